Background: an optimization exercise with open tools, aiming at small area. Do not read the settings as production practice.
At most, simulation tests tie the RTL to the original design; equivalence was not proved.
Runs are listed by start time; runs that overlapped did not see each other's results, and the first one shown may already differ from the original design.
Not every run is shown, and edits may drop behaviour that the tests do not exercise.
For runs 3 to 7 and 10 to 14, only the layout was checked, not whether the RTL still works.
Power and IR drop assume default switching activity.

### config.mk
export PLATFORM = sky130hd
export DESIGN_NAME = smpq_top
export DESIGN_NICKNAME = smpq_top
export VERILOG_FILES = /design/flow/design.v
export SDC_FILE = /design/flow/constraint.sdc
export NUM_CORES = 4
export LEC_CHECK = 0
export CAP_MARGIN = 20
export CORE_MARGIN = 2
export CORE_UTILIZATION = 45
export PLACE_DENSITY = 0.6
export SLEW_MARGIN = 20
### constraint.sdc
create_clock -name core_clock -period 5.0 [get_ports {clk}]
set_input_delay 1.0000 -clock core_clock [delete_from_list [all_inputs] [get_ports {clk}]]
set_output_delay 1.0000 -clock core_clock [all_outputs]
set_load 0.01 [all_outputs]
### design.v
package smpq_pkg;
	localparam int DEF_QUEUE_DEPTH = 16;
	localparam int VALUE_W         = 32;
	localparam int OCC_W           = 5;
	localparam logic [1:0] OP_INSERT = 2'd0;
	localparam logic [1:0] OP_REMOVE = 2'd1;
	localparam logic [1:0] OP_PEEK   = 2'd2;
	localparam logic [1:0] OP_NONE   = 2'd3;
	localparam logic [1:0] ST_OK    = 2'd0;
	localparam logic [1:0] ST_EMPTY = 2'd1;
	localparam logic [1:0] ST_FULL  = 2'd2;
endpackage
module smpq_ctrl (
	input  logic       clk,
	input  logic       arst_n,
	input  logic       start,
	input  logic [1:0] cmd_op,
	input  logic       full,
	input  logic       empty,
	input  logic       lt,
	output logic       busy,
	output logic       done,
	output logic [3:0] phase,
	output logic [4:0] count,
	output logic       win,
	output logic       sel_prev,
	output logic       sel_new,
	output logic [1:0] rsp_status,
	output logic       show_head
);
	logic [3:0] phase_q;
	logic [4:0] count_q;
	logic       win_q;
	logic       placed_q;
	logic       done_q;
	logic [1:0] status_q;
	logic       show_q;
	logic is_ins, is_rem, is_peek, is_none;
	logic ins_go, read_go;
	logic ready, take, last_step;
	assign is_ins  = (cmd_op == smpq_pkg::OP_INSERT);
	assign is_rem  = (cmd_op == smpq_pkg::OP_REMOVE);
	assign is_peek = (cmd_op == smpq_pkg::OP_PEEK);
	assign is_none = (cmd_op == smpq_pkg::OP_NONE);
	assign ins_go  = is_ins && !full;
	assign read_go = (is_rem || is_peek) && !empty;
	assign win       = win_q || (start && ins_go && phase_q == 4'd15);
	assign last_step = win_q && phase_q == 4'd14;
	assign sel_prev  = win && lt;
	assign sel_new   = win && !lt && !(win_q && placed_q);
	always_comb begin
		if (ins_go)       ready = last_step;
		else if (read_go) ready = (phase_q == 4'd15);
		else              ready = 1'b1;
	end
	assign busy = !ready;
	assign take = start && ready;
	always_ff @(posedge clk or negedge arst_n) begin
		if (!arst_n) begin
			phase_q  <= 4'd0;
			count_q  <= 5'd0;
			win_q    <= 1'b0;
			placed_q <= 1'b0;
			done_q   <= 1'b0;
			status_q <= smpq_pkg::ST_OK;
			show_q   <= 1'b0;
		end else begin
			if (take && ins_go)
				phase_q <= phase_q + 4'd2;
			else if (!(take && is_rem && !empty))
				phase_q <= phase_q + 4'd1;
			if (take && ins_go)
				count_q <= count_q + 5'd1;
			else if (take && is_rem && !empty)
				count_q <= count_q - 5'd1;
			win_q    <= win && !last_step;
			placed_q <= win && (sel_new || (win_q && placed_q));
			done_q   <= take;
			if (is_ins && full)
				status_q <= smpq_pkg::ST_FULL;
			else if ((is_rem || is_peek) && empty)
				status_q <= smpq_pkg::ST_EMPTY;
			else
				status_q <= smpq_pkg::ST_OK;
			show_q <= take && read_go;
		end
	end
	assign done       = done_q;
	assign phase      = phase_q;
	assign count      = count_q;
	assign rsp_status = status_q;
	assign show_head  = show_q;
endmodule
module smpq_datapath (
	input  logic        clk,
	input  logic [31:0] cmd_value,
	input  logic        sel_prev,
	input  logic        sel_new,
	output logic [31:0] last,
	output logic [31:0] head
);
	logic [31:0] ring_q [16];
	always_ff @(posedge clk) begin
		if (sel_prev)
			ring_q[0] <= ring_q[14];
		else if (sel_new)
			ring_q[0] <= cmd_value;
		else
			ring_q[0] <= ring_q[15];
		for (int i = 1; i < 16; i++)
			ring_q[i] <= ring_q[i-1];
	end
	assign last = ring_q[15];
	assign head = ring_q[14];
endmodule
module sorted_min_priority_queue_core (
	input  logic        clk,
	input  logic        arst_n,
	input  logic        start,
	input  logic [1:0]  cmd_op,
	input  logic [31:0] cmd_value,
	output logic        busy,
	output logic        done,
	output logic [31:0] rsp_head,
	output logic [1:0]  rsp_status,
	output logic        rsp_empty,
	output logic [4:0]  rsp_count
);
	logic [3:0]  phase;
	logic [4:0]  count;
	logic        full;
	logic        empty;
	logic        win;
	logic        lt;
	logic        sel_prev;
	logic        sel_new;
	logic [31:0] last;
	logic [31:0] head;
	logic        show_head;
	assign full  = count[4];
	assign empty = (count == 5'd0);
	smpq_ctrl u_ctrl (
		.clk        (clk),
		.arst_n     (arst_n),
		.start      (start),
		.cmd_op     (cmd_op),
		.full       (full),
		.empty      (empty),
		.lt         (lt),
		.busy       (busy),
		.done       (done),
		.phase      (phase),
		.count      (count),
		.win        (win),
		.sel_prev   (sel_prev),
		.sel_new    (sel_new),
		.rsp_status (rsp_status),
		.show_head  (show_head)
	);
	smpq_datapath u_datapath (
		.clk       (clk),
		.cmd_value (cmd_value),
		.sel_prev  (sel_prev),
		.sel_new   (sel_new),
		.last      (last),
		.head      (head)
	);
	assign lt = ({1'b0, phase + 4'd1} < count) && ({~head[31], head[30:0]} < {~cmd_value[31], cmd_value[30:0]});
	assign rsp_head  = show_head ? last : 32'd0;
	assign rsp_empty = empty;
	assign rsp_count = count;
endmodule
module smpq_top (
	input  logic        clk,
	input  logic        arst_n,
	input  logic        start,
	input  logic [1:0]  cmd_op,
	input  logic [31:0] cmd_value,
	output logic        busy,
	output logic        done,
	output logic [31:0] rsp_head,
	output logic [1:0]  rsp_status,
	output logic        rsp_empty,
	output logic [4:0]  rsp_count
);
	sorted_min_priority_queue_core u_core (
		.clk        (clk),
		.arst_n     (arst_n),
		.start      (start),
		.cmd_op     (cmd_op),
		.cmd_value  (cmd_value),
		.busy       (busy),
		.done       (done),
		.rsp_head   (rsp_head),
		.rsp_status (rsp_status),
		.rsp_empty  (rsp_empty),
		.rsp_count  (rsp_count)
	);
endmodule
### run.sh
#!/bin/bash
# synth_recipe.tcl (not shown) runs the flow's synth.tcl, then flattens the netlist and writes it again
# the make line also repeats each setting of config.mk as NAME=value (left out here)
make -C /OpenROAD-flow-scripts/flow DESIGN_CONFIG=/design/flow/config.mk WORK_HOME=/design/flow/orfs CLKGATE_MAP_FILE= SYNTH_SCRIPT=/design/flow/synth_recipe.tcl finish
==> key figures, run 1 <==
Worst setup path
  – FF-to-FF path depth: 12
  – Max incr delay on CP: 0.60 ns
  – WP data arrival: 2.88 ns
  – CP Capture Type: output pin
  – Top cell by count, worst path: clkdlybuf4s50_1
  – Start point of the critical path: cmd_op[0]
  – Buf/Inv on CP: 3
  – Worst setup SP type: primary input
  – Crit Path Max Fanout: 3
  – Reg2Reg Setup Slack: 1.53 ns
  – RR Startpoint: u_core.u_ctrl.phase_q[0]
  – Critical path class: in2out
  – RR Endpoint: u_core.u_datapath.ring_q[0][0]
  – CP max-delay cell: clkdlybuf4s50_1
  – Crit path max-delay family: buffers and inverters
  – Crit-path cells: clkdlybuf4s50_1, inv_1, ha_1, o21ai_0, o31ai_1, clkdlybuf4s50_1
  – Critical path required time: 4.00 ns

STA
  – Final min period: 3.88 ns
  – Skew final: 0.0238 ns
  – Slew margin rel.: 0.442
  – Final period util: 0.775
  – RSZ-0062 raised after global routing: false
  – Fmax: 258 MHz
  – Worst Max-Slew Pin Slew: 0.833 ns
  – Final hold violations: 0
  – Setup TNS: 0 ns
  – Final setup fails: 0
  – Hold WS: 0.314 ns
  – Slew Limit Fails: 0

Synth
  – Cell taking the most area after synthesis: dfxtp_1
  – Ys async rst share: 0.0285
  – Largest cells by area after synthesis: dfxtp_1, ha_1, a221oi_2, dfrtp_1, inv_1
  – Most frequently used flop master after synthesis: dfxtp_1
  – Avg Cell Area, Syn: 15.1 um^2
  – Most frequent cell after synthesis: dfxtp_1
  – Number of synthesized flops with an enable pin: 0
  – Top-area cell type share of the netlist area: 0.785
  – Post-synth top cells: dfxtp_1, inv_1, ha_1
  – Mapped Cells: 865
  – #FFs+latches synth: 527
  – Ys Warns: 3
  – Synth unique cells: 45
  – Seq/Total Area, Yosys: 0.814
  – Post-synthesis cell area: 13100 um^2
  – Syn Nets: 945

Drt
  – Number of vias in the routed layout: 6085
  – Detailed Route Iter0 Violations: 254
  – Antenna-violating nets left: 0
  – Routed wire length: 19.5 mm
  – WL per Instance: 13.9 um
  – First drt pass iteration count: 4
  – Vias per cell: 4.34
  – DRC viols: 0

Place
  – IO Port Bufs: 78
  – Routability cong.: 0.770
  – Dpl hpwl: 12.2 mm

Floorplan
  – Core area: 28600 um^2
  – DIE AREA: 30400 um^2
  – Height of the die: 174 um
  – Die W: 174 um
  – Io pins: 79
  – Site Rows: 62
  – Initial Util: 0.456

Final layout
  – Nets: 1060
  – Synth-to-Final Area Change: 21.7%
  – Share of cells above drive strength 1: 0.118

Hold path
  – Hold depth: 0
  – HP Class: reg2reg
  – Hold Path End: u_core.u_datapath.ring_q[12][10]
  – Beginning of the worst hold path: u_core.u_datapath.ring_q[11][10]

Clock network
  – Reg clk slew, reported paths: 0.06 ns
  – Root Buffer: clkbuf_16
  – Post-CTS Hold Fix Bufs: 0
  – CTS Buffer Depth: 3
  – TritonCTS clock tree: done
  – H-tree levels: 2
  – Cts repair resizes: 0
  – Total clock sinks: 527
  – TritonCTS Buffers: 48
  – Clock latency on the worst-skew pair: 0.55 ns
  – Post-CTS Setup Repair Bufs: 0

Pwr
  – P per Cell Area: 745 nW/um^2
  – Internal power: 9.00 mW
  – Clock power frac: 0.302
  – Combinational share of power: 0.122
  – Sw power: 2.84 mW
  – Peak supply drop: 0.310 mV
  – Leakage power: 6.82 nW
  – Switch share: 0.240
  – Sequential Power Share: 0.577

Global routing
  – Vias in the first global route: 6058
  – Initial antenna violation count: 0
  – Largest net degree at the start of global routing: 53
  – Gr ovfl total: 0
  – First-pass GRT wire length: 31.3 mm
  – GRT Resource Usage Total: 0.131

Status
  – Run status: timing/DRC/antenna clean

Run
  – Max-cap violations: 0
## registers in the layout, summed over array words and instances (netlist names)
signal and cells:
u_core.u_ctrl.phase_q 4, u_core.u_ctrl.done_q 1, u_core.u_ctrl.count_q 5, u_core.u_datapath.ring_q 512
u_core.u_ctrl.status_q 2, u_core.u_ctrl.placed_q 1, u_core.u_ctrl.show_q 1, u_core.u_ctrl.win_q 1
## metrics by stage
step / power, mW / area (um^2) / instances / utilization / setup WS (ns)
final: 11.8 / 15900 / 1403 / 0.555 / 1.12
after global routing: 12.5 / 15900 / 1402 / 0.555 / 1.03
after CTS: 12.0 / 15900 / 1402 / 0.555 / 1.11
after detailed placement: 8.35 / 14300 / 1314 / 0.499 / 0.738
after global placement: 8.28 / 14300 / 1314 / 0.499 / 0.842
after floorplan: 7.69 / 13100 / 865 / - / 1.94
## worst register-to-register path: stages (launching register included)
cell	delay, ns
dfrtp_1	0.49
inv_1	0.08
ha_1	0.31
inv_1	0.05
ha_1	0.26
a21boi_1	0.12
o21ai_1	0.12
a211oi_1	0.14
a2111oi_2	0.48
nor4b_4	0.38
buf_12	0.32
nor3_1	0.11
a221oi_1	0.45
## power groups by stage
stage                     clock network (mW)  registers (mW)  logic (mW)
after global placement                     0            6.87        1.41
after global routing                    3.86            7.04        1.61
final                                   3.57            6.83        1.44
after CTS                               3.67            6.86        1.46
after detailed placement                   0            6.90        1.44
after floorplan                            0            6.63        1.06
## cell type report
cell class / instances / area (um^2)
clock buffers: 71 / 1440
multi-input cells: 245 / 2050
fillers: 2307 / 12700
repair buffers: 83 / 843
flip-flops and latches: 527 / 10600
clock inverters: 17 / 164
well taps: 384 / 480
inverters: 75 / 282
diodes: 1 / 2.50
## worst max path at each step
stage	end	slack [ns]	cells past startpoint
floorplan	u_core.u_ctrl.count_q[4]	1.94	12
global placement	u_core.u_datapath.ring_q[0][2]	0.84	10
detailed placement	u_core.u_datapath.ring_q[0][0]	0.74	10
CTS	busy	1.11	6
global route	busy	1.03	6
finish	busy	1.12	6
## layout by cell type, fill, tap and decap left out, drive strengths merged, types with 4 or more instances in the layout
cell type / count
dfxtp: 512
a21o: 7
clkinv: 13
ha: 42
a21oi: 18
nand2: 14
a221oi: 32
buf: 5
inv: 76
o21ai: 14
nor2: 7
nand3: 4
nand4: 5
clkdlybuf4s50: 78
nor3: 33
clkbuf: 71
and2: 34
dfrtp: 15
## cell families after synthesis
logic type | count (synthesis) | share of synthesized area
AOI/OAI and AO/OA | 86 | 0.0618
xor gates and xnor gates | 6 | 0.00403
adders and majority gates | 43 | 0.0418
buffers and inverters | 93 | 0.0311
DFF | 527 | 0.814
and+or+nand+nor | 110 | 0.0474
## metal layers
metal,share of wire,GRT usage,up-vias
met5,0,0,-
met1,0.50,0.180,2872
met2,0.43,0.199,107
met4,0.028,0.0504,0
li1,-,-,3064
met3,0.039,0.0319,42
==> inputs of run 2 (changes only) <==
--- a/config.mk
+++ b/config.mk
@@ -7,6 +7,6 @@
 export LEC_CHECK = 0
 export CAP_MARGIN = 20
 export CORE_MARGIN = 2
-export CORE_UTILIZATION = 45
-export PLACE_DENSITY = 0.6
+export CORE_UTILIZATION = 65
+export PLACE_DENSITY = 0.75
 export SLEW_MARGIN = 20
==> key figures, run 2 <==
Final layout
  – Max reg flops: 512 (unchanged)
  – Most frequent cells in the layout: dfxtp_1, clkdlybuf4s50_1, inv_1, clkbuf_16, ha_1
  – Synth-to-Final Area Change: 20.8%
  – Commonest non-fill, non-tap cell in the layout: dfxtp_1
  – Layout filler cell count: 1037 (-55%)
  – Share of cells above drive strength 1: 0.116 (-0.00227)
  – Largest Register: u_core.u_datapath.ring_q
  – Number of inserted diodes: 0 (-1)
  – Nets: 1057 (-0.28%)
  – Area of the multi-input gates: 2040 um^2 (-0.37%)
  – Final non-filler cell area: 15800 um^2 (-0.72%)
  – Sequential cell area: 10600 um^2 (about the same)
  – Largest regs: u_core.u_datapath.ring_q (512), u_core.u_ctrl.count_q (5), u_core.u_ctrl.phase_q (4)

Pwr
  – Sequential Power Share: 0.567 (-0.010)
  – Switch share: 0.246 (+0.00614)
  – Clock power frac: 0.310 (+0.008)
  – Final total power: 12.2 mW (+3.1%)
  – Peak supply drop: 0.628 mV (+100%)
  – Leakage power: 6.83 nW (+0.23%)
  – P per Cell Area: 774 nW/um^2 (+3.8%)
  – Internal power: 9.20 mW (+2.3%)
  – Sw power: 3.01 mW (+5.7%)
  – Combinational share of power: 0.123 (about the same)

Place
  – Dpl hpwl: 12.9 mm (+5.6%)
  – IO Port Bufs: 78 (unchanged)
  – Area after DPL: 14100 um^2 (-1.2%)
  – Routability cong.: 0.799 (+3.8%)
  – Dpl ws: 0.871 ns (+0.133 ns)

Global routing
  – Initial antenna violation count: 0 (unchanged)
  – Vias in the first global route: 6904 (+14%)
  – First-pass GRT wire length: 36.2 mm (+16%)
  – Gr ovfl total: 0 (unchanged)
  – GRT Resource Usage Total: 0.216 (+0.0853)
  – Largest net degree at the start of global routing: 41 (-23%)

Synth
  – Ys Warns: 3 (unchanged)
  – Most frequent cell after synthesis: dfxtp_1
  – Ys async rst share: 0.0285 (unchanged)
  – Top-area cell type share of the netlist area: 0.785 (unchanged)
  – Cell taking the most area after synthesis: dfxtp_1
  – #FFs+latches synth: 527 (unchanged)
  – Avg Cell Area, Syn: 15.1 um^2 (unchanged)
  – Post-synthesis cell area: 13100 um^2 (unchanged)
  – Post-synth top cells: dfxtp_1, inv_1, ha_1
  – Syn Nets: 945 (unchanged)
  – Seq/Total Area, Yosys: 0.814 (unchanged)
  – Largest cells by area after synthesis: dfxtp_1, ha_1, a221oi_2, dfrtp_1, inv_1
  – Synth unique cells: 45 (unchanged)
  – Mapped Cells: 865 (unchanged)
  – Most frequently used flop master after synthesis: dfxtp_1
  – Number of synthesized flops with an enable pin: 0 (unchanged)

STA
  – Final period util: 0.804 (+0.0291)
  – Slew margin rel.: 0.322 (-0.120)
  – Fmax: 249 MHz (-3.6%)
  – Final setup fails: 0 (unchanged)
  – Hold WS: 0.320 ns (+0.00611 ns)
  – Worst Max-Slew Pin Slew: 1.02 ns (+0.184 ns)
  – Setup TNS: 0 ns (unchanged)
  – Final WS setup: 0.978 ns (-0.145 ns)
  – Slew Limit Fails: 0 (unchanged)
  – Final hold violations: 0 (unchanged)
  – RSZ-0062 raised after global routing: false
  – Final min period: 4.02 ns (+0.145 ns)
  – Skew final: 0.0130 ns (-0.0108 ns)

Floorplan
  – Die W: 146 um (-16%)
  – Site Rows: 51 (-18%)
  – Io pins: 79 (unchanged)
  – DIE AREA: 21200 um^2 (-30%)
  – Initial Util: 0.666 (+0.210)
  – Core area: 19600 um^2 (-32%)
  – Height of the die: 146 um (-16%)

Run
  – Max-cap violations: 0 (unchanged)

Clock network
  – Reg clk slew, reported paths: 0.06 ns (about the same)
  – Post-CTS Hold Fix Bufs: 0 (unchanged)
  – TritonCTS clock tree: done
  – TritonCTS Buffers: 46 (-4.2%)
  – CTS Buffer Depth: 3 (unchanged)
  – Cts repair resizes: 0 (unchanged)
  – Total clock sinks: 527 (unchanged)
  – Clock latency on the worst-skew pair: 0.53 ns (-0.02 ns)
  – Post-CTS Setup Repair Bufs: 0 (unchanged)
  – Root Buffer: clkbuf_16
  – H-tree levels: 2 (unchanged)

Drt
  – First drt pass iteration count: 4 (unchanged)
  – Detailed Route Iter0 Violations: 251 (-1.2%)
  – Vias per cell: 4.93 (+14%)
  – WL per Instance: 17.3 um (+25%)
  – Routed wire length: 22.1 mm (+14%)
  – Number of vias in the routed layout: 6298 (+3.5%)
  – DRC viols: 0 (unchanged)
  – Antenna-violating nets left: 0 (unchanged)

Worst setup path
  – Critical path required time: 4.00 ns (about the same)
  – FF-to-FF path depth: 12 (unchanged)
  – RR Endpoint: u_core.u_datapath.ring_q[0][1]
  – WP data arrival: 3.02 ns (+0.14 ns)
  – RR Startpoint: u_core.u_ctrl.phase_q[0]
  – Reg2Reg Setup Slack: 1.49 ns (-0.04 ns)
  – Start point of the critical path: cmd_op[0]
  – CP endpoint: busy
  – Crit Path Max Fanout: 3 (unchanged)
  – CP Capture Type: output pin
  – Critical path class: in2out
  – Worst setup SP type: primary input

Hold path
  – HP Class: reg2reg

Status
  – Run status: timing/DRC/antenna clean
==> run 2: through the flow <==
stage / utilization / std cells
floorplan: - / 865
global placement: 0.720 / 1194
detailed placement: 0.720 / 1194
CTS: 0.805 / 1277
global route: 0.805 / 1277
finish: 0.805 / 1277
==> run 2: worst min path at each step <==
| stage | start | cells after the start | slack [ns] | endpoint |
|---|---|---|---|---|
| finish | u_core.u_datapath.ring_q[9][16] | 0 | 0.32 | u_core.u_datapath.ring_q[10][16] |
| global route | u_core.u_datapath.ring_q[11][7] | 0 | 0.32 | u_core.u_datapath.ring_q[12][7] |
| CTS | u_core.u_datapath.ring_q[3][8] | 0 | 0.32 | u_core.u_datapath.ring_q[4][8] |
| detailed placement | u_core.u_datapath.ring_q[3][29] | 0 | 0.31 | u_core.u_datapath.ring_q[4][29] |
| global placement | u_core.u_datapath.ring_q[0][4] | 0 | 0.31 | u_core.u_datapath.ring_q[1][4] |
| floorplan | u_core.u_datapath.ring_q[9][0] | 0 | 0.31 | u_core.u_datapath.ring_q[10][0] |
==> run 2: power groups by stage <==
stage	clock network (mW)	registers, mW	logic, mW
6_report	3.78	6.93	1.50
5_1_grt	4.02	7.12	1.64
4_1_cts	3.86	6.97	1.50
3_5_place_dp	0	6.95	1.45
3_3_place_gp	0	6.84	1.38
2_1_floorplan	0	6.63	1.06
==> run 2: per-layer routing <==
metal	share of wire	GRT usage	wire length [um]	vias to the layer above
met5	0	0	0	-
met4	0.028	0.0873	622	0
met3	0.034	0.0392	759	51
met2	0.49	0.363	10900	145
met1	0.44	0.279	9820	3042
li1	-	-	-	3060
==> run 2: worst max-delay path, stage by stage <==
cell,delay [ns]
clkdlybuf4s50_1,0.50
inv_1,0.06
ha_1,0.28
o21ai_0,0.19
o31ai_1,0.39
clkdlybuf4s50_1,0.61
==> run 2: final cells by class <==
type	instances	area share
Sequential cell	527	0.674
Inverter	75	0.0178
Timing Repair Buffer	82	0.0522
Clock buffer	61	0.0851
Clock inverter	22	0.0208
Multi-Input combinational cell	245	0.130
Tap cell	265	0.0210
==> run 2: kinds of logic after synthesis <==
logic type	after synthesis	synth area share
and+or+nand+nor	110	0.0474
AOI/OAI and AO/OA	86	0.0618
adders and majority gates	43	0.0418
buffers and inverters	93	0.0311
DFF	527	0.814
xor gates and xnor gates	6	0.00403
==> inputs of run 3 (changes only) <==
--- a/design.v
+++ b/design.v
@@ -165,10 +165,43 @@
 		.last      (last),
 		.head      (head)
 	);
-	assign lt = ({1'b0, phase + 4'd1} < count) && ({~head[31], head[30:0]} < {~cmd_value[31], cmd_value[30:0]});
+	logic [31:0] a;
+	logic [31:0] b;
+	logic        key_lt;
+	assign a = {~head[31], head[30:0]};
+	assign b = {~cmd_value[31], cmd_value[30:0]};
+	smpq_cmp #(.W(32)) u_cmp (
+		.a  (a),
+		.b  (b),
+		.lt (key_lt),
+		.eq ()
+	);
+	assign lt = ({1'b0, phase + 4'd1} < count) && key_lt;
 	assign rsp_head  = show_head ? last : 32'd0;
 	assign rsp_empty = empty;
 	assign rsp_count = count;
+endmodule
+module smpq_cmp #(
+	parameter int W = 32
+) (
+	input  logic [W-1:0] a,
+	input  logic [W-1:0] b,
+	output logic         lt,
+	output logic         eq
+);
+	generate
+		if (W == 1) begin : g_bit
+			assign lt = !a[0] && b[0];
+			assign eq = (a[0] == b[0]);
+		end else begin : g_split
+			localparam int L = W / 2;
+			logic lt_hi, eq_hi, lt_lo, eq_lo;
+			smpq_cmp #(.W(W - L)) u_hi (.a(a[W-1:L]), .b(b[W-1:L]), .lt(lt_hi), .eq(eq_hi));
+			smpq_cmp #(.W(L))     u_lo (.a(a[L-1:0]), .b(b[L-1:0]), .lt(lt_lo), .eq(eq_lo));
+			assign lt = lt_hi || (eq_hi && lt_lo);
+			assign eq = eq_hi && eq_lo;
+		end
+	endgenerate
 endmodule
 module smpq_top (
 	input  logic        clk,
--- a/config.mk
+++ b/config.mk
@@ -7,6 +7,7 @@
 export LEC_CHECK = 0
 export CAP_MARGIN = 20
 export CORE_MARGIN = 2
-export CORE_UTILIZATION = 65
-export PLACE_DENSITY = 0.75
+export CORE_UTILIZATION = 45
+export CTS_BUF_LIST = sky130_fd_sc_hd__clkbuf_4 sky130_fd_sc_hd__clkbuf_8
+export PLACE_DENSITY = 0.6
 export SLEW_MARGIN = 20
==> key figures, run 3 <==
Status
  – Run status: timing/DRC/antenna clean

Synth
  – Post-synthesis xor/xnor area fraction: 0.00406 (+0.0000335)
  – Post-synthesis cell area: 12900 um^2 (-0.82%)
  – Simple-Gate Fraction of Synth Area: 0.0397 (-0.00763)
  – Post-synthesis compound-gate area fraction: 0.0729 (+0.0110)
  – Mapped Cells: 845 (-2.3%)
  – Adder-Cell Fraction of Synth Area: 0.0421 (+0.000347)
  – Syn Nets: 925 (-2.1%)
  – Cell taking the most area after synthesis: dfxtp_1
  – Largest cells by area after synthesis: dfxtp_1, ha_1, dfrtp_1, a221o_1, a2111oi_0
  – Top-area cell type share of the netlist area: 0.792 (+0.00653)
  – Avg Cell Area, Syn: 15.3 um^2 (+1.5%)
  – Number of synthesized flops with an enable pin: 0 (unchanged)
  – Ys Warns: 3 (unchanged)
  – Synth unique cells: 47 (+4.4%)
  – Most frequently used flop master after synthesis: dfxtp_1
  – Seq/Total Area, Yosys: 0.821 (+0.00677)
  – Most frequent cell after synthesis: dfxtp_1
  – Largest family of logic cells by synthesized area: compound AO/OA/AOI/OAI gates
  – Ys async rst share: 0.0285 (unchanged)
  – #FFs+latches synth: 527 (unchanged)
  – Mux cell area share after synthesis: 0 (unchanged)
  – Post-synth top cells: dfxtp_1, ha_1, inv_1

Worst setup path
  – Worst setup SP type: primary input
  – WP data arrival: 2.72 ns (-0.30 ns)
  – Crit Path Max Fanout: 3 (unchanged)
  – CP Capture Type: output pin
  – Top cell by count, worst path: clkdlybuf4s50_1
  – Critical path class: in2out
  – Max incr delay on CP: 0.57 ns (-0.04 ns)
  – Crit-path cells: clkdlybuf4s50_1, inv_1, ha_1, nand2b_1, o2111ai_1, o21ai_0, clkdlybuf4s50_1
  – Critical path required time: 4.00 ns (about the same)
  – CP max-delay cell: clkdlybuf4s50_1

STA
  – Hold WS: 0.305 ns (-0.0159 ns)
  – RSZ-0062 raised after global routing: false
  – Final min period: 3.72 ns (-0.301 ns)
  – Fmax: 269 MHz (+8.1%)
  – Final hold violations: 0 (unchanged)
  – Setup TNS: 0 ns (unchanged)
  – Final period util: 0.744 (-0.0602)
  – Slew margin rel.: 0.351 (+0.0291)
  – Worst Max-Slew Pin Slew: 0.973 ns (-0.0437 ns)
  – Slew Limit Fails: 0 (unchanged)
  – Final setup fails: 0 (unchanged)
  – Skew final: 0.0287 ns (+0.0157 ns)

Global routing
  – First-pass GRT wire length: 33.8 mm (-6.7%)
  – GRT Resource Usage Total: 0.143 (-0.0733)
  – Initial antenna violation count: 1 (+1)
  – Vias in the first global route: 6716 (-2.7%)
  – Gr ovfl total: 0 (unchanged)
  – Largest net degree at the start of global routing: 36 (-12%)

Drt
  – Routed wire length: 20.8 mm (-6.2%)
  – Vias per cell: 4.50 (-8.7%)
  – First drt pass iteration count: 4 (unchanged)
  – Number of vias in the routed layout: 6463 (+2.6%)
  – WL per Instance: 14.5 um (-17%)
  – Antenna-violating nets left: 0 (unchanged)
  – DRC viols: 0 (unchanged)
  – Detailed Route Iter0 Violations: 311 (+24%)

Final layout
  – Max reg flops: 512 (unchanged)
  – Commonest non-fill, non-tap cell in the layout: dfxtp_1
  – Most frequent cells in the layout: dfxtp_1, clkbuf_8, clkdlybuf4s50_1, ha_1, inv_1
  – Largest regs: u_core.u_datapath.ring_q (512), u_core.u_ctrl.count_q (5), u_core.u_ctrl.phase_q (4)
  – Synth-to-Final Area Change: 22.9%
  – Finished Layout Cells: 1435 (+12%)
  – Largest Register: u_core.u_datapath.ring_q
  – Share of cells above drive strength 1: 0.151 (+0.0358)
  – Nets: 1067 (+0.95%)

Clock network
  – TritonCTS clock tree: done
  – Post-CTS Setup Repair Bufs: 0 (unchanged)
  – CTS Buffer Depth: 3 (unchanged)
  – TritonCTS Buffers: 78 (+70%)
  – Root Buffer: clkbuf_8
  – Cts repair resizes: 0 (unchanged)
  – Post-CTS Hold Fix Bufs: 0 (unchanged)
  – Total clock sinks: 527 (unchanged)
  – H-tree levels: 3 (+1)
  – Reg clk slew, reported paths: 0.06 ns (about the same)
  – Clock latency on the worst-skew pair: 0.58 ns (+0.05 ns)

Pwr
  – Final total power: 11.4 mW (-6.6%)
  – P per Cell Area: 716 nW/um^2 (-7.5%)
  – Leakage power: 6.47 nW (-5.3%)
  – Peak supply drop: 0.269 mV (-57%)

Place
  – Routability cong.: 0.797 (-0.33%)
  – IO Port Bufs: 78 (unchanged)
  – Dpl hpwl: 12.8 mm (-0.57%)
  – Placed Cells: 1291 (+8.1%)

Run
  – Max-cap violations: 0 (unchanged)

Floorplan
  – Initial Util: 0.453 (-0.213)
  – DIE AREA: 30100 um^2 (+42%)
  – Core area: 28500 um^2 (+46%)
  – Die W: 174 um (+19%)
  – Io pins: 79 (unchanged)
  – Site Rows: 62 (+22%)
  – Height of the die: 174 um (+19%)

Hold path
  – HP Class: reg2reg
run 3: cell types whose count changed in the layout (fill, tap and decap cells not counted), sizes merged, moves of 3 or more:
cell	before	now
nand3	4	7
buf	4	7
a21oi	18	14
a221oi	32	2
clkbuf	61	123
a2111oi	1	30
bufinv	8	3
nor3	33	1
and4	1	5
nand2	14	17
a221o	2	33
inv	76	44
a211oi	2	5
run 3: power breakdown:
part | leakage [nW] | switching, mW | internal, mW
Sequential | 4.39 | 0.523 | 5.84
Clock | 0.909 | 1.51 | 2.11
Combinational | 1.18 | 0.823 | 0.592
Total | 6.47 | 2.86 | 8.54
run 3: layout make-up:
class	count	area, um^2
fillers	2426	12600
clock buffers	123	1520
multi-input cells	254	2090
repair buffers	85	833
flip-flops and latches	527	10600
clock inverters	20	204
well taps	384	480
diodes	1	2.50
inverters	41	154
run 3: kinds of logic after synthesis:
| kind of cell | count (synthesis) |
|---|---|
| xor+xnor | 6 |
| simple gates | 90 |
| fa+ha+maj | 43 |
| compound gates | 115 |
| buf+inv | 64 |
| flops | 527 |
run 3: worst paths after layout:
| kind | cells after the start | to | slack [ns] | startpoint |
|---|---|---|---|---|
| setup / recovery | 7 | busy | 1.28 | cmd_op[0] |
| hold / removal | 0 | u_core.u_datapath.ring_q[7][16] | 0.30 | u_core.u_datapath.ring_q[6][16] |
| setup reg to reg | 11 | u_core.u_datapath.ring_q[0][4] | 1.61 | u_core.u_ctrl.phase_q[0] |
| hold reg to reg | 0 | u_core.u_datapath.ring_q[7][16] | 0.30 | u_core.u_datapath.ring_q[6][16] |
| max in group asynchronous | 1 | u_core.u_ctrl.count_q[0] | 3.64 | arst_n |
| min in group asynchronous | 1 | u_core.u_ctrl.status_q[0] | 0.88 | arst_n |
run 3: worst max-delay path, delay by kind of cell:
kind / cells / cell delay (ns)
AO/OA/AOI/OAI: 2 / 0.29
adder cells (fa/ha/maj): 1 / 0.21
buffers and inverters: 3 / 1.10
AND/OR/NAND/NOR: 1 / 0.12
run 3: per-layer routing:
metal / wire length (um) / GRT usage / vias up
li1: - / - / 3177
met1: 10200 / 0.190 / 3097
met2: 9080 / 0.211 / 145
met3: 891 / 0.0395 / 44
met4: 594 / 0.0791 / 0
met5: 0 / 0 / -
run 3: per-stage QoR:
| stage | util | worst slack, ns | instance area (um^2) |
|---|---|---|---|
| 2_1_floorplan | - | 2.07 | 12900 |
| 3_3_place_gp | 0.497 | 0.866 | 14200 |
| 3_5_place_dp | 0.497 | 0.813 | 14200 |
| 4_1_cts | 0.557 | 1.29 | 15900 |
| 5_1_grt | 0.557 | 1.12 | 15900 |
| 6_report | 0.558 | 1.28 | 15900 |
==> inputs of run 4 (changes only) <==
--- a/config.mk
+++ b/config.mk
@@ -8,6 +8,8 @@
 export CAP_MARGIN = 20
 export CORE_MARGIN = 2
 export CORE_UTILIZATION = 45
-export CTS_BUF_LIST = sky130_fd_sc_hd__clkbuf_4 sky130_fd_sc_hd__clkbuf_8
+export CTS_BUF_LIST = sky130_fd_sc_hd__clkbuf_4
+export CTS_CLUSTER_DIAMETER = 50
+export CTS_CLUSTER_SIZE = 10
 export PLACE_DENSITY = 0.6
 export SLEW_MARGIN = 20
==> key figures, run 4 <==
Status
  – Run status: timing/DRC/antenna clean

Drt
  – Routed wire length: 20.1 mm (-3.2%)
  – Detailed Route Iter0 Violations: 297 (-4.5%)
  – DR WL met2: 8.76 mm (-3.5%)
  – WL per Instance: 14.8 um (+1.9%)
  – DRC viols: 0 (unchanged)
  – WL met1: 9.76 mm (-4.5%)
  – Antenna-violating nets left: 0 (unchanged)
  – Max layer used: met4
  – Number of vias in the routed layout: 6352 (-1.7%)
  – Met3 wire len: 1.00 mm (+12%)
  – First drt pass iteration count: 4 (unchanged)
  – Vias per cell: 4.66 (+3.5%)

STA
  – RSZ-0062 raised after global routing: false
  – Final setup fails: 0 (unchanged)
  – Skew final: 0.0384 ns (+0.00973 ns)
  – Final hold violations: 0 (unchanged)
  – Worst Max-Slew Pin Slew: 0.986 ns (+0.0124 ns)
  – Fmax: 269 MHz (about the same)
  – Setup TNS: 0 ns (unchanged)
  – Slew margin rel.: 0.343 (-0.00827)
  – Final period util: 0.744 (about the same)
  – Slew Limit Fails: 0 (unchanged)
  – Final min period: 3.72 ns (-0.00201 ns)

Global routing
  – First-pass GRT wire length: 32.7 mm (-3.0%)
  – GRT Resource Usage Total: 0.138 (-0.00507)
  – Initial antenna violation count: 2 (+1)
  – Largest net degree at the start of global routing: 36 (unchanged)
  – Vias in the first global route: 6433 (-4.2%)
  – Gr ovfl total: 0 (unchanged)

Place
  – Area after DPL: 14200 um^2 (unchanged)
  – Dpl hpwl: 12.8 mm (unchanged)
  – IO Port Bufs: 78 (unchanged)
  – Routability cong.: 0.797 (unchanged)

Final layout
  – Largest regs: u_core.u_datapath.ring_q (512), u_core.u_ctrl.count_q (5), u_core.u_ctrl.phase_q (4)
  – Most frequent cells in the layout: dfxtp_1, clkdlybuf4s50_1, clkbuf_4, ha_1, inv_1
  – Largest Register: u_core.u_datapath.ring_q
  – Share of cells above drive strength 1: 0.0839 (-0.0675)
  – Commonest non-fill, non-tap cell in the layout: dfxtp_1
  – Sequential cell area: 10600 um^2 (unchanged)
  – Nets: 1048 (-1.8%)
  – Layout filler cell count: 2554 (+5.3%)
  – Core Util, Final: 0.516 (-0.0419)
  – Max reg flops: 512 (unchanged)
  – Synth-to-Final Area Change: 13.7%
  – Final non-filler cell area: 14700 um^2 (-7.5%)
  – Area of the multi-input gates: 2090 um^2 (unchanged)

Clock network
  – Clock latency on the worst-skew pair: 0.71 ns (+0.13 ns)
  – TritonCTS Buffers: 59 (-24%)
  – Cts repair resizes: 0 (unchanged)
  – H-tree levels: 2 (-1)
  – Post-CTS Hold Fix Bufs: 0 (unchanged)
  – Post-CTS Setup Repair Bufs: 0 (unchanged)
  – Root Buffer: clkbuf_4
  – Total clock sinks: 527 (unchanged)
  – CTS Buffer Depth: 3 (unchanged)
  – Reg clk slew, reported paths: 0.10 ns (+0.04 ns)
  – TritonCTS clock tree: done

Worst setup path
  – Reg2Reg Setup Slack: 1.61 ns (about the same)
  – Crit-path cells: clkdlybuf4s50_1, inv_1, ha_1, nand2b_1, o2111ai_1, o21ai_0, clkdlybuf4s50_1
  – RR Endpoint: u_core.u_datapath.ring_q[0][9]
  – Crit path max-delay family: buffers and inverters
  – Crit Path Max Fanout: 3 (unchanged)
  – Worst setup SP type: primary input
  – Critical path class: in2out
  – Buf/Inv on CP: 3 (unchanged)
  – Top cell by count, worst path: clkdlybuf4s50_1
  – Critical path depth in cells: 7 (unchanged)
  – CP max-delay cell: clkdlybuf4s50_1
  – FF-to-FF path depth: 11 (unchanged)
  – Max incr delay on CP: 0.57 ns (about the same)
  – Critical path required time: 4.00 ns (about the same)
  – CP Capture Type: output pin
  – RR Startpoint: u_core.u_ctrl.phase_q[0]
  – WP data arrival: 2.72 ns (about the same)

Synth
  – Seq/Total Area, Yosys: 0.821 (unchanged)
  – #FFs+latches synth: 527 (unchanged)
  – Cell taking the most area after synthesis: dfxtp_1
  – Most frequent cell after synthesis: dfxtp_1
  – Number of synthesized flops with an enable pin: 0 (unchanged)
  – Top-area cell type share of the netlist area: 0.792 (unchanged)
  – Post-synth top cells: dfxtp_1, ha_1, inv_1
  – Ys async rst share: 0.0285 (unchanged)
  – Most frequently used flop master after synthesis: dfxtp_1
  – Avg Cell Area, Syn: 15.3 um^2 (unchanged)
  – Post-synthesis cell area: 12900 um^2 (unchanged)
  – Mapped Cells: 845 (unchanged)
  – Ys Warns: 3 (unchanged)
  – Synth unique cells: 47 (unchanged)
  – Largest cells by area after synthesis: dfxtp_1, ha_1, dfrtp_1, a221o_1, a2111oi_0
  – Syn Nets: 925 (unchanged)

Floorplan
  – Die W: 174 um (unchanged)
  – Core area: 28500 um^2 (unchanged)
  – Site Rows: 62 (unchanged)
  – Height of the die: 174 um (unchanged)
  – DIE AREA: 30100 um^2 (unchanged)
  – Initial Util: 0.453 (unchanged)
  – Io pins: 79 (unchanged)

Hold path
  – HP Class: reg2reg
  – Beginning of the worst hold path: u_core.u_datapath.ring_q[13][4]
  – Hold Path End: u_core.u_datapath.ring_q[14][4]
  – Hold depth: 0 (unchanged)

Run
  – Max-cap violations: 0 (unchanged)

Pwr
  – Leakage power: 5.88 nW (-9.2%)
  – Final total power: 9.57 mW (-16%)
  – Peak supply drop: 0.241 mV (-10%)
  – P per Cell Area: 650 nW/um^2 (-9.2%)
==> run 4: cell counts after synthesis <==
Identical to the previous run, type by type.
==> run 4: area by class of cell <==
type / instances / share of cell area
Antenna cell: 2 / 0.000340
Timing Repair Buffer: 85 / 0.0566
Clock inverter: 7 / 0.00383
Clock buffer: 63 / 0.0321
Sequential cell: 527 / 0.722
Inverter: 41 / 0.0105
Tap cell: 384 / 0.0326
Multi-Input combinational cell: 254 / 0.142
==> run 4: cell families (layout without fill, tap and decap cells) <==
| group | Yosys count | in the layout | synth area share |
|---|---|---|---|
| other | 0 | 2 | 0 |
| buffers and inverters | 64 | 196 | 0.0205 |
| AO/OA/AOI/OAI | 115 | 115 | 0.0729 |
| AND/OR/NAND/NOR | 90 | 90 | 0.0397 |
| adder cells (fa/ha/maj) | 43 | 43 | 0.0421 |
| flip-flops | 527 | 527 | 0.821 |
| XOR/XNOR | 6 | 6 | 0.00406 |
==> run 4: per-layer routing <==
layer	GRT usage	vias to the layer above
li1	-	3117
met1	0.188	3060
met2	0.210	124
met3	0.0338	51
met4	0.0578	0
met5	0	-
==> run 4: worst max-delay path by stage <==
stage                                      endpoint                startpoint
floorplan           u_core.u_datapath.ring_q[0][10]             cmd_value[31]
global placement    u_core.u_datapath.ring_q[0][10]             cmd_value[10]
detailed placement   u_core.u_datapath.ring_q[0][5]             cmd_value[10]
CTS                                            busy  u_core.u_ctrl.count_q[2]
global route                                   busy  u_core.u_ctrl.count_q[2]
finish                                         busy                 cmd_op[0]
==> run 4: power by group <==
part | internal [mW] | switching, mW | leakage (nW) | total [mW]
logic | 0.592 | 0.820 | 1.18 | 1.41
registers | 5.82 | 0.518 | 4.39 | 6.34
clock network | 0.635 | 1.18 | 0.315 | 1.81
total | 7.05 | 2.52 | 5.88 | 9.57
==> run 4: stage by stage <==
| step | worst slack (ns) | std cells | hold slack (ns) |
|---|---|---|---|
| 6_report | 1.28 | 1363 | 0.318 |
| 2_1_floorplan | 2.07 | 845 | 0.310 |
| 5_1_grt | 1.11 | 1362 | 0.312 |
| 3_3_place_gp | 0.866 | 1291 | 0.310 |
| 4_1_cts | 1.29 | 1361 | 0.318 |
| 3_5_place_dp | 0.813 | 1291 | 0.312 |
==> inputs of run 5 (changes only) <==
--- a/config.mk
+++ b/config.mk
@@ -8,8 +8,8 @@
 export CAP_MARGIN = 20
 export CORE_MARGIN = 2
 export CORE_UTILIZATION = 45
-export CTS_BUF_LIST = sky130_fd_sc_hd__clkbuf_4
-export CTS_CLUSTER_DIAMETER = 50
-export CTS_CLUSTER_SIZE = 10
+export CTS_BUF_LIST = sky130_fd_sc_hd__clkbuf_8
+export CTS_CLUSTER_DIAMETER = 60
+export CTS_CLUSTER_SIZE = 20
 export PLACE_DENSITY = 0.6
 export SLEW_MARGIN = 20
==> key figures, run 5 <==
Place
  – IO Port Bufs: 78 (unchanged)
  – Routability cong.: 0.797 (unchanged)
  – Area after DPL: 14200 um^2 (unchanged)
  – Dpl hpwl: 12.8 mm (unchanged)

Synth
  – Cell taking the most area after synthesis: dfxtp_1
  – #FFs+latches synth: 527 (unchanged)
  – Ys Warns: 3 (unchanged)
  – Most frequently used flop master after synthesis: dfxtp_1
  – Number of synthesized flops with an enable pin: 0 (unchanged)
  – Avg Cell Area, Syn: 15.3 um^2 (unchanged)
  – Top-area cell type share of the netlist area: 0.792 (unchanged)
  – Mapped Cells: 845 (unchanged)
  – Ys async rst share: 0.0285 (unchanged)
  – Most frequent cell after synthesis: dfxtp_1
  – Largest cells by area after synthesis: dfxtp_1, ha_1, dfrtp_1, a221o_1, a2111oi_0
  – Post-synth top cells: dfxtp_1, ha_1, inv_1
  – Synth unique cells: 47 (unchanged)
  – Post-synthesis cell area: 12900 um^2 (unchanged)
  – Seq/Total Area, Yosys: 0.821 (unchanged)
  – Syn Nets: 925 (unchanged)

STA
  – Final setup fails: 0 (unchanged)
  – Slew margin rel.: 0.364 (+0.0209)
  – Final period util: 0.745 (+0.00119)
  – Final hold violations: 0 (unchanged)
  – Skew final: 0.0220 ns (-0.0164 ns)
  – Hold WS: 0.311 ns (-0.00735 ns)
  – Slew Limit Fails: 0 (unchanged)
  – Setup TNS: 0 ns (unchanged)
  – Final min period: 3.72 ns (+0.00596 ns)
  – Fmax: 268 MHz (-0.16%)
  – Worst Max-Slew Pin Slew: 0.954 ns (-0.0314 ns)
  – RSZ-0062 raised after global routing: false

Final layout
  – Most frequent cells in the layout: dfxtp_1, clkdlybuf4s50_1, inv_1, ha_1, clkbuf_8
  – Synth-to-Final Area Change: 14.9%
  – Commonest non-fill, non-tap cell in the layout: dfxtp_1
  – Max reg flops: 512 (unchanged)
  – Largest regs: u_core.u_datapath.ring_q (512), u_core.u_ctrl.count_q (5), u_core.u_ctrl.phase_q (4)
  – Nets: 1024 (-2.3%)
  – Final non-filler cell area: 14900 um^2 (+1.1%)
  – Share of cells above drive strength 1: 0.0669 (-0.0171)
  – Largest Register: u_core.u_datapath.ring_q

Pwr
  – Final total power: 9.85 mW (+3.0%)
  – Peak supply drop: 0.284 mV (+18%)
  – Leakage power: 5.92 nW (+0.75%)
  – P per Cell Area: 662 nW/um^2 (+1.9%)

Clock network
  – Clock latency on the worst-skew pair: 0.55 ns (-0.16 ns)
  – Total clock sinks: 527 (unchanged)
  – H-tree levels: 2 (unchanged)
  – CTS Buffer Depth: 3 (unchanged)
  – TritonCTS Buffers: 35 (-41%)
  – Reg clk slew, reported paths: 0.12 ns (+0.02 ns)
  – Cts repair resizes: 0 (unchanged)
  – TritonCTS clock tree: done
  – Root Buffer: clkbuf_8
  – Post-CTS Setup Repair Bufs: 0 (unchanged)
  – Post-CTS Hold Fix Bufs: 0 (unchanged)

Worst setup path
  – Top cell by count, worst path: clkdlybuf4s50_1
  – CP max-delay cell: clkdlybuf4s50_1
  – WP data arrival: 2.72 ns (about the same)
  – Crit Path Max Fanout: 3 (unchanged)
  – Worst setup SP type: primary input
  – FF-to-FF path depth: 11 (unchanged)
  – Max incr delay on CP: 0.57 ns (about the same)
  – Critical path class: in2out
  – Crit-path cells: clkdlybuf4s50_1, inv_1, ha_1, nand2b_1, o2111ai_1, o21ai_0, clkdlybuf4s50_1
  – CP Capture Type: output pin
  – Critical path required time: 4.00 ns (about the same)

Drt
  – WL per Instance: 14.9 um (+0.83%)
  – First drt pass iteration count: 4 (unchanged)
  – Antenna-violating nets left: 0 (unchanged)
  – Vias per cell: 4.60 (-1.3%)
  – DRC viols: 0 (unchanged)
  – Number of vias in the routed layout: 6170 (-2.9%)
  – Routed wire length: 20.0 mm (-0.73%)
  – Detailed Route Iter0 Violations: 302 (+1.7%)

Global routing
  – First-pass GRT wire length: 32.2 mm (-1.7%)
  – Gr ovfl total: 0 (unchanged)
  – GRT Resource Usage Total: 0.136 (-0.00201)
  – Vias in the first global route: 6211 (-3.5%)
  – Largest net degree at the start of global routing: 36 (unchanged)
  – Initial antenna violation count: 1 (-1)

Floorplan
  – Die W: 174 um (unchanged)
  – Io pins: 79 (unchanged)
  – Site Rows: 62 (unchanged)
  – Core area: 28500 um^2 (unchanged)
  – DIE AREA: 30100 um^2 (unchanged)
  – Height of the die: 174 um (unchanged)
  – Initial Util: 0.453 (unchanged)

Hold path
  – Hold depth: 0 (unchanged)
  – HP Class: reg2reg

Status
  – Run status: timing/DRC/antenna clean

Run
  – Max-cap violations: 0 (unchanged)
run 5: changes by cell type in the layout (fill, tap and decap cells not counted), sizes merged:
cell	previous run	this run
bufinv	1	2
diode	2	1
clkbuf	63	40
clkinv	4	1
inv	42	47
run 5: power by group:
part	switching, mW	internal (mW)	total, mW	leakage (nW)
Sequential	0.514	5.82	6.33	4.39
Clock	1.24	0.863	2.10	0.359
Combinational	0.827	0.592	1.42	1.18
Total	2.58	7.27	9.85	5.92
run 5: worst paths after layout:
check	startpoint	end	slack, ns
min	u_core.u_datapath.ring_q[6][9]	u_core.u_datapath.ring_q[7][9]	0.31
max	cmd_op[0]	busy	1.28
max reg2reg	u_core.u_ctrl.phase_q[0]	u_core.u_datapath.ring_q[0][9]	1.60
max in group asynchronous	arst_n	u_core.u_ctrl.count_q[0]	3.62
min reg2reg	u_core.u_datapath.ring_q[6][9]	u_core.u_datapath.ring_q[7][9]	0.31
min in group asynchronous	arst_n	u_core.u_ctrl.phase_q[3]	0.89
run 5: final cells by class:
cell class                 count  area, um^2
antenna                        1        2.50
clock buffer                  40         551
clock inverter                10         141
fill                        2492       13700
inverter                      41         154
multi-input combinational    254        2090
sequential                   527       10600
tap                          384         480
timing repair buffer          85         833
run 5: logic make-up after synthesis:
group	share of synthesized area
buffers and inverters	0.0205
flip-flops	0.821
XOR/XNOR	0.00406
AO/OA/AOI/OAI	0.0729
AND/OR/NAND/NOR	0.0397
adder cells (fa/ha/maj)	0.0421
run 5: per-layer routing:
metal,up-vias,part of all wire,global-route usage
met1,2971,0.50,0.191
met4,0,0.039,0.0606
met2,103,0.42,0.202
li1,3043,-,-
met3,53,0.039,0.0285
met5,-,0,0
run 5: worst max-delay path, delay by kind of cell:
kind                     cells  cell delay [ns]
AO/OA/AOI/OAI                2             0.29
adder cells (fa/ha/maj)      1             0.21
buffers and inverters        3             1.10
AND/OR/NAND/NOR              1             0.12
run 5: through the flow:
step,setup slack [ns],cells,utilization
after floorplan,2.07,845,-
after global placement,0.866,1291,0.497
after detailed placement,0.813,1291,0.497
after CTS,1.29,1341,0.521
after global routing,1.12,1341,0.521
final,1.28,1342,0.521
==> inputs of run 6 (changes only) <==
==> flow/run.sh (new file) <==
#!/bin/bash
# Standard layout, with the port buffers made of the smallest buffer cell.
export BUFFER_PORTS_ARGS="-buffer_cell sky130_fd_sc_hd__buf_1"
bash standard.sh > standard.log 2>&1
==> standard.sh (new file) <==
#!/bin/bash
# synth_recipe.tcl (not shown) runs the flow's synth.tcl, then flattens the netlist and writes it again
# the make line also repeats each setting of config.mk as NAME=value (left out here)
make -C /OpenROAD-flow-scripts/flow DESIGN_CONFIG=/design/flow/config.mk WORK_HOME=/design/flow/orfs CLKGATE_MAP_FILE= SYNTH_SCRIPT=/design/flow/synth_recipe.tcl "${@:-finish}"
--- a/config.mk
+++ b/config.mk
@@ -8,8 +8,8 @@
 export CAP_MARGIN = 20
 export CORE_MARGIN = 2
 export CORE_UTILIZATION = 45
-export CTS_BUF_LIST = sky130_fd_sc_hd__clkbuf_8
-export CTS_CLUSTER_DIAMETER = 60
-export CTS_CLUSTER_SIZE = 20
+export CTS_BUF_LIST = sky130_fd_sc_hd__clkbuf_4
+export CTS_CLUSTER_DIAMETER = 50
+export CTS_CLUSTER_SIZE = 10
 export PLACE_DENSITY = 0.6
 export SLEW_MARGIN = 20
removed: run.sh
==> key figures, run 6 <==
Status
  – Run status: timing/DRC/antenna clean

Pwr
  – Leakage power: 5.67 nW (-4.2%)
  – Sequential Power Share: 0.673 (+0.030)
  – P per Cell Area: 664 nW/um^2 (+0.33%)
  – Internal power: 6.93 mW (-4.7%)
  – Peak supply drop: 0.203 mV (-29%)
  – Combinational share of power: 0.140 (-0.004)
  – Switch share: 0.265 (+0.00326)
  – Clock power frac: 0.188 (-0.025)
  – Sw power: 2.50 mW (-3.1%)

Final layout
  – Largest regs: u_core.u_datapath.ring_q (512), u_core.u_ctrl.count_q (5), u_core.u_ctrl.phase_q (4)
  – Largest Register: u_core.u_datapath.ring_q
  – Commonest non-fill, non-tap cell in the layout: dfxtp_1
  – Nets: 1045 (+2.1%)
  – Max reg flops: 512 (unchanged)
  – Layout filler cell count: 2523 (+1.2%)
  – Most frequent cells in the layout: dfxtp_1, buf_1, clkbuf_4, ha_1, inv_1
  – Synth-to-Final Area Change: 9.65%
  – Share of cells above drive strength 1: 0.0843 (+0.0174)

STA
  – Fmax: 282 MHz (+5.0%)
  – Setup TNS: 0 ns (unchanged)
  – Skew final: 0.0408 ns (+0.0188 ns)
  – Final period util: 0.710 (-0.0353)
  – Slew margin rel.: 0.316 (-0.0475)
  – Final min period: 3.55 ns (-0.176 ns)
  – Slew Limit Fails: 0 (unchanged)
  – Final setup fails: 0 (unchanged)
  – Final hold violations: 0 (unchanged)
  – RSZ-0062 raised after global routing: false
  – Final WS setup: 1.45 ns (+0.176 ns)
  – Worst Max-Slew Pin Slew: 1.02 ns (+0.0690 ns)

Place
  – IO Port Bufs: 78 (unchanged)
  – Routability cong.: 0.849 (+6.5%)
  – Dpl ws: 1.03 ns (+0.216 ns)
  – Dpl hpwl: 12.7 mm (-0.80%)

Drt
  – Antenna-violating nets left: 0 (unchanged)
  – Routed wire length: 19.8 mm (-0.63%)
  – DRC viols: 0 (unchanged)
  – Number of vias in the routed layout: 6294 (+2.0%)
  – WL per Instance: 14.6 um (-1.9%)
  – Vias per cell: 4.63 (+0.66%)
  – First drt pass iteration count: 4 (unchanged)
  – Detailed Route Iter0 Violations: 371 (+23%)

Synth
  – Largest cells by area after synthesis: dfxtp_1, ha_1, dfrtp_1, a221o_1, a2111oi_0
  – Most frequently used flop master after synthesis: dfxtp_1
  – Post-synth top cells: dfxtp_1, ha_1, inv_1
  – Post-synthesis cell area: 12900 um^2 (unchanged)
  – Synth unique cells: 47 (unchanged)
  – Mapped Cells: 845 (unchanged)
  – Avg Cell Area, Syn: 15.3 um^2 (unchanged)
  – Ys Warns: 3 (unchanged)
  – Number of synthesized flops with an enable pin: 0 (unchanged)
  – Syn Nets: 925 (unchanged)
  – Cell taking the most area after synthesis: dfxtp_1
  – #FFs+latches synth: 527 (unchanged)
  – Top-area cell type share of the netlist area: 0.792 (unchanged)
  – Ys async rst share: 0.0285 (unchanged)
  – Most frequent cell after synthesis: dfxtp_1
  – Seq/Total Area, Yosys: 0.821 (unchanged)

Clock network
  – H-tree levels: 2 (unchanged)
  – Clock latency on the worst-skew pair: 0.68 ns (+0.13 ns)
  – CTS Buffer Depth: 3 (unchanged)
  – Post-CTS Setup Repair Bufs: 0 (unchanged)
  – Reg clk slew, reported paths: 0.10 ns (-0.02 ns)
  – TritonCTS Buffers: 58 (+66%)
  – Post-CTS Hold Fix Bufs: 0 (unchanged)
  – Total clock sinks: 527 (unchanged)
  – TritonCTS clock tree: done
  – Root Buffer: clkbuf_4
  – Cts repair resizes: 0 (unchanged)

Global routing
  – Gr ovfl total: 0 (unchanged)
  – First-pass GRT wire length: 31.8 mm (-1.3%)
  – Initial antenna violation count: 4 (+3)
  – GRT Resource Usage Total: 0.134 (-0.00120)
  – Largest net degree at the start of global routing: 35 (-2.8%)
  – Vias in the first global route: 6204 (-0.11%)

Hold path
  – Beginning of the worst hold path: u_core.u_datapath.ring_q[11][23]
  – HP Class: reg2reg

Floorplan
  – Height of the die: 174 um (unchanged)
  – Io pins: 79 (unchanged)
  – Core area: 28500 um^2 (unchanged)
  – DIE AREA: 30100 um^2 (unchanged)
  – Site Rows: 62 (unchanged)
  – Initial Util: 0.453 (unchanged)
  – Die W: 174 um (unchanged)

Worst setup path
  – Critical path class: reg2reg
  – WP data arrival: 4.15 ns (+1.43 ns)
  – CP Capture Type: flop
  – RR Startpoint: u_core.u_ctrl.phase_q[0]
  – Start point of the critical path: u_core.u_ctrl.phase_q[0]
  – Critical path required time: 5.60 ns (+1.60 ns)
  – Worst setup SP type: flop
  – Crit Path Max Fanout: 17 (+14)

Run
  – Max-cap violations: 0 (unchanged)
## run 6: stage by stage
step	utilization	hold slack [ns]	area (um^2)	std cells	total power, mW
floorplan	-	0.310	12900	845	7.16
global placement	0.479	0.310	13700	1289	7.68
detailed placement	0.479	0.312	13700	1289	7.76
finish	0.497	0.302	14200	1360	9.43
CTS	0.497	0.302	14200	1357	9.57
global route	0.497	0.310	14200	1359	10.0
## run 6: worst paths after layout
path | endpoint | slack [ns] | cells past startpoint
max | u_core.u_datapath.ring_q[0][30] | 1.45 | 11
min | u_core.u_datapath.ring_q[12][23] | 0.30 | 0
max reg2reg | u_core.u_datapath.ring_q[0][30] | 1.45 | 11
min reg2reg | u_core.u_datapath.ring_q[12][23] | 0.30 | 0
max in group asynchronous | u_core.u_ctrl.win_q | 4.03 | 1
min in group asynchronous | u_core.u_ctrl.done_q | 0.41 | 1
## run 6: per-layer routing
layer,GRT usage,vias up,wire [um]
met4,0.0739,0,867
met5,0,-,0
met1,0.187,3018,9960
met2,0.193,125,8220
met3,0.0336,52,790
li1,-,3099,-
## run 6: cell type report
type	count	area (um^2)	share of cell area
Timing Repair Buffer	83	330	0.0233
Inverter	41	154	0.0108
Multi-Input combinational cell	254	2090	0.147
Clock inverter	1	3.75	0.000264
Tap cell	384	480	0.0338
Sequential cell	527	10600	0.748
Antenna cell	3	7.51	0.000529
Clock buffer	67	503	0.0354
## run 6: kinds of logic (layout without fill, tap and decap cells)
kind of cell / Yosys count / after routing / share of synthesized area
adders and majority gates: 43 / 43 / 0.0421
xor gates and xnor gates: 6 / 6 / 0.00406
buffers and inverters: 64 / 192 / 0.0205
DFF: 527 / 527 / 0.821
AOI/OAI and AO/OA: 115 / 115 / 0.0729
other: 0 / 3 / 0
and+or+nand+nor: 90 / 90 / 0.0397
## run 6: critical path, cell delays in order, from the launching register on
cell and delay (ns):
dfrtp_1 0.47, inv_1 0.07, ha_1 0.30, inv_1 0.05
ha_1 0.25, a21boi_0 0.15, o21ai_0 0.09, a211oi_1 0.59
nor2_1 0.18, a211oi_4 0.76, buf_4 0.37, a221o_1 0.19
## run 6: power groups by stage
stage	clock, mW	combinational, mW	sequential (mW)
5_1_grt	2.06	1.48	6.51
6_report	1.77	1.32	6.34
3_3_place_gp	0	1.28	6.40
2_1_floorplan	0	0.950	6.21
4_1_cts	1.88	1.32	6.37
3_5_place_dp	0	1.31	6.45
==> inputs of run 7 (changes only) <==
==> design.v (replaced) <==
package smpq_pkg;
	localparam int DEF_QUEUE_DEPTH = 16;
	localparam int VALUE_W         = 32;
	localparam int OCC_W           = 5;
	localparam logic [1:0] OP_INSERT = 2'd0;
	localparam logic [1:0] OP_REMOVE = 2'd1;
	localparam logic [1:0] OP_PEEK   = 2'd2;
	localparam logic [1:0] OP_NONE   = 2'd3;
	localparam logic [1:0] ST_OK    = 2'd0;
	localparam logic [1:0] ST_EMPTY = 2'd1;
	localparam logic [1:0] ST_FULL  = 2'd2;
endpackage
module smpq_ctrl (
	input  logic       clk,
	input  logic       arst_n,
	input  logic       start,
	input  logic [1:0] cmd_op,
	input  logic       full,
	input  logic       empty,
	input  logic       lt,
	output logic       busy,
	output logic       done,
	output logic [3:0] phase,
	output logic [4:0] count,
	output logic       sel_prev,
	output logic       sel_new,
	output logic [1:0] rsp_status,
	output logic       show_head
);
	logic [3:0] phase_q;
	logic [4:0] count_q;
	logic       armed_q;
	logic       win_q;
	logic       placed_q;
	logic       done_q;
	logic [1:0] status_q;
	logic       show_q;
	logic is_ins, is_rem, is_peek;
	logic ins_go, read_go;
	logic win, ready, take, last_step;
	assign is_ins  = (cmd_op == smpq_pkg::OP_INSERT);
	assign is_rem  = (cmd_op == smpq_pkg::OP_REMOVE);
	assign is_peek = (cmd_op == smpq_pkg::OP_PEEK);
	assign ins_go  = is_ins && !full;
	assign read_go = (is_rem || is_peek) && !empty;
	assign win       = win_q || (armed_q && ins_go && phase_q == 4'd15);
	assign last_step = win_q && phase_q == 4'd14;
	assign sel_prev  = win && lt;
	assign sel_new   = win && !lt && !(win_q && placed_q);
	always_comb begin
		if (ins_go)       ready = last_step;
		else if (read_go) ready = (phase_q == 4'd15);
		else              ready = 1'b1;
	end
	assign busy = !ready;
	assign take = start && ready;
	always_ff @(posedge clk or negedge arst_n) begin
		if (!arst_n) begin
			phase_q <= 4'd0;
			count_q <= 5'd0;
			armed_q <= 1'b0;
			win_q   <= 1'b0;
			done_q  <= 1'b0;
		end else begin
			if (take && ins_go)
				phase_q <= phase_q + 4'd2;
			else if (!(take && is_rem && !empty))
				phase_q <= phase_q + 4'd1;
			if (take && ins_go)
				count_q <= count_q + 5'd1;
			else if (take && is_rem && !empty)
				count_q <= count_q - 5'd1;
			armed_q <= start && !take && (armed_q || phase_q == 4'd11);
			win_q   <= win && !last_step;
			done_q  <= take;
		end
	end
	always_ff @(posedge clk) begin
		placed_q <= sel_new || (win_q && placed_q);
		if (is_ins && full)
			status_q <= smpq_pkg::ST_FULL;
		else if ((is_rem || is_peek) && empty)
			status_q <= smpq_pkg::ST_EMPTY;
		else
			status_q <= smpq_pkg::ST_OK;
		show_q <= read_go;
	end
	assign done       = done_q;
	assign phase      = phase_q;
	assign count      = count_q;
	assign rsp_status = status_q;
	assign show_head  = show_q;
endmodule
module smpq_datapath (
	input  logic        clk,
	input  logic [31:0] cmd_value,
	input  logic        sel_prev,
	input  logic        sel_new,
	input  logic        show_head,
	output logic        key_lt,
	output logic [31:0] rsp_head
);
	logic [31:0] ring_q [16];
	logic [31:0] entry;
	logic [31:0] a;
	logic [31:0] b;
	logic [32:0] c;
	logic [31:0] co;
	logic [2:0]  carry_q;
	logic        sel_keep;
	assign sel_keep = !sel_prev && !sel_new;
	always_ff @(posedge clk) begin
		ring_q[0] <= entry;
		for (int i = 1; i < 16; i++)
			ring_q[i] <= ring_q[i-1];
	end
	assign a = {~ring_q[14][31], ring_q[14][30:24], ring_q[13][23:16], ring_q[12][15:8], ring_q[11][7:0]};
	assign b = {~cmd_value[31], cmd_value[30:0]};
	genvar i;
	generate
		for (i = 0; i < 32; i++) begin : g_bit
			if (i == 0)
				assign c[i] = 1'b0;
			else if (i % 8 == 0)
				assign c[i] = carry_q[i/8 - 1];
			else
				assign c[i] = co[i-1];
			smpq_slice u_slice (
				.prev  (ring_q[14][i]),
				.keep  (ring_q[15][i]),
				.key   (cmd_value[i]),
				.sel_prev (sel_prev),
				.sel_new  (sel_new),
				.sel_keep (sel_keep),
				.a     (a[i]),
				.b     (b[i]),
				.ci    (c[i]),
				.show  (show_head),
				.entry (entry[i]),
				.co    (co[i]),
				.head  (rsp_head[i])
			);
		end
	endgenerate
	always_ff @(posedge clk) begin
		carry_q <= {co[23], co[15], co[7]};
	end
	assign key_lt = co[31];
endmodule
module smpq_slice (
	input  logic prev,
	input  logic keep,
	input  logic key,
	input  logic sel_prev,
	input  logic sel_new,
	input  logic sel_keep,
	input  logic a,
	input  logic b,
	input  logic ci,
	input  logic show,
	output logic entry,
	output logic co,
	output logic head
);
	assign entry = (prev & sel_prev) | (key & sel_new) | (keep & sel_keep);
	assign co    = (b & ~a) | (b & ci) | (~a & ci);
	assign head  = keep & show;
endmodule
module sorted_min_priority_queue_core (
	input  logic        clk,
	input  logic        arst_n,
	input  logic        start,
	input  logic [1:0]  cmd_op,
	input  logic [31:0] cmd_value,
	output logic        busy,
	output logic        done,
	output logic [31:0] rsp_head,
	output logic [1:0]  rsp_status,
	output logic        rsp_empty,
	output logic [4:0]  rsp_count
);
	logic [3:0]  phase;
	logic [4:0]  count;
	logic        full;
	logic        empty;
	logic        lt;
	logic        key_lt;
	logic        sel_prev;
	logic        sel_new;
	logic        show_head;
	assign full  = count[4];
	assign empty = (count == 5'd0);
	smpq_ctrl u_ctrl (
		.clk        (clk),
		.arst_n     (arst_n),
		.start      (start),
		.cmd_op     (cmd_op),
		.full       (full),
		.empty      (empty),
		.lt         (lt),
		.busy       (busy),
		.done       (done),
		.phase      (phase),
		.count      (count),
		.sel_prev   (sel_prev),
		.sel_new    (sel_new),
		.rsp_status (rsp_status),
		.show_head  (show_head)
	);
	smpq_datapath u_datapath (
		.clk       (clk),
		.cmd_value (cmd_value),
		.sel_prev  (sel_prev),
		.sel_new   (sel_new),
		.show_head (show_head),
		.key_lt    (key_lt),
		.rsp_head  (rsp_head)
	);
	assign lt = ({1'b0, phase + 4'd1} < count) && key_lt;
	assign rsp_empty = empty;
	assign rsp_count = count;
endmodule
module smpq_top (
	input  logic        clk,
	input  logic        arst_n,
	input  logic        start,
	input  logic [1:0]  cmd_op,
	input  logic [31:0] cmd_value,
	output logic        busy,
	output logic        done,
	output logic [31:0] rsp_head,
	output logic [1:0]  rsp_status,
	output logic        rsp_empty,
	output logic [4:0]  rsp_count
);
	sorted_min_priority_queue_core u_core (
		.clk        (clk),
		.arst_n     (arst_n),
		.start      (start),
		.cmd_op     (cmd_op),
		.cmd_value  (cmd_value),
		.busy       (busy),
		.done       (done),
		.rsp_head   (rsp_head),
		.rsp_status (rsp_status),
		.rsp_empty  (rsp_empty),
		.rsp_count  (rsp_count)
	);
endmodule
==> run.sh (new file) <==
#!/bin/bash
# synth_recipe.tcl (not shown) runs the flow's synth.tcl, then flattens the netlist and writes it again
# the make line also repeats each setting of config.mk as NAME=value (left out here)
make -C /OpenROAD-flow-scripts/flow DESIGN_CONFIG=/design/flow/config.mk WORK_HOME=/design/flow/orfs CLKGATE_MAP_FILE= SYNTH_SCRIPT=/design/flow/synth_recipe.tcl finish
--- a/config.mk
+++ b/config.mk
@@ -10,6 +10,7 @@
 export CORE_UTILIZATION = 45
 export CTS_BUF_LIST = sky130_fd_sc_hd__clkbuf_4
 export CTS_CLUSTER_DIAMETER = 50
-export CTS_CLUSTER_SIZE = 10
+export CTS_CLUSTER_SIZE = 8
 export PLACE_DENSITY = 0.6
 export SLEW_MARGIN = 20
+export SYNTH_HIERARCHICAL = 1
removed: flow/run.sh
removed: standard.sh
==> key figures, run 7 <==
Worst setup path
  – CP max-delay cell: clkdlybuf4s50_1
  – Critical path required time: 5.59 ns (about the same)
  – Max incr delay on CP: 0.43 ns (-0.33 ns)
  – Critical path class: in2reg
  – Worst setup SP type: primary input
  – Top cell by count, worst path: maj3_2
  – Crit Path Max Fanout: 32 (+15)
  – CP Capture Type: flop
  – Crit-path cells: clkdlybuf4s50_1, maj3_2, maj3_2, maj3_2, maj3_2, maj3_2, maj3_2, maj3_2, maj3_2, o311a_1, nor3b_4, buf_4, a222oi_1, inv_1
  – WP data arrival: 4.99 ns (+0.84 ns)

Synth
  – Seq/Total Area, Yosys: 0.857 (+0.0362)
  – Top-area cell type share of the netlist area: 0.833 (+0.0411)
  – Post-synth top cells: dfxtp_1, inv_1, and2_1
  – #FFs+latches synth: 531 (+0.76%)
  – Number of synthesized flops with an enable pin: 0 (unchanged)
  – Cell taking the most area after synthesis: dfxtp_1
  – Syn Nets: 837 (-9.5%)
  – Avg Cell Area, Syn: 15.9 um^2 (+3.5%)
  – Ys async rst share: 0.0226 (-0.00586)
  – Ys Warns: 10 (+7)
  – Most frequently used flop master after synthesis: dfxtp_1
  – Most frequent cell after synthesis: dfxtp_1
  – Largest cells by area after synthesis: dfxtp_1, a222oi_1, maj3_1, dfrtp_1, inv_1
  – Mapped Cells: 787 (-6.9%)
  – Post-synthesis cell area: 12500 um^2 (-3.6%)
  – Synth unique cells: 43 (-8.5%)

Place
  – IO Port Bufs: 78 (unchanged)
  – Dpl hpwl: 10.9 mm (-14%)
  – Dpl ws: -0.0798 ns (-1.11 ns)
  – Area after DPL: 13900 um^2 (+1.3%)
  – Routability cong.: 0.769 (-9.4%)
  – Placed Cells: 1244 (-3.5%)

Clock network
  – Post-CTS Setup Repair Bufs: 0 (unchanged)
  – TritonCTS clock tree: done
  – H-tree levels: 3 (+1)
  – Cts repair resizes: 0 (unchanged)
  – TritonCTS Buffers: 77 (+33%)
  – Root Buffer: clkbuf_4
  – Total clock sinks: 531 (+0.76%)
  – Post-CTS Hold Fix Bufs: 0 (unchanged)
  – Clock latency on the worst-skew pair: 0.68 ns (about the same)
  – CTS Buffer Depth: 3 (unchanged)
  – Reg clk slew, reported paths: 0.09 ns (about the same)

Global routing
  – First-pass GRT wire length: 28.7 mm (-9.6%)
  – GRT Resource Usage Total: 0.128 (-0.00609)
  – Vias in the first global route: 5651 (-8.9%)
  – Initial antenna violation count: 1 (-3)
  – Largest net degree at the start of global routing: 33 (-5.7%)
  – Gr ovfl total: 0 (unchanged)

Drt
  – DRC viols: 0 (unchanged)
  – WL per Instance: 13.5 um (-7.3%)
  – Antenna-violating nets left: 0 (unchanged)
  – Vias per cell: 4.28 (-7.6%)
  – First drt pass iteration count: 7 (+3)
  – Detailed Route Iter0 Violations: 357 (-3.8%)
  – Number of vias in the routed layout: 5711 (-9.3%)
  – Routed wire length: 18.1 mm (-9.0%)

Final layout
  – Finished Layout Cells: 1335 (-1.8%)
  – Commonest non-fill, non-tap cell in the layout: dfxtp_1
  – Largest Register: u_core.u_datapath.ring_q
  – Most frequent cells in the layout: dfxtp_1, inv_1, clkbuf_4, clkdlybuf4s50_1, and2_1
  – Final non-filler cell area: 14600 um^2 (+2.8%)
  – Nets: 1001 (-4.2%)
  – Largest regs: u_core.u_datapath.ring_q (512), u_core.u_ctrl.count_q (5), u_core.u_ctrl.phase_q (4)
  – Synth-to-Final Area Change: 17.0%
  – Share of cells above drive strength 1: 0.120 (+0.0353)
  – Core Util, Final: 0.538 (+0.0412)
  – Max reg flops: 512 (unchanged)

STA
  – Hold WS: 0.301 ns (-0.000958 ns)
  – Slew Limit Fails: 0 (unchanged)
  – Final min period: 4.40 ns (+0.856 ns)
  – Slew margin rel.: 0.501 (+0.184)
  – Final setup fails: 0 (unchanged)
  – Skew final: 0.0541 ns (+0.0134 ns)
  – Final WS setup: 0.595 ns (-0.856 ns)
  – Final hold violations: 0 (unchanged)
  – Final period util: 0.881 (+0.171)
  – Fmax: 227 MHz (-19%)
  – Worst Max-Slew Pin Slew: 0.745 ns (-0.278 ns)
  – RSZ-0062 raised after global routing: false

Floorplan
  – Initial Util: 0.460 (+0.00684)
  – Site Rows: 60 (-3.2%)
  – Die W: 171 um (-1.8%)
  – Io pins: 79 (unchanged)
  – Height of the die: 171 um (-1.8%)
  – Core area: 27100 um^2 (-5.1%)
  – DIE AREA: 29100 um^2 (-3.6%)

Hold path
  – HP Class: reg2reg

Pwr
  – Leakage power: 5.99 nW (+5.7%)
  – P per Cell Area: 535 nW/um^2 (-20%)
  – Peak supply drop: 0.264 mV (+30%)

Run
  – Max-cap violations: 0 (unchanged)

Status
  – Run status: timing/DRC/antenna clean
==> run 7: cell count changes after synthesis, sizes merged, moves of 7 or more <==
cell,previous run,this run
a21oi,14,4
a221o,33,1
inv,41,80
nand2,17,5
o21ai,15,2
a222oi,0,32
clkbuf,11,0
ha,42,12
buf,12,0
maj3,0,32
dfxtp,512,519
a2111oi,30,0
==> run 7: cells by family after synthesis <==
logic type	share of synthesized area
AOI/OAI and AO/OA	0.0367
xor gates and xnor gates	0.00491
adders and majority gates	0.0393
buffers and inverters	0.0241
DFF	0.857
muxes	0.00421
other	0.000301
and+or+nand+nor	0.0336
==> run 7: metrics by stage <==
step	power, mW	TNS, ns
floorplan	5.41	-2.39
global placement	5.72	0
detailed placement	5.74	-1.92
CTS	7.92	0
global route	8.23	0
finish	7.80	0
==> run 7: worst max-delay path, delay by kind of cell <==
kind            cells  cell delay (ns)
fa+ha+maj           8             2.47
simple gates        1             0.25
compound gates      2             0.33
buf+inv             3             0.93
==> run 7: layer usage <==
metal  track usage  vias up  share of wire  routed length (um)
met3        0.0421       21          0.053                 959
met5             0        -              0                   0
met1         0.186     2665           0.53                9500
met2         0.173      133           0.41                7370
li1              -     2892              -                   -
met4        0.0587        0          0.013                 228
==> run 7: final timing paths <==
| kind | start | end | slack [ns] | depth (start not counted) |
|---|---|---|---|---|
| min in group asynchronous | arst_n | u_core.u_ctrl.armed_q | 0.69 | 1 |
| min reg2reg | u_core.u_datapath.ring_q[0][10] | u_core.u_datapath.ring_q[1][10] | 0.30 | 0 |
| max in group asynchronous | arst_n | u_core.u_ctrl.count_q[1] | 3.89 | 1 |
| max | cmd_value[24] | u_core.u_datapath.ring_q[0][13] | 0.60 | 14 |
| max reg2reg | u_core.u_datapath.ring_q[14][24] | u_core.u_datapath.ring_q[0][13] | 0.96 | 14 |
| min | u_core.u_datapath.ring_q[0][10] | u_core.u_datapath.ring_q[1][10] | 0.30 | 0 |
==> run 7: per-module statistics from Yosys, one instance, submodules excluded, excerpt <==
module / flip-flops and latches / area, um^2 / cells inside / times used
smpq_datapath: 515 / 10300 / 519 / 1
smpq_ctrl: 16 / 935 / 90 / 1
smpq_slice: 0 / 33.8 / 5 / 32
sorted_min_priority_queue_core: 0 / 135 / 18 / 1
==> run 7: power by group <==
group	total, mW	switching, mW	leakage (nW)	internal (mW)
Clock	2.16	1.26	0.427	0.907
Sequential	4.99	0.221	4.34	4.77
Combinational	0.642	0.305	1.23	0.337
==> run 7: cell type report <==
cell class                 count  area, um^2
sequential                   531       10700
fill                        2256       12500
multi-input combinational    176        1520
clock inverter                10         129
tap                          372         465
timing repair buffer          85         883
antenna                        1        2.50
inverter                      80         300
clock buffer                  80         601
==> inputs of run 8 (changes only) <==
--- a/design.v
+++ b/design.v
@@ -23,9 +23,10 @@
 	output logic [3:0] phase,
 	output logic [4:0] count,
 	output logic       sel_prev,
-	output logic       sel_new,
+	output logic       sel_keep,
+	output logic       sel_new_n,
 	output logic [1:0] rsp_status,
-	output logic       show_head
+	output logic       show_n
 );
 	logic [3:0] phase_q;
 	logic [4:0] count_q;
@@ -35,9 +36,10 @@
 	logic       done_q;
 	logic [1:0] status_q;
 	logic       show_q;
+	logic       removed_q;
 	logic is_ins, is_rem, is_peek;
 	logic ins_go, read_go;
-	logic win, ready, take, last_step;
+	logic win, ready, take, last_step, behind, sel_new;
 	assign is_ins  = (cmd_op == smpq_pkg::OP_INSERT);
 	assign is_rem  = (cmd_op == smpq_pkg::OP_REMOVE);
 	assign is_peek = (cmd_op == smpq_pkg::OP_PEEK);
@@ -45,8 +47,11 @@
 	assign read_go = (is_rem || is_peek) && !empty;
 	assign win       = win_q || (armed_q && ins_go && phase_q == 4'd15);
 	assign last_step = win_q && phase_q == 4'd14;
-	assign sel_prev  = win && lt;
-	assign sel_new   = win && !lt && !(win_q && placed_q);
+	assign behind    = lt && !last_step;
+	assign sel_prev  = win && behind;
+	assign sel_new   = win && !behind && !(win_q && placed_q);
+	assign sel_new_n = !sel_new;
+	assign sel_keep  = !win && !(empty || removed_q) || (win && !behind && win_q && placed_q);
 	always_comb begin
 		if (ins_go)       ready = last_step;
 		else if (read_go) ready = (phase_q == 4'd15);
@@ -84,61 +89,61 @@
 		else
 			status_q <= smpq_pkg::ST_OK;
 		show_q <= read_go;
+		removed_q <= take && is_rem && !empty;
 	end
 	assign done       = done_q;
 	assign phase      = phase_q;
 	assign count      = count_q;
 	assign rsp_status = status_q;
-	assign show_head  = show_q;
+	assign show_n     = !show_q;
 endmodule
 module smpq_datapath (
 	input  logic        clk,
 	input  logic [31:0] cmd_value,
 	input  logic        sel_prev,
-	input  logic        sel_new,
-	input  logic        show_head,
+	input  logic        sel_keep,
+	input  logic        sel_new_n,
+	input  logic        show_n,
 	output logic        key_lt,
 	output logic [31:0] rsp_head
 );
 	logic [31:0] ring_q [16];
 	logic [31:0] entry;
 	logic [31:0] a;
-	logic [31:0] b;
-	logic [32:0] c;
+	logic [31:0] c;
 	logic [31:0] co;
 	logic [2:0]  carry_q;
-	logic        sel_keep;
-	assign sel_keep = !sel_prev && !sel_new;
 	always_ff @(posedge clk) begin
 		ring_q[0] <= entry;
 		for (int i = 1; i < 16; i++)
 			ring_q[i] <= ring_q[i-1];
 	end
-	assign a = {~ring_q[14][31], ring_q[14][30:24], ring_q[13][23:16], ring_q[12][15:8], ring_q[11][7:0]};
-	assign b = {~cmd_value[31], cmd_value[30:0]};
+	assign a = {ring_q[14][31:24], ring_q[13][23:16], ring_q[12][15:8], ring_q[11][7:0]};
 	genvar i;
 	generate
 		for (i = 0; i < 32; i++) begin : g_bit
-			if (i == 0)
+			if (i == 0) begin : g_c0
 				assign c[i] = 1'b0;
-			else if (i % 8 == 0)
+			end else if (i % 8 == 0) begin : g_cq
 				assign c[i] = carry_q[i/8 - 1];
-			else
+			end else begin : g_ci
 				assign c[i] = co[i-1];
-			smpq_slice u_slice (
-				.prev  (ring_q[14][i]),
-				.keep  (ring_q[15][i]),
-				.key   (cmd_value[i]),
-				.sel_prev (sel_prev),
-				.sel_new  (sel_new),
-				.sel_keep (sel_keep),
-				.a     (a[i]),
-				.b     (b[i]),
-				.ci    (c[i]),
-				.show  (show_head),
-				.entry (entry[i]),
-				.co    (co[i]),
-				.head  (rsp_head[i])
+			end
+			smpq_slice #(
+				.SIGN (i == 31)
+			) u_slice (
+				.prev      (ring_q[14][i]),
+				.keep      (ring_q[15][i]),
+				.key       (cmd_value[i]),
+				.sel_prev  (sel_prev),
+				.sel_keep  (sel_keep),
+				.sel_new_n (sel_new_n),
+				.a         (a[i]),
+				.ci        (c[i]),
+				.show_n    (show_n),
+				.entry     (entry[i]),
+				.co        (co[i]),
+				.head      (rsp_head[i])
 			);
 		end
 	endgenerate
@@ -147,24 +152,29 @@
 	end
 	assign key_lt = co[31];
 endmodule
-module smpq_slice (
+module smpq_slice #(
+	parameter bit SIGN = 1'b0
+) (
 	input  logic prev,
 	input  logic keep,
 	input  logic key,
 	input  logic sel_prev,
-	input  logic sel_new,
 	input  logic sel_keep,
+	input  logic sel_new_n,
 	input  logic a,
-	input  logic b,
 	input  logic ci,
-	input  logic show,
+	input  logic show_n,
 	output logic entry,
 	output logic co,
 	output logic head
 );
-	assign entry = (prev & sel_prev) | (key & sel_new) | (keep & sel_keep);
-	assign co    = (b & ~a) | (b & ci) | (~a & ci);
-	assign head  = keep & show;
+	logic held;   
+	logic u;      
+	assign held  = SIGN ? key : ~key;
+	assign u     = SIGN ? ~key : key;
+	assign entry = (prev & sel_prev) | (keep & sel_keep) | (held & ~sel_new_n);
+	assign co    = (u & a) | (u & ci) | (a & ci);
+	assign head  = (SIGN ? keep : ~keep) & ~show_n;
 endmodule
 module sorted_min_priority_queue_core (
 	input  logic        clk,
@@ -183,11 +193,11 @@
 	logic [4:0]  count;
 	logic        full;
 	logic        empty;
-	logic        lt;
 	logic        key_lt;
+	logic        sel_keep;
 	logic        sel_prev;
-	logic        sel_new;
-	logic        show_head;
+	logic        sel_new_n;
+	logic        show_n;
 	assign full  = count[4];
 	assign empty = (count == 5'd0);
 	smpq_ctrl u_ctrl (
@@ -197,26 +207,27 @@
 		.cmd_op     (cmd_op),
 		.full       (full),
 		.empty      (empty),
-		.lt         (lt),
+		.lt         (key_lt),
 		.busy       (busy),
 		.done       (done),
 		.phase      (phase),
 		.count      (count),
 		.sel_prev   (sel_prev),
-		.sel_new    (sel_new),
+		.sel_keep   (sel_keep),
+		.sel_new_n  (sel_new_n),
 		.rsp_status (rsp_status),
-		.show_head  (show_head)
+		.show_n     (show_n)
 	);
 	smpq_datapath u_datapath (
 		.clk       (clk),
 		.cmd_value (cmd_value),
 		.sel_prev  (sel_prev),
-		.sel_new   (sel_new),
-		.show_head (show_head),
+		.sel_keep  (sel_keep),
+		.sel_new_n (sel_new_n),
+		.show_n    (show_n),
 		.key_lt    (key_lt),
 		.rsp_head  (rsp_head)
 	);
-	assign lt = ({1'b0, phase + 4'd1} < count) && key_lt;
 	assign rsp_empty = empty;
 	assign rsp_count = count;
 endmodule
==> flow/run.sh (new file) <==
#!/bin/bash
# The standard layout, with each port's buffer made of the smallest buffer cell.
export BUFFER_PORTS_ARGS="-buffer_cell sky130_fd_sc_hd__buf_1"
bash standard.sh > standard.log 2>&1
==> standard.sh (new file) <==
#!/bin/bash
# synth_recipe.tcl (not shown) runs the flow's synth.tcl, then flattens the netlist and writes it again
# the make line also repeats each setting of config.mk as NAME=value (left out here)
make -C /OpenROAD-flow-scripts/flow DESIGN_CONFIG=/design/flow/config.mk WORK_HOME=/design/flow/orfs CLKGATE_MAP_FILE= SYNTH_SCRIPT=/design/flow/synth_recipe.tcl "${@:-finish}"
--- a/config.mk
+++ b/config.mk
@@ -10,7 +10,7 @@
 export CORE_UTILIZATION = 45
 export CTS_BUF_LIST = sky130_fd_sc_hd__clkbuf_4
 export CTS_CLUSTER_DIAMETER = 50
-export CTS_CLUSTER_SIZE = 8
+export CTS_CLUSTER_SIZE = 10
 export PLACE_DENSITY = 0.6
 export SLEW_MARGIN = 20
 export SYNTH_HIERARCHICAL = 1
removed: run.sh
==> key figures, run 8 <==
Worst setup path
  – Crit Path Max Fanout: 23 (-28%)
  – Crit-path cells: buf_1, maj3_2, maj3_2, maj3_2, maj3_2, maj3_2, maj3_2, maj3_2, nor2_1, o21ai_0, nand2_1, nand2b_1, nand2b_2, buf_12, nor2_1, a221o_1
  – RR Startpoint: u_core.u_datapath.ring_q[14][24]
  – WP data arrival: 4.52 ns (-0.47 ns)
  – FF-to-FF path depth: 15 (+1)
  – Critical path required time: 5.62 ns (+0.03 ns)
  – Max incr delay on CP: 0.33 ns (-0.10 ns)
  – Critical path class: in2reg
  – Reg2Reg Setup Slack: 1.22 ns (+0.26 ns)
  – CP Capture Type: flop
  – Start point of the critical path: cmd_value[24]
  – Worst setup SP type: primary input
  – Top cell by count, worst path: maj3_2
  – CP max-delay cell: nand2b_2
  – RR Endpoint: u_core.u_datapath.ring_q[0][16]

Clock network
  – Root Buffer: clkbuf_4
  – Clock latency on the worst-skew pair: 0.69 ns (about the same)
  – Reg clk slew, reported paths: 0.10 ns (about the same)
  – CTS Buffer Depth: 3 (unchanged)
  – Post-CTS Setup Repair Bufs: 0 (unchanged)
  – Post-CTS Hold Fix Bufs: 0 (unchanged)
  – Total clock sinks: 532 (+0.19%)
  – Cts repair resizes: 0 (unchanged)
  – TritonCTS Buffers: 60 (-22%)
  – TritonCTS clock tree: done
  – H-tree levels: 2 (-1)

Place
  – IO Port Bufs: 78 (unchanged)
  – Routability cong.: 0.678 (-12%)
  – Placed Cells: 1160 (-6.8%)
  – Dpl hpwl: 10.2 mm (-6.1%)

Final layout
  – Commonest non-fill, non-tap cell in the layout: dfxtp_1
  – Max reg flops: 512 (unchanged)
  – Largest regs: u_core.u_datapath.ring_q (512), u_core.u_ctrl.count_q (5), u_core.u_ctrl.phase_q (4)
  – Most frequent cells in the layout: dfxtp_1, buf_1, nor2_1, clkbuf_4, a221o_1
  – Core Util, Final: 0.505 (-0.0333)
  – Nets: 927 (-7.4%)
  – Largest Register: u_core.u_datapath.ring_q
  – Finished Layout Cells: 1229 (-7.9%)
  – Synth-to-Final Area Change: 11.0%
  – Share of cells above drive strength 1: 0.126 (+0.00673)
  – Layout filler cell count: 2290 (+1.5%)

STA
  – Fmax: 256 MHz (+13%)
  – Final min period: 3.90 ns (-0.506 ns)
  – Final hold violations: 0 (unchanged)
  – Slew Limit Fails: 0 (unchanged)
  – Hold WS: 0.319 ns (+0.0179 ns)
  – Final setup fails: 0 (unchanged)
  – Worst Max-Slew Pin Slew: 0.925 ns (+0.180 ns)
  – Skew final: 0.0201 ns (-0.0340 ns)
  – Setup TNS: 0 ns (unchanged)
  – Final period util: 0.780 (-0.101)
  – RSZ-0062 raised after global routing: false
  – Slew margin rel.: 0.382 (-0.119)

Synth
  – Ys Warns: 10 (unchanged)
  – Ys async rst share: 0.0226 (-0.0000425)
  – Post-synthesis cell area: 12200 um^2 (-2.2%)
  – Seq/Total Area, Yosys: 0.878 (+0.0208)
  – Synth unique cells: 42 (-2.3%)
  – Avg Cell Area, Syn: 16.5 um^2 (+4.3%)
  – Mapped Cells: 738 (-6.2%)
  – Syn Nets: 784 (-6.3%)
  – Most frequent cell after synthesis: dfxtp_1
  – Cell taking the most area after synthesis: dfxtp_1
  – Largest cells by area after synthesis: dfxtp_1, maj3_2, a221o_1, dfrtp_1, nor2_1
  – #FFs+latches synth: 532 (+0.19%)
  – Top-area cell type share of the netlist area: 0.853 (+0.0203)
  – Most frequently used flop master after synthesis: dfxtp_1
  – Post-synth top cells: dfxtp_1, nor2_1, a221o_1
  – Number of synthesized flops with an enable pin: 0 (unchanged)

Pwr
  – P per Cell Area: 511 nW/um^2 (-4.4%)
  – Leakage power: 5.41 nW (-9.7%)
  – Peak supply drop: 0.283 mV (+7.2%)
  – Final total power: 6.92 mW (-11%)

Global routing
  – Largest net degree at the start of global routing: 33 (unchanged)
  – Initial antenna violation count: 1 (unchanged)
  – Gr ovfl total: 0 (unchanged)
  – GRT Resource Usage Total: 0.125 (-0.00365)
  – Vias in the first global route: 5531 (-2.1%)
  – First-pass GRT wire length: 28.0 mm (-2.5%)

Drt
  – First drt pass iteration count: 4 (-3)
  – Routed wire length: 17.1 mm (-5.3%)
  – Antenna-violating nets left: 0 (unchanged)
  – Vias per cell: 4.37 (+2.1%)
  – Number of vias in the routed layout: 5369 (-6.0%)
  – WL per Instance: 13.9 um (+2.9%)
  – Detailed Route Iter0 Violations: 196 (-45%)
  – DRC viols: 0 (unchanged)

Floorplan
  – Io pins: 79 (unchanged)
  – Die W: 169 um (-1.1%)
  – Initial Util: 0.455 (-0.00502)
  – Core area: 26800 um^2 (-1.1%)
  – Site Rows: 60 (unchanged)
  – DIE AREA: 28500 um^2 (-2.1%)
  – Height of the die: 169 um (-1.1%)

Run
  – Max-cap violations: 0 (unchanged)

Hold path
  – HP Class: reg2reg
  – Hold Path End: u_core.u_datapath.ring_q[3][18]
  – Hold depth: 0 (unchanged)
  – Beginning of the worst hold path: u_core.u_datapath.ring_q[2][18]

Status
  – Run status: timing/DRC/antenna clean
[run 8: cell count changes in the layout (fill, tap and decap cells not counted), moves of 17 or more]
| cell | before | now |
|---|---|---|
| nor2_1 | 5 | 69 |
| maj3_1 | 24 | 0 |
| and2_1 | 34 | 1 |
| clkbuf_4 | 80 | 63 |
| a222oi_1 | 32 | 0 |
| clkdlybuf4s50_1 | 78 | 0 |
| inv_1 | 80 | 6 |
| a221o_1 | 0 | 32 |
| buf_1 | 0 | 78 |
| maj3_2 | 8 | 31 |
[run 8: metrics by stage]
stage / setup slack, ns / area (um^2)
6_report: 1.10 / 13500
5_1_grt: 0.931 / 13500
4_1_cts: 1.18 / 13500
3_5_place_dp: 0.421 / 13000
3_3_place_gp: 0.470 / 13000
2_1_floorplan: 0.634 / 12200
[run 8: worst max-delay path, delay by kind of cell]
kind	cells	cell delay, ns
adder cells (fa/ha/maj)	7	2.21
AO/OA/AOI/OAI	2	0.18
AND/OR/NAND/NOR	5	0.77
buffers and inverters	2	0.35
[run 8: logic make-up after synthesis]
family | after synthesis | share of synthesized area
AOI/OAI and AO/OA | 50 | 0.0367
DFF | 532 | 0.878
buffers and inverters | 7 | 0.00215
xor gates and xnor gates | 5 | 0.00359
adders and majority gates | 40 | 0.0384
muxes | 5 | 0.00441
other | 1 | 0.000307
and+or+nand+nor | 98 | 0.0367
[run 8: worst max path at each step]
stage	end	depth (start not counted)
final	u_core.u_datapath.ring_q[0][16]	16
after global routing	u_core.u_datapath.ring_q[0][6]	16
after CTS	u_core.u_datapath.ring_q[0][13]	16
after detailed placement	u_core.u_datapath.ring_q[0][13]	16
after global placement	u_core.u_datapath.ring_q[0][10]	16
after floorplan	u_core.u_datapath.ring_q[0][0]	12
[run 8: metal layers]
metal  vias to the layer above  share of wire  global-route usage
li1                       2721              -                   -
met5                         -              0                   0
met2                       108           0.42               0.184
met3                        35          0.055              0.0365
met1                      2505           0.50               0.171
met4                         0          0.021              0.0540
[run 8: cell type report]
type                            count  area (um^2)  share of cell area
Clock inverter                      5         82.6             0.00610
Antenna cell                        1         2.50            0.000185
Timing Repair Buffer               81          340              0.0251
Inverter                            7         26.3             0.00194
Clock buffer                       63          473              0.0349
Tap cell                          341          427              0.0315
Multi-Input combinational cell    199         1480               0.109
Sequential cell                   532        10700               0.791
[run 8: where the power goes]
| part | switching (mW) | leakage, nW | internal (mW) |
|---|---|---|---|
| combinational | 0.290 | 0.754 | 0.194 |
| clock | 1.19 | 0.319 | 0.689 |
| sequential | 0.105 | 4.34 | 4.45 |
[run 8: modules after synthesis, one instance, submodules excluded, excerpt]
| module | area (um^2) | cells | copies in the design |
|---|---|---|---|
| smpq_ctrl | 943 | 90 | 1 |
| smpq_datapath | 10300 | 516 | 1 |
| sorted_min_priority_queue_core | 11.3 | 2 | 1 |
==> inputs of run 9 (changes only) <==
--- a/config.mk
+++ b/config.mk
@@ -7,10 +7,10 @@
 export LEC_CHECK = 0
 export CAP_MARGIN = 20
 export CORE_MARGIN = 2
-export CORE_UTILIZATION = 45
+export CORE_UTILIZATION = 70
 export CTS_BUF_LIST = sky130_fd_sc_hd__clkbuf_4
 export CTS_CLUSTER_DIAMETER = 50
 export CTS_CLUSTER_SIZE = 10
-export PLACE_DENSITY = 0.6
+export PLACE_DENSITY = 0.85
 export SLEW_MARGIN = 20
 export SYNTH_HIERARCHICAL = 1
==> key figures, run 9 <==
Final layout
  – Final non-filler cell area: 13300 um^2 (-1.5%)
  – Nets: 928 (+0.11%)
  – Share of cells above drive strength 1: 0.125 (-0.00113)
  – Most frequent cells in the layout: dfxtp_1, buf_1, nor2_1, clkbuf_4, a221o_1
  – Core Util, Final: 0.776 (+0.271)
  – Finished Layout Cells: 1112 (-9.5%)
  – Largest Register: u_core.u_datapath.ring_q
  – Largest regs: u_core.u_datapath.ring_q (512), u_core.u_ctrl.count_q (5), u_core.u_ctrl.phase_q (4)
  – Commonest non-fill, non-tap cell in the layout: dfxtp_1
  – Area of the multi-input gates: 1480 um^2 (about the same)
  – Layout filler cell count: 976 (-57%)
  – Synth-to-Final Area Change: 9.26%
  – Number of inserted diodes: 0 (-1)
  – Max reg flops: 512 (unchanged)
  – Sequential cell area: 10700 um^2 (unchanged)

Worst setup path
  – CP endpoint: u_core.u_datapath.ring_q[0][1]
  – RR Startpoint: u_core.u_datapath.ring_q[14][24]
  – CP Capture Type: flop
  – RR Endpoint: u_core.u_datapath.ring_q[0][1]
  – Reg2Reg Setup Slack: 1.23 ns (about the same)
  – Worst setup SP type: primary input
  – Critical path required time: 5.63 ns (about the same)
  – WP data arrival: 4.47 ns (-0.05 ns)
  – FF-to-FF path depth: 13 (-2)
  – Crit Path Max Fanout: 32 (+39%)
  – Start point of the critical path: cmd_value[24]
  – Critical path class: in2reg

Synth
  – Syn Nets: 784 (unchanged)
  – Ys async rst share: 0.0226 (unchanged)
  – Top-area cell type share of the netlist area: 0.853 (unchanged)
  – Most frequent cell after synthesis: dfxtp_1
  – Avg Cell Area, Syn: 16.5 um^2 (unchanged)
  – Most frequently used flop master after synthesis: dfxtp_1
  – Cell taking the most area after synthesis: dfxtp_1
  – Synth unique cells: 42 (unchanged)
  – Post-synth top cells: dfxtp_1, nor2_1, a221o_1
  – Number of synthesized flops with an enable pin: 0 (unchanged)
  – #FFs+latches synth: 532 (unchanged)
  – Seq/Total Area, Yosys: 0.878 (unchanged)
  – Ys Warns: 10 (unchanged)
  – Mapped Cells: 738 (unchanged)
  – Post-synthesis cell area: 12200 um^2 (unchanged)
  – Largest cells by area after synthesis: dfxtp_1, maj3_2, a221o_1, dfrtp_1, nor2_1

Pwr
  – Internal power: 5.23 mW (-2.0%)
  – Sequential Power Share: 0.668 (+0.010)
  – Peak supply drop: 0.292 mV (+3.3%)
  – Combinational share of power: 0.074 (+0.004)
  – Leakage power: 5.39 nW (-0.45%)
  – Clock power frac: 0.258 (-0.014)
  – Switch share: 0.235 (+0.00592)
  – P per Cell Area: 513 nW/um^2 (+0.33%)
  – Final total power: 6.83 mW (-1.2%)
  – Sw power: 1.61 mW (+1.4%)

Clock network
  – TritonCTS clock tree: done
  – Reg clk slew, reported paths: 0.11 ns (about the same)
  – Total clock sinks: 532 (unchanged)
  – H-tree levels: 2 (unchanged)
  – Cts repair resizes: 0 (unchanged)
  – Post-CTS Setup Repair Bufs: 0 (unchanged)
  – TritonCTS Buffers: 59 (-1.7%)
  – Post-CTS Hold Fix Bufs: 0 (unchanged)
  – Root Buffer: clkbuf_4
  – CTS Buffer Depth: 3 (unchanged)
  – Clock latency on the worst-skew pair: 0.69 ns (about the same)

STA
  – Slew margin rel.: 0.395 (+0.0127)
  – Skew final: 0.0224 ns (+0.00225 ns)
  – Hold WS: 0.298 ns (-0.0205 ns)
  – Final min period: 3.84 ns (-0.0539 ns)
  – Final setup fails: 0 (unchanged)
  – Setup TNS: 0 ns (unchanged)
  – Worst Max-Slew Pin Slew: 0.906 ns (-0.0190 ns)
  – Final hold violations: 0 (unchanged)
  – Fmax: 260 MHz (+1.4%)
  – Final period util: 0.769 (-0.0108)
  – RSZ-0062 raised after global routing: false
  – Slew Limit Fails: 0 (unchanged)
  – Final WS setup: 1.16 ns (+0.0539 ns)

Drt
  – Antenna-violating nets left: 0 (unchanged)
  – WL per Instance: 17.4 um (+25%)
  – DRC viols: 0 (unchanged)
  – Vias per cell: 5.03 (+15%)
  – First drt pass iteration count: 5 (+1)
  – Number of vias in the routed layout: 5590 (+4.1%)
  – Detailed Route Iter0 Violations: 235 (+20%)
  – Routed wire length: 19.4 mm (+13%)

Global routing
  – GRT Resource Usage Total: 0.221 (+0.0961)
  – Vias in the first global route: 6091 (+10%)
  – First-pass GRT wire length: 31.3 mm (+12%)
  – Gr ovfl total: 0 (unchanged)
  – Largest net degree at the start of global routing: 33 (unchanged)
  – Initial antenna violation count: 1 (unchanged)

Run
  – Max-cap violations: 0 (unchanged)

Floorplan
  – Die W: 136 um (-19%)
  – Site Rows: 48 (-20%)
  – Core area: 17200 um^2 (-36%)
  – Height of the die: 136 um (-19%)
  – Io pins: 79 (unchanged)
  – Initial Util: 0.710 (+0.255)
  – DIE AREA: 18500 um^2 (-35%)

Place
  – IO Port Bufs: 78 (unchanged)
  – Routability cong.: 0.793 (+17%)
  – Area after DPL: 12800 um^2 (-1.1%)
  – Placed Cells: 1046 (-9.8%)
  – Dpl ws: 0.463 ns (+0.0413 ns)
  – Dpl hpwl: 12.1 mm (+18%)

Status
  – Run status: timing/DRC/antenna clean

Hold path
  – HP Class: in2async
==> run 9: per-module statistics from Yosys (local to each module, per instance), excerpt <==
| module | cells | times used |
|---|---|---|
| sorted_min_priority_queue_core | 2 | 1 |
| smpq_datapath | 516 | 1 |
| smpq_ctrl | 90 | 1 |
==> run 9: how the worst min path moves through the flow <==
| stage | startpoint | endpoint | cells past startpoint |
|---|---|---|---|
| global route | arst_n | u_core.u_ctrl.count_q[2] | 1 |
| global placement | u_core.u_datapath.ring_q[11][20] | u_core.u_datapath.ring_q[12][20] | 0 |
| finish | arst_n | u_core.u_ctrl.count_q[3] | 1 |
| CTS | arst_n | u_core.u_ctrl.count_q[2] | 1 |
| floorplan | u_core.u_datapath.ring_q[9][0] | u_core.u_datapath.ring_q[10][0] | 0 |
| detailed placement | u_core.u_datapath.ring_q[9][13] | u_core.u_datapath.ring_q[10][13] | 0 |
==> run 9: cell type report <==
type | count | area share
clock buffer | 63 | 0.0355
sequential | 532 | 0.803
tap | 225 | 0.0211
multi-input combinational | 199 | 0.111
inverter | 7 | 0.00197
timing repair buffer | 83 | 0.0259
clock inverter | 3 | 0.00150
==> run 9: kinds of logic (layout without fill, tap and decap cells) <==
group                    after synthesis  after routing  synth area share
AO/OA/AOI/OAI                         50             50            0.0367
XOR/XNOR                               5              5           0.00359
adder cells (fa/ha/maj)               40             40            0.0384
buffers and inverters                  7            156           0.00215
flip-flops                           532            532             0.878
multiplexers                           5              5           0.00441
other                                  1              1          0.000307
AND/OR/NAND/NOR                       98             98            0.0367
==> run 9: worst max-delay path: stages <==
cell and delay [ns]:
buf_1 0.09, maj3_2 0.31, maj3_2 0.31, maj3_2 0.31
maj3_2 0.31, maj3_2 0.32, maj3_2 0.32, maj3_2 0.32
nor2_1 0.08, o21ai_0 0.08, nand2_1 0.17, a32o_1 0.21
buf_4 0.38, a221o_1 0.24
==> run 9: power groups by stage <==
stage	clock (mW)	sequential (mW)	combinational, mW
3_5_place_dp	0	4.66	0.502
3_3_place_gp	0	4.64	0.452
2_1_floorplan	0	4.63	0.292
4_1_cts	1.82	4.57	0.509
5_1_grt	1.97	4.59	0.552
6_report	1.76	4.57	0.506
==> run 9: per-layer routing <==
metal  routed length [um]  vias up  GRT usage
met4                  401        2     0.0804
met1                 8570     2708      0.282
met3                  804       38     0.0500
li1                     -     2709          -
met5                   11        -          0
met2                 9570      133      0.372
==> inputs of run 10 (changes only) <==
--- a/design.v
+++ b/design.v
@@ -40,6 +40,7 @@
 	logic is_ins, is_rem, is_peek;
 	logic ins_go, read_go;
 	logic win, ready, take, last_step, behind, sel_new;
+	logic take_ins, take_rem;
 	assign is_ins  = (cmd_op == smpq_pkg::OP_INSERT);
 	assign is_rem  = (cmd_op == smpq_pkg::OP_REMOVE);
 	assign is_peek = (cmd_op == smpq_pkg::OP_PEEK);
@@ -59,6 +60,8 @@
 	end
 	assign busy = !ready;
 	assign take = start && ready;
+	assign take_ins = take && ins_go;
+	assign take_rem = take && is_rem && !empty;
 	always_ff @(posedge clk or negedge arst_n) begin
 		if (!arst_n) begin
 			phase_q <= 4'd0;
@@ -67,14 +70,9 @@
 			win_q   <= 1'b0;
 			done_q  <= 1'b0;
 		end else begin
-			if (take && ins_go)
-				phase_q <= phase_q + 4'd2;
-			else if (!(take && is_rem && !empty))
-				phase_q <= phase_q + 4'd1;
-			if (take && ins_go)
-				count_q <= count_q + 5'd1;
-			else if (take && is_rem && !empty)
-				count_q <= count_q - 5'd1;
+			phase_q <= ((phase_q + 4'd1) & {4{!take_ins}}) | {4{take_rem}};
+			if (take_ins || take_rem)
+				count_q <= count_q + {{4{take_rem}}, 1'b1};
 			armed_q <= start && !take && (armed_q || phase_q == 4'd11);
 			win_q   <= win && !last_step;
 			done_q  <= take;
@@ -89,7 +87,7 @@
 		else
 			status_q <= smpq_pkg::ST_OK;
 		show_q <= read_go;
-		removed_q <= take && is_rem && !empty;
+		removed_q <= take_rem;
 	end
 	assign done       = done_q;
 	assign phase      = phase_q;
--- a/config.mk
+++ b/config.mk
@@ -8,9 +8,9 @@
 export CAP_MARGIN = 20
 export CORE_MARGIN = 2
 export CORE_UTILIZATION = 70
-export CTS_BUF_LIST = sky130_fd_sc_hd__clkbuf_4
-export CTS_CLUSTER_DIAMETER = 50
-export CTS_CLUSTER_SIZE = 10
+export CTS_BUF_LIST = sky130_fd_sc_hd__clkbuf_8
+export CTS_CLUSTER_DIAMETER = 60
+export CTS_CLUSTER_SIZE = 20
 export PLACE_DENSITY = 0.85
 export SLEW_MARGIN = 20
 export SYNTH_HIERARCHICAL = 1
==> key figures, run 10 <==
Worst setup path
  – Worst setup SP type: primary input
  – Start point of the critical path: cmd_value[24]
  – Critical path required time: 5.54 ns (-0.09 ns)
  – Crit Path Max Fanout: 32 (unchanged)
  – Reg2Reg Setup Slack: 1.18 ns (-0.05 ns)
  – FF-to-FF path depth: 14 (+1)
  – Critical path class: in2reg
  – RR Startpoint: u_core.u_datapath.ring_q[14][24]
  – CP endpoint: u_core.u_datapath.ring_q[0][16]
  – CP Capture Type: flop
  – WP data arrival: 4.51 ns (+0.04 ns)
  – RR Endpoint: u_core.u_datapath.ring_q[0][16]

Drt
  – First drt pass iteration count: 4 (-1)
  – DRC viols: 0 (unchanged)
  – Antenna-violating nets left: 0 (unchanged)
  – Routed wire length: 19.0 mm (-1.8%)
  – WL per Instance: 17.7 um (+1.5%)
  – Detailed Route Iter0 Violations: 243 (+3.4%)
  – Number of vias in the routed layout: 5351 (-4.3%)
  – Vias per cell: 4.97 (-1.1%)

Final layout
  – Nets: 891 (-4.0%)
  – Largest regs: u_core.u_datapath.ring_q (512), u_core.u_ctrl.count_q (5), u_core.u_ctrl.phase_q (4)
  – Sequential cell area: 10700 um^2 (unchanged)
  – Share of cells above drive strength 1: 0.0940 (-0.0311)
  – Layout filler cell count: 972 (-0.41%)
  – Number of inserted diodes: 0 (unchanged)
  – Core Util, Final: 0.773 (-0.00372)
  – Area of the multi-input gates: 1450 um^2 (-1.8%)
  – Commonest non-fill, non-tap cell in the layout: dfxtp_1
  – Most frequent cells in the layout: dfxtp_1, buf_1, nor2_1, a221o_1
  – Finished Layout Cells: 1076 (-3.2%)
  – Synth-to-Final Area Change: 8.90%
  – Largest Register: u_core.u_datapath.ring_q
  – Max reg flops: 512 (unchanged)

Pwr
  – P per Cell Area: 528 nW/um^2 (+3.0%)
  – Leakage power: 5.36 nW (-0.40%)
  – Peak supply drop: 0.360 mV (+23%)

STA
  – Fmax: 252 MHz (-3.2%)
  – Final hold violations: 0 (unchanged)
  – Final period util: 0.795 (+0.0256)
  – Final setup fails: 0 (unchanged)
  – Slew Limit Fails: 0 (unchanged)
  – Setup TNS: 0 ns (unchanged)
  – Worst Max-Slew Pin Slew: 0.709 ns (-0.197 ns)
  – RSZ-0062 raised after global routing: false
  – Slew margin rel.: 0.527 (+0.132)
  – Hold WS: 0.318 ns (+0.0196 ns)
  – Skew final: 0.0179 ns (-0.00451 ns)
  – Final min period: 3.97 ns (+0.128 ns)

Place
  – IO Port Bufs: 78 (unchanged)
  – Placed Cells: 1039 (-0.67%)
  – Dpl hpwl: 11.7 mm (-3.2%)
  – Routability cong.: 0.773 (-2.5%)

Global routing
  – Largest net degree at the start of global routing: 33 (unchanged)
  – Initial antenna violation count: 0 (-1)
  – Vias in the first global route: 5784 (-5.0%)
  – Gr ovfl total: 0 (unchanged)
  – First-pass GRT wire length: 30.2 mm (-3.6%)
  – GRT Resource Usage Total: 0.212 (-0.00848)

Synth
  – Avg Cell Area, Syn: 16.6 um^2 (+0.66%)
  – #FFs+latches synth: 532 (unchanged)
  – Seq/Total Area, Yosys: 0.879 (+0.00135)
  – Most frequently used flop master after synthesis: dfxtp_1
  – Most frequent cell after synthesis: dfxtp_1
  – Post-synthesis cell area: 12200 um^2 (-0.15%)
  – Synth unique cells: 35 (-17%)
  – Syn Nets: 777 (-0.89%)
  – Ys Warns: 10 (unchanged)
  – Number of synthesized flops with an enable pin: 0 (unchanged)
  – Cell taking the most area after synthesis: dfxtp_1
  – Largest cells by area after synthesis: dfxtp_1, maj3_2, a221o_1, dfrtp_1, nor2_1
  – Top-area cell type share of the netlist area: 0.854 (+0.00131)
  – Post-synth top cells: dfxtp_1, nor2_1, a221o_1
  – Ys async rst share: 0.0226 (unchanged)
  – Mapped Cells: 732 (-0.81%)

Run
  – Max-cap violations: 0 (unchanged)

Clock network
  – Post-CTS Setup Repair Bufs: 0 (unchanged)
  – Clock latency on the worst-skew pair: 0.59 ns (-0.10 ns)
  – Cts repair resizes: 0 (unchanged)
  – Post-CTS Hold Fix Bufs: 0 (unchanged)
  – TritonCTS Buffers: 30 (-49%)
  – Root Buffer: clkbuf_8
  – CTS Buffer Depth: 3 (unchanged)
  – Total clock sinks: 532 (unchanged)
  – Reg clk slew, reported paths: 0.12 ns (about the same)
  – TritonCTS clock tree: done
  – H-tree levels: 1 (-1)

Floorplan
  – Core area: 17200 um^2 (unchanged)
  – Initial Util: 0.709 (-0.00109)
  – DIE AREA: 18500 um^2 (-0.15%)
  – Io pins: 79 (unchanged)
  – Die W: 136 um (about the same)
  – Height of the die: 136 um (about the same)
  – Site Rows: 48 (unchanged)

Hold path
  – HP Class: reg2reg

Status
  – Run status: timing/DRC/antenna clean
[run 10: cell types whose count changed in the layout (fill, tap and decap cells not counted), moves of 2 or more]
cell        delta
buf_8          -2
clkinvlp_4     -2
clkbuf_8      +31
a21oi_1        +2
nand4_1        -2
clkbuf_4      -63
inv_1          +7
mux2_4         +3
mux2_1         -3
[run 10: worst min-delay path by stage]
stage	start	to	depth (start not counted)
global route	u_core.u_datapath.ring_q[13][4]	u_core.u_datapath.ring_q[14][4]	0
finish	u_core.u_datapath.ring_q[13][4]	u_core.u_datapath.ring_q[14][4]	0
detailed placement	u_core.u_datapath.ring_q[1][13]	u_core.u_datapath.ring_q[2][13]	0
global placement	u_core.u_datapath.ring_q[0][9]	u_core.u_datapath.ring_q[1][9]	0
CTS	u_core.u_datapath.ring_q[13][4]	u_core.u_datapath.ring_q[14][4]	0
floorplan	u_core.u_datapath.ring_q[9][0]	u_core.u_datapath.ring_q[10][0]	0
[run 10: power by group]
group | internal [mW] | leakage [nW] | switching (mW)
Sequential | 4.55 | 4.34 | 0.144
Combinational | 0.225 | 0.770 | 0.368
Clock | 0.566 | 0.254 | 1.15
[run 10: final cells by class]
cell class,instances,share of cell area
flip-flops and latches,532,0.807
multi-input cells,192,0.109
clock buffers,31,0.0322
repair buffers,82,0.0258
well taps,225,0.0212
inverters,8,0.00226
clock inverters,6,0.00207
[run 10: worst max-delay path, stage by stage]
cell	delay, ns
buf_1	0.09
maj3_2	0.31
maj3_2	0.32
maj3_2	0.31
maj3_2	0.31
maj3_2	0.31
maj3_2	0.31
maj3_2	0.33
nor2_1	0.10
o21ai_0	0.10
nand2_1	0.13
inv_1	0.09
o21ai_2	0.15
buf_4	0.39
a221o_1	0.24
[run 10: cell families (layout without fill, tap and decap cells)]
family,Yosys count,after routing,synth area share
buf+inv,8,127,0.00246
simple gates,93,93,0.0340
compound gates,49,49,0.0379
fa+ha+maj,39,39,0.0375
xor+xnor,6,6,0.00431
mux,4,4,0.00452
other cells,1,1,0.000308
flops,532,532,0.879
[run 10: stage by stage]
step                total power, mW  area [um^2]  setup slack (ns)
floorplan                      5.08        12200             0.136
global placement               5.29        12800             0.614
detailed placement             5.37        12800             0.485
CTS                            7.03        13300              1.07
global route                   7.25        13300             0.863
finish                         7.01        13300              1.03
[run 10: per-layer routing]
| layer | vias up | wire length, um | GRT usage |
|---|---|---|---|
| li1 | 2598 | - | - |
| met1 | 2582 | 8630 | 0.284 |
| met2 | 113 | 8950 | 0.348 |
| met3 | 58 | 810 | 0.0451 |
| met4 | 0 | 619 | 0.0741 |
| met5 | - | 0 | 0 |
[run 10: modules after synthesis, one instance, submodules excluded, a selection]
module                          times used  cell area (um^2)  flip-flops and latches
smpq_ctrl                                1               925                      17
sorted_min_priority_queue_core           1              11.3                       0
smpq_datapath                            1             10300                     515
==> inputs of run 11 (changes only) <==
==> flow/run.sh (replaced) <==
#!/bin/bash
# The standard layout, with each port's buffer made of the smallest buffer cell
# and a clock tree without dummy loads.
export BUFFER_PORTS_ARGS="-buffer_cell sky130_fd_sc_hd__buf_1"
export CTS_ARGS="-sink_clustering_enable -repair_clock_nets -sink_clustering_size 10 -sink_clustering_max_diameter 50 -buf_list sky130_fd_sc_hd__clkbuf_4 -dont_use_dummy_load"
bash standard.sh > standard.log 2>&1
--- a/config.mk
+++ b/config.mk
@@ -8,9 +8,10 @@
 export CAP_MARGIN = 20
 export CORE_MARGIN = 2
 export CORE_UTILIZATION = 70
-export CTS_BUF_LIST = sky130_fd_sc_hd__clkbuf_8
-export CTS_CLUSTER_DIAMETER = 60
-export CTS_CLUSTER_SIZE = 20
+export CTS_BUF_LIST = sky130_fd_sc_hd__clkbuf_4
+export CTS_CLUSTER_DIAMETER = 50
+export CTS_CLUSTER_SIZE = 10
+export GPL_TIMING_DRIVEN = 0
 export PLACE_DENSITY = 0.85
 export SLEW_MARGIN = 20
 export SYNTH_HIERARCHICAL = 1
==> key figures, run 11 <==
STA
  – Final min period: 4.31 ns (+0.333 ns)
  – Fmax: 232 MHz (-7.7%)
  – Final period util: 0.861 (+0.0666)
  – Worst Max-Slew Pin Slew: 0.749 ns (+0.0390 ns)
  – Final hold violations: 0 (unchanged)
  – RSZ-0062 raised after global routing: false
  – Final setup fails: 0 (unchanged)
  – Slew margin rel.: 0.499 (-0.0279)
  – Slew Limit Fails: 0 (unchanged)
  – Skew final: 0.0504 ns (+0.0326 ns)

Final layout
  – Commonest non-fill, non-tap cell in the layout: dfxtp_1
  – Final non-filler cell area: 13300 um^2 (+0.35%)
  – Core Util, Final: 0.775 (+0.00270)
  – Max reg flops: 512 (unchanged)
  – Finished Layout Cells: 1102 (+2.4%)
  – Share of cells above drive strength 1: 0.127 (+0.0327)
  – Largest regs: u_core.u_datapath.ring_q (512), u_core.u_ctrl.count_q (5), u_core.u_ctrl.phase_q (4)
  – Nets: 923 (+3.6%)
  – Area of the multi-input gates: 1460 um^2 (+0.86%)
  – Largest Register: u_core.u_datapath.ring_q
  – Most frequent cells in the layout: dfxtp_1, buf_1, nor2_1, clkbuf_4, a221o_1
  – Synth-to-Final Area Change: 9.28%
  – Layout filler cell count: 991 (+2.0%)
  – Sequential cell area: 10700 um^2 (unchanged)

Synth
  – Number of synthesized flops with an enable pin: 0 (unchanged)
  – Post-synthesis cell area: 12200 um^2 (unchanged)
  – Ys Warns: 10 (unchanged)
  – Most frequent cell after synthesis: dfxtp_1
  – Top-area cell type share of the netlist area: 0.854 (unchanged)
  – Syn Nets: 777 (unchanged)
  – Mapped Cells: 732 (unchanged)
  – Cell taking the most area after synthesis: dfxtp_1
  – #FFs+latches synth: 532 (unchanged)
  – Synth unique cells: 35 (unchanged)
  – Most frequently used flop master after synthesis: dfxtp_1
  – Largest cells by area after synthesis: dfxtp_1, maj3_2, a221o_1, dfrtp_1, nor2_1
  – Post-synth top cells: dfxtp_1, nor2_1, a221o_1
  – Seq/Total Area, Yosys: 0.879 (unchanged)
  – Ys async rst share: 0.0226 (unchanged)
  – Avg Cell Area, Syn: 16.6 um^2 (unchanged)

Floorplan
  – Height of the die: 136 um (unchanged)
  – Initial Util: 0.709 (unchanged)
  – Die W: 136 um (unchanged)
  – DIE AREA: 18500 um^2 (unchanged)
  – Core area: 17200 um^2 (unchanged)
  – Io pins: 79 (unchanged)
  – Site Rows: 48 (unchanged)

Clock network
  – Cts repair resizes: 0 (unchanged)
  – Total clock sinks: 532 (unchanged)
  – Reg clk slew, reported paths: 0.09 ns (-0.03 ns)
  – H-tree levels: 2 (+1)
  – Post-CTS Hold Fix Bufs: 0 (unchanged)
  – Post-CTS Setup Repair Bufs: 0 (unchanged)
  – Root Buffer: clkbuf_4
  – Clock latency on the worst-skew pair: 0.67 ns (+0.08 ns)
  – TritonCTS Buffers: 59 (+97%)
  – CTS Buffer Depth: 3 (unchanged)
  – TritonCTS clock tree: done

Place
  – Placed Cells: 1042 (+0.29%)
  – Routability cong.: 0.758 (-1.9%)
  – Dpl hpwl: 11.1 mm (-4.8%)
  – IO Port Bufs: 78 (unchanged)
  – Area after DPL: 12900 um^2 (+0.43%)

Worst setup path
  – Critical path required time: 5.59 ns (+0.05 ns)
  – Crit path max-delay family: adder cells
  – Crit-path cells: buf_1, maj3_2, maj3_2, maj3_2, maj3_2, maj3_2, maj3_2, maj3_2, nor2_1, o21ai_0, nand2_1, inv_1, o21ai_4, buf_16, a221o_1
  – Top cell by count, worst path: maj3_2
  – CP max-delay cell: o21ai_4
  – Crit Path Max Fanout: 17 (-47%)
  – Max incr delay on CP: 0.62 ns (+0.23 ns)
  – WP data arrival: 4.90 ns (+0.39 ns)
  – Critical path class: in2reg
  – Buf/Inv on CP: 3 (unchanged)
  – Worst setup SP type: primary input
  – CP Capture Type: flop

Drt
  – Routed wire length: 17.9 mm (-6.0%)
  – WL per Instance: 16.2 um (-8.2%)
  – Detailed Route Iter0 Violations: 277 (+14%)
  – Number of vias in the routed layout: 5456 (+2.0%)
  – Vias per cell: 4.95 (-0.44%)
  – Antenna-violating nets left: 0 (unchanged)
  – DRC viols: 0 (unchanged)
  – First drt pass iteration count: 4 (unchanged)

Hold path
  – HP Class: reg2reg

Status
  – Run status: timing/DRC/antenna clean

Global routing
  – GRT Resource Usage Total: 0.200 (-0.0117)
  – First-pass GRT wire length: 28.5 mm (-5.7%)
  – Vias in the first global route: 5747 (-0.64%)
  – Largest net degree at the start of global routing: 33 (unchanged)
  – Gr ovfl total: 0 (unchanged)
  – Initial antenna violation count: 1 (+1)

Pwr
  – P per Cell Area: 525 nW/um^2 (-0.60%)
  – Peak supply drop: 0.318 mV (-12%)
  – Leakage power: 5.40 nW (+0.69%)

Run
  – Max-cap violations: 0 (unchanged)
[run 11: cell count changes in the layout (fill, tap and decap cells not counted)]
cell,before,now
buf_16,1,2
buf_4,3,5
clkbuf_4,0,59
clkbuf_8,31,0
diode_2,0,1
inv_1,13,7
inv_2,0,1
inv_6,1,0
nor2_2,1,0
nor2_4,1,2
o21ai_2,1,0
o21ai_4,1,2
[run 11: cells by family after synthesis]
| group | count (synthesis) | synth area share |
|---|---|---|
| buf+inv | 8 | 0.00246 |
| flops | 532 | 0.879 |
| compound gates | 49 | 0.0379 |
| fa+ha+maj | 39 | 0.0375 |
| xor+xnor | 6 | 0.00431 |
| mux | 4 | 0.00452 |
| simple gates | 93 | 0.0340 |
| other cells | 1 | 0.000308 |
[run 11: final timing paths]
check                      cells past startpoint                               to                              from  slack, ns
setup / recovery                              15  u_core.u_datapath.ring_q[0][13]                     cmd_value[24]       0.69
hold / removal                                 0   u_core.u_datapath.ring_q[4][2]    u_core.u_datapath.ring_q[3][2]       0.27
setup reg to reg                              14  u_core.u_datapath.ring_q[0][13]  u_core.u_datapath.ring_q[14][24]       0.78
hold reg to reg                                0   u_core.u_datapath.ring_q[4][2]    u_core.u_datapath.ring_q[3][2]       0.27
max in group asynchronous                      1              u_core.u_ctrl.win_q                            arst_n       4.26
min in group asynchronous                      1         u_core.u_ctrl.count_q[4]                            arst_n       0.29
[run 11: modules after synthesis (local to each module, per instance), a selection]
module / cell area (um^2) / cells inside
smpq_datapath: 10300 / 516
smpq_ctrl: 925 / 84
sorted_min_priority_queue_core: 11.3 / 2
[run 11: layer usage]
layer / vias up / global-route usage / wire length (um)
met1: 2609 / 0.267 / 8340
met5: - / 0 / 0
li1: 2691 / - / -
met4: 0 / 0.0804 / 377
met2: 122 / 0.316 / 8360
met3: 34 / 0.0544 / 796
[run 11: cell type report]
cell class	count	share of cell area
sequential	532	0.804
multi-input combinational	192	0.110
clock buffer	59	0.0333
timing repair buffer	85	0.0289
tap	225	0.0211
inverter	8	0.00226
antenna	1	0.000188
[run 11: power by group]
| group | internal, mW | switching (mW) | leakage (nW) |
|---|---|---|---|
| Sequential | 4.55 | 0.134 | 4.34 |
| Clock | 0.542 | 1.15 | 0.271 |
| Combinational | 0.237 | 0.371 | 0.789 |
[run 11: stage by stage]
step	hold slack [ns]	worst slack [ns]	total power, mW	TNS, ns
floorplan	0.310	0.136	5.08	0
global placement	0.311	-1.43	5.29	-43.44
detailed placement	0.312	0.0574	5.38	0
CTS	0.236	0.806	7.03	0
global route	0.261	0.642	7.27	0
finish	0.270	0.694	6.99	0
==> inputs of run 12 (changes only) <==
--- a/design.v
+++ b/design.v
@@ -36,11 +36,10 @@
 	logic       done_q;
 	logic [1:0] status_q;
 	logic       show_q;
-	logic       removed_q;
 	logic is_ins, is_rem, is_peek;
 	logic ins_go, read_go;
 	logic win, ready, take, last_step, behind, sel_new;
-	logic take_ins, take_rem;
+	logic take_ins, take_rem, removed;
 	assign is_ins  = (cmd_op == smpq_pkg::OP_INSERT);
 	assign is_rem  = (cmd_op == smpq_pkg::OP_REMOVE);
 	assign is_peek = (cmd_op == smpq_pkg::OP_PEEK);
@@ -52,7 +51,8 @@
 	assign sel_prev  = win && behind;
 	assign sel_new   = win && !behind && !(win_q && placed_q);
 	assign sel_new_n = !sel_new;
-	assign sel_keep  = !win && !(empty || removed_q) || (win && !behind && win_q && placed_q);
+	assign removed   = show_q && phase_q == 4'd15;
+	assign sel_keep  = !win && !(empty || removed) || (win && !behind && win_q && placed_q);
 	always_comb begin
 		if (ins_go)       ready = last_step;
 		else if (read_go) ready = (phase_q == 4'd15);
@@ -86,8 +86,7 @@
 			status_q <= smpq_pkg::ST_EMPTY;
 		else
 			status_q <= smpq_pkg::ST_OK;
-		show_q <= read_go;
-		removed_q <= take_rem;
+		show_q <= take && read_go;
 	end
 	assign done       = done_q;
 	assign phase      = phase_q;
==> flow/run.sh (replaced) <==
#!/bin/bash
# The standard layout, with each port's buffer made of the smallest buffer cell
# and a clock tree without dummy loads.
export BUFFER_PORTS_ARGS="-buffer_cell sky130_fd_sc_hd__buf_1"
export CTS_ARGS="-sink_clustering_enable -repair_clock_nets -sink_clustering_size 16 -sink_clustering_max_diameter 50 -buf_list sky130_fd_sc_hd__clkbuf_8 -dont_use_dummy_load"
bash standard.sh > standard.log 2>&1
--- a/config.mk
+++ b/config.mk
@@ -8,10 +8,9 @@
 export CAP_MARGIN = 20
 export CORE_MARGIN = 2
 export CORE_UTILIZATION = 70
-export CTS_BUF_LIST = sky130_fd_sc_hd__clkbuf_4
+export CTS_BUF_LIST = sky130_fd_sc_hd__clkbuf_8
 export CTS_CLUSTER_DIAMETER = 50
-export CTS_CLUSTER_SIZE = 10
-export GPL_TIMING_DRIVEN = 0
+export CTS_CLUSTER_SIZE = 16
 export PLACE_DENSITY = 0.85
 export SLEW_MARGIN = 20
 export SYNTH_HIERARCHICAL = 1
==> key figures, run 12 <==
Status
  – Run status: timing/DRC/antenna clean

Global routing
  – Vias in the first global route: 5855 (+1.9%)
  – Gr ovfl total: 0 (unchanged)
  – GRT Resource Usage Total: 0.217 (+0.0164)
  – Initial antenna violation count: 0 (-1)
  – Largest net degree at the start of global routing: 33 (unchanged)
  – First-pass GRT wire length: 30.2 mm (+6.1%)

Place
  – Area after DPL: 12800 um^2 (-0.71%)
  – Routability cong.: 0.778 (+2.6%)
  – Placed Cells: 1040 (-0.19%)
  – IO Port Bufs: 78 (unchanged)
  – Dpl hpwl: 11.5 mm (+3.1%)
  – Dpl ws: 0.421 ns (+0.364 ns)

Clock network
  – CTS Buffer Depth: 3 (unchanged)
  – Total clock sinks: 531 (-0.19%)
  – TritonCTS Buffers: 39 (-34%)
  – TritonCTS clock tree: done
  – Post-CTS Hold Fix Bufs: 0 (unchanged)
  – Reg clk slew, reported paths: 0.09 ns (about the same)
  – Root Buffer: clkbuf_8
  – H-tree levels: 2 (unchanged)
  – Post-CTS Setup Repair Bufs: 0 (unchanged)
  – Clock latency on the worst-skew pair: 0.54 ns (-0.13 ns)
  – Cts repair resizes: 0 (unchanged)

Worst setup path
  – Crit Path Max Fanout: 32 (+15)
  – Critical path required time: 5.45 ns (-0.14 ns)
  – Critical path class: in2reg
  – Reg2Reg Setup Slack: 1.10 ns (+0.32 ns)
  – FF-to-FF path depth: 14 (unchanged)
  – Worst setup SP type: primary input
  – WP data arrival: 4.59 ns (-0.31 ns)
  – CP Capture Type: flop
  – RR Endpoint: u_core.u_datapath.ring_q[0][3]
  – RR Startpoint: u_core.u_datapath.ring_q[14][24]

Drt
  – Detailed Route Iter0 Violations: 325 (+17%)
  – Number of vias in the routed layout: 5390 (-1.2%)
  – WL per Instance: 18.0 um (+11%)
  – Routed wire length: 19.4 mm (+8.6%)
  – Antenna-violating nets left: 0 (unchanged)
  – First drt pass iteration count: 4 (unchanged)
  – Vias per cell: 5.00 (+0.90%)
  – DRC viols: 0 (unchanged)

Final layout
  – Number of inserted diodes: 0 (-1)
  – Max reg flops: 512 (unchanged)
  – Commonest non-fill, non-tap cell in the layout: dfxtp_1
  – Final non-filler cell area: 13300 um^2 (unchanged)
  – Layout filler cell count: 940 (-5.1%)
  – Nets: 901 (-2.4%)
  – Synth-to-Final Area Change: 9.50%
  – Most frequent cells in the layout: dfxtp_1, buf_1, nor2_1, clkbuf_8, a221o_1
  – Share of cells above drive strength 1: 0.105 (-0.0213)
  – Core Util, Final: 0.778 (+0.00272)
  – Finished Layout Cells: 1079 (-2.1%)
  – Largest regs: u_core.u_datapath.ring_q (512), u_core.u_ctrl.count_q (5), u_core.u_ctrl.phase_q (4)
  – Largest Register: u_core.u_datapath.ring_q

Floorplan
  – Height of the die: 136 um (about the same)
  – Site Rows: 48 (unchanged)
  – Io pins: 79 (unchanged)
  – Initial Util: 0.710 (+0.00110)
  – Core area: 17100 um^2 (-0.35%)
  – Die W: 136 um (about the same)
  – DIE AREA: 18400 um^2 (-0.19%)

Pwr
  – P per Cell Area: 533 nW/um^2 (+1.5%)
  – Peak supply drop: 0.361 mV (+14%)
  – Final total power: 7.09 mW (+1.5%)
  – Leakage power: 5.40 nW (about the same)

Synth
  – Most frequent cell after synthesis: dfxtp_1
  – Post-synthesis cell area: 12200 um^2 (-0.20%)
  – Avg Cell Area, Syn: 16.6 um^2 (-0.33%)
  – #FFs+latches synth: 531 (-0.19%)
  – Most frequently used flop master after synthesis: dfxtp_1
  – Mapped Cells: 733 (+0.14%)
  – Synth unique cells: 37 (+5.7%)
  – Cell taking the most area after synthesis: dfxtp_1
  – Post-synth top cells: dfxtp_1, nor2_1, a221o_1
  – Syn Nets: 778 (+0.13%)
  – Top-area cell type share of the netlist area: 0.854 (about the same)
  – Number of synthesized flops with an enable pin: 0 (unchanged)
  – Ys Warns: 10 (unchanged)
  – Seq/Total Area, Yosys: 0.879 (about the same)
  – Ys async rst share: 0.0226 (+0.0000425)
  – Largest cells by area after synthesis: dfxtp_1, maj3_2, a221o_1, dfrtp_1, nor2_1

STA
  – Slew margin rel.: 0.562 (+0.0629)
  – Setup TNS: 0 ns (unchanged)
  – Hold WS: 0.292 ns (+0.0226 ns)
  – Final hold violations: 0 (unchanged)
  – Skew final: 0.0403 ns (-0.0102 ns)
  – Final min period: 4.14 ns (-0.167 ns)
  – Slew Limit Fails: 0 (unchanged)
  – Final setup fails: 0 (unchanged)
  – Fmax: 242 MHz (+4.0%)
  – Final WS setup: 0.861 ns (+0.167 ns)
  – Worst Max-Slew Pin Slew: 0.657 ns (-0.0915 ns)
  – RSZ-0062 raised after global routing: false
  – Final period util: 0.828 (-0.0335)

Hold path
  – Hold Path End: u_core.u_datapath.ring_q[1][0]
  – Beginning of the worst hold path: u_core.u_datapath.ring_q[0][0]
  – HP Class: reg2reg
  – Hold depth: 0 (unchanged)

Run
  – Max-cap violations: 0 (unchanged)
[run 12: logic make-up (layout without fill, tap and decap cells)]
group,count (synthesis),count (layout),synth area share
other,1,1,0.000308
AND/OR/NAND/NOR,93,93,0.0345
flip-flops,531,531,0.879
XOR/XNOR,6,6,0.00432
AO/OA/AOI/OAI,51,51,0.0378
adder cells (fa/ha/maj),39,39,0.0376
multiplexers,3,3,0.00370
buffers and inverters,9,130,0.00278
[run 12: worst max-delay path, cell delays in order]
cell and delay [ns]:
buf_1 0.11, maj3_2 0.33, maj3_2 0.31, maj3_2 0.32, maj3_2 0.33, maj3_2 0.31, maj3_2 0.32, maj3_2 0.32
nor2_1 0.08, o21ai_0 0.11, nand2_1 0.15, inv_1 0.11, o21ai_4 0.14, buf_4 0.38, a221o_1 0.23
[run 12: power by group]
group | switching (mW) | internal, mW
sequential | 0.151 | 4.55
combinational | 0.309 | 0.200
clock | 1.17 | 0.704
[run 12: area by class of cell]
cell class	instances	area, um^2	share of cell area
sequential	531	10700	0.803
inverter	9	33.8	0.00254
multi-input combinational	193	1450	0.109
timing repair buffer	82	323	0.0242
clock buffer	39	537	0.0403
tap	225	282	0.0211
[run 12: per-module statistics from Yosys, one instance, submodules excluded, excerpt]
| module | cells inside | copies in the design | area [um^2] |
|---|---|---|---|
| smpq_ctrl | 85 | 1 | 901 |
| smpq_datapath | 516 | 1 | 10300 |
| sorted_min_priority_queue_core | 2 | 1 | 11.3 |
[run 12: worst max path at each step]
| stage | slack, ns | to | depth (start not counted) | start |
|---|---|---|---|---|
| finish | 0.86 | u_core.u_datapath.ring_q[0][3] | 15 | cmd_value[24] |
| global route | 0.73 | u_core.u_datapath.ring_q[0][13] | 15 | cmd_value[24] |
| CTS | 0.92 | u_core.u_datapath.ring_q[0][13] | 15 | cmd_value[24] |
| detailed placement | 0.42 | u_core.u_datapath.ring_q[0][13] | 15 | cmd_value[24] |
| global placement | 0.58 | u_core.u_datapath.ring_q[0][14] | 15 | cmd_value[24] |
| floorplan | 0.13 | u_core.u_datapath.ring_q[0][0] | 13 | cmd_value[24] |
[run 12: per-layer routing]
layer / global-route usage / vias up / wire length [um]
met3: 0.0426 / 47 / 704
met5: 0 / - / 0
li1: - / 2613 / -
met1: 0.283 / 2617 / 8760
met4: 0.0885 / 0 / 546
met2: 0.360 / 113 / 9410
==> inputs of run 13 (changes only) <==
--- a/design.v
+++ b/design.v
@@ -109,20 +109,20 @@
 	logic [31:0] a;
 	logic [31:0] c;
 	logic [31:0] co;
-	logic [2:0]  carry_q;
+	logic [1:0]  carry_q;
 	always_ff @(posedge clk) begin
 		ring_q[0] <= entry;
 		for (int i = 1; i < 16; i++)
 			ring_q[i] <= ring_q[i-1];
 	end
-	assign a = {ring_q[14][31:24], ring_q[13][23:16], ring_q[12][15:8], ring_q[11][7:0]};
+	assign a = {ring_q[14][31:24], ring_q[13][23:12], ring_q[12][11:0]};
 	genvar i;
 	generate
 		for (i = 0; i < 32; i++) begin : g_bit
 			if (i == 0) begin : g_c0
 				assign c[i] = 1'b0;
-			end else if (i % 8 == 0) begin : g_cq
-				assign c[i] = carry_q[i/8 - 1];
+			end else if (i == 12 || i == 24) begin : g_cq
+				assign c[i] = carry_q[i/12 - 1];
 			end else begin : g_ci
 				assign c[i] = co[i-1];
 			end
@@ -145,7 +145,7 @@
 		end
 	endgenerate
 	always_ff @(posedge clk) begin
-		carry_q <= {co[23], co[15], co[7]};
+		carry_q <= {co[23], co[11]};
 	end
 	assign key_lt = co[31];
 endmodule
==> flow/run.sh (replaced) <==
#!/bin/bash
# The standard layout, with each port's buffer made of the smallest buffer cell,
# a clock tree without dummy loads, and gates off the critical paths downsized
# after global routing.
export BUFFER_PORTS_ARGS="-buffer_cell sky130_fd_sc_hd__buf_1"
export CTS_ARGS="-sink_clustering_enable -repair_clock_nets -sink_clustering_size 10 -sink_clustering_max_diameter 50 -buf_list sky130_fd_sc_hd__clkbuf_4 -dont_use_dummy_load"
export RECOVER_POWER=100
bash standard.sh > standard.log 2>&1
--- a/config.mk
+++ b/config.mk
@@ -8,9 +8,9 @@
 export CAP_MARGIN = 20
 export CORE_MARGIN = 2
 export CORE_UTILIZATION = 70
-export CTS_BUF_LIST = sky130_fd_sc_hd__clkbuf_8
+export CTS_BUF_LIST = sky130_fd_sc_hd__clkbuf_4
 export CTS_CLUSTER_DIAMETER = 50
-export CTS_CLUSTER_SIZE = 16
+export CTS_CLUSTER_SIZE = 10
 export PLACE_DENSITY = 0.85
 export SLEW_MARGIN = 20
 export SYNTH_HIERARCHICAL = 1
==> key figures, run 13 <==
Status
  – Run status: complete, but fails checks
  – SO Viols: capacitance limit, slew limit

Drt
  – DR WL met2: 8.81 mm (-6.4%)
  – Max layer used: met4
  – Detailed Route Iter0 Violations: 230 (-29%)
  – Routed wire length: 18.1 mm (-6.7%)
  – DRC viols: 0 (unchanged)
  – Vias per cell: 5.04 (+0.86%)
  – First drt pass iteration count: 4 (unchanged)
  – Antenna-violating nets left: 0 (unchanged)
  – WL met1: 8.16 mm (-6.8%)
  – WL per Instance: 16.5 um (-8.3%)
  – Number of vias in the routed layout: 5532 (+2.6%)
  – Met3 wire len: 780 um (+11%)

Clock network
  – Root Buffer: clkbuf_4
  – TritonCTS Buffers: 58 (+49%)
  – TritonCTS clock tree: done
  – Reg clk slew, reported paths: 0.10 ns (about the same)
  – Clock latency on the worst-skew pair: 0.68 ns (+0.14 ns)
  – Cts repair resizes: 0 (unchanged)
  – Post-CTS Hold Fix Bufs: 0 (unchanged)
  – H-tree levels: 2 (unchanged)
  – Post-CTS Setup Repair Bufs: 0 (unchanged)
  – CTS Buffer Depth: 3 (unchanged)
  – Total clock sinks: 530 (-0.19%)

Final layout
  – Synth-to-Final Area Change: 8.39%
  – Layout filler cell count: 987 (+5.0%)
  – Commonest non-fill, non-tap cell in the layout: dfxtp_1
  – Max reg flops: 512 (unchanged)
  – Most frequent cells in the layout: dfxtp_1, buf_1, nor2_1, clkbuf_4, a221o_1
  – Largest regs: u_core.u_datapath.ring_q (512), u_core.u_ctrl.count_q (5), u_core.u_ctrl.phase_q (4)
  – Nets: 919 (+2.0%)
  – Share of cells above drive strength 1: 0.106 (+0.000118)
  – Area of the multi-input gates: 1410 um^2 (-3.0%)
  – Sequential cell area: 10700 um^2 (-0.19%)
  – Finished Layout Cells: 1098 (+1.8%)
  – Largest Register: u_core.u_datapath.ring_q

Synth
  – Ys Warns: 10 (unchanged)
  – Avg Cell Area, Syn: 16.6 um^2 (about the same)
  – #FFs+latches synth: 530 (-0.19%)
  – Post-synthesis cell area: 12100 um^2 (-0.16%)
  – Cell taking the most area after synthesis: dfxtp_1
  – Top-area cell type share of the netlist area: 0.854 (about the same)
  – Seq/Total Area, Yosys: 0.879 (about the same)
  – Syn Nets: 777 (-0.13%)
  – Number of synthesized flops with an enable pin: 0 (unchanged)
  – Largest cells by area after synthesis: dfxtp_1, maj3_2, a221o_1, dfrtp_1, nor2_1
  – Mapped Cells: 732 (-0.14%)
  – Synth unique cells: 37 (unchanged)
  – Most frequently used flop master after synthesis: dfxtp_1
  – Post-synth top cells: dfxtp_1, nor2_1, a221o_1
  – Most frequent cell after synthesis: dfxtp_1
  – Ys async rst share: 0.0226 (+0.0000426)

Floorplan
  – DIE AREA: 18400 um^2 (-0.15%)
  – Io pins: 79 (unchanged)
  – Core area: 17100 um^2 (unchanged)
  – Die W: 136 um (about the same)
  – Height of the die: 136 um (about the same)
  – Site Rows: 48 (unchanged)
  – Initial Util: 0.709 (-0.00117)

Worst setup path
  – Top cell by count, worst path: maj3_1
  – WP data arrival: 5.08 ns (+0.49 ns)
  – Worst setup SP type: primary input
  – Crit path max-delay family: adder cells
  – FF-to-FF path depth: 13 (-1)
  – Reg2Reg Setup Slack: 0.52 ns (-0.58 ns)
  – CP max-delay cell: clkbuf_2
  – RR Endpoint: u_core.u_datapath.ring_q[0][26]
  – Crit-path cells: buf_1, maj3_1, maj3_1, maj3_1, maj3_1, maj3_1, maj3_1, maj3_1, nor2_1, o21ai_0, nand2_1, nor2_2, clkbuf_2, a221o_1
  – Crit Path Max Fanout: 32 (unchanged)
  – CP Capture Type: flop
  – Critical path class: in2reg
  – Critical path required time: 5.52 ns (+0.07 ns)
  – Max incr delay on CP: 0.51 ns (+0.13 ns)
  – RR Startpoint: u_core.u_datapath.ring_q[14][24]
  – Buf/Inv on CP: 2 (-1)
  – Critical path depth in cells: 14 (-1)

STA
  – Final setup fails: 0 (unchanged)
  – Final hold violations: 0 (unchanged)
  – Setup TNS: 0 ns (unchanged)
  – Fmax: 219 MHz (-9.2%)
  – Slew Limit Fails: 33 (+33)
  – RSZ-0062 raised after global routing: false
  – Final min period: 4.56 ns (+0.418 ns)
  – Final period util: 0.911 (+0.0836)
  – Worst Max-Slew Pin Slew: 1.83 ns (+1.17 ns)
  – Slew margin rel.: -0.220 (-0.782)
  – Skew final: 0.0559 ns (+0.0157 ns)

Global routing
  – First-pass GRT wire length: 28.8 mm (-4.5%)
  – Gr ovfl total: 0 (unchanged)
  – Vias in the first global route: 5820 (-0.60%)
  – Initial antenna violation count: 1 (+1)
  – Largest net degree at the start of global routing: 33 (unchanged)
  – GRT Resource Usage Total: 0.205 (-0.0123)

Pwr
  – Switch share: 0.228 (-0.00248)
  – P per Cell Area: 519 nW/um^2 (-2.5%)
  – Leakage power: 5.35 nW (-0.96%)
  – Clock power frac: 0.243 (-0.022)
  – Internal power: 5.27 mW (-3.4%)
  – Sequential Power Share: 0.686 (+0.023)
  – Sw power: 1.56 mW (-4.7%)
  – Combinational share of power: 0.071 (about the same)
  – Peak supply drop: 0.318 mV (-12%)

Place
  – IO Port Bufs: 78 (unchanged)
  – Dpl hpwl: 11.2 mm (-2.4%)
  – Placed Cells: 1039 (-0.096%)
  – Routability cong.: 0.767 (-1.3%)

Hold path
  – Hold depth: 0 (unchanged)
  – Beginning of the worst hold path: u_core.u_datapath.ring_q[6][25]
  – HP Class: reg2reg
  – Hold Path End: u_core.u_datapath.ring_q[7][25]

Run
  – Max-cap violations: 1 (+1)
[run 13: per-module statistics from Yosys (local to each module, per instance), a selection]
module                          times used  cell area [um^2]  flip-flops and latches
smpq_ctrl                                1               901                      16
smpq_datapath                            1             10300                     514
sorted_min_priority_queue_core           1              11.3                       0
[run 13: metrics by stage]
stage	total power [mW]	cell area, um^2	worst slack, ns	hold slack [ns]	util
after detailed placement	5.28	12800	0.0101	0.312	0.746
after global routing	7.14	13200	0.351	0.284	0.769
after CTS	6.92	13200	0.689	0.273	0.771
final	6.83	13200	0.444	0.292	0.769
after floorplan	5.04	12100	0.130	0.310	-
after global placement	5.23	12800	0.0398	0.311	0.746
[run 13: worst max-delay path by stage]
stage	from	slack, ns	to
2_1_floorplan	cmd_value[24]	0.13	u_core.u_datapath.ring_q[0][0]
3_3_place_gp	cmd_value[0]	0.04	u_core.u_datapath.carry_q[0]
3_5_place_dp	cmd_value[0]	0.01	u_core.u_datapath.carry_q[0]
4_1_cts	u_core.u_datapath.carry_q[0]	0.69	u_core.u_datapath.carry_q[1]
5_1_grt	cmd_value[24]	0.35	u_core.u_datapath.ring_q[0][26]
6_report	cmd_value[24]	0.44	u_core.u_datapath.ring_q[0][26]
[run 13: cells by family after synthesis]
family / after synthesis / share of synthesized area
other: 1 / 0.000309
muxes: 3 / 0.00371
and+or+nand+nor: 93 / 0.0345
buffers and inverters: 9 / 0.00278
xor gates and xnor gates: 6 / 0.00433
adders and majority gates: 39 / 0.0376
DFF: 530 / 0.879
AOI/OAI and AO/OA: 51 / 0.0378
[run 13: metal layers]
layer / track usage / up-vias
met1: 0.267 / 2703
met4: 0.0845 / 0
li1: - / 2673
met5: 0 / -
met2: 0.331 / 123
met3: 0.0505 / 33
[run 13: power groups by stage]
| stage | Combinational (mW) | Sequential (mW) | Clock, mW |
|---|---|---|---|
| 3_3_place_gp | 0.472 | 4.76 | 0 |
| 2_1_floorplan | 0.301 | 4.74 | 0 |
| 5_1_grt | 0.529 | 4.72 | 1.89 |
| 3_5_place_dp | 0.499 | 4.78 | 0 |
| 4_1_cts | 0.503 | 4.69 | 1.73 |
| 6_report | 0.484 | 4.68 | 1.66 |
[run 13: cell type report]
| type | instances | share of cell area |
|---|---|---|
| Multi-Input combinational cell | 193 | 0.107 |
| Sequential cell | 530 | 0.811 |
| Clock buffer | 58 | 0.0331 |
| Timing Repair Buffer | 82 | 0.0250 |
| Antenna cell | 1 | 0.000190 |
| Inverter | 9 | 0.00257 |
| Tap cell | 225 | 0.0214 |
==> inputs of run 14 (changes only) <==
==> flow/run.sh (replaced) <==
#!/bin/bash
# The standard layout, with each port's buffer made of the smallest buffer cell,
# a clock tree without dummy loads.
export BUFFER_PORTS_ARGS="-buffer_cell sky130_fd_sc_hd__buf_1"
export CTS_ARGS="-sink_clustering_enable -repair_clock_nets -sink_clustering_size 10 -sink_clustering_max_diameter 50 -buf_list sky130_fd_sc_hd__clkbuf_4 -dont_use_dummy_load"
bash standard.sh > standard.log 2>&1
==> key figures, run 14 <==
STA
  – Hold WS: 0.294 ns (+0.00196 ns)
  – Final hold violations: 0 (unchanged)
  – Final setup fails: 0 (unchanged)
  – RSZ-0062 raised after global routing: false
  – Worst Max-Slew Pin Slew: 0.652 ns (-1.18 ns)
  – Setup TNS: 0 ns (unchanged)
  – Skew final: 0.0602 ns (+0.00423 ns)
  – Slew Limit Fails: 0 (-100%)
  – Final min period: 4.36 ns (-0.201 ns)
  – Fmax: 230 MHz (+4.6%)
  – Final period util: 0.871 (-0.0401)
  – Slew margin rel.: 0.566 (+0.785)

Drt
  – Vias per cell: 5.02 (-0.27%)
  – First drt pass iteration count: 4 (unchanged)
  – Number of vias in the routed layout: 5517 (-0.27%)
  – Detailed Route Iter0 Violations: 220 (-4.3%)
  – Routed wire length: 18.1 mm (-0.25%)
  – WL per Instance: 16.5 um (-0.25%)
  – Antenna-violating nets left: 0 (unchanged)
  – DRC viols: 0 (unchanged)

Run
  – Max-cap violations: 0 (-1)

Synth
  – Most frequently used flop master after synthesis: dfxtp_1
  – Post-synth top cells: dfxtp_1, nor2_1, a221o_1
  – Adder-Cell Fraction of Synth Area: 0.0376 (unchanged)
  – Mux cell area share after synthesis: 0.00371 (unchanged)
  – Mapped Cells: 732 (unchanged)
  – Top-area cell type share of the netlist area: 0.854 (unchanged)
  – Ys async rst share: 0.0226 (unchanged)
  – Number of synthesized flops with an enable pin: 0 (unchanged)
  – Largest family of logic cells by synthesized area: compound AO/OA/AOI/OAI gates
  – #FFs+latches synth: 530 (unchanged)
  – Post-synthesis compound-gate area fraction: 0.0378 (unchanged)
  – Cell taking the most area after synthesis: dfxtp_1
  – Ys Warns: 10 (unchanged)
  – Post-synthesis xor/xnor area fraction: 0.00433 (unchanged)
  – Syn Nets: 777 (unchanged)
  – Post-synthesis cell area: 12100 um^2 (unchanged)
  – Synth unique cells: 37 (unchanged)
  – Seq/Total Area, Yosys: 0.879 (unchanged)
  – Most frequent cell after synthesis: dfxtp_1
  – Avg Cell Area, Syn: 16.6 um^2 (unchanged)
  – Largest cells by area after synthesis: dfxtp_1, maj3_2, a221o_1, dfrtp_1, nor2_1
  – Simple-Gate Fraction of Synth Area: 0.0345 (unchanged)

Floorplan
  – Initial Util: 0.709 (unchanged)
  – Height of the die: 136 um (unchanged)
  – Site Rows: 48 (unchanged)
  – Io pins: 79 (unchanged)
  – Core area: 17100 um^2 (unchanged)
  – Die W: 136 um (unchanged)
  – DIE AREA: 18400 um^2 (unchanged)

Worst setup path
  – Critical path required time: 5.57 ns (+0.05 ns)
  – Critical path class: in2reg
  – Top cell by count, worst path: maj3_2
  – Crit Path Max Fanout: 2 (-94%)
  – CP max-delay cell: maj3_2
  – Crit path max-delay family: adder cells
  – CP Capture Type: flop
  – Buf/Inv on CP: 1 (-1)
  – Worst setup SP type: primary input
  – Critical path depth in cells: 13 (-1)
  – WP data arrival: 4.92 ns (-0.16 ns)
  – FF-to-FF path depth: 12 (-1)
  – Crit-path cells: buf_1, maj3_2, maj3_2, maj3_2, maj3_2, maj3_2, maj3_2, maj3_2, maj3_2, maj3_2, maj3_2, maj3_2, maj3_2
  – Max incr delay on CP: 0.33 ns (-0.18 ns)

Clock network
  – Post-CTS Setup Repair Bufs: 0 (unchanged)
  – Cts repair resizes: 0 (unchanged)
  – Clock latency on the worst-skew pair: 0.68 ns (about the same)
  – Total clock sinks: 530 (unchanged)
  – Reg clk slew, reported paths: 0.10 ns (about the same)
  – TritonCTS clock tree: done
  – CTS Buffer Depth: 3 (unchanged)
  – TritonCTS Buffers: 58 (unchanged)
  – H-tree levels: 2 (unchanged)
  – Root Buffer: clkbuf_4
  – Post-CTS Hold Fix Bufs: 0 (unchanged)

Global routing
  – Gr ovfl total: 0 (unchanged)
  – First-pass GRT wire length: 28.8 mm (unchanged)
  – Largest net degree at the start of global routing: 33 (unchanged)
  – Initial antenna violation count: 1 (unchanged)
  – GRT Resource Usage Total: 0.205 (unchanged)
  – Vias in the first global route: 5820 (unchanged)

Final layout
  – Nets: 919 (unchanged)
  – Largest Register: u_core.u_datapath.ring_q
  – Layout filler cell count: 975 (-1.2%)
  – Largest regs: u_core.u_datapath.ring_q (512), u_core.u_ctrl.count_q (5), u_core.u_ctrl.phase_q (4)
  – Synth-to-Final Area Change: 8.74%
  – Most frequent cells in the layout: dfxtp_1, buf_1, nor2_1, clkbuf_4, a221o_1
  – Max reg flops: 512 (unchanged)
  – Commonest non-fill, non-tap cell in the layout: dfxtp_1
  – Share of cells above drive strength 1: 0.125 (+0.0195)

Pwr
  – Internal power: 5.28 mW (+0.22%)
  – Clock power frac: 0.243 (about the same)
  – Leakage power: 5.38 nW (+0.66%)
  – Peak supply drop: 0.316 mV (-0.59%)
  – Sequential Power Share: 0.684 (-0.002)
  – Combinational share of power: 0.073 (+0.002)
  – P per Cell Area: 519 nW/um^2 (about the same)
  – Switch share: 0.228 (+0.000270)
  – Sw power: 1.56 mW (+0.38%)

Place
  – Routability cong.: 0.767 (unchanged)
  – IO Port Bufs: 78 (unchanged)
  – Dpl hpwl: 11.2 mm (unchanged)

Status
  – Run status: timing/DRC/antenna clean

Hold path
  – HP Class: reg2reg
  – Hold depth: 0 (unchanged)
[run 14: cell counts after synthesis]
Identical to the previous run, type by type.
[run 14: per-stage QoR]
stage	instance area [um^2]	setup slack (ns)	util	total power [mW]	instances
after floorplan	12100	0.130	-	5.04	732
after global placement	12800	0.0398	0.746	5.23	1039
after detailed placement	12800	0.0101	0.746	5.28	1039
after CTS	13200	0.689	0.771	6.92	1097
after global routing	13200	0.613	0.771	7.16	1098
final	13200	0.644	0.771	6.85	1098
[run 14: worst register-to-register path: cells and delay by family, from the launching register on]
| kind | cells | cell delay [ns] |
|---|---|---|
| DFF | 1 | 0.36 |
| adders and majority gates | 12 | 3.85 |
[run 14: worst paths after layout]
check	slack (ns)	to	start
worst max-delay path	0.64	u_core.u_datapath.carry_q[1]	cmd_value[12]
worst min-delay path	0.29	u_core.u_datapath.ring_q[3][25]	u_core.u_datapath.ring_q[2][25]
worst max register to register	0.69	u_core.u_datapath.carry_q[1]	u_core.u_datapath.carry_q[0]
worst min register to register	0.29	u_core.u_datapath.ring_q[3][25]	u_core.u_datapath.ring_q[2][25]
max in group asynchronous	4.23	u_core.u_ctrl.win_q	arst_n
min in group asynchronous	0.32	u_core.u_ctrl.count_q[4]	arst_n
[run 14: cell type report]
| class | count | area (um^2) | area share |
|---|---|---|---|
| antenna | 1 | 2.50 | 0.000190 |
| clock buffer | 58 | 435 | 0.0330 |
| inverter | 9 | 33.8 | 0.00256 |
| multi-input combinational | 193 | 1440 | 0.109 |
| sequential | 530 | 10700 | 0.808 |
| tap | 225 | 282 | 0.0213 |
| timing repair buffer | 82 | 335 | 0.0254 |
[run 14: logic make-up after synthesis]
logic type                 count (synthesis)
muxes                                      3
DFF                                      530
adders and majority gates                 39
AOI/OAI and AO/OA                         51
xor gates and xnor gates                   6
buffers and inverters                      9
other                                      1
and+or+nand+nor                           93
[run 14: power groups by stage]
stage	sequential, mW	clock (mW)	combinational [mW]
2_1_floorplan	4.74	0	0.301
3_3_place_gp	4.76	0	0.472
3_5_place_dp	4.78	0	0.499
4_1_cts	4.69	1.73	0.503
5_1_grt	4.72	1.89	0.547
6_report	4.69	1.66	0.500
[run 14: modules after synthesis, one instance, submodules excluded, a selection]
module | flip-flops and latches | cells inside | times used
smpq_ctrl | 16 | 85 | 1
smpq_datapath | 514 | 515 | 1
sorted_min_priority_queue_core | 0 | 2 | 1
[run 14: layer usage]
metal,GRT usage,up-vias,routed length (um)
met5,0,-,0
met4,0.0845,0,353
met3,0.0505,32,837
met2,0.331,133,8780
met1,0.267,2677,8100
li1,-,2675,-
==> inputs of run 15 (changes only) <==
--- a/design.v
+++ b/design.v
@@ -20,7 +20,6 @@
 	input  logic       lt,
 	output logic       busy,
 	output logic       done,
-	output logic [3:0] phase,
 	output logic [4:0] count,
 	output logic       sel_prev,
 	output logic       sel_keep,
@@ -40,22 +39,27 @@
 	logic ins_go, read_go;
 	logic win, ready, take, last_step, behind, sel_new;
 	logic take_ins, take_rem, removed;
+	logic at11, at14, at15, feedback;
 	assign is_ins  = (cmd_op == smpq_pkg::OP_INSERT);
 	assign is_rem  = (cmd_op == smpq_pkg::OP_REMOVE);
 	assign is_peek = (cmd_op == smpq_pkg::OP_PEEK);
 	assign ins_go  = is_ins && !full;
 	assign read_go = (is_rem || is_peek) && !empty;
-	assign win       = win_q || (armed_q && ins_go && phase_q == 4'd15);
-	assign last_step = win_q && phase_q == 4'd14;
+	assign at11 = (phase_q == 4'd7);
+	assign at14 = (phase_q == 4'd12);
+	assign at15 = (phase_q == 4'd8);
+	assign feedback = phase_q[3] ^ phase_q[2] ^ (phase_q[2:0] == 3'd0);
+	assign win       = win_q || (armed_q && ins_go && at15);
+	assign last_step = win_q && at14;
 	assign behind    = lt && !last_step;
 	assign sel_prev  = win && behind;
 	assign sel_new   = win && !behind && !(win_q && placed_q);
 	assign sel_new_n = !sel_new;
-	assign removed   = show_q && phase_q == 4'd15;
+	assign removed   = show_q && at15;
 	assign sel_keep  = !win && !(empty || removed) || (win && !behind && win_q && placed_q);
 	always_comb begin
 		if (ins_go)       ready = last_step;
-		else if (read_go) ready = (phase_q == 4'd15);
+		else if (read_go) ready = at15;
 		else              ready = 1'b1;
 	end
 	assign busy = !ready;
@@ -70,10 +74,10 @@
 			win_q   <= 1'b0;
 			done_q  <= 1'b0;
 		end else begin
-			phase_q <= ((phase_q + 4'd1) & {4{!take_ins}}) | {4{take_rem}};
+			phase_q <= {take_rem || (phase_q[2] && !take_ins), phase_q[1:0], feedback};
 			if (take_ins || take_rem)
 				count_q <= count_q + {{4{take_rem}}, 1'b1};
-			armed_q <= start && !take && (armed_q || phase_q == 4'd11);
+			armed_q <= start && !take && (armed_q || at11);
 			win_q   <= win && !last_step;
 			done_q  <= take;
 		end
@@ -89,7 +93,6 @@
 		show_q <= take && read_go;
 	end
 	assign done       = done_q;
-	assign phase      = phase_q;
 	assign count      = count_q;
 	assign rsp_status = status_q;
 	assign show_n     = !show_q;
@@ -186,7 +189,6 @@
 	output logic        rsp_empty,
 	output logic [4:0]  rsp_count
 );
-	logic [3:0]  phase;
 	logic [4:0]  count;
 	logic        full;
 	logic        empty;
@@ -207,7 +209,6 @@
 		.lt         (key_lt),
 		.busy       (busy),
 		.done       (done),
-		.phase      (phase),
 		.count      (count),
 		.sel_prev   (sel_prev),
 		.sel_keep   (sel_keep),
==> key figures, run 15 <==
Status
  – Run status: timing/DRC/antenna clean

Worst setup path
  – Max incr delay on CP: 0.34 ns (about the same)
  – Worst setup SP type: primary input
  – Crit Path Max Fanout: 2 (unchanged)
  – CP Capture Type: flop
  – Reg2Reg Setup Slack: 0.73 ns (+0.04 ns)
  – Top cell by count, worst path: maj3_2
  – Crit-path cells: buf_1, maj3_2, maj3_2, maj3_2, maj3_2, maj3_2, maj3_2, maj3_2, maj3_2, maj3_2, maj3_2, maj3_2, maj3_2
  – RR Startpoint: u_core.u_datapath.ring_q[13][12]
  – CP max-delay cell: maj3_2
  – WP data arrival: 4.88 ns (-0.04 ns)
  – Critical path class: in2reg
  – Start point of the critical path: cmd_value[12]
  – RR Endpoint: u_core.u_datapath.carry_q[1]
  – FF-to-FF path depth: 12 (unchanged)
  – CP endpoint: u_core.u_datapath.carry_q[1]
  – Critical path required time: 5.53 ns (-0.04 ns)

Clock network
  – Cts repair resizes: 0 (unchanged)
  – Total clock sinks: 530 (unchanged)
  – Post-CTS Setup Repair Bufs: 0 (unchanged)
  – Root Buffer: clkbuf_4
  – H-tree levels: 2 (unchanged)
  – CTS Buffer Depth: 3 (unchanged)
  – TritonCTS Buffers: 59 (+1.7%)
  – Clock latency on the worst-skew pair: 0.69 ns (about the same)
  – TritonCTS clock tree: done
  – Reg clk slew, reported paths: 0.09 ns (about the same)
  – Post-CTS Hold Fix Bufs: 0 (unchanged)

Drt
  – WL per Instance: 16.7 um (+1.3%)
  – First drt pass iteration count: 4 (unchanged)
  – DRC viols: 0 (unchanged)
  – Vias per cell: 5.03 (about the same)
  – Detailed Route Iter0 Violations: 204 (-7.3%)
  – Number of vias in the routed layout: 5509 (-0.15%)
  – Antenna-violating nets left: 0 (unchanged)
  – Routed wire length: 18.3 mm (+1.1%)

Pwr
  – Peak supply drop: 0.366 mV (+16%)
  – Leakage power: 5.42 nW (+0.70%)
  – P per Cell Area: 568 nW/um^2 (+9.5%)

Synth
  – Top-area cell type share of the netlist area: 0.855 (+0.00123)
  – #FFs+latches synth: 530 (unchanged)
  – Most frequently used flop master after synthesis: dfxtp_1
  – Syn Nets: 776 (-0.13%)
  – Post-synth top cells: dfxtp_1, nor2_1, a221o_1
  – Synth unique cells: 35 (-5.4%)
  – Post-synthesis cell area: 12100 um^2 (-0.14%)
  – Largest cells by area after synthesis: dfxtp_1, maj3_2, a221o_1, dfrtp_1, nor2_1
  – Most frequent cell after synthesis: dfxtp_1
  – Number of synthesized flops with an enable pin: 0 (unchanged)
  – Avg Cell Area, Syn: 16.6 um^2 (+0.13%)
  – Seq/Total Area, Yosys: 0.880 (+0.00127)
  – Cell taking the most area after synthesis: dfxtp_1
  – Mapped Cells: 730 (-0.27%)
  – Ys async rst share: 0.0226 (unchanged)
  – Ys Warns: 10 (unchanged)

Floorplan
  – Die W: 136 um (about the same)
  – Core area: 17100 um^2 (unchanged)
  – DIE AREA: 18400 um^2 (-0.14%)
  – Site Rows: 48 (unchanged)
  – Io pins: 79 (unchanged)
  – Initial Util: 0.708 (-0.00102)
  – Height of the die: 136 um (about the same)

Final layout
  – Finished Layout Cells: 1096 (-0.18%)
  – Largest regs: u_core.u_datapath.ring_q (512), u_core.u_ctrl.count_q (5), u_core.u_ctrl.phase_q (4)
  – Largest Register: u_core.u_datapath.ring_q
  – Most frequent cells in the layout: dfxtp_1, buf_1, nor2_1, clkbuf_4, a221o_1
  – Nets: 919 (unchanged)
  – Area of the multi-input gates: 1430 um^2 (-1.1%)
  – Synth-to-Final Area Change: 8.83% (about the same)
  – Number of inserted diodes: 0 (-1)
  – Share of cells above drive strength 1: 0.125 (+0.000144)
  – Sequential cell area: 10700 um^2 (unchanged)
  – Commonest non-fill, non-tap cell in the layout: dfxtp_1
  – Layout filler cell count: 988 (+1.3%)
  – Final non-filler cell area: 13200 um^2 (about the same)
  – Max reg flops: 512 (unchanged)

STA
  – Skew final: 0.0596 ns (-0.000608 ns)
  – Final setup fails: 0 (unchanged)
  – Hold WS: 0.274 ns (-0.0206 ns)
  – RSZ-0062 raised after global routing: false
  – Final hold violations: 0 (unchanged)
  – Slew Limit Fails: 0 (unchanged)
  – Slew margin rel.: 0.292 (-0.273)
  – Final period util: 0.871 (about the same)
  – Worst Max-Slew Pin Slew: 1.06 ns (+0.407 ns)
  – Final min period: 4.35 ns (-0.00300 ns)
  – Fmax: 230 MHz (about the same)

Place
  – IO Port Bufs: 78 (unchanged)
  – Placed Cells: 1037 (-0.19%)
  – Dpl hpwl: 11.3 mm (+0.43%)
  – Area after DPL: 12800 um^2 (about the same)
  – Routability cong.: 0.766 (-0.13%)

Global routing
  – Met3 usage: 0.0539 (+0.00337)
  – First-pass GRT wire length: 29.3 mm (+1.6%)
  – Met2 usage: 0.339 (+0.00758)
  – Vias in the first global route: 5905 (+1.5%)
  – Largest net degree at the start of global routing: 33 (unchanged)
  – Gr busiest metal: met2
  – Initial antenna violation count: 0 (-1)
  – Gr ovfl total: 0 (unchanged)
  – GRT Resource Usage Total: 0.209 (+0.00403)
  – Met1 Usage GRT: 0.274 (+0.00707)

Hold path
  – HP Class: reg2reg

Run
  – Max-cap violations: 0 (unchanged)
-- run 15: cell types whose count changed after synthesis, moves of 2 or more --
cell / delta
xor2_1: -3
o21ai_1: -5
a41oi_1: -2
nand2b_1: +4
o21ai_0: -2
xnor2_1: +2
inv_1: +2
a31oi_1: +2
mux2i_1: +2
-- run 15: cell families (layout without fill, tap and decap cells) --
| logic type | after synthesis | after routing | share of synthesized area |
|---|---|---|---|
| AO/OA/AOI/OAI | 43 | 43 | 0.0331 |
| XOR/XNOR | 5 | 5 | 0.00361 |
| adder cells (fa/ha/maj) | 40 | 40 | 0.0387 |
| buffers and inverters | 10 | 151 | 0.00310 |
| flip-flops | 530 | 530 | 0.880 |
| multiplexers | 4 | 4 | 0.00413 |
| other | 1 | 1 | 0.000309 |
| AND/OR/NAND/NOR | 97 | 97 | 0.0368 |
-- run 15: per-layer routing --
layer | vias up | part of all wire | wire length [um]
met5 | - | 0 | 0
met4 | 0 | 0.020 | 365
met3 | 37 | 0.047 | 850
met2 | 141 | 0.48 | 8710
met1 | 2676 | 0.46 | 8350
li1 | 2655 | - | -
-- run 15: worst min-delay path by stage --
stage | startpoint | to | slack (ns) | depth (start not counted)
final | u_core.u_datapath.ring_q[11][8] | u_core.u_datapath.ring_q[12][8] | 0.27 | 0
after global placement | u_core.u_datapath.ring_q[0][4] | u_core.u_datapath.ring_q[1][4] | 0.31 | 0
after global routing | u_core.u_datapath.ring_q[11][8] | u_core.u_datapath.ring_q[12][8] | 0.27 | 0
after detailed placement | u_core.u_datapath.ring_q[0][18] | u_core.u_datapath.ring_q[1][18] | 0.31 | 0
after floorplan | u_core.u_datapath.ring_q[9][0] | u_core.u_datapath.ring_q[10][0] | 0.31 | 0
after CTS | u_core.u_datapath.ring_q[11][8] | u_core.u_datapath.ring_q[12][8] | 0.28 | 0
-- run 15: per-stage QoR --
stage	TNS, ns	setup WS (ns)	util	power, mW
after floorplan	0	0.258	-	5.58
after global placement	0	0.0269	0.745	5.82
after detailed placement	-0.0519	-0.0293	0.745	5.90
after CTS	0	0.700	0.771	7.56
after global routing	0	0.643	0.771	7.82
final	0	0.647	0.771	7.49
-- run 15: final cells by class --
class | instances | share of cell area
Clock buffer | 59 | 0.0336
Inverter | 10 | 0.00284
Multi-Input combinational cell | 190 | 0.108
Sequential cell | 530 | 0.809
Tap cell | 225 | 0.0213
Timing Repair Buffer | 82 | 0.0254
-- run 15: modules after synthesis (local to each module, per instance), a selection --
module	cells	area [um^2]	times used	flip-flops and latches
sorted_min_priority_queue_core	2	11.3	1	0
smpq_ctrl	83	883	1	16
smpq_datapath	515	10300	1	514
-- run 15: worst max-delay path: cells and delay by family --
family	cells	cell delay, ns
buffers and inverters	1	0.11
adder cells (fa/ha/maj)	12	3.79
-- run 15: power by group --
| group | total, mW | switching, mW | internal, mW |
|---|---|---|---|
| Clock | 1.68 | 1.13 | 0.543 |
| Combinational | 0.558 | 0.308 | 0.249 |
| Sequential | 5.26 | 0.280 | 4.98 |
| Total | 7.49 | 1.72 | 5.77 |
==> inputs of run 16 (changes only) <==
==> flow/run.sh (replaced) <==
#!/bin/bash
# The standard layout, with each port's buffer made of the smallest buffer cell,
# a clock tree without dummy loads.
export BUFFER_PORTS_ARGS="-buffer_cell sky130_fd_sc_hd__buf_1"
export CTS_ARGS="-sink_clustering_enable -repair_clock_nets -sink_clustering_size 12 -sink_clustering_max_diameter 50 -buf_list sky130_fd_sc_hd__clkbuf_4 -dont_use_dummy_load"
bash standard.sh > standard.log 2>&1
--- a/config.mk
+++ b/config.mk
@@ -10,7 +10,7 @@
 export CORE_UTILIZATION = 70
 export CTS_BUF_LIST = sky130_fd_sc_hd__clkbuf_4
 export CTS_CLUSTER_DIAMETER = 50
-export CTS_CLUSTER_SIZE = 10
+export CTS_CLUSTER_SIZE = 12
 export PLACE_DENSITY = 0.85
 export SLEW_MARGIN = 20
 export SYNTH_HIERARCHICAL = 1
==> key figures, run 16 <==
Synth
  – Largest cells by area after synthesis: dfxtp_1, maj3_2, a221o_1, dfrtp_1, nor2_1
  – Post-synth top cells: dfxtp_1, nor2_1, a221o_1
  – Post-synthesis cell area: 12100 um^2 (unchanged)
  – Ys Warns: 10 (unchanged)
  – Synth unique cells: 35 (unchanged)
  – Largest family of logic cells by synthesized area: adder cells
  – #FFs+latches synth: 530 (unchanged)
  – Post-synthesis compound-gate area fraction: 0.0331 (unchanged)
  – Most frequent cell after synthesis: dfxtp_1
  – Number of synthesized flops with an enable pin: 0 (unchanged)
  – Mux cell area share after synthesis: 0.00413 (unchanged)
  – Ys async rst share: 0.0226 (unchanged)
  – Mapped Cells: 730 (unchanged)
  – Seq/Total Area, Yosys: 0.880 (unchanged)
  – Syn Nets: 776 (unchanged)
  – Adder-Cell Fraction of Synth Area: 0.0387 (unchanged)
  – Most frequently used flop master after synthesis: dfxtp_1
  – Top-area cell type share of the netlist area: 0.855 (unchanged)
  – Simple-Gate Fraction of Synth Area: 0.0368 (unchanged)
  – Avg Cell Area, Syn: 16.6 um^2 (unchanged)
  – Cell taking the most area after synthesis: dfxtp_1
  – Post-synthesis xor/xnor area fraction: 0.00361 (unchanged)

Worst setup path
  – Critical path depth in cells: 13 (unchanged)
  – Buf/Inv on CP: 1 (unchanged)
  – FF-to-FF path depth: 12 (unchanged)
  – Critical path class: in2reg
  – Max incr delay on CP: 0.33 ns (about the same)
  – Critical path required time: 5.56 ns (+0.03 ns)
  – WP data arrival: 4.90 ns (+0.02 ns)
  – Crit Path Max Fanout: 2 (unchanged)
  – Crit path max-delay family: adder cells
  – Worst setup SP type: primary input
  – Crit-path cells: buf_1, maj3_2, maj3_2, maj3_2, maj3_2, maj3_2, maj3_2, maj3_2, maj3_2, maj3_2, maj3_2, maj3_2, maj3_2
  – CP max-delay cell: maj3_2
  – Top cell by count, worst path: maj3_2
  – CP Capture Type: flop

Run
  – Max-cap violations: 0 (unchanged)

Floorplan
  – DIE AREA: 18400 um^2 (unchanged)
  – Core area: 17100 um^2 (unchanged)
  – Die W: 136 um (unchanged)
  – Initial Util: 0.708 (unchanged)
  – Height of the die: 136 um (unchanged)
  – Io pins: 79 (unchanged)
  – Site Rows: 48 (unchanged)

Clock network
  – Post-CTS Setup Repair Bufs: 0 (unchanged)
  – CTS Buffer Depth: 3 (unchanged)
  – Reg clk slew, reported paths: 0.12 ns (+0.03 ns)
  – TritonCTS Buffers: 50 (-15%)
  – Clock latency on the worst-skew pair: 0.67 ns (-0.02 ns)
  – Root Buffer: clkbuf_4
  – Cts repair resizes: 0 (unchanged)
  – TritonCTS clock tree: done
  – H-tree levels: 2 (unchanged)
  – Total clock sinks: 530 (unchanged)
  – Post-CTS Hold Fix Bufs: 0 (unchanged)

Global routing
  – GRT Resource Usage Total: 0.209 (about the same)
  – Gr ovfl total: 0 (unchanged)
  – First-pass GRT wire length: 29.3 mm (about the same)
  – Vias in the first global route: 5707 (-3.4%)
  – Initial antenna violation count: 0 (unchanged)
  – Largest net degree at the start of global routing: 33 (unchanged)

Final layout
  – Largest Register: u_core.u_datapath.ring_q
  – Area of the multi-input gates: 1430 um^2 (unchanged)
  – Commonest non-fill, non-tap cell in the layout: dfxtp_1
  – Synth-to-Final Area Change: 8.28%
  – Most frequent cells in the layout: dfxtp_1, buf_1, nor2_1, clkbuf_4, a221o_1
  – Share of cells above drive strength 1: 0.116 (-0.00913)
  – Nets: 910 (-0.98%)
  – Finished Layout Cells: 1087 (-0.82%)
  – Final non-filler cell area: 13100 um^2 (-0.51%)
  – Largest regs: u_core.u_datapath.ring_q (512), u_core.u_ctrl.count_q (5), u_core.u_ctrl.phase_q (4)
  – Max reg flops: 512 (unchanged)
  – Layout filler cell count: 1011 (+2.3%)
  – Sequential cell area: 10700 um^2 (unchanged)
  – Number of inserted diodes: 0 (unchanged)

STA
  – RSZ-0062 raised after global routing: false
  – Setup TNS: 0 ns (unchanged)
  – Skew final: 0.0396 ns (-0.0200 ns)
  – Final WS setup: 0.660 ns (+0.0128 ns)
  – Slew margin rel.: 0.290 (-0.00256)
  – Final min period: 4.34 ns (-0.0128 ns)
  – Slew Limit Fails: 0 (unchanged)
  – Final hold violations: 0 (unchanged)
  – Final period util: 0.868 (-0.00255)
  – Worst Max-Slew Pin Slew: 1.06 ns (+0.00383 ns)
  – Fmax: 230 MHz (+0.29%)
  – Final setup fails: 0 (unchanged)

Drt
  – WL per Instance: 16.8 um (+0.88%)
  – Met3 wire len: 869 um (+2.2%)
  – Detailed Route Iter0 Violations: 165 (-19%)
  – Antenna-violating nets left: 0 (unchanged)
  – DRC viols: 0 (unchanged)
  – First drt pass iteration count: 4 (unchanged)
  – Vias per cell: 4.97 (-1.0%)
  – Routed wire length: 18.3 mm (about the same)
  – Max layer used: met4
  – WL met1: 8.49 mm (+1.8%)
  – DR WL met2: 8.60 mm (-1.2%)
  – Number of vias in the routed layout: 5407 (-1.9%)

Pwr
  – P per Cell Area: 564 nW/um^2 (-0.61%)
  – Peak supply drop: 0.383 mV (+4.5%)
  – Leakage power: 5.38 nW (-0.76%)

Hold path
  – HP Class: in2async

Status
  – Run status: timing/DRC/antenna clean

Place
  – Dpl hpwl: 11.3 mm (unchanged)
  – Routability cong.: 0.766 (unchanged)
  – Dpl ws: -0.0293 ns (unchanged)
  – Area after DPL: 12800 um^2 (unchanged)
  – IO Port Bufs: 78 (unchanged)
  – Placed Cells: 1037 (unchanged)
==> run 16: cell counts after synthesis <==
Identical to the previous run, type by type.
==> run 16: worst paths after layout <==
kind	from	to	slack, ns
setup reg to reg	u_core.u_datapath.ring_q[12][0]	u_core.u_datapath.carry_q[0]	0.77
hold reg to reg	u_core.u_datapath.ring_q[12][17]	u_core.u_datapath.ring_q[13][17]	0.32
min in group core_clock	u_core.u_datapath.ring_q[12][17]	u_core.u_datapath.ring_q[13][17]	0.32
max in group asynchronous	arst_n	u_core.u_ctrl.armed_q	4.22
setup / recovery	cmd_value[0]	u_core.u_datapath.carry_q[0]	0.66
hold / removal	arst_n	u_core.u_ctrl.win_q	0.32
==> run 16: kinds of logic after synthesis <==
family	after synthesis
DFF	530
and+or+nand+nor	97
AOI/OAI and AO/OA	43
adders and majority gates	40
buffers and inverters	10
xor gates and xnor gates	5
muxes	4
other	1
==> run 16: Yosys stat by module (local to each module, per instance), a selection <==
module / cells inside / cell area (um^2) / flip-flops and latches
sorted_min_priority_queue_core: 2 / 11.3 / 0
smpq_datapath: 515 / 10300 / 514
smpq_ctrl: 83 / 883 / 16
==> run 16: power by group <==
group | leakage [nW] | switching [mW] | internal [mW]
clock network | 0.230 | 1.13 | 0.463
logic | 0.767 | 0.309 | 0.250
registers | 4.38 | 0.277 | 4.97
total | 5.38 | 1.72 | 5.69
==> run 16: layer usage <==
layer | GRT usage | vias to the layer above
li1 | - | 2630
met1 | 0.283 | 2630
met2 | 0.337 | 120
met3 | 0.0550 | 27
met4 | 0.0608 | 0
met5 | 0 | -
==> run 16: final cells by class <==
| type | count | area share |
|---|---|---|
| well taps | 225 | 0.0214 |
| multi-input cells | 190 | 0.109 |
| inverters | 10 | 0.00286 |
| flip-flops and latches | 530 | 0.813 |
| clock buffers | 50 | 0.0286 |
| repair buffers | 82 | 0.0255 |
==> run 16: per-stage QoR <==
step           hold slack, ns  total power, mW  utilization
2_1_floorplan           0.310             5.58            -
3_3_place_gp            0.311             5.82        0.745
3_5_place_dp            0.312             5.90        0.745
4_1_cts                 0.288             7.46        0.767
5_1_grt                 0.300             7.73        0.767
6_report                0.316             7.41        0.767
==> inputs of run 17 (changes only) <==
==> flow/run.sh (replaced) <==
#!/bin/bash
# The standard layout, with each port's buffer made of the smallest buffer cell,
# a clock tree without dummy loads.
export BUFFER_PORTS_ARGS="-buffer_cell sky130_fd_sc_hd__buf_1"
export CTS_ARGS="-sink_clustering_enable -repair_clock_nets -sink_clustering_size 12 -sink_clustering_max_diameter 30 -buf_list sky130_fd_sc_hd__clkbuf_4 -dont_use_dummy_load"
bash standard.sh > standard.log 2>&1
--- a/config.mk
+++ b/config.mk
@@ -9,7 +9,7 @@
 export CORE_MARGIN = 2
 export CORE_UTILIZATION = 70
 export CTS_BUF_LIST = sky130_fd_sc_hd__clkbuf_4
-export CTS_CLUSTER_DIAMETER = 50
+export CTS_CLUSTER_DIAMETER = 30
 export CTS_CLUSTER_SIZE = 12
 export PLACE_DENSITY = 0.85
 export SLEW_MARGIN = 20
==> key figures, run 17 <==
Floorplan
  – Die W: 136 um (unchanged)
  – Site Rows: 48 (unchanged)
  – Io pins: 79 (unchanged)
  – Core area: 17100 um^2 (unchanged)
  – Initial Util: 0.708 (unchanged)
  – DIE AREA: 18400 um^2 (unchanged)
  – Height of the die: 136 um (unchanged)

Global routing
  – GRT Resource Usage Total: 0.210 (+0.000868)
  – First-pass GRT wire length: 29.4 mm (+0.38%)
  – Gr ovfl total: 0 (unchanged)
  – Vias in the first global route: 5807 (+1.8%)
  – Largest net degree at the start of global routing: 33 (unchanged)
  – Initial antenna violation count: 0 (unchanged)

Synth
  – Synth unique cells: 35 (unchanged)
  – Largest family of logic cells by synthesized area: adder cells
  – Most frequently used flop master after synthesis: dfxtp_1
  – Seq/Total Area, Yosys: 0.880 (unchanged)
  – Post-synthesis cell area: 12100 um^2 (unchanged)
  – Most frequent cell after synthesis: dfxtp_1
  – Cell taking the most area after synthesis: dfxtp_1
  – Top-area cell type share of the netlist area: 0.855 (unchanged)
  – Post-synthesis xor/xnor area fraction: 0.00361 (unchanged)
  – Mapped Cells: 730 (unchanged)
  – Post-synth top cells: dfxtp_1, nor2_1, a221o_1
  – Ys Warns: 10 (unchanged)
  – #FFs+latches synth: 530 (unchanged)
  – Adder-Cell Fraction of Synth Area: 0.0387 (unchanged)
  – Ys async rst share: 0.0226 (unchanged)
  – Syn Nets: 776 (unchanged)
  – Simple-Gate Fraction of Synth Area: 0.0368 (unchanged)
  – Number of synthesized flops with an enable pin: 0 (unchanged)
  – Largest cells by area after synthesis: dfxtp_1, maj3_2, a221o_1, dfrtp_1, nor2_1
  – Avg Cell Area, Syn: 16.6 um^2 (unchanged)
  – Mux cell area share after synthesis: 0.00413 (unchanged)
  – Post-synthesis compound-gate area fraction: 0.0331 (unchanged)

Final layout
  – Largest regs: u_core.u_datapath.ring_q (512), u_core.u_ctrl.count_q (5), u_core.u_ctrl.phase_q (4)
  – Nets: 917 (+0.77%)
  – Number of inserted diodes: 0 (unchanged)
  – Max reg flops: 512 (unchanged)
  – Synth-to-Final Area Change: 8.71%
  – Core Util, Final: 0.770 (+0.00307)
  – Commonest non-fill, non-tap cell in the layout: dfxtp_1
  – Most frequent cells in the layout: dfxtp_1, buf_1, nor2_1, clkbuf_4, a221o_1
  – Largest Register: u_core.u_datapath.ring_q
  – Share of cells above drive strength 1: 0.123 (+0.00712)

Worst setup path
  – Max incr delay on CP: 0.33 ns (about the same)
  – Crit-path cells: buf_1, maj3_2, maj3_2, maj3_2, maj3_2, maj3_2, maj3_2, maj3_2, maj3_2, maj3_2, maj3_2, maj3_2, maj3_2
  – Critical path class: in2reg
  – CP max-delay cell: maj3_2
  – Crit Path Max Fanout: 2 (unchanged)
  – WP data arrival: 4.89 ns (about the same)
  – Critical path required time: 5.55 ns (about the same)
  – CP Capture Type: flop
  – Worst setup SP type: primary input
  – Top cell by count, worst path: maj3_2

STA
  – Fmax: 231 MHz (about the same)
  – Final WS setup: 0.662 ns (+0.00186 ns)
  – Setup TNS: 0 ns (unchanged)
  – Worst Max-Slew Pin Slew: 1.08 ns (+0.0144 ns)
  – Skew final: 0.0724 ns (+0.0328 ns)
  – Final hold violations: 0 (unchanged)
  – RSZ-0062 raised after global routing: false
  – Slew Limit Fails: 0 (unchanged)
  – Slew margin rel.: 0.280 (-0.00959)
  – Final period util: 0.868 (about the same)
  – Final setup fails: 0 (unchanged)
  – Final min period: 4.34 ns (-0.00186 ns)

Drt
  – DRC viols: 0 (unchanged)
  – Number of vias in the routed layout: 5439 (+0.59%)
  – Vias per cell: 4.97 (about the same)
  – WL per Instance: 16.8 um (about the same)
  – First drt pass iteration count: 4 (unchanged)
  – Antenna-violating nets left: 0 (unchanged)
  – Routed wire length: 18.4 mm (+0.65%)
  – Detailed Route Iter0 Violations: 224 (+36%)

Clock network
  – Reg clk slew, reported paths: 0.11 ns (about the same)
  – TritonCTS Buffers: 57 (+14%)
  – CTS Buffer Depth: 3 (unchanged)
  – Total clock sinks: 530 (unchanged)
  – TritonCTS clock tree: done
  – Post-CTS Setup Repair Bufs: 0 (unchanged)
  – Post-CTS Hold Fix Bufs: 0 (unchanged)
  – Cts repair resizes: 0 (unchanged)
  – Root Buffer: clkbuf_4
  – Clock latency on the worst-skew pair: 0.69 ns (+0.02 ns)
  – H-tree levels: 2 (unchanged)

Run
  – Max-cap violations: 0 (unchanged)

Hold path
  – HP Class: reg2reg

Pwr
  – Leakage power: 5.41 nW (+0.60%)
  – P per Cell Area: 567 nW/um^2 (+0.57%)
  – Peak supply drop: 0.339 mV (-11%)
  – Final total power: 7.48 mW (+0.97%)

Place
  – Routability cong.: 0.766 (unchanged)
  – Dpl ws: -0.0293 ns (unchanged)
  – IO Port Bufs: 78 (unchanged)
  – Dpl hpwl: 11.3 mm (unchanged)

Status
  – Run status: timing/DRC/antenna clean
[run 17: where the power goes]
part,internal (mW),switching [mW]
Sequential,4.98,0.280
Clock,0.524,1.14
Combinational,0.250,0.309
Total,5.75,1.73
[run 17: modules after synthesis (local to each module, per instance), excerpt]
module / area, um^2 / flip-flops and latches
sorted_min_priority_queue_core: 11.3 / 0
smpq_datapath: 10300 / 514
smpq_ctrl: 883 / 16
[run 17: area by class of cell]
class	instances	area (um^2)
sequential	530	10700
fill	1000	3940
multi-input combinational	190	1430
clock buffer	57	428
timing repair buffer	82	335
tap	225	282
inverter	10	37.5
[run 17: worst max-delay path, delay by kind of cell]
family,cells,cell delay [ns]
adders and majority gates,12,3.78
buffers and inverters,1,0.11
[run 17: logic make-up after synthesis]
| logic type | count (synthesis) |
|---|---|
| multiplexers | 4 |
| buffers and inverters | 10 |
| other | 1 |
| adder cells (fa/ha/maj) | 40 |
| AO/OA/AOI/OAI | 43 |
| AND/OR/NAND/NOR | 97 |
| XOR/XNOR | 5 |
| flip-flops | 530 |
[run 17: path summary, 6_finish.rpt]
check                                                start                               to  slack [ns]  depth (start not counted)
max                                          cmd_value[12]     u_core.u_datapath.carry_q[1]        0.66                         13
min                        u_core.u_datapath.ring_q[5][14]  u_core.u_datapath.ring_q[6][14]        0.28                          0
max reg2reg                u_core.u_datapath.ring_q[12][0]     u_core.u_datapath.carry_q[0]        0.78                         12
min reg2reg                u_core.u_datapath.ring_q[5][14]  u_core.u_datapath.ring_q[6][14]        0.28                          0
max in group asynchronous                           arst_n         u_core.u_ctrl.phase_q[1]        4.24                          1
min in group asynchronous                           arst_n         u_core.u_ctrl.phase_q[0]        0.31                          1
[run 17: routing by layer]
metal,vias up,wire length (um),global-route usage
li1,2647,-,-
met1,2628,8540,0.283
met2,130,8730,0.337
met3,34,776,0.0460
met4,0,349,0.0804
met5,-,0,0
[run 17: metrics by stage]
stage	hold slack, ns	instances	instance area [um^2]
after floorplan	0.310	730	12100
after global placement	0.311	1037	12800
after detailed placement	0.312	1037	12800
after CTS	0.261	1094	13200
after global routing	0.290	1094	13200
final	0.280	1094	13200
==> inputs of run 18 (changes only) <==
--- a/design.v
+++ b/design.v
@@ -173,7 +173,7 @@
 	assign held  = SIGN ? key : ~key;
 	assign u     = SIGN ? ~key : key;
 	assign entry = (prev & sel_prev) | (keep & sel_keep) | (held & ~sel_new_n);
-	assign co    = (u & a) | (u & ci) | (a & ci);
+	assign co    = ~((~u & ~a) | (~ci & (~u | ~a)));
 	assign head  = (SIGN ? keep : ~keep) & ~show_n;
 endmodule
 module sorted_min_priority_queue_core (
==> flow/run.sh (replaced) <==
#!/bin/bash
# The standard layout, with each port's buffer made of the smallest buffer cell,
# a clock tree without dummy loads.
export BUFFER_PORTS_ARGS="-buffer_cell sky130_fd_sc_hd__buf_1"
export CTS_ARGS="-sink_clustering_enable -repair_clock_nets -sink_clustering_size 18 -sink_clustering_max_diameter 40 -buf_list sky130_fd_sc_hd__clkbuf_8 -dont_use_dummy_load"
bash standard.sh > standard.log 2>&1
--- a/config.mk
+++ b/config.mk
@@ -9,8 +9,8 @@
 export CORE_MARGIN = 2
 export CORE_UTILIZATION = 70
 export CTS_BUF_LIST = sky130_fd_sc_hd__clkbuf_4
-export CTS_CLUSTER_DIAMETER = 30
-export CTS_CLUSTER_SIZE = 12
+export CTS_CLUSTER_DIAMETER = 50
+export CTS_CLUSTER_SIZE = 10
 export PLACE_DENSITY = 0.85
 export SLEW_MARGIN = 20
 export SYNTH_HIERARCHICAL = 1
==> key figures, run 18 <==
Status
  – Run status: timing/DRC/antenna clean

Final layout
  – Largest Register: u_core.u_datapath.ring_q
  – Synth-to-Final Area Change: 9.58%
  – Number of inserted diodes: 0 (unchanged)
  – Share of cells above drive strength 1: 0.105 (-0.0185)
  – Finished Layout Cells: 1076 (-1.6%)
  – Most frequent cells in the layout: dfxtp_1, buf_1, clkbuf_8, nor2_1
  – Nets: 899 (-2.0%)
  – Largest regs: u_core.u_datapath.ring_q (512), u_core.u_ctrl.count_q (5), u_core.u_ctrl.phase_q (4)
  – Max reg flops: 512 (unchanged)
  – Commonest non-fill, non-tap cell in the layout: dfxtp_1
  – Core Util, Final: 0.776 (+0.00587)

Worst setup path
  – Crit path max-delay family: adder cells
  – Critical path depth in cells: 13 (unchanged)
  – CP max-delay cell: maj3_2
  – Buf/Inv on CP: 1 (unchanged)
  – CP Capture Type: flop
  – Reg2Reg Setup Slack: 0.74 ns (-0.04 ns)
  – Critical path required time: 5.42 ns (-0.13 ns)
  – Max incr delay on CP: 0.33 ns (about the same)
  – WP data arrival: 4.86 ns (-0.03 ns)
  – Top cell by count, worst path: maj3_2
  – Crit-path cells: buf_1, maj3_2, maj3_2, maj3_2, maj3_2, maj3_2, maj3_2, maj3_2, maj3_2, maj3_2, maj3_2, maj3_2, maj3_2
  – FF-to-FF path depth: 12 (unchanged)
  – RR Startpoint: u_core.u_datapath.ring_q[12][0]
  – Critical path class: in2reg
  – Worst setup SP type: primary input
  – Start point of the critical path: cmd_value[0]
  – RR Endpoint: u_core.u_datapath.carry_q[0]
  – Crit Path Max Fanout: 2 (unchanged)

Floorplan
  – Site Rows: 48 (unchanged)
  – DIE AREA: 18300 um^2 (-0.38%)
  – Io pins: 79 (unchanged)
  – Initial Util: 0.708 (about the same)
  – Die W: 135 um (-0.19%)
  – Height of the die: 135 um (-0.19%)
  – Core area: 17100 um^2 (-0.35%)

Drt
  – Number of vias in the routed layout: 5334 (-1.9%)
  – First drt pass iteration count: 4 (unchanged)
  – Vias per cell: 4.96 (-0.29%)
  – Antenna-violating nets left: 0 (unchanged)
  – Detailed Route Iter0 Violations: 239 (+6.7%)
  – WL per Instance: 17.0 um (+0.88%)
  – DRC viols: 0 (unchanged)
  – Routed wire length: 18.3 mm (-0.78%)

Synth
  – Post-synthesis cell area: 12100 um^2 (-0.39%)
  – Number of synthesized flops with an enable pin: 0 (unchanged)
  – Syn Nets: 775 (-0.13%)
  – Largest family of logic cells by synthesized area: adder cells
  – Post-synthesis compound-gate area fraction: 0.0395 (+0.00635)
  – #FFs+latches synth: 530 (unchanged)
  – Ys Warns: 10 (unchanged)
  – Simple-Gate Fraction of Synth Area: 0.0256 (-0.0113)
  – Post-synth top cells: dfxtp_1, nor2_1, a22oi_1, maj3_2, o21ai_0
  – Ys async rst share: 0.0226 (unchanged)
  – Mapped Cells: 729 (-0.14%)
  – Synth unique cells: 34 (-2.9%)
  – Top-area cell type share of the netlist area: 0.859 (+0.00337)
  – Seq/Total Area, Yosys: 0.884 (+0.00347)
  – Post-synthesis xor/xnor area fraction: 0.00363 (+0.0000142)
  – Avg Cell Area, Syn: 16.6 um^2 (-0.26%)
  – Mux cell area share after synthesis: 0.00414 (+0.0000163)
  – Most frequent cell after synthesis: dfxtp_1
  – Largest cells by area after synthesis: dfxtp_1, maj3_2, dfrtp_1, a22oi_1, o21ai_0
  – Most frequently used flop master after synthesis: dfxtp_1
  – Adder-Cell Fraction of Synth Area: 0.0398 (+0.00108)
  – Cell taking the most area after synthesis: dfxtp_1

Global routing
  – Gr busiest metal: met2
  – Met1 Usage GRT: 0.275 (-0.00786)
  – Vias in the first global route: 5748 (-1.0%)
  – Initial antenna violation count: 0 (unchanged)
  – Largest net degree at the start of global routing: 33 (unchanged)
  – Met3 usage: 0.0468 (+0.000748)
  – First-pass GRT wire length: 29.5 mm (+0.14%)
  – Gr ovfl total: 0 (unchanged)
  – GRT Resource Usage Total: 0.209 (-0.000617)
  – Met2 usage: 0.349 (+0.0116)

Pwr
  – Final total power: 7.63 mW (+2.0%)
  – Clock power frac: 0.242 (+0.019)
  – Combinational share of power: 0.070 (-0.005)
  – Sequential Power Share: 0.688 (-0.015)
  – P per Cell Area: 577 nW/um^2 (+1.6%)
  – Leakage power: 5.35 nW (-1.0%)
  – Peak supply drop: 0.414 mV (+22%)
  – Switch share: 0.226 (-0.00472)
  – Sw power: 1.73 mW (about the same)
  – Internal power: 5.90 mW (+2.7%)

Clock network
  – Post-CTS Hold Fix Bufs: 0 (unchanged)
  – CTS Buffer Depth: 3 (unchanged)
  – Post-CTS Setup Repair Bufs: 0 (unchanged)
  – Cts repair resizes: 0 (unchanged)
  – Clock latency on the worst-skew pair: 0.52 ns (-0.17 ns)
  – Root Buffer: clkbuf_8
  – TritonCTS Buffers: 39 (-32%)
  – Reg clk slew, reported paths: 0.10 ns (about the same)
  – H-tree levels: 2 (unchanged)
  – TritonCTS clock tree: done
  – Total clock sinks: 530 (unchanged)

STA
  – Worst Max-Slew Pin Slew: 1.07 ns (-0.0118 ns)
  – Slew margin rel.: 0.288 (+0.00789)
  – RSZ-0062 raised after global routing: false
  – Final hold violations: 0 (unchanged)
  – Setup TNS: 0 ns (unchanged)
  – Skew final: 0.0517 ns (-0.0206 ns)
  – Fmax: 225 MHz (-2.5%)
  – Final min period: 4.45 ns (+0.110 ns)
  – Final period util: 0.890 (+0.0220)
  – Slew Limit Fails: 0 (unchanged)
  – Final setup fails: 0 (unchanged)

Hold path
  – HP Class: reg2reg
  – Hold Path End: u_core.u_datapath.ring_q[9][6]
  – Beginning of the worst hold path: u_core.u_datapath.ring_q[8][6]
  – Hold depth: 0 (unchanged)

Place
  – Dpl hpwl: 11.3 mm (+0.68%)
  – IO Port Bufs: 78 (unchanged)
  – Routability cong.: 0.799 (+4.2%)
  – Placed Cells: 1037 (unchanged)

Run
  – Max-cap violations: 0 (unchanged)
run 18: power by group through the flow:
stage	logic, mW	clock network (mW)	registers (mW)
after floorplan	0.326	0	5.23
after global placement	0.490	0	5.29
after detailed placement	0.525	0	5.34
after CTS	0.536	1.88	5.26
after global routing	0.587	2.03	5.32
final	0.534	1.84	5.25
run 18: routing by layer:
metal / vias up / share of wire
met5: - / 0
met4: 0 / 0.020
met3: 39 / 0.049
met2: 121 / 0.48
met1: 2574 / 0.45
li1: 2600 / -
run 18: Yosys stat by module, one instance, submodules excluded, a selection:
module | cell area, um^2 | flops+latches | copies in the design | cells
smpq_datapath | 10300 | 514 | 1 | 515
smpq_ctrl | 883 | 16 | 1 | 83
sorted_min_priority_queue_core | 11.3 | 0 | 1 | 2
run 18: worst max path at each step:
| stage | slack (ns) | end |
|---|---|---|
| floorplan | 0.26 | u_core.u_datapath.carry_q[0] |
| global route | 0.50 | u_core.u_datapath.carry_q[0] |
| CTS | 0.56 | u_core.u_datapath.carry_q[0] |
| detailed placement | -0.02 | u_core.u_datapath.carry_q[0] |
| finish | 0.55 | u_core.u_datapath.carry_q[0] |
| global placement | 0.08 | u_core.u_datapath.carry_q[1] |
run 18: cells by family (layout without fill, tap and decap cells):
kind of cell / after synthesis / after routing
other: 1 / 1
and+or+nand+nor: 63 / 63
adders and majority gates: 41 / 41
buffers and inverters: 11 / 133
muxes: 4 / 4
AOI/OAI and AO/OA: 74 / 74
DFF: 530 / 530
xor gates and xnor gates: 5 / 5
run 18: area by class of cell:
cell class | instances | area [um^2]
fillers | 945 | 3820
multi-input cells | 188 | 1370
clock buffers | 39 | 537
inverters | 11 | 41.3
flip-flops and latches | 530 | 10700
well taps | 225 | 282
repair buffers | 83 | 330
run 18: stage by stage:
step / setup slack (ns) / cell area (um^2) / hold slack (ns)
global route: 0.499 / 13200 / 0.266
detailed placement: -0.0205 / 12700 / 0.312
CTS: 0.559 / 13200 / 0.260
floorplan: 0.262 / 12100 / 0.310
finish: 0.552 / 13200 / 0.265
global placement: 0.0753 / 12700 / 0.311
==> inputs of run 19 (changes only) <==
==> flow/run.sh (replaced) <==
#!/bin/bash
# The standard layout, with each port's buffer made of the smallest buffer cell,
# a clock tree without dummy loads.
export BUFFER_PORTS_ARGS="-buffer_cell sky130_fd_sc_hd__buf_1"
export CTS_ARGS="-sink_clustering_enable -repair_clock_nets -sink_clustering_size 10 -sink_clustering_max_diameter 50 -buf_list sky130_fd_sc_hd__clkbuf_4 -dont_use_dummy_load"
bash standard.sh > standard.log 2>&1
==> key figures, run 19 <==
Pwr
  – Sequential Power Share: 0.704 (+0.016)
  – Leakage power: 5.34 nW (-0.25%)
  – Combinational share of power: 0.071 (about the same)
  – Clock power frac: 0.225 (-0.017)
  – P per Cell Area: 568 nW/um^2 (-1.5%)
  – Internal power: 5.73 mW (-2.9%)
  – Peak supply drop: 0.322 mV (-22%)
  – Sw power: 1.72 mW (-0.18%)
  – Switch share: 0.231 (+0.00486)

Worst setup path
  – Crit Path Max Fanout: 2 (unchanged)
  – WP data arrival: 4.89 ns (+0.03 ns)
  – Crit path max-delay family: adder cells
  – Worst setup SP type: primary input
  – Buf/Inv on CP: 1 (unchanged)
  – Critical path class: in2reg
  – Crit-path cells: buf_1, maj3_2, maj3_2, maj3_2, maj3_2, maj3_2, maj3_2, maj3_2, maj3_2, maj3_2, maj3_2, maj3_2, maj3_2
  – Critical path required time: 5.56 ns (+0.14 ns)
  – Top cell by count, worst path: maj3_2
  – Max incr delay on CP: 0.33 ns (about the same)
  – CP Capture Type: flop
  – CP max-delay cell: maj3_2

Drt
  – Vias per cell: 4.99 (+0.59%)
  – Routed wire length: 18.5 mm (+1.2%)
  – DRC viols: 0 (unchanged)
  – Detailed Route Iter0 Violations: 214 (-10%)
  – Antenna-violating nets left: 0 (unchanged)
  – Number of vias in the routed layout: 5465 (+2.5%)
  – WL per Instance: 16.9 um (-0.64%)
  – First drt pass iteration count: 4 (unchanged)

Clock network
  – Post-CTS Setup Repair Bufs: 0 (unchanged)
  – TritonCTS clock tree: done
  – Post-CTS Hold Fix Bufs: 0 (unchanged)
  – Root Buffer: clkbuf_4
  – Reg clk slew, reported paths: 0.10 ns (about the same)
  – Cts repair resizes: 0 (unchanged)
  – Clock latency on the worst-skew pair: 0.67 ns (+0.15 ns)
  – CTS Buffer Depth: 3 (unchanged)
  – Total clock sinks: 530 (unchanged)
  – TritonCTS Buffers: 58 (+49%)
  – H-tree levels: 2 (unchanged)

Floorplan
  – Initial Util: 0.708 (unchanged)
  – DIE AREA: 18300 um^2 (unchanged)
  – Die W: 135 um (unchanged)
  – Io pins: 79 (unchanged)
  – Site Rows: 48 (unchanged)
  – Core area: 17100 um^2 (unchanged)
  – Height of the die: 135 um (unchanged)

Synth
  – Cell taking the most area after synthesis: dfxtp_1
  – Ys Warns: 10 (unchanged)
  – Ys async rst share: 0.0226 (unchanged)
  – Seq/Total Area, Yosys: 0.884 (unchanged)
  – Top-area cell type share of the netlist area: 0.859 (unchanged)
  – Post-synthesis cell area: 12100 um^2 (unchanged)
  – Avg Cell Area, Syn: 16.6 um^2 (unchanged)
  – Synth unique cells: 34 (unchanged)
  – Mapped Cells: 729 (unchanged)
  – Most frequently used flop master after synthesis: dfxtp_1
  – Syn Nets: 775 (unchanged)
  – Number of synthesized flops with an enable pin: 0 (unchanged)
  – #FFs+latches synth: 530 (unchanged)
  – Largest cells by area after synthesis: dfxtp_1, maj3_2, dfrtp_1, a22oi_1, o21ai_0
  – Post-synth top cells: dfxtp_1, nor2_1, a22oi_1, maj3_2, o21ai_0
  – Most frequent cell after synthesis: dfxtp_1

Final layout
  – Nets: 918 (+2.1%)
  – Final non-filler cell area: 13100 um^2 (-0.75%)
  – Largest regs: u_core.u_datapath.ring_q (512), u_core.u_ctrl.count_q (5), u_core.u_ctrl.phase_q (4)
  – Finished Layout Cells: 1096 (+1.9%)
  – Largest Register: u_core.u_datapath.ring_q
  – Most frequent cells in the layout: dfxtp_1, buf_1, clkbuf_4, nor2_1
  – Synth-to-Final Area Change: 8.77%
  – Max reg flops: 512 (unchanged)
  – Share of cells above drive strength 1: 0.124 (+0.0196)
  – Commonest non-fill, non-tap cell in the layout: dfxtp_1

STA
  – Slew Limit Fails: 0 (unchanged)
  – RSZ-0062 raised after global routing: false
  – Skew final: 0.0291 ns (-0.0226 ns)
  – Final min period: 4.33 ns (-0.117 ns)
  – Final hold violations: 0 (unchanged)
  – Fmax: 231 MHz (+2.7%)
  – Worst Max-Slew Pin Slew: 1.06 ns (-0.0103 ns)
  – Slew margin rel.: 0.295 (+0.00687)
  – Final setup fails: 0 (unchanged)
  – Final period util: 0.866 (-0.0234)

Global routing
  – Initial antenna violation count: 1 (+1)
  – Gr ovfl total: 0 (unchanged)
  – Vias in the first global route: 5950 (+3.5%)
  – First-pass GRT wire length: 29.7 mm (+0.63%)
  – GRT Resource Usage Total: 0.211 (+0.00186)
  – Largest net degree at the start of global routing: 33 (unchanged)

Status
  – Run status: timing/DRC/antenna clean

Place
  – Area after DPL: 12700 um^2 (unchanged)
  – IO Port Bufs: 78 (unchanged)
  – Routability cong.: 0.799 (unchanged)
  – Placed Cells: 1037 (unchanged)
  – Dpl hpwl: 11.3 mm (unchanged)

Hold path
  – HP Class: reg2reg

Run
  – Max-cap violations: 0 (unchanged)
run 19: changes by cell type in the layout (fill, tap and decap cells not counted):
cell,before,now
clkbuf_8,39,0
diode_2,0,1
clkbuf_4,0,58
run 19: layout make-up:
type	instances	area, um^2
Fill cell	983	3920
Tap cell	225	282
Sequential cell	530	10700
Antenna cell	1	2.50
Clock buffer	58	435
Multi-Input combinational cell	188	1370
Timing Repair Buffer	83	330
Inverter	11	41.3
run 19: power groups by stage:
| stage | registers [mW] | clock network [mW] | logic, mW |
|---|---|---|---|
| after floorplan | 5.23 | 0 | 0.326 |
| after global placement | 5.29 | 0 | 0.490 |
| after detailed placement | 5.34 | 0 | 0.525 |
| after CTS | 5.26 | 1.72 | 0.531 |
| after global routing | 5.33 | 1.88 | 0.579 |
| final | 5.25 | 1.67 | 0.530 |
run 19: routing by layer:
metal	track usage	wire length, um
met1	0.273	8310
met4	0.0712	277
met5	0	0
met2	0.350	9040
met3	0.0557	851
run 19: cell families (layout without fill, tap and decap cells):
| group | Yosys count | in the layout | share of synthesized area |
|---|---|---|---|
| AOI/OAI and AO/OA | 74 | 74 | 0.0395 |
| xor gates and xnor gates | 5 | 5 | 0.00363 |
| adders and majority gates | 41 | 41 | 0.0398 |
| buffers and inverters | 11 | 152 | 0.00342 |
| DFF | 530 | 530 | 0.884 |
| muxes | 4 | 4 | 0.00414 |
| other | 1 | 2 | 0.000311 |
| and+or+nand+nor | 63 | 63 | 0.0256 |
run 19: stage by stage:
stage               setup WS (ns)   util  setup TNS, ns  hold slack, ns  power (mW)
floorplan                   0.262      -              0           0.310        5.56
global placement           0.0753  0.744              0           0.311        5.78
detailed placement        -0.0205  0.744        -0.0205           0.312        5.86
CTS                         0.694  0.770              0           0.290        7.51
global route                0.627  0.770              0           0.316        7.78
finish                      0.669  0.770              0           0.317        7.46
run 19: final timing paths:
kind | start | to | slack [ns] | cells after the start
worst max-delay path | cmd_value[0] | u_core.u_datapath.carry_q[0] | 0.67 | 13
worst min-delay path | u_core.u_datapath.ring_q[7][5] | u_core.u_datapath.ring_q[8][5] | 0.32 | 0
worst max register to register | u_core.u_datapath.ring_q[12][0] | u_core.u_datapath.carry_q[0] | 0.72 | 12
worst min register to register | u_core.u_datapath.ring_q[7][5] | u_core.u_datapath.ring_q[8][5] | 0.32 | 0
max in group asynchronous | arst_n | u_core.u_ctrl.win_q | 4.23 | 1
min in group asynchronous | arst_n | u_core.u_ctrl.count_q[4] | 0.33 | 1
run 19: Yosys stat by module, one instance, submodules excluded, excerpt:
module | cells | flops+latches | cell area, um^2
sorted_min_priority_queue_core | 2 | 0 | 11.3
smpq_ctrl | 83 | 16 | 883
smpq_datapath | 515 | 514 | 10300
run 19: worst register-to-register path: cells and delay by family, from the launching register on:
kind / cells / cell delay, ns
adders and majority gates: 12 / 3.81
DFF: 1 / 0.35
==> inputs of run 20 (changes only) <==
==> flow/run.sh (replaced) <==
#!/bin/bash
# The standard layout, with each port's buffer made of the smallest buffer cell,
# a clock tree without dummy loads.
export BUFFER_PORTS_ARGS="-buffer_cell sky130_fd_sc_hd__buf_1"
export CTS_ARGS="-sink_clustering_enable -repair_clock_nets -sink_clustering_size 11 -sink_clustering_max_diameter 50 -buf_list sky130_fd_sc_hd__clkbuf_4 -dont_use_dummy_load"
bash standard.sh > standard.log 2>&1
==> key figures, run 20 <==
STA
  – Slew Limit Fails: 0 (unchanged)
  – Final hold violations: 0 (unchanged)
  – Skew final: 0.0561 ns (+0.0270 ns)
  – Final min period: 4.32 ns (-0.00689 ns)
  – Worst Max-Slew Pin Slew: 1.07 ns (+0.0100 ns)
  – Final period util: 0.865 (-0.00138)
  – Fmax: 231 MHz (+0.16%)
  – Final setup fails: 0 (unchanged)
  – Setup TNS: 0 ns (unchanged)
  – Slew margin rel.: 0.288 (-0.00670)
  – RSZ-0062 raised after global routing: false

Global routing
  – Gr ovfl total: 0 (unchanged)
  – Initial antenna violation count: 1 (unchanged)
  – Largest net degree at the start of global routing: 33 (unchanged)
  – Vias in the first global route: 5857 (-1.6%)
  – GRT Resource Usage Total: 0.208 (-0.00288)
  – First-pass GRT wire length: 29.3 mm (-1.2%)

Worst setup path
  – Critical path class: in2reg
  – WP data arrival: 4.88 ns (about the same)
  – CP Capture Type: flop
  – Crit Path Max Fanout: 2 (unchanged)
  – Critical path required time: 5.56 ns (about the same)
  – Worst setup SP type: primary input

Drt
  – Number of vias in the routed layout: 5407 (-1.1%)
  – Detailed Route Iter0 Violations: 235 (+9.8%)
  – WL per Instance: 16.8 um (-0.63%)
  – DRC viols: 0 (unchanged)
  – Routed wire length: 18.3 mm (-0.99%)
  – First drt pass iteration count: 4 (unchanged)
  – Antenna-violating nets left: 0 (unchanged)
  – Vias per cell: 4.95 (-0.70%)

Synth
  – #FFs+latches synth: 530 (unchanged)
  – Synth unique cells: 34 (unchanged)
  – Post-synthesis cell area: 12100 um^2 (unchanged)
  – Largest cells by area after synthesis: dfxtp_1, maj3_2, dfrtp_1, a22oi_1, o21ai_0
  – Ys Warns: 10 (unchanged)
  – Cell taking the most area after synthesis: dfxtp_1
  – Avg Cell Area, Syn: 16.6 um^2 (unchanged)
  – Mapped Cells: 729 (unchanged)
  – Ys async rst share: 0.0226 (unchanged)
  – Seq/Total Area, Yosys: 0.884 (unchanged)
  – Most frequently used flop master after synthesis: dfxtp_1
  – Number of synthesized flops with an enable pin: 0 (unchanged)
  – Top-area cell type share of the netlist area: 0.859 (unchanged)
  – Syn Nets: 775 (unchanged)
  – Most frequent cell after synthesis: dfxtp_1
  – Post-synth top cells: dfxtp_1, nor2_1, a22oi_1, maj3_2, o21ai_0

Final layout
  – Most frequent cells in the layout: dfxtp_1, buf_1, clkbuf_4, nor2_1
  – Largest regs: u_core.u_datapath.ring_q (512), u_core.u_ctrl.count_q (5), u_core.u_ctrl.phase_q (4)
  – Largest Register: u_core.u_datapath.ring_q
  – Max reg flops: 512 (unchanged)
  – Commonest non-fill, non-tap cell in the layout: dfxtp_1
  – Core Util, Final: 0.768 (-0.00176)
  – Share of cells above drive strength 1: 0.120 (-0.00405)
  – Nets: 914 (-0.44%)
  – Synth-to-Final Area Change: 8.52%

Hold path
  – HP Class: reg2reg

Clock network
  – Cts repair resizes: 0 (unchanged)
  – TritonCTS clock tree: done
  – Root Buffer: clkbuf_4
  – Reg clk slew, reported paths: 0.10 ns (about the same)
  – Post-CTS Setup Repair Bufs: 0 (unchanged)
  – CTS Buffer Depth: 3 (unchanged)
  – Total clock sinks: 530 (unchanged)
  – H-tree levels: 2 (unchanged)
  – Post-CTS Hold Fix Bufs: 0 (unchanged)
  – Clock latency on the worst-skew pair: 0.66 ns (about the same)
  – TritonCTS Buffers: 54 (-6.9%)

Place
  – Dpl hpwl: 11.3 mm (unchanged)
  – IO Port Bufs: 78 (unchanged)
  – Routability cong.: 0.799 (unchanged)

Pwr
  – Peak supply drop: 0.341 mV (+5.8%)
  – P per Cell Area: 566 nW/um^2 (-0.37%)
  – Leakage power: 5.32 nW (-0.34%)

Floorplan
  – Core area: 17100 um^2 (unchanged)
  – Site Rows: 48 (unchanged)
  – DIE AREA: 18300 um^2 (unchanged)
  – Height of the die: 135 um (unchanged)
  – Initial Util: 0.708 (unchanged)
  – Die W: 135 um (unchanged)
  – Io pins: 79 (unchanged)

Status
  – Run status: timing/DRC/antenna clean

Run
  – Max-cap violations: 0 (unchanged)
-- run 20: worst max-delay path, cell delays in order --
cell and delay, ns:
buf_1 0.08, maj3_2 0.30, maj3_2 0.32, maj3_2 0.32, maj3_2 0.32, maj3_2 0.32, maj3_2 0.33, maj3_2 0.32
maj3_2 0.31, maj3_2 0.31, maj3_2 0.31, maj3_2 0.31, maj3_2 0.32
-- run 20: layout make-up --
type,instances,area (um^2)
Sequential cell,530,10700
Fill cell,982,3950
Multi-Input combinational cell,188,1370
Clock buffer,54,405
Timing Repair Buffer,83,330
Tap cell,225,282
Inverter,11,41.3
Antenna cell,1,2.50
-- run 20: path summary, 6_finish.rpt --
check | start | end | slack (ns) | cells past startpoint
max in group asynchronous | arst_n | u_core.u_ctrl.win_q | 4.20 | 1
worst min register to register | u_core.u_datapath.ring_q[8][6] | u_core.u_datapath.ring_q[9][6] | 0.26 | 0
worst min-delay path | u_core.u_datapath.ring_q[8][6] | u_core.u_datapath.ring_q[9][6] | 0.26 | 0
min in group asynchronous | arst_n | u_core.u_ctrl.count_q[1] | 0.35 | 1
worst max-delay path | cmd_value[0] | u_core.u_datapath.carry_q[0] | 0.68 | 13
worst max register to register | u_core.u_datapath.ring_q[12][0] | u_core.u_datapath.carry_q[0] | 0.73 | 12
-- run 20: modules after synthesis (local to each module, per instance), excerpt --
module / flops+latches / copies in the design / cell area (um^2) / cells inside
smpq_datapath: 514 / 1 / 10300 / 515
sorted_min_priority_queue_core: 0 / 1 / 11.3 / 2
smpq_ctrl: 16 / 1 / 883 / 83
-- run 20: logic make-up (layout without fill, tap and decap cells) --
logic type	count (synthesis)	in the layout	synth area share
simple gates	63	63	0.0256
buf+inv	11	148	0.00342
fa+ha+maj	41	41	0.0398
compound gates	74	74	0.0395
flops	530	530	0.884
other cells	1	2	0.000311
xor+xnor	5	5	0.00363
mux	4	4	0.00414
-- run 20: stage by stage --
step	area (um^2)	cells	worst slack (ns)	total power, mW	hold slack [ns]
after floorplan	12100	729	0.262	5.56	0.310
after global placement	12700	1037	0.0753	5.78	0.311
after detailed placement	12700	1037	-0.0205	5.86	0.312
after CTS	13100	1091	0.723	7.47	0.258
after global routing	13100	1092	0.637	7.74	0.268
final	13100	1092	0.676	7.41	0.257
-- run 20: report_power, final --
part | leakage (nW) | switching, mW | internal (mW)
Sequential | 4.38 | 0.275 | 4.97
Combinational | 0.693 | 0.307 | 0.224
Clock | 0.248 | 1.13 | 0.498
-- run 20: routing by layer --
layer | track usage | up-vias | wire [um]
met5 | 0 | - | 0
met4 | 0.0793 | 0 | 314
met3 | 0.0524 | 28 | 855
met2 | 0.340 | 109 | 8910
met1 | 0.272 | 2621 | 8210
li1 | - | 2649 | -
==> inputs of run 21 (changes only) <==
==> flow/run.sh (replaced) <==
#!/bin/bash
# The standard layout, with each port's buffer made of the smallest buffer cell,
# a clock tree without dummy loads.
export BUFFER_PORTS_ARGS="-buffer_cell sky130_fd_sc_hd__buf_1"
export CTS_ARGS='-sink_clustering_enable -repair_clock_nets -sink_clustering_size 10 -sink_clustering_max_diameter 50 -buf_list {sky130_fd_sc_hd__clkbuf_2 sky130_fd_sc_hd__clkbuf_4 sky130_fd_sc_hd__clkbuf_8} -dont_use_dummy_load'
bash standard.sh > standard.log 2>&1
==> key figures, run 21 <==
Status
  – Run status: timing/DRC/antenna clean

Pwr
  – Peak supply drop: 0.404 mV (+19%)
  – P per Cell Area: 597 nW/um^2 (+5.6%)
  – Combinational share of power: 0.067 (-0.005)
  – Clock power frac: 0.280 (+0.060)
  – Sequential Power Share: 0.653 (-0.055)
  – Final total power: 8.06 mW (+8.8%)
  – Internal power: 6.23 mW (+9.4%)
  – Leakage power: 5.49 nW (+3.2%)
  – Sw power: 1.83 mW (+6.6%)
  – Switch share: 0.227 (-0.00467)

STA
  – Slew Limit Fails: 0 (unchanged)
  – Slew margin rel.: 0.286 (-0.00187)
  – Worst Max-Slew Pin Slew: 1.07 ns (+0.00279 ns)
  – Hold WS: 0.310 ns (+0.0532 ns)
  – Final min period: 4.51 ns (+0.187 ns)
  – RSZ-0062 raised after global routing: false
  – Final setup fails: 0 (unchanged)
  – Setup TNS: 0 ns (unchanged)
  – Final hold violations: 0 (unchanged)
  – Skew final: 0.0209 ns (-0.0352 ns)
  – Fmax: 222 MHz (-4.1%)
  – Final period util: 0.902 (+0.0374)

Floorplan
  – Io pins: 79 (unchanged)
  – Core area: 17100 um^2 (unchanged)
  – Site Rows: 48 (unchanged)
  – DIE AREA: 18300 um^2 (unchanged)
  – Die W: 135 um (unchanged)
  – Height of the die: 135 um (unchanged)
  – Initial Util: 0.708 (unchanged)

Synth
  – Most frequent cell after synthesis: dfxtp_1
  – Avg Cell Area, Syn: 16.6 um^2 (unchanged)
  – Post-synthesis cell area: 12100 um^2 (unchanged)
  – Most frequently used flop master after synthesis: dfxtp_1
  – #FFs+latches synth: 530 (unchanged)
  – Post-synth top cells: dfxtp_1, nor2_1, a22oi_1, maj3_2, o21ai_0
  – Syn Nets: 775 (unchanged)
  – Seq/Total Area, Yosys: 0.884 (unchanged)
  – Largest cells by area after synthesis: dfxtp_1, maj3_2, dfrtp_1, a22oi_1, o21ai_0
  – Mapped Cells: 729 (unchanged)
  – Top-area cell type share of the netlist area: 0.859 (unchanged)
  – Number of synthesized flops with an enable pin: 0 (unchanged)
  – Ys Warns: 10 (unchanged)
  – Synth unique cells: 34 (unchanged)
  – Ys async rst share: 0.0226 (unchanged)
  – Cell taking the most area after synthesis: dfxtp_1

Hold path
  – Hold depth: 0 (unchanged)
  – Hold Path End: u_core.u_datapath.ring_q[8][5]
  – HP Class: reg2reg
  – Beginning of the worst hold path: u_core.u_datapath.ring_q[7][5]

Final layout
  – Commonest non-fill, non-tap cell in the layout: dfxtp_1
  – Max reg flops: 512 (unchanged)
  – Finished Layout Cells: 1095 (+0.27%)
  – Nets: 918 (+0.44%)
  – Largest Register: u_core.u_datapath.ring_q
  – Most frequent cells in the layout: dfxtp_1, buf_1, clkbuf_8, nor2_1
  – Number of inserted diodes: 0 (-1)
  – Synth-to-Final Area Change: 11.8%
  – Core Util, Final: 0.791 (+0.0229)
  – Layout filler cell count: 891 (-9.3%)
  – Share of cells above drive strength 1: 0.124 (+0.00405)
  – Largest regs: u_core.u_datapath.ring_q (512), u_core.u_ctrl.count_q (5), u_core.u_ctrl.phase_q (4)

Worst setup path
  – Crit-path cells: buf_1, maj3_2, maj3_2, maj3_2, maj3_2, maj3_2, maj3_2, maj3_2, maj3_2, maj3_2, maj3_2, maj3_2, maj3_2
  – WP data arrival: 4.96 ns (+0.08 ns)
  – Crit Path Max Fanout: 2 (unchanged)
  – Max incr delay on CP: 0.34 ns (about the same)
  – Top cell by count, worst path: maj3_2
  – RR Startpoint: u_core.u_datapath.ring_q[12][0]
  – FF-to-FF path depth: 12 (unchanged)
  – Reg2Reg Setup Slack: 0.64 ns (-0.09 ns)
  – Critical path required time: 5.45 ns (-0.11 ns)
  – Critical path class: in2reg
  – Worst setup SP type: primary input
  – CP max-delay cell: maj3_2
  – CP Capture Type: flop
  – RR Endpoint: u_core.u_datapath.carry_q[0]
  – Buf/Inv on CP: 1 (unchanged)
  – Crit path max-delay family: adder cells

Drt
  – Vias per cell: 5.01 (+1.2%)
  – First drt pass iteration count: 4 (unchanged)
  – WL per Instance: 17.6 um (+4.8%)
  – Number of vias in the routed layout: 5486 (+1.5%)
  – Antenna-violating nets left: 0 (unchanged)
  – Routed wire length: 19.2 mm (+5.1%)
  – DRC viols: 0 (unchanged)
  – Detailed Route Iter0 Violations: 255 (+8.5%)

Clock network
  – CTS Buffer Depth: 3 (unchanged)
  – Clock latency on the worst-skew pair: 0.57 ns (-0.09 ns)
  – Post-CTS Setup Repair Bufs: 0 (unchanged)
  – Total clock sinks: 530 (unchanged)
  – Root Buffer: clkbuf_8
  – TritonCTS Buffers: 58 (+7.4%)
  – Cts repair resizes: 0 (unchanged)
  – Post-CTS Hold Fix Bufs: 0 (unchanged)
  – H-tree levels: 2 (unchanged)
  – TritonCTS clock tree: done
  – Reg clk slew, reported paths: 0.07 ns (-0.03 ns)

Place
  – IO Port Bufs: 78 (unchanged)
  – Dpl hpwl: 11.3 mm (unchanged)
  – Routability cong.: 0.799 (unchanged)
  – Placed Cells: 1037 (unchanged)

Global routing
  – First-pass GRT wire length: 30.7 mm (+4.8%)
  – Vias in the first global route: 5987 (+2.2%)
  – GRT Resource Usage Total: 0.220 (+0.0122)
  – Gr ovfl total: 0 (unchanged)
  – Largest net degree at the start of global routing: 33 (unchanged)
  – Initial antenna violation count: 0 (-1)

Run
  – Max-cap violations: 0 (unchanged)
==> run 21: cell count changes in the layout (fill, tap and decap cells not counted) <==
cell and delta:
clkbuf_8 +58, diode_2 -1, clkbuf_4 -54
==> run 21: through the flow <==
| step | setup slack [ns] | area, um^2 |
|---|---|---|
| after floorplan | 0.262 | 12100 |
| after detailed placement | -0.0205 | 12700 |
| after global routing | 0.477 | 13500 |
| final | 0.489 | 13500 |
| after CTS | 0.515 | 13500 |
| after global placement | 0.0753 | 12700 |
==> run 21: metal layers <==
metal / part of all wire / GRT usage
met5: 0 / 0
met4: 0.020 / 0.0868
met3: 0.045 / 0.0539
met2: 0.49 / 0.370
met1: 0.44 / 0.278
==> run 21: power by group through the flow <==
stage          clock, mW  sequential [mW]  combinational [mW]
3_3_place_gp           0             5.29               0.490
6_report            2.26             5.26               0.540
2_1_floorplan          0             5.23               0.326
4_1_cts             2.32             5.27               0.539
5_1_grt             2.47             5.33               0.584
3_5_place_dp           0             5.34               0.525
==> run 21: how the worst max path moves through the flow <==
stage,start,slack [ns],endpoint,depth (start not counted)
finish,cmd_value[0],0.49,u_core.u_datapath.carry_q[0],13
global route,cmd_value[0],0.48,u_core.u_datapath.carry_q[0],13
CTS,cmd_value[0],0.52,u_core.u_datapath.carry_q[0],13
detailed placement,cmd_value[0],-0.02,u_core.u_datapath.carry_q[0],13
global placement,cmd_value[12],0.08,u_core.u_datapath.carry_q[1],13
floorplan,cmd_value[0],0.26,u_core.u_datapath.carry_q[0],12
==> run 21: cell type report <==
| type | instances | area, um^2 | share of cell area |
|---|---|---|---|
| Multi-Input combinational cell | 188 | 1370 | 0.102 |
| Tap cell | 225 | 282 | 0.0209 |
| Inverter | 11 | 41.3 | 0.00306 |
| Sequential cell | 530 | 10700 | 0.791 |
| Clock buffer | 58 | 798 | 0.0592 |
| Timing Repair Buffer | 83 | 330 | 0.0245 |
==> run 21: cells by family (layout without fill, tap and decap cells) <==
logic type / count (synthesis) / in the layout / share of synthesized area
AND/OR/NAND/NOR: 63 / 63 / 0.0256
multiplexers: 4 / 4 / 0.00414
other: 1 / 1 / 0.000311
buffers and inverters: 11 / 152 / 0.00342
AO/OA/AOI/OAI: 74 / 74 / 0.0395
flip-flops: 530 / 530 / 0.884
adder cells (fa/ha/maj): 41 / 41 / 0.0398
XOR/XNOR: 5 / 5 / 0.00363
==> run 21: per-module statistics from Yosys, one instance, submodules excluded, excerpt <==
| module | times used | flops+latches | cells inside |
|---|---|---|---|
| smpq_ctrl | 1 | 16 | 83 |
| smpq_datapath | 1 | 514 | 515 |
| sorted_min_priority_queue_core | 1 | 0 | 2 |
==> run 21: worst register-to-register path, stage by stage (launching register included) <==
cell     delay (ns)
dfxtp_1        0.34
maj3_2         0.32
maj3_2         0.33
maj3_2         0.32
maj3_2         0.32
maj3_2         0.33
maj3_2         0.32
maj3_2         0.34
maj3_2         0.35
maj3_2         0.32
maj3_2         0.31
maj3_2         0.31
maj3_2         0.32
==> inputs of run 22 (changes only) <==
==> flow/run.sh (replaced) <==
#!/bin/bash
# The standard layout, with each port's buffer made of the smallest buffer cell,
# a clock tree without dummy loads.
export BUFFER_PORTS_ARGS="-buffer_cell sky130_fd_sc_hd__buf_1"
export CTS_ARGS="-sink_clustering_enable -repair_clock_nets -sink_clustering_size 11 -sink_clustering_max_diameter 35 -buf_list sky130_fd_sc_hd__clkbuf_4 -dont_use_dummy_load"
bash standard.sh > standard.log 2>&1
==> key figures, run 22 <==
Status
  – Run status: timing/DRC/antenna clean

Final layout
  – Finished Layout Cells: 1093 (-0.18%)
  – Most frequent cells in the layout: dfxtp_1, buf_1, clkbuf_4, nor2_1
  – Synth-to-Final Area Change: 8.58%
  – Share of cells above drive strength 1: 0.121 (-0.00303)
  – Layout filler cell count: 985 (+11%)
  – Largest Register: u_core.u_datapath.ring_q
  – Commonest non-fill, non-tap cell in the layout: dfxtp_1
  – Max reg flops: 512 (unchanged)
  – Nets: 915 (-0.33%)
  – Largest regs: u_core.u_datapath.ring_q (512), u_core.u_ctrl.count_q (5), u_core.u_ctrl.phase_q (4)

Drt
  – Detailed Route Iter0 Violations: 236 (-7.5%)
  – Vias per cell: 4.98 (-0.64%)
  – First drt pass iteration count: 4 (unchanged)
  – WL per Instance: 16.8 um (-4.2%)
  – Antenna-violating nets left: 0 (unchanged)
  – DRC viols: 0 (unchanged)
  – Number of vias in the routed layout: 5441 (-0.82%)
  – Routed wire length: 18.4 mm (-4.3%)

Worst setup path
  – Max incr delay on CP: 0.32 ns (-0.02 ns)
  – CP Capture Type: flop
  – RR Startpoint: u_core.u_datapath.ring_q[12][0]
  – FF-to-FF path depth: 12 (unchanged)
  – CP max-delay cell: maj3_2
  – CP endpoint: u_core.u_datapath.carry_q[0]
  – Worst setup SP type: primary input
  – Start point of the critical path: cmd_value[0]
  – Critical path required time: 5.57 ns (+0.12 ns)
  – WP data arrival: 4.88 ns (-0.08 ns)
  – Crit-path cells: buf_1, maj3_2, maj3_2, maj3_2, maj3_2, maj3_2, maj3_2, maj3_2, maj3_2, maj3_2, maj3_2, maj3_2, maj3_2
  – Crit Path Max Fanout: 2 (unchanged)
  – Critical path depth in cells: 13 (unchanged)
  – Buf/Inv on CP: 1 (unchanged)
  – RR Endpoint: u_core.u_datapath.carry_q[0]
  – Top cell by count, worst path: maj3_2
  – Critical path class: in2reg
  – Reg2Reg Setup Slack: 0.74 ns (+0.10 ns)
  – Crit path max-delay family: adder cells

Clock network
  – Clock latency on the worst-skew pair: 0.68 ns (+0.11 ns)
  – TritonCTS Buffers: 55 (-5.2%)
  – CTS Buffer Depth: 3 (unchanged)
  – Post-CTS Hold Fix Bufs: 0 (unchanged)
  – Cts repair resizes: 0 (unchanged)
  – Post-CTS Setup Repair Bufs: 0 (unchanged)
  – H-tree levels: 2 (unchanged)
  – Root Buffer: clkbuf_4
  – Reg clk slew, reported paths: 0.10 ns (+0.03 ns)
  – TritonCTS clock tree: done
  – Total clock sinks: 530 (unchanged)

Synth
  – #FFs+latches synth: 530 (unchanged)
  – Syn Nets: 775 (unchanged)
  – Top-area cell type share of the netlist area: 0.859 (unchanged)
  – Post-synth top cells: dfxtp_1, nor2_1, a22oi_1, maj3_2, o21ai_0
  – Cell taking the most area after synthesis: dfxtp_1
  – Synth unique cells: 34 (unchanged)
  – Largest cells by area after synthesis: dfxtp_1, maj3_2, dfrtp_1, a22oi_1, o21ai_0
  – Mapped Cells: 729 (unchanged)
  – Most frequently used flop master after synthesis: dfxtp_1
  – Number of synthesized flops with an enable pin: 0 (unchanged)
  – Post-synthesis cell area: 12100 um^2 (unchanged)
  – Seq/Total Area, Yosys: 0.884 (unchanged)
  – Most frequent cell after synthesis: dfxtp_1
  – Avg Cell Area, Syn: 16.6 um^2 (unchanged)
  – Ys async rst share: 0.0226 (unchanged)
  – Ys Warns: 10 (unchanged)

Floorplan
  – Io pins: 79 (unchanged)
  – Core area: 17100 um^2 (unchanged)
  – DIE AREA: 18300 um^2 (unchanged)
  – Site Rows: 48 (unchanged)
  – Initial Util: 0.708 (unchanged)
  – Die W: 135 um (unchanged)
  – Height of the die: 135 um (unchanged)

Global routing
  – Initial antenna violation count: 1 (+1)
  – GRT Resource Usage Total: 0.211 (-0.00879)
  – Gr ovfl total: 0 (unchanged)
  – First-pass GRT wire length: 29.8 mm (-3.0%)
  – Largest net degree at the start of global routing: 33 (unchanged)
  – Vias in the first global route: 5955 (-0.53%)

Place
  – Dpl hpwl: 11.3 mm (unchanged)
  – Routability cong.: 0.799 (unchanged)
  – Placed Cells: 1037 (unchanged)
  – Dpl ws: -0.0205 ns (unchanged)
  – IO Port Bufs: 78 (unchanged)

STA
  – RSZ-0062 raised after global routing: false
  – Slew margin rel.: 0.295 (+0.00839)
  – Skew final: 0.0566 ns (+0.0357 ns)
  – Final WS setup: 0.683 ns (+0.194 ns)
  – Final min period: 4.32 ns (-0.194 ns)
  – Worst Max-Slew Pin Slew: 1.06 ns (-0.0126 ns)
  – Slew Limit Fails: 0 (unchanged)
  – Final hold violations: 0 (unchanged)
  – Setup TNS: 0 ns (unchanged)
  – Final period util: 0.863 (-0.0389)
  – Fmax: 232 MHz (+4.5%)
  – Final setup fails: 0 (unchanged)

Pwr
  – Leakage power: 5.33 nW (-3.0%)
  – Peak supply drop: 0.342 mV (-15%)
  – P per Cell Area: 566 nW/um^2 (-5.2%)

Hold path
  – HP Class: reg2reg
  – Hold depth: 0 (unchanged)

Run
  – Max-cap violations: 0 (unchanged)
## run 22: cell count changes in the layout (fill, tap and decap cells not counted), sizes merged
| cell | previous run | this run |
|---|---|---|
| clkbuf | 58 | 55 |
| diode | 0 | 1 |
## run 22: metal layers
| layer | part of all wire | GRT usage | vias to the layer above |
|---|---|---|---|
| met5 | 0 | 0 | - |
| met4 | 0.016 | 0.0804 | 0 |
| met3 | 0.046 | 0.0513 | 29 |
| met2 | 0.49 | 0.351 | 110 |
| met1 | 0.45 | 0.272 | 2646 |
| li1 | - | - | 2656 |
## run 22: worst min path at each step
stage,endpoint,from
global placement,u_core.u_datapath.ring_q[14][2],u_core.u_datapath.ring_q[13][2]
finish,u_core.u_datapath.ring_q[13][24],u_core.u_datapath.ring_q[12][24]
global route,u_core.u_datapath.ring_q[1][31],u_core.u_datapath.ring_q[0][31]
detailed placement,u_core.u_datapath.ring_q[7][16],u_core.u_datapath.ring_q[6][16]
floorplan,u_core.u_datapath.ring_q[10][0],u_core.u_datapath.ring_q[9][0]
CTS,u_core.u_ctrl.phase_q[2],arst_n
## run 22: cell families (layout without fill, tap and decap cells)
family	after synthesis	in the layout	synth area share
other cells	1	2	0.000311
simple gates	63	63	0.0256
fa+ha+maj	41	41	0.0398
mux	4	4	0.00414
compound gates	74	74	0.0395
flops	530	530	0.884
xor+xnor	5	5	0.00363
buf+inv	11	149	0.00342
## run 22: area by class of cell
type                       count  area (um^2)  share of cell area
antenna                        1         2.50            0.000191
inverter                      11         41.3             0.00315
tap                          225          282              0.0215
clock buffer                  55          413              0.0315
timing repair buffer          83          330              0.0252
multi-input combinational    188         1370               0.105
sequential                   530        10700               0.814
## run 22: stage by stage
stage / power, mW / area (um^2) / util / hold slack [ns]
final: 7.42 / 13100 / 0.769 / 0.300
after detailed placement: 5.86 / 12700 / 0.744 / 0.312
after global placement: 5.78 / 12700 / 0.744 / 0.311
after floorplan: 5.56 / 12100 / - / 0.310
after global routing: 7.77 / 13100 / 0.769 / 0.296
after CTS: 7.50 / 13100 / 0.769 / 0.299
## run 22: report_power, final
group / total, mW / leakage (nW) / internal (mW) / switching [mW]
clock: 1.64 / 0.253 / 0.507 / 1.13
combinational: 0.531 / 0.693 / 0.224 / 0.307
sequential: 5.25 / 4.38 / 4.97 / 0.277
total: 7.42 / 5.33 / 5.71 / 1.72
## run 22: modules after synthesis (local to each module, per instance), a selection
module                          flops+latches  cells  cell area (um^2)
smpq_ctrl                                  16     83               883
smpq_datapath                             514    515             10300
sorted_min_priority_queue_core              0      2              11.3
==> inputs of run 23 (changes only) <==
--- a/design.v
+++ b/design.v
@@ -75,8 +75,10 @@
 			done_q  <= 1'b0;
 		end else begin
 			phase_q <= {take_rem || (phase_q[2] && !take_ins), phase_q[1:0], feedback};
-			if (take_ins || take_rem)
-				count_q <= count_q + {{4{take_rem}}, 1'b1};
+			if (take_ins)
+				count_q <= count_q + 5'd1;
+			else if (take_rem)
+				count_q <= count_q - 5'd1;
 			armed_q <= start && !take && (armed_q || at11);
 			win_q   <= win && !last_step;
 			done_q  <= take;
==> flow/run.sh (replaced) <==
#!/bin/bash
# The standard layout, with each port's buffer made of the smallest buffer cell,
# a clock tree without dummy loads.
export BUFFER_PORTS_ARGS="-buffer_cell sky130_fd_sc_hd__buf_1"
export CTS_ARGS="-sink_clustering_enable -repair_clock_nets -sink_clustering_size 10 -sink_clustering_max_diameter 50 -buf_list sky130_fd_sc_hd__clkbuf_4 -dont_use_dummy_load"
bash standard.sh > standard.log 2>&1
==> key figures, run 23 <==
Worst setup path
  – CP max-delay cell: maj3_2
  – RR Endpoint: u_core.u_datapath.carry_q[0]
  – Start point of the critical path: cmd_value[0]
  – Reg2Reg Setup Slack: 0.74 ns (about the same)
  – FF-to-FF path depth: 12 (unchanged)
  – Critical path required time: 5.58 ns (about the same)
  – Crit-path cells: buf_1, maj3_2, maj3_2, maj3_2, maj3_2, maj3_2, maj3_2, maj3_2, maj3_2, maj3_2, maj3_2, maj3_2, maj3_2
  – Max incr delay on CP: 0.34 ns (+0.02 ns)
  – CP endpoint: u_core.u_datapath.carry_q[0]
  – WP data arrival: 4.90 ns (+0.02 ns)
  – Critical path class: in2reg
  – RR Startpoint: u_core.u_datapath.ring_q[12][0]
  – CP Capture Type: flop
  – Worst setup SP type: primary input
  – Crit Path Max Fanout: 2 (unchanged)
  – Top cell by count, worst path: maj3_2

Floorplan
  – Die W: 135 um (-0.10%)
  – Height of the die: 135 um (-0.10%)
  – Site Rows: 47 (-2.1%)
  – Core area: 16700 um^2 (-2.1%)
  – DIE AREA: 18300 um^2 (-0.21%)
  – Io pins: 79 (unchanged)
  – Initial Util: 0.721 (+0.0135)

Final layout
  – Largest regs: u_core.u_datapath.ring_q (512), u_core.u_ctrl.count_q (5), u_core.u_ctrl.phase_q (4)
  – Most frequent cells in the layout: dfxtp_1, buf_1, clkbuf_4, nor2_1
  – Synth-to-Final Area Change: 8.73%
  – Share of cells above drive strength 1: 0.117 (-0.00434)
  – Nets: 913 (-0.22%)
  – Final non-filler cell area: 13100 um^2 (about the same)
  – Max reg flops: 512 (unchanged)
  – Commonest non-fill, non-tap cell in the layout: dfxtp_1
  – Largest Register: u_core.u_datapath.ring_q

Synth
  – #FFs+latches synth: 530 (unchanged)
  – Syn Nets: 770 (-0.65%)
  – Seq/Total Area, Yosys: 0.886 (+0.00193)
  – Post-synth top cells: dfxtp_1, nor2_1, a22oi_1, maj3_2, o21ai_0
  – Synth unique cells: 35 (+2.9%)
  – Post-synthesis cell area: 12000 um^2 (-0.22%)
  – Top-area cell type share of the netlist area: 0.861 (+0.00187)
  – Most frequently used flop master after synthesis: dfxtp_1
  – Ys Warns: 10 (unchanged)
  – Cell taking the most area after synthesis: dfxtp_1
  – Largest cells by area after synthesis: dfxtp_1, maj3_2, dfrtp_1, a22oi_1, o21ai_0
  – Ys async rst share: 0.0226 (unchanged)
  – Most frequent cell after synthesis: dfxtp_1
  – Mapped Cells: 724 (-0.69%)
  – Number of synthesized flops with an enable pin: 0 (unchanged)
  – Avg Cell Area, Syn: 16.6 um^2 (+0.47%)

STA
  – Final min period: 4.32 ns (+0.00601 ns)
  – Slew Limit Fails: 0 (unchanged)
  – Worst Max-Slew Pin Slew: 1.01 ns (-0.0488 ns)
  – Fmax: 231 MHz (-0.14%)
  – Hold WS: 0.289 ns (-0.0111 ns)
  – Final WS setup: 0.677 ns (-0.00601 ns)
  – Setup TNS: 0 ns (unchanged)
  – Skew final: 0.0710 ns (+0.0143 ns)
  – Final hold violations: 0 (unchanged)
  – Final setup fails: 0 (unchanged)
  – RSZ-0062 raised after global routing: false
  – Final period util: 0.865 (+0.00120)
  – Slew margin rel.: 0.327 (+0.0326)

Drt
  – Number of vias in the routed layout: 5511 (+1.3%)
  – WL per Instance: 17.2 um (+2.0%)
  – Detailed Route Iter0 Violations: 280 (+19%)
  – Antenna-violating nets left: 0 (unchanged)
  – Routed wire length: 18.6 mm (+1.4%)
  – Vias per cell: 5.07 (+1.9%)
  – First drt pass iteration count: 6 (+2)
  – DRC viols: 0 (unchanged)

Clock network
  – TritonCTS Buffers: 58 (+5.5%)
  – Post-CTS Setup Repair Bufs: 0 (unchanged)
  – H-tree levels: 2 (unchanged)
  – Root Buffer: clkbuf_4
  – TritonCTS clock tree: done
  – Total clock sinks: 530 (unchanged)
  – Cts repair resizes: 0 (unchanged)
  – CTS Buffer Depth: 3 (unchanged)
  – Post-CTS Hold Fix Bufs: 0 (unchanged)
  – Reg clk slew, reported paths: 0.10 ns (about the same)
  – Clock latency on the worst-skew pair: 0.69 ns (about the same)

Place
  – Dpl hpwl: 11.8 mm (+3.9%)
  – Dpl ws: -0.0306 ns (-0.0101 ns)
  – IO Port Bufs: 78 (unchanged)
  – Routability cong.: 0.784 (-1.8%)
  – Area after DPL: 12700 um^2 (-0.26%)

Global routing
  – GRT Resource Usage Total: 0.211 (-0.000887)
  – Initial antenna violation count: 2 (+1)
  – Gr ovfl total: 0 (unchanged)
  – Largest net degree at the start of global routing: 33 (unchanged)
  – First-pass GRT wire length: 29.5 mm (-0.81%)
  – Vias in the first global route: 5845 (-1.8%)

Hold path
  – HP Class: reg2reg

Status
  – Run status: timing/DRC/antenna clean

Pwr
  – P per Cell Area: 518 nW/um^2 (-8.5%)
  – Peak supply drop: 0.338 mV (-1.3%)
  – Leakage power: 5.21 nW (-2.2%)

Run
  – Max-cap violations: 0 (unchanged)
## run 23: cell count changes after synthesis, sizes merged, moves of 2 or more
cell    delta
inv        -3
nand2b     -3
nand2      -5
mux2i      -2
nor2       -3
## run 23: worst min path at each step
stage | start | end | cells after the start
global route | u_core.u_datapath.ring_q[7][29] | u_core.u_datapath.ring_q[8][29] | 0
global placement | u_core.u_datapath.ring_q[13][1] | u_core.u_datapath.ring_q[14][1] | 0
finish | u_core.u_datapath.ring_q[2][31] | u_core.u_datapath.ring_q[3][31] | 0
CTS | u_core.u_datapath.ring_q[2][23] | u_core.u_datapath.ring_q[3][23] | 0
floorplan | u_core.u_datapath.ring_q[9][0] | u_core.u_datapath.ring_q[10][0] | 0
detailed placement | u_core.u_datapath.ring_q[5][0] | u_core.u_datapath.ring_q[6][0] | 0
## run 23: layout make-up
type / instances / area, um^2
diodes: 1 / 2.50
inverters: 8 / 30.0
multi-input cells: 186 / 1360
well taps: 220 / 275
flip-flops and latches: 530 / 10700
clock buffers: 58 / 435
fillers: 962 / 3600
repair buffers: 83 / 330
## run 23: critical path: cells and delay by family
family                   cells  cell delay (ns)
buffers and inverters        1             0.10
adder cells (fa/ha/maj)     12             3.81
## run 23: through the flow
stage / util / power [mW] / instances
4_1_cts: 0.784 / 6.83 / 1085
5_1_grt: 0.784 / 7.06 / 1086
2_1_floorplan: - / 4.97 / 724
6_report: 0.784 / 6.79 / 1086
3_5_place_dp: 0.758 / 5.19 / 1027
3_3_place_gp: 0.758 / 5.14 / 1027
## run 23: metal layers
metal,track usage,wire length [um],up-vias
met3,0.0520,949,50
met2,0.345,9100,152
met4,0.0828,481,0
met1,0.274,8110,2666
li1,-,-,2643
met5,0,0,-
## run 23: where the power goes
| part | switching, mW | total [mW] | leakage [nW] | internal (mW) |
|---|---|---|---|---|
| Combinational | 0.267 | 0.442 | 0.620 | 0.175 |
| Clock | 1.15 | 1.68 | 0.267 | 0.534 |
| Sequential | 0.138 | 4.66 | 4.32 | 4.52 |
## run 23: cells by family (layout without fill, tap and decap cells)
logic type,Yosys count,in the layout,share of synthesized area
compound gates,80,80,0.0433
xor+xnor,5,5,0.00363
fa+ha+maj,41,41,0.0399
buf+inv,8,149,0.00249
flops,530,530,0.886
mux,3,3,0.00280
other cells,1,2,0.000311
simple gates,56,56,0.0220
## run 23: per-module statistics from Yosys (local to each module, per instance), excerpt
module                          cells  times used  flops+latches  cell area [um^2]
smpq_datapath                     515           1            514             10300
smpq_ctrl                          78           1             16               857
sorted_min_priority_queue_core      2           1              0              11.3
==> inputs of run 24 (changes only) <==
==> flow/run.sh (replaced) <==
#!/bin/bash
# The standard layout, with each port's buffer made of the smallest buffer cell,
# a clock tree without dummy loads.
export BUFFER_PORTS_ARGS="-buffer_cell sky130_fd_sc_hd__buf_1"
export CTS_ARGS="-sink_clustering_enable -repair_clock_nets -sink_clustering_size 12 -sink_clustering_max_diameter 40 -buf_list sky130_fd_sc_hd__clkbuf_4 -dont_use_dummy_load"
bash standard.sh > standard.log 2>&1
--- a/config.mk
+++ b/config.mk
@@ -7,10 +7,10 @@
 export LEC_CHECK = 0
 export CAP_MARGIN = 20
 export CORE_MARGIN = 2
-export CORE_UTILIZATION = 70
+export CORE_UTILIZATION = 85
 export CTS_BUF_LIST = sky130_fd_sc_hd__clkbuf_4
 export CTS_CLUSTER_DIAMETER = 50
 export CTS_CLUSTER_SIZE = 10
-export PLACE_DENSITY = 0.85
+export PLACE_DENSITY = 0.95
 export SLEW_MARGIN = 20
 export SYNTH_HIERARCHICAL = 1
==> key figures, run 24 <==
Synth
  – Largest family of logic cells by synthesized area: compound AO/OA/AOI/OAI gates
  – Cell taking the most area after synthesis: dfxtp_1
  – Mux cell area share after synthesis: 0.00280 (unchanged)
  – Number of synthesized flops with an enable pin: 0 (unchanged)
  – Adder-Cell Fraction of Synth Area: 0.0399 (unchanged)
  – Post-synth top cells: dfxtp_1, nor2_1, a22oi_1, maj3_2, o21ai_0
  – Mapped Cells: 724 (unchanged)
  – Syn Nets: 770 (unchanged)
  – #FFs+latches synth: 530 (unchanged)
  – Largest cells by area after synthesis: dfxtp_1, maj3_2, dfrtp_1, a22oi_1, o21ai_0
  – Most frequent cell after synthesis: dfxtp_1
  – Post-synthesis xor/xnor area fraction: 0.00363 (unchanged)
  – Post-synthesis cell area: 12000 um^2 (unchanged)
  – Simple-Gate Fraction of Synth Area: 0.0220 (unchanged)
  – Synth unique cells: 35 (unchanged)
  – Avg Cell Area, Syn: 16.6 um^2 (unchanged)
  – Most frequently used flop master after synthesis: dfxtp_1
  – Post-synthesis compound-gate area fraction: 0.0433 (unchanged)
  – Ys async rst share: 0.0226 (unchanged)
  – Top-area cell type share of the netlist area: 0.861 (unchanged)
  – Ys Warns: 10 (unchanged)
  – Seq/Total Area, Yosys: 0.886 (unchanged)

Floorplan
  – Site Rows: 43 (-8.5%)
  – Io pins: 79 (unchanged)
  – Height of the die: 123 um (-9.0%)
  – Die W: 123 um (-9.0%)
  – Initial Util: 0.868 (+0.147)

Place
  – IO Port Bufs: 78 (unchanged)
  – Routability cong.: 0.799 (+1.8%)

Status
  – Failed at: 3_5_place_dp
  – Error msg: Error: detail_place.tcl, 38 bad optional access
  – Run status: aborted with a tool error
run 24: logic make-up after synthesis:
logic type | count (synthesis)
mux | 3
flops | 530
compound gates | 80
other cells | 1
fa+ha+maj | 41
xor+xnor | 5
simple gates | 56
buf+inv | 8
run 24: Yosys stat by module (local to each module, per instance), excerpt:
module / times used / cell area (um^2)
smpq_datapath: 1 / 10300
smpq_ctrl: 1 / 857
sorted_min_priority_queue_core: 1 / 11.3
run 24: how the worst max path moves through the flow:
stage,start,endpoint,slack (ns),depth (start not counted)
after floorplan,cmd_value[0],u_core.u_datapath.carry_q[0],0.26,12
after global placement,cmd_value[12],u_core.u_datapath.carry_q[1],0.09,13
run 24: power groups by stage:
| stage | logic, mW | registers [mW] | clock network [mW] |
|---|---|---|---|
| floorplan | 0.258 | 4.71 | 0 |
| global placement | 0.404 | 4.73 | 0 |
run 24: metrics by stage:
step	instance area (um^2)	power [mW]	hold slack, ns	setup slack (ns)	std cells
after floorplan	12000	4.97	0.310	0.262	724
after global placement	12600	5.13	0.312	0.0868	988
==> inputs of run 25 (changes only) <==
==> flow/run.sh (replaced) <==
#!/bin/bash
# The standard layout, with each port's buffer made of the smallest buffer cell,
# a clock tree without dummy loads.
export BUFFER_PORTS_ARGS="-buffer_cell sky130_fd_sc_hd__buf_1"
export CTS_ARGS="-sink_clustering_enable -repair_clock_nets -sink_clustering_size 11 -sink_clustering_max_diameter 35 -buf_list sky130_fd_sc_hd__clkbuf_4 -dont_use_dummy_load"
bash standard.sh > standard.log 2>&1
--- a/config.mk
+++ b/config.mk
@@ -7,10 +7,10 @@
 export LEC_CHECK = 0
 export CAP_MARGIN = 20
 export CORE_MARGIN = 2
-export CORE_UTILIZATION = 85
+export CORE_UTILIZATION = 70
 export CTS_BUF_LIST = sky130_fd_sc_hd__clkbuf_4
-export CTS_CLUSTER_DIAMETER = 50
-export CTS_CLUSTER_SIZE = 10
-export PLACE_DENSITY = 0.95
+export CTS_CLUSTER_DIAMETER = 35
+export CTS_CLUSTER_SIZE = 11
+export PLACE_DENSITY = 0.85
 export SLEW_MARGIN = 20
 export SYNTH_HIERARCHICAL = 1
==> key figures, run 25 <==
Clock network
  – TritonCTS clock tree: done
  – Total clock sinks: 530
  – Post-CTS Hold Fix Bufs: 0
  – Root Buffer: clkbuf_4
  – Reg clk slew, reported paths: 0.11 ns
  – Post-CTS Setup Repair Bufs: 0
  – TritonCTS Buffers: 55
  – Cts repair resizes: 0
  – CTS Buffer Depth: 3
  – H-tree levels: 2
  – Clock latency on the worst-skew pair: 0.68 ns

Synth
  – Seq/Total Area, Yosys: 0.886 (unchanged)
  – #FFs+latches synth: 530 (unchanged)
  – Adder-Cell Fraction of Synth Area: 0.0399 (unchanged)
  – Synth unique cells: 35 (unchanged)
  – Top-area cell type share of the netlist area: 0.861 (unchanged)
  – Avg Cell Area, Syn: 16.6 um^2 (unchanged)
  – Ys Warns: 10 (unchanged)
  – Post-synthesis compound-gate area fraction: 0.0433 (unchanged)
  – Mapped Cells: 724 (unchanged)
  – Most frequently used flop master after synthesis: dfxtp_1
  – Ys async rst share: 0.0226 (unchanged)
  – Simple-Gate Fraction of Synth Area: 0.0220 (unchanged)
  – Most frequent cell after synthesis: dfxtp_1
  – Post-synthesis cell area: 12000 um^2 (unchanged)
  – Largest family of logic cells by synthesized area: compound AO/OA/AOI/OAI gates
  – Mux cell area share after synthesis: 0.00280 (unchanged)
  – Cell taking the most area after synthesis: dfxtp_1
  – Number of synthesized flops with an enable pin: 0 (unchanged)
  – Post-synthesis xor/xnor area fraction: 0.00363 (unchanged)
  – Post-synth top cells: dfxtp_1, nor2_1, a22oi_1, maj3_2, o21ai_0
  – Largest cells by area after synthesis: dfxtp_1, maj3_2, dfrtp_1, a22oi_1, o21ai_0
  – Syn Nets: 770 (unchanged)

Floorplan
  – Io pins: 79 (unchanged)
  – Initial Util: 0.721 (-0.147)
  – Die W: 135 um (+9.9%)
  – Height of the die: 135 um (+9.9%)
  – Core area: 16700 um^2
  – Site Rows: 47 (+9.3%)
  – DIE AREA: 18300 um^2

Pwr
  – Combinational share of power: 0.065
  – Switch share: 0.229
  – Leakage power: 5.20 nW
  – Internal power: 5.20 mW
  – Peak supply drop: 0.418 mV
  – Sequential Power Share: 0.690
  – Clock power frac: 0.244
  – Sw power: 1.54 mW
  – Final total power: 6.75 mW
  – P per Cell Area: 516 nW/um^2

Worst setup path
  – Worst setup SP type: primary input
  – CP max-delay cell: maj3_2
  – RR Startpoint: u_core.u_datapath.ring_q[12][0]
  – Top cell by count, worst path: maj3_2
  – FF-to-FF path depth: 12
  – Crit path max-delay family: adder cells
  – Critical path class: in2reg
  – Critical path required time: 5.58 ns
  – Crit-path cells: buf_1, maj3_2, maj3_2, maj3_2, maj3_2, maj3_2, maj3_2, maj3_2, maj3_2, maj3_2, maj3_2, maj3_2, maj3_2
  – Critical path depth in cells: 13
  – CP Capture Type: flop
  – Crit Path Max Fanout: 2
  – WP data arrival: 4.91 ns
  – Buf/Inv on CP: 1
  – Max incr delay on CP: 0.34 ns
  – Start point of the critical path: cmd_value[0]

Place
  – Routability cong.: 0.784 (-1.8%)
  – IO Port Bufs: 78 (unchanged)
  – Area after DPL: 12700 um^2
  – Dpl hpwl: 11.8 mm

Drt
  – DRC viols: 0
  – WL per Instance: 17.1 um
  – Number of vias in the routed layout: 5432
  – Routed wire length: 18.5 mm
  – Antenna-violating nets left: 0
  – First drt pass iteration count: 4
  – Detailed Route Iter0 Violations: 232
  – Vias per cell: 5.02

Global routing
  – Initial antenna violation count: 2
  – GRT Resource Usage Total: 0.213
  – First-pass GRT wire length: 29.8 mm
  – Vias in the first global route: 5846
  – Gr ovfl total: 0
  – Largest net degree at the start of global routing: 33

STA
  – Slew margin rel.: 0.331
  – Final hold violations: 0
  – Final period util: 0.866
  – Worst Max-Slew Pin Slew: 1.00 ns
  – RSZ-0062 raised after global routing: false
  – Fmax: 231 MHz
  – Skew final: 0.0397 ns
  – Slew Limit Fails: 0
  – Final min period: 4.33 ns
  – Final setup fails: 0

Hold path
  – Beginning of the worst hold path: u_core.u_datapath.ring_q[8][7]
  – Hold depth: 0
  – HP Class: reg2reg

Final layout
  – Synth-to-Final Area Change: 8.55%
  – Largest Register: u_core.u_datapath.ring_q
  – Nets: 910
  – Commonest non-fill, non-tap cell in the layout: dfxtp_1
  – Max reg flops: 512
  – Layout filler cell count: 958
  – Most frequent cells in the layout: dfxtp_1, buf_1, clkbuf_4, nor2_1
  – Share of cells above drive strength 1: 0.114
  – Final non-filler cell area: 13100 um^2
  – Core Util, Final: 0.783
  – Largest regs: u_core.u_datapath.ring_q (512), u_core.u_ctrl.count_q (5), u_core.u_ctrl.phase_q (4)

Run
  – Max-cap violations: 0

Status
  – Run status: timing/DRC/antenna clean
## run 25: cell counts after synthesis
Identical to the previous run, type by type.
## run 25: cell families after synthesis
family | count (synthesis)
other | 1
buffers and inverters | 8
adders and majority gates | 41
and+or+nand+nor | 56
AOI/OAI and AO/OA | 80
DFF | 530
xor gates and xnor gates | 5
muxes | 3
## run 25: worst paths after layout
check | slack (ns) | to
max in group asynchronous | 4.23 | u_core.u_ctrl.count_q[1]
min in group asynchronous | 0.32 | u_core.u_ctrl.phase_q[3]
setup / recovery | 0.67 | u_core.u_datapath.carry_q[0]
setup reg to reg | 0.74 | u_core.u_datapath.carry_q[0]
hold reg to reg | 0.30 | u_core.u_datapath.ring_q[9][7]
hold / removal | 0.30 | u_core.u_datapath.ring_q[9][7]
## run 25: per-module statistics from Yosys (local to each module, per instance), a selection
module	times used	cells	flip-flops and latches
smpq_ctrl	1	78	16
smpq_datapath	1	515	514
sorted_min_priority_queue_core	1	2	0
## run 25: worst reg2reg max path: stages, from the launching register on
cell,delay (ns)
dfxtp_1,0.35
maj3_2,0.32
maj3_2,0.32
maj3_2,0.31
maj3_2,0.31
maj3_2,0.32
maj3_2,0.32
maj3_2,0.34
maj3_2,0.34
maj3_2,0.32
maj3_2,0.31
maj3_2,0.32
maj3_2,0.30
## run 25: routing by layer
layer	share of wire	GRT usage
met5	0	0
met2	0.48	0.347
met1	0.45	0.281
met3	0.047	0.0509
met4	0.023	0.0816
## run 25: layout make-up
| type | instances | area, um^2 | share of cell area |
|---|---|---|---|
| Clock buffer | 55 | 413 | 0.0316 |
| Tap cell | 220 | 275 | 0.0210 |
| Sequential cell | 530 | 10700 | 0.816 |
| Inverter | 8 | 30.0 | 0.00230 |
| Timing Repair Buffer | 83 | 330 | 0.0253 |
| Multi-Input combinational cell | 186 | 1360 | 0.104 |
| Antenna cell | 1 | 2.50 | 0.000191 |
## run 25: power groups by stage
stage               clock network (mW)  logic (mW)  registers, mW
finish                            1.65       0.442           4.66
global route                      1.86       0.483           4.69
CTS                               1.70       0.441           4.66
detailed placement                   0       0.438           4.75
global placement                     0       0.409           4.73
floorplan                            0       0.258           4.71
## run 25: stage by stage
| stage | worst slack (ns) | TNS, ns | hold WS [ns] | std cells |
|---|---|---|---|---|
| after detailed placement | -0.0306 | -0.0306 | 0.312 | 1027 |
| after CTS | 0.732 | 0 | 0.288 | 1082 |
| final | 0.670 | 0 | 0.300 | 1083 |
| after floorplan | 0.262 | 0 | 0.310 | 724 |
| after global placement | 0.0720 | 0 | 0.311 | 1027 |
| after global routing | 0.640 | 0 | 0.302 | 1083 |
==> inputs of run 26 (changes only) <==
--- a/config.mk
+++ b/config.mk
@@ -5,12 +5,12 @@
 export SDC_FILE = /design/flow/constraint.sdc
 export NUM_CORES = 4
 export LEC_CHECK = 0
-export CAP_MARGIN = 20
+export CAP_MARGIN = 0
 export CORE_MARGIN = 2
 export CORE_UTILIZATION = 70
 export CTS_BUF_LIST = sky130_fd_sc_hd__clkbuf_4
 export CTS_CLUSTER_DIAMETER = 35
 export CTS_CLUSTER_SIZE = 11
 export PLACE_DENSITY = 0.85
-export SLEW_MARGIN = 20
+export SLEW_MARGIN = 0
 export SYNTH_HIERARCHICAL = 1
==> key figures, run 26 <==
Status
  – Run status: timing/DRC/antenna clean

Final layout
  – Finished Layout Cells: 1083 (unchanged)
  – Largest regs: u_core.u_datapath.ring_q (512), u_core.u_ctrl.count_q (5), u_core.u_ctrl.phase_q (4)
  – Commonest non-fill, non-tap cell in the layout: dfxtp_1
  – Largest Register: u_core.u_datapath.ring_q
  – Layout filler cell count: 958 (unchanged)
  – Max reg flops: 512 (unchanged)
  – Synth-to-Final Area Change: 8.55% (unchanged)
  – Nets: 910 (unchanged)
  – Most frequent cells in the layout: dfxtp_1, buf_1, clkbuf_4, nor2_1
  – Core Util, Final: 0.783 (unchanged)
  – Share of cells above drive strength 1: 0.114 (unchanged)

STA
  – Final setup fails: 0 (unchanged)
  – Setup TNS: 0 ns (unchanged)
  – Final min period: 4.33 ns (unchanged)
  – Final WS setup: 0.670 ns (unchanged)
  – Final period util: 0.866 (unchanged)
  – Slew margin rel.: 0.331 (unchanged)
  – Slew Limit Fails: 0 (unchanged)
  – Skew final: 0.0397 ns (unchanged)
  – RSZ-0062 raised after global routing: false
  – Worst Max-Slew Pin Slew: 1.00 ns (unchanged)
  – Fmax: 231 MHz (unchanged)
  – Final hold violations: 0 (unchanged)
  – Hold WS: 0.300 ns (unchanged)

Synth
  – Most frequent cell after synthesis: dfxtp_1
  – Avg Cell Area, Syn: 16.6 um^2 (unchanged)
  – Number of synthesized flops with an enable pin: 0 (unchanged)
  – Ys Warns: 10 (unchanged)
  – Post-synthesis xor/xnor area fraction: 0.00363 (unchanged)
  – Post-synthesis compound-gate area fraction: 0.0433 (unchanged)
  – Mapped Cells: 724 (unchanged)
  – Top-area cell type share of the netlist area: 0.861 (unchanged)
  – Most frequently used flop master after synthesis: dfxtp_1
  – Largest family of logic cells by synthesized area: compound AO/OA/AOI/OAI gates
  – Mux cell area share after synthesis: 0.00280 (unchanged)
  – Adder-Cell Fraction of Synth Area: 0.0399 (unchanged)
  – Largest cells by area after synthesis: dfxtp_1, maj3_2, dfrtp_1, a22oi_1, o21ai_0
  – Post-synthesis cell area: 12000 um^2 (unchanged)
  – Simple-Gate Fraction of Synth Area: 0.0220 (unchanged)
  – Seq/Total Area, Yosys: 0.886 (unchanged)
  – #FFs+latches synth: 530 (unchanged)
  – Synth unique cells: 35 (unchanged)
  – Cell taking the most area after synthesis: dfxtp_1
  – Syn Nets: 770 (unchanged)
  – Post-synth top cells: dfxtp_1, nor2_1, a22oi_1, maj3_2, o21ai_0
  – Ys async rst share: 0.0226 (unchanged)

Drt
  – Antenna-violating nets left: 0 (unchanged)
  – Number of vias in the routed layout: 5432 (unchanged)
  – Detailed Route Iter0 Violations: 232 (unchanged)
  – DRC viols: 0 (unchanged)
  – First drt pass iteration count: 4 (unchanged)
  – Vias per cell: 5.02 (unchanged)
  – Routed wire length: 18.5 mm (unchanged)
  – WL per Instance: 17.1 um (unchanged)

Worst setup path
  – Crit-path cells: buf_1, maj3_2, maj3_2, maj3_2, maj3_2, maj3_2, maj3_2, maj3_2, maj3_2, maj3_2, maj3_2, maj3_2, maj3_2
  – WP data arrival: 4.91 ns (about the same)
  – Crit path max-delay family: adder cells
  – Top cell by count, worst path: maj3_2
  – Max incr delay on CP: 0.34 ns (about the same)
  – Crit Path Max Fanout: 2 (unchanged)
  – Critical path class: in2reg
  – Buf/Inv on CP: 1 (unchanged)
  – CP Capture Type: flop
  – Worst setup SP type: primary input
  – CP max-delay cell: maj3_2
  – Critical path required time: 5.58 ns (about the same)

Place
  – Dpl ws: -0.0306 ns (unchanged)
  – IO Port Bufs: 78 (unchanged)
  – Placed Cells: 1027 (unchanged)
  – Dpl hpwl: 11.8 mm (unchanged)
  – Routability cong.: 0.784 (unchanged)

Clock network
  – TritonCTS clock tree: done
  – H-tree levels: 2 (unchanged)
  – Total clock sinks: 530 (unchanged)
  – Cts repair resizes: 0 (unchanged)
  – Reg clk slew, reported paths: 0.11 ns (about the same)
  – CTS Buffer Depth: 3 (unchanged)
  – Post-CTS Hold Fix Bufs: 0 (unchanged)
  – Clock latency on the worst-skew pair: 0.68 ns (about the same)
  – TritonCTS Buffers: 55 (unchanged)
  – Post-CTS Setup Repair Bufs: 0 (unchanged)
  – Root Buffer: clkbuf_4

Pwr
  – Peak supply drop: 0.418 mV (unchanged)
  – Leakage power: 5.20 nW (unchanged)
  – P per Cell Area: 516 nW/um^2 (unchanged)

Global routing
  – First-pass GRT wire length: 29.8 mm (unchanged)
  – Vias in the first global route: 5846 (unchanged)
  – Initial antenna violation count: 2 (unchanged)
  – Gr busiest metal: met2
  – GRT Resource Usage Total: 0.213 (unchanged)
  – Met2 usage: 0.347 (unchanged)
  – Met3 usage: 0.0509 (unchanged)
  – Met1 Usage GRT: 0.281 (unchanged)
  – Gr ovfl total: 0 (unchanged)
  – Largest net degree at the start of global routing: 33 (unchanged)

Run
  – Max-cap violations: 0 (unchanged)

Floorplan
  – Height of the die: 135 um (unchanged)
  – Core area: 16700 um^2 (unchanged)
  – DIE AREA: 18300 um^2 (unchanged)
  – Initial Util: 0.721 (unchanged)
  – Die W: 135 um (unchanged)
  – Io pins: 79 (unchanged)
  – Site Rows: 47 (unchanged)

Hold path
  – HP Class: reg2reg
run 26: cell counts after synthesis:
No cell type changed its count.
run 26: per-stage QoR:
step	cell area, um^2	power [mW]
after floorplan	12000	4.97
after global placement	12700	5.14
after detailed placement	12700	5.19
after CTS	13100	6.80
after global routing	13100	7.03
final	13100	6.75
run 26: cell families (layout without fill, tap and decap cells):
kind of cell | after synthesis | count (layout)
other cells | 1 | 2
simple gates | 56 | 56
xor+xnor | 5 | 5
flops | 530 | 530
buf+inv | 8 | 146
mux | 3 | 3
compound gates | 80 | 80
fa+ha+maj | 41 | 41
run 26: modules after synthesis (local to each module, per instance), excerpt:
module                          cells inside  flip-flops and latches  times used
smpq_ctrl                                 78                      16           1
smpq_datapath                            515                     514           1
sorted_min_priority_queue_core             2                       0           1
run 26: cell type report:
class | count | area (um^2) | share of cell area
timing repair buffer | 83 | 330 | 0.0253
clock buffer | 55 | 413 | 0.0316
tap | 220 | 275 | 0.0210
inverter | 8 | 30.0 | 0.00230
antenna | 1 | 2.50 | 0.000191
multi-input combinational | 186 | 1360 | 0.104
sequential | 530 | 10700 | 0.816
run 26: path summary, 6_finish.rpt:
kind / start / end / slack (ns) / cells past startpoint
max in group asynchronous: arst_n / u_core.u_ctrl.count_q[1] / 4.23 / 1
min in group asynchronous: arst_n / u_core.u_ctrl.phase_q[3] / 0.32 / 1
hold reg to reg: u_core.u_datapath.ring_q[8][7] / u_core.u_datapath.ring_q[9][7] / 0.30 / 0
setup / recovery: cmd_value[0] / u_core.u_datapath.carry_q[0] / 0.67 / 13
setup reg to reg: u_core.u_datapath.ring_q[12][0] / u_core.u_datapath.carry_q[0] / 0.74 / 12
hold / removal: u_core.u_datapath.ring_q[8][7] / u_core.u_datapath.ring_q[9][7] / 0.30 / 0
run 26: per-layer routing:
metal  share of wire  routed length [um]
met4           0.023                 425
met2            0.48                8980
met1            0.45                8270
met5               0                   0
met3           0.047                 866
run 26: where the power goes:
group / switching (mW) / internal (mW)
logic: 0.266 / 0.176
clock network: 1.14 / 0.507
registers: 0.136 / 4.52
total: 1.54 / 5.20
==> inputs of run 27 (changes only) <==
--- a/design.v
+++ b/design.v
@@ -40,6 +40,7 @@
 	logic win, ready, take, last_step, behind, sel_new;
 	logic take_ins, take_rem, removed;
 	logic at11, at14, at15, feedback;
+	logic [4:0] count_next;
 	assign is_ins  = (cmd_op == smpq_pkg::OP_INSERT);
 	assign is_rem  = (cmd_op == smpq_pkg::OP_REMOVE);
 	assign is_peek = (cmd_op == smpq_pkg::OP_PEEK);
@@ -66,6 +67,12 @@
 	assign take = start && ready;
 	assign take_ins = take && ins_go;
 	assign take_rem = take && is_rem && !empty;
+	smpq_count u_count (
+		.up    (take_ins),
+		.down  (take_rem),
+		.count (count_q),
+		.next  (count_next)
+	);
 	always_ff @(posedge clk or negedge arst_n) begin
 		if (!arst_n) begin
 			phase_q <= 4'd0;
@@ -75,10 +82,7 @@
 			done_q  <= 1'b0;
 		end else begin
 			phase_q <= {take_rem || (phase_q[2] && !take_ins), phase_q[1:0], feedback};
-			if (take_ins)
-				count_q <= count_q + 5'd1;
-			else if (take_rem)
-				count_q <= count_q - 5'd1;
+			count_q <= count_next;
 			armed_q <= start && !take && (armed_q || at11);
 			win_q   <= win && !last_step;
 			done_q  <= take;
@@ -98,6 +102,23 @@
 	assign count      = count_q;
 	assign rsp_status = status_q;
 	assign show_n     = !show_q;
+endmodule
+module smpq_count (
+	input  logic       up,
+	input  logic       down,
+	input  logic [4:0] count,
+	output logic [4:0] next
+);
+	always_comb begin
+		logic ones, zeros;
+		ones  = 1'b1;
+		zeros = 1'b1;
+		for (int i = 0; i < 5; i++) begin
+			next[i] = count[i] ^ ((up && ones) || (down && zeros));
+			ones  = ones && count[i];
+			zeros = zeros && !count[i];
+		end
+	end
 endmodule
 module smpq_datapath (
 	input  logic        clk,
==> flow/run.sh (replaced) <==
#!/bin/bash
# The standard layout, with each port's buffer made of the smallest buffer cell
# and a clock tree without dummy loads.
export BUFFER_PORTS_ARGS="-buffer_cell sky130_fd_sc_hd__buf_1"
export CTS_ARGS="-sink_clustering_enable -repair_clock_nets -sink_clustering_size 11 -sink_clustering_max_diameter 35 -buf_list sky130_fd_sc_hd__clkbuf_4 -dont_use_dummy_load"
bash standard.sh > standard.log 2>&1
--- a/config.mk
+++ b/config.mk
@@ -5,12 +5,12 @@
 export SDC_FILE = /design/flow/constraint.sdc
 export NUM_CORES = 4
 export LEC_CHECK = 0
-export CAP_MARGIN = 0
+export CAP_MARGIN = 20
 export CORE_MARGIN = 2
 export CORE_UTILIZATION = 70
 export CTS_BUF_LIST = sky130_fd_sc_hd__clkbuf_4
 export CTS_CLUSTER_DIAMETER = 35
 export CTS_CLUSTER_SIZE = 11
 export PLACE_DENSITY = 0.85
-export SLEW_MARGIN = 0
+export SLEW_MARGIN = 20
 export SYNTH_HIERARCHICAL = 1
==> key figures, run 27 <==
STA
  – Final hold violations: 0 (unchanged)
  – Skew final: 0.0540 ns (+0.0142 ns)
  – Slew Limit Fails: 0 (unchanged)
  – Fmax: 228 MHz (-1.2%)
  – Final setup fails: 0 (unchanged)
  – Setup TNS: 0 ns (unchanged)
  – RSZ-0062 raised after global routing: false
  – Final min period: 4.38 ns (+0.0518 ns)
  – Final period util: 0.876 (+0.0104)
  – Slew margin rel.: 0.504 (+0.173)
  – Worst Max-Slew Pin Slew: 0.743 ns (-0.258 ns)

Global routing
  – GRT Resource Usage Total: 0.214 (+0.000928)
  – Gr ovfl total: 0 (unchanged)
  – Initial antenna violation count: 1 (-1)
  – Largest net degree at the start of global routing: 20 (-39%)
  – Vias in the first global route: 5823 (-0.39%)
  – First-pass GRT wire length: 29.4 mm (-1.3%)

Drt
  – Max layer used: met5
  – Detailed Route Iter0 Violations: 189 (-19%)
  – DR WL met2: 9.01 mm (+0.33%)
  – DRC viols: 0 (unchanged)
  – First drt pass iteration count: 4 (unchanged)
  – Number of vias in the routed layout: 5443 (+0.20%)
  – Antenna-violating nets left: 0 (unchanged)
  – Met3 wire len: 1.03 mm (+19%)
  – Routed wire length: 18.6 mm (+0.24%)
  – WL per Instance: 17.2 um (+0.42%)
  – Vias per cell: 5.04 (+0.39%)
  – WL met1: 8.13 mm (-1.6%)

Clock network
  – Root Buffer: clkbuf_4
  – Clock latency on the worst-skew pair: 0.69 ns (about the same)
  – Post-CTS Setup Repair Bufs: 0 (unchanged)
  – TritonCTS clock tree: done
  – Total clock sinks: 530 (unchanged)
  – Post-CTS Hold Fix Bufs: 0 (unchanged)
  – TritonCTS Buffers: 56 (+1.8%)
  – Reg clk slew, reported paths: 0.11 ns (about the same)
  – H-tree levels: 2 (unchanged)
  – Cts repair resizes: 0 (unchanged)
  – CTS Buffer Depth: 3 (unchanged)

Final layout
  – Layout filler cell count: 900 (-6.1%)
  – Nets: 905 (-0.55%)
  – Commonest non-fill, non-tap cell in the layout: dfxtp_1
  – Largest regs: u_core.u_datapath.ring_q (512), u_core.u_ctrl.count_q (5), u_core.u_ctrl.phase_q (4)
  – Share of cells above drive strength 1: 0.120 (+0.00594)
  – Synth-to-Final Area Change: 8.68%
  – Most frequent cells in the layout: dfxtp_1, buf_1, clkbuf_4, nor2_1, o21ai_0
  – Max reg flops: 512 (unchanged)
  – Number of inserted diodes: 0 (-1)
  – Largest Register: u_core.u_datapath.ring_q
  – Final non-filler cell area: 13000 um^2 (-0.44%)

Pwr
  – Internal power: 5.61 mW (+7.8%)
  – P per Cell Area: 562 nW/um^2 (+8.9%)
  – Peak supply drop: 0.355 mV (-15%)
  – Clock power frac: 0.227 (-0.017)
  – Switch share: 0.233 (+0.00458)
  – Combinational share of power: 0.065 (about the same)
  – Leakage power: 5.25 nW (+1.1%)
  – Sw power: 1.71 mW (+11%)
  – Sequential Power Share: 0.708 (+0.018)

Floorplan
  – Core area: 16600 um^2 (-0.35%)
  – Io pins: 79 (unchanged)
  – Initial Util: 0.720 (-0.00151)
  – Die W: 135 um (-0.27%)
  – Height of the die: 135 um (-0.27%)
  – DIE AREA: 18200 um^2 (-0.55%)
  – Site Rows: 47 (unchanged)

Synth
  – #FFs+latches synth: 530 (unchanged)
  – Post-synth top cells: dfxtp_1, nor2_1, o21ai_0
  – Post-synthesis cell area: 12000 um^2 (-0.56%)
  – Seq/Total Area, Yosys: 0.891 (+0.00499)
  – Synth unique cells: 33 (-5.7%)
  – Largest cells by area after synthesis: dfxtp_1, maj3_2, dfrtp_1, a22oi_1, o21ai_0
  – Avg Cell Area, Syn: 16.6 um^2 (-0.15%)
  – Most frequent cell after synthesis: dfxtp_1
  – Ys Warns: 11 (+1)
  – Top-area cell type share of the netlist area: 0.865 (+0.00485)
  – Number of synthesized flops with an enable pin: 0 (unchanged)
  – Most frequently used flop master after synthesis: dfxtp_1
  – Cell taking the most area after synthesis: dfxtp_1
  – Mapped Cells: 721 (-0.41%)
  – Ys async rst share: 0.0226 (unchanged)
  – Syn Nets: 763 (-0.91%)

Hold path
  – HP Class: reg2reg
  – Beginning of the worst hold path: u_core.u_datapath.ring_q[3][0]

Place
  – Routability cong.: 0.826 (+5.3%)
  – Dpl hpwl: 11.9 mm (+0.93%)
  – Area after DPL: 12600 um^2 (-0.49%)
  – IO Port Bufs: 78 (unchanged)

Worst setup path
  – Crit Path Max Fanout: 2 (unchanged)
  – Critical path class: in2reg
  – Critical path required time: 5.58 ns (about the same)
  – RR Startpoint: u_core.u_datapath.ring_q[12][0]
  – WP data arrival: 4.96 ns (+0.05 ns)
  – Worst setup SP type: primary input
  – CP Capture Type: flop
  – Start point of the critical path: cmd_value[12]

Status
  – Run status: timing/DRC/antenna clean

Run
  – Max-cap violations: 0 (unchanged)
run 27: changes by cell type in the layout (fill, tap and decap cells not counted), sizes merged, moves of 2 or more:
cell / before / now
and3: 0 / 2
xor2: 1 / 4
ha: 8 / 5
a21o: 2 / 0
nand2: 4 / 8
a21oi: 3 / 1
xnor2: 4 / 2
o32ai: 0 / 2
mux2: 3 / 0
run 27: modules after synthesis (local to each module, per instance), a selection:
| module | flip-flops and latches | times used |
|---|---|---|
| smpq_datapath | 514 | 1 |
| sorted_min_priority_queue_core | 0 | 1 |
| smpq_count | 0 | 1 |
| smpq_ctrl | 16 | 1 |
run 27: power groups by stage:
| stage | Combinational (mW) | Sequential [mW] | Clock [mW] |
|---|---|---|---|
| after floorplan | 0.272 | 5.17 | 0 |
| final | 0.474 | 5.18 | 1.66 |
| after CTS | 0.478 | 5.19 | 1.71 |
| after global placement | 0.442 | 5.22 | 0 |
| after detailed placement | 0.473 | 5.27 | 0 |
| after global routing | 0.518 | 5.25 | 1.85 |
run 27: final timing paths:
check                                                       to  slack (ns)  depth (start not counted)
worst min register to register  u_core.u_datapath.ring_q[4][0]        0.30                          0
max in group asynchronous             u_core.u_ctrl.count_q[2]        4.21                          1
worst max-delay path              u_core.u_datapath.carry_q[1]        0.62                         13
worst min-delay path            u_core.u_datapath.ring_q[4][0]        0.30                          0
worst max register to register    u_core.u_datapath.carry_q[0]        0.69                         12
min in group asynchronous                u_core.u_ctrl.armed_q        0.31                          1
run 27: metrics by stage:
stage / std cells / hold slack [ns] / total power [mW] / util / setup slack (ns)
2_1_floorplan: 721 / 0.310 / 5.44 / - / 0.0204
3_3_place_gp: 1025 / 0.310 / 5.67 / 0.757 / 0.0565
3_5_place_dp: 1025 / 0.312 / 5.74 / 0.757 / -0.0676
4_1_cts: 1081 / 0.276 / 7.38 / 0.782 / 0.648
5_1_grt: 1081 / 0.303 / 7.62 / 0.782 / 0.578
6_report: 1081 / 0.298 / 7.32 / 0.782 / 0.618
run 27: layout make-up:
cell class                      instances  area (um^2)  area share
Multi-Input combinational cell        183         1290      0.0989
Tap cell                              220          275      0.0211
Clock buffer                           56          420      0.0323
Timing Repair Buffer                   84          338      0.0259
Sequential cell                       530        10700       0.819
Inverter                                8         30.0     0.00231
run 27: critical path, stage by stage:
cell and delay [ns]:
buf_1 0.10, maj3_2 0.32, maj3_2 0.32, maj3_2 0.32, maj3_2 0.32, maj3_2 0.31, maj3_2 0.34, maj3_2 0.33
maj3_2 0.33, maj3_2 0.32, maj3_2 0.31, maj3_2 0.31, maj3_2 0.32
run 27: kinds of logic after synthesis:
| family | count (synthesis) | synth area share |
|---|---|---|
| fa+ha+maj | 37 | 0.0353 |
| simple gates | 65 | 0.0260 |
| flops | 530 | 0.891 |
| compound gates | 74 | 0.0409 |
| buf+inv | 8 | 0.00251 |
| other cells | 1 | 0.000313 |
| xor+xnor | 6 | 0.00439 |
run 27: per-layer routing:
layer,vias to the layer above,track usage
met2,144,0.350
met4,2,0.0836
met5,-,0
met3,37,0.0601
li1,2632,-
met1,2628,0.273
==> inputs of run 28 (changes only) <==
==> flow/run.sh (replaced) <==
#!/bin/bash
# The standard layout, with each port's buffer made of the smallest buffer cell
# and a clock tree without dummy loads.
export BUFFER_PORTS_ARGS="-buffer_cell sky130_fd_sc_hd__buf_1"
export CTS_ARGS="-sink_clustering_enable -repair_clock_nets -sink_clustering_size 10 -sink_clustering_max_diameter 35 -buf_list sky130_fd_sc_hd__clkbuf_4 -dont_use_dummy_load"
bash standard.sh > standard.log 2>&1
--- a/config.mk
+++ b/config.mk
@@ -10,7 +10,7 @@
 export CORE_UTILIZATION = 70
 export CTS_BUF_LIST = sky130_fd_sc_hd__clkbuf_4
 export CTS_CLUSTER_DIAMETER = 35
-export CTS_CLUSTER_SIZE = 11
+export CTS_CLUSTER_SIZE = 10
 export PLACE_DENSITY = 0.85
 export SLEW_MARGIN = 20
 export SYNTH_HIERARCHICAL = 1
==> key figures, run 28 <==
Pwr
  – P per Cell Area: 563 nW/um^2 (+0.15%)
  – Sequential Power Share: 0.705 (-0.003)
  – Sw power: 1.70 mW (-0.33%)
  – Clock power frac: 0.230 (+0.003)
  – Switch share: 0.232 (-0.00170)
  – Internal power: 5.65 mW (+0.62%)
  – Leakage power: 5.27 nW (+0.35%)
  – Final total power: 7.35 mW (+0.40%)
  – Combinational share of power: 0.065 (about the same)
  – Peak supply drop: 0.321 mV (-9.6%)

Drt
  – WL per Instance: 17.1 um (-0.62%)
  – Detailed Route Iter0 Violations: 209 (+11%)
  – Antenna-violating nets left: 0 (unchanged)
  – Number of vias in the routed layout: 5443 (unchanged)
  – Vias per cell: 5.01 (-0.46%)
  – Routed wire length: 18.6 mm (-0.16%)
  – First drt pass iteration count: 4 (unchanged)
  – DRC viols: 0 (unchanged)

Clock network
  – Root Buffer: clkbuf_4
  – Post-CTS Setup Repair Bufs: 0 (unchanged)
  – Reg clk slew, reported paths: 0.10 ns (about the same)
  – Total clock sinks: 530 (unchanged)
  – TritonCTS clock tree: done
  – TritonCTS Buffers: 60 (+7.1%)
  – H-tree levels: 2 (unchanged)
  – Post-CTS Hold Fix Bufs: 0 (unchanged)
  – Cts repair resizes: 0 (unchanged)
  – CTS Buffer Depth: 3 (unchanged)
  – Clock latency on the worst-skew pair: 0.68 ns (about the same)

Final layout
  – Layout filler cell count: 899 (-0.11%)
  – Share of cells above drive strength 1: 0.124 (+0.00407)
  – Nets: 909 (+0.44%)
  – Largest Register: u_core.u_datapath.ring_q
  – Max reg flops: 512 (unchanged)
  – Finished Layout Cells: 1086 (+0.46%)
  – Area of the multi-input gates: 1290 um^2 (unchanged)
  – Commonest non-fill, non-tap cell in the layout: dfxtp_1
  – Synth-to-Final Area Change: 8.95%
  – Most frequent cells in the layout: dfxtp_1, buf_1, clkbuf_4, nor2_1, o21ai_0
  – Sequential cell area: 10700 um^2 (unchanged)
  – Largest regs: u_core.u_datapath.ring_q (512), u_core.u_ctrl.count_q (5), u_core.u_ctrl.phase_q (4)

Synth
  – Number of synthesized flops with an enable pin: 0 (unchanged)
  – Most frequent cell after synthesis: dfxtp_1
  – Mapped Cells: 721 (unchanged)
  – Synth unique cells: 33 (unchanged)
  – Ys Warns: 11 (unchanged)
  – Syn Nets: 763 (unchanged)
  – Avg Cell Area, Syn: 16.6 um^2 (unchanged)
  – #FFs+latches synth: 530 (unchanged)
  – Seq/Total Area, Yosys: 0.891 (unchanged)
  – Post-synth top cells: dfxtp_1, nor2_1, o21ai_0
  – Top-area cell type share of the netlist area: 0.865 (unchanged)
  – Ys async rst share: 0.0226 (unchanged)
  – Post-synthesis cell area: 12000 um^2 (unchanged)
  – Largest cells by area after synthesis: dfxtp_1, maj3_2, dfrtp_1, a22oi_1, o21ai_0
  – Cell taking the most area after synthesis: dfxtp_1
  – Most frequently used flop master after synthesis: dfxtp_1

STA
  – Fmax: 229 MHz (+0.38%)
  – Final hold violations: 0 (unchanged)
  – Slew Limit Fails: 0 (unchanged)
  – Worst Max-Slew Pin Slew: 0.735 ns (-0.00792 ns)
  – Final period util: 0.873 (-0.00333)
  – Final setup fails: 0 (unchanged)
  – Setup TNS: 0 ns (unchanged)
  – Slew margin rel.: 0.510 (+0.00529)
  – Skew final: 0.0401 ns (-0.0138 ns)
  – Final min period: 4.37 ns (-0.0167 ns)
  – RSZ-0062 raised after global routing: false

Worst setup path
  – Critical path required time: 5.58 ns (about the same)
  – Reg2Reg Setup Slack: 0.70 ns (about the same)
  – Critical path class: in2reg
  – CP Capture Type: flop
  – Worst setup SP type: primary input
  – Crit Path Max Fanout: 2 (unchanged)
  – WP data arrival: 4.94 ns (-0.02 ns)

Floorplan
  – Die W: 135 um (unchanged)
  – Height of the die: 135 um (unchanged)
  – Site Rows: 47 (unchanged)
  – Initial Util: 0.720 (unchanged)
  – Io pins: 79 (unchanged)
  – Core area: 16600 um^2 (unchanged)
  – DIE AREA: 18200 um^2 (unchanged)

Status
  – Run status: timing/DRC/antenna clean

Hold path
  – HP Class: reg2reg

Place
  – Placed Cells: 1025 (unchanged)
  – Routability cong.: 0.826 (unchanged)
  – IO Port Bufs: 78 (unchanged)
  – Dpl hpwl: 11.9 mm (unchanged)

Global routing
  – Vias in the first global route: 5799 (-0.41%)
  – First-pass GRT wire length: 29.7 mm (+0.75%)
  – GRT Resource Usage Total: 0.214 (+0.000313)
  – Gr ovfl total: 0 (unchanged)
  – Largest net degree at the start of global routing: 20 (unchanged)
  – Initial antenna violation count: 2 (+1)

Run
  – Max-cap violations: 0 (unchanged)
run 28: power by group through the flow:
stage | clock, mW | sequential (mW) | combinational (mW)
3_3_place_gp | 0 | 5.22 | 0.442
3_5_place_dp | 0 | 5.27 | 0.473
4_1_cts | 1.74 | 5.19 | 0.478
5_1_grt | 1.90 | 5.25 | 0.519
2_1_floorplan | 0 | 5.17 | 0.272
6_report | 1.69 | 5.18 | 0.474
run 28: final timing paths:
kind | from | to | cells after the start
worst max-delay path | cmd_value[12] | u_core.u_datapath.carry_q[1] | 13
worst min-delay path | u_core.u_datapath.ring_q[10][1] | u_core.u_datapath.ring_q[11][1] | 0
worst max register to register | u_core.u_datapath.carry_q[0] | u_core.u_datapath.carry_q[1] | 12
worst min register to register | u_core.u_datapath.ring_q[10][1] | u_core.u_datapath.ring_q[11][1] | 0
max in group asynchronous | arst_n | u_core.u_ctrl.count_q[3] | 1
min in group asynchronous | arst_n | u_core.u_ctrl.phase_q[0] | 1
run 28: area by class of cell:
class	count	area share
Clock buffer	60	0.0345
Multi-Input combinational cell	183	0.0986
Inverter	8	0.00230
Tap cell	220	0.0211
Timing Repair Buffer	84	0.0259
Antenna cell	1	0.000192
Sequential cell	530	0.817
run 28: logic make-up (layout without fill, tap and decap cells):
group                    after synthesis  after routing  share of synthesized area
adder cells (fa/ha/maj)               37             37                     0.0353
AO/OA/AOI/OAI                         74             74                     0.0409
buffers and inverters                  8            152                    0.00251
XOR/XNOR                               6              6                    0.00439
flip-flops                           530            530                      0.891
AND/OR/NAND/NOR                       65             65                     0.0260
other                                  1              2                   0.000313
run 28: per-stage QoR:
stage	util	cell area [um^2]	hold WS, ns	worst slack [ns]
after floorplan	-	12000	0.310	0.0204
after global placement	0.757	12600	0.310	0.0565
after detailed placement	0.757	12600	0.312	-0.0676
after CTS	0.784	13100	0.287	0.674
after global routing	0.784	13100	0.287	0.611
final	0.784	13100	0.289	0.635
run 28: per-layer routing:
layer / vias up / wire length [um] / GRT usage / part of all wire
met3: 42 / 868 / 0.0556 / 0.047
met4: 2 / 365 / 0.0813 / 0.020
met2: 143 / 9100 / 0.349 / 0.49
met1: 2616 / 8210 / 0.278 / 0.44
li1: 2640 / - / - / -
met5: - / 11 / 0 / 0.00059
run 28: worst max-delay path: stages:
cell and delay, ns:
buf_1 0.09, maj3_2 0.31, maj3_2 0.32, maj3_2 0.32, maj3_2 0.32, maj3_2 0.31
maj3_2 0.34, maj3_2 0.33, maj3_2 0.34, maj3_2 0.32, maj3_2 0.31, maj3_2 0.31
maj3_2 0.32
run 28: per-module statistics from Yosys (local to each module, per instance), excerpt:
module	cells inside	area [um^2]
sorted_min_priority_queue_core	2	11.3
smpq_count	17	119
smpq_ctrl	58	671
smpq_datapath	515	10300
==> inputs of run 29 (changes only) <==
==> flow/run.sh (replaced) <==
#!/bin/bash
# The standard layout, with each port's buffer made of the smallest buffer cell
# and a clock tree without dummy loads.
export BUFFER_PORTS_ARGS="-buffer_cell sky130_fd_sc_hd__buf_1"
export CTS_ARGS="-sink_clustering_enable -repair_clock_nets -sink_clustering_size 10 -sink_clustering_max_diameter 50 -buf_list sky130_fd_sc_hd__clkbuf_4 -dont_use_dummy_load"
bash standard.sh > standard.log 2>&1
--- a/config.mk
+++ b/config.mk
@@ -9,7 +9,7 @@
 export CORE_MARGIN = 2
 export CORE_UTILIZATION = 70
 export CTS_BUF_LIST = sky130_fd_sc_hd__clkbuf_4
-export CTS_CLUSTER_DIAMETER = 35
+export CTS_CLUSTER_DIAMETER = 50
 export CTS_CLUSTER_SIZE = 10
 export PLACE_DENSITY = 0.85
 export SLEW_MARGIN = 20
==> key figures, run 29 <==
Status
  – Run status: timing/DRC/antenna clean

Final layout
  – Share of cells above drive strength 1: 0.122 (-0.00203)
  – Finished Layout Cells: 1084 (-0.18%)
  – Largest Register: u_core.u_datapath.ring_q
  – Largest regs: u_core.u_datapath.ring_q (512), u_core.u_ctrl.count_q (5), u_core.u_ctrl.phase_q (4)
  – Synth-to-Final Area Change: 8.82%
  – Most frequent cells in the layout: dfxtp_1, buf_1, clkbuf_4, nor2_1, o21ai_0
  – Core Util, Final: 0.783 (-0.000902)
  – Commonest non-fill, non-tap cell in the layout: dfxtp_1
  – Nets: 907 (-0.22%)
  – Area of the multi-input gates: 1290 um^2 (unchanged)
  – Layout filler cell count: 902 (+0.33%)
  – Sequential cell area: 10700 um^2 (unchanged)
  – Max reg flops: 512 (unchanged)

Floorplan
  – Height of the die: 135 um (unchanged)
  – Site Rows: 47 (unchanged)
  – Die W: 135 um (unchanged)
  – Io pins: 79 (unchanged)
  – Core area: 16600 um^2 (unchanged)
  – Initial Util: 0.720 (unchanged)
  – DIE AREA: 18200 um^2 (unchanged)

Place
  – IO Port Bufs: 78 (unchanged)
  – Routability cong.: 0.826 (unchanged)
  – Dpl ws: -0.0676 ns (unchanged)
  – Placed Cells: 1025 (unchanged)
  – Dpl hpwl: 11.9 mm (unchanged)

Global routing
  – First-pass GRT wire length: 29.7 mm (unchanged)
  – Vias in the first global route: 5795 (-0.069%)
  – Initial antenna violation count: 2 (unchanged)
  – Largest net degree at the start of global routing: 20 (unchanged)
  – Gr ovfl total: 0 (unchanged)
  – GRT Resource Usage Total: 0.214 (about the same)

Worst setup path
  – Crit path max-delay family: adder cells
  – CP max-delay cell: maj3_2
  – Critical path required time: 5.54 ns (-0.04 ns)
  – Worst setup SP type: primary input
  – WP data arrival: 4.94 ns (about the same)
  – Max incr delay on CP: 0.35 ns (about the same)
  – CP Capture Type: flop
  – Top cell by count, worst path: maj3_2
  – Buf/Inv on CP: 1 (unchanged)
  – Crit-path cells: buf_1, maj3_2, maj3_2, maj3_2, maj3_2, maj3_2, maj3_2, maj3_2, maj3_2, maj3_2, maj3_2, maj3_2, maj3_2
  – Critical path class: in2reg
  – Crit Path Max Fanout: 2 (unchanged)

Synth
  – Top-area cell type share of the netlist area: 0.865 (unchanged)
  – Most frequently used flop master after synthesis: dfxtp_1
  – #FFs+latches synth: 530 (unchanged)
  – Mapped Cells: 721 (unchanged)
  – Avg Cell Area, Syn: 16.6 um^2 (unchanged)
  – Synth unique cells: 33 (unchanged)
  – Post-synth top cells: dfxtp_1, nor2_1, o21ai_0
  – Syn Nets: 763 (unchanged)
  – Largest cells by area after synthesis: dfxtp_1, maj3_2, dfrtp_1, a22oi_1, o21ai_0
  – Seq/Total Area, Yosys: 0.891 (unchanged)
  – Cell taking the most area after synthesis: dfxtp_1
  – Post-synthesis cell area: 12000 um^2 (unchanged)
  – Most frequent cell after synthesis: dfxtp_1
  – Ys async rst share: 0.0226 (unchanged)
  – Ys Warns: 11 (unchanged)
  – Number of synthesized flops with an enable pin: 0 (unchanged)

Pwr
  – Peak supply drop: 0.320 mV (-0.20%)
  – P per Cell Area: 562 nW/um^2 (-0.19%)
  – Sw power: 1.70 mW (-0.28%)
  – Clock power frac: 0.228 (-0.002)
  – Final total power: 7.33 mW (-0.30%)
  – Leakage power: 5.26 nW (-0.17%)
  – Switch share: 0.232 (about the same)
  – Combinational share of power: 0.065 (about the same)
  – Sequential Power Share: 0.707 (+0.002)
  – Internal power: 5.63 mW (-0.31%)

Clock network
  – Cts repair resizes: 0 (unchanged)
  – Reg clk slew, reported paths: 0.10 ns (about the same)
  – Post-CTS Hold Fix Bufs: 0 (unchanged)
  – Root Buffer: clkbuf_4
  – Post-CTS Setup Repair Bufs: 0 (unchanged)
  – TritonCTS Buffers: 58 (-3.3%)
  – H-tree levels: 2 (unchanged)
  – CTS Buffer Depth: 3 (unchanged)
  – TritonCTS clock tree: done
  – Clock latency on the worst-skew pair: 0.68 ns (about the same)
  – Total clock sinks: 530 (unchanged)

Drt
  – First drt pass iteration count: 5 (+1)
  – Vias per cell: 5.00 (-0.28%)
  – Detailed Route Iter0 Violations: 186 (-11%)
  – Antenna-violating nets left: 0 (unchanged)
  – WL per Instance: 17.1 um (+0.31%)
  – DRC viols: 0 (unchanged)
  – Routed wire length: 18.6 mm (+0.12%)
  – Number of vias in the routed layout: 5418 (-0.46%)

STA
  – Final min period: 4.40 ns (+0.0353 ns)
  – RSZ-0062 raised after global routing: false
  – Slew margin rel.: 0.494 (-0.0159)
  – Fmax: 227 MHz (-0.80%)
  – Final hold violations: 0 (unchanged)
  – Final setup fails: 0 (unchanged)
  – Worst Max-Slew Pin Slew: 0.759 ns (+0.0238 ns)
  – Skew final: 0.0455 ns (+0.00537 ns)
  – Final period util: 0.880 (+0.00706)
  – Final WS setup: 0.600 ns (-0.0353 ns)
  – Slew Limit Fails: 0 (unchanged)
  – Hold WS: 0.301 ns (+0.0118 ns)

Run
  – Max-cap violations: 0 (unchanged)

Hold path
  – HP Class: reg2reg
==> run 29: cell counts after synthesis <==
No cell type changed its count.
==> run 29: Yosys stat by module (local to each module, per instance), excerpt <==
module	cell area, um^2	flip-flops and latches
smpq_count	119	0
smpq_ctrl	671	16
smpq_datapath	10300	514
sorted_min_priority_queue_core	11.3	0
==> run 29: cell families after synthesis <==
logic type	count (synthesis)	share of synthesized area
other	1	0.000313
DFF	530	0.891
buffers and inverters	8	0.00251
adders and majority gates	37	0.0353
xor gates and xnor gates	6	0.00439
and+or+nand+nor	65	0.0260
AOI/OAI and AO/OA	74	0.0409
==> run 29: power groups by stage <==
stage | clock (mW) | combinational, mW | sequential (mW)
final | 1.67 | 0.475 | 5.18
after global routing | 1.88 | 0.519 | 5.25
after CTS | 1.72 | 0.478 | 5.19
after detailed placement | 0 | 0.473 | 5.27
after global placement | 0 | 0.442 | 5.22
after floorplan | 0 | 0.272 | 5.17
==> run 29: worst paths after layout <==
kind	startpoint	to	slack, ns	cells after the start
setup reg to reg	u_core.u_datapath.carry_q[0]	u_core.u_datapath.carry_q[1]	0.66	12
max in group asynchronous	arst_n	u_core.u_ctrl.win_q	4.23	1
setup / recovery	cmd_value[12]	u_core.u_datapath.carry_q[1]	0.60	13
min in group asynchronous	arst_n	u_core.u_ctrl.count_q[1]	0.33	1
hold reg to reg	u_core.u_datapath.ring_q[8][18]	u_core.u_datapath.ring_q[9][18]	0.30	0
hold / removal	u_core.u_datapath.ring_q[8][18]	u_core.u_datapath.ring_q[9][18]	0.30	0
==> run 29: per-layer routing <==
layer / vias to the layer above / GRT usage / part of all wire
met5: - / 0 / 0.00059
met2: 131 / 0.350 / 0.49
met4: 2 / 0.0819 / 0.020
met1: 2611 / 0.278 / 0.45
met3: 40 / 0.0541 / 0.043
li1: 2634 / - / -
==> run 29: final cells by class <==
| cell class | instances | area share |
|---|---|---|
| timing repair buffer | 84 | 0.0259 |
| inverter | 8 | 0.00230 |
| antenna | 1 | 0.000192 |
| tap | 220 | 0.0211 |
| clock buffer | 58 | 0.0334 |
| multi-input combinational | 183 | 0.0987 |
| sequential | 530 | 0.818 |
==> run 29: per-stage QoR <==
stage,setup TNS [ns],area [um^2]
finish,0,13000
global route,0,13000
CTS,0,13000
detailed placement,-0.109,12600
global placement,0,12600
floorplan,0,12000
==> inputs of run 30 (changes only) <==
--- a/design.v
+++ b/design.v
@@ -153,7 +153,8 @@
 				assign c[i] = co[i-1];
 			end
 			smpq_slice #(
-				.SIGN (i == 31)
+				.SIGN  (i == 31),
+				.FIRST (i == 0)
 			) u_slice (
 				.prev      (ring_q[14][i]),
 				.keep      (ring_q[15][i]),
@@ -176,7 +177,8 @@
 	assign key_lt = co[31];
 endmodule
 module smpq_slice #(
-	parameter bit SIGN = 1'b0
+	parameter bit SIGN  = 1'b0,
+	parameter bit FIRST = 1'b0
 ) (
 	input  logic prev,
 	input  logic keep,
@@ -196,7 +198,7 @@
 	assign held  = SIGN ? key : ~key;
 	assign u     = SIGN ? ~key : key;
 	assign entry = (prev & sel_prev) | (keep & sel_keep) | (held & ~sel_new_n);
-	assign co    = ~((~u & ~a) | (~ci & (~u | ~a)));
+	assign co    = FIRST ? (u & a) : ~((~u & ~a) | (~ci & (~u | ~a)));
 	assign head  = (SIGN ? keep : ~keep) & ~show_n;
 endmodule
 module sorted_min_priority_queue_core (
==> flow/run.sh (replaced) <==
#!/bin/bash
# The standard layout, with each port's buffer made of the smallest buffer cell
# and a clock tree without dummy loads.
export BUFFER_PORTS_ARGS="-buffer_cell sky130_fd_sc_hd__buf_1"
export CTS_ARGS="-sink_clustering_enable -repair_clock_nets -sink_clustering_size 11 -sink_clustering_max_diameter 42 -buf_list sky130_fd_sc_hd__clkbuf_4 -dont_use_dummy_load"
bash standard.sh > standard.log 2>&1
--- a/config.mk
+++ b/config.mk
@@ -9,8 +9,8 @@
 export CORE_MARGIN = 2
 export CORE_UTILIZATION = 70
 export CTS_BUF_LIST = sky130_fd_sc_hd__clkbuf_4
-export CTS_CLUSTER_DIAMETER = 50
-export CTS_CLUSTER_SIZE = 10
+export CTS_CLUSTER_DIAMETER = 35
+export CTS_CLUSTER_SIZE = 11
 export PLACE_DENSITY = 0.85
 export SLEW_MARGIN = 20
 export SYNTH_HIERARCHICAL = 1
==> key figures, run 30 <==
Status
  – Run status: timing/DRC/antenna clean

Place
  – IO Port Bufs: 78 (unchanged)
  – Dpl ws: 0.0222 ns (+0.0899 ns)
  – Area after DPL: 12600 um^2 (about the same)
  – Dpl hpwl: 11.0 mm (-7.6%)
  – Routability cong.: 0.731 (-12%)

Synth
  – Mapped Cells: 720 (-0.14%)
  – Syn Nets: 762 (-0.13%)
  – Post-synthesis cell area: 12000 um^2 (about the same)
  – Avg Cell Area, Syn: 16.6 um^2 (about the same)
  – Ys Warns: 11 (unchanged)

STA
  – Final setup fails: 0 (unchanged)
  – Final period util: 0.856 (-0.0244)
  – Worst Max-Slew Pin Slew: 0.674 ns (-0.0847 ns)
  – Slew margin rel.: 0.550 (+0.0565)
  – Final min period: 4.28 ns (-0.122 ns)
  – RSZ-0062 raised after global routing: false
  – Fmax: 234 MHz (+2.8%)
  – Skew final: 0.0465 ns (+0.00105 ns)
  – Setup TNS: 0 ns (unchanged)
  – Final WS setup: 0.722 ns (+0.122 ns)
  – Slew Limit Fails: 0 (unchanged)
  – Final hold violations: 0 (unchanged)

Hold path
  – Hold depth: 0 (unchanged)
  – HP Class: reg2reg

Global routing
  – Largest net degree at the start of global routing: 30 (+50%)
  – Initial antenna violation count: 2 (unchanged)
  – First-pass GRT wire length: 29.0 mm (-2.4%)
  – GRT Resource Usage Total: 0.206 (-0.00780)
  – Vias in the first global route: 5732 (-1.1%)
  – Gr ovfl total: 0 (unchanged)

Clock network
  – Cts repair resizes: 0 (unchanged)
  – Reg clk slew, reported paths: 0.10 ns (about the same)
  – Total clock sinks: 530 (unchanged)
  – H-tree levels: 2 (unchanged)
  – CTS Buffer Depth: 3 (unchanged)
  – Post-CTS Setup Repair Bufs: 0 (unchanged)
  – Clock latency on the worst-skew pair: 0.67 ns (about the same)
  – Root Buffer: clkbuf_4
  – TritonCTS clock tree: done
  – TritonCTS Buffers: 54 (-6.9%)
  – Post-CTS Hold Fix Bufs: 0 (unchanged)

Final layout
  – Layout filler cell count: 911 (+1.0%)
  – Most frequent cells in the layout: dfxtp_1, buf_1, clkbuf_4, nor2_1, o21ai_0
  – Final non-filler cell area: 13000 um^2 (-0.20%)
  – Max reg flops: 512 (unchanged)
  – Share of cells above drive strength 1: 0.117 (-0.00512)
  – Commonest non-fill, non-tap cell in the layout: dfxtp_1
  – Nets: 902 (-0.55%)
  – Largest Register: u_core.u_datapath.ring_q
  – Largest regs: u_core.u_datapath.ring_q (512), u_core.u_ctrl.count_q (5), u_core.u_ctrl.phase_q (4)
  – Sequential cell area: 10700 um^2 (unchanged)
  – Area of the multi-input gates: 1280 um^2 (-0.68%)
  – Synth-to-Final Area Change: 8.68%

Worst setup path
  – Crit-path cells: buf_1, maj3_2, maj3_2, maj3_2, maj3_2, maj3_2, maj3_2, maj3_2, maj3_2, maj3_2, maj3_2, maj3_2, maj3_2
  – WP data arrival: 4.82 ns (-0.12 ns)
  – CP Capture Type: flop
  – Max incr delay on CP: 0.32 ns (-0.03 ns)
  – Reg2Reg Setup Slack: 0.81 ns (+0.15 ns)
  – Critical path required time: 5.55 ns (about the same)
  – CP max-delay cell: maj3_2
  – Worst setup SP type: primary input
  – FF-to-FF path depth: 12 (unchanged)
  – Critical path class: in2reg
  – Top cell by count, worst path: maj3_2
  – Crit Path Max Fanout: 2 (unchanged)

Drt
  – Vias per cell: 4.96 (-0.70%)
  – Routed wire length: 17.9 mm (-3.7%)
  – First drt pass iteration count: 4 (-1)
  – Antenna-violating nets left: 0 (unchanged)
  – WL per Instance: 16.6 um (-3.2%)
  – Detailed Route Iter0 Violations: 165 (-11%)
  – DRC viols: 0 (unchanged)
  – Number of vias in the routed layout: 5355 (-1.2%)

Floorplan
  – Core area: 16600 um^2 (unchanged)
  – DIE AREA: 18200 um^2 (about the same)
  – Height of the die: 135 um (about the same)
  – Site Rows: 47 (unchanged)
  – Die W: 135 um (about the same)
  – Initial Util: 0.719 (about the same)
  – Io pins: 79 (unchanged)

Pwr
  – Peak supply drop: 0.310 mV (-3.4%)
  – P per Cell Area: 559 nW/um^2 (-0.48%)
  – Leakage power: 5.25 nW (-0.29%)

Run
  – Max-cap violations: 0 (unchanged)
[run 30: cell count changes in the layout (fill, tap and decap cells not counted), sizes merged]
cell | before | now
clkbuf | 58 | 54
conb | 1 | 0
and2 | 2 | 3
maj3 | 32 | 31
[run 30: worst max-delay path: cells and delay by family]
| kind | cells | cell delay [ns] |
|---|---|---|
| adders and majority gates | 12 | 3.74 |
| buffers and inverters | 1 | 0.09 |
[run 30: worst paths after layout]
check | startpoint | end
setup / recovery | cmd_value[12] | u_core.u_datapath.carry_q[1]
hold / removal | u_core.u_datapath.ring_q[5][0] | u_core.u_datapath.ring_q[6][0]
setup reg to reg | u_core.u_datapath.ring_q[13][12] | u_core.u_datapath.carry_q[1]
hold reg to reg | u_core.u_datapath.ring_q[5][0] | u_core.u_datapath.ring_q[6][0]
max in group asynchronous | arst_n | u_core.u_ctrl.armed_q
min in group asynchronous | arst_n | u_core.u_ctrl.phase_q[3]
[run 30: per-layer routing]
| layer | wire length (um) | GRT usage |
|---|---|---|
| met4 | 403 | 0.0789 |
| met3 | 787 | 0.0495 |
| met1 | 8170 | 0.268 |
| met2 | 8520 | 0.340 |
| met5 | 13 | 0 |
[run 30: through the flow]
step | power, mW | utilization | hold WS [ns] | instances
3_5_place_dp | 5.75 | 0.757 | 0.312 | 1024
4_1_cts | 7.34 | 0.782 | 0.287 | 1078
2_1_floorplan | 5.44 | - | 0.310 | 720
5_1_grt | 7.61 | 0.782 | 0.309 | 1079
6_report | 7.28 | 0.782 | 0.311 | 1079
3_3_place_gp | 5.67 | 0.757 | 0.311 | 1024
[run 30: cell type report]
type / instances / share of cell area
Sequential cell: 530 / 0.820
Antenna cell: 1 / 0.000192
Inverter: 8 / 0.00231
Tap cell: 220 / 0.0212
Timing Repair Buffer: 84 / 0.0269
Clock buffer: 54 / 0.0312
Multi-Input combinational cell: 182 / 0.0983
[run 30: report_power, final]
| part | leakage (nW) | switching, mW | internal [mW] | total, mW |
|---|---|---|---|---|
| clock | 0.248 | 1.12 | 0.499 | 1.61 |
| sequential | 4.37 | 0.267 | 4.91 | 5.18 |
| combinational | 0.628 | 0.291 | 0.195 | 0.486 |
==> inputs of run 31 (changes only) <==
==> flow/run.sh (replaced) <==
#!/bin/bash
# The standard layout, with each port's buffer made of the smallest buffer cell
# and a clock tree without dummy loads.
export BUFFER_PORTS_ARGS="-buffer_cell sky130_fd_sc_hd__buf_1"
export CTS_ARGS="-sink_clustering_enable -repair_clock_nets -sink_clustering_size 10 -sink_clustering_max_diameter 50 -buf_list sky130_fd_sc_hd__clkbuf_4 -dont_use_dummy_load"
bash standard.sh > standard.log 2>&1
==> key figures, run 31 <==
Global routing
  – Vias in the first global route: 5768 (+0.63%)
  – GRT Resource Usage Total: 0.206 (about the same)
  – First-pass GRT wire length: 29.1 mm (+0.38%)
  – Largest net degree at the start of global routing: 30 (unchanged)
  – Gr ovfl total: 0 (unchanged)
  – Initial antenna violation count: 2 (unchanged)

STA
  – Worst Max-Slew Pin Slew: 0.680 ns (+0.00649 ns)
  – Final min period: 4.27 ns (-0.00458 ns)
  – Final hold violations: 0 (unchanged)
  – Fmax: 234 MHz (+0.11%)
  – RSZ-0062 raised after global routing: false
  – Setup TNS: 0 ns (unchanged)
  – Slew margin rel.: 0.546 (-0.00433)
  – Final period util: 0.855 (-0.000916)
  – Final setup fails: 0 (unchanged)
  – Slew Limit Fails: 0 (unchanged)
  – Skew final: 0.0650 ns (+0.0185 ns)

Place
  – IO Port Bufs: 78 (unchanged)
  – Area after DPL: 12600 um^2 (unchanged)
  – Dpl hpwl: 11.0 mm (unchanged)
  – Routability cong.: 0.731 (unchanged)

Floorplan
  – Site Rows: 47 (unchanged)
  – Die W: 135 um (unchanged)
  – Core area: 16600 um^2 (unchanged)
  – DIE AREA: 18200 um^2 (unchanged)
  – Initial Util: 0.719 (unchanged)
  – Io pins: 79 (unchanged)
  – Height of the die: 135 um (unchanged)

Status
  – Run status: timing/DRC/antenna clean

Pwr
  – Final total power: 7.34 mW (+0.83%)
  – P per Cell Area: 562 nW/um^2 (+0.60%)
  – Leakage power: 5.27 nW (+0.35%)
  – Peak supply drop: 0.323 mV (+4.4%)

Worst setup path
  – Crit Path Max Fanout: 2 (unchanged)
  – CP Capture Type: flop
  – WP data arrival: 4.83 ns (about the same)
  – Worst setup SP type: primary input
  – Critical path required time: 5.55 ns (about the same)
  – Critical path class: in2reg

Final layout
  – Core Util, Final: 0.784 (+0.00180)
  – Most frequent cells in the layout: dfxtp_1, buf_1, clkbuf_4, nor2_1, o21ai_0
  – Commonest non-fill, non-tap cell in the layout: dfxtp_1
  – Largest regs: u_core.u_datapath.ring_q (512), u_core.u_ctrl.count_q (5), u_core.u_ctrl.phase_q (4)
  – Share of cells above drive strength 1: 0.121 (+0.00410)
  – Synth-to-Final Area Change: 8.94%
  – Final non-filler cell area: 13000 um^2 (+0.23%)
  – Largest Register: u_core.u_datapath.ring_q
  – Max reg flops: 512 (unchanged)
  – Nets: 906 (+0.44%)

Drt
  – Detailed Route Iter0 Violations: 176 (+6.7%)
  – Vias per cell: 4.92 (-0.80%)
  – Number of vias in the routed layout: 5332 (-0.43%)
  – DRC viols: 0 (unchanged)
  – Routed wire length: 18.0 mm (+0.68%)
  – Antenna-violating nets left: 0 (unchanged)
  – WL per Instance: 16.6 um (+0.30%)
  – First drt pass iteration count: 4 (unchanged)

Clock network
  – Cts repair resizes: 0 (unchanged)
  – Reg clk slew, reported paths: 0.10 ns (about the same)
  – Clock latency on the worst-skew pair: 0.69 ns (+0.02 ns)
  – Post-CTS Hold Fix Bufs: 0 (unchanged)
  – Total clock sinks: 530 (unchanged)
  – Root Buffer: clkbuf_4
  – CTS Buffer Depth: 3 (unchanged)
  – Post-CTS Setup Repair Bufs: 0 (unchanged)
  – TritonCTS Buffers: 58 (+7.4%)
  – H-tree levels: 2 (unchanged)
  – TritonCTS clock tree: done

Run
  – Max-cap violations: 0 (unchanged)

Hold path
  – HP Class: reg2reg

Synth
  – Ys Warns: 11 (unchanged)
  – Syn Nets: 762 (unchanged)
  – Post-synthesis cell area: 12000 um^2 (unchanged)
  – Avg Cell Area, Syn: 16.6 um^2 (unchanged)
  – Mapped Cells: 720 (unchanged)
run 31: changes by cell type in the layout (fill, tap and decap cells not counted):
cell,previous run,this run
clkbuf_4,54,58
run 31: worst paths after layout:
path                                                   from                        endpoint  slack, ns  cells past startpoint
min reg2reg                  u_core.u_datapath.ring_q[3][7]  u_core.u_datapath.ring_q[4][7]       0.30                      0
max reg2reg                u_core.u_datapath.ring_q[13][12]    u_core.u_datapath.carry_q[1]       0.78                     12
max in group asynchronous                            arst_n        u_core.u_ctrl.phase_q[2]       4.26                      1
max                                           cmd_value[12]    u_core.u_datapath.carry_q[1]       0.73                     13
min in group asynchronous                            arst_n             u_core.u_ctrl.win_q       0.33                      1
min                          u_core.u_datapath.ring_q[3][7]  u_core.u_datapath.ring_q[4][7]       0.30                      0
run 31: critical path, cell delays in order:
cell    delay, ns
buf_1        0.09
maj3_2       0.31
maj3_2       0.32
maj3_2       0.31
maj3_2       0.31
maj3_2       0.32
maj3_2       0.31
maj3_2       0.31
maj3_2       0.31
maj3_2       0.32
maj3_2       0.31
maj3_2       0.31
maj3_2       0.30
run 31: per-stage QoR:
stage | hold slack (ns) | setup slack [ns] | cells
global placement | 0.311 | 0.0783 | 1024
floorplan | 0.310 | 0.0116 | 720
finish | 0.303 | 0.726 | 1083
CTS | 0.274 | 0.754 | 1082
detailed placement | 0.312 | 0.0222 | 1024
global route | 0.311 | 0.689 | 1083
run 31: cell type report:
class                      instances  area [um^2]
fill                             916         3600
antenna                            1         2.50
sequential                       530        10700
clock buffer                      58          435
multi-input combinational        182         1280
tap                              220          275
inverter                           8         30.0
timing repair buffer              84          350
run 31: report_power, final:
group          total, mW  switching (mW)  leakage, nW  internal, mW
Combinational      0.485           0.290        0.628         0.195
Sequential          5.18           0.268         4.37          4.91
Clock               1.68            1.14        0.267         0.534
Total               7.34            1.70         5.27          5.64
run 31: layer usage:
layer,share of wire,track usage,up-vias
met2,0.47,0.340,133
met5,0.00072,0,-
met1,0.46,0.268,2528
li1,-,-,2625
met4,0.024,0.0801,2
met3,0.044,0.0473,44
==> inputs of run 32 (changes only) <==
==> flow/run.sh (replaced) <==
#!/bin/bash
# The standard layout, with each port's buffer made of the smallest buffer cell
# and a clock tree without dummy loads.
export BUFFER_PORTS_ARGS="-buffer_cell sky130_fd_sc_hd__buf_1"
export CTS_ARGS="-sink_clustering_enable -repair_clock_nets -sink_clustering_size 11 -sink_clustering_max_diameter 42 -buf_list sky130_fd_sc_hd__clkbuf_4 -dont_use_dummy_load"
bash standard.sh > standard.log 2>&1
--- a/config.mk
+++ b/config.mk
@@ -9,7 +9,7 @@
 export CORE_MARGIN = 2
 export CORE_UTILIZATION = 70
 export CTS_BUF_LIST = sky130_fd_sc_hd__clkbuf_4
-export CTS_CLUSTER_DIAMETER = 35
+export CTS_CLUSTER_DIAMETER = 42
 export CTS_CLUSTER_SIZE = 11
 export PLACE_DENSITY = 0.85
 export SLEW_MARGIN = 20
==> key figures, run 32 <==
Final layout
  – Share of cells above drive strength 1: 0.117 (-0.00410)
  – Max reg flops: 512 (unchanged)
  – Largest Register: u_core.u_datapath.ring_q
  – Largest regs: u_core.u_datapath.ring_q (512), u_core.u_ctrl.count_q (5), u_core.u_ctrl.phase_q (4)
  – Layout filler cell count: 911 (-0.55%)
  – Final non-filler cell area: 13000 um^2 (-0.23%)
  – Finished Layout Cells: 1079 (-0.37%)
  – Synth-to-Final Area Change: 8.68%
  – Sequential cell area: 10700 um^2 (unchanged)
  – Area of the multi-input gates: 1280 um^2 (unchanged)
  – Most frequent cells in the layout: dfxtp_1, buf_1, clkbuf_4, nor2_1, o21ai_0
  – Nets: 902 (-0.44%)
  – Commonest non-fill, non-tap cell in the layout: dfxtp_1

Place
  – IO Port Bufs: 78 (unchanged)
  – Placed Cells: 1024 (unchanged)
  – Dpl hpwl: 11.0 mm (unchanged)
  – Area after DPL: 12600 um^2 (unchanged)
  – Routability cong.: 0.731 (unchanged)
  – Dpl ws: 0.0222 ns (unchanged)

Synth
  – Ys Warns: 11 (unchanged)
  – Avg Cell Area, Syn: 16.6 um^2 (unchanged)
  – Post-synthesis cell area: 12000 um^2 (unchanged)
  – Mapped Cells: 720 (unchanged)
  – Syn Nets: 762 (unchanged)

Worst setup path
  – Start point of the critical path: cmd_value[12]
  – Critical path required time: 5.55 ns (about the same)
  – Crit Path Max Fanout: 2 (unchanged)
  – Critical path class: in2reg
  – Top cell by count, worst path: maj3_2
  – WP data arrival: 4.82 ns (about the same)
  – CP max-delay cell: maj3_2
  – Buf/Inv on CP: 1 (unchanged)
  – Worst setup SP type: primary input
  – Crit path max-delay family: adder cells
  – Max incr delay on CP: 0.32 ns (about the same)
  – Crit-path cells: buf_1, maj3_2, maj3_2, maj3_2, maj3_2, maj3_2, maj3_2, maj3_2, maj3_2, maj3_2, maj3_2, maj3_2, maj3_2
  – RR Startpoint: u_core.u_datapath.ring_q[13][12]
  – CP Capture Type: flop

Floorplan
  – Initial Util: 0.719 (unchanged)
  – Core area: 16600 um^2 (unchanged)
  – Io pins: 79 (unchanged)
  – Die W: 135 um (unchanged)
  – DIE AREA: 18200 um^2 (unchanged)
  – Height of the die: 135 um (unchanged)
  – Site Rows: 47 (unchanged)

Clock network
  – Clock latency on the worst-skew pair: 0.67 ns (-0.02 ns)
  – TritonCTS Buffers: 54 (-6.9%)
  – Total clock sinks: 530 (unchanged)
  – Root Buffer: clkbuf_4
  – H-tree levels: 2 (unchanged)
  – TritonCTS clock tree: done
  – CTS Buffer Depth: 3 (unchanged)
  – Post-CTS Setup Repair Bufs: 0 (unchanged)
  – Post-CTS Hold Fix Bufs: 0 (unchanged)
  – Reg clk slew, reported paths: 0.10 ns (about the same)
  – Cts repair resizes: 0 (unchanged)

STA
  – Skew final: 0.0465 ns (-0.0185 ns)
  – RSZ-0062 raised after global routing: false
  – Final period util: 0.856 (+0.000916)
  – Setup TNS: 0 ns (unchanged)
  – Final WS setup: 0.722 ns (-0.00458 ns)
  – Worst Max-Slew Pin Slew: 0.674 ns (-0.00649 ns)
  – Final hold violations: 0 (unchanged)
  – Slew margin rel.: 0.550 (+0.00433)
  – Slew Limit Fails: 0 (unchanged)
  – Final min period: 4.28 ns (+0.00458 ns)
  – Final setup fails: 0 (unchanged)
  – Fmax: 234 MHz (-0.11%)

Drt
  – WL per Instance: 16.6 um (-0.30%)
  – DRC viols: 0 (unchanged)
  – Routed wire length: 17.9 mm (-0.67%)
  – Antenna-violating nets left: 0 (unchanged)
  – Detailed Route Iter0 Violations: 165 (-6.3%)
  – Number of vias in the routed layout: 5355 (+0.43%)
  – First drt pass iteration count: 4 (unchanged)
  – Vias per cell: 4.96 (+0.80%)

Run
  – Max-cap violations: 0 (unchanged)

Global routing
  – Gr ovfl total: 0 (unchanged)
  – Vias in the first global route: 5732 (-0.62%)
  – Initial antenna violation count: 2 (unchanged)
  – Largest net degree at the start of global routing: 30 (unchanged)
  – First-pass GRT wire length: 29.0 mm (-0.38%)
  – GRT Resource Usage Total: 0.206 (about the same)

Hold path
  – HP Class: reg2reg
  – Beginning of the worst hold path: u_core.u_datapath.ring_q[5][0]

Status
  – Run status: timing/DRC/antenna clean

Pwr
  – Leakage power: 5.25 nW (-0.35%)
  – Peak supply drop: 0.310 mV (-4.2%)
  – P per Cell Area: 559 nW/um^2 (-0.60%)
  – Final total power: 7.28 mW (-0.82%)
[run 32: layout make-up]
type / count / share of cell area
multi-input cells: 182 / 0.0983
diodes: 1 / 0.000192
flip-flops and latches: 530 / 0.820
repair buffers: 84 / 0.0269
inverters: 8 / 0.00231
clock buffers: 54 / 0.0312
well taps: 220 / 0.0212
[run 32: path summary, 6_finish.rpt]
| path | to | slack [ns] | cells past startpoint |
|---|---|---|---|
| max | u_core.u_datapath.carry_q[1] | 0.72 | 13 |
| min | u_core.u_datapath.ring_q[6][0] | 0.31 | 0 |
| max reg2reg | u_core.u_datapath.carry_q[1] | 0.81 | 12 |
| min reg2reg | u_core.u_datapath.ring_q[6][0] | 0.31 | 0 |
| max in group asynchronous | u_core.u_ctrl.armed_q | 4.22 | 1 |
| min in group asynchronous | u_core.u_ctrl.phase_q[3] | 0.33 | 1 |
[run 32: metal layers]
metal | track usage | vias to the layer above | routed length (um)
met3 | 0.0495 | 38 | 787
met2 | 0.340 | 140 | 8520
li1 | - | 2626 | -
met5 | 0 | - | 13
met4 | 0.0789 | 2 | 403
met1 | 0.268 | 2549 | 8170
[run 32: metrics by stage]
stage / hold slack, ns / utilization
2_1_floorplan: 0.310 / -
3_3_place_gp: 0.311 / 0.757
3_5_place_dp: 0.312 / 0.757
4_1_cts: 0.287 / 0.782
5_1_grt: 0.309 / 0.782
6_report: 0.311 / 0.782
[run 32: report_power, final]
group          switching (mW)  total (mW)  internal (mW)
clock network            1.12        1.61          0.499
logic                   0.291       0.486          0.195
registers               0.267        5.18           4.91
[run 32: worst reg2reg max path: stages, from the launching register on]
cell and delay [ns]:
dfxtp_1 0.34, maj3_2 0.32, maj3_2 0.32, maj3_2 0.31, maj3_2 0.31, maj3_2 0.32, maj3_2 0.31, maj3_2 0.31
maj3_2 0.31, maj3_2 0.32, maj3_2 0.31, maj3_2 0.31, maj3_2 0.30
==> inputs of run 33 (changes only) <==
==> flow/run.sh (replaced) <==
#!/bin/bash
# The standard layout, with each port's buffer made of the smallest buffer cell
# and a clock tree without dummy loads.
export BUFFER_PORTS_ARGS="-buffer_cell sky130_fd_sc_hd__buf_1"
export CTS_ARGS="-sink_clustering_enable -repair_clock_nets -sink_clustering_size 11 -sink_clustering_max_diameter 48 -buf_list sky130_fd_sc_hd__clkbuf_4 -dont_use_dummy_load"
bash standard.sh > standard.log 2>&1
==> key figures, run 33 <==
Synth
  – Avg Cell Area, Syn: 16.6 um^2 (unchanged)
  – Mapped Cells: 720 (unchanged)
  – Ys Warns: 11 (unchanged)
  – Post-synthesis cell area: 12000 um^2 (unchanged)
  – Syn Nets: 762 (unchanged)

Clock network
  – Total clock sinks: 530 (unchanged)
  – Root Buffer: clkbuf_4
  – Clock latency on the worst-skew pair: 0.65 ns (-0.02 ns)
  – Cts repair resizes: 0 (unchanged)
  – CTS Buffer Depth: 3 (unchanged)
  – Post-CTS Hold Fix Bufs: 0 (unchanged)
  – Reg clk slew, reported paths: 0.10 ns (about the same)
  – H-tree levels: 2 (unchanged)
  – TritonCTS clock tree: done
  – Post-CTS Setup Repair Bufs: 0 (unchanged)
  – TritonCTS Buffers: 54 (unchanged)

Worst setup path
  – Critical path class: in2reg
  – Reg2Reg Setup Slack: 0.83 ns (+0.02 ns)
  – CP Capture Type: flop
  – Worst setup SP type: primary input
  – RR Startpoint: u_core.u_datapath.ring_q[13][12]
  – FF-to-FF path depth: 12 (unchanged)
  – Crit Path Max Fanout: 2 (unchanged)
  – Critical path required time: 5.56 ns (about the same)
  – RR Endpoint: u_core.u_datapath.carry_q[1]
  – WP data arrival: 4.82 ns (about the same)

Drt
  – Antenna-violating nets left: 0 (unchanged)
  – Vias per cell: 4.94 (-0.47%)
  – DRC viols: 0 (unchanged)
  – Number of vias in the routed layout: 5330 (-0.47%)
  – Routed wire length: 17.9 mm (about the same)
  – Detailed Route Iter0 Violations: 153 (-7.3%)
  – First drt pass iteration count: 4 (unchanged)
  – WL per Instance: 16.6 um (about the same)

Pwr
  – Peak supply drop: 0.314 mV (+1.3%)
  – Leakage power: 5.25 nW (unchanged)
  – P per Cell Area: 560 nW/um^2 (+0.15%)

Final layout
  – Nets: 902 (unchanged)
  – Sequential cell area: 10700 um^2 (unchanged)
  – Max reg flops: 512 (unchanged)
  – Area of the multi-input gates: 1280 um^2 (unchanged)
  – Commonest non-fill, non-tap cell in the layout: dfxtp_1
  – Most frequent cells in the layout: dfxtp_1, buf_1, clkbuf_4, nor2_1, o21ai_0
  – Synth-to-Final Area Change: 8.68% (unchanged)
  – Largest regs: u_core.u_datapath.ring_q (512), u_core.u_ctrl.count_q (5), u_core.u_ctrl.phase_q (4)
  – Share of cells above drive strength 1: 0.117 (unchanged)
  – Largest Register: u_core.u_datapath.ring_q
  – Finished Layout Cells: 1079 (unchanged)
  – Layout filler cell count: 918 (+0.77%)
  – Final non-filler cell area: 13000 um^2 (unchanged)

Global routing
  – Initial antenna violation count: 2 (unchanged)
  – Largest net degree at the start of global routing: 30 (unchanged)
  – Gr ovfl total: 0 (unchanged)
  – Met2 usage: 0.341 (+0.00113)
  – Vias in the first global route: 5755 (+0.40%)
  – Gr busiest metal: met2
  – Met1 Usage GRT: 0.266 (-0.00137)
  – GRT Resource Usage Total: 0.206 (-0.000430)
  – First-pass GRT wire length: 28.9 mm (about the same)
  – Met3 usage: 0.0473 (-0.00225)

Place
  – Area after DPL: 12600 um^2 (unchanged)
  – Routability cong.: 0.731 (unchanged)
  – Placed Cells: 1024 (unchanged)
  – IO Port Bufs: 78 (unchanged)
  – Dpl hpwl: 11.0 mm (unchanged)

STA
  – Slew margin rel.: 0.549 (-0.00113)
  – Fmax: 235 MHz (+0.41%)
  – Setup TNS: 0 ns (unchanged)
  – Final setup fails: 0 (unchanged)
  – RSZ-0062 raised after global routing: false
  – Final min period: 4.26 ns (-0.0176 ns)
  – Slew Limit Fails: 0 (unchanged)
  – Skew final: 0.0513 ns (+0.00476 ns)
  – Final hold violations: 0 (unchanged)
  – Worst Max-Slew Pin Slew: 0.676 ns (+0.00170 ns)
  – Final period util: 0.852 (-0.00353)

Floorplan
  – Site Rows: 47 (unchanged)
  – Initial Util: 0.719 (unchanged)
  – DIE AREA: 18200 um^2 (unchanged)
  – Height of the die: 135 um (unchanged)
  – Io pins: 79 (unchanged)
  – Die W: 135 um (unchanged)
  – Core area: 16600 um^2 (unchanged)

Hold path
  – Beginning of the worst hold path: u_core.u_datapath.ring_q[3][1]
  – Hold depth: 0 (unchanged)
  – HP Class: reg2reg
  – Hold Path End: u_core.u_datapath.ring_q[4][1]

Run
  – Max-cap violations: 0 (unchanged)

Status
  – Run status: timing/DRC/antenna clean
-- run 33: through the flow --
step / hold slack, ns / worst slack [ns] / util / total power, mW
after floorplan: 0.310 / 0.0116 / - / 5.44
after global placement: 0.311 / 0.0783 / 0.757 / 5.67
after detailed placement: 0.312 / 0.0222 / 0.757 / 5.75
after CTS: 0.262 / 0.768 / 0.782 / 7.35
after global routing: 0.280 / 0.711 / 0.782 / 7.61
final: 0.282 / 0.739 / 0.782 / 7.29
-- run 33: where the power goes --
group          switching, mW  internal, mW
sequential             0.266          4.91
combinational          0.292         0.195
clock                   1.13         0.499
-- run 33: layout make-up --
type                            instances  area share
Timing Repair Buffer                   84      0.0269
Inverter                                8     0.00231
Tap cell                              220      0.0212
Antenna cell                            1    0.000192
Multi-Input combinational cell        182      0.0983
Clock buffer                           54      0.0312
Sequential cell                       530       0.820
-- run 33: how the worst max path moves through the flow --
stage	from	to	slack (ns)	cells past startpoint
after floorplan	cmd_value[24]	u_core.u_datapath.ring_q[0][0]	0.01	13
after global placement	cmd_value[12]	u_core.u_datapath.carry_q[1]	0.08	13
after detailed placement	cmd_value[12]	u_core.u_datapath.carry_q[1]	0.02	13
after CTS	cmd_value[12]	u_core.u_datapath.carry_q[1]	0.77	13
after global routing	cmd_value[12]	u_core.u_datapath.carry_q[1]	0.71	13
final	cmd_value[12]	u_core.u_datapath.carry_q[1]	0.74	13
-- run 33: routing by layer --
layer | share of wire | up-vias
li1 | - | 2625
met1 | 0.46 | 2546
met2 | 0.48 | 121
met3 | 0.040 | 36
met4 | 0.024 | 2
met5 | 0.00073 | -
-- run 33: worst max-delay path, cell delays in order --
cell    delay [ns]
buf_1         0.09
maj3_2        0.31
maj3_2        0.32
maj3_2        0.31
maj3_2        0.31
maj3_2        0.32
maj3_2        0.31
maj3_2        0.31
maj3_2        0.31
maj3_2        0.32
maj3_2        0.31
maj3_2        0.31
maj3_2        0.30
==> inputs of run 34 (changes only) <==
==> flow/run.sh (replaced) <==
#!/bin/bash
# The standard layout, with each port's buffer made of the smallest buffer cell
# and a clock tree without dummy loads.
export BUFFER_PORTS_ARGS="-buffer_cell sky130_fd_sc_hd__buf_1"
export CTS_ARGS="-sink_clustering_enable -repair_clock_nets -sink_clustering_size 11 -sink_clustering_max_diameter 42 -buf_list sky130_fd_sc_hd__clkbuf_4 -dont_use_dummy_load"
bash standard.sh > standard.log 2>&1
--- a/config.mk
+++ b/config.mk
@@ -7,10 +7,10 @@
 export LEC_CHECK = 0
 export CAP_MARGIN = 20
 export CORE_MARGIN = 2
-export CORE_UTILIZATION = 70
+export CORE_UTILIZATION = 80
 export CTS_BUF_LIST = sky130_fd_sc_hd__clkbuf_4
 export CTS_CLUSTER_DIAMETER = 42
 export CTS_CLUSTER_SIZE = 11
-export PLACE_DENSITY = 0.85
+export PLACE_DENSITY = 0.9
 export SLEW_MARGIN = 20
 export SYNTH_HIERARCHICAL = 1
==> key figures, run 34 <==
Place
  – Routability cong.: 0.789 (+8.0%)
  – IO Port Bufs: 78 (unchanged)

Synth
  – Post-synthesis cell area: 12000 um^2 (unchanged)
  – Ys Warns: 11 (unchanged)
  – Syn Nets: 762 (unchanged)
  – Avg Cell Area, Syn: 16.6 um^2 (unchanged)
  – Mapped Cells: 720 (unchanged)

Status
  – Failed at: 3_5_place_dp
  – Error msg: Error: detail_place.tcl, 38 bad optional access
  – Run status: aborted with a tool error

Floorplan
  – Initial Util: 0.821 (+0.101)
  – Site Rows: 44 (-6.4%)
  – Height of the die: 126 um (-6.3%)
  – Io pins: 79 (unchanged)
  – Die W: 126 um (-6.3%)
## run 34: worst max-delay path by stage
| stage | from | to | slack (ns) |
|---|---|---|---|
| floorplan | cmd_value[24] | u_core.u_datapath.ring_q[0][0] | 0.01 |
| global placement | cmd_value[12] | u_core.u_datapath.carry_q[1] | 0.08 |
## run 34: power by group through the flow
stage	Combinational [mW]	Sequential [mW]	Clock, mW
3_3_place_gp	0.439	5.21	0
2_1_floorplan	0.271	5.17	0
## run 34: metrics by stage
step	hold WS [ns]	setup WS [ns]
after floorplan	0.310	0.0116
after global placement	0.310	0.0804
==> inputs of run 35 (changes only) <==
--- a/config.mk
+++ b/config.mk
@@ -7,10 +7,10 @@
 export LEC_CHECK = 0
 export CAP_MARGIN = 20
 export CORE_MARGIN = 2
-export CORE_UTILIZATION = 80
+export CORE_UTILIZATION = 60
 export CTS_BUF_LIST = sky130_fd_sc_hd__clkbuf_4
 export CTS_CLUSTER_DIAMETER = 42
 export CTS_CLUSTER_SIZE = 11
-export PLACE_DENSITY = 0.9
+export PLACE_DENSITY = 0.75
 export SLEW_MARGIN = 20
 export SYNTH_HIERARCHICAL = 1
==> key figures, run 35 <==
Status
  – Run status: timing/DRC/antenna clean

Place
  – Routability cong.: 0.771 (-2.3%)
  – Dpl hpwl: 10.3 mm
  – IO Port Bufs: 78 (unchanged)
  – Area after DPL: 12700 um^2

Worst setup path
  – Critical path required time: 5.54 ns
  – Crit path max-delay family: adder cells
  – Worst setup SP type: primary input
  – Max incr delay on CP: 0.34 ns
  – Buf/Inv on CP: 1
  – Top cell by count, worst path: maj3_2
  – Critical path class: in2reg
  – CP Capture Type: flop
  – Reg2Reg Setup Slack: 0.79 ns
  – Crit-path cells: buf_1, maj3_2, maj3_2, maj3_2, maj3_2, maj3_2, maj3_2, maj3_2, maj3_2, maj3_2, maj3_2, maj3_2, maj3_2
  – Crit Path Max Fanout: 2
  – WP data arrival: 4.83 ns
  – CP max-delay cell: maj3_2

Drt
  – DRC viols: 0
  – First drt pass iteration count: 4
  – WL per Instance: 15.1 um
  – Number of vias in the routed layout: 5269
  – Vias per cell: 4.69
  – Detailed Route Iter0 Violations: 192
  – Routed wire length: 17.0 mm
  – Antenna-violating nets left: 0

Pwr
  – Peak supply drop: 0.302 mV
  – Leakage power: 5.24 nW
  – Final total power: 7.26 mW
  – P per Cell Area: 555 nW/um^2

Global routing
  – First-pass GRT wire length: 28.9 mm
  – Gr busiest metal: met2
  – Gr ovfl total: 0
  – GRT Resource Usage Total: 0.169
  – Vias in the first global route: 5888
  – Met1 Usage GRT: 0.228
  – Met3 usage: 0.0421
  – Met2 usage: 0.265
  – Largest net degree at the start of global routing: 33
  – Initial antenna violation count: 2

STA
  – Fmax: 233 MHz
  – Final hold violations: 0
  – Slew margin rel.: 0.344
  – Final min period: 4.29 ns
  – Setup TNS: 0 ns
  – Final period util: 0.859
  – RSZ-0062 raised after global routing: false
  – Skew final: 0.0551 ns
  – Slew Limit Fails: 0
  – Hold WS: 0.304 ns
  – Final setup fails: 0
  – Worst Max-Slew Pin Slew: 0.981 ns

Clock network
  – Post-CTS Hold Fix Bufs: 0
  – Total clock sinks: 530
  – Reg clk slew, reported paths: 0.11 ns
  – H-tree levels: 2
  – CTS Buffer Depth: 3
  – TritonCTS clock tree: done
  – Clock latency on the worst-skew pair: 0.67 ns
  – Root Buffer: clkbuf_4
  – TritonCTS Buffers: 54
  – Post-CTS Setup Repair Bufs: 0
  – Cts repair resizes: 0

Final layout
  – Commonest non-fill, non-tap cell in the layout: dfxtp_1
  – Max reg flops: 512
  – Final non-filler cell area: 13100 um^2
  – Largest Register: u_core.u_datapath.ring_q
  – Share of cells above drive strength 1: 0.116
  – Synth-to-Final Area Change: 9.22%
  – Most frequent cells in the layout: dfxtp_1, buf_1, clkbuf_4, nor2_1, o21ai_0
  – Largest regs: u_core.u_datapath.ring_q (512), u_core.u_ctrl.count_q (5), u_core.u_ctrl.phase_q (4)
  – Nets: 901

Run
  – Max-cap violations: 0

Synth
  – Avg Cell Area, Syn: 16.6 um^2 (unchanged)
  – Post-synthesis cell area: 12000 um^2 (unchanged)
  – Syn Nets: 762 (unchanged)
  – Ys Warns: 11 (unchanged)
  – Mapped Cells: 720 (unchanged)

Floorplan
  – Height of the die: 145 um (+15%)
  – Initial Util: 0.613 (-0.208)
  – Site Rows: 51 (+16%)
  – Io pins: 79 (unchanged)
  – Die W: 145 um (+15%)
  – Core area: 19500 um^2
  – DIE AREA: 21100 um^2

Hold path
  – HP Class: reg2reg
run 35: worst paths after layout:
kind	from	endpoint	depth (start not counted)
min in group asynchronous	arst_n	u_core.u_ctrl.phase_q[0]	1
setup / recovery	cmd_value[12]	u_core.u_datapath.carry_q[1]	13
max in group asynchronous	arst_n	u_core.u_ctrl.count_q[4]	1
hold / removal	u_core.u_datapath.ring_q[3][7]	u_core.u_datapath.ring_q[4][7]	0
setup reg to reg	u_core.u_datapath.ring_q[13][12]	u_core.u_datapath.carry_q[1]	12
hold reg to reg	u_core.u_datapath.ring_q[3][7]	u_core.u_datapath.ring_q[4][7]	0
run 35: area by class of cell:
type	instances	area (um^2)
multi-input cells	182	1290
clock buffers	54	405
flip-flops and latches	530	10700
well taps	265	332
repair buffers	83	343
diodes	2	5.00
inverters	8	30.0
fillers	1383	6450
run 35: metrics by stage:
step	worst slack [ns]	util	instances
2_1_floorplan	0.0116	-	720
3_3_place_gp	0.0715	0.649	1068
3_5_place_dp	0.0224	0.649	1068
4_1_cts	0.753	0.669	1122
5_1_grt	0.680	0.670	1124
6_report	0.706	0.670	1124
run 35: routing by layer:
| layer | up-vias | routed length [um] |
|---|---|---|
| met5 | - | 0 |
| met4 | 0 | 403 |
| met3 | 32 | 753 |
| met2 | 120 | 7590 |
| met1 | 2487 | 8260 |
| li1 | 2630 | - |
run 35: power breakdown:
part	switching, mW	internal, mW	total (mW)
Sequential	0.257	4.91	5.17
Clock	1.12	0.499	1.62
Combinational	0.280	0.195	0.475
Total	1.66	5.60	7.26
==> inputs of run 36 (changes only) <==
--- a/flow/run.sh
+++ b/flow/run.sh
@@ -3,4 +3,5 @@
 # and a clock tree without dummy loads.
 export BUFFER_PORTS_ARGS="-buffer_cell sky130_fd_sc_hd__buf_1"
 export CTS_ARGS="-sink_clustering_enable -repair_clock_nets -sink_clustering_size 11 -sink_clustering_max_diameter 42 -buf_list sky130_fd_sc_hd__clkbuf_4 -dont_use_dummy_load"
+export RECOVER_POWER=100
 bash standard.sh > standard.log 2>&1
==> config.mk (replaced) <==
export PLATFORM = sky130hd
export DESIGN_NAME = smpq_top
export DESIGN_NICKNAME = smpq_top
export VERILOG_FILES = /design/flow/design.v
export SDC_FILE = /design/flow/constraint.sdc
export NUM_CORES = 4
export LEC_CHECK = 0
export CAP_MARGIN = 40
export CORE_MARGIN = 2
export CORE_UTILIZATION = 70
export CTS_BUF_LIST = sky130_fd_sc_hd__clkbuf_4
export CTS_CLUSTER_DIAMETER = 42
export CTS_CLUSTER_SIZE = 11
export PLACE_DENSITY = 0.85
export SLEW_MARGIN = 40
export SYNTH_HIERARCHICAL = 1
==> key figures, run 36 <==
Status
  – Run status: timing/DRC/antenna clean

Clock network
  – CTS Buffer Depth: 3 (unchanged)
  – Post-CTS Hold Fix Bufs: 0 (unchanged)
  – Post-CTS Setup Repair Bufs: 0 (unchanged)
  – TritonCTS Buffers: 54 (unchanged)
  – H-tree levels: 2 (unchanged)
  – Total clock sinks: 530 (unchanged)
  – Clock latency on the worst-skew pair: 0.67 ns (about the same)
  – TritonCTS clock tree: done
  – Root Buffer: clkbuf_4
  – Cts repair resizes: 0 (unchanged)
  – Reg clk slew, reported paths: 0.10 ns (about the same)

Final layout
  – Most frequent cells in the layout: dfxtp_1, buf_1, clkbuf_4, nor2_1, o21ai_0
  – Max reg flops: 512 (unchanged)
  – Share of cells above drive strength 1: 0.106 (-0.00946)
  – Layout filler cell count: 921 (-33%)
  – Nets: 902 (+0.11%)
  – Largest regs: u_core.u_datapath.ring_q (512), u_core.u_ctrl.count_q (5), u_core.u_ctrl.phase_q (4)
  – Synth-to-Final Area Change: 8.31%
  – Commonest non-fill, non-tap cell in the layout: dfxtp_1
  – Largest Register: u_core.u_datapath.ring_q
  – Core Util, Final: 0.779 (+0.110)

Synth
  – Syn Nets: 762 (unchanged)
  – Post-synthesis cell area: 12000 um^2 (unchanged)
  – Mapped Cells: 720 (unchanged)
  – Ys Warns: 11 (unchanged)
  – Avg Cell Area, Syn: 16.6 um^2 (unchanged)

Worst setup path
  – CP Capture Type: flop
  – Crit Path Max Fanout: 25 (+23)
  – Critical path class: in2reg
  – Critical path required time: 5.56 ns (+0.02 ns)
  – WP data arrival: 5.01 ns (+0.18 ns)
  – Worst setup SP type: primary input

Drt
  – Routed wire length: 17.9 mm (+5.2%)
  – Vias per cell: 4.97 (+6.0%)
  – Antenna-violating nets left: 0 (unchanged)
  – WL per Instance: 16.6 um (+9.6%)
  – Detailed Route Iter0 Violations: 187 (-2.6%)
  – DRC viols: 0 (unchanged)
  – First drt pass iteration count: 4 (unchanged)
  – Number of vias in the routed layout: 5363 (+1.8%)

Place
  – IO Port Bufs: 78 (unchanged)
  – Dpl ws: 0.0222 ns (-0.000143 ns)
  – Routability cong.: 0.731 (-5.2%)
  – Dpl hpwl: 11.0 mm (+6.3%)

STA
  – Final hold violations: 0 (unchanged)
  – Final period util: 0.891 (+0.0322)
  – Slew margin rel.: 0.386 (+0.0416)
  – Final setup fails: 0 (unchanged)
  – Worst Max-Slew Pin Slew: 0.921 ns (-0.0601 ns)
  – Final min period: 4.45 ns (+0.161 ns)
  – Hold WS: 0.312 ns (+0.00742 ns)
  – Slew Limit Fails: 0 (unchanged)
  – Final WS setup: 0.545 ns (-0.161 ns)
  – RSZ-0062 raised after global routing: false
  – Skew final: 0.0451 ns (-0.0100 ns)
  – Setup TNS: 0 ns (unchanged)
  – Fmax: 224 MHz (-3.6%)

Global routing
  – First-pass GRT wire length: 29.0 mm (+0.19%)
  – Initial antenna violation count: 2 (unchanged)
  – GRT Resource Usage Total: 0.206 (+0.0368)
  – Vias in the first global route: 5732 (-2.6%)
  – Largest net degree at the start of global routing: 30 (-9.1%)
  – Gr ovfl total: 0 (unchanged)

Floorplan
  – Site Rows: 47 (-7.8%)
  – DIE AREA: 18200 um^2 (-14%)
  – Die W: 135 um (-7.2%)
  – Io pins: 79 (unchanged)
  – Initial Util: 0.719 (+0.106)
  – Height of the die: 135 um (-7.2%)
  – Core area: 16600 um^2 (-15%)

Pwr
  – P per Cell Area: 559 nW/um^2 (+0.67%)
  – Leakage power: 5.23 nW (-0.28%)
  – Peak supply drop: 0.309 mV (+2.3%)

Run
  – Max-cap violations: 0 (unchanged)

Hold path
  – HP Class: reg2reg
## run 36: final cells by class
cell class / count / area [um^2] / area share
clock buffer: 54 / 405 / 0.0313
multi-input combinational: 182 / 1250 / 0.0966
antenna: 1 / 2.50 / 0.000193
timing repair buffer: 84 / 332 / 0.0256
tap: 220 / 275 / 0.0212
inverter: 8 / 30.0 / 0.00232
sequential: 530 / 10700 / 0.823
## run 36: per-stage QoR
stage	power, mW	cell area [um^2]	instances
CTS	7.34	13000	1078
detailed placement	5.75	12600	1024
global route	7.58	13000	1079
global placement	5.67	12600	1024
floorplan	5.44	12000	720
finish	7.25	13000	1079
## run 36: per-layer routing
| metal | up-vias | track usage | part of all wire |
|---|---|---|---|
| li1 | 2631 | - | - |
| met1 | 2556 | 0.268 | 0.46 |
| met2 | 133 | 0.340 | 0.48 |
| met3 | 41 | 0.0495 | 0.042 |
| met4 | 2 | 0.0789 | 0.022 |
| met5 | - | 0 | 0.00073 |
## run 36: final timing paths
| path | from | end | slack [ns] | cells after the start |
|---|---|---|---|---|
| setup / recovery | cmd_value[24] | u_core.u_datapath.ring_q[0][0] | 0.55 | 15 |
| hold / removal | u_core.u_datapath.ring_q[10][1] | u_core.u_datapath.ring_q[11][1] | 0.31 | 0 |
| max in group asynchronous | arst_n | u_core.u_ctrl.armed_q | 4.23 | 1 |
| hold reg to reg | u_core.u_datapath.ring_q[10][1] | u_core.u_datapath.ring_q[11][1] | 0.31 | 0 |
| setup reg to reg | u_core.u_datapath.ring_q[14][24] | u_core.u_datapath.ring_q[0][0] | 0.65 | 14 |
| min in group asynchronous | arst_n | u_core.u_ctrl.count_q[1] | 0.33 | 1 |
## run 36: power breakdown
| part | switching, mW | leakage, nW | internal [mW] |
|---|---|---|---|
| combinational | 0.284 | 0.609 | 0.178 |
| sequential | 0.264 | 4.37 | 4.91 |
| clock | 1.11 | 0.248 | 0.499 |
| total | 1.66 | 5.23 | 5.59 |
## run 36: worst max-delay path: stages
cell	delay [ns]
buf_1	0.10
maj3_2	0.30
maj3_2	0.31
maj3_2	0.32
maj3_2	0.32
maj3_1	0.41
maj3_2	0.32
maj3_2	0.32
maj3_2	0.33
nand2b_1	0.12
inv_1	0.08
o21ai_2	0.16
clkbuf_2	0.59
a22oi_1	0.14
o21ai_0	0.17
==> inputs of run 37 (changes only) <==
==> flow/run.sh (replaced) <==
#!/bin/bash
# The standard layout, with each port's buffer made of the smallest buffer cell
# and a clock tree without dummy loads; gates off the critical paths are
# downsized after global routing.
export BUFFER_PORTS_ARGS="-buffer_cell sky130_fd_sc_hd__buf_1"
export CTS_ARGS="-sink_clustering_enable -repair_clock_nets -sink_clustering_size 11 -sink_clustering_max_diameter 42 -buf_list sky130_fd_sc_hd__clkbuf_4 -dont_use_dummy_load"
export RECOVER_POWER=100
bash standard.sh > standard.log 2>&1
==> key figures, run 37 <==
Status
  – Run status: timing/DRC/antenna clean

STA
  – Final hold violations: 0 (unchanged)
  – Slew Limit Fails: 0 (unchanged)
  – Setup TNS: 0 ns (unchanged)
  – Hold WS: 0.312 ns (unchanged)
  – Fmax: 224 MHz (unchanged)
  – RSZ-0062 raised after global routing: false
  – Final WS setup: 0.545 ns (unchanged)
  – Final setup fails: 0 (unchanged)
  – Slew margin rel.: 0.386 (unchanged)
  – Final min period: 4.45 ns (unchanged)
  – Worst Max-Slew Pin Slew: 0.921 ns (unchanged)
  – Skew final: 0.0451 ns (unchanged)
  – Final period util: 0.891 (unchanged)

Worst setup path
  – RR Startpoint: u_core.u_datapath.ring_q[14][24]
  – Critical path required time: 5.56 ns (about the same)
  – FF-to-FF path depth: 14 (unchanged)
  – CP Capture Type: flop
  – Crit Path Max Fanout: 25 (unchanged)
  – Crit path max-delay family: adder cells
  – WP data arrival: 5.01 ns (about the same)
  – Top cell by count, worst path: maj3_2
  – Critical path class: in2reg
  – Max incr delay on CP: 0.59 ns (about the same)
  – Reg2Reg Setup Slack: 0.65 ns (about the same)
  – CP max-delay cell: clkbuf_2
  – Buf/Inv on CP: 3 (unchanged)
  – Crit-path cells: buf_1, maj3_2, maj3_2, maj3_2, maj3_2, maj3_1, maj3_2, maj3_2, maj3_2, nand2b_1, inv_1, o21ai_2, clkbuf_2, a22oi_1, o21ai_0
  – Worst setup SP type: primary input
  – RR Endpoint: u_core.u_datapath.ring_q[0][0]

Global routing
  – GRT Resource Usage Total: 0.206 (unchanged)
  – First-pass GRT wire length: 29.0 mm (unchanged)
  – Initial antenna violation count: 2 (unchanged)
  – Largest net degree at the start of global routing: 30 (unchanged)
  – Gr ovfl total: 0 (unchanged)
  – Vias in the first global route: 5732 (unchanged)

Pwr
  – Sequential Power Share: 0.714 (about the same)
  – Sw power: 1.66 mW (unchanged)
  – Leakage power: 5.23 nW (unchanged)
  – Final total power: 7.25 mW (unchanged)
  – Internal power: 5.59 mW (unchanged)
  – Switch share: 0.229 (unchanged)
  – P per Cell Area: 559 nW/um^2 (unchanged)
  – Combinational share of power: 0.064 (about the same)
  – Peak supply drop: 0.309 mV (unchanged)
  – Clock power frac: 0.223 (about the same)

Clock network
  – Post-CTS Hold Fix Bufs: 0 (unchanged)
  – Root Buffer: clkbuf_4
  – Clock latency on the worst-skew pair: 0.67 ns (about the same)
  – H-tree levels: 2 (unchanged)
  – Cts repair resizes: 0 (unchanged)
  – CTS Buffer Depth: 3 (unchanged)
  – Total clock sinks: 530 (unchanged)
  – Reg clk slew, reported paths: 0.10 ns (about the same)
  – TritonCTS Buffers: 54 (unchanged)
  – Post-CTS Setup Repair Bufs: 0 (unchanged)
  – TritonCTS clock tree: done

Drt
  – Vias per cell: 4.97 (unchanged)
  – Detailed Route Iter0 Violations: 187 (unchanged)
  – Antenna-violating nets left: 0 (unchanged)
  – WL per Instance: 16.6 um (unchanged)
  – Number of vias in the routed layout: 5363 (unchanged)
  – DRC viols: 0 (unchanged)
  – Routed wire length: 17.9 mm (unchanged)
  – First drt pass iteration count: 4 (unchanged)

Synth
  – Syn Nets: 762 (unchanged)
  – Post-synthesis cell area: 12000 um^2 (unchanged)
  – Mapped Cells: 720 (unchanged)
  – Ys Warns: 11 (unchanged)
  – Avg Cell Area, Syn: 16.6 um^2 (unchanged)

Final layout
  – Largest Register: u_core.u_datapath.ring_q
  – Nets: 902 (unchanged)
  – Sequential cell area: 10700 um^2 (unchanged)
  – Layout filler cell count: 921 (unchanged)
  – Max reg flops: 512 (unchanged)
  – Synth-to-Final Area Change: 8.31% (unchanged)
  – Largest regs: u_core.u_datapath.ring_q (512), u_core.u_ctrl.count_q (5), u_core.u_ctrl.phase_q (4)
  – Finished Layout Cells: 1079 (unchanged)
  – Area of the multi-input gates: 1250 um^2 (unchanged)
  – Most frequent cells in the layout: dfxtp_1, buf_1, clkbuf_4, nor2_1, o21ai_0
  – Commonest non-fill, non-tap cell in the layout: dfxtp_1
  – Share of cells above drive strength 1: 0.106 (unchanged)

Floorplan
  – Height of the die: 135 um (unchanged)
  – Site Rows: 47 (unchanged)
  – Core area: 16600 um^2 (unchanged)
  – Io pins: 79 (unchanged)
  – Die W: 135 um (unchanged)
  – Initial Util: 0.719 (unchanged)
  – DIE AREA: 18200 um^2 (unchanged)

Place
  – Dpl hpwl: 11.0 mm (unchanged)
  – Dpl ws: 0.0222 ns (unchanged)
  – Routability cong.: 0.731 (unchanged)
  – IO Port Bufs: 78 (unchanged)
  – Placed Cells: 1024 (unchanged)

Hold path
  – Beginning of the worst hold path: u_core.u_datapath.ring_q[10][1]
  – Hold Path End: u_core.u_datapath.ring_q[11][1]
  – HP Class: reg2reg
  – Hold depth: 0 (unchanged)

Run
  – Max-cap violations: 0 (unchanged)
[run 37: cell counts in the layout (fill, tap and decap cells not counted)]
No cell type changed its count.
[run 37: cell type report]
cell class | instances | share of cell area
sequential | 530 | 0.823
tap | 220 | 0.0212
timing repair buffer | 84 | 0.0256
multi-input combinational | 182 | 0.0966
inverter | 8 | 0.00232
clock buffer | 54 | 0.0313
antenna | 1 | 0.000193
[run 37: through the flow]
step,cell area [um^2],utilization
2_1_floorplan,12000,-
3_3_place_gp,12600,0.757
3_5_place_dp,12600,0.757
4_1_cts,13000,0.782
5_1_grt,13000,0.779
6_report,13000,0.779
[run 37: power groups by stage]
stage          combinational [mW]  sequential (mW)  clock, mW
2_1_floorplan               0.271             5.17          0
3_3_place_gp                0.453             5.22          0
3_5_place_dp                0.483             5.26          0
4_1_cts                     0.487             5.18       1.67
5_1_grt                     0.505             5.24       1.84
6_report                    0.462             5.17       1.61
[run 37: per-layer routing]
metal,wire length (um),global-route usage,vias up,share of wire
met3,744,0.0495,41,0.042
met2,8530,0.340,133,0.48
met1,8200,0.268,2556,0.46
met4,402,0.0789,2,0.022
li1,-,-,2631,-
met5,13,0,-,0.00073
[run 37: worst register-to-register path: stages (launching register included)]
cell and delay [ns]:
dfxtp_1 0.34, maj3_2 0.31, maj3_2 0.31, maj3_2 0.32
maj3_2 0.32, maj3_1 0.41, maj3_2 0.33, maj3_2 0.32
maj3_2 0.33, nand2b_1 0.12, inv_1 0.08, o21ai_2 0.16
clkbuf_2 0.59, a22oi_1 0.15, o21ai_0 0.17
[run 37: how the worst max path moves through the flow]
stage                        from                         endpoint  slack, ns  cells after the start
floorplan           cmd_value[24]   u_core.u_datapath.ring_q[0][0]       0.01                     13
global placement    cmd_value[12]     u_core.u_datapath.carry_q[1]       0.08                     13
detailed placement  cmd_value[12]     u_core.u_datapath.carry_q[1]       0.02                     13
CTS                 cmd_value[12]     u_core.u_datapath.carry_q[1]       0.75                     13
global route        cmd_value[24]  u_core.u_datapath.ring_q[0][19]       0.39                     15
finish              cmd_value[24]   u_core.u_datapath.ring_q[0][0]       0.55                     15
==> inputs of run 38 (changes only) <==
--- a/config.mk
+++ b/config.mk
@@ -5,12 +5,12 @@
 export SDC_FILE = /design/flow/constraint.sdc
 export NUM_CORES = 4
 export LEC_CHECK = 0
-export CAP_MARGIN = 40
+export CAP_MARGIN = 30
 export CORE_MARGIN = 2
 export CORE_UTILIZATION = 70
 export CTS_BUF_LIST = sky130_fd_sc_hd__clkbuf_4
 export CTS_CLUSTER_DIAMETER = 42
 export CTS_CLUSTER_SIZE = 11
 export PLACE_DENSITY = 0.85
-export SLEW_MARGIN = 40
+export SLEW_MARGIN = 30
 export SYNTH_HIERARCHICAL = 1
==> key figures, run 38 <==
Hold path
  – Beginning of the worst hold path: u_core.u_datapath.ring_q[10][1]
  – Hold Path End: u_core.u_datapath.ring_q[11][1]
  – Hold depth: 0 (unchanged)
  – HP Class: reg2reg

STA
  – RSZ-0062 raised after global routing: false
  – Skew final: 0.0451 ns (unchanged)
  – Final WS setup: 0.545 ns (unchanged)
  – Final min period: 4.45 ns (unchanged)
  – Final setup fails: 0 (unchanged)
  – Final period util: 0.891 (unchanged)
  – Slew Limit Fails: 0 (unchanged)
  – Fmax: 224 MHz (unchanged)
  – Final hold violations: 0 (unchanged)
  – Worst Max-Slew Pin Slew: 0.921 ns (unchanged)
  – Setup TNS: 0 ns (unchanged)
  – Slew margin rel.: 0.386 (unchanged)

Synth
  – Post-synthesis cell area: 12000 um^2 (unchanged)
  – Syn Nets: 762 (unchanged)
  – Mapped Cells: 720 (unchanged)
  – Ys Warns: 11 (unchanged)
  – Avg Cell Area, Syn: 16.6 um^2 (unchanged)

Worst setup path
  – CP Capture Type: flop
  – FF-to-FF path depth: 14 (unchanged)
  – Worst setup SP type: primary input
  – Critical path required time: 5.56 ns (about the same)
  – Critical path class: in2reg
  – WP data arrival: 5.01 ns (about the same)
  – Reg2Reg Setup Slack: 0.65 ns (about the same)
  – RR Startpoint: u_core.u_datapath.ring_q[14][24]
  – Crit Path Max Fanout: 25 (unchanged)
  – RR Endpoint: u_core.u_datapath.ring_q[0][0]

Clock network
  – TritonCTS Buffers: 54 (unchanged)
  – Clock latency on the worst-skew pair: 0.67 ns (about the same)
  – CTS Buffer Depth: 3 (unchanged)
  – TritonCTS clock tree: done
  – Root Buffer: clkbuf_4
  – H-tree levels: 2 (unchanged)
  – Reg clk slew, reported paths: 0.10 ns (about the same)
  – Cts repair resizes: 0 (unchanged)
  – Post-CTS Hold Fix Bufs: 0 (unchanged)
  – Total clock sinks: 530 (unchanged)
  – Post-CTS Setup Repair Bufs: 0 (unchanged)

Final layout
  – Layout filler cell count: 921 (unchanged)
  – Most frequent cells in the layout: dfxtp_1, buf_1, clkbuf_4, nor2_1, o21ai_0
  – Largest Register: u_core.u_datapath.ring_q
  – Sequential cell area: 10700 um^2 (unchanged)
  – Nets: 902 (unchanged)
  – Largest regs: u_core.u_datapath.ring_q (512), u_core.u_ctrl.count_q (5), u_core.u_ctrl.phase_q (4)
  – Synth-to-Final Area Change: 8.31% (unchanged)
  – Share of cells above drive strength 1: 0.106 (unchanged)
  – Max reg flops: 512 (unchanged)
  – Commonest non-fill, non-tap cell in the layout: dfxtp_1
  – Area of the multi-input gates: 1250 um^2 (unchanged)

Floorplan
  – Core area: 16600 um^2 (unchanged)
  – Height of the die: 135 um (unchanged)
  – Site Rows: 47 (unchanged)
  – Initial Util: 0.719 (unchanged)
  – Io pins: 79 (unchanged)
  – DIE AREA: 18200 um^2 (unchanged)
  – Die W: 135 um (unchanged)

Global routing
  – GRT Resource Usage Total: 0.206 (unchanged)
  – First-pass GRT wire length: 29.0 mm (unchanged)
  – Vias in the first global route: 5732 (unchanged)
  – Largest net degree at the start of global routing: 30 (unchanged)
  – Initial antenna violation count: 2 (unchanged)
  – Gr ovfl total: 0 (unchanged)

Status
  – Run status: timing/DRC/antenna clean

Drt
  – Antenna-violating nets left: 0 (unchanged)
  – DRC viols: 0 (unchanged)
  – WL per Instance: 16.6 um (unchanged)
  – Vias per cell: 4.97 (unchanged)
  – Number of vias in the routed layout: 5363 (unchanged)
  – Routed wire length: 17.9 mm (unchanged)
  – First drt pass iteration count: 4 (unchanged)
  – Detailed Route Iter0 Violations: 187 (unchanged)

Place
  – IO Port Bufs: 78 (unchanged)
  – Dpl ws: 0.0222 ns (unchanged)
  – Dpl hpwl: 11.0 mm (unchanged)
  – Routability cong.: 0.731 (unchanged)

Pwr
  – P per Cell Area: 559 nW/um^2 (unchanged)
  – Leakage power: 5.23 nW (unchanged)
  – Final total power: 7.25 mW (unchanged)
  – Peak supply drop: 0.309 mV (unchanged)

Run
  – Max-cap violations: 0 (unchanged)
run 38: cell counts in the layout (fill, tap and decap cells not counted):
Identical to the previous run, type by type.
run 38: critical path, cell delays in order:
cell and delay [ns]:
buf_1 0.10, maj3_2 0.30, maj3_2 0.31, maj3_2 0.32, maj3_2 0.32, maj3_1 0.41, maj3_2 0.32, maj3_2 0.32
maj3_2 0.33, nand2b_1 0.12, inv_1 0.08, o21ai_2 0.16, clkbuf_2 0.59, a22oi_1 0.14, o21ai_0 0.17
run 38: layout make-up:
type / instances / share of cell area
Tap cell: 220 / 0.0212
Sequential cell: 530 / 0.823
Multi-Input combinational cell: 182 / 0.0966
Clock buffer: 54 / 0.0313
Timing Repair Buffer: 84 / 0.0256
Inverter: 8 / 0.00232
Antenna cell: 1 / 0.000193
run 38: where the power goes:
part	leakage, nW	internal [mW]	switching [mW]
clock network	0.248	0.499	1.11
logic	0.609	0.178	0.284
registers	4.37	4.91	0.264
total	5.23	5.59	1.66
run 38: worst max-delay path by stage:
stage	end	slack, ns	from	depth (start not counted)
after floorplan	u_core.u_datapath.ring_q[0][0]	0.01	cmd_value[24]	13
final	u_core.u_datapath.ring_q[0][0]	0.55	cmd_value[24]	15
after global routing	u_core.u_datapath.ring_q[0][19]	0.39	cmd_value[24]	15
after global placement	u_core.u_datapath.carry_q[1]	0.08	cmd_value[12]	13
after detailed placement	u_core.u_datapath.carry_q[1]	0.02	cmd_value[12]	13
after CTS	u_core.u_datapath.carry_q[1]	0.75	cmd_value[12]	13
run 38: stage by stage:
| step | instance area [um^2] | cells | util | hold WS [ns] |
|---|---|---|---|---|
| after floorplan | 12000 | 720 | - | 0.310 |
| after global placement | 12600 | 1024 | 0.757 | 0.311 |
| after detailed placement | 12600 | 1024 | 0.757 | 0.312 |
| after CTS | 13000 | 1078 | 0.782 | 0.287 |
| after global routing | 13000 | 1079 | 0.779 | 0.307 |
| final | 13000 | 1079 | 0.779 | 0.312 |
run 38: per-layer routing:
layer,share of wire,routed length [um],global-route usage
met2,0.48,8530,0.340
met4,0.022,402,0.0789
met5,0.00073,13,0
met1,0.46,8200,0.268
met3,0.042,744,0.0495

[re-timing with driven ports]
The flow's constraints put no driver on any port. The routed layouts listed below were extracted and timed again, unchanged, in two steps. Step 1: set_driving_cell puts a clkbuf_16 on clk and a buf_2 on each other input, an assumption about the parent block. Step 2 times the ports against the registers' clock, not the clock port: input delays grow and output delays shrink by t, the midpoint of the rising clock arrivals with the driver on. Slacks: ideal / step 1 / step 2; pairs: ideal / step 1.
| run | t (ns) | setup WS [ns] | worst setup path after step 2 | worst slew at a driven data input, ns |
|---|---|---|---|---|
| run 1 | 0.579 | 1.124 / 1.095 / 0.741 | input to register | 0.04 |
| run 2 | 0.569 | 0.978 / 0.949 / 0.740 | input to register | 0.04 |
| run 3 | 0.609 | 1.279 / 1.256 / 0.860 | input to register | 0.07 |
| run 4 | 0.730 | 1.281 / 1.258 / 0.842 | input to register | 0.07 |
| run 5 | 0.577 | 1.275 / 1.252 / 0.870 | input to register | 0.07 |
| run 6 | 0.706 | 1.451 / 1.451 / 0.996 | input to register | 0.08 |
| run 7 | 0.691 | 0.595 / 0.613 / -0.078 | input to register | 0.06 |
| run 8 | 0.716 | 1.101 / 1.116 / 0.401 | input to register | 0.06 |
| run 9 | 0.714 | 1.155 / 1.160 / 0.445 | input to register | 0.07 |
| run 10 | 0.625 | 1.027 / 1.029 / 0.404 | input to register | 0.06 |
| run 11 | 0.689 | 0.694 / 0.707 / 0.018 | input to register | 0.05 |
| run 12 | 0.564 | 0.861 / 0.865 / 0.302 | input to register | 0.04 |
| run 13 | 0.683 | 0.444 / 0.435 / -0.248 | input to register | 0.05 |
| run 14 | 0.684 | 0.644 / 0.655 / -0.029 | input to register | 0.05 |
| run 15 | 0.696 | 0.647 / 0.661 / -0.035 | input to register | 0.04 |
| run 16 | 0.682 | 0.660 / 0.670 / -0.012 | input to register | 0.04 |
| run 17 | 0.691 | 0.662 / 0.675 / -0.015 | input to register | 0.04 |
| run 18 | 0.540 | 0.552 / 0.550 / 0.009 | input to register | 0.06 |
| run 19 | 0.693 | 0.669 / 0.681 / -0.012 | input to register | 0.06 |
| run 20 | 0.678 | 0.676 / 0.692 / 0.013 | input to register | 0.06 |
| run 21 | 0.596 | 0.489 / 0.503 / -0.093 | input to register | 0.06 |
| run 22 | 0.688 | 0.683 / 0.690 / 0.002 | input to register | 0.06 |
| run 23 | 0.696 | 0.677 / 0.697 / 0.001 | input to register | 0.07 |
| run 25 | 0.697 | 0.670 / 0.687 / -0.010 | input to register | 0.07 |
| run 26 | 0.697 | 0.670 / 0.687 / -0.010 | input to register | 0.07 |
| run 27 | 0.709 | 0.618 / 0.632 / -0.077 | input to register | 0.05 |
| run 28 | 0.690 | 0.635 / 0.651 / -0.039 | input to register | 0.05 |
| run 29 | 0.699 | 0.600 / 0.615 / -0.084 | input to register | 0.05 |
| run 30 | 0.689 | 0.722 / 0.737 / 0.049 | input to register | 0.05 |
| run 31 | 0.692 | 0.726 / 0.736 / 0.044 | input to register | 0.05 |
| run 32 | 0.689 | 0.722 / 0.737 / 0.049 | input to register | 0.05 |
| run 33 | 0.677 | 0.739 / 0.755 / 0.078 | input to register | 0.05 |
| run 35 | 0.676 | 0.706 / 0.718 / 0.042 | input to register | 0.07 |
| run 36 | 0.685 | 0.545 / 0.565 / -0.120 | input to register | 0.05 |
| run 37 | 0.685 | 0.545 / 0.565 / -0.120 | input to register | 0.05 |
| run 38 | 0.685 | 0.545 / 0.565 / -0.120 | input to register | 0.05 |
For run 9, which loses most, drivers alone change the setup slack by +0.005 ns; drivers and shift together by -0.710 ns.
